Context: an optimization exercise on an open-source flow, tuned for small area and a short achievable clock period. The choices shown serve that exercise and are no tape-out recipe.
RTL that was checked went through simulation tests only; none was proved equivalent to the original.
The runs stand in the order in which they began. Some may have run side by side, so a run need not build on the results above it, and the first need not be the original design.
Some runs may be left out. An edit can pass the tests and still lose a function that they never use.
No functional check of the RTL was part of runs 4, 5, 8 and 20 to 22.
No activity file was given, so power comes from the tool's default toggle rates.

[flow/design.v]
`default_nettype none
package trace_pkg;
  localparam int num_rules       = 2;
  localparam int buf_bytes       = 4;
  localparam int buf_width       = buf_bytes * 8;
  localparam int fifo_depth      = 16;
  localparam int fifo_addr_width = 4;
  typedef struct packed {
    logic [15-num_rules-8:0] pad;    
    logic [num_rules-1:0]    rules;
    logic [7:0]              stamp;
  } event_t;
  localparam logic [7:0] reg_ctrl         = 8'h00;
  localparam logic [7:0] reg_rule_en      = 8'h01;
  localparam logic [7:0] reg_trig_en      = 8'h02;
  localparam logic [7:0] reg_trig_delay   = 8'h03;
  localparam logic [7:0] reg_trig_width   = 8'h04;
  localparam logic [7:0] reg_status       = 8'h05;
  localparam logic [7:0] reg_fifo_lo      = 8'h06;
  localparam logic [7:0] reg_fifo_hi      = 8'h07;
  localparam logic [7:0] reg_count0       = 8'h08;
  localparam logic [7:0] reg_count1       = 8'h09;
  localparam logic [7:0] reg_pattern_base = 8'h10;    
  localparam logic [7:0] reg_mask_base    = 8'h20;    
  localparam logic [1:0] trig_idle  = 2'd0;
  localparam logic [1:0] trig_wait  = 2'd1;
  localparam logic [1:0] trig_pulse = 2'd2;
endpackage
`default_nettype wire
`timescale 1ns/1ps
`default_nettype none
import trace_pkg::*;
module trace_regs (
  input  logic                     fe_clk,
  input  logic                     reset,
  input  logic [7:0]               reg_addr,
  input  logic [7:0]               reg_wdata,
  input  logic                     reg_write,
  input  logic                     reg_read,
  output logic [7:0]               reg_rdata,
  input  logic [7:0]               match_count0,
  input  logic [7:0]               match_count1,
  input  trace_pkg::event_t                   fifo_head,
  input  logic                     fifo_empty,
  input  logic                     fifo_full,
  input  logic                     fifo_overflow,
  input  logic                     trig_busy,
  output logic                     fifo_pop,
  output logic [buf_width-1:0]     cfg_pattern0,
  output logic [buf_width-1:0]     cfg_pattern1,
  output logic [buf_width-1:0]     cfg_mask0,
  output logic [buf_width-1:0]     cfg_mask1,
  output logic [num_rules-1:0]     cfg_rule_en,
  output logic [num_rules-1:0]     cfg_trig_en,
  output logic                     cfg_armed,
  output logic                     cfg_arm_pulse,    
  output logic [7:0]               cfg_trig_delay,
  output logic [7:0]               cfg_trig_width
);
  logic [7:0] addr;
  logic       in_pattern;
  logic       in_mask;
  logic       rule_sel;
  logic [4:0] bit_base;      
  logic [7:0] rd_value;
  assign addr       = reg_addr;
  assign in_pattern = ({addr[7:3], 3'b000} == reg_pattern_base);
  assign in_mask    = ({addr[7:3], 3'b000} == reg_mask_base);
  assign rule_sel   = addr[2];
  assign bit_base   = {addr[1:0], 3'b000};
  assign fifo_pop = reg_read && (reg_addr == reg_fifo_hi) && !fifo_empty;
  always_ff @(posedge fe_clk) begin
    if (reset) begin
      cfg_armed      <= 1'b0;
      cfg_arm_pulse  <= 1'b0;
      cfg_rule_en    <= '0;
      cfg_trig_en    <= '0;
      cfg_trig_delay <= '0;
      cfg_trig_width <= '0;
      cfg_pattern0   <= '0;
      cfg_pattern1   <= '0;
      cfg_mask0      <= '0;
      cfg_mask1      <= '0;
    end else begin
      cfg_arm_pulse <= 1'b0;
      if (reg_write) begin
        case (reg_addr)
          reg_ctrl: begin
            cfg_armed     <= reg_wdata[0];
            cfg_arm_pulse <= reg_wdata[0];    
          end
          reg_rule_en:    cfg_rule_en    <= reg_wdata[num_rules-1:0];
          reg_trig_en:    cfg_trig_en    <= reg_wdata[num_rules-1:0];
          reg_trig_delay: cfg_trig_delay <= reg_wdata;
          reg_trig_width: cfg_trig_width <= reg_wdata;
          default: begin
            if (in_pattern) begin
              if (rule_sel) cfg_pattern1[bit_base +: 8] <= reg_wdata;
              else          cfg_pattern0[bit_base +: 8] <= reg_wdata;
            end
            if (in_mask) begin
              if (rule_sel) cfg_mask1[bit_base +: 8] <= reg_wdata;
              else          cfg_mask0[bit_base +: 8] <= reg_wdata;
            end
          end
        endcase
      end
    end
  end
  always_comb begin
    rd_value = 8'h00;
    case (reg_addr)
      reg_ctrl:       rd_value = {7'b0, cfg_armed};
      reg_rule_en:    rd_value = {{(8-num_rules){1'b0}}, cfg_rule_en};
      reg_trig_en:    rd_value = {{(8-num_rules){1'b0}}, cfg_trig_en};
      reg_trig_delay: rd_value = cfg_trig_delay;
      reg_trig_width: rd_value = cfg_trig_width;
      reg_status:     rd_value = {4'b0, trig_busy, fifo_overflow, fifo_full, fifo_empty};
      reg_fifo_lo:    rd_value = fifo_empty ? 8'h00 : fifo_head[7:0];
      reg_fifo_hi:    rd_value = fifo_empty ? 8'h00 : fifo_head[15:8];
      reg_count0:     rd_value = match_count0;
      reg_count1:     rd_value = match_count1;
      default: begin
        if (in_pattern)
          rd_value = rule_sel ? cfg_pattern1[bit_base +: 8] : cfg_pattern0[bit_base +: 8];
        else if (in_mask)
          rd_value = rule_sel ? cfg_mask1[bit_base +: 8] : cfg_mask0[bit_base +: 8];
      end
    endcase
  end
  always_ff @(posedge fe_clk) begin
    if (reset)
      reg_rdata <= 8'h00;
    else if (reg_read)
      reg_rdata <= rd_value;
  end
endmodule
`default_nettype wire
`timescale 1ns/1ps
`default_nettype none
import trace_pkg::*;
module pattern_matcher (
  input  logic                 fe_clk,
  input  logic                 reset,
  input  logic [7:0]           trace_data,
  input  logic                 trace_valid,
  input  logic [buf_width-1:0] cfg_pattern0,
  input  logic [buf_width-1:0] cfg_pattern1,
  input  logic [buf_width-1:0] cfg_mask0,
  input  logic [buf_width-1:0] cfg_mask1,
  input  logic [num_rules-1:0] cfg_rule_en,
  output logic [num_rules-1:0] match,
  output logic                 byte_seen,
  output logic [7:0]           match_count0,
  output logic [7:0]           match_count1
);
  logic [buf_width-1:0] trace_buf;    
  logic [num_rules-1:0] hit;
  always_ff @(posedge fe_clk) begin
    if (reset) begin
      trace_buf <= '0;
      byte_seen <= 1'b0;
    end else begin
      byte_seen <= trace_valid;
      if (trace_valid)
        trace_buf <= {trace_buf[buf_width-9:0], trace_data};
    end
  end
  assign hit[0] = cfg_rule_en[0] && (((trace_buf ^ cfg_pattern0) & cfg_mask0) == '0);
  assign hit[1] = cfg_rule_en[1] && (((trace_buf ^ cfg_pattern1) & cfg_mask1) == '0);
  always_ff @(posedge fe_clk) begin
    if (reset)
      match <= '0;
    else
      match <= byte_seen ? hit : '0;    
  end
  always_ff @(posedge fe_clk) begin
    if (reset) begin
      match_count0 <= 8'h00;
      match_count1 <= 8'h00;
    end else begin
      if (match[0] && match_count0 != 8'hff)
        match_count0 <= match_count0 + 8'd1;
      if (match[1] && match_count1 != 8'hff)
        match_count1 <= match_count1 + 8'd1;
    end
  end
endmodule
`default_nettype wire
`timescale 1ns/1ps
`default_nettype none
import trace_pkg::*;
module event_capture (
  input  logic                 fe_clk,
  input  logic                 reset,
  input  logic [num_rules-1:0] match,
  input  logic                 byte_seen,
  input  logic                 cfg_armed,
  input  logic                 cfg_arm_pulse,
  output logic                 ev_write,
  output trace_pkg::event_t               ev_data
);
  logic [7:0] stamp;    
  always_ff @(posedge fe_clk) begin
    if (reset)
      stamp <= 8'h00;
    else if (cfg_arm_pulse)
      stamp <= 8'h00;
    else if (byte_seen)
      stamp <= stamp + 8'd1;
  end
  always_ff @(posedge fe_clk) begin
    if (reset)
      ev_write <= 1'b0;
    else
      ev_write <= cfg_armed && (match != '0);
  end
  always_ff @(posedge fe_clk) begin
    ev_data.pad   <= '0;
    ev_data.rules <= match;
    ev_data.stamp <= stamp;
  end
endmodule
`default_nettype wire
`timescale 1ns/1ps
`default_nettype none
import trace_pkg::*;
module event_fifo (
  input  logic   fe_clk,
  input  logic   reset,
  input  logic   ev_write,
  input  trace_pkg::event_t ev_data,
  input  logic   pop,
  input  logic   clear_overflow,
  output trace_pkg::event_t head,
  output logic   empty,
  output logic   full,
  output logic   overflow
);
  logic [15:0]              mem [fifo_depth];
  logic [fifo_addr_width:0] wr_ptr;    
  logic [fifo_addr_width:0] rd_ptr;
  assign empty = (wr_ptr == rd_ptr);
  assign full  = (wr_ptr[fifo_addr_width] != rd_ptr[fifo_addr_width]) &&
                 (wr_ptr[fifo_addr_width-1:0] == rd_ptr[fifo_addr_width-1:0]);
  assign head  = mem[rd_ptr[fifo_addr_width-1:0]];
  always_ff @(posedge fe_clk) begin
    if (ev_write && !full)
      mem[wr_ptr[fifo_addr_width-1:0]] <= ev_data;
  end
  always_ff @(posedge fe_clk) begin
    if (reset) begin
      wr_ptr   <= '0;
      rd_ptr   <= '0;
      overflow <= 1'b0;
    end else begin
      if (clear_overflow)
        overflow <= 1'b0;
      if (ev_write && full)
        overflow <= 1'b1;    
      else if (ev_write)
        wr_ptr <= wr_ptr + 1'b1;
      if (pop && !empty)
        rd_ptr <= rd_ptr + 1'b1;
    end
  end
endmodule
`default_nettype wire
`timescale 1ns/1ps
`default_nettype none
import trace_pkg::*;
module trigger_pulse (
  input  logic                 fe_clk,
  input  logic                 reset,
  input  logic [num_rules-1:0] match,
  input  logic                 cfg_armed,
  input  logic [num_rules-1:0] cfg_trig_en,
  input  logic [7:0]           cfg_trig_delay,
  input  logic [7:0]           cfg_trig_width,
  output logic                 trig_out,
  output logic                 busy
);
  logic [1:0] state;
  logic [7:0] cnt;    
  assign busy = (state != trig_idle);
  always_ff @(posedge fe_clk) begin
    if (reset) begin
      state    <= trig_idle;
      cnt      <= 8'h00;
      trig_out <= 1'b0;
    end else begin
      case (state)
        trig_idle: begin
          if (cfg_armed && (match & cfg_trig_en) != '0) begin
            state <= trig_wait;
            cnt   <= cfg_trig_delay;
          end
        end
        trig_wait: begin
          if (cnt == 8'h00) begin
            state    <= trig_pulse;
            trig_out <= 1'b1;
            cnt      <= (cfg_trig_width == 8'h00) ? 8'h00 : cfg_trig_width - 8'd1;
          end else
            cnt <= cnt - 8'd1;
        end
        trig_pulse: begin
          if (cnt == 8'h00) begin
            state    <= trig_idle;
            trig_out <= 1'b0;
          end else
            cnt <= cnt - 8'd1;
        end
        default: state <= trig_idle;
      endcase
    end
  end
endmodule
`default_nettype wire
`timescale 1ns/1ps
`default_nettype none
import trace_pkg::*;
module trace_top (
  input  logic       fe_clk,
  input  logic       reset,
  input  logic [7:0] reg_addr,
  input  logic [7:0] reg_wdata,
  input  logic       reg_write,
  input  logic       reg_read,
  output logic [7:0] reg_rdata,
  input  logic [7:0] trace_data,
  input  logic       trace_valid,
  output logic       capturing,
  output logic       trig_out
);
  logic [num_rules-1:0] match;
  logic                 byte_seen;
  logic [7:0]           match_count0;
  logic [7:0]           match_count1;
  logic                 ev_write;
  trace_pkg::event_t               ev_data;
  logic                 fifo_pop;
  trace_pkg::event_t               fifo_head;
  logic                 fifo_empty;
  logic                 fifo_full;
  logic                 fifo_overflow;
  logic                 trig_busy;
  logic [buf_width-1:0] cfg_pattern0;
  logic [buf_width-1:0] cfg_pattern1;
  logic [buf_width-1:0] cfg_mask0;
  logic [buf_width-1:0] cfg_mask1;
  logic [num_rules-1:0] cfg_rule_en;
  logic [num_rules-1:0] cfg_trig_en;
  logic                 cfg_armed;
  logic                 cfg_arm_pulse;
  logic [7:0]           cfg_trig_delay;
  logic [7:0]           cfg_trig_width;
  assign capturing = cfg_armed;
  trace_regs u_regs (
    .fe_clk         (fe_clk),
    .reset          (reset),
    .reg_addr       (reg_addr),
    .reg_wdata      (reg_wdata),
    .reg_write      (reg_write),
    .reg_read       (reg_read),
    .reg_rdata      (reg_rdata),
    .match_count0   (match_count0),
    .match_count1   (match_count1),
    .fifo_head      (fifo_head),
    .fifo_empty     (fifo_empty),
    .fifo_full      (fifo_full),
    .fifo_overflow  (fifo_overflow),
    .trig_busy      (trig_busy),
    .fifo_pop       (fifo_pop),
    .cfg_pattern0   (cfg_pattern0),
    .cfg_pattern1   (cfg_pattern1),
    .cfg_mask0      (cfg_mask0),
    .cfg_mask1      (cfg_mask1),
    .cfg_rule_en    (cfg_rule_en),
    .cfg_trig_en    (cfg_trig_en),
    .cfg_armed      (cfg_armed),
    .cfg_arm_pulse  (cfg_arm_pulse),
    .cfg_trig_delay (cfg_trig_delay),
    .cfg_trig_width (cfg_trig_width)
  );
  pattern_matcher u_matcher (
    .fe_clk       (fe_clk),
    .reset        (reset),
    .trace_data   (trace_data),
    .trace_valid  (trace_valid),
    .cfg_pattern0 (cfg_pattern0),
    .cfg_pattern1 (cfg_pattern1),
    .cfg_mask0    (cfg_mask0),
    .cfg_mask1    (cfg_mask1),
    .cfg_rule_en  (cfg_rule_en),
    .match        (match),
    .byte_seen    (byte_seen),
    .match_count0 (match_count0),
    .match_count1 (match_count1)
  );
  event_capture u_capture (
    .fe_clk        (fe_clk),
    .reset         (reset),
    .match         (match),
    .byte_seen     (byte_seen),
    .cfg_armed     (cfg_armed),
    .cfg_arm_pulse (cfg_arm_pulse),
    .ev_write      (ev_write),
    .ev_data       (ev_data)
  );
  event_fifo u_fifo (
    .fe_clk         (fe_clk),
    .reset          (reset),
    .ev_write       (ev_write),
    .ev_data        (ev_data),
    .pop            (fifo_pop),
    .clear_overflow (cfg_arm_pulse),
    .head           (fifo_head),
    .empty          (fifo_empty),
    .full           (fifo_full),
    .overflow       (fifo_overflow)
  );
  trigger_pulse u_trigger (
    .fe_clk         (fe_clk),
    .reset          (reset),
    .match          (match),
    .cfg_armed      (cfg_armed),
    .cfg_trig_en    (cfg_trig_en),
    .cfg_trig_delay (cfg_trig_delay),
    .cfg_trig_width (cfg_trig_width),
    .trig_out       (trig_out),
    .busy           (trig_busy)
  );
endmodule
`default_nettype wire
[flow/run.sh]
#!/bin/bash
# synth_recipe.tcl (not shown) runs the flow's synth.tcl, then flattens the netlist and writes it again
# the make line also repeats each setting of config.mk as NAME=value (left out here)
make -C /OpenROAD-flow-scripts/flow DESIGN_CONFIG=/design/flow/config.mk WORK_HOME=/design/flow/orfs CLKGATE_MAP_FILE= SYNTH_SCRIPT=/design/flow/synth_recipe.tcl finish
[flow/config.mk]
export PLATFORM = sky130hd
export DESIGN_NAME = trace_top
export DESIGN_NICKNAME = trace_top
export VERILOG_FILES = /design/flow/design.v
export SDC_FILE = /design/flow/constraint.sdc
export NUM_CORES = 4
export LEC_CHECK = 0
export CAP_MARGIN = 20
export CORE_MARGIN = 2
export CORE_UTILIZATION = 40
export SLEW_MARGIN = 20
[flow/constraint.sdc]
create_clock -name core_clock -period 4.0 [get_ports {fe_clk}]
set_input_delay 0.8000 -clock core_clock [delete_from_list [all_inputs] [get_ports {fe_clk}]]
set_output_delay 0.8000 -clock core_clock [all_outputs]
set_load 0.01 [all_outputs]
==> flow_summary_export.csv, run 1 <==
group,metric,value,unit
outcome,outcome,"no timing/DRC/antenna violations",
layout,finalNonFillerCells,2213,
power_and_ir_drop,vdd_ir_drop_max,355,uV
sta,skew,30.3,ps
power_and_ir_drop,p_clk_share,45.8,%
sta,rsz0062_at_grt,"false",
placed_design,dp_slack,552,ps
layout,nNetsFinal,1632,
drt,antenna_left,0,
yosys,yosys-top-cells-count,"dfxtp_1, nor2_1, edfxtp_1, a32oi_1, clkbuf_1",
layout,area_growth,14.1,%
layout,drive_above_1_share,13.0,%
global_routing,antenna_found_initial,0,
sta,slew_violations,0,
layout,n_antenna_cell,0,
sta,final_hold_viol_count,0,
yosys,ys_types,67,
global_routing,use_met2,34.4,%
drt,dr.pass1.iters,5,
global_routing,grt_use_met1,30.6,%
sta,fmax,337,MHz
sta,maxSlewHeadroom,19.6,%
yosys,syn_inst,1560,
yosys,yosys.area.top_type_share,27.9,%
global_routing,track_usage,22.1,%
placed_design,gp_congestion,0.937,
layout,final_util,46.0,%
power_and_ir_drop,power.total,9.18,mW
worst_setup_path,start_kind,"primary input",
power_and_ir_drop,p_comb_share,5.9,%
power_and_ir_drop,power_frac_seq,48.3,%
clocking,clockBufferDepth,3,
worst_setup_path,path_max_fanout,8,
worst_setup_path,end_kind,"register",
drt,drtIter0Drc,1267,
global_routing,grt-busiest-layer,"met2",
clocking,ctsHtreeMaxLevel,2,
power_and_ir_drop,power-per-cell-area,441,mW/mm^2
worst_setup_path,endpoint,"u_regs.reg_rdata[5]$_SDFFE_PP0P_",
floorplanning,fp.dieArea,0.0473,mm^2
power_and_ir_drop,p_sw_share,23.6,%
clocking,clkTransAtPathRegs,60,ps
worst_setup_path,crit_cells,7,
floorplanning,core-area,0.0452,mm^2
hold_path,hold_path_class,"reg -> reg",
worst_setup_path,r2r_start,"u_fifo.wr_ptr[2]$_SDFFE_PP0P_",
sta,finalCriticalPeriod,2960,ps
clocking,root_buffer,"clkbuf_16",
worst_setup_path,slowest_stage,"or4_1",
global_routing,grt_pass1_vias,12700,
yosys,ys_warn_count,5,
power_and_ir_drop,p_leak,7.38,nW
worst_setup_path,max_stage_delay,670,ps
yosys,postSynthAreaPerCell,11.7,um^2
placed_design,numPlacedInstances,2132,
global_routing,grt_max_degree,52,
worst_setup_path,regToRegSetupSlack,1130,ps
yosys,synth_most_common_cell,"dfxtp_1",
worst_setup_path,cp.required,4440,ps
global_routing,grt-ovfl-total,0,
yosys,synth-edff-count,160,
floorplanning,start_util,40.3,%
drt,viasPerCell,5.96,
worst_setup_path,r2r_cells,6,
yosys,yosysTopAreaCell,"dfxtp_1",
worst_setup_path,path_cells,"clkdlybuf4s50_1 -> or4_1 -> nor4b_2 -> nand2_1 -> o21ai_0 -> a211oi_1 -> a2111oi_0",
power_and_ir_drop,power.switching,2.17,mW
clocking,clock_sinks,414,
global_routing,use_met3,3.88,%
yosys,synth-seq-cells,414,
clocking,cts_post_setup_buffers_inserted,0,
worst_setup_path,crit_buf_inv,1,
yosys,async_flop_share,0,%
worst_setup_path,crit_arrival,3400,ps
layout,fin_area,0.0208,mm^2
run,drv_cap,0,
worst_setup_path,critPathKind,"in -> reg",
sta,fin_tns_setup,0,ps
clocking,clkLatencyLatePin,600,ps
yosys,syn-num-nets,1612,
sta,worst_pin_slew,1200,ps
sta,worst_slack,1040,ps
yosys,synth_area,0.0182,mm^2
drt,post_drt_wl_per_cell,23.7,um
yosys,ys_dominant_reg_cell,"dfxtp_1",
clocking,cts_resized,0,
yosys,synth.yosys.seq_area_share,54.3,%
placed_design,io_buffers,38,
placed_design,placed_cell_area,0.0193,mm^2
drt,drt_wl_total,52.4,mm
floorplanning,fp-row-count,78,
worst_setup_path,crit_family,"simple AND/OR/NAND/NOR gates",
floorplanning,die_h,217,um
yosys,synthTopCellsByArea,"dfxtp_1, edfxtp_1, mux4_2",
sta,min_period_over_period,74.1,%
floorplanning,die_w,217,um
sta,fin_hold_ws,365,ps
drt,vias,13200,
clocking,ctsHoldBuffers,0,
sta,setup_viol,0,
placed_design,dpl.hpwl,34.7,mm
floorplanning,io-pin-count,39,
power_and_ir_drop,internal_power,7.01,mW
worst_setup_path,startpoint,"reg_addr[5]",
drt,drc,0,
clocking,cts_buffers,46,
clocking,cts_tree,"built",
global_routing,grt_pass1_wl,79.3,mm
worst_setup_path,reg2reg_to,"u_fifo.mem[10][1]$_DFFE_PP_",
## placed cells by master, fill, tap and decap left out, types with 5 or more instances in the layout
cell type        instances
a211oi_1                13
a21oi_1                 50
a221oi_1                18
a22o_1                  16
a22oi_1                 12
a31oi_1                  5
a32oi_1                130
and3_1                   6
buf_4                   47
clkbuf_1                10
clkbuf_16               47
clkdlybuf4s50_1         33
clkinv_1                 6
clkinv_2                 7
dfxtp_1                253
edfxtp_1               160
ha_1                    23
inv_1                   19
mux2i_1                 59
mux4_2                  74
nand2_1                 83
nand2b_1                 5
nand3_1                 17
nand4_1                 18
nor2_1                 245
nor2b_1                 12
nor3_1                  22
nor4_1                   7
o211ai_1                 6
o21ai_0                 13
o221ai_1                 7
or3_1                    7
xnor2_1                 15
xor2_1                  88
## power by group through the flow
| stage | registers [mW] | logic, mW | clock network, mW |
|---|---|---|---|
| after detailed placement | 4.52 | 0.534 | 0 |
| after floorplan | 4.51 | 0.379 | 0 |
| after global routing | 4.43 | 0.585 | 4.45 |
| final | 4.43 | 0.542 | 4.20 |
| after global placement | 4.52 | 0.529 | 0 |
| after CTS | 4.43 | 0.537 | 4.28 |
## kinds of logic (layout without fill, tap and decap cells)
family / Yosys count / after routing / share of synthesized area (%)
AOI/OAI and AO/OA: 296 / 296 / 12.7
muxes: 134 / 134 / 12.4
DFF: 414 / 414 / 54.3
and+or+nand+nor: 456 / 456 / 11.2
adders and majority gates: 23 / 23 / 1.58
xor gates and xnor gates: 103 / 103 / 4.95
buffers and inverters: 134 / 187 / 2.90
## sequential cells by signal, indices dropped and copies added (netlist names), 2 cells and up, named ones only
| signal | count |
|---|---|
| u_regs.cfg_rule_en | 2 |
| u_regs.cfg_trig_width | 8 |
| u_capture.stamp | 8 |
| u_fifo.rd_ptr | 5 |
| u_regs.reg_rdata | 8 |
| u_matcher.match_count0 | 8 |
| u_regs.cfg_mask1 | 32 |
| u_fifo.mem | 160 |
| u_capture.ev_data | 10 |
| u_trigger.cnt | 8 |
| u_matcher.match | 2 |
| u_regs.cfg_pattern1 | 32 |
| u_matcher.trace_buf | 32 |
| u_regs.cfg_trig_delay | 8 |
| u_fifo.wr_ptr | 5 |
| u_regs.cfg_mask0 | 32 |
| u_matcher.match_count1 | 8 |
| u_regs.cfg_pattern0 | 32 |
| u_trigger.state | 2 |
| u_regs.cfg_trig_en | 2 |
## metal layers
layer	wire, um	share of wire [%]
met5	0	0
met4	2020	3.9
met3	3840	7.3
met2	23800	45
met1	22700	43
## area by class of cell
cell class | instances | area, um^2
timing repair buffer | 86 | 734
multi-input combinational | 1012 | 7840
fill | 4109 | 24400
clock buffer | 61 | 1270
tap | 600 | 751
sequential | 414 | 9890
clock inverter | 20 | 228
inverter | 20 | 75.1
## worst min-delay path by stage
stage	start	to	slack, ps	cells past startpoint
after global placement	u_capture.stamp[7]$_SDFFE_PP0P_	u_capture.ev_data[7]$_DFF_P_	350	0
after detailed placement	u_capture.stamp[7]$_SDFFE_PP0P_	u_capture.ev_data[7]$_DFF_P_	360	0
after CTS	u_capture.stamp[7]$_SDFFE_PP0P_	u_capture.ev_data[7]$_DFF_P_	370	0
final	u_capture.stamp[7]$_SDFFE_PP0P_	u_capture.ev_data[7]$_DFF_P_	370	0
after floorplan	u_capture.stamp[7]$_SDFFE_PP0P_	u_capture.ev_data[7]$_DFF_P_	340	0
after global routing	u_capture.stamp[7]$_SDFFE_PP0P_	u_capture.ev_data[7]$_DFF_P_	370	0
==> run 2: changes to the inputs <==
--- a/flow/config.mk
+++ b/flow/config.mk
@@ -9,3 +9,4 @@
 export CORE_MARGIN = 2
 export CORE_UTILIZATION = 40
+export SETUP_SLACK_MARGIN = 1.5
 export SLEW_MARGIN = 20
==> run 2 against run 1 <==
Die area did not move. Combinational power rose by 8.1%. Largest power group unchanged. Still clean. Via count rose by 2.0%. Global-route usage rose by 0.47 points. Highest routed layer unchanged. Clock skew barely moved. Critical endpoint is now u_regs.cfg_pattern0[7]$_SDFFE_PP0P_. Setup slack improved by 480 ps.
==> flow_summary_export.csv, run 2 <==
group,metric,value,unit
layout,largest_register_ffs,160,
sta,maxSlewHeadroom,20.3,%
yosys,ys_dominant_reg_cell,"dfxtp_1",
worst_setup_path,end_kind,"register",
yosys,synth-edff-count,160,
layout,fillers,4002,
floorplanning,die_h,217,um
floorplanning,fp.dieArea,0.0473,mm^2
drt,dr.pass1.iters,6,
clocking,ctsHtreeMaxLevel,2,
sta,fin_hold_ws,359,ps
power_and_ir_drop,p_leak,7.61,nW
power_and_ir_drop,power.total,9.31,mW
power_and_ir_drop,vdd_ir_drop_max,350,uV
yosys,yosysTopAreaCell,"dfxtp_1",
layout,nNetsFinal,1647,
power_and_ir_drop,power-per-cell-area,439,mW/mm^2
hold_path,hold_path_class,"reg -> reg",
layout,fin_area,0.0212,mm^2
placed_design,io_buffers,38,
sta,fmax,403,MHz
global_routing,grt_pass1_wl,81.2,mm
global_routing,grt_max_degree,81,
placed_design,placed_cell_area,0.0193,mm^2
clocking,ctsHoldBuffers,0,
drt,viasPerCell,6.03,
clocking,clkLatencyLatePin,600,ps
worst_setup_path,critPathKind,"in -> reg",
clocking,cts_tree,"built",
yosys,async_flop_share,0,%
layout,layout_common_cells,"dfxtp_1, nor2_1, edfxtp_1, a32oi_1, xor2_1",
yosys,ys_warn_count,5,
drt,drc,0,
sta,rsz0062_at_grt,"true",
yosys,synth_area,0.0182,mm^2
sta,final_hold_viol_count,0,
layout,finalNonFillerCells,2233,
global_routing,antenna_found_initial,0,
clocking,clock_sinks,414,
worst_setup_path,start_kind,"primary input",
sta,min_period_over_period,62.0,%
worst_setup_path,cp.required,4450,ps
yosys,syn_inst,1560,
yosys,synth_most_common_cell,"dfxtp_1",
layout,drive_above_1_share,16.4,%
yosys,yosys.area.top_type_share,27.9,%
drt,drt_wl_total,53.7,mm
sta,slew_violations,0,
yosys,ys_types,67,
floorplanning,core-area,0.0452,mm^2
global_routing,grt_pass1_vias,12900,
global_routing,track_usage,22.6,%
layout,area_growth,16.5,%
layout,n_antenna_cell,0,
drt,antenna_left,0,
clocking,cts_buffers,46,
worst_setup_path,path_max_fanout,16,
sta,finalCriticalPeriod,2480,ps
sta,setup_viol,0,
worst_setup_path,crit_arrival,2930,ps
outcome,outcome,"no timing/DRC/antenna violations",
floorplanning,io-pin-count,39,
yosys,synthTopCellsByArea,"dfxtp_1, edfxtp_1, mux4_2",
yosys,synth-seq-cells,414,
layout,final_common_cell,"dfxtp_1",
floorplanning,fp-row-count,78,
drt,drtIter0Drc,1600,
clocking,root_buffer,"clkbuf_16",
run,drv_cap,0,
placed_design,numPlacedInstances,2131,
yosys,postSynthAreaPerCell,11.7,um^2
clocking,clockBufferDepth,3,
drt,post_drt_wl_per_cell,24.1,um
yosys,synth.yosys.seq_area_share,54.3,%
drt,vias,13500,
sta,skew,30.5,ps
floorplanning,die_w,217,um
yosys,syn-num-nets,1612,
sta,worst_pin_slew,1190,ps
clocking,clkTransAtPathRegs,60,ps
placed_design,gp_congestion,0.922,
sta,fin_tns_setup,0,ps
placed_design,dpl.hpwl,34.9,mm
floorplanning,start_util,40.3,%
yosys,yosys-top-cells-count,"dfxtp_1, nor2_1, edfxtp_1, a32oi_1, clkbuf_1",
global_routing,grt-ovfl-total,0,
-- run 2: cell counts after synthesis --
Identical to the previous run, type by type.
-- run 2: through the flow --
stage / setup slack, ps / util [%]
detailed placement: 672 / 42.7
floorplan: 1470 / -
finish: 1520 / 47.0
CTS: 1480 / 46.4
global placement: 673 / 42.8
global route: 1450 / 47.0
-- run 2: area by class of cell --
class / instances / area (um^2) / share of cell area [%]
clock buffer: 55 / 1230 / 5.78
clock inverter: 31 / 328 / 1.54
inverter: 20 / 75.1 / 0.354
multi-input combinational: 1013 / 8060 / 38.0
sequential: 414 / 9900 / 46.6
tap: 600 / 751 / 3.54
timing repair buffer: 100 / 891 / 4.20
-- run 2: kinds of logic after synthesis --
group	Yosys count	synth area share (%)
buffers and inverters	134	2.90
and+or+nand+nor	456	11.2
muxes	134	12.4
DFF	414	54.3
xor gates and xnor gates	103	4.95
AOI/OAI and AO/OA	296	12.7
adders and majority gates	23	1.58
-- run 2: routing by layer --
| layer | wire length, um | track usage, % | vias to the layer above |
|---|---|---|---|
| li1 | - | - | 6016 |
| met1 | 23600 | 32.5 | 6701 |
| met2 | 24000 | 34.1 | 636 |
| met3 | 4340 | 3.81 | 111 |
| met4 | 1810 | 8.54 | 0 |
| met5 | 0 | 0 | - |
-- run 2: path summary, 6_finish.rpt --
path | start | to | slack, ps | cells after the start
setup / recovery | reg_addr[1] | u_regs.cfg_pattern0[7]$_SDFFE_PP0P_ | 1520 | 7
hold / removal | u_capture.stamp[7]$_SDFFE_PP0P_ | u_capture.ev_data[7]$_DFF_P_ | 360 | 0
setup reg to reg | u_trigger.cnt[2]$_SDFFE_PP0P_ | u_trigger.cnt[2]$_SDFFE_PP0P_ | 1610 | 6
hold reg to reg | u_capture.stamp[7]$_SDFFE_PP0P_ | u_capture.ev_data[7]$_DFF_P_ | 360 | 0
-- run 2: worst max-delay path, stage by stage --
cell and delay (ps):
clkdlybuf4s50_1 450, inv_1 170, buf_4 280, ha_1 440, nand2_1 430, a32oi_1 290
nor2_1 60
-- run 2: power breakdown --
part | switching [mW] | internal (mW) | leakage, nW
Clock | 1.81 | 2.48 | 0.751
Combinational | 0.373 | 0.213 | 3.36
Sequential | 0.0476 | 4.39 | 3.49
Total | 2.23 | 7.08 | 7.61
-- run 2: repair_timing --
| item | 4_1_cts | 5_1_grt |
|---|---|---|
| pin swaps | 1 | 7 |
| cloned | 0 | 1 |
| endpoints found under the setup margin | 274 | 211 |
| resized for setup | 26 | 32 |
| setup buffers | 3 | 12 |
==> run 3: changes to the inputs <==
--- a/flow/config.mk
+++ b/flow/config.mk
@@ -6,7 +6,8 @@
 export NUM_CORES = 4
 export LEC_CHECK = 0
+export ABC_CLOCK_PERIOD_IN_PS = 1800
 export CAP_MARGIN = 20
 export CORE_MARGIN = 2
 export CORE_UTILIZATION = 40
-export SETUP_SLACK_MARGIN = 1.5
+export SETUP_SLACK_MARGIN = 2.2
 export SLEW_MARGIN = 20
==> run 3 against run 2 <==
Clock power is 2% higher. Final area up 16%. Sequential power hardly changed. Largest cell class unchanged. Sequential share of layout area fell by 6.1 points. Clock-buffer cell count rose by 7.
==> flow_summary_export.csv, run 3 <==
group,metric,value,unit
clocking,clkLatencyLatePin,600,ps
global_routing,antenna_found_initial,0,
yosys,ys_dominant_reg_cell,"dfxtp_1",
floorplanning,die_w,217,um
clocking,clkTransAtPathRegs,50,ps
yosys,syn_inst,1560,
yosys,synth_area,0.0182,mm^2
global_routing,grt_max_degree,139,
drt,drt_wl_total,61.9,mm
floorplanning,fp-row-count,78,
yosys,syn-num-nets,1612,
sta,worst_pin_slew,1370,ps
yosys,synthTopCellsByArea,"dfxtp_1, edfxtp_1, mux4_2",
drt,drc,0,
outcome,outcome,"no timing/DRC/antenna violations",
sta,finalCriticalPeriod,2350,ps
sta,setup_viol,0,
placed_design,io_buffers,38,
layout,n_antenna_cell,0,
yosys,postSynthAreaPerCell,11.7,um^2
layout,drive_above_1_share,34.1,%
worst_setup_path,start_kind,"register",
sta,fmax,425,MHz
layout,final_util,54.4,%
power_and_ir_drop,p_leak,8.88,nW
drt,vias,14700,
drt,antenna_left,0,
sta,fin_tns_setup,0,ps
floorplanning,core-area,0.0452,mm^2
layout,nNetsFinal,1786,
clocking,ctsHtreeMaxLevel,2,
placed_design,numPlacedInstances,2115,
floorplanning,die_h,217,um
sta,min_period_over_period,58.9,%
yosys,yosys-top-cells-count,"dfxtp_1, nor2_1, edfxtp_1, a32oi_1, clkbuf_1",
drt,wl_met3,5.61,mm
sta,maxSlewHeadroom,8.56,%
floorplanning,fp.dieArea,0.0473,mm^2
global_routing,track_usage,24.4,%
sta,slew_violations,0,
yosys,ys_warn_count,5,
hold_path,hold_depth,0,
worst_setup_path,end_kind,"register",
layout,finalNonFillerCells,2370,
yosys,async_flop_share,0,%
worst_setup_path,cp.required,4490,ps
clocking,cts_tree,"built",
worst_setup_path,crit_arrival,2840,ps
yosys,synth_most_common_cell,"dfxtp_1",
worst_setup_path,r2r_cells,6,
drt,drtIter0Drc,1777,
global_routing,grt-ovfl-total,0,
clocking,clock_sinks,414,
drt,top_layer_used,"met4",
layout,area_growth,35.0,%
placed_design,gp_congestion,0.921,
drt,viasPerCell,6.20,
layout,layout_common_cells,"nor2_1, dfxtp_1, edfxtp_1, a32oi_1, xor2_1",
placed_design,placed_cell_area,0.0196,mm^2
hold_path,min_to,"u_capture.ev_data[7]$_DFF_P_",
yosys,synth-seq-cells,414,
global_routing,grt_pass1_wl,87.7,mm
floorplanning,start_util,40.3,%
yosys,yosys.area.top_type_share,27.9,%
sta,skew,19.8,ps
worst_setup_path,reg2reg_to,"u_trigger.cnt[2]$_SDFFE_PP0P_",
power_and_ir_drop,vdd_ir_drop_max,311,uV
yosys,yosysTopAreaCell,"dfxtp_1",
yosys,ys_types,67,
layout,fin_area,0.0246,mm^2
drt,wl_met1,25.1,mm
run,drv_cap,0,
worst_setup_path,regToRegSetupSlack,1650,ps
clocking,root_buffer,"clkbuf_16",
sta,final_hold_viol_count,0,
clocking,ctsHoldBuffers,0,
yosys,synth-edff-count,160,
drt,dr.pass1.iters,6,
hold_path,hold_path_class,"reg -> reg",
worst_setup_path,critPathKind,"reg -> reg",
global_routing,grt_pass1_vias,13800,
floorplanning,io-pin-count,39,
placed_design,dpl.hpwl,35.3,mm
drt,post_drt_wl_per_cell,26.1,um
worst_setup_path,path_max_fanout,7,
sta,fin_hold_ws,358,ps
worst_setup_path,r2r_start,"u_trigger.cnt[3]$_SDFFE_PP0P_",
sta,rsz0062_at_grt,"true",
clocking,clockBufferDepth,3,
clocking,cts_buffers,46,
hold_path,min-delay-start,"u_capture.stamp[7]$_SDFFE_PP0P_",
layout,fillers,3670,
yosys,synth.yosys.seq_area_share,54.3,%
drt,wl_met2,28.3,mm
layout,largest_register_ffs,160,
power_and_ir_drop,power-per-cell-area,392,mW/mm^2
run 3: logic make-up after synthesis:
logic type	share of synthesized area, %
and+or+nand+nor	11.2
DFF	54.3
AOI/OAI and AO/OA	12.7
buffers and inverters	2.90
muxes	12.4
xor gates and xnor gates	4.95
adders and majority gates	1.58
run 3: worst max-delay path by stage:
stage	slack, ps	to	from
2_1_floorplan	1620	u_regs.reg_rdata[4]$_SDFFE_PP0P_	reg_addr[0]
3_3_place_gp	650	u_regs.reg_rdata[7]$_SDFFE_PP0P_	reg_addr[1]
3_5_place_dp	590	u_regs.reg_rdata[5]$_SDFFE_PP0P_	reg_addr[1]
4_1_cts	1720	u_trigger.cnt[2]$_SDFFE_PP0P_	u_trigger.cnt[5]$_SDFFE_PP0P_
5_1_grt	1610	u_trigger.cnt[4]$_SDFFE_PP0P_	u_trigger.cnt[3]$_SDFFE_PP0P_
6_report	1650	u_trigger.cnt[2]$_SDFFE_PP0P_	u_trigger.cnt[3]$_SDFFE_PP0P_
run 3: critical path, stage by stage (launching register included):
cell and delay [ps]:
dfxtp_2 320, or4_4 540, or4b_4 610, a21oi_4 340, o31a_1 180, o21ai_1 70, a32o_1 200
run 3: metal layers:
layer | up-vias | track usage, %
li1 | 6293 | -
met5 | - | 0
met1 | 7329 | 33.7
met4 | 0 | 8.84
met3 | 217 | 4.27
met2 | 858 | 38.4
run 3: through the flow:
stage / total power [mW] / setup WS, ps
finish: 9.64 / 1650
global route: 9.90 / 1610
CTS: 9.58 / 1720
detailed placement: 5.10 / 593
global placement: 5.10 / 647
floorplan: 4.94 / 1620
run 3: power breakdown:
part	total, mW	internal (mW)	switching [mW]
Sequential	4.43	4.38	0.0474
Clock	4.36	2.57	1.80
Combinational	0.853	0.376	0.477
run 3: timing repair:
item | in CTS | in global routing
endpoints found under the setup margin | 359 | 326
setup buffers | 113 | 38
cloned | 9 | 11
resized for setup | 298 | 176
pin swaps | 96 | 126
run 3: layout make-up:
type | count | area, um^2 | share of cell area, %
inverter | 20 | 91.3 | 0.371
timing repair buffer | 239 | 2950 | 12.0
tap | 600 | 751 | 3.05
multi-input combinational | 1013 | 9310 | 37.8
sequential | 414 | 9960 | 40.5
clock buffer | 62 | 1270 | 5.17
clock inverter | 22 | 270 | 1.10
==> run 4: changes to the inputs <==
==> flow/design.v (replaced) <==
`default_nettype none
package trace_pkg;
  localparam int num_rules       = 2;
  localparam int buf_bytes       = 4;
  localparam int buf_width       = buf_bytes * 8;
  localparam int fifo_depth      = 16;
  localparam int fifo_addr_width = 4;
  typedef struct packed {
    logic [15-num_rules-8:0] pad;    
    logic [num_rules-1:0]    rules;
    logic [7:0]              stamp;
  } event_t;
  localparam logic [7:0] reg_ctrl         = 8'h00;
  localparam logic [7:0] reg_rule_en      = 8'h01;
  localparam logic [7:0] reg_trig_en      = 8'h02;
  localparam logic [7:0] reg_trig_delay   = 8'h03;
  localparam logic [7:0] reg_trig_width   = 8'h04;
  localparam logic [7:0] reg_status       = 8'h05;
  localparam logic [7:0] reg_fifo_lo      = 8'h06;
  localparam logic [7:0] reg_fifo_hi      = 8'h07;
  localparam logic [7:0] reg_count0       = 8'h08;
  localparam logic [7:0] reg_count1       = 8'h09;
  localparam logic [7:0] reg_pattern_base = 8'h10;    
  localparam logic [7:0] reg_mask_base    = 8'h20;    
  localparam logic [1:0] trig_idle  = 2'd0;
  localparam logic [1:0] trig_wait  = 2'd1;
  localparam logic [1:0] trig_pulse = 2'd2;
endpackage
`default_nettype wire
`timescale 1ns/1ps
`default_nettype none
module trace_top (
  input  logic       fe_clk,
  input  logic       reset,
  input  logic [7:0] reg_addr,
  input  logic [7:0] reg_wdata,
  input  logic       reg_write,
  input  logic       reg_read,
  output logic [7:0] reg_rdata,
  input  logic [7:0] trace_data,
  input  logic       trace_valid,
  output logic       capturing,
  output logic       trig_out
);
  logic       page0;           
  logic [7:0] grp;             
  logic [7:0] lo;              
  assign page0 = (reg_addr[7:6] == 2'b00);
  always_comb begin
    grp = '0; grp[reg_addr[5:3]] = 1'b1;
    lo  = '0; lo[reg_addr[2:0]]  = 1'b1;
  end
  logic [7:0] wd;
  assign wd = reg_wdata & {8{~reset}};
  logic wr0;                   
  logic wrp, wrm;              
  assign wr0 = reg_write & page0 & grp[0];
  assign wrp = reg_write & page0 & grp[2];
  assign wrm = reg_write & page0 & grp[4];
  logic [31:0] pat0, pat1, msk0, msk1;
  logic [1:0]  rule_en, trig_en;
  logic [7:0]  trig_delay, trig_width;
  logic        armed, arm_pulse;
  always_ff @(posedge fe_clk) begin
    for (int b = 0; b < 4; b++) begin
      if (reset | (wrp & lo[b]))     pat0[8*b +: 8] <= wd;
      if (reset | (wrp & lo[b+4]))   pat1[8*b +: 8] <= wd;
      if (reset | (wrm & lo[b]))     msk0[8*b +: 8] <= wd;
      if (reset | (wrm & lo[b+4]))   msk1[8*b +: 8] <= wd;
    end
    if (reset | (wr0 & lo[0])) armed      <= wd[0];
    if (reset | (wr0 & lo[1])) rule_en    <= wd[1:0];
    if (reset | (wr0 & lo[2])) trig_en    <= wd[1:0];
    if (reset | (wr0 & lo[3])) trig_delay <= wd;
    if (reset | (wr0 & lo[4])) trig_width <= wd;
    arm_pulse <= wr0 & lo[0] & wd[0];
  end
  assign capturing = armed;
  logic [31:0] tbuf;           
  logic        byte_seen;
  logic [1:0]  match;
  logic [1:0]  hit;
  always_ff @(posedge fe_clk) begin
    if (reset | trace_valid)
      tbuf <= {tbuf[23:0], trace_data} & {32{~reset}};
    byte_seen <= trace_valid & ~reset;
    match     <= hit & {2{byte_seen & ~reset}};
  end
  assign hit[0] = rule_en[0] & ~|((tbuf ^ pat0) & msk0);
  assign hit[1] = rule_en[1] & ~|((tbuf ^ pat1) & msk1);
  logic [7:0] cnt0, cnt1;
  always_ff @(posedge fe_clk) begin
    cnt0 <= (cnt0 + {7'b0, match[0] & ~&cnt0}) & {8{~reset}};
    cnt1 <= (cnt1 + {7'b0, match[1] & ~&cnt1}) & {8{~reset}};
  end
  logic [7:0] stamp;
  always_ff @(posedge fe_clk) begin
    stamp <= (stamp + {7'b0, byte_seen}) & {8{~(reset | arm_pulse)}};
  end
  logic       ev_write;
  logic [1:0] ev_rules;
  logic [7:0] ev_stamp;
  always_ff @(posedge fe_clk) begin
    ev_write <= armed & (|match) & ~reset;
    ev_rules <= match;
    ev_stamp <= stamp;
  end
  logic [9:0] mem [16];
  logic [4:0] wp, rp;
  logic       ovf;
  logic       empty, full, pop, push;
  logic [9:0] head;
  assign empty = (wp == rp);
  assign full  = (wp[4] != rp[4]) && (wp[3:0] == rp[3:0]);
  assign head  = mem[rp[3:0]];
  assign push  = ev_write & ~full;
  assign pop   = reg_read & page0 & grp[0] & lo[7] & ~empty;
  always_ff @(posedge fe_clk) begin
    if (push)
      mem[wp[3:0]] <= {ev_rules, ev_stamp};
  end
  always_ff @(posedge fe_clk) begin
    wp  <= (wp + {4'b0, push}) & {5{~reset}};
    rp  <= (rp + {4'b0, pop}) & {5{~reset}};
    ovf <= ((ev_write & full) | (ovf & ~arm_pulse)) & ~reset;
  end
  logic       busy;
  logic [7:0] tcnt;
  logic       start, tcnt_zero, tcnt_le1;
  assign start     = ~busy & armed & |(match & trig_en);
  assign tcnt_zero = (tcnt == 8'h00);
  assign tcnt_le1  = (tcnt[7:1] == 7'h00);
  always_ff @(posedge fe_clk) begin
    if (reset) begin
      busy     <= 1'b0;
      trig_out <= 1'b0;
    end else if (!busy) begin
      busy <= start;
    end else if (!trig_out) begin
      if (tcnt_zero) trig_out <= 1'b1;
    end else if (tcnt_le1) begin
      busy     <= 1'b0;
      trig_out <= 1'b0;
    end
  end
  always_ff @(posedge fe_clk) begin
    if (!busy)
      tcnt <= trig_delay;
    else if (!trig_out && tcnt_zero)
      tcnt <= trig_width;
    else
      tcnt <= tcnt - 8'd1;
  end
  logic [7:0] g0, g1, g2, g4, rd_value;
  always_comb begin
    case (reg_addr[2:0])
      3'd0: g0 = {7'b0, armed};
      3'd1: g0 = {6'b0, rule_en};
      3'd2: g0 = {6'b0, trig_en};
      3'd3: g0 = trig_delay;
      3'd4: g0 = trig_width;
      3'd5: g0 = {4'b0, busy, ovf, full, empty};
      3'd6: g0 = empty ? 8'h00 : head[7:0];
      default: g0 = empty ? 8'h00 : {6'b0, head[9:8]};
    endcase
    case (reg_addr[2:0])
      3'd0: g1 = cnt0;
      3'd1: g1 = cnt1;
      default: g1 = 8'h00;
    endcase
    case (reg_addr[2:0])
      3'd0: g2 = pat0[7:0];
      3'd1: g2 = pat0[15:8];
      3'd2: g2 = pat0[23:16];
      3'd3: g2 = pat0[31:24];
      3'd4: g2 = pat1[7:0];
      3'd5: g2 = pat1[15:8];
      3'd6: g2 = pat1[23:16];
      default: g2 = pat1[31:24];
    endcase
    case (reg_addr[2:0])
      3'd0: g4 = msk0[7:0];
      3'd1: g4 = msk0[15:8];
      3'd2: g4 = msk0[23:16];
      3'd3: g4 = msk0[31:24];
      3'd4: g4 = msk1[7:0];
      3'd5: g4 = msk1[15:8];
      3'd6: g4 = msk1[23:16];
      default: g4 = msk1[31:24];
    endcase
    rd_value = ({8{grp[0]}} & g0) | ({8{grp[1]}} & g1) |
               ({8{grp[2]}} & g2) | ({8{grp[4]}} & g4);
    rd_value = rd_value & {8{page0 & ~reset}};
  end
  always_ff @(posedge fe_clk) begin
    if (reset | reg_read)
      reg_rdata <= rd_value;
  end
endmodule
`default_nettype wire
--- a/flow/config.mk
+++ b/flow/config.mk
@@ -6,8 +6,7 @@
 export NUM_CORES = 4
 export LEC_CHECK = 0
-export ABC_CLOCK_PERIOD_IN_PS = 1800
 export CAP_MARGIN = 20
 export CORE_MARGIN = 2
 export CORE_UTILIZATION = 40
-export SETUP_SLACK_MARGIN = 2.2
+export SETUP_SLACK_MARGIN = 1.5
 export SLEW_MARGIN = 20
==> run 4 against run 3 <==
Still clean. Global-route usage fell by 3.1 points. Worst hold slack improved by 3.1 ps. Non-clock buffer count fell by 113. Wire length fell by 23%. Final area fell by 15%. Setup slack got worse by 190 ps. Area after synthesis fell by 6.3%. Largest power group unchanged.
==> flow_summary_export.csv, run 4 <==
group,metric,value,unit
hold_path,hold_path_class,"reg -> reg",
sta,setup_viol,0,
worst_setup_path,r2r_cells,5,
yosys,synthTopCellsByArea,"edfxtp_1, dfxtp_1, mux4_2",
layout,finalNonFillerCells,1805,
clocking,clock_sinks,409,
yosys,yosysTopAreaCell,"edfxtp_1",
yosys,ys_types,60,
yosys,async_flop_share,0,%
layout,fin_area,0.0208,mm^2
yosys,syn_inst,1112,
power_and_ir_drop,power-per-cell-area,466,mW/mm^2
drt,vias,10700,
run,drv_cap,0,
yosys,yosys-top-cells-count,"edfxtp_1, xor2_1, nor2_1, dfxtp_1, nor2b_1",
floorplanning,die_w,211,um
clocking,ctsHtreeMaxLevel,2,
placed_design,numPlacedInstances,1684,
global_routing,grt-ovfl-total,0,
drt,dr.pass1.iters,11,
hold_path,hold_depth,0,
yosys,synth_area,0.0171,mm^2
yosys,synth-seq-cells,409,
clocking,root_buffer,"clkbuf_16",
floorplanning,fp.dieArea,0.0444,mm^2
power_and_ir_drop,vdd_ir_drop_max,341,uV
sta,worst_slack,1450,ps
layout,layout_common_cells,"edfxtp_1, xor2_1, nor2_1, buf_4, nor2b_1",
clocking,cts_tree,"built",
yosys,ys_warn_count,1,
sta,slew_violations,0,
power_and_ir_drop,p_leak,7.17,nW
clocking,clockBufferDepth,3,
sta,rsz0062_at_grt,"true",
worst_setup_path,critPathKind,"in -> reg",
worst_setup_path,crit_arrival,2820,ps
yosys,synth-edff-count,349,
global_routing,grt_pass1_vias,10500,
floorplanning,die_h,211,um
yosys,yosys.area.top_type_share,61.4,%
clocking,clkTransAtPathRegs,60,ps
worst_setup_path,path_max_fanout,21,
worst_setup_path,cp.required,4270,ps
floorplanning,start_util,40.6,%
layout,largest_register_ffs,160,
yosys,postSynthAreaPerCell,15.4,um^2
global_routing,grt_pass1_wl,68.6,mm
placed_design,placed_cell_area,0.0185,mm^2
layout,nNetsFinal,1279,
drt,drc,0,
drt,post_drt_wl_per_cell,26.4,um
worst_setup_path,r2r_start,"rp[0]$_DFF_P_",
sta,worst_pin_slew,831,ps
global_routing,grt_max_degree,52,
drt,antenna_left,0,
floorplanning,core-area,0.0420,mm^2
floorplanning,io-pin-count,39,
global_routing,antenna_found_initial,1,
layout,n_antenna_cell,0,
layout,drive_above_1_share,22.7,%
sta,finalCriticalPeriod,2550,ps
sta,maxSlewHeadroom,44.6,%
hold_path,min-delay-start,"stamp[0]$_DFF_P_",
sta,min_period_over_period,63.7,%
yosys,synth_most_common_cell,"edfxtp_1",
placed_design,io_buffers,38,
drt,viasPerCell,5.93,
layout,area_growth,21.8,%
floorplanning,fp-row-count,75,
yosys,ys_dominant_reg_cell,"edfxtp_1",
sta,fmax,392,MHz
worst_setup_path,startpoint,"reg_addr[0]",
placed_design,dp_slack,356,ps
worst_setup_path,start_kind,"primary input",
yosys,syn-num-nets,1161,
clocking,ctsHoldBuffers,0,
outcome,outcome,"no timing/DRC/antenna violations",
sta,final_hold_viol_count,0,
layout,final_common_cell,"edfxtp_1",
placed_design,gp_congestion,0.913,
drt,drt_wl_total,47.6,mm
global_routing,track_usage,21.2,%
sta,fin_tns_setup,0,ps
yosys,synth.yosys.seq_area_share,68.4,%
clocking,clkLatencyLatePin,560,ps
worst_setup_path,end_kind,"register",
placed_design,dpl.hpwl,31.3,mm
sta,skew,24.0,ps
drt,drtIter0Drc,1389,
clocking,cts_buffers,45,
run 4: changes by cell type after synthesis, moves of 48 or more:
cell | before | now
dfxtp_1 | 254 | 60
a32oi_1 | 130 | 1
nor2_1 | 247 | 65
mux2i_1 | 59 | 3
edfxtp_1 | 160 | 349
nand2_1 | 83 | 35
clkbuf_1 | 96 | 38
run 4: per-stage QoR:
step	hold slack (ps)	power [mW]	utilization [%]
after floorplan	334	5.31	-
after global routing	376	9.97	49.5
after detailed placement	353	5.59	44.1
after CTS	362	9.72	48.8
final	361	9.69	49.5
after global placement	340	5.59	44.1
run 4: cell type report:
type	count	area (um^2)
Sequential cell	409	11700
Multi-Input combinational cell	632	5530
Tap cell	539	674
Clock buffer	63	1250
Timing Repair Buffer	126	1360
Inverter	16	70.1
Clock inverter	20	214
Fill cell	3564	21200
run 4: critical path, cell delays in order:
cell and delay [ps]:
buf_4 140, inv_4 50, ha_2 200, buf_12 160, and2_4 190, a222oi_1 540, a41oi_2 290, o31ai_2 310
o21ai_1 140
run 4: layer usage:
metal  GRT usage (%)  up-vias  wire [um]
met5               0        -          0
met4            7.24        0       1370
met3            6.63       80       5560
met2            30.7      610      20600
met1            30.4     5385      20100
li1                -     4622          -
run 4: what timing repair did:
item / CTS / global route
endpoints found under the setup margin: 281 / 196
pin swaps: 22 / 14
setup buffers: 23 / 10
gates resized for setup: 44 / 44
gates cloned: 2 / 3
run 4: cells by family (layout without fill, tap and decap cells):
| family | Yosys count | in the layout | synth area share, % |
|---|---|---|---|
| AOI/OAI and AO/OA | 188 | 188 | 8.64 |
| xor gates and xnor gates | 95 | 95 | 4.87 |
| adders and majority gates | 20 | 20 | 1.46 |
| buffers and inverters | 71 | 225 | 1.73 |
| DFF | 409 | 409 | 68.4 |
| muxes | 59 | 59 | 6.70 |
| and+or+nand+nor | 270 | 270 | 8.21 |
run 4: path summary, 6_finish.rpt:
| path | end | slack [ps] |
|---|---|---|
| setup / recovery | reg_rdata[5]$_DFFE_PP_ | 1450 |
| hold / removal | ev_stamp[0]$_DFF_P_ | 360 |
| setup reg to reg | reg_rdata[5]$_DFFE_PP_ | 1580 |
| hold reg to reg | ev_stamp[0]$_DFF_P_ | 360 |
run 4: power breakdown:
group / internal (mW) / switching (mW)
clock: 2.45 / 1.66
combinational: 0.270 / 0.348
sequential: 4.79 / 0.171
==> run 5: changes to the inputs <==
--- a/flow/config.mk
+++ b/flow/config.mk
@@ -9,4 +9,4 @@
 export CORE_MARGIN = 2
 export CORE_UTILIZATION = 40
-export SETUP_SLACK_MARGIN = 1.5
+export SETUP_SLACK_MARGIN = 1.9
 export SLEW_MARGIN = 20
==> run 5 against run 4 <==
Area after synthesis stayed put. Register-to-register slack better by 60 ps. Sequential cell count stayed put. Worst hold slack better by 5.8 ps. Fmax up 6.5%. Largest power group unchanged. Core utilization up 3.6 points.
==> flow_summary_export.csv, run 5 <==
group,metric,value,unit
sta,fin_tns_setup,0,ps
yosys,synth_area,0.0171,mm^2
sta,fmax,418,MHz
yosys,synth.yosys.seq_area_share,68.4,%
clocking,cts_buffers,43,
drt,dr.pass1.iters,9,
yosys,ys_dominant_reg_cell,"edfxtp_1",
drt,viasPerCell,5.88,
global_routing,grt_max_degree,51,
layout,fin_area,0.0223,mm^2
sta,min_period_over_period,59.8,%
layout,nNetsFinal,1361,
worst_setup_path,end_kind,"register",
layout,final_common_cell,"edfxtp_1",
drt,drc,0,
worst_setup_path,path_max_fanout,5,
layout,drive_above_1_share,32.2,%
worst_setup_path,crit_arrival,2680,ps
worst_setup_path,path_cells,"buf_12 -> inv_6 -> ha_4 -> ha_4 -> clkbuf_4 -> a222oi_1 -> a41oi_1 -> o31ai_2 -> o221ai_2",
power_and_ir_drop,power.switching,2.23,mW
outcome,outcome,"no timing/DRC/antenna violations",
clocking,ctsHoldBuffers,0,
yosys,synth_most_common_cell,"edfxtp_1",
power_and_ir_drop,p_clk_share,42.2,%
layout,largest_register_ffs,160,
sta,skew,29.2,ps
sta,maxSlewHeadroom,56.3,%
yosys,synthTopCellsByArea,"edfxtp_1, dfxtp_1, mux4_2",
power_and_ir_drop,internal_power,7.55,mW
floorplanning,io-pin-count,39,
sta,finalCriticalPeriod,2390,ps
worst_setup_path,max_stage_delay,450,ps
clocking,ctsHtreeMaxLevel,2,
power_and_ir_drop,p_comb_share,7.0,%
yosys,async_flop_share,0,%
yosys,yosys.area.top_type_share,61.4,%
layout,layout_common_cells,"edfxtp_1, buf_4, xor2_1, nor2_1",
floorplanning,core-area,0.0420,mm^2
worst_setup_path,start_kind,"primary input",
clocking,root_buffer,"clkbuf_16",
layout,area_growth,30.7,%
global_routing,grt-ovfl-total,0,
run,drv_cap,0,
yosys,syn_inst,1112,
hold_path,hold_path_class,"reg -> reg",
power_and_ir_drop,power.total,9.78,mW
worst_setup_path,slowest_stage,"a222oi_1",
power_and_ir_drop,p_leak,7.73,nW
drt,drt_wl_total,50.2,mm
layout,final_util,53.1,%
layout,fillers,3346,
yosys,synth-seq-cells,409,
global_routing,grt_pass1_vias,10800,
yosys,yosys-top-cells-count,"edfxtp_1, xor2_1, nor2_1, dfxtp_1, nor2b_1",
worst_setup_path,critPathKind,"in -> reg",
sta,worst_pin_slew,655,ps
yosys,syn-num-nets,1161,
global_routing,grt_pass1_wl,72.8,mm
clocking,clock_sinks,409,
power_and_ir_drop,p_sw_share,22.8,%
yosys,synth-edff-count,349,
global_routing,antenna_found_initial,0,
drt,antenna_left,0,
yosys,ys_types,60,
yosys,yosysTopAreaCell,"edfxtp_1",
drt,drtIter0Drc,1527,
power_and_ir_drop,power_frac_seq,50.8,%
worst_setup_path,cp.required,4290,ps
clocking,clkLatencyLatePin,580,ps
clocking,clockBufferDepth,3,
drt,post_drt_wl_per_cell,26.6,um
sta,slew_violations,0,
sta,rsz0062_at_grt,"true",
power_and_ir_drop,power-per-cell-area,438,mW/mm^2
floorplanning,fp-row-count,75,
floorplanning,start_util,40.6,%
power_and_ir_drop,vdd_ir_drop_max,367,uV
yosys,postSynthAreaPerCell,15.4,um^2
placed_design,io_buffers,38,
global_routing,track_usage,22.6,%
floorplanning,fp.dieArea,0.0444,mm^2
clocking,clkTransAtPathRegs,60,ps
floorplanning,die_h,211,um
placed_design,gp_congestion,0.930,
placed_design,placed_cell_area,0.0188,mm^2
drt,vias,11100,
layout,n_antenna_cell,0,
worst_setup_path,worst_path_most_repeated_cell,"ha_4",
clocking,cts_tree,"built",
sta,fin_hold_ws,367,ps
placed_design,dpl.hpwl,31.8,mm
floorplanning,die_w,211,um
yosys,ys_warn_count,1,
sta,final_hold_viol_count,0,
sta,setup_viol,0,
-- run 5: cell counts after synthesis --
No cell type changed its count.
-- run 5: power by group through the flow --
stage               logic [mW]  registers (mW)  clock network (mW)
CTS                      0.649            4.96                4.19
floorplan                0.360            4.97                   0
detailed placement       0.559            5.05                   0
finish                   0.689            4.97                4.13
global placement         0.554            5.05                   0
global route             0.728            4.97                4.36
-- run 5: what timing repair did --
item	in CTS	in global routing
setup buffers	103	29
gates resized for setup	165	49
endpoints found under the hold margin	0	0
pin swaps	66	45
setup endpoints to repair	340	312
gates cloned	7	0
-- run 5: worst paths after layout --
path	startpoint	cells past startpoint	slack [ps]	endpoint
worst max register to register	rp[0]$_DFF_P_	5	1640	reg_rdata[5]$_DFFE_PP_
worst min-delay path	stamp[0]$_DFF_P_	0	370	ev_stamp[0]$_DFF_P_
worst max-delay path	reg_addr[1]	9	1610	reg_rdata[4]$_DFFE_PP_
worst min register to register	stamp[0]$_DFF_P_	0	370	ev_stamp[0]$_DFF_P_
-- run 5: cells by family (layout without fill, tap and decap cells) --
group / count (synthesis) / count (layout) / synth area share [%]
flops: 409 / 409 / 68.4
simple gates: 270 / 270 / 8.21
compound gates: 188 / 188 / 8.64
xor+xnor: 95 / 95 / 4.87
buf+inv: 71 / 305 / 1.73
mux: 59 / 59 / 6.70
fa+ha+maj: 20 / 20 / 1.46
-- run 5: final cells by class --
class | instances | area, um^2 | share of cell area, %
flip-flops and latches | 409 | 11700 | 52.4
multi-input cells | 632 | 6020 | 27.0
repair buffers | 210 | 2370 | 10.6
clock buffers | 49 | 1100 | 4.92
well taps | 539 | 674 | 3.02
clock inverters | 30 | 357 | 1.60
inverters | 16 | 100 | 0.448
-- run 5: metrics by stage --
stage | setup WS [ps] | instances
global placement | 123 | 1667
finish | 1610 | 1885
CTS | 1630 | 1856
global route | 1580 | 1885
detailed placement | 90.4 | 1667
floorplan | 1430 | 1112
-- run 5: critical path: cells and delay by family --
family	cells	cell delay, ps
buf+inv	3	320
fa+ha+maj	2	350
compound gates	4	1210
-- run 5: per-layer routing --
metal | track usage, % | share of wire, %
met1 | 32.3 | 43
met2 | 33.9 | 44
met3 | 5.20 | 8.8
met4 | 7.99 | 3.8
met5 | 0 | 0
==> run 6: changes to the inputs <==
--- a/flow/design.v
+++ b/flow/design.v
@@ -43,19 +43,36 @@
   output logic       trig_out
 );
-  logic       page0;           
-  logic [7:0] grp;             
+  function automatic [7:0] inc8(input [7:0] q, input en);
+    integer i;
+    for (i = 0; i < 8; i = i + 1)
+      inc8[i] = q[i] ^ (en & (&(q | ~((8'd1 << i) - 8'd1))));
+  endfunction
+  function automatic [7:0] dec8(input [7:0] q);
+    integer i;
+    for (i = 0; i < 8; i = i + 1)
+      dec8[i] = q[i] ^ (&(~q | ~((8'd1 << i) - 8'd1)));
+  endfunction
+  function automatic [3:0] inc4(input [3:0] q, input en);
+    integer i;
+    for (i = 0; i < 4; i = i + 1)
+      inc4[i] = q[i] ^ (en & (&(q | ~((4'd1 << i) - 4'd1))));
+  endfunction
+  logic page0;
+  logic hi0, hi1, hi2, hi4;    
+  assign page0 = (reg_addr[7:6] == 2'b00);
+  assign hi0   = (reg_addr[7:3] == 5'b00000);
+  assign hi1   = (reg_addr[7:3] == 5'b00001);
+  assign hi2   = (reg_addr[7:3] == 5'b00010);
+  assign hi4   = (reg_addr[7:3] == 5'b00100);
   logic [7:0] lo;              
-  assign page0 = (reg_addr[7:6] == 2'b00);
-  always_comb begin
-    grp = '0; grp[reg_addr[5:3]] = 1'b1;
-    lo  = '0; lo[reg_addr[2:0]]  = 1'b1;
-  end
+  always_comb
+    for (int i = 0; i < 8; i++)
+      lo[i] = (reg_addr[2:0] == i[2:0]);
   logic [7:0] wd;
   assign wd = reg_wdata & {8{~reset}};
-  logic wr0;                   
-  logic wrp, wrm;              
-  assign wr0 = reg_write & page0 & grp[0];
-  assign wrp = reg_write & page0 & grp[2];
-  assign wrm = reg_write & page0 & grp[4];
+  logic wr0, wrp, wrm;
+  assign wr0 = reg_write & hi0;
+  assign wrp = reg_write & hi2;
+  assign wrm = reg_write & hi4;
   logic [31:0] pat0, pat1, msk0, msk1;
   logic [1:0]  rule_en, trig_en;
@@ -77,11 +94,12 @@
   end
   assign capturing = armed;
-  logic [31:0] tbuf;           
+  localparam logic [31:0] INV = 32'hff00ff00;
+  logic [31:0] tbq, tbuf;      
   logic        byte_seen;
-  logic [1:0]  match;
-  logic [1:0]  hit;
+  logic [1:0]  match, hit;
+  assign tbuf = tbq ^ INV;
   always_ff @(posedge fe_clk) begin
     if (reset | trace_valid)
-      tbuf <= {tbuf[23:0], trace_data} & {32{~reset}};
+      tbq <= ({tbuf[23:0], trace_data} & {32{~reset}}) ^ INV;
     byte_seen <= trace_valid & ~reset;
     match     <= hit & {2{byte_seen & ~reset}};
@@ -91,11 +109,10 @@
   logic [7:0] cnt0, cnt1;
   always_ff @(posedge fe_clk) begin
-    cnt0 <= (cnt0 + {7'b0, match[0] & ~&cnt0}) & {8{~reset}};
-    cnt1 <= (cnt1 + {7'b0, match[1] & ~&cnt1}) & {8{~reset}};
+    cnt0 <= inc8(cnt0, match[0] & ~&cnt0) & {8{~reset}};
+    cnt1 <= inc8(cnt1, match[1] & ~&cnt1) & {8{~reset}};
   end
   logic [7:0] stamp;
-  always_ff @(posedge fe_clk) begin
-    stamp <= (stamp + {7'b0, byte_seen}) & {8{~(reset | arm_pulse)}};
-  end
+  always_ff @(posedge fe_clk)
+    stamp <= inc8(stamp, byte_seen) & {8{~(reset | arm_pulse)}};
   logic       ev_write;
   logic [1:0] ev_rules;
@@ -107,21 +124,25 @@
   end
   logic [9:0] mem [16];
-  logic [4:0] wp, rp;
-  logic       ovf;
-  logic       empty, full, pop, push;
+  logic [3:0] wp, rp;
+  logic       empty, full, ovf;
+  logic       pop, push;
   logic [9:0] head;
-  assign empty = (wp == rp);
-  assign full  = (wp[4] != rp[4]) && (wp[3:0] == rp[3:0]);
-  assign head  = mem[rp[3:0]];
-  assign push  = ev_write & ~full;
-  assign pop   = reg_read & page0 & grp[0] & lo[7] & ~empty;
-  always_ff @(posedge fe_clk) begin
-    if (push)
-      mem[wp[3:0]] <= {ev_rules, ev_stamp};
-  end
-  always_ff @(posedge fe_clk) begin
-    wp  <= (wp + {4'b0, push}) & {5{~reset}};
-    rp  <= (rp + {4'b0, pop}) & {5{~reset}};
-    ovf <= ((ev_write & full) | (ovf & ~arm_pulse)) & ~reset;
+  assign head = mem[rp];
+  assign push = ev_write & ~full;
+  assign pop  = reg_read & hi0 & lo[7] & ~empty;
+  always_ff @(posedge fe_clk) begin
+    for (int i = 0; i < 16; i++)
+      if (push & (wp == i[3:0]))
+        mem[i] <= {ev_rules, ev_stamp};
+  end
+  logic wp1_eq_rp, rp1_eq_wp;
+  assign wp1_eq_rp = (inc4(wp, 1'b1) == rp);
+  assign rp1_eq_wp = (inc4(rp, 1'b1) == wp);
+  always_ff @(posedge fe_clk) begin
+    wp    <= inc4(wp, push) & {4{~reset}};
+    rp    <= inc4(rp, pop) & {4{~reset}};
+    full  <= ~reset & (full ? ~pop : (push & ~pop & wp1_eq_rp));
+    empty <= reset | (empty ? ~push : (pop & ~push & rp1_eq_wp));
+    ovf   <= ((ev_write & full) | (ovf & ~arm_pulse)) & ~reset;
   end
   logic       busy;
@@ -150,5 +171,5 @@
       tcnt <= trig_width;
     else
-      tcnt <= tcnt - 8'd1;
+      tcnt <= dec8(tcnt);
   end
   logic [7:0] g0, g1, g2, g4, rd_value;
@@ -189,7 +210,6 @@
       default: g4 = msk1[31:24];
     endcase
-    rd_value = ({8{grp[0]}} & g0) | ({8{grp[1]}} & g1) |
-               ({8{grp[2]}} & g2) | ({8{grp[4]}} & g4);
-    rd_value = rd_value & {8{page0 & ~reset}};
+    rd_value = (({8{hi0}} & g0) | ({8{hi1}} & g1) |
+                ({8{hi2}} & g2) | ({8{hi4}} & g4)) & {8{~reset}};
   end
   always_ff @(posedge fe_clk) begin
--- a/flow/config.mk
+++ b/flow/config.mk
@@ -9,4 +9,4 @@
 export CORE_MARGIN = 2
 export CORE_UTILIZATION = 40
-export SETUP_SLACK_MARGIN = 1.9
+export SETUP_SLACK_MARGIN = 1.7
 export SLEW_MARGIN = 20
==> run 6 against run 5 <==
First-iteration DRC count up 0.72%. Critical path depth unchanged. Sequential power is essentially flat. Via count fell by 0.11%.
==> flow_summary_export.csv, run 6 <==
group,metric,value,unit
outcome,outcome,"no timing/DRC/antenna violations",
power_and_ir_drop,vdd_ir_drop_max,327,uV
drt,dr.pass1.iters,6,
placed_design,dpl.hpwl,32.1,mm
layout,largest_register_ffs,160,
yosys,ys_dominant_reg_cell,"edfxtp_1",
floorplanning,die_w,212,um
placed_design,io_buffers,38,
yosys,yosys-top-cells-count,"edfxtp_1, nor2_1, dfxtp_1, nand2_1, xor2_1",
hold_path,hold_path_class,"reg -> reg",
clocking,root_buffer,"clkbuf_16",
yosys,synthTopCellsByArea,"edfxtp_1, dfxtp_1, mux4_2",
global_routing,grt-ovfl-total,0,
drt,vias,11100,
sta,maxSlewHeadroom,36.7,%
global_routing,use_met3,5.68,%
clocking,cts_tree,"built",
yosys,ys_types,71,
yosys,async_flop_share,0,%
yosys,syn_inst,1197,
clocking,cts_buffers,45,
yosys,synth-seq-cells,409,
drt,drc,0,
run,drv_cap,0,
layout,final_common_cell,"edfxtp_1",
sta,worst_pin_slew,945,ps
global_routing,track_usage,21.6,%
sta,final_hold_viol_count,0,
drt,post_drt_wl_per_cell,26.1,um
worst_setup_path,critPathKind,"reg -> reg",
sta,slew_violations,0,
yosys,synth_area,0.0173,mm^2
clocking,clockBufferDepth,3,
sta,min_period_over_period,58.0,%
layout,fillers,3664,
clocking,ctsHoldBuffers,0,
global_routing,use_met2,31.1,%
floorplanning,fp.dieArea,0.0448,mm^2
layout,fin_area,0.0205,mm^2
clocking,ctsHtreeMaxLevel,2,
floorplanning,io-pin-count,39,
layout,final_util,48.0,%
global_routing,grt_pass1_vias,10600,
placed_design,placed_cell_area,0.0184,mm^2
placed_design,numPlacedInstances,1760,
clocking,clkLatencyLatePin,590,ps
global_routing,grt_max_degree,63,
drt,antenna_left,0,
yosys,synth.yosys.seq_area_share,67.7,%
layout,nNetsFinal,1336,
global_routing,grt-busiest-layer,"met1",
sta,setup_viol,0,
drt,drt_wl_total,48.9,mm
worst_setup_path,start_kind,"register",
global_routing,grt_use_met1,31.7,%
layout,drive_above_1_share,19.3,%
yosys,synth_most_common_cell,"edfxtp_1",
power_and_ir_drop,power-per-cell-area,471,mW/mm^2
clocking,clock_sinks,409,
power_and_ir_drop,p_leak,6.92,nW
sta,skew,20.2,ps
sta,fmax,431,MHz
yosys,synth-edff-count,349,
layout,finalNonFillerCells,1873,
floorplanning,start_util,40.3,%
yosys,postSynthAreaPerCell,14.4,um^2
yosys,syn-num-nets,1244,
layout,layout_common_cells,"edfxtp_1, nor2_1, buf_4, dfxtp_1, nand2_1",
drt,viasPerCell,5.92,
worst_setup_path,end_kind,"register",
sta,fin_tns_setup,0,ps
global_routing,grt_pass1_wl,70.0,mm
yosys,yosys.area.top_type_share,60.7,%
yosys,ys_warn_count,2,
placed_design,gp_congestion,0.943,
global_routing,antenna_found_initial,3,
sta,fin_hold_ws,368,ps
worst_setup_path,crit_arrival,2630,ps
drt,drtIter0Drc,1538,
worst_setup_path,cp.required,4310,ps
sta,finalCriticalPeriod,2320,ps
floorplanning,fp-row-count,76,
clocking,clkTransAtPathRegs,60,ps
layout,area_growth,19.0,%
floorplanning,core-area,0.0428,mm^2
floorplanning,die_h,212,um
worst_setup_path,path_max_fanout,6,
yosys,yosysTopAreaCell,"edfxtp_1",
sta,rsz0062_at_grt,"true",
-- run 6: cell types whose count changed in the layout (fill, tap and decap cells not counted), moves of 28 or more --
cell,before,now
nor2b_1,53,22
nor2_1,55,99
xnor2_1,7,47
xor2_1,81,49
buf_6,47,6
buf_4,91,63
-- run 6: worst paths after layout --
check                   startpoint                endpoint  slack [ps]  depth (start not counted)
setup / recovery     rp[1]$_DFF_P_  reg_rdata[2]$_DFFE_PP_        1680                          9
hold / removal    stamp[7]$_DFF_P_     ev_stamp[7]$_DFF_P_         370                          0
setup reg to reg     rp[1]$_DFF_P_  reg_rdata[2]$_DFFE_PP_        1680                          9
hold reg to reg   stamp[7]$_DFF_P_     ev_stamp[7]$_DFF_P_         370                          0
-- run 6: critical path, stage by stage, from the launching register on --
cell and delay (ps):
dfxtp_4 370, buf_6 120, ha_4 190, buf_6 130, buf_4 140, a221oi_2 320, mux4_2 330, nand2_4 90
a221oi_4 240, o22ai_1 110
-- run 6: what timing repair did --
| action | 4_1_cts | 5_1_grt |
|---|---|---|
| gates resized for setup | 58 | 24 |
| setup endpoints to repair | 97 | 37 |
| gates cloned | 0 | 2 |
| setup buffers | 16 | 10 |
| pin swaps | 11 | 17 |
-- run 6: cell type report --
type	instances	area (um^2)	area share (%)
timing repair buffer	110	1030	4.99
antenna	1	2.50	0.0122
clock buffer	55	1210	5.91
clock inverter	29	285	1.39
sequential	409	11700	56.9
multi-input combinational	705	5570	27.1
inverter	18	67.6	0.329
tap	546	683	3.33
-- run 6: metal layers --
metal  vias to the layer above  wire [um]  part of all wire [%]
met1                      5592      21500                    44
met4                         4       1500                   3.1
li1                       4834          -                     -
met2                       557      21100                    43
met3                        94       4760                   9.7
met5                         -         26                 0.053
-- run 6: where the power goes --
| part | internal [mW] | switching, mW | total (mW) |
|---|---|---|---|
| clock network | 2.44 | 1.75 | 4.19 |
| logic | 0.236 | 0.301 | 0.537 |
| registers | 4.79 | 0.161 | 4.95 |
| total | 7.47 | 2.21 | 9.68 |
-- run 6: logic make-up after synthesis --
group | synth area share (%)
AO/OA/AOI/OAI | 10.5
buffers and inverters | 2.33
adder cells (fa/ha/maj) | 1.31
multiplexers | 4.97
AND/OR/NAND/NOR | 8.37
flip-flops | 67.7
XOR/XNOR | 4.87
-- run 6: metrics by stage --
| stage | setup WS, ps | total power, mW |
|---|---|---|
| 2_1_floorplan | 1630 | 5.30 |
| 3_3_place_gp | 786 | 5.55 |
| 3_5_place_dp | 709 | 5.55 |
| 4_1_cts | 1660 | 9.72 |
| 5_1_grt | 1600 | 9.95 |
| 6_report | 1680 | 9.68 |
==> run 7: changes to the inputs <==
--- a/flow/config.mk
+++ b/flow/config.mk
@@ -9,4 +9,7 @@
 export CORE_MARGIN = 2
 export CORE_UTILIZATION = 40
+export CTS_BUF_LIST = sky130_fd_sc_hd__clkbuf_16
+export CTS_CLUSTER_DIAMETER = 60
+export CTS_CLUSTER_SIZE = 20
 export SETUP_SLACK_MARGIN = 1.7
 export SLEW_MARGIN = 20
==> run 7 against run 6 <==
Still clean on timing, DRC and antenna. Highest routed layer unchanged. Combinational power down 0.7%. Clock power down 18%. Area after synthesis did not move. Worst hold slack better by 3.2 ps. Sequential share of layout area increased by 1.4 points. Register-to-register slack hardly changed. Final area decreased by 2.4%. Synthesized cell count is the same. Setup slack lost 2.0 ps. Power fell by 8.0%.
==> flow_summary_export.csv, run 7 <==
group,metric,value,unit
sta,fmax,431,MHz
worst_setup_path,regToRegSetupSlack,1680,ps
sta,slew_violations,0,
worst_setup_path,crit_family,"compound AO/OA/AOI/OAI gates",
placed_design,dpl.hpwl,32.1,mm
drt,dr.pass1.iters,7,
run,drv_cap,0,
worst_setup_path,end_kind,"register",
yosys,synth_compound_area_share,10.5,%
drt,drtIter0Drc,1441,
sta,fin_tns_setup,0,ps
yosys,synth.yosys.seq_area_share,67.7,%
drt,post_drt_wl_per_cell,25.9,um
floorplanning,die_h,212,um
floorplanning,fp-row-count,76,
yosys,synthTopCellsByArea,"edfxtp_1, dfxtp_1, mux4_2",
yosys,yosysTopAreaCell,"edfxtp_1",
global_routing,antenna_found_initial,3,
floorplanning,die_w,212,um
global_routing,grt_max_degree,63,
yosys,synth_area,0.0173,mm^2
yosys,ys_dominant_reg_cell,"edfxtp_1",
yosys,synth_fa_ha_area_share,1.31,%
yosys,synth_comb_area_leader,"compound AO/OA/AOI/OAI gates",
global_routing,grt_pass1_vias,10400,
sta,finalCriticalPeriod,2320,ps
drt,drt_wl_total,47.6,mm
sta,worst_pin_slew,916,ps
yosys,ys_types,71,
power_and_ir_drop,power-per-cell-area,444,mW/mm^2
global_routing,grt_pass1_wl,69.1,mm
global_routing,track_usage,21.2,%
worst_setup_path,critPathKind,"reg -> reg",
yosys,synthSimpleGateAreaFrac,8.37,%
yosys,yosys.area.top_type_share,60.7,%
layout,drive_above_1_share,17.8,%
worst_setup_path,startpoint,"rp[1]$_DFF_P_",
sta,maxSlewHeadroom,38.9,%
power_and_ir_drop,vdd_ir_drop_max,336,uV
sta,final_hold_viol_count,0,
floorplanning,core-area,0.0428,mm^2
clocking,clock_sinks,409,
worst_setup_path,crit_arrival,2650,ps
drt,antenna_left,0,
worst_setup_path,r2r_start,"rp[1]$_DFF_P_",
yosys,synth_most_common_cell,"edfxtp_1",
layout,area_growth,16.2,%
layout,nNetsFinal,1312,
drt,drc,0,
drt,vias,10900,
layout,layout_common_cells,"edfxtp_1, nor2_1, dfxtp_1, buf_4, nand2_1",
clocking,cts_tree,"built",
worst_setup_path,max_stage_delay,370,ps
clocking,ctsHoldBuffers,0,
worst_setup_path,slowest_stage,"dfxtp_4",
worst_setup_path,start_kind,"register",
worst_setup_path,crit_cells,9,
sta,skew,25.9,ps
yosys,async_flop_share,0,%
worst_setup_path,cp.required,4320,ps
worst_setup_path,crit_buf_inv,2,
power_and_ir_drop,p_leak,6.69,nW
sta,setup_viol,0,
layout,final_common_cell,"edfxtp_1",
worst_setup_path,r2r_cells,9,
outcome,outcome,"no timing/DRC/antenna violations",
drt,viasPerCell,5.93,
hold_path,min-delay-start,"stamp[7]$_DFF_P_",
placed_design,io_buffers,38,
layout,fin_area,0.0201,mm^2
yosys,ys_warn_count,2,
yosys,syn-num-nets,1244,
clocking,cts_buffers,31,
floorplanning,io-pin-count,39,
clocking,root_buffer,"clkbuf_16",
worst_setup_path,path_cells,"buf_6 -> ha_4 -> buf_12 -> a222oi_1 -> a311oi_1 -> nor3_2 -> a21oi_2 -> a221oi_2 -> o22ai_1",
yosys,synth-edff-count,349,
clocking,clkLatencyLatePin,600,ps
placed_design,gp_congestion,0.943,
yosys,synth-xor-area-share,4.87,%
clocking,ctsHtreeMaxLevel,1,
hold_path,hold_path_class,"reg -> reg",
worst_setup_path,path_max_fanout,5,
yosys,postSynthAreaPerCell,14.4,um^2
yosys,yosys-top-cells-count,"edfxtp_1, nor2_1, dfxtp_1, nand2_1, xor2_1",
placed_design,placed_cell_area,0.0184,mm^2
sta,min_period_over_period,58.1,%
clocking,clockBufferDepth,3,
yosys,synth-seq-cells,409,
clocking,clkTransAtPathRegs,80,ps
layout,largest_register_ffs,160,
yosys,synth.area.mux_share,4.97,%
yosys,syn_inst,1197,
sta,rsz0062_at_grt,"true",
global_routing,grt-ovfl-total,0,
floorplanning,start_util,40.3,%
hold_path,hold_depth,0,
floorplanning,fp.dieArea,0.0448,mm^2
-- run 7: cell counts after synthesis --
No cell type changed its count.
-- run 7: worst register-to-register path, cell delays in order (launching register included) --
cell and delay [ps]:
dfxtp_4 370, buf_6 120, ha_4 180, buf_12 150, a222oi_1 360, a311oi_1 160, nor3_2 290, a21oi_2 110
a221oi_2 180, o22ai_1 120
-- run 7: what timing repair did --
item	4_1_cts	5_1_grt
setup endpoints to repair	84	38
gates cloned	0	1
pin swaps	9	17
resized for setup	52	29
setup buffers	11	6
-- run 7: metal layers --
metal | global-route usage (%) | vias to the layer above | routed length (um)
li1 | - | 4778 | -
met1 | 31.3 | 5521 | 20700
met2 | 31.2 | 501 | 21000
met3 | 5.21 | 71 | 4650
met4 | 5.71 | 4 | 1240
met5 | 0 | - | 23
-- run 7: cells by family (layout without fill, tap and decap cells) --
logic type	after synthesis	after routing
adders and majority gates	18	18
and+or+nand+nor	291	291
buffers and inverters	83	174
xor gates and xnor gates	96	96
muxes	57	57
DFF	409	409
other	0	1
AOI/OAI and AO/OA	243	243
-- run 7: path summary, 6_finish.rpt --
path | to
setup / recovery | reg_rdata[5]$_DFFE_PP_
hold / removal | ev_stamp[7]$_DFF_P_
setup reg to reg | reg_rdata[5]$_DFFE_PP_
hold reg to reg | ev_stamp[7]$_DFF_P_
-- run 7: final cells by class --
| class | count | area [um^2] |
|---|---|---|
| inverter | 18 | 67.6 |
| fill | 3711 | 22700 |
| tap | 546 | 683 |
| antenna | 1 | 2.50 |
| timing repair buffer | 100 | 931 |
| sequential | 409 | 11700 |
| clock inverter | 25 | 343 |
| multi-input combinational | 705 | 5560 |
| clock buffer | 31 | 776 |
-- run 7: metrics by stage --
step | instances | power, mW | setup slack (ps) | hold WS, ps | util (%)
2_1_floorplan | 1197 | 5.30 | 1630 | 348 | -
3_3_place_gp | 1759 | 5.55 | 786 | 353 | 43.0
3_5_place_dp | 1760 | 5.55 | 709 | 361 | 43.1
4_1_cts | 1827 | 8.95 | 1600 | 372 | 46.3
5_1_grt | 1835 | 9.17 | 1590 | 383 | 46.9
6_report | 1835 | 8.91 | 1680 | 371 | 46.9
-- run 7: report_power, final --
group          internal, mW  switching (mW)
clock                  1.80            1.63
combinational         0.234           0.299
sequential             4.78           0.160
total                  6.82            2.09
==> run 8: changes to the inputs <==
--- a/flow/design.v
+++ b/flow/design.v
@@ -115,12 +115,8 @@
   always_ff @(posedge fe_clk)
     stamp <= inc8(stamp, byte_seen) & {8{~(reset | arm_pulse)}};
-  logic       ev_write;
-  logic [1:0] ev_rules;
-  logic [7:0] ev_stamp;
-  always_ff @(posedge fe_clk) begin
-    ev_write <= armed & (|match) & ~reset;
-    ev_rules <= match;
-    ev_stamp <= stamp;
-  end
+  logic ev_now, ev_write;
+  assign ev_now = armed & (|match);
+  always_ff @(posedge fe_clk)
+    ev_write <= ev_now & ~reset;
   logic [9:0] mem [16];
   logic [3:0] wp, rp;
@@ -131,14 +127,18 @@
   assign push = ev_write & ~full;
   assign pop  = reg_read & hi0 & lo[7] & ~empty;
-  always_ff @(posedge fe_clk) begin
-    for (int i = 0; i < 16; i++)
-      if (push & (wp == i[3:0]))
-        mem[i] <= {ev_rules, ev_stamp};
-  end
   logic wp1_eq_rp, rp1_eq_wp;
+  logic [3:0] wp_n;
+  logic       nf_early;
   assign wp1_eq_rp = (inc4(wp, 1'b1) == rp);
   assign rp1_eq_wp = (inc4(rp, 1'b1) == wp);
-  always_ff @(posedge fe_clk) begin
-    wp    <= inc4(wp, push) & {4{~reset}};
+  assign wp_n      = inc4(wp, push);
+  assign nf_early  = ~full & ~(push & wp1_eq_rp);
+  always_ff @(posedge fe_clk) begin
+    for (int i = 0; i < 16; i++)
+      if (ev_now & (wp_n == i[3:0]) & (nf_early | pop))
+        mem[i] <= {match, stamp};
+  end
+  always_ff @(posedge fe_clk) begin
+    wp    <= wp_n & {4{~reset}};
     rp    <= inc4(rp, pop) & {4{~reset}};
     full  <= ~reset & (full ? ~pop : (push & ~pop & wp1_eq_rp));
==> run 8 against run 7 <==
Clock skew down 2.0 ps. Combinational power grew 8.3%. Wire length is 5.4% higher. Sequential cell count shrank 10. Setup slack got worse by 280 ps. Global-route usage is 1.2 points higher. Via count rose by 4.9%. Clock-buffer cell count is the same. Synthesized cell count is the same. Register-to-register slack got worse by 280 ps. Clock power down 2%. Largest power group unchanged.
==> flow_summary_export.csv, run 8 <==
group,metric,value,unit
global_routing,grt_max_degree,64,
drt,drc,0,
floorplanning,core-area,0.0418,mm^2
yosys,async_flop_share,0,%
layout,fin_area,0.0208,mm^2
power_and_ir_drop,p_leak,7.06,nW
yosys,postSynthAreaPerCell,14.1,um^2
drt,vias,11400,
placed_design,placed_cell_area,0.0182,mm^2
yosys,syn-num-nets,1241,
worst_setup_path,cp.required,4320,ps
drt,dr.pass1.iters,5,
clocking,root_buffer,"clkbuf_16",
worst_setup_path,slowest_stage,"or3b_4",
clocking,ctsHoldBuffers,0,
placed_design,gp_congestion,0.906,
worst_setup_path,crit_family,"simple AND/OR/NAND/NOR gates",
power_and_ir_drop,power.total,8.76,mW
sta,min_period_over_period,65.0,%
floorplanning,die_w,209,um
sta,fin_tns_setup,0,ps
sta,skew,23.9,ps
clocking,ctsHtreeMaxLevel,1,
placed_design,io_buffers,38,
worst_setup_path,end_kind,"register",
yosys,ys_warn_count,2,
worst_setup_path,worst_path_most_repeated_cell,"ha_4",
global_routing,track_usage,22.4,%
drt,post_drt_wl_per_cell,26.4,um
sta,finalCriticalPeriod,2600,ps
power_and_ir_drop,power-per-cell-area,422,mW/mm^2
yosys,yosysTopAreaCell,"edfxtp_1",
floorplanning,fp.dieArea,0.0438,mm^2
yosys,synth_most_common_cell,"edfxtp_1",
clocking,clock_sinks,399,
hold_path,hold_path_class,"in -> reg",
drt,drt_wl_total,50.1,mm
placed_design,numPlacedInstances,1762,
yosys,yosys-top-cells-count,"edfxtp_1, nor2_1, nand2_1, dfxtp_1, o21ai_0",
clocking,clockBufferDepth,3,
worst_setup_path,crit_buf_inv,3,
yosys,synth-seq-cells,399,
layout,layout_common_cells,"edfxtp_1, nor2_1, buf_4, nand2_1, xnor2_1",
drt,viasPerCell,6.02,
worst_setup_path,max_stage_delay,440,ps
floorplanning,fp-row-count,75,
clocking,clkLatencyLatePin,600,ps
placed_design,dp_slack,388,ps
sta,setup_viol,0,
power_and_ir_drop,vdd_ir_drop_max,316,uV
run,drv_cap,0,
sta,final_hold_viol_count,0,
worst_setup_path,path_cells,"ha_4 -> ha_4 -> xor2_1 -> nor2_1 -> a41o_1 -> a21oi_4 -> or3b_4 -> buf_6 -> nor2_4 -> buf_12 -> buf_16",
yosys,synth_area,0.0168,mm^2
yosys,synth-edff-count,349,
layout,drive_above_1_share,23.2,%
clocking,clkTransAtPathRegs,80,ps
yosys,ys_types,59,
yosys,synthTopCellsByArea,"edfxtp_1, dfxtp_1, nor2_1",
sta,worst_pin_slew,1150,ps
layout,area_growth,23.2,%
yosys,yosys.area.top_type_share,62.2,%
worst_setup_path,start_kind,"register",
sta,fin_hold_ws,434,ps
layout,final_util,49.7,%
global_routing,grt_pass1_wl,72.5,mm
sta,worst_slack,1400,ps
layout,final_common_cell,"edfxtp_1",
worst_setup_path,crit_arrival,2920,ps
worst_setup_path,critPathKind,"reg -> reg",
floorplanning,die_h,209,um
floorplanning,start_util,40.3,%
clocking,cts_buffers,31,
global_routing,grt-ovfl-total,0,
global_routing,antenna_found_initial,1,
yosys,syn_inst,1197,
worst_setup_path,path_max_fanout,5,
floorplanning,io-pin-count,39,
sta,maxSlewHeadroom,23.3,%
layout,largest_register_ffs,160,
global_routing,grt_pass1_vias,10900,
layout,finalNonFillerCells,1896,
drt,drtIter0Drc,1518,
outcome,outcome,"no timing/DRC/antenna violations",
drt,antenna_left,0,
layout,fillers,3437,
placed_design,dpl.hpwl,33.0,mm
sta,fmax,385,MHz
sta,rsz0062_at_grt,"true",
clocking,cts_tree,"built",
yosys,synth.yosys.seq_area_share,68.2,%
sta,slew_violations,0,
layout,nNetsFinal,1375,
yosys,ys_dominant_reg_cell,"edfxtp_1",
run 8: what timing repair did:
action	in CTS	in global routing
pin swaps	35	47
setup buffers	47	19
endpoints found under the setup margin	262	253
gates resized for setup	86	59
cloned	4	5
run 8: worst paths after layout:
path,start,cells past startpoint,endpoint,slack [ps]
max reg2reg,wp[0]$_DFF_P_,11,mem[6][6]$_DFFE_PP_,1400
max,wp[0]$_DFF_P_,11,mem[6][6]$_DFFE_PP_,1400
min,reset,2,byte_seen$_DFF_P_,430
min reg2reg,ev_write$_DFF_P_,2,ovf$_DFF_P_,500
run 8: power breakdown:
group	internal, mW	switching (mW)
Clock	1.74	1.62
Sequential	4.68	0.143
Combinational	0.246	0.331
Total	6.67	2.09
run 8: metal layers:
metal,global-route usage (%),vias to the layer above,part of all wire [%]
li1,-,4912,-
met1,33.2,5738,42
met2,33.8,671,44
met3,4.12,89,10
met4,6.33,2,2.8
met5,0,-,0.036
run 8: area by class of cell:
| cell class | count | area [um^2] | area share [%] |
|---|---|---|---|
| antenna | 1 | 2.50 | 0.0121 |
| clock buffer | 31 | 776 | 3.74 |
| clock inverter | 27 | 323 | 1.56 |
| inverter | 18 | 72.6 | 0.350 |
| multi-input combinational | 721 | 5580 | 26.9 |
| sequential | 399 | 11500 | 55.4 |
| tap | 539 | 674 | 3.25 |
| timing repair buffer | 160 | 1840 | 8.86 |
run 8: worst reg2reg max path: stages, from the launching register on:
cell	delay, ps
dfxtp_2	340
ha_4	170
ha_4	260
xor2_1	150
nor2_1	60
a41o_1	220
a21oi_4	200
or3b_4	440
buf_6	140
nor2_4	120
buf_12	120
buf_16	100
run 8: kinds of logic after synthesis:
family	synth area share, %
mux	4.65
flops	68.2
buf+inv	1.89
simple gates	8.70
fa+ha+maj	1.11
compound gates	10.4
xor+xnor	5.10
==> run 9: changes to the inputs <==
--- a/flow/design.v
+++ b/flow/design.v
@@ -115,8 +115,12 @@
   always_ff @(posedge fe_clk)
     stamp <= inc8(stamp, byte_seen) & {8{~(reset | arm_pulse)}};
-  logic ev_now, ev_write;
-  assign ev_now = armed & (|match);
-  always_ff @(posedge fe_clk)
-    ev_write <= ev_now & ~reset;
+  logic       ev_write;
+  logic [1:0] ev_rules;
+  logic [7:0] ev_stamp;
+  always_ff @(posedge fe_clk) begin
+    ev_write <= armed & (|match) & ~reset;
+    ev_rules <= match;
+    ev_stamp <= stamp;
+  end
   logic [9:0] mem [16];
   logic [3:0] wp, rp;
@@ -127,18 +131,14 @@
   assign push = ev_write & ~full;
   assign pop  = reg_read & hi0 & lo[7] & ~empty;
+  always_ff @(posedge fe_clk) begin
+    for (int i = 0; i < 16; i++)
+      if (push & (wp == i[3:0]))
+        mem[i] <= {ev_rules, ev_stamp};
+  end
   logic wp1_eq_rp, rp1_eq_wp;
-  logic [3:0] wp_n;
-  logic       nf_early;
   assign wp1_eq_rp = (inc4(wp, 1'b1) == rp);
   assign rp1_eq_wp = (inc4(rp, 1'b1) == wp);
-  assign wp_n      = inc4(wp, push);
-  assign nf_early  = ~full & ~(push & wp1_eq_rp);
-  always_ff @(posedge fe_clk) begin
-    for (int i = 0; i < 16; i++)
-      if (ev_now & (wp_n == i[3:0]) & (nf_early | pop))
-        mem[i] <= {match, stamp};
-  end
-  always_ff @(posedge fe_clk) begin
-    wp    <= wp_n & {4{~reset}};
+  always_ff @(posedge fe_clk) begin
+    wp    <= inc4(wp, push) & {4{~reset}};
     rp    <= inc4(rp, pop) & {4{~reset}};
     full  <= ~reset & (full ? ~pop : (push & ~pop & wp1_eq_rp));
==> flow/flow/run.sh (new file) <==
#!/bin/bash
# Standard layout, with the port buffers made from buf_4 cells instead of
# the resizer's default pick.
set -euo pipefail
export BUFFER_PORTS_ARGS="-buffer_cell sky130_fd_sc_hd__buf_4"
bash standard.sh > standard.log 2>&1
==> flow/standard.sh (new file) <==
#!/bin/bash
# synth_recipe.tcl (not shown) runs the flow's synth.tcl, then flattens the netlist and writes it again
# the make line also repeats each setting of config.mk as NAME=value (left out here)
make -C /OpenROAD-flow-scripts/flow DESIGN_CONFIG=/design/flow/config.mk WORK_HOME=/design/flow/orfs CLKGATE_MAP_FILE= SYNTH_SCRIPT=/design/flow/synth_recipe.tcl "${@:-finish}"
removed: flow/run.sh
==> run 9 against run 8 <==
Global-route usage down 1.3 points. Critical path depth down 2. Fmax increased by 15%. Worst hold slack lost 69 ps. Final area down 3.1%. Highest routed layer is now met4. Non-clock buffer count shrank 61. Power up 3.1%. Wire length shrank 6.2%. Clock skew is essentially flat. Die area is 2.4% higher.
==> flow_summary_export.csv, run 9 <==
group,metric,value,unit
floorplanning,fp.dieArea,0.0448,mm^2
sta,rsz0062_at_grt,"true",
clocking,clkTransAtPathRegs,80,ps
layout,finalNonFillerCells,1839,
sta,skew,24.0,ps
floorplanning,start_util,40.3,%
drt,wl_met2,20.3,mm
yosys,yosysTopAreaCell,"edfxtp_1",
yosys,synth-seq-cells,409,
yosys,synth_comb_area_leader,"compound AO/OA/AOI/OAI gates",
drt,top_layer_used,"met4",
yosys,postSynthAreaPerCell,14.4,um^2
worst_setup_path,crit_arrival,2550,ps
yosys,ys_warn_count,2,
yosys,async_flop_share,0,%
outcome,outcome,"no timing/DRC/antenna violations",
placed_design,dp_slack,736,ps
yosys,synth_area,0.0173,mm^2
placed_design,placed_cell_area,0.0183,mm^2
drt,drt_wl_total,47.0,mm
yosys,yosys-top-cells-count,"edfxtp_1, nor2_1, dfxtp_1, nand2_1, xor2_1",
worst_setup_path,cp.required,4290,ps
worst_setup_path,path_cells,"inv_2 -> ha_4 -> buf_8 -> a222oi_1 -> a311oi_1 -> nor3_2 -> a21oi_1 -> a221oi_2 -> o22ai_1",
floorplanning,core-area,0.0428,mm^2
drt,drc,0,
worst_setup_path,critPathKind,"reg -> reg",
drt,drtIter0Drc,1179,
clocking,cts_tree,"built",
sta,setup_viol,0,
yosys,synth_most_common_cell,"edfxtp_1",
layout,final_util,47.0,%
sta,maxSlewHeadroom,37.6,%
clocking,clockBufferDepth,3,
sta,worst_slack,1730,ps
drt,post_drt_wl_per_cell,25.6,um
yosys,synthTopCellsByArea,"edfxtp_1, dfxtp_1, mux4_2",
placed_design,gp_congestion,0.897,
yosys,synth.area.mux_share,4.97,%
worst_setup_path,start_kind,"register",
worst_setup_path,crit_buf_inv,2,
worst_setup_path,slowest_stage,"dfxtp_4",
yosys,ys_dominant_reg_cell,"edfxtp_1",
yosys,yosys.area.top_type_share,60.7,%
drt,vias,10800,
layout,fillers,3736,
sta,fmax,441,MHz
floorplanning,io-pin-count,39,
global_routing,grt_pass1_vias,10400,
yosys,synth_fa_ha_area_share,1.31,%
sta,slew_violations,0,
worst_setup_path,max_stage_delay,390,ps
placed_design,dpl.hpwl,31.4,mm
sta,worst_pin_slew,936,ps
global_routing,track_usage,21.1,%
global_routing,grt_pass1_wl,68.7,mm
drt,antenna_left,0,
yosys,syn-num-nets,1244,
worst_setup_path,crit_family,"compound AO/OA/AOI/OAI gates",
sta,finalCriticalPeriod,2270,ps
clocking,ctsHtreeMaxLevel,2,
yosys,ys_types,71,
layout,fin_area,0.0201,mm^2
drt,wl_met1,20.7,mm
layout,layout_common_cells,"edfxtp_1, nor2_1, buf_4, dfxtp_1, nand2_1",
power_and_ir_drop,power.total,9.04,mW
yosys,syn_inst,1197,
clocking,cts_buffers,34,
drt,wl_met3,4.38,mm
global_routing,grt-ovfl-total,0,
power_and_ir_drop,p_leak,6.73,nW
layout,final_common_cell,"edfxtp_1",
sta,fin_tns_setup,0,ps
worst_setup_path,end_kind,"register",
global_routing,antenna_found_initial,1,
hold_path,hold_path_class,"reg -> reg",
sta,min_period_over_period,56.6,%
global_routing,grt_max_degree,56,
floorplanning,die_w,212,um
clocking,clock_sinks,409,
drt,dr.pass1.iters,7,
run,drv_cap,0,
layout,nNetsFinal,1315,
placed_design,numPlacedInstances,1755,
yosys,synth-xor-area-share,4.87,%
clocking,root_buffer,"clkbuf_16",
yosys,synth-edff-count,349,
power_and_ir_drop,vdd_ir_drop_max,271,uV
floorplanning,fp-row-count,76,
sta,final_hold_viol_count,0,
power_and_ir_drop,power-per-cell-area,449,mW/mm^2
layout,drive_above_1_share,20.4,%
placed_design,io_buffers,38,
clocking,clkLatencyLatePin,560,ps
yosys,synth_compound_area_share,10.5,%
yosys,synthSimpleGateAreaFrac,8.37,%
worst_setup_path,path_max_fanout,14,
yosys,synth.yosys.seq_area_share,67.7,%
layout,largest_register_ffs,160,
layout,area_growth,16.6,%
floorplanning,die_h,212,um
drt,viasPerCell,5.89,
sta,fin_hold_ws,365,ps
run 9: cell count changes after synthesis, sizes merged, moves of 11 or more:
cell / before / now
buf: 26 / 43
o21bai: 0 / 25
nand2b: 8 / 25
o21ai: 49 / 26
clkbuf: 33 / 22
a22oi: 33 / 14
nand3: 37 / 22
run 9: logic make-up (layout without fill, tap and decap cells):
| kind of cell | count (synthesis) | in the layout |
|---|---|---|
| AOI/OAI and AO/OA | 243 | 243 |
| xor gates and xnor gates | 96 | 96 |
| adders and majority gates | 18 | 18 |
| buffers and inverters | 83 | 177 |
| DFF | 409 | 409 |
| muxes | 57 | 57 |
| other | 0 | 1 |
| and+or+nand+nor | 291 | 292 |
run 9: timing repair:
action / 4_1_cts / 5_1_grt
gates resized for setup: 45 / 25
pin swaps: 12 / 20
setup buffers: 6 / 14
hold buffers: 0 / 0
endpoints found under the setup margin: 74 / 84
cloned: 1 / 2
run 9: worst paths after layout:
path / from / end / slack, ps / cells after the start
setup / recovery: rp[0]$_DFF_P_ / reg_rdata[5]$_DFFE_PP_ / 1730 / 9
hold / removal: stamp[7]$_DFF_P_ / ev_stamp[7]$_DFF_P_ / 370 / 0
setup reg to reg: rp[0]$_DFF_P_ / reg_rdata[5]$_DFFE_PP_ / 1730 / 9
hold reg to reg: stamp[7]$_DFF_P_ / ev_stamp[7]$_DFF_P_ / 370 / 0
run 9: area by class of cell:
| class | instances | area, um^2 | area share [%] |
|---|---|---|---|
| Tap cell | 546 | 683 | 3.40 |
| Timing Repair Buffer | 99 | 941 | 4.68 |
| Inverter | 18 | 70.1 | 0.348 |
| Multi-Input combinational cell | 706 | 5550 | 27.6 |
| Clock buffer | 35 | 876 | 4.35 |
| Antenna cell | 1 | 2.50 | 0.0124 |
| Sequential cell | 409 | 11700 | 58.1 |
| Clock inverter | 25 | 299 | 1.49 |
run 9: worst reg2reg max path: cells and delay by family, from the launching register on:
family	cells	cell delay (ps)
AOI/OAI and AO/OA	5	990
adders and majority gates	1	170
and+or+nand+nor	1	240
DFF	1	390
buffers and inverters	2	220
run 9: per-layer routing:
metal	up-vias	GRT usage, %
met4	0	7.80
met1	5446	31.4
met3	86	4.35
li1	4790	-
met5	-	0
met2	508	30.3
run 9: power breakdown:
group	switching, mW	internal, mW
registers	0.147	4.78
clock network	1.68	1.88
logic	0.309	0.241
total	2.14	6.90
==> run 10: changes to the inputs <==
--- a/flow/design.v
+++ b/flow/design.v
@@ -173,43 +173,36 @@
       tcnt <= dec8(tcnt);
   end
-  logic [7:0] g0, g1, g2, g4, rd_value;
+  logic [7:0] rd_value, rd_sel;
   always_comb begin
-    case (reg_addr[2:0])
-      3'd0: g0 = {7'b0, armed};
-      3'd1: g0 = {6'b0, rule_en};
-      3'd2: g0 = {6'b0, trig_en};
-      3'd3: g0 = trig_delay;
-      3'd4: g0 = trig_width;
-      3'd5: g0 = {4'b0, busy, ovf, full, empty};
-      3'd6: g0 = empty ? 8'h00 : head[7:0];
-      default: g0 = empty ? 8'h00 : {6'b0, head[9:8]};
+    case (reg_addr[5:0])
+      6'h00: rd_sel = {7'b0, armed};
+      6'h01: rd_sel = {6'b0, rule_en};
+      6'h02: rd_sel = {6'b0, trig_en};
+      6'h03: rd_sel = trig_delay;
+      6'h04: rd_sel = trig_width;
+      6'h05: rd_sel = {4'b0, busy, ovf, full, empty};
+      6'h06: rd_sel = empty ? 8'h00 : head[7:0];
+      6'h07: rd_sel = empty ? 8'h00 : {6'b0, head[9:8]};
+      6'h08: rd_sel = cnt0;
+      6'h09: rd_sel = cnt1;
+      6'h10: rd_sel = pat0[7:0];
+      6'h11: rd_sel = pat0[15:8];
+      6'h12: rd_sel = pat0[23:16];
+      6'h13: rd_sel = pat0[31:24];
+      6'h14: rd_sel = pat1[7:0];
+      6'h15: rd_sel = pat1[15:8];
+      6'h16: rd_sel = pat1[23:16];
+      6'h17: rd_sel = pat1[31:24];
+      6'h20: rd_sel = msk0[7:0];
+      6'h21: rd_sel = msk0[15:8];
+      6'h22: rd_sel = msk0[23:16];
+      6'h23: rd_sel = msk0[31:24];
+      6'h24: rd_sel = msk1[7:0];
+      6'h25: rd_sel = msk1[15:8];
+      6'h26: rd_sel = msk1[23:16];
+      6'h27: rd_sel = msk1[31:24];
+      default: rd_sel = 8'h00;
     endcase
-    case (reg_addr[2:0])
-      3'd0: g1 = cnt0;
-      3'd1: g1 = cnt1;
-      default: g1 = 8'h00;
-    endcase
-    case (reg_addr[2:0])
-      3'd0: g2 = pat0[7:0];
-      3'd1: g2 = pat0[15:8];
-      3'd2: g2 = pat0[23:16];
-      3'd3: g2 = pat0[31:24];
-      3'd4: g2 = pat1[7:0];
-      3'd5: g2 = pat1[15:8];
-      3'd6: g2 = pat1[23:16];
-      default: g2 = pat1[31:24];
-    endcase
-    case (reg_addr[2:0])
-      3'd0: g4 = msk0[7:0];
-      3'd1: g4 = msk0[15:8];
-      3'd2: g4 = msk0[23:16];
-      3'd3: g4 = msk0[31:24];
-      3'd4: g4 = msk1[7:0];
-      3'd5: g4 = msk1[15:8];
-      3'd6: g4 = msk1[23:16];
-      default: g4 = msk1[31:24];
-    endcase
-    rd_value = (({8{hi0}} & g0) | ({8{hi1}} & g1) |
-                ({8{hi2}} & g2) | ({8{hi4}} & g4)) & {8{~reset}};
+    rd_value = rd_sel & {8{page0 & ~reset}};
   end
   always_ff @(posedge fe_clk) begin
==> run 10 against run 9 <==
First-iteration DRC count grew 18%. Core utilization decreased by 0.97 points. Largest power group unchanged. Fmax shrank 3.6%. Still clean. Sequential power about the same. Worst hold slack gained 10 ps. Die area down 1.2%. Clock power fell by 12%. Synthesized cell count up 1.3%. Largest cell class unchanged.
==> flow_summary_export.csv, run 10 <==
group,metric,value,unit
placed_design,dp_slack,826,ps
power_and_ir_drop,internal_power,6.44,mW
yosys,synthTopCellsByArea,"edfxtp_1, dfxtp_1, a22oi_1",
yosys,synth_area,0.0170,mm^2
global_routing,antenna_found_initial,0,
yosys,synth_most_common_cell,"edfxtp_1",
global_routing,grt_pass1_vias,10500,
layout,area_growth,13.6,%
floorplanning,io-pin-count,39,
yosys,yosys-top-cells-count,"edfxtp_1, nor2_1, a22oi_1, nand2_1, dfxtp_1",
clocking,clkTransAtPathRegs,80,ps
global_routing,use_met2,35.0,%
global_routing,grt-busiest-layer,"met2",
yosys,async_flop_share,0,%
sta,worst_slack,1650,ps
worst_setup_path,regToRegSetupSlack,1730,ps
sta,fmax,426,MHz
global_routing,grt_pass1_wl,74.0,mm
layout,final_common_cell,"edfxtp_1",
power_and_ir_drop,p_sw_share,24.6,%
global_routing,use_met3,4.66,%
layout,layout_common_cells,"edfxtp_1, nor2_1, buf_4, a22oi_1, nand2_1",
yosys,synth-edff-count,349,
placed_design,dpl.hpwl,35.8,mm
drt,post_drt_wl_per_cell,28.0,um
clocking,ctsHoldBuffers,0,
yosys,yosys.area.top_type_share,61.5,%
sta,worst_pin_slew,943,ps
worst_setup_path,critPathKind,"in -> reg",
drt,antenna_left,0,
sta,final_hold_viol_count,0,
clocking,cts_tree,"built",
clocking,root_buffer,"clkbuf_16",
power_and_ir_drop,p_leak,6.64,nW
yosys,postSynthAreaPerCell,14.1,um^2
yosys,yosysTopAreaCell,"edfxtp_1",
clocking,clkLatencyLatePin,630,ps
power_and_ir_drop,power_frac_seq,58.0,%
floorplanning,start_util,40.5,%
layout,fillers,3749,
drt,vias,11100,
power_and_ir_drop,power.switching,2.11,mW
yosys,ys_types,71,
worst_setup_path,start_kind,"primary input",
worst_setup_path,r2r_start,"rp[2]$_DFF_P_",
yosys,synth-seq-cells,409,
yosys,ys_dominant_reg_cell,"edfxtp_1",
power_and_ir_drop,vdd_ir_drop_max,361,uV
worst_setup_path,crit_arrival,2700,ps
global_routing,grt_use_met1,34.0,%
drt,viasPerCell,6.04,
drt,drt_wl_total,51.6,mm
layout,n_antenna_cell,0,
drt,drc,0,
global_routing,grt-ovfl-total,0,
yosys,syn-num-nets,1259,
floorplanning,die_h,210,um
sta,maxSlewHeadroom,37.1,%
global_routing,track_usage,23.0,%
worst_setup_path,cp.required,4350,ps
floorplanning,fp.dieArea,0.0443,mm^2
worst_setup_path,end_kind,"register",
yosys,synth.yosys.seq_area_share,68.5,%
power_and_ir_drop,p_comb_share,5.3,%
floorplanning,core-area,0.0420,mm^2
yosys,ys_warn_count,2,
worst_setup_path,r2r_cells,5,
drt,drtIter0Drc,1389,
layout,largest_register_ffs,160,
worst_setup_path,endpoint,"reg_rdata[6]$_DFFE_PP_",
sta,min_period_over_period,58.7,%
drt,dr.pass1.iters,5,
sta,fin_tns_setup,0,ps
layout,nNetsFinal,1325,
layout,drive_above_1_share,16.1,%
outcome,outcome,"no timing/DRC/antenna violations",
placed_design,io_buffers,38,
power_and_ir_drop,power-per-cell-area,441,mW/mm^2
worst_setup_path,path_max_fanout,12,
sta,setup_viol,0,
hold_path,hold_path_class,"reg -> reg",
clocking,clockBufferDepth,3,
sta,rsz0062_at_grt,"true",
clocking,cts_buffers,31,
floorplanning,fp-row-count,75,
clocking,ctsHtreeMaxLevel,1,
global_routing,grt_max_degree,43,
sta,skew,45.7,ps
sta,finalCriticalPeriod,2350,ps
yosys,syn_inst,1212,
run,drv_cap,0,
placed_design,gp_congestion,0.993,
worst_setup_path,startpoint,"reg_addr[0]",
clocking,clock_sinks,409,
worst_setup_path,reg2reg_to,"reg_rdata[0]$_DFFE_PP_",
power_and_ir_drop,p_clk_share,36.7,%
sta,slew_violations,0,
floorplanning,die_w,210,um
==> run 10: worst min-delay path by stage <==
| stage | startpoint | end | depth (start not counted) |
|---|---|---|---|
| 6_report | stamp[0]$_DFF_P_ | ev_stamp[0]$_DFF_P_ | 0 |
| 5_1_grt | stamp[3]$_DFF_P_ | ev_stamp[3]$_DFF_P_ | 0 |
| 4_1_cts | stamp[0]$_DFF_P_ | ev_stamp[0]$_DFF_P_ | 0 |
| 3_5_place_dp | stamp[0]$_DFF_P_ | ev_stamp[0]$_DFF_P_ | 0 |
| 3_3_place_gp | stamp[0]$_DFF_P_ | ev_stamp[0]$_DFF_P_ | 0 |
| 2_1_floorplan | stamp[0]$_DFF_P_ | ev_stamp[0]$_DFF_P_ | 0 |
==> run 10: repair_timing <==
action                                  in CTS  in global routing
pin swaps                                    6                  6
endpoints found under the setup margin      33                 36
setup buffers                               14                  1
resized for setup                           29                 14
==> run 10: metal layers <==
layer / vias up / routed length [um] / part of all wire, %
met5: - / 0 / 0
met4: 0 / 1110 / 2.1
met3: 74 / 4700 / 9.1
met2: 561 / 22800 / 44
met1: 5665 / 23000 / 45
li1: 4816 / - / -
==> run 10: power by group through the flow <==
stage	logic (mW)	registers [mW]	clock network, mW
finish	0.451	4.96	3.14
detailed placement	0.437	5.05	0
global route	0.476	4.97	3.32
floorplan	0.265	4.96	0
global placement	0.438	5.06	0
CTS	0.441	4.95	3.18
==> run 10: worst max-delay path, cell delays in order <==
cell and delay, ps:
buf_4 200, or2_1 350, nor2_1 280, a222oi_1 400, nand3_1 120, nor2_1 350
a41oi_1 190
==> run 10: through the flow <==
stage	utilization [%]	total power, mW	std cells	hold slack (ps)	area [um^2]
after detailed placement	42.9	5.49	1769	368	18100
after CTS	45.9	8.57	1840	379	19300
after global routing	46.0	8.76	1841	391	19400
after global placement	42.9	5.49	1769	360	18100
after floorplan	-	5.22	1212	348	17100
final	46.0	8.55	1841	375	19400
==> run 10: area by class of cell <==
class,count,area [um^2],area share (%)
Inverter,19,75.1,0.388
Timing Repair Buffer,91,706,3.65
Tap cell,539,674,3.48
Multi-Input combinational cell,726,5200,26.9
Sequential cell,409,11700,60.4
Clock inverter,26,233,1.20
Clock buffer,31,776,4.01
==> run 10: cell families after synthesis <==
| logic type | after synthesis | synth area share, % |
|---|---|---|
| DFF | 409 | 68.5 |
| and+or+nand+nor | 311 | 9.57 |
| adders and majority gates | 18 | 1.32 |
| muxes | 23 | 1.63 |
| xor gates and xnor gates | 97 | 4.99 |
| buffers and inverters | 77 | 1.95 |
| AOI/OAI and AO/OA | 277 | 12.0 |
==> run 11: changes to the inputs <==
--- a/flow/config.mk
+++ b/flow/config.mk
@@ -12,4 +12,4 @@
 export CTS_CLUSTER_DIAMETER = 60
 export CTS_CLUSTER_SIZE = 20
-export SETUP_SLACK_MARGIN = 1.7
+export SETUP_SLACK_MARGIN = 1.9
 export SLEW_MARGIN = 20
==> run 11 against run 10 <==
Still clean on timing, DRC and antenna. Clock power is 16% higher. Fmax is 2.0% higher. Via count is 1.4% higher. Non-clock buffer count is 23 higher. Global-route usage is 0.36 points higher. First-iteration DRC count is 22% higher. Setup slack better by 46 ps. Largest cell class unchanged. Core utilization is 1.9 points higher. Final area is 4.1% higher. Clock skew is 26 ps lower. Clock-buffer cell count is 6 higher. Critical path depth is 1 higher.
==> flow_summary_export.csv, run 11 <==
group,metric,value,unit
outcome,outcome,"no timing/DRC/antenna violations",
floorplanning,start_util,40.5,%
global_routing,use_met3,7.37,%
sta,setup_viol,0,
yosys,yosysTopAreaCell,"edfxtp_1",
sta,slew_violations,0,
yosys,ys_warn_count,2,
clocking,root_buffer,"clkbuf_16",
clocking,clkLatencyLatePin,540,ps
global_routing,grt_pass1_wl,74.5,mm
sta,worst_pin_slew,991,ps
power_and_ir_drop,p_leak,6.96,nW
layout,n_antenna_cell,0,
yosys,synth_area,0.0170,mm^2
global_routing,grt_pass1_vias,10800,
global_routing,grt_max_degree,67,
yosys,syn-num-nets,1259,
drt,post_drt_wl_per_cell,27.9,um
global_routing,track_usage,23.4,%
yosys,synth.yosys.seq_area_share,68.5,%
drt,drc,0,
clocking,ctsHoldBuffers,0,
clocking,cts_tree,"built",
yosys,synth-seq-cells,409,
global_routing,grt_use_met1,34.4,%
worst_setup_path,critPathKind,"reg -> reg",
placed_design,gp_congestion,1.03,
yosys,synth-edff-count,349,
sta,min_period_over_period,57.6,%
layout,nNetsFinal,1351,
sta,final_hold_viol_count,0,
yosys,async_flop_share,0,%
floorplanning,io-pin-count,39,
hold_path,hold_path_class,"reg -> reg",
worst_setup_path,cp.required,4250,ps
clocking,clkTransAtPathRegs,80,ps
sta,skew,20.2,ps
layout,drive_above_1_share,20.9,%
floorplanning,die_h,210,um
power_and_ir_drop,vdd_ir_drop_max,225,uV
layout,final_common_cell,"edfxtp_1",
yosys,ys_dominant_reg_cell,"edfxtp_1",
sta,finalCriticalPeriod,2300,ps
power_and_ir_drop,power-per-cell-area,451,mW/mm^2
clocking,clockBufferDepth,3,
drt,drtIter0Drc,1691,
placed_design,io_buffers,38,
sta,fin_tns_setup,0,ps
sta,fmax,434,MHz
sta,maxSlewHeadroom,33.5,%
clocking,clock_sinks,409,
layout,fillers,3638,
worst_setup_path,end_kind,"register",
drt,antenna_left,0,
run,drv_cap,0,
worst_setup_path,crit_arrival,2560,ps
yosys,yosys.area.top_type_share,61.5,%
global_routing,antenna_found_initial,1,
global_routing,grt-ovfl-total,0,
global_routing,use_met2,32.2,%
clocking,cts_buffers,34,
drt,vias,11300,
floorplanning,fp-row-count,75,
layout,largest_register_ffs,160,
sta,rsz0062_at_grt,"true",
layout,layout_common_cells,"edfxtp_1, buf_4, nor2_1, a22oi_1, nand2_1",
yosys,yosys-top-cells-count,"edfxtp_1, nor2_1, a22oi_1, nand2_1, dfxtp_1",
floorplanning,core-area,0.0420,mm^2
drt,dr.pass1.iters,6,
yosys,ys_types,71,
floorplanning,fp.dieArea,0.0443,mm^2
drt,drt_wl_total,52.0,mm
yosys,synth_most_common_cell,"edfxtp_1",
placed_design,dpl.hpwl,34.7,mm
clocking,ctsHtreeMaxLevel,2,
drt,viasPerCell,6.04,
yosys,syn_inst,1212,
yosys,postSynthAreaPerCell,14.1,um^2
layout,area_growth,18.2,%
worst_setup_path,path_max_fanout,7,
global_routing,grt-busiest-layer,"met1",
floorplanning,die_w,210,um
sta,fin_hold_ws,374,ps
worst_setup_path,start_kind,"register",
yosys,synthTopCellsByArea,"edfxtp_1, dfxtp_1, a22oi_1",
==> run 11: cell count changes in the layout (fill, tap and decap cells not counted), sizes merged <==
cell	change
buf	+23
clkinv	-7
clkbuf	+6
bufinv	+4
clkinvlp	-2
inv	+2
==> run 11: worst max-delay path, cell delays in order, from the launching register on <==
cell	delay, ps
dfxtp_4	370
buf_6	120
ha_4	200
a22oi_1	200
a22oi_1	130
a222oi_1	550
o22ai_1	150
o21ai_1	210
a21oi_1	90
==> run 11: final timing paths <==
path,cells past startpoint,startpoint,slack [ps],to
max,8,rp[0]$_DFF_P_,1700,reg_rdata[1]$_DFFE_PP_
min,0,stamp[0]$_DFF_P_,370,ev_stamp[0]$_DFF_P_
max reg2reg,8,rp[0]$_DFF_P_,1700,reg_rdata[1]$_DFFE_PP_
min reg2reg,0,stamp[0]$_DFF_P_,370,ev_stamp[0]$_DFF_P_
==> run 11: metrics by stage <==
stage / util (%) / instance area (um^2) / std cells / worst slack (ps) / total power, mW
6_report: 47.9 / 20100 / 1867 / 1700 / 9.09
5_1_grt: 47.9 / 20100 / 1867 / 1630 / 9.33
3_5_place_dp: 43.3 / 18200 / 1771 / 885 / 5.48
2_1_floorplan: - / 17200 / 1212 / 1740 / 5.24
4_1_cts: 47.4 / 19900 / 1857 / 1720 / 9.10
3_3_place_gp: 43.3 / 18200 / 1771 / 930 / 5.49
==> run 11: final cells by class <==
type,instances,area (um^2),share of cell area [%]
sequential,409,11700,58.1
multi-input combinational,726,5470,27.2
timing repair buffer,114,1020,5.05
clock buffer,37,926,4.60
tap,539,674,3.35
clock inverter,23,283,1.40
inverter,19,76.3,0.379
==> run 11: report_power, final <==
group	switching, mW	total, mW	leakage [nW]	internal [mW]
Sequential	0.181	4.96	3.80	4.78
Combinational	0.283	0.480	2.55	0.197
Clock	1.66	3.65	0.608	1.99
Total	2.12	9.09	6.96	6.97
==> run 11: what timing repair did <==
item,4_1_cts,5_1_grt
resized for setup,62,26
pin swaps,28,18
setup buffers,26,10
setup endpoints to repair,51,95
==> run 11: routing by layer <==
layer	share of wire, %	up-vias
met5	0.025	-
met4	3.8	2
met3	12	120
met2	41	627
met1	43	5663
li1	-	4865
==> run 11: kinds of logic after synthesis <==
family / synth area share [%]
flip-flops: 68.5
AND/OR/NAND/NOR: 9.57
AO/OA/AOI/OAI: 12.0
XOR/XNOR: 4.99
buffers and inverters: 1.95
multiplexers: 1.63
adder cells (fa/ha/maj): 1.32
==> run 12: changes to the inputs <==
--- a/flow/config.mk
+++ b/flow/config.mk
@@ -8,8 +8,8 @@
 export CAP_MARGIN = 20
 export CORE_MARGIN = 2
-export CORE_UTILIZATION = 40
+export CORE_UTILIZATION = 60
 export CTS_BUF_LIST = sky130_fd_sc_hd__clkbuf_16
-export CTS_CLUSTER_DIAMETER = 60
-export CTS_CLUSTER_SIZE = 20
-export SETUP_SLACK_MARGIN = 1.9
+export CTS_CLUSTER_DIAMETER = 100
+export CTS_CLUSTER_SIZE = 30
+export SETUP_SLACK_MARGIN = 1.7
 export SLEW_MARGIN = 20
==> run 12 against run 11 <==
Still clean. Clock power decreased by 43%. Worst hold slack improved by 7.8 ps. Synthesized cell count unchanged. Sequential cell count unchanged. Register-to-register slack got worse by 20 ps. Sequential power about the same. Largest cell class unchanged.
==> flow_summary_export.csv, run 12 <==
group,metric,value,unit
yosys,async_flop_share,0,%
yosys,synth_most_common_cell,"edfxtp_1",
power_and_ir_drop,p_comb_share,6.2,%
clocking,clkTransAtPathRegs,120,ps
clocking,cts_buffers,17,
drt,antenna_left,0,
yosys,yosys-top-cells-count,"edfxtp_1, nor2_1, a22oi_1, nand2_1, dfxtp_1",
hold_path,hold_depth,0,
drt,dr.pass1.iters,6,
layout,n_antenna_cell,0,
floorplanning,die_w,173,um
placed_design,gp_congestion,1.02,
clocking,cts_tree,"built",
floorplanning,core-area,0.0279,mm^2
worst_setup_path,end_kind,"register",
drt,drt_wl_total,49.0,mm
floorplanning,start_util,61.2,%
layout,nNetsFinal,1325,
layout,fillers,2025,
yosys,syn_inst,1212,
drt,drtIter0Drc,1878,
sta,fin_tns_setup,0,ps
sta,fmax,431,MHz
global_routing,antenna_found_initial,0,
power_and_ir_drop,power_frac_seq,66.1,%
worst_setup_path,reg2reg_to,"reg_rdata[1]$_DFFE_PP_",
drt,vias,11200,
worst_setup_path,regToRegSetupSlack,1680,ps
yosys,synth_area,0.0170,mm^2
yosys,postSynthAreaPerCell,14.1,um^2
yosys,synthTopCellsByArea,"edfxtp_1, dfxtp_1, a22oi_1",
layout,final_common_cell,"edfxtp_1",
layout,fin_area,0.0189,mm^2
sta,maxSlewHeadroom,43.3,%
sta,skew,20.2,ps
worst_setup_path,critPathKind,"reg -> reg",
global_routing,grt_pass1_vias,10900,
worst_setup_path,cp.required,4290,ps
power_and_ir_drop,p_sw_share,23.0,%
floorplanning,io-pin-count,39,
drt,viasPerCell,6.71,
drt,post_drt_wl_per_cell,29.4,um
power_and_ir_drop,p_leak,6.53,nW
hold_path,min_to,"ev_stamp[0]$_DFF_P_",
clocking,root_buffer,"clkbuf_16",
hold_path,hold_path_class,"reg -> reg",
yosys,synth.yosys.seq_area_share,68.5,%
layout,finalNonFillerCells,1667,
yosys,syn-num-nets,1259,
run,drv_cap,0,
sta,finalCriticalPeriod,2320,ps
layout,drive_above_1_share,16.0,%
yosys,synth-seq-cells,409,
yosys,ys_types,71,
yosys,ys_warn_count,2,
worst_setup_path,r2r_cells,9,
worst_setup_path,r2r_start,"rp[1]$_DFF_P_",
clocking,clock_sinks,409,
layout,layout_common_cells,"edfxtp_1, buf_4, nor2_1, a22oi_1, nand2_1",
sta,slew_violations,0,
clocking,clockBufferDepth,3,
placed_design,io_buffers,38,
sta,worst_pin_slew,850,ps
worst_setup_path,start_kind,"register",
worst_setup_path,path_max_fanout,7,
layout,area_growth,11.0,%
sta,worst_slack,1680,ps
power_and_ir_drop,power.switching,1.72,mW
layout,final_util,67.9,%
sta,fin_hold_ws,382,ps
yosys,ys_dominant_reg_cell,"edfxtp_1",
clocking,clkLatencyLatePin,540,ps
power_and_ir_drop,vdd_ir_drop_max,349,uV
placed_design,dpl.hpwl,33.8,mm
drt,drc,0,
layout,largest_register_ffs,160,
layout,multi_input_area,0.00531,mm^2
layout,seq_area,0.0117,mm^2
global_routing,grt-ovfl-total,0,
sta,setup_viol,0,
floorplanning,fp-row-count,61,
sta,final_hold_viol_count,0,
floorplanning,die_h,173,um
floorplanning,fp.dieArea,0.0298,mm^2
outcome,outcome,"no timing/DRC/antenna violations",
placed_design,placed_cell_area,0.0179,mm^2
power_and_ir_drop,power.total,7.49,mW
sta,min_period_over_period,58.0,%
worst_setup_path,crit_arrival,2610,ps
placed_design,numPlacedInstances,1608,
sta,rsz0062_at_grt,"true",
yosys,yosysTopAreaCell,"edfxtp_1",
power_and_ir_drop,p_clk_share,27.7,%
hold_path,min-delay-start,"stamp[0]$_DFF_P_",
yosys,yosys.area.top_type_share,61.5,%
global_routing,track_usage,32.9,%
power_and_ir_drop,power-per-cell-area,396,mW/mm^2
clocking,ctsHtreeMaxLevel,1,
global_routing,grt_pass1_wl,71.7,mm
placed_design,dp_slack,703,ps
power_and_ir_drop,internal_power,5.76,mW
yosys,synth-edff-count,349,
global_routing,grt_max_degree,57,
[run 12: what timing repair did]
item                       4_1_cts  5_1_grt
pin swaps                       15       21
gates resized for setup         41       26
setup buffers                   20        8
hold endpoints to repair         0        0
hold buffers                     0        0
setup endpoints to repair       66      114
[run 12: cell families (layout without fill, tap and decap cells)]
group | count (synthesis) | count (layout) | synth area share (%)
xor+xnor | 97 | 97 | 4.99
buf+inv | 77 | 154 | 1.95
fa+ha+maj | 18 | 18 | 1.32
flops | 409 | 409 | 68.5
simple gates | 311 | 311 | 9.57
mux | 23 | 23 | 1.63
compound gates | 277 | 277 | 12.0
[run 12: worst max-delay path, stage by stage, from the launching register on]
cell and delay [ps]:
dfxtp_4 390, buf_6 120, ha_4 200, buf_6 150, a22oi_2 160, a22oi_2 100
a222oi_1 540, o22ai_1 150, o21ai_1 160, a21oi_1 80
[run 12: cell type report]
type | count | share of cell area (%)
clock inverters | 13 | 0.324
multi-input cells | 726 | 28.1
repair buffers | 105 | 4.63
flip-flops and latches | 409 | 61.8
inverters | 19 | 0.377
clock buffers | 17 | 2.25
well taps | 378 | 2.50
[run 12: per-layer routing]
layer / part of all wire (%) / vias up / wire length, um / track usage (%)
li1: - / 4792 / - / -
met1: 42 / 5518 / 20600 / 50.7
met2: 42 / 761 / 20400 / 45.8
met3: 13 / 110 / 6370 / 8.66
met4: 3.5 / 0 / 1700 / 10.4
met5: 0 / - / 0 / 0
[run 12: worst max path at each step]
stage / cells after the start / slack [ps] / startpoint / endpoint
floorplan: 5 / 1570 / reg_addr[3] / msk1[24]$_DFFE_PP_
global placement: 8 / 730 / reg_addr[1] / reg_rdata[0]$_DFFE_PP_
detailed placement: 8 / 700 / reg_addr[1] / reg_rdata[0]$_DFFE_PP_
CTS: 6 / 1520 / reg_addr[7] / pat1[26]$_DFFE_PP_
global route: 9 / 1570 / rp[1]$_DFF_P_ / reg_rdata[1]$_DFFE_PP_
finish: 9 / 1680 / rp[1]$_DFF_P_ / reg_rdata[1]$_DFFE_PP_
[run 12: power groups by stage]
stage / combinational, mW / sequential [mW] / clock, mW
detailed placement: 0.430 / 5.04 / 0
floorplan: 0.265 / 4.96 / 0
global placement: 0.429 / 5.05 / 0
global route: 0.488 / 4.96 / 2.21
CTS: 0.437 / 4.94 / 2.08
finish: 0.463 / 4.95 / 2.07
==> run 13: changes to the inputs <==
==> flow/flow/run.sh (replaced) <==
#!/bin/bash
# Standard layout, with the port buffers made from buf_2 cells instead of
# the resizer's default pick.
set -euo pipefail
export BUFFER_PORTS_ARGS="-buffer_cell sky130_fd_sc_hd__buf_2"
bash standard.sh > standard.log 2>&1
--- a/flow/config.mk
+++ b/flow/config.mk
@@ -8,8 +8,8 @@
 export CAP_MARGIN = 20
 export CORE_MARGIN = 2
-export CORE_UTILIZATION = 60
+export CORE_UTILIZATION = 40
 export CTS_BUF_LIST = sky130_fd_sc_hd__clkbuf_16
-export CTS_CLUSTER_DIAMETER = 100
-export CTS_CLUSTER_SIZE = 30
-export SETUP_SLACK_MARGIN = 1.7
+export CTS_CLUSTER_DIAMETER = 60
+export CTS_CLUSTER_SIZE = 20
+export SETUP_SLACK_MARGIN = 1.9
 export SLEW_MARGIN = 20
==> run 13 against run 12 <==
Clock-buffer cell count is 21 higher. Final area is 7.0% higher. Core utilization is 20 points lower. Clock power is 79% higher. Via count is 2.0% higher. Area after synthesis stayed put. Sequential power hardly changed. Power is 22% higher. Still clean on timing, DRC and antenna.
==> flow_summary_export.csv, run 13 <==
group,metric,value,unit
drt,drt_wl_total,54.5,mm
power_and_ir_drop,p_sw_share,24.7,%
clocking,clockBufferDepth,3,
yosys,yosys.area.top_type_share,61.5,%
hold_path,hold_depth,0,
drt,drc,0,
worst_setup_path,crit_cells,10,
worst_setup_path,cp.required,4280,ps
sta,fmax,428,MHz
power_and_ir_drop,p_comb_share,5.1,%
floorplanning,fp.dieArea,0.0443,mm^2
hold_path,hold_path_class,"reg -> reg",
global_routing,grt_max_degree,67,
placed_design,dpl.hpwl,36.3,mm
yosys,synth-seq-cells,409,
placed_design,gp_congestion,0.938,
sta,worst_pin_slew,980,ps
worst_setup_path,end_kind,"register",
yosys,ys_dominant_reg_cell,"edfxtp_1",
run,drv_cap,0,
global_routing,grt-ovfl-total,0,
clocking,clkLatencyLatePin,580,ps
drt,antenna_left,0,
clocking,ctsHtreeMaxLevel,2,
worst_setup_path,r2r_cells,10,
sta,min_period_over_period,58.4,%
worst_setup_path,critPathKind,"reg -> reg",
layout,finalNonFillerCells,1878,
floorplanning,core-area,0.0420,mm^2
layout,fillers,3628,
clocking,clkTransAtPathRegs,90,ps
yosys,yosys-top-cells-count,"edfxtp_1, nor2_1, a22oi_1, nand2_1, dfxtp_1",
outcome,outcome,"no timing/DRC/antenna violations",
power_and_ir_drop,power-per-cell-area,451,mW/mm^2
global_routing,grt_pass1_vias,10800,
placed_design,numPlacedInstances,1771,
floorplanning,die_w,210,um
power_and_ir_drop,p_leak,7.01,nW
layout,n_antenna_cell,0,
layout,layout_common_cells,"edfxtp_1, nor2_1, a22oi_1, nand2_1, buf_4",
global_routing,grt_pass1_wl,78.6,mm
clocking,cts_buffers,36,
drt,drtIter0Drc,1627,
clocking,cts_tree,"built",
sta,rsz0062_at_grt,"true",
layout,drive_above_1_share,22.1,%
drt,dr.pass1.iters,6,
sta,setup_viol,0,
power_and_ir_drop,internal_power,6.87,mW
worst_setup_path,crit_family,"compound AO/OA/AOI/OAI gates",
sta,final_hold_viol_count,0,
worst_setup_path,path_cells,"buf_4 -> ha_4 -> buf_6 -> buf_6 -> a22oi_1 -> nand4_1 -> o211ai_1 -> a21oi_1 -> o31ai_2 -> a21oi_1",
sta,fin_tns_setup,0,ps
layout,area_growth,18.7,%
floorplanning,start_util,40.5,%
clocking,clock_sinks,409,
worst_setup_path,max_stage_delay,380,ps
yosys,syn-num-nets,1259,
yosys,ys_types,71,
drt,vias,11400,
layout,fin_area,0.0202,mm^2
sta,finalCriticalPeriod,2330,ps
power_and_ir_drop,p_clk_share,40.6,%
layout,largest_register_ffs,160,
worst_setup_path,crit_arrival,2610,ps
floorplanning,die_h,210,um
power_and_ir_drop,vdd_ir_drop_max,238,uV
yosys,synth_most_common_cell,"edfxtp_1",
worst_setup_path,slowest_stage,"dfxtp_4",
worst_setup_path,path_max_fanout,11,
yosys,async_flop_share,0,%
worst_setup_path,crit_buf_inv,3,
yosys,postSynthAreaPerCell,14.1,um^2
global_routing,antenna_found_initial,1,
placed_design,io_buffers,38,
placed_design,placed_cell_area,0.0181,mm^2
yosys,synth_area,0.0170,mm^2
layout,nNetsFinal,1358,
sta,skew,40.1,ps
yosys,ys_warn_count,2,
worst_setup_path,start_kind,"register",
layout,final_common_cell,"edfxtp_1",
global_routing,track_usage,24.9,%
power_and_ir_drop,power.switching,2.26,mW
yosys,synthTopCellsByArea,"edfxtp_1, dfxtp_1, a22oi_1",
yosys,synth.yosys.seq_area_share,68.5,%
sta,maxSlewHeadroom,34.2,%
yosys,yosysTopAreaCell,"edfxtp_1",
clocking,root_buffer,"clkbuf_16",
yosys,syn_inst,1212,
drt,post_drt_wl_per_cell,29.0,um
sta,slew_violations,0,
floorplanning,fp-row-count,75,
power_and_ir_drop,power_frac_seq,54.3,%
drt,viasPerCell,6.07,
floorplanning,io-pin-count,39,
yosys,synth-edff-count,349,
run 13: path summary, 6_finish.rpt:
kind / start / to / slack [ps]
worst max-delay path: rp[0]$_DFF_P_ / reg_rdata[0]$_DFFE_PP_ / 1670
worst min-delay path: stamp[0]$_DFF_P_ / ev_stamp[0]$_DFF_P_ / 370
worst min register to register: stamp[0]$_DFF_P_ / ev_stamp[0]$_DFF_P_ / 370
worst max register to register: rp[0]$_DFF_P_ / reg_rdata[0]$_DFFE_PP_ / 1670
run 13: cells by family after synthesis:
group	count (synthesis)	share of synthesized area [%]
mux	23	1.63
compound gates	277	12.0
buf+inv	77	1.95
fa+ha+maj	18	1.32
xor+xnor	97	4.99
flops	409	68.5
simple gates	311	9.57
run 13: cell type report:
| type | instances | area (um^2) | share of cell area, % |
|---|---|---|---|
| sequential | 409 | 11700 | 57.8 |
| multi-input combinational | 726 | 5540 | 27.4 |
| timing repair buffer | 119 | 987 | 4.88 |
| clock buffer | 38 | 951 | 4.70 |
| tap | 539 | 674 | 3.33 |
| clock inverter | 28 | 312 | 1.54 |
| inverter | 19 | 73.8 | 0.365 |
run 13: repair_timing:
action	in CTS	in global routing
endpoints found under the setup margin	124	84
endpoints found under the hold margin	0	0
resized for setup	92	14
cloned	1	0
setup buffers	36	4
pin swaps	38	13
hold buffers	0	0
run 13: per-stage QoR:
step	hold slack (ps)	worst slack, ps	util (%)	total power, mW
after global placement	356	504	43.1	5.49
final	373	1670	48.1	9.13
after CTS	379	1740	48.0	9.17
after floorplan	348	1740	-	5.24
after global routing	390	1580	48.1	9.38
after detailed placement	368	541	43.1	5.49
run 13: worst reg2reg max path: stages, from the launching register on:
cell	delay [ps]
dfxtp_4	380
buf_4	150
ha_4	200
buf_6	170
buf_6	150
a22oi_1	180
nand4_1	120
o211ai_1	120
a21oi_1	110
o31ai_2	340
a21oi_1	120
run 13: routing by layer:
layer	vias up	wire length, um	GRT usage (%)
li1	4900	-	-
met1	5787	24800	38.6
met2	619	22800	35.2
met3	93	5470	5.41
met4	2	1400	6.65
met5	-	13	0
run 13: power by group through the flow:
stage | registers [mW] | logic, mW | clock network, mW
2_1_floorplan | 4.96 | 0.280 | 0
3_3_place_gp | 5.05 | 0.435 | 0
3_5_place_dp | 5.05 | 0.436 | 0
4_1_cts | 4.95 | 0.460 | 3.76
5_1_grt | 4.97 | 0.499 | 3.91
6_report | 4.96 | 0.468 | 3.70
==> run 14: changes to the inputs <==
==> flow/flow/run.sh (replaced) <==
#!/bin/bash
# Standard layout, with the port buffers made from buf_4 cells instead of
# the resizer's default pick.
set -euo pipefail
export BUFFER_PORTS_ARGS="-buffer_cell sky130_fd_sc_hd__buf_4"
bash standard.sh > standard.log 2>&1
--- a/flow/config.mk
+++ b/flow/config.mk
@@ -8,8 +8,8 @@
 export CAP_MARGIN = 20
 export CORE_MARGIN = 2
-export CORE_UTILIZATION = 40
+export CORE_UTILIZATION = 75
 export CTS_BUF_LIST = sky130_fd_sc_hd__clkbuf_16
-export CTS_CLUSTER_DIAMETER = 60
-export CTS_CLUSTER_SIZE = 20
-export SETUP_SLACK_MARGIN = 1.9
+export CTS_CLUSTER_DIAMETER = 80
+export CTS_CLUSTER_SIZE = 25
+export SETUP_SLACK_MARGIN = 1.7
 export SLEW_MARGIN = 20
==> run 14 against run 13 <==
Clock-buffer cell count down 17. Largest cell class unchanged. Critical path type unchanged. Clock skew down 18 ps. Clock power down 37%. Via count up 5.1%. Still clean.
==> flow_summary_export.csv, run 14 <==
group,metric,value,unit
sta,rsz0062_at_grt,"true",
placed_design,io_buffers,38,
global_routing,grt_max_degree,61,
sta,skew,22.0,ps
power_and_ir_drop,vdd_ir_drop_max,477,uV
layout,finalNonFillerCells,1575,
yosys,ys_warn_count,2,
clocking,clock_sinks,409,
floorplanning,core-area,0.0225,mm^2
yosys,synth.yosys.seq_area_share,68.5,%
placed_design,placed_cell_area,0.0178,mm^2
worst_setup_path,cp.required,4270,ps
layout,nNetsFinal,1321,
worst_setup_path,path_cells,"buf_4 -> ha_4 -> buf_4 -> buf_4 -> a222oi_1 -> mux4_2 -> nand3_4 -> nand2_4 -> a31oi_1",
clocking,cts_tree,"built",
yosys,async_flop_share,0,%
layout,fin_area,0.0189,mm^2
clocking,clkLatencyLatePin,550,ps
worst_setup_path,crit_buf_inv,3,
layout,area_growth,11.0,%
layout,final_common_cell,"edfxtp_1",
sta,worst_slack,1550,ps
worst_setup_path,worst_path_most_repeated_cell,"buf_4",
layout,final_util,84.1,%
global_routing,grt_pass1_vias,11200,
clocking,cts_buffers,20,
drt,drc,0,
clocking,root_buffer,"clkbuf_16",
clocking,clockBufferDepth,3,
outcome,outcome,"no timing/DRC/antenna violations",
placed_design,numPlacedInstances,1513,
global_routing,antenna_found_initial,1,
worst_setup_path,crit_family,"compound AO/OA/AOI/OAI gates",
floorplanning,io-pin-count,39,
drt,drtIter0Drc,2756,
yosys,syn-num-nets,1259,
yosys,postSynthAreaPerCell,14.1,um^2
floorplanning,start_util,75.7,%
worst_setup_path,r2r_cells,9,
layout,layout_common_cells,"edfxtp_1, buf_4, nor2_1, a22oi_1, nand2_1",
sta,worst_pin_slew,917,ps
worst_setup_path,end_kind,"register",
drt,drt_wl_total,52.9,mm
drt,viasPerCell,7.61,
global_routing,grt-ovfl-total,0,
yosys,synth-seq-cells,409,
clocking,ctsHtreeMaxLevel,1,
layout,largest_register_ffs,160,
yosys,ys_dominant_reg_cell,"edfxtp_1",
drt,antenna_left,0,
yosys,yosys.area.top_type_share,61.5,%
sta,fin_tns_setup,0,ps
clocking,clkTransAtPathRegs,110,ps
placed_design,dpl.hpwl,34.5,mm
worst_setup_path,max_stage_delay,420,ps
floorplanning,fp.dieArea,0.0239,mm^2
sta,slew_violations,0,
floorplanning,die_w,155,um
hold_path,hold_path_class,"reg -> reg",
yosys,ys_types,71,
worst_setup_path,start_kind,"register",
worst_setup_path,slowest_stage,"a222oi_1",
sta,setup_viol,0,
placed_design,gp_congestion,1.12,
placed_design,dp_slack,607,ps
drt,dr.pass1.iters,8,
run,drv_cap,0,
hold_path,hold_depth,0,
yosys,synth_most_common_cell,"edfxtp_1",
worst_setup_path,crit_arrival,2720,ps
sta,final_hold_viol_count,0,
global_routing,grt_pass1_wl,74.0,mm
yosys,syn_inst,1212,
sta,maxSlewHeadroom,38.4,%
sta,finalCriticalPeriod,2450,ps
floorplanning,die_h,155,um
worst_setup_path,critPathKind,"reg -> reg",
yosys,yosys-top-cells-count,"edfxtp_1, nor2_1, a22oi_1, nand2_1, dfxtp_1",
yosys,synth-edff-count,349,
yosys,synth_area,0.0170,mm^2
floorplanning,fp-row-count,55,
drt,vias,12000,
power_and_ir_drop,p_leak,6.56,nW
worst_setup_path,crit_cells,9,
worst_setup_path,path_max_fanout,6,
sta,min_period_over_period,61.3,%
yosys,yosysTopAreaCell,"edfxtp_1",
layout,drive_above_1_share,16.0,%
global_routing,track_usage,43.2,%
sta,fmax,408,MHz
drt,post_drt_wl_per_cell,33.6,um
yosys,synthTopCellsByArea,"edfxtp_1, dfxtp_1, a22oi_1",
power_and_ir_drop,power-per-cell-area,410,mW/mm^2
run 14: cell counts after synthesis:
No cell type changed its count.
run 14: final timing paths:
path | slack, ps | from | to
hold / removal | 390 | stamp[3]$_DFF_P_ | ev_stamp[3]$_DFF_P_
setup reg to reg | 1550 | rp[0]$_DFF_P_ | reg_rdata[5]$_DFFE_PP_
setup / recovery | 1550 | rp[0]$_DFF_P_ | reg_rdata[5]$_DFFE_PP_
hold reg to reg | 390 | stamp[3]$_DFF_P_ | ev_stamp[3]$_DFF_P_
run 14: cell type report:
class                      count  area (um^2)
tap                          285          357
clock inverter                15         87.6
clock buffer                  21          526
inverter                      19         71.3
sequential                   409        11700
antenna                        2         5.00
fill                        1053         3580
multi-input combinational    726         5360
timing repair buffer          98          822
run 14: power by group:
group,switching [mW],leakage (nW),internal [mW]
clock network,1.30,0.342,1.03
logic,0.295,2.42,0.174
registers,0.178,3.80,4.78
run 14: cells by family after synthesis:
| kind of cell | count (synthesis) | share of synthesized area [%] |
|---|---|---|
| xor gates and xnor gates | 97 | 4.99 |
| muxes | 23 | 1.63 |
| buffers and inverters | 77 | 1.95 |
| DFF | 409 | 68.5 |
| and+or+nand+nor | 311 | 9.57 |
| AOI/OAI and AO/OA | 277 | 12.0 |
| adders and majority gates | 18 | 1.32 |
run 14: routing by layer:
metal / GRT usage (%) / part of all wire [%]
met5: 0 / 0
met4: 13.7 / 4.8
met3: 13.0 / 18
met1: 63.8 / 34
met2: 63.1 / 43
run 14: metrics by stage:
step / hold WS [ps] / total power [mW]
floorplan: 348 / 5.22
CTS: 388 / 7.67
detailed placement: 375 / 5.47
finish: 391 / 7.75
global route: 396 / 7.87
global placement: 356 / 5.46
run 14: repair_timing:
action,in CTS,in global routing
resized for setup,38,29
pin swaps,16,14
setup endpoints to repair,103,119
hold buffers,0,0
setup buffers,14,8
cloned,1,0
==> run 15: changes to the inputs <==
--- a/flow/config.mk
+++ b/flow/config.mk
@@ -8,8 +8,8 @@
 export CAP_MARGIN = 20
 export CORE_MARGIN = 2
-export CORE_UTILIZATION = 75
+export CORE_UTILIZATION = 60
 export CTS_BUF_LIST = sky130_fd_sc_hd__clkbuf_16
 export CTS_CLUSTER_DIAMETER = 80
 export CTS_CLUSTER_SIZE = 25
-export SETUP_SLACK_MARGIN = 1.7
+export SETUP_SLACK_MARGIN = 1.9
 export SLEW_MARGIN = 20
==> run 15 against run 14 <==
Still clean on timing, DRC and antenna. Wire length shrank 3.3%. Critical path depth shrank 4. Global-route usage shrank 9.1 points. Combinational power grew 1%. Clock power shrank 3%. Die area grew 24%. Setup slack gained 7.2 ps. Core utilization shrank 14 points. Power shrank 1.1%. Sequential cell count is the same. Non-clock buffer count grew 22.
==> flow_summary_export.csv, run 15 <==
group,metric,value,unit
outcome,outcome,"no timing/DRC/antenna violations",
yosys,ys_types,71,
placed_design,gp_congestion,0.994,
global_routing,track_usage,34.1,%
drt,vias,11400,
global_routing,grt_max_degree,65,
power_and_ir_drop,internal_power,5.90,mW
sta,fin_tns_setup,0,ps
layout,n_antenna_cell,0,
power_and_ir_drop,power.switching,1.77,mW
clocking,clkLatencyLatePin,570,ps
layout,largest_register_ffs,160,
drt,viasPerCell,6.76,
clocking,ctsHtreeMaxLevel,1,
sta,rsz0062_at_grt,"true",
sta,skew,29.7,ps
sta,fmax,409,MHz
yosys,yosysTopAreaCell,"edfxtp_1",
floorplanning,die_w,173,um
placed_design,placed_cell_area,0.0180,mm^2
sta,slew_violations,0,
yosys,ys_warn_count,2,
placed_design,io_buffers,38,
run,drv_cap,0,
floorplanning,die_h,173,um
layout,layout_common_cells,"edfxtp_1, buf_4, nor2_1, a22oi_1, nand2_1",
floorplanning,start_util,61.2,%
yosys,synth-xor-area-share,4.99,%
drt,dr.pass1.iters,8,
sta,maxSlewHeadroom,30.6,%
power_and_ir_drop,p_leak,6.76,nW
yosys,synth_most_common_cell,"edfxtp_1",
yosys,postSynthAreaPerCell,14.1,um^2
worst_setup_path,end_kind,"register",
yosys,syn_inst,1212,
yosys,synthSimpleGateAreaFrac,9.57,%
hold_path,hold_path_class,"reg -> reg",
clocking,cts_buffers,20,
power_and_ir_drop,power-per-cell-area,393,mW/mm^2
layout,area_growth,14.6,%
worst_setup_path,start_kind,"register",
power_and_ir_drop,power_frac_seq,64.5,%
power_and_ir_drop,p_clk_share,29.3,%
yosys,synth_comb_area_leader,"compound AO/OA/AOI/OAI gates",
layout,seq_area,0.0117,mm^2
clocking,root_buffer,"clkbuf_16",
yosys,synth_compound_area_share,12.0,%
floorplanning,core-area,0.0279,mm^2
layout,fillers,1878,
global_routing,grt_pass1_vias,10700,
layout,multi_input_area,0.00553,mm^2
layout,drive_above_1_share,20.1,%
yosys,yosys.area.top_type_share,61.5,%
yosys,synth.yosys.seq_area_share,68.5,%
layout,finalNonFillerCells,1688,
yosys,syn-num-nets,1259,
power_and_ir_drop,p_sw_share,23.0,%
drt,antenna_left,0,
placed_design,numPlacedInstances,1608,
yosys,ys_dominant_reg_cell,"edfxtp_1",
worst_setup_path,critPathKind,"reg -> reg",
yosys,async_flop_share,0,%
global_routing,grt-ovfl-total,0,
sta,setup_viol,0,
layout,final_common_cell,"edfxtp_1",
drt,drt_wl_total,51.2,mm
drt,post_drt_wl_per_cell,30.3,um
yosys,synth.area.mux_share,1.63,%
placed_design,dpl.hpwl,34.1,mm
worst_setup_path,crit_arrival,2690,ps
drt,drc,0,
layout,fin_area,0.0195,mm^2
sta,min_period_over_period,61.1,%
power_and_ir_drop,vdd_ir_drop_max,433,uV
global_routing,antenna_found_initial,0,
yosys,yosys-top-cells-count,"edfxtp_1, nor2_1, a22oi_1, nand2_1, dfxtp_1",
sta,finalCriticalPeriod,2450,ps
worst_setup_path,cp.required,4250,ps
sta,worst_pin_slew,1030,ps
worst_setup_path,path_max_fanout,18,
floorplanning,fp.dieArea,0.0298,mm^2
clocking,clockBufferDepth,3,
yosys,synth-seq-cells,409,
clocking,clock_sinks,409,
global_routing,grt_pass1_wl,73.9,mm
floorplanning,fp-row-count,61,
drt,drtIter0Drc,1869,
sta,final_hold_viol_count,0,
yosys,synth_area,0.0170,mm^2
layout,nNetsFinal,1343,
clocking,clkTransAtPathRegs,100,ps
yosys,synth_fa_ha_area_share,1.32,%
clocking,cts_tree,"built",
yosys,synthTopCellsByArea,"edfxtp_1, dfxtp_1, a22oi_1",
power_and_ir_drop,p_comb_share,6.2,%
floorplanning,io-pin-count,39,
yosys,synth-edff-count,349,
-- run 15: per-stage QoR --
step / setup WS, ps / hold slack [ps] / util, % / power (mW)
floorplan: 1740 / 348 / - / 5.24
global placement: 896 / 354 / 64.5 / 5.48
detailed placement: 834 / 358 / 64.6 / 5.47
CTS: 1600 / 370 / 68.9 / 7.65
global route: 1500 / 387 / 70.1 / 7.85
finish: 1550 / 367 / 70.1 / 7.67
-- run 15: repair_timing --
| action | CTS | global route |
|---|---|---|
| setup buffers | 27 | 13 |
| hold buffers | 0 | 0 |
| gates cloned | 2 | 2 |
| hold endpoints to repair | 0 | 0 |
| gates resized for setup | 84 | 26 |
| pin swaps | 42 | 30 |
| setup endpoints to repair | 31 | 134 |
-- run 15: cell families (layout without fill, tap and decap cells) --
group           after synthesis  count (layout)
flops                       409             409
simple gates                311             311
compound gates              277             277
xor+xnor                     97              97
buf+inv                      77             175
mux                          23              23
fa+ha+maj                    18              18
-- run 15: area by class of cell --
type,count,area share (%)
repair buffers,120,6.00
well taps,378,2.42
multi-input cells,726,28.3
inverters,19,0.391
clock inverters,16,0.423
flip-flops and latches,409,59.9
clock buffers,20,2.56
-- run 15: power by group through the flow --
stage / Clock (mW) / Sequential [mW] / Combinational, mW
after global routing: 2.40 / 4.96 / 0.499
after floorplan: 0 / 4.96 / 0.280
final: 2.25 / 4.95 / 0.474
after detailed placement: 0 / 5.04 / 0.434
after CTS: 2.26 / 4.94 / 0.443
after global placement: 0 / 5.04 / 0.434
-- run 15: routing by layer --
layer	vias to the layer above	share of wire [%]	GRT usage (%)	routed length, um
met1	5637	41	52.6	21100
met5	-	0	0	0
met2	838	41	47.0	21000
met4	0	3.4	9.72	1770
li1	4842	-	-	-
met3	99	14	10.1	7360
-- run 15: worst paths after layout --
kind / startpoint / depth (start not counted) / slack (ps) / endpoint
setup / recovery: rp[2]$_DFF_P_ / 5 / 1550 / reg_rdata[0]$_DFFE_PP_
hold reg to reg: stamp[7]$_DFF_P_ / 0 / 370 / ev_stamp[7]$_DFF_P_
hold / removal: stamp[7]$_DFF_P_ / 0 / 370 / ev_stamp[7]$_DFF_P_
setup reg to reg: rp[2]$_DFF_P_ / 5 / 1550 / reg_rdata[0]$_DFFE_PP_
-- run 15: worst max-delay path, cell delays in order, from the launching register on --
cell,delay (ps)
dfxtp_4,580
mux4_2,570
a22oi_1,380
a21oi_2,130
o31ai_4,360
a21oi_2,120
==> run 16: changes to the inputs <==
--- a/flow/config.mk
+++ b/flow/config.mk
@@ -12,4 +12,4 @@
 export CTS_CLUSTER_DIAMETER = 80
 export CTS_CLUSTER_SIZE = 25
-export SETUP_SLACK_MARGIN = 1.9
+export SETUP_SLACK_MARGIN = 1.7
 export SLEW_MARGIN = 20
==> run 16 against run 15 <==
Sequential power barely moved. Wire length fell by 4.4%. Die area stayed put. Power shrank 0.28%. Fmax increased by 2.7%. Clock power about the same. Area after synthesis unchanged. First-iteration DRC count fell by 8.6%. Sequential cell count stayed put.
==> flow_summary_export.csv, run 16 <==
group,metric,value,unit
outcome,outcome,"no timing/DRC/antenna violations",
floorplanning,fp-row-count,61,
layout,n_antenna_cell,0,
placed_design,dp_slack,703,ps
power_and_ir_drop,power_frac_seq,64.8,%
global_routing,grt_max_degree,57,
placed_design,gp_congestion,1.02,
sta,fmax,420,MHz
clocking,clock_sinks,409,
layout,largest_register_ffs,160,
sta,finalCriticalPeriod,2380,ps
yosys,async_flop_share,0,%
drt,drt_wl_total,48.9,mm
sta,fin_tns_setup,0,ps
yosys,yosys.area.top_type_share,61.5,%
worst_setup_path,critPathKind,"in -> reg",
drt,drtIter0Drc,1708,
yosys,syn_inst,1212,
clocking,clkTransAtPathRegs,100,ps
global_routing,antenna_found_initial,0,
clocking,ctsHtreeMaxLevel,1,
sta,skew,38.4,ps
power_and_ir_drop,p_comb_share,5.9,%
power_and_ir_drop,power-per-cell-area,404,mW/mm^2
drt,vias,11200,
sta,slew_violations,0,
yosys,synth-seq-cells,409,
layout,final_common_cell,"edfxtp_1",
power_and_ir_drop,internal_power,5.89,mW
drt,wl_met3,6.12,mm
yosys,ys_dominant_reg_cell,"edfxtp_1",
layout,layout_common_cells,"edfxtp_1, nor2_1, buf_4, a22oi_1, nand2_1",
drt,dr.pass1.iters,9,
layout,fin_area,0.0189,mm^2
worst_setup_path,end_kind,"register",
sta,min_period_over_period,59.5,%
floorplanning,die_w,173,um
power_and_ir_drop,p_leak,6.52,nW
layout,drive_above_1_share,15.9,%
drt,viasPerCell,6.73,
clocking,ctsHoldBuffers,0,
floorplanning,die_h,173,um
power_and_ir_drop,p_sw_share,23.0,%
sta,setup_viol,0,
yosys,syn-num-nets,1259,
yosys,synth_area,0.0170,mm^2
global_routing,track_usage,32.9,%
layout,nNetsFinal,1320,
clocking,cts_tree,"built",
layout,area_growth,11.0,%
worst_setup_path,cp.required,4250,ps
global_routing,grt_pass1_vias,10900,
placed_design,numPlacedInstances,1608,
sta,rsz0062_at_grt,"true",
drt,wl_met2,20.3,mm
yosys,yosys-top-cells-count,"edfxtp_1, nor2_1, a22oi_1, nand2_1, dfxtp_1",
placed_design,placed_cell_area,0.0179,mm^2
layout,final_util,67.9,%
worst_setup_path,start_kind,"primary input",
floorplanning,start_util,61.2,%
yosys,synth_most_common_cell,"edfxtp_1",
floorplanning,fp.dieArea,0.0298,mm^2
run,drv_cap,0,
placed_design,dpl.hpwl,33.8,mm
global_routing,grt-ovfl-total,0,
drt,wl_met1,20.7,mm
drt,drc,0,
sta,final_hold_viol_count,0,
yosys,synth-edff-count,349,
clocking,root_buffer,"clkbuf_16",
yosys,synth.yosys.seq_area_share,68.5,%
yosys,synthTopCellsByArea,"edfxtp_1, dfxtp_1, a22oi_1",
floorplanning,io-pin-count,39,
worst_setup_path,path_max_fanout,13,
yosys,ys_warn_count,2,
floorplanning,core-area,0.0279,mm^2
power_and_ir_drop,vdd_ir_drop_max,369,uV
sta,worst_pin_slew,1280,ps
global_routing,grt_pass1_wl,71.9,mm
yosys,yosysTopAreaCell,"edfxtp_1",
clocking,cts_buffers,20,
clocking,clockBufferDepth,3,
power_and_ir_drop,p_clk_share,29.3,%
clocking,clkLatencyLatePin,570,ps
placed_design,io_buffers,38,
yosys,ys_types,71,
yosys,postSynthAreaPerCell,14.1,um^2
sta,worst_slack,1620,ps
power_and_ir_drop,power.switching,1.76,mW
drt,top_layer_used,"met4",
drt,post_drt_wl_per_cell,29.4,um
hold_path,hold_path_class,"reg -> reg",
worst_setup_path,crit_arrival,2630,ps
layout,finalNonFillerCells,1665,
drt,antenna_left,0,
sta,maxSlewHeadroom,14.4,%
run 16: cell types whose count changed in the layout (fill, tap and decap cells not counted), sizes merged:
cell and delta:
buf -21, clkbuf -2, clkinv -2, clkinvlp +2
run 16: through the flow:
step / total power [mW] / hold WS, ps
3_3_place_gp: 5.48 / 359
4_1_cts: 7.65 / 380
3_5_place_dp: 5.47 / 363
5_1_grt: 7.85 / 398
2_1_floorplan: 5.22 / 348
6_report: 7.65 / 378
run 16: worst paths after layout:
kind / start / to / slack (ps) / depth (start not counted)
setup / recovery: reg_addr[1] / reg_rdata[0]$_DFFE_PP_ / 1620 / 8
hold / removal: stamp[0]$_DFF_P_ / ev_stamp[0]$_DFF_P_ / 380 / 0
setup reg to reg: rp[1]$_DFF_P_ / reg_rdata[1]$_DFFE_PP_ / 1650 / 9
hold reg to reg: stamp[0]$_DFF_P_ / ev_stamp[0]$_DFF_P_ / 380 / 0
run 16: routing by layer:
layer,up-vias,global-route usage (%)
met5,-,0
met4,0,10.3
li1,4790,-
met3,117,8.97
met2,730,46.1
met1,5568,50.3
run 16: kinds of logic (layout without fill, tap and decap cells):
group / count (synthesis) / count (layout) / synth area share (%)
flops: 409 / 409 / 68.5
simple gates: 311 / 311 / 9.57
compound gates: 277 / 277 / 12.0
xor+xnor: 97 / 97 / 4.99
buf+inv: 77 / 152 / 1.95
mux: 23 / 23 / 1.63
fa+ha+maj: 18 / 18 / 1.32
run 16: critical path, cell delays in order:
cell      delay [ps]
buf_4            190
nand2b_2         260
buf_4            240
nor2_1           170
a22oi_1          200
nand4_1          170
nor4_4           460
a21oi_1          130
run 16: what timing repair did:
| item | CTS | global route |
|---|---|---|
| setup buffers | 17 | 4 |
| pin swaps | 14 | 24 |
| setup endpoints to repair | 66 | 36 |
| resized for setup | 42 | 23 |
run 16: final cells by class:
type                       instances  area [um^2]
multi-input combinational        726         5300
clock inverter                    16         93.8
clock buffer                      20          500
sequential                       409        11700
inverter                          19         71.3
tap                              378          473
timing repair buffer              97          778
fill                            2025         8950
run 16: power by group through the flow:
stage                     Sequential [mW]  Clock [mW]  Combinational, mW
after floorplan                      4.96           0              0.265
after global placement               5.05           0              0.429
after detailed placement             5.04           0              0.430
after CTS                            4.94        2.28              0.437
after global routing                 4.96        2.41              0.478
final                                4.95        2.24              0.452
==> run 17: changes to the inputs <==
--- a/flow/config.mk
+++ b/flow/config.mk
@@ -12,4 +12,5 @@
 export CTS_CLUSTER_DIAMETER = 80
 export CTS_CLUSTER_SIZE = 25
-export SETUP_SLACK_MARGIN = 1.7
+export SETUP_SLACK_MARGIN = 1.9
 export SLEW_MARGIN = 20
+export TNS_END_PERCENT = 10
==> run 17 against run 16 <==
Register-to-register slack got worse by 180 ps. Core utilization up 1.1 points. Non-clock buffer count grew 7. Die area is the same. Wire length rose by 6.2%. Synthesized cell count unchanged. Critical endpoint is now reg_rdata[1]$_DFFE_PP_. Sequential power about the same. Global-route usage rose by 1.5 points. Critical path type is now reg -> reg.
==> flow_summary_export.csv, run 17 <==
group,metric,value,unit
outcome,outcome,"no timing/DRC/antenna violations",
worst_setup_path,regToRegSetupSlack,1470,ps
clocking,cts_tree,"built",
drt,dr.pass1.iters,6,
clocking,clkLatencyLatePin,550,ps
drt,vias,11400,
global_routing,grt_max_degree,65,
placed_design,placed_cell_area,0.0179,mm^2
layout,n_antenna_cell,0,
floorplanning,io-pin-count,39,
hold_path,hold_path_class,"reg -> reg",
floorplanning,die_w,173,um
layout,drive_above_1_share,17.3,%
layout,final_common_cell,"edfxtp_1",
yosys,synth_most_common_cell,"edfxtp_1",
yosys,yosysTopAreaCell,"edfxtp_1",
yosys,yosys-top-cells-count,"edfxtp_1, nor2_1, a22oi_1, nand2_1, dfxtp_1",
layout,nNetsFinal,1327,
sta,rsz0062_at_grt,"true",
floorplanning,die_h,173,um
floorplanning,fp-row-count,61,
yosys,synthTopCellsByArea,"edfxtp_1, dfxtp_1, a22oi_1",
yosys,synth_fa_ha_area_share,1.32,%
layout,fillers,1894,
yosys,synth.area.mux_share,1.63,%
worst_setup_path,cp.required,4260,ps
global_routing,grt_pass1_wl,73.7,mm
worst_setup_path,path_cells,"buf_12 -> ha_4 -> buf_12 -> a222oi_1 -> o21ai_1 -> a222oi_1 -> o22ai_1 -> o21ai_2 -> a21oi_1",
yosys,ys_types,71,
run,drv_cap,0,
drt,drc,0,
yosys,synth-edff-count,349,
drt,post_drt_wl_per_cell,31.1,um
layout,area_growth,12.7,%
yosys,yosys.area.top_type_share,61.5,%
global_routing,antenna_found_initial,0,
worst_setup_path,crit_buf_inv,2,
clocking,ctsHtreeMaxLevel,1,
worst_setup_path,max_stage_delay,440,ps
sta,worst_pin_slew,1020,ps
yosys,postSynthAreaPerCell,14.1,um^2
yosys,syn_inst,1212,
yosys,ys_dominant_reg_cell,"edfxtp_1",
yosys,synth-seq-cells,409,
yosys,syn-num-nets,1259,
placed_design,dpl.hpwl,34.7,mm
clocking,clock_sinks,409,
clocking,root_buffer,"clkbuf_16",
layout,final_util,69.0,%
yosys,synth_area,0.0170,mm^2
worst_setup_path,path_max_fanout,8,
worst_setup_path,crit_arrival,2800,ps
drt,antenna_left,0,
yosys,synth_compound_area_share,12.0,%
sta,fin_tns_setup,0,ps
sta,min_period_over_period,63.3,%
sta,finalCriticalPeriod,2530,ps
drt,viasPerCell,6.83,
power_and_ir_drop,power-per-cell-area,401,mW/mm^2
yosys,synth-xor-area-share,4.99,%
yosys,ys_warn_count,2,
placed_design,gp_congestion,1.00,
worst_setup_path,critPathKind,"reg -> reg",
placed_design,io_buffers,38,
drt,drt_wl_total,52.0,mm
worst_setup_path,crit_family,"compound AO/OA/AOI/OAI gates",
power_and_ir_drop,vdd_ir_drop_max,301,uV
power_and_ir_drop,power.total,7.71,mW
drt,drtIter0Drc,1754,
layout,fin_area,0.0192,mm^2
worst_setup_path,end_kind,"register",
floorplanning,core-area,0.0279,mm^2
yosys,synth.yosys.seq_area_share,68.5,%
sta,slew_violations,0,
yosys,synthSimpleGateAreaFrac,9.57,%
floorplanning,fp.dieArea,0.0298,mm^2
power_and_ir_drop,p_leak,6.65,nW
clocking,clkTransAtPathRegs,110,ps
global_routing,grt-ovfl-total,0,
layout,layout_common_cells,"edfxtp_1, buf_4, nor2_1, a22oi_1, nand2_1",
sta,setup_viol,0,
clocking,cts_buffers,20,
clocking,clockBufferDepth,3,
global_routing,grt_pass1_vias,10800,
layout,largest_register_ffs,160,
sta,final_hold_viol_count,0,
floorplanning,start_util,61.2,%
worst_setup_path,start_kind,"register",
worst_setup_path,slowest_stage,"a222oi_1",
sta,maxSlewHeadroom,31.3,%
yosys,async_flop_share,0,%
yosys,synth_comb_area_leader,"compound AO/OA/AOI/OAI gates",
global_routing,track_usage,34.4,%
sta,skew,22.1,ps
sta,fmax,395,MHz
[run 17: layout make-up]
| cell class | instances | area, um^2 | share of cell area (%) |
|---|---|---|---|
| multi-input combinational | 726 | 5410 | 28.2 |
| timing repair buffer | 104 | 963 | 5.02 |
| inverter | 19 | 73.8 | 0.384 |
| clock inverter | 15 | 68.8 | 0.358 |
| clock buffer | 21 | 526 | 2.74 |
| tap | 378 | 473 | 2.46 |
| sequential | 409 | 11700 | 60.9 |
[run 17: cell families after synthesis]
logic type,count (synthesis)
buffers and inverters,77
adders and majority gates,18
xor gates and xnor gates,97
and+or+nand+nor,311
AOI/OAI and AO/OA,277
DFF,409
muxes,23
[run 17: worst paths after layout]
check / start / to / cells past startpoint
max: rp[0]$_DFF_P_ / reg_rdata[1]$_DFFE_PP_ / 9
min: stamp[0]$_DFF_P_ / ev_stamp[0]$_DFF_P_ / 0
max reg2reg: rp[0]$_DFF_P_ / reg_rdata[1]$_DFFE_PP_ / 9
min reg2reg: stamp[0]$_DFF_P_ / ev_stamp[0]$_DFF_P_ / 0
[run 17: per-layer routing]
metal	vias up	wire length (um)	track usage, %
met4	0	2140	12.1
met3	127	7230	12.9
li1	4806	-	-
met2	775	21100	46.3
met1	5715	21600	51.5
met5	-	0	0
[run 17: power breakdown]
group	internal [mW]	total [mW]	switching [mW]
Combinational	0.176	0.455	0.279
Sequential	4.78	4.96	0.181
Clock	0.970	2.29	1.32
Total	5.93	7.71	1.78
[run 17: per-stage QoR]
step	cells	hold slack [ps]	worst slack, ps
finish	1672	375	1470
global route	1672	394	1400
CTS	1669	379	1580
detailed placement	1604	366	908
global placement	1603	358	968
floorplan	1212	348	1680
[run 17: repair_timing]
item / 4_1_cts / 5_1_grt
hold buffers: 0 / 0
pin swaps: 33 / 9
gates resized for setup: 72 / 15
cloned: 4 / 0
endpoints found under the setup margin: 105 / 207
setup buffers: 25 / 3
==> run 18: changes to the inputs <==
--- a/flow/config.mk
+++ b/flow/config.mk
@@ -8,9 +8,8 @@
 export CAP_MARGIN = 20
 export CORE_MARGIN = 2
-export CORE_UTILIZATION = 60
+export CORE_UTILIZATION = 50
 export CTS_BUF_LIST = sky130_fd_sc_hd__clkbuf_16
 export CTS_CLUSTER_DIAMETER = 80
 export CTS_CLUSTER_SIZE = 25
-export SETUP_SLACK_MARGIN = 1.9
+export SETUP_SLACK_MARGIN = 1.7
 export SLEW_MARGIN = 20
-export TNS_END_PERCENT = 10
==> run 18 against run 17 <==
Still clean on timing, DRC and antenna. Area after synthesis is the same. Setup slack improved by 160 ps. Critical path depth decreased by 3. Synthesized cell count unchanged. Largest power group unchanged.
==> flow_summary_export.csv, run 18 <==
group,metric,value,unit
layout,drive_above_1_share,18.4,%
hold_path,hold_path_class,"reg -> reg",
clocking,ctsHoldBuffers,0,
drt,viasPerCell,6.36,
sta,skew,24.6,ps
floorplanning,die_h,189,um
drt,antenna_left,0,
floorplanning,start_util,50.8,%
layout,final_common_cell,"edfxtp_1",
placed_design,io_buffers,38,
yosys,ys_dominant_reg_cell,"edfxtp_1",
placed_design,dpl.hpwl,35.7,mm
worst_setup_path,end_kind,"register",
floorplanning,core-area,0.0335,mm^2
sta,worst_pin_slew,1060,ps
power_and_ir_drop,vdd_ir_drop_max,347,uV
yosys,yosys-top-cells-count,"edfxtp_1, nor2_1, a22oi_1, nand2_1, dfxtp_1",
yosys,syn_inst,1212,
worst_setup_path,crit_arrival,2730,ps
placed_design,placed_cell_area,0.0180,mm^2
yosys,postSynthAreaPerCell,14.1,um^2
drt,vias,11100,
worst_setup_path,path_max_fanout,12,
global_routing,antenna_found_initial,1,
drt,drtIter0Drc,1513,
worst_setup_path,cp.required,4360,ps
drt,drt_wl_total,52.8,mm
yosys,synth-seq-cells,409,
power_and_ir_drop,p_leak,6.67,nW
floorplanning,fp-row-count,67,
global_routing,grt-ovfl-total,0,
yosys,ys_warn_count,2,
yosys,yosysTopAreaCell,"edfxtp_1",
placed_design,gp_congestion,1.01,
sta,min_period_over_period,59.3,%
layout,fin_area,0.0194,mm^2
yosys,syn-num-nets,1259,
layout,largest_register_ffs,160,
outcome,outcome,"no timing/DRC/antenna violations",
sta,fin_tns_setup,0,ps
drt,dr.pass1.iters,6,
floorplanning,die_w,189,um
sta,fmax,422,MHz
clocking,ctsHtreeMaxLevel,1,
clocking,root_buffer,"clkbuf_16",
power_and_ir_drop,power-per-cell-area,421,mW/mm^2
yosys,synthTopCellsByArea,"edfxtp_1, dfxtp_1, a22oi_1",
global_routing,track_usage,29.8,%
layout,layout_common_cells,"edfxtp_1, nor2_1, buf_4, a22oi_1, nand2_1",
clocking,clockBufferDepth,3,
clocking,cts_tree,"built",
yosys,yosys.area.top_type_share,61.5,%
drt,drc,0,
floorplanning,io-pin-count,39,
layout,nNetsFinal,1329,
global_routing,grt_pass1_vias,10500,
clocking,clkTransAtPathRegs,90,ps
global_routing,grt_max_degree,66,
sta,maxSlewHeadroom,28.7,%
floorplanning,fp.dieArea,0.0356,mm^2
clocking,clock_sinks,409,
clocking,clkLatencyLatePin,560,ps
worst_setup_path,critPathKind,"in -> reg",
sta,slew_violations,0,
sta,rsz0062_at_grt,"true",
yosys,synth-edff-count,349,
clocking,cts_buffers,24,
yosys,synth_area,0.0170,mm^2
sta,finalCriticalPeriod,2370,ps
yosys,synth_most_common_cell,"edfxtp_1",
drt,post_drt_wl_per_cell,30.2,um
yosys,async_flop_share,0,%
worst_setup_path,start_kind,"primary input",
sta,final_hold_viol_count,0,
layout,area_growth,13.9,%
layout,n_antenna_cell,0,
global_routing,grt_pass1_wl,75.6,mm
sta,setup_viol,0,
yosys,ys_types,71,
run,drv_cap,0,
yosys,synth.yosys.seq_area_share,68.5,%
-- run 18: cell counts after synthesis --
Identical to the previous run, type by type.
-- run 18: logic make-up (layout without fill, tap and decap cells) --
kind of cell	after synthesis	after routing	share of synthesized area [%]
buf+inv	77	164	1.95
flops	409	409	68.5
fa+ha+maj	18	18	1.32
compound gates	277	277	12.0
simple gates	311	311	9.57
mux	23	23	1.63
xor+xnor	97	97	4.99
-- run 18: power by group --
group	leakage, nW	switching, mW	internal [mW]	total, mW
sequential	3.80	0.179	4.78	4.96
combinational	2.46	0.273	0.173	0.446
clock	0.415	1.53	1.24	2.77
-- run 18: cell type report --
cell class	instances	area [um^2]
fill	2672	14100
clock inverter	17	163
inverter	19	76.3
sequential	409	11700
timing repair buffer	102	898
tap	448	561
clock buffer	26	651
multi-input combinational	726	5370
-- run 18: worst paths after layout --
path | start | to | slack (ps) | depth (start not counted)
worst max-delay path | reg_addr[0] | reg_rdata[2]$_DFFE_PP_ | 1630 | 6
worst min-delay path | stamp[0]$_DFF_P_ | ev_stamp[0]$_DFF_P_ | 380 | 0
worst max register to register | rp[0]$_DFF_P_ | reg_rdata[1]$_DFFE_PP_ | 1630 | 10
worst min register to register | stamp[0]$_DFF_P_ | ev_stamp[0]$_DFF_P_ | 380 | 0
-- run 18: metrics by stage --
| step | utilization (%) | instances | hold slack, ps | total power, mW | worst slack, ps |
|---|---|---|---|---|---|
| 5_1_grt | 57.9 | 1747 | 389 | 8.40 | 1600 |
| 6_report | 57.9 | 1747 | 376 | 8.18 | 1630 |
| 4_1_cts | 57.3 | 1742 | 378 | 8.18 | 1650 |
| 3_3_place_gp | 53.6 | 1678 | 357 | 5.48 | 667 |
| 3_5_place_dp | 53.6 | 1678 | 364 | 5.48 | 726 |
| 2_1_floorplan | - | 1212 | 348 | 5.22 | 1570 |
-- run 18: metal layers --
| layer | share of wire [%] | wire length, um | GRT usage (%) | vias to the layer above |
|---|---|---|---|---|
| li1 | - | - | - | 4821 |
| met1 | 45 | 24000 | 47.8 | 5573 |
| met2 | 41 | 21600 | 40.7 | 658 |
| met3 | 12 | 6220 | 7.75 | 67 |
| met4 | 2.0 | 1030 | 5.71 | 0 |
| met5 | 0 | 0 | 0 | - |
-- run 18: what timing repair did --
action / 4_1_cts / 5_1_grt
setup buffers: 20 / 5
endpoints found under the setup margin: 45 / 30
pin swaps: 19 / 20
gates resized for setup: 51 / 34
cloned: 1 / 0
-- run 18: worst max-delay path, stage by stage --
cell	delay, ps
buf_4	210
nand2_2	310
nor2_1	690
a222oi_1	280
and3_1	200
a31oi_1	230
==> run 19: changes to the inputs <==
--- a/flow/config.mk
+++ b/flow/config.mk
@@ -8,8 +8,8 @@
 export CAP_MARGIN = 20
 export CORE_MARGIN = 2
-export CORE_UTILIZATION = 50
+export CORE_UTILIZATION = 60
 export CTS_BUF_LIST = sky130_fd_sc_hd__clkbuf_16
 export CTS_CLUSTER_DIAMETER = 80
 export CTS_CLUSTER_SIZE = 25
-export SETUP_SLACK_MARGIN = 1.7
+export SETUP_SLACK_MARGIN = 1.6
 export SLEW_MARGIN = 20
==> run 19 against run 18 <==
Final area is 2.9% lower. Still clean on timing, DRC and antenna. Synthesized cell count stayed put. Global-route usage is 3.3 points higher. Wire length is 5.4% lower. Power is 5.9% lower. Sequential share of layout area is 1.8 points higher. Largest power group unchanged. Worst hold slack worse by 4.2 ps. Area after synthesis stayed put. Cell count is 4.6% lower. Die area is 16% lower. Fmax is 0.43% lower. Core utilization is 9.7 points higher.
==> flow_summary_export.csv, run 19 <==
group,metric,value,unit
outcome,outcome,"no timing/DRC/antenna violations",
global_routing,grt_pass1_vias,10600,
floorplanning,die_w,173,um
floorplanning,io-pin-count,39,
layout,nNetsFinal,1321,
sta,rsz0062_at_grt,"true",
floorplanning,core-area,0.0279,mm^2
sta,worst_pin_slew,911,ps
layout,final_common_cell,"edfxtp_1",
yosys,synth_most_common_cell,"edfxtp_1",
yosys,yosysTopAreaCell,"edfxtp_1",
drt,viasPerCell,6.70,
worst_setup_path,cp.required,4290,ps
yosys,ys_types,71,
floorplanning,fp-row-count,61,
sta,slew_violations,0,
worst_setup_path,r2r_cells,10,
global_routing,grt-ovfl-total,0,
worst_setup_path,crit_arrival,2670,ps
power_and_ir_drop,vdd_ir_drop_max,441,uV
yosys,async_flop_share,0,%
layout,drive_above_1_share,15.1,%
floorplanning,fp.dieArea,0.0298,mm^2
placed_design,gp_congestion,0.990,
yosys,yosys-top-cells-count,"edfxtp_1, nor2_1, a22oi_1, nand2_1, dfxtp_1",
sta,finalCriticalPeriod,2380,ps
worst_setup_path,path_max_fanout,9,
clocking,clock_sinks,409,
drt,drc,0,
placed_design,io_buffers,38,
drt,drt_wl_total,50.0,mm
worst_setup_path,end_kind,"register",
clocking,cts_tree,"built",
drt,vias,11200,
drt,dr.pass1.iters,6,
yosys,ys_warn_count,2,
yosys,syn_inst,1212,
yosys,synth-edff-count,349,
clocking,clockBufferDepth,3,
run,drv_cap,0,
clocking,clkLatencyLatePin,580,ps
clocking,clkTransAtPathRegs,100,ps
worst_setup_path,start_kind,"register",
drt,post_drt_wl_per_cell,30.0,um
drt,drtIter0Drc,1848,
hold_path,hold_path_class,"reg -> reg",
layout,area_growth,10.5,%
sta,fmax,420,MHz
clocking,cts_buffers,20,
yosys,yosys.area.top_type_share,61.5,%
sta,skew,36.7,ps
yosys,synth_area,0.0170,mm^2
power_and_ir_drop,power-per-cell-area,409,mW/mm^2
placed_design,dpl.hpwl,34.1,mm
layout,finalNonFillerCells,1667,
global_routing,antenna_found_initial,1,
floorplanning,die_h,173,um
yosys,ys_dominant_reg_cell,"edfxtp_1",
sta,final_hold_viol_count,0,
yosys,synthTopCellsByArea,"edfxtp_1, dfxtp_1, a22oi_1",
clocking,root_buffer,"clkbuf_16",
worst_setup_path,critPathKind,"reg -> reg",
global_routing,track_usage,33.1,%
placed_design,numPlacedInstances,1616,
sta,min_period_over_period,59.5,%
yosys,syn-num-nets,1259,
power_and_ir_drop,p_leak,6.52,nW
hold_path,hold_depth,0,
sta,setup_viol,0,
sta,maxSlewHeadroom,39.3,%
layout,largest_register_ffs,160,
yosys,synth-seq-cells,409,
drt,antenna_left,0,
floorplanning,start_util,61.2,%
layout,layout_common_cells,"edfxtp_1, buf_4, nor2_1, a22oi_1, nand2_1",
clocking,ctsHtreeMaxLevel,1,
global_routing,grt_pass1_wl,72.3,mm
global_routing,grt_max_degree,53,
yosys,postSynthAreaPerCell,14.1,um^2
yosys,synth.yosys.seq_area_share,68.5,%
sta,fin_tns_setup,0,ps
run 19: changes by cell type in the layout (fill, tap and decap cells not counted), moves of 4 or more:
cell and change:
a22oi_1 +7, a22oi_2 -7, buf_12 -4, o21bai_1 +4
clkinv_8 -4, clkbuf_16 -6, o21ai_2 -4, inv_1 +5
run 19: layer usage:
metal | GRT usage [%] | up-vias | routed length, um
met5 | 0 | - | 13
li1 | - | 4787 | -
met2 | 45.5 | 748 | 20500
met4 | 8.76 | 2 | 1370
met1 | 52.5 | 5540 | 21400
met3 | 8.42 | 94 | 6650
run 19: critical path: stages, from the launching register on:
cell      delay (ps)
dfxtp_4          380
inv_2             60
ha_4             200
buf_4            150
buf_4            170
a222oi_1         350
nand2_1          160
a32oi_2          270
nand2_2          120
nand2_2          150
a31oi_1          100
run 19: worst paths after layout:
kind                                          endpoint        startpoint  slack (ps)
worst max-delay path            reg_rdata[3]$_DFFE_PP_     rp[0]$_DFF_P_        1620
worst min-delay path               ev_stamp[0]$_DFF_P_  stamp[0]$_DFF_P_         370
worst max register to register  reg_rdata[3]$_DFFE_PP_     rp[0]$_DFF_P_        1620
worst min register to register     ev_stamp[0]$_DFF_P_  stamp[0]$_DFF_P_         370
run 19: cell type report:
type	count	area (um^2)
sequential	409	11700
antenna	1	2.50
timing repair buffer	98	783
fill	2048	9020
clock buffer	20	500
multi-input combinational	726	5210
tap	378	473
clock inverter	16	93.8
inverter	19	75.1
run 19: per-stage QoR:
step                      util, %  instance area [um^2]  total power [mW]  hold WS, ps  setup WS, ps
final                        67.6                 18800              7.70          371          1620
after global routing         67.6                 18800              7.89          381          1560
after CTS                    67.2                 18700              7.68          374          1480
after detailed placement     64.3                 17900              5.46          361           760
after global placement       64.3                 17900              5.46          356           761
after floorplan                 -                 17000              5.22          348          1430
run 19: report_power, final:
group	internal (mW)	leakage [nW]	switching, mW
combinational	0.173	2.39	0.277
clock	0.941	0.331	1.36
sequential	4.78	3.80	0.164
run 19: logic make-up (layout without fill, tap and decap cells):
family                   after synthesis  in the layout  share of synthesized area [%]
adder cells (fa/ha/maj)               18             18                           1.32
multiplexers                          23             23                           1.63
flip-flops                           409            409                           68.5
other                                  0              1                              0
AND/OR/NAND/NOR                      311            311                           9.57
buffers and inverters                 77            153                           1.95
AO/OA/AOI/OAI                        277            277                           12.0
XOR/XNOR                              97             97                           4.99
run 19: timing repair:
item                                    4_1_cts  5_1_grt
pin swaps                                     6        9
endpoints found under the setup margin       25       24
setup buffers                                11        3
hold buffers                                  0        0
resized for setup                            28       19
==> run 20: changes to the inputs <==
--- a/flow/design.v
+++ b/flow/design.v
@@ -115,12 +115,8 @@
   always_ff @(posedge fe_clk)
     stamp <= inc8(stamp, byte_seen) & {8{~(reset | arm_pulse)}};
-  logic       ev_write;
-  logic [1:0] ev_rules;
-  logic [7:0] ev_stamp;
-  always_ff @(posedge fe_clk) begin
-    ev_write <= armed & (|match) & ~reset;
-    ev_rules <= match;
-    ev_stamp <= stamp;
-  end
+  logic ev_now, ev_write;
+  assign ev_now = armed & (|match);
+  always_ff @(posedge fe_clk)
+    ev_write <= ev_now & ~reset;
   logic [9:0] mem [16];
   logic [3:0] wp, rp;
@@ -131,16 +127,29 @@
   assign push = ev_write & ~full;
   assign pop  = reg_read & hi0 & lo[7] & ~empty;
-  always_ff @(posedge fe_clk) begin
+  logic       af, rp1_eq_wp;
+  logic [3:0] wp_n, rp_n;
+  logic [15:0] wdec, wsel_n;
+  logic       nf_early;
+  assign wp_n      = inc4(wp, push);
+  assign rp_n      = inc4(rp, pop);
+  assign rp1_eq_wp = (inc4(rp, 1'b1) == wp);
+  assign nf_early  = ~full & ~(push & af);
+  always_comb
     for (int i = 0; i < 16; i++)
-      if (push & (wp == i[3:0]))
-        mem[i] <= {ev_rules, ev_stamp};
-  end
-  logic wp1_eq_rp, rp1_eq_wp;
-  assign wp1_eq_rp = (inc4(wp, 1'b1) == rp);
-  assign rp1_eq_wp = (inc4(rp, 1'b1) == wp);
-  always_ff @(posedge fe_clk) begin
-    wp    <= inc4(wp, push) & {4{~reset}};
-    rp    <= inc4(rp, pop) & {4{~reset}};
-    full  <= ~reset & (full ? ~pop : (push & ~pop & wp1_eq_rp));
+      wdec[i] = (wp == i[3:0]);
+  always_comb
+    for (int i = 0; i < 16; i++)
+      wsel_n[i] = push ? wdec[(i + 15) % 16] : wdec[i];
+  always_ff @(posedge fe_clk) begin
+    for (int i = 0; i < 16; i++)
+      if (ev_now & wsel_n[i] & (nf_early | pop))
+        mem[i] <= {match, stamp};
+  end
+  always_ff @(posedge fe_clk)
+    af <= ~reset & (inc4(wp_n, 1'b1) == rp_n);
+  always_ff @(posedge fe_clk) begin
+    wp    <= wp_n & {4{~reset}};
+    rp    <= rp_n & {4{~reset}};
+    full  <= ~reset & (full ? ~pop : (push & ~pop & af));
     empty <= reset | (empty ? ~push : (pop & ~push & rp1_eq_wp));
     ovf   <= ((ev_write & full) | (ovf & ~arm_pulse)) & ~reset;
--- a/flow/config.mk
+++ b/flow/config.mk
@@ -12,4 +12,4 @@
 export CTS_CLUSTER_DIAMETER = 80
 export CTS_CLUSTER_SIZE = 25
-export SETUP_SLACK_MARGIN = 1.6
+export SETUP_SLACK_MARGIN = 1.7
 export SLEW_MARGIN = 20
==> run 20 against run 19 <==
Die area decreased by 0.78%. Synthesized cell count about the same. Worst hold slack improved by 110 ps. Register-to-register slack got worse by 70 ps. Area after synthesis decreased by 0.80%. Cell count increased by 2.2%. Via count increased by 5.1%. Setup slack got worse by 71 ps. Critical path depth unchanged. Sequential cell count decreased by 9.
==> flow_summary_export.csv, run 20 <==
group,metric,value,unit
yosys,synthTopCellsByArea,"edfxtp_1, dfxtp_1, xnor2_1",
yosys,yosysTopAreaCell,"edfxtp_1",
placed_design,gp_congestion,0.992,
yosys,ys_warn_count,2,
global_routing,grt-ovfl-total,0,
clocking,clock_sinks,400,
yosys,synth_area,0.0169,mm^2
power_and_ir_drop,vdd_ir_drop_max,469,uV
placed_design,numPlacedInstances,1605,
worst_setup_path,path_max_fanout,13,
power_and_ir_drop,power.total,7.60,mW
floorplanning,io-pin-count,39,
layout,drive_above_1_share,20.4,%
drt,dr.pass1.iters,8,
worst_setup_path,start_kind,"register",
worst_setup_path,end_kind,"register",
layout,area_growth,17.2,%
sta,final_hold_viol_count,0,
sta,min_period_over_period,61.3,%
global_routing,grt-busiest-layer,"met2",
yosys,ys_types,68,
yosys,synth.yosys.seq_area_share,68.0,%
yosys,syn_inst,1211,
sta,maxSlewHeadroom,34.8,%
yosys,ys_dominant_reg_cell,"edfxtp_1",
clocking,cts_buffers,20,
yosys,synth-seq-cells,400,
worst_setup_path,crit_arrival,2730,ps
sta,finalCriticalPeriod,2450,ps
power_and_ir_drop,p_leak,6.71,nW
yosys,synth-edff-count,349,
drt,drt_wl_total,53.3,mm
placed_design,dpl.hpwl,36.2,mm
global_routing,grt_max_degree,35,
drt,antenna_left,0,
yosys,syn-num-nets,1255,
layout,layout_common_cells,"edfxtp_1, buf_4, nor2_1, nand2_1, xnor2_1",
global_routing,use_met3,6.64,%
sta,fmax,408,MHz
drt,drtIter0Drc,1915,
clocking,ctsHtreeMaxLevel,1,
global_routing,grt_pass1_wl,74.7,mm
global_routing,track_usage,36.1,%
floorplanning,die_w,172,um
layout,largest_register_ffs,160,
power_and_ir_drop,power-per-cell-area,384,mW/mm^2
floorplanning,fp-row-count,61,
yosys,yosys.area.top_type_share,62.0,%
worst_setup_path,crit_buf_inv,3,
outcome,outcome,"no timing/DRC/antenna violations",
floorplanning,start_util,60.8,%
sta,rsz0062_at_grt,"true",
sta,slew_violations,0,
global_routing,grt_use_met1,44.0,%
worst_setup_path,crit_family,"compound AO/OA/AOI/OAI gates",
clocking,clkTransAtPathRegs,100,ps
run,drv_cap,0,
placed_design,dp_slack,637,ps
sta,worst_slack,1550,ps
clocking,clockBufferDepth,3,
layout,finalNonFillerCells,1704,
layout,final_common_cell,"edfxtp_1",
yosys,yosys-top-cells-count,"edfxtp_1, nor2_1, nand2_1, a22oi_1, xnor2_1",
sta,worst_pin_slew,977,ps
drt,viasPerCell,6.89,
drt,drc,0,
layout,fin_area,0.0198,mm^2
sta,skew,22.5,ps
worst_setup_path,cp.required,4280,ps
clocking,clkLatencyLatePin,540,ps
worst_setup_path,critPathKind,"reg -> reg",
clocking,ctsHoldBuffers,0,
yosys,synth_most_common_cell,"edfxtp_1",
clocking,root_buffer,"clkbuf_16",
layout,nNetsFinal,1355,
clocking,cts_tree,"built",
global_routing,antenna_found_initial,0,
global_routing,grt_pass1_vias,11100,
yosys,postSynthAreaPerCell,14.0,um^2
worst_setup_path,max_stage_delay,430,ps
floorplanning,core-area,0.0278,mm^2
sta,fin_tns_setup,0,ps
placed_design,placed_cell_area,0.0179,mm^2
yosys,async_flop_share,0,%
floorplanning,die_h,172,um
placed_design,io_buffers,38,
drt,vias,11700,
worst_setup_path,path_cells,"inv_4 -> ha_4 -> buf_4 -> buf_6 -> a22oi_1 -> a21oi_1 -> a21oi_2 -> nand3_2 -> o211ai_1 -> a41oi_1",
global_routing,use_met2,59.2,%
worst_setup_path,slowest_stage,"dfxtp_4",
floorplanning,fp.dieArea,0.0295,mm^2
drt,post_drt_wl_per_cell,31.3,um
sta,setup_viol,0,
hold_path,hold_path_class,"in -> reg",
[run 20: cell count changes after synthesis, moves of 6 or more]
cell / delta
a22oi_1: -31
a22o_1: +18
a221oi_1: +16
buf_2: -14
nand2_1: -12
clkbuf_1: +11
dfxtp_1: -9
a222oi_1: -8
nor2b_1: +8
a211oi_1: +7
buf_1: +7
and4_1: +6
[run 20: metrics by stage]
step	hold WS, ps	utilization (%)
6_report	480	71.3
5_1_grt	490	71.3
4_1_cts	468	69.2
3_5_place_dp	505	64.5
3_3_place_gp	501	64.5
2_1_floorplan	448	-
[run 20: path summary, 6_finish.rpt]
kind / startpoint / to / slack [ps] / cells past startpoint
max: rp[0]$_DFF_P_ / reg_rdata[7]$_DFFE_PP_ / 1550 / 10
min: trace_valid / byte_seen$_DFF_P_ / 480 / 2
max reg2reg: rp[0]$_DFF_P_ / reg_rdata[7]$_DFFE_PP_ / 1550 / 10
min reg2reg: tcnt[7]$_DFF_P_ / tcnt[7]$_DFF_P_ / 520 / 2
[run 20: layout make-up]
class	count	area, um^2
Multi-Input combinational cell	739	5700
Fill cell	1896	7960
Inverter	15	58.8
Clock buffer	21	526
Sequential cell	400	11500
Clock inverter	15	77.6
Timing Repair Buffer	135	1470
Tap cell	378	473
Antenna cell	1	2.50
[run 20: layer usage]
layer,vias to the layer above,routed length (um)
li1,4936,-
met1,5727,18600
met2,833,25200
met3,245,5020
met4,0,4470
met5,-,0
[run 20: worst register-to-register path: cells and delay by family, from the launching register on]
family,cells,cell delay [ps]
flops,1,430
simple gates,1,170
buf+inv,3,380
compound gates,5,1000
fa+ha+maj,1,220
[run 20: repair_timing]
| item | 4_1_cts | 5_1_grt |
|---|---|---|
| setup endpoints to repair | 150 | 189 |
| gates resized for setup | 62 | 59 |
| setup buffers | 33 | 21 |
| cloned | 2 | 6 |
| pin swaps | 22 | 45 |
| hold endpoints to repair | 0 | 0 |
[run 20: report_power, final]
group | total, mW | internal [mW] | leakage [nW] | switching, mW
Clock | 2.29 | 0.976 | 0.338 | 1.31
Sequential | 4.85 | 4.69 | 3.73 | 0.162
Combinational | 0.463 | 0.190 | 2.64 | 0.274
[run 20: logic make-up (layout without fill, tap and decap cells)]
| group | Yosys count | after routing | share of synthesized area (%) |
|---|---|---|---|
| AO/OA/AOI/OAI | 292 | 292 | 13.0 |
| XOR/XNOR | 100 | 100 | 5.23 |
| adder cells (fa/ha/maj) | 15 | 15 | 1.11 |
| buffers and inverters | 72 | 186 | 1.64 |
| flip-flops | 400 | 400 | 68.0 |
| multiplexers | 16 | 16 | 1.13 |
| other | 0 | 1 | 0 |
| AND/OR/NAND/NOR | 316 | 316 | 9.85 |
==> run 21: changes to the inputs <==
--- a/flow/design.v
+++ b/flow/design.v
@@ -115,8 +115,12 @@
   always_ff @(posedge fe_clk)
     stamp <= inc8(stamp, byte_seen) & {8{~(reset | arm_pulse)}};
-  logic ev_now, ev_write;
-  assign ev_now = armed & (|match);
-  always_ff @(posedge fe_clk)
-    ev_write <= ev_now & ~reset;
+  logic       ev_write;
+  logic [1:0] ev_rules;
+  logic [7:0] ev_stamp;
+  always_ff @(posedge fe_clk) begin
+    ev_write <= armed & (|match) & ~reset;
+    ev_rules <= match;
+    ev_stamp <= stamp;
+  end
   logic [9:0] mem [16];
   logic [3:0] wp, rp;
@@ -127,29 +131,16 @@
   assign push = ev_write & ~full;
   assign pop  = reg_read & hi0 & lo[7] & ~empty;
-  logic       af, rp1_eq_wp;
-  logic [3:0] wp_n, rp_n;
-  logic [15:0] wdec, wsel_n;
-  logic       nf_early;
-  assign wp_n      = inc4(wp, push);
-  assign rp_n      = inc4(rp, pop);
+  always_ff @(posedge fe_clk) begin
+    for (int i = 0; i < 16; i++)
+      if (push & (wp == i[3:0]))
+        mem[i] <= {ev_rules, ev_stamp};
+  end
+  logic wp1_eq_rp, rp1_eq_wp;
+  assign wp1_eq_rp = (inc4(wp, 1'b1) == rp);
   assign rp1_eq_wp = (inc4(rp, 1'b1) == wp);
-  assign nf_early  = ~full & ~(push & af);
-  always_comb
-    for (int i = 0; i < 16; i++)
-      wdec[i] = (wp == i[3:0]);
-  always_comb
-    for (int i = 0; i < 16; i++)
-      wsel_n[i] = push ? wdec[(i + 15) % 16] : wdec[i];
-  always_ff @(posedge fe_clk) begin
-    for (int i = 0; i < 16; i++)
-      if (ev_now & wsel_n[i] & (nf_early | pop))
-        mem[i] <= {match, stamp};
-  end
-  always_ff @(posedge fe_clk)
-    af <= ~reset & (inc4(wp_n, 1'b1) == rp_n);
-  always_ff @(posedge fe_clk) begin
-    wp    <= wp_n & {4{~reset}};
-    rp    <= rp_n & {4{~reset}};
-    full  <= ~reset & (full ? ~pop : (push & ~pop & af));
+  always_ff @(posedge fe_clk) begin
+    wp    <= inc4(wp, push) & {4{~reset}};
+    rp    <= inc4(rp, pop) & {4{~reset}};
+    full  <= ~reset & (full ? ~pop : (push & ~pop & wp1_eq_rp));
     empty <= reset | (empty ? ~push : (pop & ~push & rp1_eq_wp));
     ovf   <= ((ev_write & full) | (ovf & ~arm_pulse)) & ~reset;
@@ -182,41 +173,46 @@
       tcnt <= dec8(tcnt);
   end
-  logic [7:0] rd_value, rd_sel;
+  logic [7:0] rd_a, rd_b, rdata_a, rdata_b;
   always_comb begin
     case (reg_addr[5:0])
-      6'h00: rd_sel = {7'b0, armed};
-      6'h01: rd_sel = {6'b0, rule_en};
-      6'h02: rd_sel = {6'b0, trig_en};
-      6'h03: rd_sel = trig_delay;
-      6'h04: rd_sel = trig_width;
-      6'h05: rd_sel = {4'b0, busy, ovf, full, empty};
-      6'h06: rd_sel = empty ? 8'h00 : head[7:0];
-      6'h07: rd_sel = empty ? 8'h00 : {6'b0, head[9:8]};
-      6'h08: rd_sel = cnt0;
-      6'h09: rd_sel = cnt1;
-      6'h10: rd_sel = pat0[7:0];
-      6'h11: rd_sel = pat0[15:8];
-      6'h12: rd_sel = pat0[23:16];
-      6'h13: rd_sel = pat0[31:24];
-      6'h14: rd_sel = pat1[7:0];
-      6'h15: rd_sel = pat1[15:8];
-      6'h16: rd_sel = pat1[23:16];
-      6'h17: rd_sel = pat1[31:24];
-      6'h20: rd_sel = msk0[7:0];
-      6'h21: rd_sel = msk0[15:8];
-      6'h22: rd_sel = msk0[23:16];
-      6'h23: rd_sel = msk0[31:24];
-      6'h24: rd_sel = msk1[7:0];
-      6'h25: rd_sel = msk1[15:8];
-      6'h26: rd_sel = msk1[23:16];
-      6'h27: rd_sel = msk1[31:24];
-      default: rd_sel = 8'h00;
+      6'h00: rd_a = {7'b0, armed};
+      6'h01: rd_a = {6'b0, rule_en};
+      6'h02: rd_a = {6'b0, trig_en};
+      6'h03: rd_a = trig_delay;
+      6'h04: rd_a = trig_width;
+      6'h05: rd_a = {4'b0, busy, ovf, full, empty};
+      6'h06: rd_a = empty ? 8'h00 : head[7:0];
+      6'h07: rd_a = empty ? 8'h00 : {6'b0, head[9:8]};
+      6'h08: rd_a = cnt0;
+      6'h09: rd_a = cnt1;
+      default: rd_a = 8'h00;
     endcase
-    rd_value = rd_sel & {8{page0 & ~reset}};
-  end
-  always_ff @(posedge fe_clk) begin
-    if (reset | reg_read)
-      reg_rdata <= rd_value;
-  end
+    case (reg_addr[5:0])
+      6'h10: rd_b = pat0[7:0];
+      6'h11: rd_b = pat0[15:8];
+      6'h12: rd_b = pat0[23:16];
+      6'h13: rd_b = pat0[31:24];
+      6'h14: rd_b = pat1[7:0];
+      6'h15: rd_b = pat1[15:8];
+      6'h16: rd_b = pat1[23:16];
+      6'h17: rd_b = pat1[31:24];
+      6'h20: rd_b = msk0[7:0];
+      6'h21: rd_b = msk0[15:8];
+      6'h22: rd_b = msk0[23:16];
+      6'h23: rd_b = msk0[31:24];
+      6'h24: rd_b = msk1[7:0];
+      6'h25: rd_b = msk1[15:8];
+      6'h26: rd_b = msk1[23:16];
+      6'h27: rd_b = msk1[31:24];
+      default: rd_b = 8'h00;
+    endcase
+  end
+  always_ff @(posedge fe_clk) begin
+    if (reset | reg_read) begin
+      rdata_a <= rd_a & {8{page0 & ~reset}};
+      rdata_b <= rd_b & {8{page0 & ~reset}};
+    end
+  end
+  assign reg_rdata = rdata_a | rdata_b;
 endmodule
 `default_nettype wire
==> run 21 against run 20 <==
Cell count decreased by 0.59%. Combinational power decreased by 6.9%. Largest power group unchanged. Clock-buffer cell count is 1 lower. Largest cell class unchanged. Worst hold slack worse by 110 ps. Critical path depth decreased by 1. Core utilization down 3.5 points.
==> flow_summary_export.csv, run 21 <==
group,metric,value,unit
floorplanning,io-pin-count,39,
yosys,synthTopCellsByArea,"edfxtp_1, dfxtp_1, a22oi_1",
clocking,ctsHtreeMaxLevel,1,
clocking,clkTransAtPathRegs,100,ps
power_and_ir_drop,power.switching,1.72,mW
worst_setup_path,cp.required,4270,ps
layout,final_util,67.8,%
yosys,ys_dominant_reg_cell,"edfxtp_1",
yosys,yosys.area.top_type_share,62.2,%
outcome,outcome,"no timing/DRC/antenna violations",
layout,layout_common_cells,"edfxtp_1, buf_4, nor2_1, a22oi_1, nand2_1",
power_and_ir_drop,vdd_ir_drop_max,416,uV
yosys,postSynthAreaPerCell,14.1,um^2
placed_design,gp_congestion,0.999,
worst_setup_path,start_kind,"register",
sta,slew_violations,0,
floorplanning,core-area,0.0285,mm^2
worst_setup_path,max_stage_delay,380,ps
sta,min_period_over_period,58.5,%
global_routing,grt_use_met1,42.2,%
layout,area_growth,12.0,%
global_routing,grt-busiest-layer,"met2",
power_and_ir_drop,power_frac_seq,65.4,%
yosys,yosysTopAreaCell,"edfxtp_1",
sta,final_hold_viol_count,0,
worst_setup_path,r2r_start,"rp[1]$_DFF_P_",
global_routing,grt-ovfl-total,0,
sta,finalCriticalPeriod,2340,ps
drt,drt_wl_total,47.5,mm
drt,post_drt_wl_per_cell,28.0,um
clocking,cts_tree,"built",
placed_design,dp_slack,898,ps
clocking,cts_buffers,20,
layout,final_common_cell,"edfxtp_1",
worst_setup_path,path_cells,"buf_12 -> ha_4 -> buf_4 -> nor2b_1 -> a32oi_1 -> nor2_1 -> a221o_1 -> o31ai_4 -> a31oi_1",
placed_design,placed_cell_area,0.0182,mm^2
clocking,clkLatencyLatePin,540,ps
clocking,ctsHoldBuffers,0,
yosys,yosys-top-cells-count,"edfxtp_1, nor2_1, a22oi_1, nand2_1, dfxtp_1",
global_routing,grt_max_degree,67,
layout,fin_area,0.0193,mm^2
yosys,syn-num-nets,1265,
worst_setup_path,end_kind,"register",
global_routing,grt_pass1_wl,69.5,mm
sta,fmax,428,MHz
layout,drive_above_1_share,16.9,%
global_routing,antenna_found_initial,1,
yosys,syn_inst,1218,
worst_setup_path,r2r_cells,9,
worst_setup_path,path_max_fanout,7,
placed_design,io_buffers,38,
layout,n_antenna_cell,0,
floorplanning,fp.dieArea,0.0301,mm^2
floorplanning,die_w,173,um
global_routing,use_met2,53.3,%
worst_setup_path,crit_arrival,2610,ps
global_routing,track_usage,31.3,%
drt,vias,11100,
worst_setup_path,endpoint,"rdata_a[7]$_DFFE_PP_",
layout,fillers,2055,
worst_setup_path,reg2reg_to,"rdata_a[7]$_DFFE_PP_",
drt,drc,0,
clocking,clock_sinks,417,
sta,worst_slack,1660,ps
drt,antenna_left,0,
yosys,synth_most_common_cell,"edfxtp_1",
clocking,root_buffer,"clkbuf_16",
power_and_ir_drop,power.total,7.70,mW
hold_path,hold_path_class,"reg -> reg",
sta,setup_viol,0,
worst_setup_path,critPathKind,"reg -> reg",
yosys,synth_area,0.0172,mm^2
drt,dr.pass1.iters,8,
sta,fin_tns_setup,0,ps
yosys,ys_types,70,
yosys,async_flop_share,0,%
yosys,synth.yosys.seq_area_share,69.2,%
drt,viasPerCell,6.57,
power_and_ir_drop,p_clk_share,29.0,%
drt,drtIter0Drc,1568,
power_and_ir_drop,internal_power,5.98,mW
worst_setup_path,slowest_stage,"dfxtp_4",
global_routing,use_met3,3.42,%
power_and_ir_drop,p_leak,6.62,nW
layout,largest_register_ffs,160,
worst_setup_path,startpoint,"rp[1]$_DFF_P_",
power_and_ir_drop,p_comb_share,5.6,%
sta,worst_pin_slew,899,ps
sta,skew,20.7,ps
power_and_ir_drop,power-per-cell-area,399,mW/mm^2
yosys,synth-seq-cells,417,
power_and_ir_drop,p_sw_share,22.3,%
clocking,clockBufferDepth,3,
placed_design,dpl.hpwl,31.4,mm
floorplanning,die_h,173,um
run,drv_cap,0,
sta,maxSlewHeadroom,39.8,%
global_routing,grt_pass1_vias,10700,
worst_setup_path,regToRegSetupSlack,1660,ps
floorplanning,start_util,60.5,%
layout,nNetsFinal,1343,
yosys,ys_warn_count,2,
floorplanning,fp-row-count,62,
yosys,synth-edff-count,357,
sta,rsz0062_at_grt,"true",
run 21: cell types whose count changed after synthesis, moves of 7 or more:
cell	change
a21oi_1	-15
nor2_1	+15
o211ai_1	-7
dfxtp_1	+9
edfxtp_1	+8
nand3_1	-12
a22oi_1	+40
a221oi_1	-19
a22o_1	-13
or2_2	+9
run 21: worst min path at each step:
stage	from	cells past startpoint	end
floorplan	stamp[0]$_DFF_P_	0	ev_stamp[0]$_DFF_P_
global placement	stamp[0]$_DFF_P_	0	ev_stamp[0]$_DFF_P_
detailed placement	stamp[0]$_DFF_P_	0	ev_stamp[0]$_DFF_P_
CTS	stamp[7]$_DFF_P_	0	ev_stamp[7]$_DFF_P_
global route	stamp[7]$_DFF_P_	0	ev_stamp[7]$_DFF_P_
finish	stamp[7]$_DFF_P_	0	ev_stamp[7]$_DFF_P_
run 21: timing repair:
| item | in CTS | in global routing |
|---|---|---|
| setup buffers | 17 | 17 |
| resized for setup | 34 | 27 |
| setup endpoints to repair | 19 | 45 |
| pin swaps | 11 | 24 |
run 21: area by class of cell:
type	instances	area, um^2	area share, %
clock buffers	20	500	2.59
clock inverters	16	75.1	0.389
inverters	17	67.6	0.350
multi-input cells	732	5340	27.7
flip-flops and latches	417	11900	61.8
well taps	384	480	2.49
repair buffers	108	901	4.67
run 21: cell families after synthesis:
kind of cell,share of synthesized area [%]
flip-flops,69.2
AND/OR/NAND/NOR,9.35
AO/OA/AOI/OAI,11.9
XOR/XNOR,5.03
buffers and inverters,1.61
multiplexers,1.55
adder cells (fa/ha/maj),1.31
run 21: per-layer routing:
layer  share of wire (%)  vias up
li1                    -     4850
met1                  39     5553
met2                  50      594
met3                 7.1      135
met4                 3.8        0
met5                   0        -
run 21: worst max-delay path, delay by kind of cell (launching register included):
kind                       cells  cell delay, ps
AOI/OAI and AO/OA              4             960
adders and majority gates      1             190
buffers and inverters          2             300
and+or+nand+nor                2             240
DFF                            1             380
run 21: stage by stage:
step	hold slack [ps]	cells
floorplan	348	1218
global placement	358	1624
detailed placement	367	1624
CTS	377	1677
global route	381	1694
finish	372	1694
run 21: power groups by stage:
stage	logic (mW)	registers [mW]	clock network, mW
finish	0.431	5.03	2.23
global route	0.461	5.04	2.41
CTS	0.417	5.03	2.26
detailed placement	0.416	5.13	0
global placement	0.411	5.13	0
floorplan	0.265	5.05	0
==> run 22: changes to the inputs <==
--- a/flow/config.mk
+++ b/flow/config.mk
@@ -12,4 +12,4 @@
 export CTS_CLUSTER_DIAMETER = 80
 export CTS_CLUSTER_SIZE = 25
-export SETUP_SLACK_MARGIN = 1.7
+export SETUP_SLACK_MARGIN = 1.9
 export SLEW_MARGIN = 20
==> run 22 against run 21 <==
Power grew 1.7%. Fmax is 0.71% higher. Synthesized cell count is the same. Sequential share of layout area is 1.5 points lower. Global-route usage is 0.99 points higher. Core utilization is 1.6 points higher. Register-to-register slack gained 20 ps. Critical path depth is the same. Highest routed layer unchanged.
==> flow_summary_export.csv, run 22 <==
group,metric,value,unit
outcome,outcome,"no timing/DRC/antenna violations",
yosys,synth_most_common_cell,"edfxtp_1",
clocking,ctsHoldBuffers,0,
worst_setup_path,r2r_cells,9,
worst_setup_path,crit_arrival,2600,ps
placed_design,io_buffers,38,
yosys,synth_fa_ha_area_share,1.31,%
yosys,async_flop_share,0,%
placed_design,gp_congestion,0.975,
yosys,synthSimpleGateAreaFrac,9.35,%
hold_path,hold_path_class,"reg -> reg",
sta,fin_tns_setup,0,ps
layout,fin_area,0.0198,mm^2
worst_setup_path,regToRegSetupSlack,1680,ps
hold_path,min-delay-start,"stamp[7]$_DFF_P_",
global_routing,grt-ovfl-total,0,
sta,skew,29.7,ps
global_routing,track_usage,32.3,%
layout,drive_above_1_share,19.9,%
layout,layout_common_cells,"edfxtp_1, a22oi_1, nor2_1, buf_4",
clocking,ctsHtreeMaxLevel,1,
placed_design,numPlacedInstances,1625,
clocking,clkTransAtPathRegs,100,ps
worst_setup_path,cp.required,4280,ps
worst_setup_path,end_kind,"register",
drt,vias,11400,
hold_path,min_to,"ev_stamp[7]$_DFF_P_",
worst_setup_path,reg2reg_to,"rdata_a[6]$_DFFE_PP_",
yosys,syn-num-nets,1265,
layout,final_common_cell,"edfxtp_1",
sta,rsz0062_at_grt,"true",
drt,post_drt_wl_per_cell,28.5,um
layout,area_growth,14.7,%
yosys,synth_comb_area_leader,"compound AO/OA/AOI/OAI gates",
clocking,clockBufferDepth,3,
sta,worst_slack,1680,ps
clocking,clkLatencyLatePin,550,ps
global_routing,grt_max_degree,65,
sta,fmax,431,MHz
yosys,synth_compound_area_share,11.9,%
layout,largest_register_ffs,160,
drt,drt_wl_total,48.6,mm
layout,finalNonFillerCells,1707,
yosys,syn_inst,1218,
sta,maxSlewHeadroom,43.3,%
yosys,synth-xor-area-share,5.03,%
worst_setup_path,critPathKind,"reg -> reg",
hold_path,hold_depth,0,
drt,viasPerCell,6.66,
yosys,synth_area,0.0172,mm^2
placed_design,dpl.hpwl,31.3,mm
layout,nNetsFinal,1354,
floorplanning,fp.dieArea,0.0301,mm^2
global_routing,antenna_found_initial,0,
global_routing,grt_pass1_wl,71.3,mm
worst_setup_path,start_kind,"register",
power_and_ir_drop,power-per-cell-area,396,mW/mm^2
global_routing,grt_pass1_vias,10800,
floorplanning,fp-row-count,62,
clocking,cts_buffers,21,
layout,final_util,69.4,%
worst_setup_path,r2r_start,"rp[0]$_DFF_P_",
run,drv_cap,0,
yosys,synth.yosys.seq_area_share,69.2,%
placed_design,dp_slack,881,ps
placed_design,placed_cell_area,0.0182,mm^2
yosys,ys_types,70,
power_and_ir_drop,vdd_ir_drop_max,446,uV
yosys,synthTopCellsByArea,"edfxtp_1, dfxtp_1, a22oi_1",
drt,antenna_left,0,
drt,dr.pass1.iters,6,
sta,fin_hold_ws,369,ps
floorplanning,die_h,173,um
clocking,cts_tree,"built",
clocking,clock_sinks,417,
drt,drc,0,
yosys,synth.area.mux_share,1.55,%
yosys,ys_dominant_reg_cell,"edfxtp_1",
floorplanning,start_util,60.5,%
power_and_ir_drop,p_leak,6.76,nW
clocking,root_buffer,"clkbuf_16",
worst_setup_path,path_max_fanout,6,
floorplanning,core-area,0.0285,mm^2
yosys,yosysTopAreaCell,"edfxtp_1",
yosys,synth-seq-cells,417,
yosys,yosys.area.top_type_share,62.2,%
yosys,ys_warn_count,2,
sta,setup_viol,0,
sta,min_period_over_period,58.0,%
layout,fillers,2010,
sta,slew_violations,0,
yosys,synth-edff-count,357,
sta,final_hold_viol_count,0,
floorplanning,die_w,173,um
yosys,postSynthAreaPerCell,14.1,um^2
yosys,yosys-top-cells-count,"edfxtp_1, nor2_1, a22oi_1, nand2_1, dfxtp_1",
floorplanning,io-pin-count,39,
sta,worst_pin_slew,850,ps
sta,finalCriticalPeriod,2320,ps
power_and_ir_drop,power.total,7.83,mW
drt,drtIter0Drc,1822,
## run 22: cell counts after synthesis
No cell type changed its count.
## run 22: layout make-up
cell class | instances | area [um^2] | share of cell area [%]
Antenna cell | 1 | 2.50 | 0.0127
Clock buffer | 21 | 526 | 2.66
Clock inverter | 17 | 93.8 | 0.475
Inverter | 17 | 63.8 | 0.323
Multi-Input combinational cell | 732 | 5530 | 28.0
Sequential cell | 417 | 11900 | 60.4
Tap cell | 384 | 480 | 2.43
Timing Repair Buffer | 118 | 1130 | 5.73
## run 22: critical path: stages, from the launching register on
cell      delay [ps]
dfxtp_4          380
ha_4             180
buf_12           140
buf_8            120
a222oi_1         400
mux2i_1          180
a222oi_1         260
nand2_1          180
a21oi_2          170
nor2_1            60
## run 22: how the worst max path moves through the flow
stage               slack (ps)          start              endpoint  depth (start not counted)
global route              1600  rp[0]$_DFF_P_  rdata_a[6]$_DFFE_PP_                          9
floorplan                 1570    reg_addr[2]         rp[0]$_DFF_P_                          6
global placement           980  rp[0]$_DFF_P_  rdata_a[3]$_DFFE_PP_                          9
finish                    1680  rp[0]$_DFF_P_  rdata_a[6]$_DFFE_PP_                          9
detailed placement         880  rp[0]$_DFF_P_  rdata_a[3]$_DFFE_PP_                          8
CTS                       1690  rp[0]$_DFF_P_  rdata_a[6]$_DFFE_PP_                          9
## run 22: timing repair
action / in CTS / in global routing
setup endpoints to repair: 161 / 101
resized for setup: 95 / 28
setup buffers: 39 / 1
pin swaps: 51 / 24
gates cloned: 3 / 0
## run 22: where the power goes
group	internal (mW)	switching, mW	leakage (nW)
Sequential	4.87	0.155	3.89
Combinational	0.191	0.269	2.52
Clock	0.987	1.36	0.344
Total	6.05	1.78	6.76
## run 22: cells by family after synthesis
group / after synthesis
flip-flops: 417
AND/OR/NAND/NOR: 318
AO/OA/AOI/OAI: 274
XOR/XNOR: 99
buffers and inverters: 69
multiplexers: 23
adder cells (fa/ha/maj): 18
## run 22: layer usage
layer / routed length (um) / vias to the layer above / global-route usage [%]
li1: - / 4882 / -
met3: 5390 / 109 / 6.78
met4: 1410 / 0 / 7.94
met5: 0 / - / 0
met2: 20800 / 698 / 46.5
met1: 21000 / 5680 / 50.5
==> run 23: changes to the inputs <==
--- a/flow/design.v
+++ b/flow/design.v
@@ -123,23 +123,32 @@
     ev_stamp <= stamp;
   end
-  logic [9:0] mem [16];
-  logic [3:0] wp, rp;
-  logic       empty, full, ovf;
-  logic       pop, push;
-  logic [9:0] head;
-  assign head = mem[rp];
+  logic [9:0]  mem [16];
+  logic [3:0]  wp;
+  logic [15:0] rsel;           
+  logic [15:0] wdec;           
+  logic        empty, full, ovf;
+  logic        pop, push;
+  logic [9:0]  head;
+  always_comb begin
+    head = '0;
+    for (int i = 0; i < 16; i++) begin
+      wdec[i] = (wp == i[3:0]);
+      head    = head | ({10{rsel[i]}} & mem[i]);
+    end
+  end
   assign push = ev_write & ~full;
   assign pop  = reg_read & hi0 & lo[7] & ~empty;
   always_ff @(posedge fe_clk) begin
     for (int i = 0; i < 16; i++)
-      if (push & (wp == i[3:0]))
+      if (push & wdec[i])
         mem[i] <= {ev_rules, ev_stamp};
   end
   logic wp1_eq_rp, rp1_eq_wp;
-  assign wp1_eq_rp = (inc4(wp, 1'b1) == rp);
-  assign rp1_eq_wp = (inc4(rp, 1'b1) == wp);
-  always_ff @(posedge fe_clk) begin
+  assign wp1_eq_rp = |({wdec[14:0], wdec[15]} & rsel);
+  assign rp1_eq_wp = |({rsel[14:0], rsel[15]} & wdec);
+  always_ff @(posedge fe_clk) begin
+    if (reset | pop)
+      rsel <= reset ? 16'h0001 : {rsel[14:0], rsel[15]};
     wp    <= inc4(wp, push) & {4{~reset}};
-    rp    <= inc4(rp, pop) & {4{~reset}};
     full  <= ~reset & (full ? ~pop : (push & ~pop & wp1_eq_rp));
     empty <= reset | (empty ? ~push : (pop & ~push & rp1_eq_wp));
@@ -173,46 +182,41 @@
       tcnt <= dec8(tcnt);
   end
-  logic [7:0] rd_a, rd_b, rdata_a, rdata_b;
+  logic [7:0] rd_value, rd_sel;
   always_comb begin
     case (reg_addr[5:0])
-      6'h00: rd_a = {7'b0, armed};
-      6'h01: rd_a = {6'b0, rule_en};
-      6'h02: rd_a = {6'b0, trig_en};
-      6'h03: rd_a = trig_delay;
-      6'h04: rd_a = trig_width;
-      6'h05: rd_a = {4'b0, busy, ovf, full, empty};
-      6'h06: rd_a = empty ? 8'h00 : head[7:0];
-      6'h07: rd_a = empty ? 8'h00 : {6'b0, head[9:8]};
-      6'h08: rd_a = cnt0;
-      6'h09: rd_a = cnt1;
-      default: rd_a = 8'h00;
+      6'h00: rd_sel = {7'b0, armed};
+      6'h01: rd_sel = {6'b0, rule_en};
+      6'h02: rd_sel = {6'b0, trig_en};
+      6'h03: rd_sel = trig_delay;
+      6'h04: rd_sel = trig_width;
+      6'h05: rd_sel = {4'b0, busy, ovf, full, empty};
+      6'h06: rd_sel = empty ? 8'h00 : head[7:0];
+      6'h07: rd_sel = empty ? 8'h00 : {6'b0, head[9:8]};
+      6'h08: rd_sel = cnt0;
+      6'h09: rd_sel = cnt1;
+      6'h10: rd_sel = pat0[7:0];
+      6'h11: rd_sel = pat0[15:8];
+      6'h12: rd_sel = pat0[23:16];
+      6'h13: rd_sel = pat0[31:24];
+      6'h14: rd_sel = pat1[7:0];
+      6'h15: rd_sel = pat1[15:8];
+      6'h16: rd_sel = pat1[23:16];
+      6'h17: rd_sel = pat1[31:24];
+      6'h20: rd_sel = msk0[7:0];
+      6'h21: rd_sel = msk0[15:8];
+      6'h22: rd_sel = msk0[23:16];
+      6'h23: rd_sel = msk0[31:24];
+      6'h24: rd_sel = msk1[7:0];
+      6'h25: rd_sel = msk1[15:8];
+      6'h26: rd_sel = msk1[23:16];
+      6'h27: rd_sel = msk1[31:24];
+      default: rd_sel = 8'h00;
     endcase
-    case (reg_addr[5:0])
-      6'h10: rd_b = pat0[7:0];
-      6'h11: rd_b = pat0[15:8];
-      6'h12: rd_b = pat0[23:16];
-      6'h13: rd_b = pat0[31:24];
-      6'h14: rd_b = pat1[7:0];
-      6'h15: rd_b = pat1[15:8];
-      6'h16: rd_b = pat1[23:16];
-      6'h17: rd_b = pat1[31:24];
-      6'h20: rd_b = msk0[7:0];
-      6'h21: rd_b = msk0[15:8];
-      6'h22: rd_b = msk0[23:16];
-      6'h23: rd_b = msk0[31:24];
-      6'h24: rd_b = msk1[7:0];
-      6'h25: rd_b = msk1[15:8];
-      6'h26: rd_b = msk1[23:16];
-      6'h27: rd_b = msk1[31:24];
-      default: rd_b = 8'h00;
-    endcase
-  end
-  always_ff @(posedge fe_clk) begin
-    if (reset | reg_read) begin
-      rdata_a <= rd_a & {8{page0 & ~reset}};
-      rdata_b <= rd_b & {8{page0 & ~reset}};
-    end
-  end
-  assign reg_rdata = rdata_a | rdata_b;
+    rd_value = rd_sel & {8{page0 & ~reset}};
+  end
+  always_ff @(posedge fe_clk) begin
+    if (reset | reg_read)
+      reg_rdata <= rd_value;
+  end
 endmodule
 `default_nettype wire
--- a/flow/config.mk
+++ b/flow/config.mk
@@ -12,4 +12,4 @@
 export CTS_CLUSTER_DIAMETER = 80
 export CTS_CLUSTER_SIZE = 25
-export SETUP_SLACK_MARGIN = 1.9
+export SETUP_SLACK_MARGIN = 1.7
 export SLEW_MARGIN = 20
==> run 23 against run 22 <==
Non-clock buffer count shrank 8. Clock power up 2%. Final area shrank 2.5%. Via count up 5.0%. Sequential cell count rose by 4. Cell count is 0.47% higher. Largest cell class unchanged. Largest power group unchanged. Highest routed layer is now met5.
==> flow_summary_export.csv, run 23 <==
group,metric,value,unit
worst_setup_path,crit_arrival,2510,ps
global_routing,grt-ovfl-total,0,
drt,dr.pass1.iters,7,
placed_design,placed_cell_area,0.0183,mm^2
worst_setup_path,startpoint,"reg_addr[2]",
outcome,outcome,"no timing/DRC/antenna violations",
drt,drt_wl_total,53.2,mm
placed_design,dpl.hpwl,35.9,mm
yosys,synthTopCellsByArea,"edfxtp_1, dfxtp_1, nand3_1",
placed_design,io_buffers,38,
yosys,yosysTopAreaCell,"edfxtp_1",
drt,viasPerCell,6.96,
layout,fin_area,0.0193,mm^2
yosys,synth-edff-count,365,
sta,worst_slack,1740,ps
worst_setup_path,cp.required,4260,ps
yosys,ys_dominant_reg_cell,"edfxtp_1",
floorplanning,die_w,175,um
layout,largest_register_ffs,160,
global_routing,grt_pass1_wl,77.1,mm
global_routing,grt_max_degree,68,
floorplanning,die_h,175,um
floorplanning,io-pin-count,39,
yosys,yosys.area.top_type_share,62.6,%
hold_path,hold_path_class,"reg -> reg",
yosys,synth-seq-cells,421,
clocking,clockBufferDepth,3,
sta,setup_viol,0,
clocking,cts_tree,"built",
floorplanning,fp-row-count,62,
yosys,yosys-top-cells-count,"edfxtp_1, nand3_1, dfxtp_1, nand4_1, nor2_1",
layout,nNetsFinal,1352,
yosys,ys_warn_count,2,
clocking,clkLatencyLatePin,560,ps
sta,rsz0062_at_grt,"true",
global_routing,track_usage,35.0,%
sta,slew_violations,0,
worst_setup_path,r2r_cells,6,
floorplanning,start_util,61.0,%
floorplanning,core-area,0.0287,mm^2
global_routing,antenna_found_initial,3,
yosys,postSynthAreaPerCell,13.8,um^2
drt,post_drt_wl_per_cell,31.0,um
yosys,synth.yosys.seq_area_share,69.0,%
placed_design,gp_congestion,1.03,
layout,n_antenna_cell,0,
layout,fillers,2040,
drt,vias,11900,
sta,fin_tns_setup,0,ps
yosys,synth_most_common_cell,"edfxtp_1",
power_and_ir_drop,p_leak,6.57,nW
yosys,ys_types,64,
worst_setup_path,critPathKind,"in -> reg",
worst_setup_path,reg2reg_to,"reg_rdata[4]$_DFFE_PP_",
drt,antenna_left,0,
sta,finalCriticalPeriod,2260,ps
sta,maxSlewHeadroom,19.6,%
global_routing,grt_pass1_vias,11100,
layout,drive_above_1_share,14.3,%
drt,drc,0,
sta,skew,28.3,ps
layout,area_growth,10.1,%
clocking,root_buffer,"clkbuf_16",
worst_setup_path,start_kind,"primary input",
layout,layout_common_cells,"edfxtp_1, nand3_1, buf_4, nand4_1",
sta,min_period_over_period,56.4,%
floorplanning,fp.dieArea,0.0306,mm^2
run,drv_cap,0,
placed_design,dp_slack,1050,ps
worst_setup_path,r2r_start,"rsel[4]$_SDFFCE_PP0P_",
layout,final_common_cell,"edfxtp_1",
power_and_ir_drop,vdd_ir_drop_max,436,uV
worst_setup_path,end_kind,"register",
worst_setup_path,regToRegSetupSlack,1760,ps
yosys,synth_area,0.0175,mm^2
clocking,clock_sinks,421,
sta,final_hold_viol_count,0,
yosys,syn_inst,1266,
worst_setup_path,endpoint,"reg_rdata[3]$_DFFE_PP_",
clocking,ctsHtreeMaxLevel,1,
yosys,syn-num-nets,1302,
yosys,async_flop_share,0,%
clocking,clkTransAtPathRegs,90,ps
clocking,cts_buffers,21,
power_and_ir_drop,power-per-cell-area,422,mW/mm^2
drt,drtIter0Drc,1875,
worst_setup_path,path_max_fanout,32,
sta,worst_pin_slew,1200,ps
sta,fmax,443,MHz
[run 23: cells by family (layout without fill, tap and decap cells)]
logic type	count (synthesis)	in the layout	synth area share (%)
buf+inv	99	164	2.41
xor+xnor	86	86	4.30
simple gates	434	434	13.6
fa+ha+maj	7	7	0.500
compound gates	205	205	9.32
flops	421	421	69.0
mux	14	14	0.921
[run 23: worst min path at each step]
stage                          start                  end  slack [ps]  cells after the start
floorplan           stamp[6]$_DFF_P_  ev_stamp[6]$_DFF_P_         330                      0
global placement    stamp[6]$_DFF_P_  ev_stamp[6]$_DFF_P_         340                      0
detailed placement  stamp[6]$_DFF_P_  ev_stamp[6]$_DFF_P_         350                      0
CTS                 stamp[6]$_DFF_P_  ev_stamp[6]$_DFF_P_         360                      0
global route        stamp[6]$_DFF_P_  ev_stamp[6]$_DFF_P_         370                      0
finish              stamp[6]$_DFF_P_  ev_stamp[6]$_DFF_P_         360                      0
[run 23: stage by stage]
stage / cells / utilization (%) / hold WS [ps] / power [mW]
2_1_floorplan: 1266 / - / 331 / 5.47
3_3_place_gp: 1642 / 63.7 / 336 / 5.78
3_5_place_dp: 1642 / 63.7 / 345 / 5.77
4_1_cts: 1698 / 66.4 / 361 / 8.09
5_1_grt: 1715 / 67.2 / 369 / 8.33
6_report: 1715 / 67.2 / 358 / 8.13
[run 23: routing by layer]
metal | part of all wire (%) | GRT usage, % | wire length [um]
met5 | 0.13 | 1.76 | 69
met2 | 42 | 49.5 | 22300
met4 | 3.2 | 8.92 | 1700
met3 | 13 | 7.90 | 7110
met1 | 41 | 55.1 | 22100
[run 23: what timing repair did]
item                                    4_1_cts  5_1_grt
gates resized for setup                       2       12
hold buffers                                  0        0
setup buffers                                18       17
pin swaps                                     1        5
endpoints found under the setup margin       34       60
gates cloned                                  0        0
[run 23: area by class of cell]
class / instances / area (um^2) / share of cell area (%)
repair buffers: 110 / 863 / 4.48
clock buffers: 22 / 551 / 2.86
flip-flops and latches: 421 / 12100 / 62.7
multi-input cells: 746 / 5150 / 26.7
inverters: 16 / 63.8 / 0.331
well taps: 384 / 480 / 2.49
clock inverters: 16 / 81.3 / 0.422
[run 23: critical path, cell delays in order]
cell and delay, ps:
buf_4 200, nor4bb_4 190, buf_4 260, nand3_1 170
nand4_1 170, nor4_1 540, a21oi_1 150
[run 23: power breakdown]
part	internal (mW)	leakage, nW	total [mW]	switching (mW)
clock network	1.02	0.350	2.39	1.37
registers	4.94	3.93	5.15	0.213
logic	0.235	2.28	0.591	0.356
total	6.20	6.57	8.13	1.94
==> run 24: changes to the inputs <==
--- a/flow/config.mk
+++ b/flow/config.mk
@@ -12,4 +12,4 @@
 export CTS_CLUSTER_DIAMETER = 80
 export CTS_CLUSTER_SIZE = 25
-export SETUP_SLACK_MARGIN = 1.7
+export SETUP_SLACK_MARGIN = 1.9
 export SLEW_MARGIN = 20
==> run 24 against run 23 <==
Wire length shrank 2.4%. Setup slack better by 100 ps. Worst hold slack got worse by 2.7 ps. Via count is 0.67% higher. Global-route usage shrank 0.82 points. Sequential power fell by 0.8%. Sequential share of layout area down 1.2 points. Non-clock buffer count is 10 higher. Combinational power rose by 11%. Synthesized cell count is the same. Power about the same. Clock power about the same. Largest cell class unchanged. Highest routed layer unchanged.
==> flow_summary_export.csv, run 24 <==
group,metric,value,unit
layout,final_util,68.5,%
clocking,clkLatencyLatePin,560,ps
yosys,synth.yosys.seq_area_share,69.0,%
yosys,syn-num-nets,1302,
hold_path,min_to,"ev_stamp[6]$_DFF_P_",
floorplanning,fp.dieArea,0.0306,mm^2
yosys,ys_types,64,
worst_setup_path,reg2reg_to,"reg_rdata[0]$_DFFE_PP_",
yosys,yosys.area.top_type_share,62.6,%
yosys,yosysTopAreaCell,"edfxtp_1",
yosys,async_flop_share,0,%
layout,area_growth,12.2,%
worst_setup_path,r2r_cells,6,
floorplanning,start_util,61.0,%
layout,fin_area,0.0197,mm^2
layout,fillers,2042,
global_routing,grt-ovfl-total,0,
floorplanning,die_w,175,um
global_routing,antenna_found_initial,3,
outcome,outcome,"no timing/DRC/antenna violations",
sta,slew_violations,0,
power_and_ir_drop,power.total,8.13,mW
worst_setup_path,crit_arrival,2520,ps
clocking,clockBufferDepth,3,
drt,viasPerCell,6.97,
worst_setup_path,regToRegSetupSlack,1870,ps
hold_path,hold_depth,0,
sta,min_period_over_period,53.9,%
yosys,yosys-top-cells-count,"edfxtp_1, nand3_1, dfxtp_1, nand4_1, nor2_1",
floorplanning,io-pin-count,39,
layout,largest_register_ffs,160,
clocking,ctsHoldBuffers,0,
drt,vias,12000,
layout,nNetsFinal,1362,
clocking,cts_tree,"built",
placed_design,dpl.hpwl,33.8,mm
power_and_ir_drop,p_sw_share,24.0,%
yosys,synth_area,0.0175,mm^2
placed_design,placed_cell_area,0.0184,mm^2
yosys,ys_dominant_reg_cell,"edfxtp_1",
clocking,clkTransAtPathRegs,90,ps
placed_design,gp_congestion,0.971,
sta,skew,24.2,ps
yosys,synthTopCellsByArea,"edfxtp_1, dfxtp_1, nand3_1",
floorplanning,fp-row-count,62,
layout,finalNonFillerCells,1725,
worst_setup_path,cp.required,4360,ps
placed_design,io_buffers,38,
worst_setup_path,r2r_start,"rsel[1]$_SDFFCE_PP0P_",
placed_design,dp_slack,1080,ps
worst_setup_path,path_max_fanout,32,
hold_path,hold_path_class,"reg -> reg",
drt,dr.pass1.iters,7,
worst_setup_path,start_kind,"primary input",
power_and_ir_drop,power-per-cell-area,414,mW/mm^2
global_routing,grt_pass1_wl,75.8,mm
layout,drive_above_1_share,17.4,%
power_and_ir_drop,p_leak,6.71,nW
layout,layout_common_cells,"edfxtp_1, nand3_1, buf_4, nand4_1",
layout,n_antenna_cell,0,
drt,drtIter0Drc,2089,
sta,finalCriticalPeriod,2150,ps
sta,worst_slack,1850,ps
worst_setup_path,critPathKind,"in -> reg",
drt,drc,0,
power_and_ir_drop,power_frac_seq,62.8,%
clocking,clock_sinks,421,
yosys,syn_inst,1266,
yosys,synth-seq-cells,421,
drt,antenna_left,0,
power_and_ir_drop,internal_power,6.18,mW
yosys,postSynthAreaPerCell,13.8,um^2
power_and_ir_drop,power.switching,1.95,mW
power_and_ir_drop,vdd_ir_drop_max,485,uV
power_and_ir_drop,p_clk_share,29.1,%
clocking,root_buffer,"clkbuf_16",
worst_setup_path,end_kind,"register",
run,drv_cap,0,
clocking,ctsHtreeMaxLevel,1,
layout,final_common_cell,"edfxtp_1",
placed_design,numPlacedInstances,1637,
hold_path,min-delay-start,"stamp[6]$_DFF_P_",
sta,worst_pin_slew,742,ps
sta,fmax,464,MHz
global_routing,track_usage,34.2,%
sta,setup_viol,0,
drt,post_drt_wl_per_cell,30.1,um
yosys,ys_warn_count,2,
yosys,synth_most_common_cell,"edfxtp_1",
clocking,cts_buffers,21,
sta,maxSlewHeadroom,50.3,%
sta,fin_tns_setup,0,ps
drt,drt_wl_total,52.0,mm
global_routing,grt_pass1_vias,11200,
floorplanning,core-area,0.0287,mm^2
sta,final_hold_viol_count,0,
sta,rsz0062_at_grt,"true",
sta,fin_hold_ws,355,ps
power_and_ir_drop,p_comb_share,8.1,%
yosys,synth-edff-count,365,
floorplanning,die_h,175,um
global_routing,grt_max_degree,56,
run 24: cell count changes in the layout (fill, tap and decap cells not counted), moves of 4 or more:
cell,delta
a41o_1,-4
a21o_1,-6
buf_12,+6
nor2_1,-4
a21o_2,+4
a221oi_1,-15
a221oi_2,+15
run 24: power by group through the flow:
stage,clock [mW],combinational (mW),sequential [mW]
2_1_floorplan,0,0.364,5.12
3_3_place_gp,0,0.525,5.24
3_5_place_dp,0,0.531,5.24
4_1_cts,2.37,0.631,5.10
5_1_grt,2.52,0.687,5.12
6_report,2.37,0.657,5.11
run 24: cells by family after synthesis:
| group | synth area share [%] |
|---|---|
| xor+xnor | 4.30 |
| mux | 0.921 |
| fa+ha+maj | 0.500 |
| simple gates | 13.6 |
| buf+inv | 2.41 |
| compound gates | 9.32 |
| flops | 69.0 |
run 24: worst max-delay path, cell delays in order:
cell	delay, ps
buf_4	280
nor4bb_4	350
buf_4	440
nand3_1	120
nand4_1	190
nor4_1	100
a31oi_1	210
run 24: layout make-up:
cell class	count	area, um^2	area share (%)
sequential	421	12100	61.5
multi-input combinational	746	5390	27.4
timing repair buffer	120	1020	5.21
clock buffer	21	526	2.67
tap	384	480	2.44
clock inverter	17	91.3	0.465
inverter	16	67.6	0.344
run 24: per-layer routing:
metal,track usage [%],share of wire [%]
met1,53.8,42
met2,48.4,42
met3,7.22,12
met4,9.65,3.6
met5,0,0.035
run 24: worst max path at each step:
stage / from / endpoint / slack [ps] / cells after the start
4_1_cts: reg_addr[2] / pat1[24]$_DFFE_PP_ / 1890 / 4
5_1_grt: rsel[1]$_SDFFCE_PP0P_ / reg_rdata[0]$_DFFE_PP_ / 1830 / 6
6_report: reg_addr[2] / reg_rdata[0]$_DFFE_PP_ / 1850 / 7
3_3_place_gp: reg_addr[1] / reg_rdata[2]$_DFFE_PP_ / 1120 / 7
2_1_floorplan: reg_addr[6] / msk0[0]$_DFFE_PP_ / 1840 / 4
3_5_place_dp: reg_addr[1] / reg_rdata[2]$_DFFE_PP_ / 1080 / 7
run 24: what timing repair did:
item | CTS | global route
gates cloned | 0 | 0
endpoints found under the hold margin | 0 | 0
gates resized for setup | 12 | 33
setup endpoints to repair | 102 | 148
setup buffers | 49 | 1
pin swaps | 3 | 13
==> run 25: changes to the inputs <==
--- a/flow/config.mk
+++ b/flow/config.mk
@@ -12,4 +12,4 @@
 export CTS_CLUSTER_DIAMETER = 80
 export CTS_CLUSTER_SIZE = 25
-export SETUP_SLACK_MARGIN = 1.9
+export SETUP_SLACK_MARGIN = 2.3
 export SLEW_MARGIN = 20
==> run 25 against run 24 <==
Critical endpoint is now reg_rdata[5]$_DFFE_PP_. Final area is 8.6% higher. Still clean. Synthesized cell count did not move. Global-route usage is 2.0 points higher. Clock skew decreased by 0.83 ps. Worst hold slack improved by 9.8 ps.
==> flow_summary_export.csv, run 25 <==
group,metric,value,unit
yosys,ys_warn_count,2,
yosys,synth-seq-cells,421,
floorplanning,fp-row-count,62,
yosys,ys_types,64,
global_routing,grt_max_degree,71,
floorplanning,io-pin-count,39,
worst_setup_path,path_max_fanout,6,
drt,vias,12600,
drt,antenna_left,0,
yosys,yosys.area.top_type_share,62.6,%
power_and_ir_drop,power-per-cell-area,391,mW/mm^2
run,drv_cap,0,
sta,min_period_over_period,53.0,%
drt,dr.pass1.iters,10,
layout,fillers,1778,
yosys,synth_area,0.0175,mm^2
hold_path,min_to,"ev_stamp[6]$_DFF_P_",
global_routing,grt_pass1_vias,11600,
sta,worst_pin_slew,687,ps
layout,n_antenna_cell,0,
sta,skew,23.4,ps
worst_setup_path,slowest_stage,"edfxtp_1",
clocking,clock_sinks,421,
worst_setup_path,crit_family,"compound AO/OA/AOI/OAI gates",
layout,final_common_cell,"edfxtp_1",
placed_design,dpl.hpwl,33.0,mm
worst_setup_path,crit_cells,7,
drt,drt_wl_total,56.4,mm
global_routing,track_usage,36.2,%
clocking,cts_tree,"built",
yosys,syn_inst,1266,
clocking,ctsHoldBuffers,0,
sta,setup_viol,0,
floorplanning,core-area,0.0287,mm^2
worst_setup_path,r2r_cells,7,
yosys,synth_most_common_cell,"edfxtp_1",
global_routing,antenna_found_initial,0,
drt,drtIter0Drc,2141,
sta,final_hold_viol_count,0,
sta,fin_tns_setup,0,ps
worst_setup_path,crit_arrival,2420,ps
sta,fmax,471,MHz
worst_setup_path,r2r_start,"rsel[11]$_SDFFCE_PP0P_",
sta,maxSlewHeadroom,54.1,%
worst_setup_path,crit_buf_inv,2,
yosys,ys_dominant_reg_cell,"edfxtp_1",
layout,largest_register_ffs,160,
yosys,syn-num-nets,1302,
placed_design,io_buffers,38,
drt,post_drt_wl_per_cell,31.6,um
yosys,synthTopCellsByArea,"edfxtp_1, dfxtp_1, nand3_1",
worst_setup_path,path_cells,"buf_4 -> buf_6 -> a22o_1 -> a221oi_2 -> nand4_1 -> a21oi_2 -> a21oi_1",
sta,finalCriticalPeriod,2120,ps
yosys,postSynthAreaPerCell,13.8,um^2
layout,area_growth,21.9,%
layout,nNetsFinal,1422,
hold_path,min-delay-start,"stamp[6]$_DFF_P_",
placed_design,gp_congestion,0.976,
layout,multi_input_area,0.00617,mm^2
drt,viasPerCell,7.05,
clocking,root_buffer,"clkbuf_16",
power_and_ir_drop,power_frac_seq,61.1,%
clocking,clockBufferDepth,3,
yosys,async_flop_share,0,%
power_and_ir_drop,p_sw_share,24.3,%
outcome,outcome,"no timing/DRC/antenna violations",
yosys,synth.yosys.seq_area_share,69.0,%
hold_path,hold_depth,0,
yosys,synth-edff-count,365,
power_and_ir_drop,p_clk_share,29.2,%
power_and_ir_drop,internal_power,6.33,mW
layout,seq_area,0.0121,mm^2
sta,rsz0062_at_grt,"true",
floorplanning,die_w,175,um
clocking,clkTransAtPathRegs,100,ps
power_and_ir_drop,power.switching,2.03,mW
power_and_ir_drop,p_comb_share,9.7,%
layout,final_util,74.4,%
clocking,ctsHtreeMaxLevel,1,
global_routing,grt-ovfl-total,0,
worst_setup_path,start_kind,"register",
layout,drive_above_1_share,27.8,%
clocking,cts_buffers,21,
drt,drc,0,
worst_setup_path,critPathKind,"reg -> reg",
global_routing,grt_pass1_wl,79.4,mm
worst_setup_path,max_stage_delay,550,ps
floorplanning,die_h,175,um
floorplanning,start_util,61.0,%
hold_path,hold_path_class,"reg -> reg",
power_and_ir_drop,p_leak,7.33,nW
worst_setup_path,reg2reg_to,"reg_rdata[5]$_DFFE_PP_",
worst_setup_path,cp.required,4290,ps
floorplanning,fp.dieArea,0.0306,mm^2
yosys,yosys-top-cells-count,"edfxtp_1, nand3_1, dfxtp_1, nand4_1, nor2_1",
worst_setup_path,end_kind,"register",
yosys,yosysTopAreaCell,"edfxtp_1",
sta,slew_violations,0,
power_and_ir_drop,vdd_ir_drop_max,385,uV
worst_setup_path,regToRegSetupSlack,1880,ps
layout,layout_common_cells,"edfxtp_1, nand3_1, buf_4, nand4_1, a22o_1",
clocking,clkLatencyLatePin,560,ps
run 25: cell counts after synthesis:
Identical to the previous run, type by type.
run 25: area by class of cell:
cell class	instances	area share, %
Sequential cell	421	56.7
Clock buffer	21	2.46
Timing Repair Buffer	171	8.81
Clock inverter	17	0.533
Inverter	16	0.340
Multi-Input combinational cell	754	28.9
Tap cell	384	2.25
Timing Repair inverter	1	0.0410
run 25: per-stage QoR:
| step | hold slack [ps] | worst slack (ps) | instance area [um^2] | power [mW] | cells |
|---|---|---|---|---|---|
| 6_report | 365 | 1880 | 21400 | 8.36 | 1785 |
| 2_1_floorplan | 331 | 1840 | 18200 | 5.52 | 1266 |
| 3_5_place_dp | 349 | 1040 | 18500 | 5.77 | 1617 |
| 3_3_place_gp | 335 | 1110 | 18500 | 5.77 | 1617 |
| 4_1_cts | 363 | 1950 | 20700 | 8.26 | 1749 |
| 5_1_grt | 370 | 1840 | 21400 | 8.55 | 1785 |
run 25: how the worst max path moves through the flow:
stage | startpoint | to
global route | rsel[4]$_SDFFCE_PP0P_ | reg_rdata[3]$_DFFE_PP_
CTS | reg_rdata[4]$_DFFE_PP_ | reg_rdata[4]
finish | rsel[11]$_SDFFCE_PP0P_ | reg_rdata[5]$_DFFE_PP_
detailed placement | reg_addr[2] | reg_rdata[1]$_DFFE_PP_
floorplan | reg_addr[7] | msk0[0]$_DFFE_PP_
global placement | reg_addr[2] | reg_rdata[1]$_DFFE_PP_
run 25: logic make-up after synthesis:
logic type	count (synthesis)	share of synthesized area (%)
simple gates	434	13.6
mux	14	0.921
buf+inv	99	2.41
compound gates	205	9.32
flops	421	69.0
fa+ha+maj	7	0.500
xor+xnor	86	4.30
run 25: worst reg2reg max path: stages, from the launching register on:
cell and delay (ps):
edfxtp_1 550, buf_4 210, buf_6 130, a22o_1 230
a221oi_2 170, nand4_1 270, a21oi_2 220, a21oi_1 70
run 25: per-layer routing:
metal  global-route usage [%]  wire length, um  vias up
met4                     10.3             1930        0
met2                     49.6            23600     1056
met3                     11.7             8300      152
li1                         -                -     5193
met5                        0                0        -
met1                     55.6            22600     6178
run 25: power groups by stage:
stage                     Sequential (mW)  Combinational, mW  Clock, mW
after global routing                 5.12              0.837       2.59
after floorplan                      5.13              0.390          0
final                                5.11              0.810       2.44
after global placement               5.24              0.526          0
after CTS                            5.10              0.717       2.44
after detailed placement             5.24              0.529          0
run 25: repair_timing:
| item | 4_1_cts | 5_1_grt |
|---|---|---|
| setup endpoints to repair | 424 | 281 |
| gates cloned | 10 | 5 |
| pin swaps | 57 | 36 |
| setup buffers | 84 | 31 |
| gates resized for setup | 125 | 71 |
==> run 26: changes to the inputs <==
--- a/flow/config.mk
+++ b/flow/config.mk
@@ -12,4 +12,4 @@
 export CTS_CLUSTER_DIAMETER = 80
 export CTS_CLUSTER_SIZE = 25
-export SETUP_SLACK_MARGIN = 2.3
+export SETUP_SLACK_MARGIN = 2.1
 export SLEW_MARGIN = 20
==> run 26 against run 25 <==
Clock power shrank 4%. Wire length shrank 5.7%. Sequential cell count is the same. Via count shrank 4.6%. Area after synthesis is the same. Final area shrank 5.5%. Cell count shrank 2.9%. Critical path depth shrank 1. First-iteration DRC count shrank 4.9%. Non-clock buffer count shrank 44.
==> flow_summary_export.csv, run 26 <==
group,metric,value,unit
global_routing,grt-ovfl-total,0,
drt,vias,12000,
layout,final_common_cell,"edfxtp_1",
hold_path,min-delay-start,"stamp[6]$_DFF_P_",
layout,area_growth,15.2,%
worst_setup_path,end_kind,"register",
worst_setup_path,critPathKind,"reg -> reg",
floorplanning,fp.dieArea,0.0306,mm^2
sta,worst_pin_slew,1030,ps
sta,fmax,483,MHz
placed_design,gp_congestion,0.967,
floorplanning,die_h,175,um
drt,drt_wl_total,53.2,mm
yosys,yosys.area.top_type_share,62.6,%
placed_design,io_buffers,38,
drt,post_drt_wl_per_cell,30.7,um
yosys,syn_inst,1266,
yosys,yosys-top-cells-count,"edfxtp_1, nand3_1, dfxtp_1, nand4_1, nor2_1",
drt,wl_met1,21.7,mm
clocking,cts_tree,"built",
yosys,synthTopCellsByArea,"edfxtp_1, dfxtp_1, nand3_1",
sta,min_period_over_period,51.7,%
layout,nNetsFinal,1371,
global_routing,grt_max_degree,52,
layout,drive_above_1_share,21.2,%
yosys,yosysTopAreaCell,"edfxtp_1",
drt,top_layer_used,"met4",
drt,dr.pass1.iters,5,
yosys,synth-seq-cells,421,
worst_setup_path,cp.required,4270,ps
run,drv_cap,0,
worst_setup_path,r2r_start,"rsel[15]$_SDFFCE_PP0P_",
drt,wl_met2,22.6,mm
yosys,syn-num-nets,1302,
sta,fin_tns_setup,0,ps
global_routing,track_usage,35.1,%
sta,finalCriticalPeriod,2070,ps
drt,viasPerCell,6.92,
power_and_ir_drop,vdd_ir_drop_max,351,uV
worst_setup_path,path_max_fanout,5,
drt,antenna_left,0,
global_routing,antenna_found_initial,1,
placed_design,placed_cell_area,0.0185,mm^2
floorplanning,die_w,175,um
worst_setup_path,reg2reg_to,"reg_rdata[1]$_DFFE_PP_",
worst_setup_path,start_kind,"register",
global_routing,grt_pass1_wl,77.6,mm
sta,skew,19.1,ps
sta,slew_violations,0,
layout,n_antenna_cell,0,
yosys,synth.yosys.seq_area_share,69.0,%
layout,fin_area,0.0202,mm^2
floorplanning,io-pin-count,39,
global_routing,grt_pass1_vias,11500,
layout,largest_register_ffs,160,
placed_design,dpl.hpwl,34.4,mm
hold_path,min_to,"ev_stamp[6]$_DFF_P_",
clocking,ctsHtreeMaxLevel,1,
clocking,clockBufferDepth,3,
worst_setup_path,r2r_cells,6,
layout,layout_common_cells,"edfxtp_1, nand3_1, buf_4, nand4_1, a22o_1",
power_and_ir_drop,p_leak,6.83,nW
sta,rsz0062_at_grt,"true",
floorplanning,fp-row-count,62,
hold_path,hold_depth,0,
worst_setup_path,crit_arrival,2340,ps
power_and_ir_drop,power-per-cell-area,405,mW/mm^2
outcome,outcome,"no timing/DRC/antenna violations",
yosys,async_flop_share,0,%
yosys,synth_area,0.0175,mm^2
drt,drtIter0Drc,2037,
sta,setup_viol,0,
clocking,root_buffer,"clkbuf_16",
yosys,ys_dominant_reg_cell,"edfxtp_1",
sta,final_hold_viol_count,0,
yosys,postSynthAreaPerCell,13.8,um^2
worst_setup_path,regToRegSetupSlack,1930,ps
yosys,ys_types,64,
clocking,clock_sinks,421,
yosys,synth_most_common_cell,"edfxtp_1",
layout,fillers,1926,
yosys,synth-edff-count,365,
clocking,ctsHoldBuffers,0,
clocking,clkTransAtPathRegs,90,ps
floorplanning,start_util,61.0,%
sta,maxSlewHeadroom,30.9,%
drt,drc,0,
clocking,cts_buffers,21,
drt,wl_met3,7.61,mm
hold_path,hold_path_class,"reg -> reg",
floorplanning,core-area,0.0287,mm^2
yosys,ys_warn_count,2,
clocking,clkLatencyLatePin,560,ps
## run 26: changes by cell type in the layout (fill, tap and decap cells not counted), sizes merged
cell	previous run	this run
nor2	58	56
bufinv	1	0
clkinv	1	2
buf	167	127
clkinvlp	0	1
inv	32	30
and4b	2	1
or2	7	6
bufbuf	1	0
clkbuf	24	21
a31o	9	7
## run 26: worst max path at each step
stage / to / cells past startpoint / from
2_1_floorplan: msk0[0]$_DFFE_PP_ / 4 / reg_addr[7]
3_3_place_gp: reg_rdata[2]$_DFFE_PP_ / 7 / reg_addr[2]
3_5_place_dp: msk0[11]$_DFFE_PP_ / 5 / reg_addr[7]
4_1_cts: reg_rdata[3] / 1 / reg_rdata[3]$_DFFE_PP_
5_1_grt: reg_rdata[0]$_DFFE_PP_ / 6 / rsel[4]$_SDFFCE_PP0P_
6_report: reg_rdata[1]$_DFFE_PP_ / 6 / rsel[15]$_SDFFCE_PP0P_
## run 26: logic make-up (layout without fill, tap and decap cells)
family                     count (synthesis)  in the layout  share of synthesized area [%]
buffers and inverters                     99            181                           2.41
AOI/OAI and AO/OA                        205            205                           9.32
xor gates and xnor gates                  86             86                           4.30
and+or+nand+nor                          434            436                           13.6
muxes                                     14             14                          0.921
DFF                                      421            421                           69.0
adders and majority gates                  7              7                          0.500
## run 26: power by group
group	leakage [nW]	total, mW	internal, mW	switching (mW)
Sequential	3.93	5.12	4.94	0.179
Clock	0.346	2.35	0.984	1.37
Combinational	2.55	0.697	0.282	0.414
## run 26: timing repair
| item | in CTS | in global routing |
|---|---|---|
| endpoints found under the setup margin | 260 | 164 |
| setup buffers | 57 | 3 |
| pin swaps | 23 | 14 |
| cloned | 2 | 0 |
| gates resized for setup | 63 | 28 |
## run 26: layout make-up
cell class                      count  area, um^2  area share (%)
Clock buffer                       21         526            2.60
Inverter                           16        67.6           0.335
Timing Repair Buffer              127        1210            6.02
Multi-Input combinational cell    748        5720            28.3
Sequential cell                   421       12100            59.9
Tap cell                          384         480            2.38
Clock inverter                     17        87.6           0.434
## run 26: metrics by stage
stage                     hold slack [ps]  setup WS, ps  power [mW]  std cells  util, %
final                                 357          1930        8.17       1734     70.3
after global routing                  371          1920        8.38       1734     70.3
after CTS                             362          1930        8.15       1731     69.7
after detailed placement              348          1250        5.78       1634     64.5
after global placement                335          1280        5.78       1634     64.5
after floorplan                       331          1850        5.51       1266        -
## run 26: per-layer routing
metal,vias to the layer above,global-route usage [%]
met2,861,50.3
li1,5068,-
met1,5995,53.2
met4,0,7.60
met3,82,10.8
met5,-,0
## run 26: worst max-delay path: stages (launching register included)
cell,delay [ps]
edfxtp_1,560
buf_4,250
a22o_1,200
a221oi_1,210
nand4_1,270
a22oi_2,210
a31oi_1,100
==> run 27: changes to the inputs <==
--- a/flow/config.mk
+++ b/flow/config.mk
@@ -8,5 +8,5 @@
 export CAP_MARGIN = 20
 export CORE_MARGIN = 2
-export CORE_UTILIZATION = 60
+export CORE_UTILIZATION = 65
 export CTS_BUF_LIST = sky130_fd_sc_hd__clkbuf_16
 export CTS_CLUSTER_DIAMETER = 80
==> run 27 against run 26 <==
Final area is 1.3% higher. Critical path depth is the same. First-iteration DRC count rose by 27%. Critical path type unchanged. Clock power barely moved. Cell count decreased by 1.4%.
==> flow_summary_export.csv, run 27 <==
group,metric,value,unit
outcome,outcome,"no timing/DRC/antenna violations",
placed_design,io_buffers,38,
global_routing,track_usage,37.6,%
clocking,ctsHtreeMaxLevel,1,
floorplanning,core-area,0.0267,mm^2
floorplanning,start_util,65.5,%
sta,rsz0062_at_grt,"true",
sta,fin_tns_setup,0,ps
worst_setup_path,end_kind,"register",
power_and_ir_drop,p_comb_share,8.9,%
clocking,root_buffer,"clkbuf_16",
placed_design,placed_cell_area,0.0184,mm^2
layout,n_antenna_cell,0,
global_routing,grt-ovfl-total,0,
drt,dr.pass1.iters,7,
layout,seq_area,0.0121,mm^2
power_and_ir_drop,p_sw_share,24.2,%
floorplanning,die_h,168,um
floorplanning,fp-row-count,60,
yosys,postSynthAreaPerCell,13.8,um^2
sta,min_period_over_period,53.1,%
sta,setup_viol,0,
layout,fin_area,0.0204,mm^2
global_routing,grt_pass1_wl,76.8,mm
worst_setup_path,path_max_fanout,3,
yosys,ys_types,64,
sta,skew,14.9,ps
power_and_ir_drop,p_clk_share,28.8,%
power_and_ir_drop,internal_power,6.22,mW
layout,final_common_cell,"edfxtp_1",
placed_design,dpl.hpwl,33.2,mm
layout,largest_register_ffs,160,
layout,nNetsFinal,1390,
power_and_ir_drop,power_frac_seq,62.3,%
layout,area_growth,16.7,%
global_routing,grt_pass1_vias,11400,
placed_design,gp_congestion,0.974,
yosys,synth_area,0.0175,mm^2
global_routing,antenna_found_initial,1,
clocking,clkLatencyLatePin,540,ps
yosys,synth.yosys.seq_area_share,69.0,%
placed_design,numPlacedInstances,1585,
drt,post_drt_wl_per_cell,31.6,um
drt,viasPerCell,7.25,
clocking,clock_sinks,421,
yosys,synth_most_common_cell,"edfxtp_1",
yosys,synth-seq-cells,421,
clocking,ctsHoldBuffers,0,
worst_setup_path,r2r_start,"rsel[15]$_SDFFCE_PP0P_",
clocking,clockBufferDepth,3,
yosys,syn_inst,1266,
layout,layout_common_cells,"edfxtp_1, nand3_1, buf_4, nand4_1, a22o_1",
power_and_ir_drop,p_leak,6.98,nW
sta,finalCriticalPeriod,2120,ps
power_and_ir_drop,vdd_ir_drop_max,530,uV
yosys,async_flop_share,0,%
global_routing,grt_max_degree,82,
floorplanning,io-pin-count,39,
sta,maxSlewHeadroom,29.6,%
drt,vias,12400,
worst_setup_path,start_kind,"register",
floorplanning,die_w,168,um
yosys,synth-edff-count,365,
worst_setup_path,cp.required,4280,ps
drt,drc,0,
layout,finalNonFillerCells,1710,
sta,slew_violations,0,
layout,drive_above_1_share,23.4,%
worst_setup_path,critPathKind,"reg -> reg",
clocking,cts_tree,"built",
drt,drt_wl_total,54.0,mm
run,drv_cap,0,
layout,multi_input_area,0.00584,mm^2
yosys,yosys.area.top_type_share,62.6,%
sta,worst_pin_slew,1050,ps
drt,antenna_left,0,
clocking,cts_buffers,21,
yosys,synthTopCellsByArea,"edfxtp_1, dfxtp_1, nand3_1",
sta,fmax,471,MHz
power_and_ir_drop,power.switching,1.99,mW
layout,fillers,1638,
yosys,syn-num-nets,1302,
floorplanning,fp.dieArea,0.0283,mm^2
yosys,yosysTopAreaCell,"edfxtp_1",
drt,drtIter0Drc,2591,
hold_path,hold_path_class,"reg -> reg",
clocking,clkTransAtPathRegs,110,ps
hold_path,min-delay-start,"stamp[6]$_DFF_P_",
yosys,ys_dominant_reg_cell,"edfxtp_1",
worst_setup_path,startpoint,"rsel[15]$_SDFFCE_PP0P_",
power_and_ir_drop,power-per-cell-area,402,mW/mm^2
worst_setup_path,crit_arrival,2400,ps
sta,final_hold_viol_count,0,
yosys,ys_warn_count,2,
yosys,yosys-top-cells-count,"edfxtp_1, nand3_1, dfxtp_1, nand4_1, nor2_1",
[run 27: cell counts after synthesis]
No cell type changed its count.
[run 27: stage by stage]
step | hold slack [ps] | utilization (%) | setup WS [ps] | power (mW)
2_1_floorplan | 331 | - | 1850 | 5.51
3_3_place_gp | 335 | 69.0 | 1310 | 5.77
3_5_place_dp | 341 | 69.0 | 1280 | 5.78
4_1_cts | 357 | 75.4 | 1960 | 8.15
5_1_grt | 366 | 76.5 | 1810 | 8.38
6_report | 355 | 76.5 | 1880 | 8.21
[run 27: path summary, 6_finish.rpt]
path                                               end  slack, ps  depth (start not counted)
worst min-delay path               ev_stamp[6]$_DFF_P_        360                          0
worst min register to register     ev_stamp[6]$_DFF_P_        360                          0
worst max register to register  reg_rdata[3]$_DFFE_PP_       1880                          6
worst max-delay path            reg_rdata[3]$_DFFE_PP_       1880                          6
[run 27: routing by layer]
layer | vias up | global-route usage [%] | routed length (um)
met5 | - | 0 | 0
met4 | 0 | 11.5 | 1870
met3 | 143 | 8.72 | 7690
met2 | 1012 | 53.3 | 23000
met1 | 6122 | 58.5 | 21500
li1 | 5113 | - | -
[run 27: cell families (layout without fill, tap and decap cells)]
kind of cell / after synthesis / count (layout) / synth area share [%]
XOR/XNOR: 86 / 86 / 4.30
AND/OR/NAND/NOR: 434 / 437 / 13.6
flip-flops: 421 / 421 / 69.0
buffers and inverters: 99 / 198 / 2.41
AO/OA/AOI/OAI: 205 / 206 / 9.32
multiplexers: 14 / 14 / 0.921
adder cells (fa/ha/maj): 7 / 7 / 0.500
[run 27: power groups by stage]
stage / Clock (mW) / Combinational [mW] / Sequential, mW
floorplan: 0 / 0.382 / 5.13
global placement: 0 / 0.522 / 5.25
detailed placement: 0 / 0.530 / 5.25
CTS: 2.36 / 0.680 / 5.10
global route: 2.49 / 0.756 / 5.13
finish: 2.36 / 0.730 / 5.12
[run 27: what timing repair did]
action,CTS,global route
cloned,2,2
pin swaps,30,19
setup endpoints to repair,278,223
resized for setup,85,29
setup buffers,70,13
[run 27: cell type report]
type	instances	area share, %
Inverter	16	0.318
Timing Repair Buffer	144	6.84
Clock buffer	21	2.57
Multi-Input combinational cell	750	28.6
Clock inverter	17	0.453
Tap cell	341	2.09
Sequential cell	421	59.1
[run 27: worst max-delay path, stage by stage, from the launching register on]
cell	delay (ps)
edfxtp_1	500
buf_4	190
a22o_1	210
a221oi_2	220
nand4_1	270
a2111oi_4	350
a21oi_1	120
==> run 28: changes to the inputs <==
--- a/flow/config.mk
+++ b/flow/config.mk
@@ -8,8 +8,8 @@
 export CAP_MARGIN = 20
 export CORE_MARGIN = 2
-export CORE_UTILIZATION = 65
+export CORE_UTILIZATION = 60
 export CTS_BUF_LIST = sky130_fd_sc_hd__clkbuf_16
-export CTS_CLUSTER_DIAMETER = 80
-export CTS_CLUSTER_SIZE = 25
+export CTS_CLUSTER_DIAMETER = 70
+export CTS_CLUSTER_SIZE = 30
 export SETUP_SLACK_MARGIN = 2.1
 export SLEW_MARGIN = 20
==> run 28 against run 27 <==
Combinational power down 2%. Core utilization down 4.6 points. Clock-buffer cell count up 5. Via count down 1.6%. Fmax up 2.3%. Power up 7.0%. Wire length down 0.48%. Setup slack better by 48 ps. Cell count up 2.5%. Sequential share of layout area down 0.54 points.
==> flow_summary_export.csv, run 28 <==
group,metric,value,unit
sta,finalCriticalPeriod,2080,ps
global_routing,antenna_found_initial,1,
worst_setup_path,max_stage_delay,390,ps
yosys,ys_types,64,
power_and_ir_drop,internal_power,6.54,mW
drt,viasPerCell,6.96,
sta,min_period_over_period,51.9,%
sta,slew_violations,0,
drt,post_drt_wl_per_cell,30.7,um
sta,fin_hold_ws,356,ps
worst_setup_path,start_kind,"primary input",
floorplanning,core-area,0.0287,mm^2
sta,fin_tns_setup,0,ps
power_and_ir_drop,power.switching,2.24,mW
layout,nNetsFinal,1386,
yosys,ys_dominant_reg_cell,"edfxtp_1",
worst_setup_path,crit_family,"simple AND/OR/NAND/NOR gates",
yosys,syn_inst,1266,
sta,fmax,482,MHz
drt,antenna_left,0,
layout,largest_register_ffs,160,
clocking,clockBufferDepth,3,
clocking,root_buffer,"clkbuf_16",
sta,setup_viol,0,
power_and_ir_drop,p_clk_share,33.5,%
power_and_ir_drop,power-per-cell-area,426,mW/mm^2
global_routing,grt_pass1_wl,78.9,mm
floorplanning,fp-row-count,62,
clocking,cts_tree,"built",
sta,final_hold_viol_count,0,
layout,multi_input_area,0.00578,mm^2
yosys,synth_most_common_cell,"edfxtp_1",
power_and_ir_drop,p_sw_share,25.5,%
hold_path,hold_path_class,"reg -> reg",
power_and_ir_drop,p_comb_share,8.1,%
drt,drc,0,
global_routing,track_usage,35.5,%
floorplanning,die_h,175,um
global_routing,grt_max_degree,52,
layout,drive_above_1_share,23.7,%
worst_setup_path,crit_buf_inv,2,
floorplanning,fp.dieArea,0.0306,mm^2
worst_setup_path,critPathKind,"in -> reg",
clocking,ctsHoldBuffers,0,
floorplanning,start_util,61.0,%
drt,dr.pass1.iters,6,
placed_design,dpl.hpwl,34.4,mm
placed_design,gp_congestion,0.967,
clocking,cts_buffers,25,
outcome,outcome,"no timing/DRC/antenna violations",
layout,n_antenna_cell,0,
yosys,syn-num-nets,1302,
global_routing,grt-ovfl-total,0,
clocking,ctsHtreeMaxLevel,1,
drt,vias,12200,
yosys,ys_warn_count,2,
worst_setup_path,path_max_fanout,32,
yosys,postSynthAreaPerCell,13.8,um^2
layout,area_growth,17.8,%
yosys,synth-edff-count,365,
drt,drt_wl_total,53.7,mm
floorplanning,die_w,175,um
yosys,synthTopCellsByArea,"edfxtp_1, dfxtp_1, nand3_1",
worst_setup_path,cp.required,4410,ps
layout,final_common_cell,"edfxtp_1",
yosys,yosysTopAreaCell,"edfxtp_1",
sta,skew,31.9,ps
yosys,yosys-top-cells-count,"edfxtp_1, nand3_1, dfxtp_1, nand4_1, nor2_1",
worst_setup_path,crit_arrival,2490,ps
sta,worst_pin_slew,994,ps
sta,rsz0062_at_grt,"true",
yosys,synth-seq-cells,421,
layout,seq_area,0.0121,mm^2
power_and_ir_drop,p_leak,7.01,nW
yosys,synth_area,0.0175,mm^2
floorplanning,io-pin-count,39,
worst_setup_path,slowest_stage,"nor4bb_4",
run,drv_cap,0,
clocking,clkLatencyLatePin,570,ps
global_routing,grt_pass1_vias,11600,
clocking,clock_sinks,421,
placed_design,io_buffers,38,
layout,layout_common_cells,"edfxtp_1, nand3_1, buf_4, nand4_1, a22o_1",
drt,drtIter0Drc,1945,
power_and_ir_drop,vdd_ir_drop_max,471,uV
yosys,yosys.area.top_type_share,62.6,%
power_and_ir_drop,power_frac_seq,58.3,%
worst_setup_path,path_cells,"buf_4 -> nor4bb_4 -> buf_12 -> nand3_1 -> nand4_1 -> a211oi_1 -> a21oi_1",
worst_setup_path,end_kind,"register",
yosys,async_flop_share,0,%
clocking,clkTransAtPathRegs,110,ps
sta,maxSlewHeadroom,33.4,%
layout,fillers,1890,
yosys,synth.yosys.seq_area_share,69.0,%
[run 28: power groups by stage]
stage	Sequential, mW	Clock, mW	Combinational [mW]
floorplan	5.13	0	0.382
global placement	5.25	0	0.523
detailed placement	5.25	0	0.526
CTS	5.11	2.95	0.667
global route	5.13	3.10	0.747
finish	5.12	2.94	0.714
[run 28: what timing repair did]
action,in CTS,in global routing
setup buffers,59,12
resized for setup,75,34
pin swaps,29,19
setup endpoints to repair,253,151
endpoints found under the hold margin,0,0
cloned,2,0
[run 28: path summary, 6_finish.rpt]
| path | startpoint | to | slack [ps] | depth (start not counted) |
|---|---|---|---|---|
| worst max-delay path | reg_addr[5] | reg_rdata[2]$_DFFE_PP_ | 1920 | 7 |
| worst min-delay path | stamp[6]$_DFF_P_ | ev_stamp[6]$_DFF_P_ | 360 | 0 |
| worst max register to register | rsel[0]$_SDFFCE_PP1P_ | reg_rdata[0]$_DFFE_PP_ | 1930 | 6 |
| worst min register to register | stamp[6]$_DFF_P_ | ev_stamp[6]$_DFF_P_ | 360 | 0 |
[run 28: area by class of cell]
type	instances	share of cell area, %
clock buffer	26	3.15
clock inverter	19	1.13
inverter	16	0.328
multi-input combinational	748	28.0
sequential	421	58.6
tap	384	2.33
timing repair buffer	138	6.44
[run 28: worst reg2reg max path: stages (launching register included)]
cell,delay (ps)
edfxtp_1,570
buf_6,220
a22o_1,220
a221oi_2,180
nand4_1,190
a221oi_2,310
a31oi_1,110
[run 28: routing by layer]
layer  share of wire (%)  up-vias  GRT usage, %
met1                  41     6035          55.7
met5                   0        -             0
li1                    -     5108             -
met2                  42      933          50.5
met3                  14      116          8.03
met4                 3.0        0          9.10
[run 28: cell families after synthesis]
family                     Yosys count  share of synthesized area, %
muxes                               14                         0.921
adders and majority gates            7                         0.500
and+or+nand+nor                    434                          13.6
buffers and inverters               99                          2.41
DFF                                421                          69.0
AOI/OAI and AO/OA                  205                          9.32
xor gates and xnor gates            86                          4.30
[run 28: metrics by stage]
stage | instance area [um^2] | power (mW) | worst slack (ps) | util (%) | instances
floorplan | 18000 | 5.51 | 1850 | - | 1266
global placement | 18500 | 5.78 | 1280 | 64.5 | 1634
detailed placement | 18500 | 5.78 | 1250 | 64.5 | 1634
CTS | 20300 | 8.73 | 1940 | 70.9 | 1740
global route | 20600 | 8.98 | 1890 | 71.9 | 1752
finish | 20600 | 8.78 | 1920 | 71.9 | 1752
==> run 29: changes to the inputs <==
--- a/flow/config.mk
+++ b/flow/config.mk
@@ -10,6 +10,6 @@
 export CORE_UTILIZATION = 60
 export CTS_BUF_LIST = sky130_fd_sc_hd__clkbuf_16
-export CTS_CLUSTER_DIAMETER = 70
-export CTS_CLUSTER_SIZE = 30
-export SETUP_SLACK_MARGIN = 2.1
+export CTS_CLUSTER_DIAMETER = 80
+export CTS_CLUSTER_SIZE = 25
+export SETUP_SLACK_MARGIN = 2.0
 export SLEW_MARGIN = 20
==> run 29 against run 28 <==
Clock power down about 20%. Register-to-register slack worse by 70 ps. Final area down 2.7%. Still clean on timing, DRC and antenna. Core utilization down 1.9 points. Cell count down 0.11%. Synthesized cell count unchanged. Largest power group unchanged. Power down 7.2%. Critical path depth unchanged. Fmax down 3.1%. Critical endpoint is now reg_rdata[1]$_DFFE_PP_. First-iteration DRC count down 14%. Worst hold slack better by 9.1 ps. Sequential share of layout area up 1.6 points.
==> flow_summary_export.csv, run 29 <==
group,metric,value,unit
yosys,syn-num-nets,1302,
layout,fillers,2024,
layout,multi_input_area,0.00562,mm^2
yosys,synth_fa_ha_area_share,0.500,%
sta,rsz0062_at_grt,"true",
yosys,ys_dominant_reg_cell,"edfxtp_1",
worst_setup_path,cp.required,4260,ps
sta,finalCriticalPeriod,2140,ps
placed_design,placed_cell_area,0.0186,mm^2
layout,final_util,69.9,%
clocking,ctsHtreeMaxLevel,1,
placed_design,io_buffers,38,
worst_setup_path,regToRegSetupSlack,1860,ps
yosys,synth_most_common_cell,"edfxtp_1",
yosys,synth-xor-area-share,4.30,%
yosys,syn_inst,1266,
sta,fin_tns_setup,0,ps
yosys,synth_area,0.0175,mm^2
hold_path,min_to,"ev_stamp[6]$_DFF_P_",
drt,drt_wl_total,53.3,mm
placed_design,dpl.hpwl,34.5,mm
layout,seq_area,0.0121,mm^2
clocking,root_buffer,"clkbuf_16",
worst_setup_path,r2r_cells,7,
drt,post_drt_wl_per_cell,30.4,um
worst_setup_path,start_kind,"register",
worst_setup_path,path_max_fanout,4,
yosys,yosys-top-cells-count,"edfxtp_1, nand3_1, dfxtp_1, nand4_1, nor2_1",
run,drv_cap,0,
floorplanning,core-area,0.0287,mm^2
global_routing,antenna_found_initial,2,
layout,final_common_cell,"edfxtp_1",
yosys,postSynthAreaPerCell,13.8,um^2
sta,min_period_over_period,53.6,%
floorplanning,io-pin-count,39,
yosys,synth-seq-cells,421,
global_routing,track_usage,34.8,%
sta,worst_slack,1860,ps
floorplanning,fp-row-count,62,
floorplanning,die_h,175,um
yosys,synthSimpleGateAreaFrac,13.6,%
clocking,clkLatencyLatePin,540,ps
layout,layout_common_cells,"edfxtp_1, nand3_1, buf_4, nand4_1, a22o_1",
layout,area_growth,14.6,%
clocking,clock_sinks,421,
yosys,synth_comb_area_leader,"simple AND/OR/NAND/NOR gates",
yosys,synth.yosys.seq_area_share,69.0,%
layout,drive_above_1_share,21.6,%
yosys,synth-edff-count,365,
power_and_ir_drop,power-per-cell-area,406,mW/mm^2
worst_setup_path,critPathKind,"reg -> reg",
worst_setup_path,r2r_start,"rsel[15]$_SDFFCE_PP0P_",
drt,antenna_left,0,
clocking,ctsHoldBuffers,0,
yosys,ys_types,64,
drt,viasPerCell,6.85,
yosys,synthTopCellsByArea,"edfxtp_1, dfxtp_1, nand3_1",
clocking,clockBufferDepth,3,
layout,fin_area,0.0201,mm^2
placed_design,gp_congestion,0.951,
sta,setup_viol,0,
clocking,cts_buffers,21,
global_routing,grt_pass1_vias,11400,
drt,dr.pass1.iters,7,
layout,nNetsFinal,1385,
worst_setup_path,crit_arrival,2400,ps
global_routing,grt_pass1_wl,76.3,mm
yosys,synth_compound_area_share,9.32,%
hold_path,min-delay-start,"stamp[6]$_DFF_P_",
yosys,ys_warn_count,2,
hold_path,hold_path_class,"reg -> reg",
sta,fmax,467,MHz
sta,maxSlewHeadroom,43.2,%
power_and_ir_drop,vdd_ir_drop_max,346,uV
sta,skew,12.6,ps
worst_setup_path,end_kind,"register",
hold_path,hold_depth,0,
placed_design,dp_slack,1110,ps
global_routing,grt-ovfl-total,0,
drt,drc,0,
outcome,outcome,"no timing/DRC/antenna violations",
floorplanning,fp.dieArea,0.0306,mm^2
sta,slew_violations,0,
floorplanning,die_w,175,um
yosys,yosys.area.top_type_share,62.6,%
sta,final_hold_viol_count,0,
clocking,clkTransAtPathRegs,90,ps
floorplanning,start_util,61.0,%
drt,drtIter0Drc,1678,
yosys,synth.area.mux_share,0.921,%
yosys,async_flop_share,0,%
layout,largest_register_ffs,160,
sta,worst_pin_slew,849,ps
power_and_ir_drop,p_leak,6.86,nW
drt,vias,12000,
yosys,yosysTopAreaCell,"edfxtp_1",
global_routing,grt_max_degree,60,
worst_setup_path,reg2reg_to,"reg_rdata[1]$_DFFE_PP_",
clocking,cts_tree,"built",
run 29: cells by family (layout without fill, tap and decap cells):
family	after synthesis	after routing
simple gates	434	434
compound gates	205	206
mux	14	14
flops	421	421
fa+ha+maj	7	7
other cells	0	2
xor+xnor	86	86
buf+inv	99	196
run 29: worst max path at each step:
stage / startpoint / end / cells past startpoint
detailed placement: reg_addr[2] / reg_rdata[2]$_DFFE_PP_ / 7
CTS: rsel[1]$_SDFFCE_PP0P_ / reg_rdata[3]$_DFFE_PP_ / 5
global placement: reg_addr[2] / reg_rdata[6]$_DFFE_PP_ / 7
floorplan: reg_addr[7] / msk0[0]$_DFFE_PP_ / 4
global route: rsel[15]$_SDFFCE_PP0P_ / reg_rdata[1]$_DFFE_PP_ / 7
finish: rsel[15]$_SDFFCE_PP0P_ / reg_rdata[1]$_DFFE_PP_ / 7
run 29: layer usage:
layer  share of wire (%)  wire [um]  vias to the layer above  GRT usage, %
li1                    -          -                     5103             -
met1                  40      21300                     5880          52.3
met2                  42      22600                      906          49.4
met3                  15       7770                      102          10.5
met4                 2.9       1540                        2          10.1
met5               0.024         13                        -             0
run 29: metrics by stage:
stage	hold slack, ps	total power [mW]	cells
after global routing	378	8.36	1748
final	365	8.15	1750
after CTS	368	8.10	1736
after global placement	355	5.78	1639
after detailed placement	355	5.78	1640
after floorplan	331	5.50	1266
run 29: layout make-up:
cell class                 instances  area share, %
clock inverter                    17          0.449
tap                              384           2.39
inverter                          16          0.324
timing repair buffer             142           6.00
antenna                            2         0.0249
sequential                       421           60.2
clock buffer                      21           2.62
multi-input combinational        747           28.0
run 29: what timing repair did:
item	4_1_cts	5_1_grt
hold endpoints to repair	0	0
resized for setup	36	31
setup endpoints to repair	195	98
setup buffers	57	12
gates cloned	1	0
pin swaps	17	14
run 29: report_power, final:
group	total, mW	switching, mW	internal [mW]
logic	0.698	0.421	0.277
registers	5.10	0.167	4.94
clock network	2.35	1.36	0.985
run 29: critical path, stage by stage (launching register included):
cell and delay (ps):
edfxtp_1 540, buf_4 210, buf_6 110, a22o_1 190, a221oi_2 170, nand4_1 270
a22oi_2 250, a31oi_1 110
==> run 30: changes to the inputs <==
==> flow/run.sh (new file) <==
#!/bin/bash
# synth_recipe.tcl (not shown) runs the flow's synth.tcl, then flattens the netlist and writes it again
# the make line also repeats each setting of config.mk as NAME=value (left out here)
make -C /OpenROAD-flow-scripts/flow DESIGN_CONFIG=/design/flow/config.mk WORK_HOME=/design/flow/orfs CLKGATE_MAP_FILE= SYNTH_SCRIPT=/design/flow/synth_recipe.tcl finish
--- a/flow/config.mk
+++ b/flow/config.mk
@@ -12,4 +12,4 @@
 export CTS_CLUSTER_DIAMETER = 80
 export CTS_CLUSTER_SIZE = 25
-export SETUP_SLACK_MARGIN = 2.0
+export SETUP_SLACK_MARGIN = 2.1
 export SLEW_MARGIN = 20
removed: flow/flow/run.sh
removed: flow/standard.sh
==> run 30 against run 29 <==
Fmax down 0.68%. Largest power group unchanged. Critical path type unchanged. Clock power up 3%. Critical endpoint is now reg_rdata[0]$_DFFE_PP_. Core utilization up 1.5 points. Sequential cell count unchanged. Highest routed layer unchanged.
==> flow_summary_export.csv, run 30 <==
group,metric,value,unit
layout,final_common_cell,"edfxtp_1",
yosys,ys_warn_count,2,
yosys,syn-num-nets,1302,
sta,fmax,463,MHz
global_routing,grt-ovfl-total,0,
worst_setup_path,r2r_start,"rsel[4]$_SDFFCE_PP0P_",
drt,drc,0,
yosys,ys_types,64,
yosys,synth.yosys.seq_area_share,69.0,%
worst_setup_path,crit_arrival,2440,ps
worst_setup_path,critPathKind,"reg -> reg",
layout,fillers,1938,
clocking,root_buffer,"clkbuf_16",
global_routing,track_usage,35.3,%
placed_design,gp_congestion,0.976,
clocking,clockBufferDepth,3,
placed_design,numPlacedInstances,1634,
drt,wl_met1,21.8,mm
floorplanning,fp.dieArea,0.0306,mm^2
drt,viasPerCell,6.91,
layout,nNetsFinal,1394,
yosys,synth_area,0.0175,mm^2
worst_setup_path,startpoint,"rsel[4]$_SDFFCE_PP0P_",
sta,fin_hold_ws,356,ps
sta,skew,29.5,ps
yosys,async_flop_share,0,%
sta,min_period_over_period,53.9,%
yosys,yosys-top-cells-count,"edfxtp_1, nand3_1, dfxtp_1, nand4_1, nor2_1",
yosys,postSynthAreaPerCell,13.8,um^2
clocking,cts_tree,"built",
global_routing,grt_max_degree,77,
placed_design,io_buffers,38,
outcome,outcome,"no timing/DRC/antenna violations",
power_and_ir_drop,power-per-cell-area,403,mW/mm^2
global_routing,antenna_found_initial,0,
drt,antenna_left,0,
clocking,cts_buffers,21,
worst_setup_path,cp.required,4280,ps
global_routing,grt_pass1_wl,77.6,mm
floorplanning,fp-row-count,62,
layout,seq_area,0.0121,mm^2
sta,maxSlewHeadroom,34.6,%
yosys,yosysTopAreaCell,"edfxtp_1",
drt,post_drt_wl_per_cell,30.9,um
yosys,syn_inst,1266,
run,drv_cap,0,
placed_design,placed_cell_area,0.0187,mm^2
worst_setup_path,start_kind,"register",
sta,finalCriticalPeriod,2160,ps
sta,final_hold_viol_count,0,
layout,layout_common_cells,"edfxtp_1, nand3_1, buf_4, nand4_1, a22o_1",
yosys,synth_most_common_cell,"edfxtp_1",
floorplanning,core-area,0.0287,mm^2
layout,multi_input_area,0.00581,mm^2
sta,worst_slack,1840,ps
drt,wl_met2,22.4,mm
placed_design,dpl.hpwl,33.8,mm
floorplanning,start_util,61.0,%
sta,worst_pin_slew,976,ps
yosys,yosys.area.top_type_share,62.6,%
hold_path,hold_path_class,"reg -> reg",
drt,drtIter0Drc,2050,
worst_setup_path,path_max_fanout,5,
yosys,synth-edff-count,365,
clocking,ctsHtreeMaxLevel,1,
sta,rsz0062_at_grt,"true",
power_and_ir_drop,vdd_ir_drop_max,486,uV
sta,slew_violations,0,
sta,fin_tns_setup,0,ps
floorplanning,die_h,175,um
clocking,clkLatencyLatePin,560,ps
layout,largest_register_ffs,160,
layout,area_growth,17.0,%
floorplanning,die_w,175,um
drt,vias,12100,
drt,top_layer_used,"met5",
layout,n_antenna_cell,0,
floorplanning,io-pin-count,39,
yosys,synthTopCellsByArea,"edfxtp_1, dfxtp_1, nand3_1",
worst_setup_path,end_kind,"register",
power_and_ir_drop,p_leak,6.96,nW
hold_path,min-delay-start,"stamp[6]$_DFF_P_",
clocking,clkTransAtPathRegs,100,ps
sta,setup_viol,0,
placed_design,dp_slack,627,ps
layout,finalNonFillerCells,1757,
drt,dr.pass1.iters,5,
global_routing,grt_pass1_vias,11400,
yosys,ys_dominant_reg_cell,"edfxtp_1",
drt,wl_met3,7.80,mm
drt,drt_wl_total,54.2,mm
layout,drive_above_1_share,22.2,%
clocking,clock_sinks,421,
layout,fin_area,0.0205,mm^2
yosys,synth-seq-cells,421,
run 30: cell counts after synthesis:
Identical to the previous run, type by type.
run 30: layer usage:
metal	global-route usage (%)	up-vias
met5	3.37	-
met4	11.0	4
met3	12.3	132
met2	47.8	877
met1	53.5	6009
li1	-	5124
run 30: stage by stage:
stage / utilization (%) / total power, mW
after detailed placement: 65.0 / 5.79
after CTS: 70.9 / 8.21
final: 71.4 / 8.26
after global placement: 65.0 / 5.79
after global routing: 71.4 / 8.45
after floorplan: - / 5.51
run 30: final timing paths:
check | to | slack (ps) | cells after the start
worst max-delay path | reg_rdata[0]$_DFFE_PP_ | 1840 | 6
worst max register to register | reg_rdata[0]$_DFFE_PP_ | 1840 | 6
worst min register to register | ev_stamp[6]$_DFF_P_ | 360 | 0
worst min-delay path | ev_stamp[6]$_DFF_P_ | 360 | 0
run 30: cell families (layout without fill, tap and decap cells):
logic type	count (synthesis)	count (layout)	share of synthesized area [%]
multiplexers	14	14	0.921
AO/OA/AOI/OAI	205	206	9.32
flip-flops	421	421	69.0
buffers and inverters	99	204	2.41
adder cells (fa/ha/maj)	7	7	0.500
XOR/XNOR	86	86	4.30
AND/OR/NAND/NOR	434	435	13.6
run 30: final cells by class:
| class | instances | share of cell area, % |
|---|---|---|
| repair buffers | 149 | 6.85 |
| clock inverters | 16 | 0.439 |
| repair inverters | 1 | 0.0366 |
| clock buffers | 22 | 2.69 |
| inverters | 16 | 0.330 |
| well taps | 384 | 2.34 |
| multi-input cells | 748 | 28.3 |
| flip-flops and latches | 421 | 59.0 |
run 30: worst max-delay path: stages, from the launching register on:
cell and delay, ps:
edfxtp_1 560, buf_6 210, a22o_1 220, a221oi_2 190, nand4_1 270, a221oi_2 340, a31oi_1 110
run 30: timing repair:
action,4_1_cts,5_1_grt
setup buffers,73,7
resized for setup,165,24
endpoints found under the setup margin,319,247
hold buffers,0,0
pin swaps,39,23
cloned,4,1
run 30: power breakdown:
part	switching [mW]	internal, mW	total (mW)
sequential	0.181	4.94	5.12
clock	1.39	1.02	2.42
combinational	0.425	0.298	0.723
==> run 31: changes to the inputs <==
==> flow/flow/run.sh (new file) <==
#!/bin/bash
# Standard layout, with the port buffers made from buf_4 cells instead of
# the resizer's default pick.
set -euo pipefail
export BUFFER_PORTS_ARGS="-buffer_cell sky130_fd_sc_hd__buf_4"
bash standard.sh > standard.log 2>&1
==> flow/standard.sh (new file) <==
#!/bin/bash
# synth_recipe.tcl (not shown) runs the flow's synth.tcl, then flattens the netlist and writes it again
# the make line also repeats each setting of config.mk as NAME=value (left out here)
make -C /OpenROAD-flow-scripts/flow DESIGN_CONFIG=/design/flow/config.mk WORK_HOME=/design/flow/orfs CLKGATE_MAP_FILE= SYNTH_SCRIPT=/design/flow/synth_recipe.tcl "${@:-finish}"
--- a/flow/config.mk
+++ b/flow/config.mk
@@ -6,5 +6,5 @@
 export NUM_CORES = 4
 export LEC_CHECK = 0
-export CAP_MARGIN = 20
+export CAP_MARGIN = 10
 export CORE_MARGIN = 2
 export CORE_UTILIZATION = 60
@@ -13,3 +13,3 @@
 export CTS_CLUSTER_SIZE = 25
 export SETUP_SLACK_MARGIN = 2.1
-export SLEW_MARGIN = 20
+export SLEW_MARGIN = 10
removed: flow/run.sh
==> run 31 against run 30 <==
Clock skew decreased by 10 ps. Clock-buffer cell count decreased by 1. Synthesized cell count unchanged. Largest power group unchanged. Register-to-register slack improved by 90 ps. Via count decreased by 1.2%. Clock power decreased by 3%. Final area decreased by 1.6%.
==> flow_summary_export.csv, run 31 <==
group,metric,value,unit
hold_path,hold_path_class,"reg -> reg",
floorplanning,die_h,175,um
clocking,root_buffer,"clkbuf_16",
drt,drt_wl_total,53.2,mm
worst_setup_path,path_max_fanout,5,
global_routing,grt_pass1_vias,11500,
outcome,outcome,"no timing/DRC/antenna violations",
layout,area_growth,15.2,%
yosys,postSynthAreaPerCell,13.8,um^2
sta,slew_violations,0,
power_and_ir_drop,vdd_ir_drop_max,351,uV
yosys,synth-seq-cells,421,
clocking,ctsHtreeMaxLevel,1,
placed_design,placed_cell_area,0.0185,mm^2
global_routing,grt_pass1_wl,77.6,mm
worst_setup_path,max_stage_delay,560,ps
yosys,ys_warn_count,2,
worst_setup_path,path_cells,"buf_4 -> a22o_1 -> a221oi_1 -> nand4_1 -> a22oi_2 -> a31oi_1",
layout,layout_common_cells,"edfxtp_1, nand3_1, buf_4, nand4_1, a22o_1",
floorplanning,start_util,61.0,%
power_and_ir_drop,p_clk_share,28.8,%
global_routing,antenna_found_initial,1,
worst_setup_path,start_kind,"register",
yosys,ys_dominant_reg_cell,"edfxtp_1",
power_and_ir_drop,power.switching,1.96,mW
layout,largest_register_ffs,160,
power_and_ir_drop,power-per-cell-area,405,mW/mm^2
floorplanning,io-pin-count,39,
drt,viasPerCell,6.92,
worst_setup_path,critPathKind,"reg -> reg",
placed_design,io_buffers,38,
floorplanning,fp-row-count,62,
yosys,synth.yosys.seq_area_share,69.0,%
power_and_ir_drop,p_leak,6.83,nW
clocking,cts_buffers,21,
layout,drive_above_1_share,21.2,%
clocking,clock_sinks,421,
sta,finalCriticalPeriod,2070,ps
yosys,synthTopCellsByArea,"edfxtp_1, dfxtp_1, nand3_1",
drt,antenna_left,0,
sta,skew,19.1,ps
worst_setup_path,cp.required,4270,ps
worst_setup_path,crit_arrival,2340,ps
worst_setup_path,end_kind,"register",
sta,rsz0062_at_grt,"true",
yosys,syn-num-nets,1302,
yosys,yosys.area.top_type_share,62.6,%
layout,final_common_cell,"edfxtp_1",
yosys,ys_types,64,
placed_design,gp_congestion,0.967,
drt,dr.pass1.iters,5,
yosys,async_flop_share,0,%
sta,final_hold_viol_count,0,
layout,n_antenna_cell,0,
drt,post_drt_wl_per_cell,30.7,um
clocking,clockBufferDepth,3,
worst_setup_path,crit_family,"compound AO/OA/AOI/OAI gates",
yosys,yosysTopAreaCell,"edfxtp_1",
clocking,cts_tree,"built",
floorplanning,fp.dieArea,0.0306,mm^2
power_and_ir_drop,p_comb_share,8.5,%
floorplanning,die_w,175,um
floorplanning,core-area,0.0287,mm^2
clocking,ctsHoldBuffers,0,
clocking,clkTransAtPathRegs,90,ps
sta,setup_viol,0,
clocking,clkLatencyLatePin,560,ps
layout,fin_area,0.0202,mm^2
placed_design,numPlacedInstances,1634,
run,drv_cap,0,
placed_design,dpl.hpwl,34.4,mm
yosys,synth-edff-count,365,
yosys,synth_most_common_cell,"edfxtp_1",
layout,finalNonFillerCells,1734,
sta,maxSlewHeadroom,30.9,%
layout,nNetsFinal,1371,
worst_setup_path,slowest_stage,"edfxtp_1",
yosys,synth_area,0.0175,mm^2
yosys,yosys-top-cells-count,"edfxtp_1, nand3_1, dfxtp_1, nand4_1, nor2_1",
sta,worst_pin_slew,1030,ps
yosys,syn_inst,1266,
drt,drc,0,
drt,vias,12000,
drt,drtIter0Drc,2037,
worst_setup_path,crit_buf_inv,1,
sta,fmax,483,MHz
power_and_ir_drop,power_frac_seq,62.7,%
sta,fin_tns_setup,0,ps
power_and_ir_drop,internal_power,6.20,mW
global_routing,grt-ovfl-total,0,
global_routing,track_usage,35.1,%
sta,min_period_over_period,51.7,%
power_and_ir_drop,p_sw_share,24.0,%
global_routing,grt_max_degree,52,
-- run 31: changes by cell type in the layout (fill, tap and decap cells not counted), sizes merged, moves of 2 or more --
| cell | change |
|---|---|
| clkbuf | -2 |
| inv | +2 |
| clkdlybuf4s50 | -18 |
| dlygate4sd2 | -2 |
-- run 31: through the flow --
stage | worst slack [ps] | total power, mW | hold WS (ps) | utilization, %
2_1_floorplan | 1850 | 5.51 | 331 | -
3_3_place_gp | 1280 | 5.78 | 335 | 64.5
3_5_place_dp | 1250 | 5.78 | 348 | 64.5
4_1_cts | 1930 | 8.15 | 362 | 69.7
5_1_grt | 1920 | 8.38 | 371 | 70.3
6_report | 1930 | 8.17 | 357 | 70.3
-- run 31: final cells by class --
cell class	instances	area (um^2)
repair buffers	127	1210
clock inverters	17	87.6
fillers	1926	8520
clock buffers	21	526
flip-flops and latches	421	12100
well taps	384	480
inverters	16	67.6
multi-input cells	748	5720
-- run 31: power by group through the flow --
stage	sequential, mW	combinational, mW	clock, mW
finish	5.12	0.697	2.35
global route	5.13	0.730	2.52
CTS	5.11	0.662	2.38
detailed placement	5.25	0.526	0
global placement	5.25	0.523	0
floorplan	5.13	0.382	0
-- run 31: repair_timing --
item                                    CTS  global route
setup buffers                            57             3
endpoints found under the setup margin  260           164
cloned                                    2             0
pin swaps                                23            14
resized for setup                        63            28
-- run 31: metal layers --
metal	vias to the layer above	wire length (um)	global-route usage (%)
li1	5068	-	-
met1	5995	21700	53.2
met2	861	22600	50.3
met3	82	7610	10.8
met4	0	1300	7.60
met5	-	0	0
-- run 31: worst paths after layout --
path | start | to | slack (ps) | cells past startpoint
max | rsel[15]$_SDFFCE_PP0P_ | reg_rdata[1]$_DFFE_PP_ | 1930 | 6
min | stamp[6]$_DFF_P_ | ev_stamp[6]$_DFF_P_ | 360 | 0
max reg2reg | rsel[15]$_SDFFCE_PP0P_ | reg_rdata[1]$_DFFE_PP_ | 1930 | 6
min reg2reg | stamp[6]$_DFF_P_ | ev_stamp[6]$_DFF_P_ | 360 | 0
-- run 31: logic make-up (layout without fill, tap and decap cells) --
| kind of cell | Yosys count | count (layout) | synth area share [%] |
|---|---|---|---|
| adders and majority gates | 7 | 7 | 0.500 |
| AOI/OAI and AO/OA | 205 | 205 | 9.32 |
| muxes | 14 | 14 | 0.921 |
| buffers and inverters | 99 | 181 | 2.41 |
| and+or+nand+nor | 434 | 436 | 13.6 |
| xor gates and xnor gates | 86 | 86 | 4.30 |
| DFF | 421 | 421 | 69.0 |
==> run 32: changes to the inputs <==
--- a/flow/config.mk
+++ b/flow/config.mk
@@ -6,5 +6,5 @@
 export NUM_CORES = 4
 export LEC_CHECK = 0
-export CAP_MARGIN = 10
+export CAP_MARGIN = 20
 export CORE_MARGIN = 2
 export CORE_UTILIZATION = 60
@@ -12,4 +12,5 @@
 export CTS_CLUSTER_DIAMETER = 80
 export CTS_CLUSTER_SIZE = 25
+export PLACE_DENSITY = 0.7
 export SETUP_SLACK_MARGIN = 2.1
-export SLEW_MARGIN = 10
+export SLEW_MARGIN = 20
==> run 32 against run 31 <==
Still clean. Register-to-register slack better by 30 ps. Via count up 1.4%. Fmax up 1.3%. Sequential power about the same.
==> flow_summary_export.csv, run 32 <==
group,metric,value,unit
outcome,outcome,"no timing/DRC/antenna violations",
layout,area_growth,16.5,%
worst_setup_path,cp.required,4310,ps
global_routing,antenna_found_initial,0,
global_routing,grt_pass1_wl,76.9,mm
worst_setup_path,path_max_fanout,4,
sta,fin_tns_setup,0,ps
drt,dr.pass1.iters,6,
floorplanning,start_util,61.0,%
sta,finalCriticalPeriod,2040,ps
clocking,ctsHoldBuffers,0,
placed_design,dpl.hpwl,33.7,mm
worst_setup_path,worst_path_most_repeated_cell,"a221oi_2",
sta,min_period_over_period,51.1,%
yosys,synthTopCellsByArea,"edfxtp_1, dfxtp_1, nand3_1",
worst_setup_path,regToRegSetupSlack,1960,ps
global_routing,grt_pass1_vias,11400,
drt,drt_wl_total,52.8,mm
worst_setup_path,r2r_start,"rsel[1]$_SDFFCE_PP0P_",
layout,drive_above_1_share,23.1,%
power_and_ir_drop,internal_power,6.27,mW
power_and_ir_drop,p_sw_share,24.1,%
sta,final_hold_viol_count,0,
yosys,synth-seq-cells,421,
layout,largest_register_ffs,160,
floorplanning,io-pin-count,39,
placed_design,gp_congestion,1.02,
drt,drc,0,
yosys,syn_inst,1266,
worst_setup_path,critPathKind,"reg -> reg",
worst_setup_path,crit_cells,6,
power_and_ir_drop,power-per-cell-area,405,mW/mm^2
layout,layout_common_cells,"edfxtp_1, nand3_1, buf_4, nand4_1, a22o_1",
hold_path,hold_path_class,"reg -> reg",
hold_path,min-delay-start,"stamp[6]$_DFF_P_",
clocking,clkLatencyLatePin,570,ps
worst_setup_path,crit_arrival,2350,ps
power_and_ir_drop,vdd_ir_drop_max,304,uV
layout,fillers,1932,
clocking,clockBufferDepth,3,
worst_setup_path,r2r_cells,6,
global_routing,grt-ovfl-total,0,
sta,fmax,490,MHz
global_routing,track_usage,34.6,%
power_and_ir_drop,power.switching,1.99,mW
floorplanning,fp.dieArea,0.0306,mm^2
clocking,clkTransAtPathRegs,100,ps
sta,slew_violations,0,
yosys,yosys-top-cells-count,"edfxtp_1, nand3_1, dfxtp_1, nand4_1, nor2_1",
sta,worst_pin_slew,898,ps
yosys,yosysTopAreaCell,"edfxtp_1",
yosys,ys_dominant_reg_cell,"edfxtp_1",
layout,final_common_cell,"edfxtp_1",
power_and_ir_drop,p_comb_share,8.6,%
sta,rsz0062_at_grt,"true",
yosys,postSynthAreaPerCell,13.8,um^2
yosys,ys_warn_count,2,
power_and_ir_drop,p_leak,6.93,nW
worst_setup_path,reg2reg_to,"reg_rdata[0]$_DFFE_PP_",
drt,drtIter0Drc,2104,
floorplanning,die_h,175,um
yosys,syn-num-nets,1302,
power_and_ir_drop,power_frac_seq,61.9,%
hold_path,hold_depth,0,
hold_path,min_to,"ev_stamp[6]$_DFF_P_",
sta,fin_hold_ws,354,ps
yosys,synth.yosys.seq_area_share,69.0,%
floorplanning,core-area,0.0287,mm^2
clocking,cts_tree,"built",
worst_setup_path,max_stage_delay,530,ps
drt,antenna_left,0,
placed_design,dp_slack,1190,ps
power_and_ir_drop,p_clk_share,29.6,%
yosys,synth_most_common_cell,"edfxtp_1",
placed_design,placed_cell_area,0.0185,mm^2
worst_setup_path,crit_family,"compound AO/OA/AOI/OAI gates",
yosys,synth-edff-count,365,
yosys,yosys.area.top_type_share,62.6,%
layout,n_antenna_cell,0,
clocking,root_buffer,"clkbuf_16",
sta,skew,25.4,ps
clocking,ctsHtreeMaxLevel,1,
yosys,ys_types,64,
yosys,async_flop_share,0,%
clocking,cts_buffers,21,
sta,worst_slack,1960,ps
layout,nNetsFinal,1383,
worst_setup_path,crit_buf_inv,1,
drt,viasPerCell,6.97,
floorplanning,fp-row-count,62,
worst_setup_path,start_kind,"register",
worst_setup_path,path_cells,"buf_4 -> a22o_1 -> a221oi_2 -> nand4_1 -> a221oi_2 -> a31oi_1",
worst_setup_path,end_kind,"register",
placed_design,io_buffers,38,
drt,vias,12200,
sta,maxSlewHeadroom,39.8,%
sta,setup_viol,0,
power_and_ir_drop,power.total,8.26,mW
worst_setup_path,slowest_stage,"edfxtp_1",
drt,post_drt_wl_per_cell,30.3,um
layout,fin_area,0.0204,mm^2
run,drv_cap,0,
global_routing,grt_max_degree,75,
clocking,clock_sinks,421,
floorplanning,die_w,175,um
yosys,synth_area,0.0175,mm^2
## run 32: cell types whose count changed in the layout (fill, tap and decap cells not counted), moves of 4 or more
cell	before	now
buf_6	19	28
a221oi_2	22	29
nor4_1	7	3
a221oi_1	30	24
buf_4	92	96
## run 32: metal layers
metal  GRT usage (%)  vias up  routed length [um]
met2            49.7      903               22700
met1            54.3     6059               21600
met4            8.47        0                1560
met3            7.51      123                7020
met5               0        -                   0
li1                -     5088                   -
## run 32: power by group through the flow
stage | clock network [mW] | logic, mW | registers, mW
after floorplan | 0 | 0.382 | 5.13
after global placement | 0 | 0.523 | 5.25
after detailed placement | 0 | 0.531 | 5.25
after CTS | 2.44 | 0.671 | 5.10
after global routing | 2.58 | 0.738 | 5.12
final | 2.44 | 0.709 | 5.11
## run 32: how the worst max path moves through the flow
stage                                 from                endpoint  slack, ps
detailed placement             reg_addr[2]  reg_rdata[6]$_DFFE_PP_       1190
finish               rsel[1]$_SDFFCE_PP0P_  reg_rdata[0]$_DFFE_PP_       1960
global route         rsel[1]$_SDFFCE_PP0P_  reg_rdata[0]$_DFFE_PP_       1890
global placement               reg_addr[2]  reg_rdata[6]$_DFFE_PP_       1230
floorplan                      reg_addr[7]       msk0[0]$_DFFE_PP_       1850
CTS                 rsel[14]$_SDFFCE_PP0P_  reg_rdata[3]$_DFFE_PP_       1970
## run 32: kinds of logic (layout without fill, tap and decap cells)
family	after synthesis	in the layout	share of synthesized area [%]
AOI/OAI and AO/OA	205	206	9.32
xor gates and xnor gates	86	86	4.30
adders and majority gates	7	7	0.500
buffers and inverters	99	192	2.41
DFF	421	421	69.0
muxes	14	14	0.921
and+or+nand+nor	434	436	13.6
## run 32: repair_timing
| action | 4_1_cts | 5_1_grt |
|---|---|---|
| setup buffers | 67 | 10 |
| endpoints found under the setup margin | 325 | 164 |
| gates resized for setup | 91 | 25 |
| cloned | 2 | 1 |
| pin swaps | 26 | 22 |
## run 32: cell type report
cell class | count | area, um^2 | area share (%)
inverter | 16 | 65.1 | 0.319
multi-input combinational | 749 | 5830 | 28.6
timing repair buffer | 138 | 1310 | 6.40
sequential | 421 | 12100 | 59.2
tap | 384 | 480 | 2.35
clock inverter | 17 | 115 | 0.564
clock buffer | 21 | 526 | 2.57
## run 32: per-stage QoR
step | std cells | util [%]
floorplan | 1266 | -
global placement | 1628 | 64.4
detailed placement | 1628 | 64.4
CTS | 1735 | 70.3
global route | 1746 | 71.1
finish | 1746 | 71.1
## run 32: worst register-to-register path, stage by stage, from the launching register on
cell and delay [ps]:
edfxtp_1 530, buf_4 190, a22o_1 220, a221oi_2 220, nand4_1 230, a221oi_2 300
a31oi_1 110
==> run 33: changes to the inputs <==
--- a/flow/config.mk
+++ b/flow/config.mk
@@ -13,4 +13,4 @@
 export CTS_CLUSTER_SIZE = 25
 export PLACE_DENSITY = 0.7
-export SETUP_SLACK_MARGIN = 2.1
+export SETUP_SLACK_MARGIN = 2.2
 export SLEW_MARGIN = 20
==> run 33 against run 32 <==
Area after synthesis is the same. Still clean. Sequential cell count is the same. Critical endpoint unchanged. Critical path depth is the same. Fmax shrank 2.2%. Synthesized cell count is the same.
==> flow_summary_export.csv, run 33 <==
group,metric,value,unit
outcome,outcome,"no timing/DRC/antenna violations",
worst_setup_path,crit_arrival,2350,ps
layout,final_common_cell,"edfxtp_1",
floorplanning,fp.dieArea,0.0306,mm^2
power_and_ir_drop,power-per-cell-area,397,mW/mm^2
yosys,synth_most_common_cell,"edfxtp_1",
power_and_ir_drop,power_frac_seq,62.2,%
drt,dr.pass1.iters,7,
clocking,root_buffer,"clkbuf_16",
sta,slew_violations,0,
clocking,clockBufferDepth,3,
run,drv_cap,0,
power_and_ir_drop,vdd_ir_drop_max,348,uV
sta,min_period_over_period,52.2,%
worst_setup_path,critPathKind,"reg -> reg",
layout,fin_area,0.0207,mm^2
placed_design,io_buffers,38,
yosys,synthTopCellsByArea,"edfxtp_1, dfxtp_1, nand3_1",
yosys,yosys-top-cells-count,"edfxtp_1, nand3_1, dfxtp_1, nand4_1, nor2_1",
drt,viasPerCell,7.02,
global_routing,grt_max_degree,81,
worst_setup_path,r2r_start,"rsel[15]$_SDFFCE_PP0P_",
yosys,yosysTopAreaCell,"edfxtp_1",
yosys,syn_inst,1266,
yosys,ys_warn_count,2,
sta,final_hold_viol_count,0,
yosys,ys_dominant_reg_cell,"edfxtp_1",
worst_setup_path,path_max_fanout,4,
power_and_ir_drop,p_clk_share,28.7,%
power_and_ir_drop,p_comb_share,9.2,%
placed_design,placed_cell_area,0.0185,mm^2
clocking,ctsHtreeMaxLevel,1,
sta,setup_viol,0,
worst_setup_path,crit_buf_inv,1,
worst_setup_path,crit_family,"compound AO/OA/AOI/OAI gates",
floorplanning,die_w,175,um
clocking,clkTransAtPathRegs,90,ps
yosys,synth_area,0.0175,mm^2
floorplanning,core-area,0.0287,mm^2
clocking,clkLatencyLatePin,560,ps
power_and_ir_drop,p_sw_share,24.3,%
layout,drive_above_1_share,25.3,%
sta,fmax,479,MHz
worst_setup_path,path_cells,"buf_6 -> a22o_1 -> a221oi_2 -> nand4_1 -> a221oi_2 -> a31oi_1",
power_and_ir_drop,power.switching,2.00,mW
hold_path,min-delay-start,"stamp[6]$_DFF_P_",
drt,post_drt_wl_per_cell,30.7,um
worst_setup_path,end_kind,"register",
yosys,synth-seq-cells,421,
yosys,yosys.area.top_type_share,62.6,%
placed_design,dpl.hpwl,33.7,mm
drt,drtIter0Drc,2039,
layout,layout_common_cells,"edfxtp_1, nand3_1, buf_4, nand4_1, a22o_1",
worst_setup_path,regToRegSetupSlack,1910,ps
global_routing,grt-ovfl-total,0,
clocking,clock_sinks,421,
global_routing,grt_pass1_wl,78.3,mm
worst_setup_path,startpoint,"rsel[15]$_SDFFCE_PP0P_",
drt,drc,0,
yosys,postSynthAreaPerCell,13.8,um^2
layout,largest_register_ffs,160,
sta,skew,25.6,ps
placed_design,gp_congestion,0.998,
drt,drt_wl_total,54.1,mm
clocking,ctsHoldBuffers,0,
layout,nNetsFinal,1400,
global_routing,track_usage,35.3,%
worst_setup_path,worst_path_most_repeated_cell,"a221oi_2",
global_routing,antenna_found_initial,0,
floorplanning,fp-row-count,62,
yosys,synth-edff-count,365,
worst_setup_path,max_stage_delay,570,ps
floorplanning,start_util,61.0,%
layout,fillers,1947,
layout,n_antenna_cell,0,
clocking,cts_buffers,21,
sta,maxSlewHeadroom,28.6,%
floorplanning,die_h,175,um
yosys,synth.yosys.seq_area_share,69.0,%
sta,rsz0062_at_grt,"true",
worst_setup_path,cp.required,4260,ps
worst_setup_path,start_kind,"register",
sta,fin_tns_setup,0,ps
layout,area_growth,18.4,%
global_routing,grt_pass1_vias,11700,
hold_path,hold_path_class,"reg -> reg",
floorplanning,io-pin-count,39,
power_and_ir_drop,p_leak,7.07,nW
drt,vias,12400,
drt,antenna_left,0,
yosys,async_flop_share,0,%
sta,finalCriticalPeriod,2090,ps
yosys,syn-num-nets,1302,
sta,worst_pin_slew,1070,ps
worst_setup_path,slowest_stage,"edfxtp_1",
clocking,cts_tree,"built",
power_and_ir_drop,internal_power,6.23,mW
yosys,ys_types,64,
run 33: metal layers:
| layer | wire length [um] | global-route usage [%] | vias to the layer above |
|---|---|---|---|
| li1 | - | - | 5141 |
| met5 | 0 | 0 | - |
| met4 | 1670 | 9.97 | 0 |
| met2 | 23000 | 49.7 | 943 |
| met3 | 7370 | 8.94 | 130 |
| met1 | 22000 | 54.7 | 6158 |
run 33: logic make-up after synthesis:
family | Yosys count | share of synthesized area [%]
adders and majority gates | 7 | 0.500
and+or+nand+nor | 434 | 13.6
xor gates and xnor gates | 86 | 4.30
AOI/OAI and AO/OA | 205 | 9.32
buffers and inverters | 99 | 2.41
DFF | 421 | 69.0
muxes | 14 | 0.921
run 33: path summary, 6_finish.rpt:
| kind | end | cells past startpoint |
|---|---|---|
| hold reg to reg | ev_stamp[6]$_DFF_P_ | 0 |
| hold / removal | ev_stamp[6]$_DFF_P_ | 0 |
| setup reg to reg | reg_rdata[0]$_DFFE_PP_ | 6 |
| setup / recovery | reg_rdata[0]$_DFFE_PP_ | 6 |
run 33: final cells by class:
class | instances | area (um^2) | area share [%]
inverters | 16 | 67.6 | 0.326
repair buffers | 152 | 1510 | 7.28
clock inverters | 17 | 90.1 | 0.434
multi-input cells | 752 | 5960 | 28.8
well taps | 384 | 480 | 2.32
flip-flops and latches | 421 | 12100 | 58.3
clock buffers | 21 | 526 | 2.53
run 33: through the flow:
step | hold WS, ps | power, mW | util [%] | setup slack (ps) | cells
after detailed placement | 343 | 5.78 | 64.5 | 1090 | 1628
after global routing | 365 | 8.41 | 72.2 | 1860 | 1763
after floorplan | 331 | 5.51 | - | 1840 | 1266
after global placement | 337 | 5.78 | 64.5 | 1180 | 1628
final | 357 | 8.22 | 72.2 | 1910 | 1763
after CTS | 359 | 8.16 | 71.5 | 1940 | 1757
run 33: what timing repair did:
item                                    CTS  global route
pin swaps                                54            24
resized for setup                       106            33
cloned                                    4             3
endpoints found under the setup margin  399           129
setup buffers                            87             3
run 33: power by group through the flow:
stage               clock network, mW  logic (mW)  registers, mW
floorplan                           0       0.384           5.13
global placement                    0       0.526           5.25
detailed placement                  0       0.526           5.25
CTS                              2.36       0.704           5.10
global route                     2.51       0.782           5.12
finish                           2.36       0.753           5.11

## separate check: timing with driven ports
Ports are ideal in the flow. The routed layouts listed here were re-timed in OpenROAD.
Step 1 sets driving cells, clkbuf_16 on the clock port and buf_2 on the other inputs (assumed; they add their load-dependent delay and slew).
Step 2 times the ports against the registers' clock, not the clock port: input delays grow and output delays shrink by t, the midpoint of the rising clock arrivals with the driver on.
Slacks: ideal ports / drivers / drivers and shift; pairs: ideal ports / drivers.
| run | t, ns | setup WS [ns] | slew at the worst register clock pin (ns) |
|---|---|---|---|
| run 1 | 0.643 | 1.036 / 1.069 / 0.426 | 0.06 / 0.06 |
| run 2 | 0.639 | 1.521 / 1.496 / 0.905 | 0.06 / 0.06 |
| run 3 | 0.655 | 1.645 / 1.645 / 1.298 | 0.07 / 0.07 |
| run 4 | 0.604 | 1.452 / 1.421 / 0.817 | 0.06 / 0.06 |
| run 5 | 0.623 | 1.608 / 1.594 / 0.972 | 0.07 / 0.07 |
| run 6 | 0.633 | 1.679 / 1.679 / 1.090 | 0.07 / 0.07 |
| run 7 | 0.647 | 1.677 / 1.677 / 1.048 | 0.09 / 0.09 |
| run 8 | 0.648 | 1.401 / 1.401 / 0.820 | 0.09 / 0.09 |
| run 9 | 0.605 | 1.734 / 1.734 / 1.162 | 0.09 / 0.09 |
| run 10 | 0.661 | 1.651 / 1.675 / 1.014 | 0.08 / 0.08 |
| run 11 | 0.587 | 1.697 / 1.697 / 1.203 | 0.08 / 0.08 |
| run 12 | 0.587 | 1.680 / 1.680 / 1.151 | 0.12 / 0.12 |
| run 13 | 0.617 | 1.666 / 1.666 / 1.082 | 0.09 / 0.09 |
| run 14 | 0.587 | 1.548 / 1.548 / 1.110 | 0.11 / 0.11 |
| run 15 | 0.604 | 1.555 / 1.555 / 1.098 | 0.11 / 0.11 |
| run 16 | 0.605 | 1.619 / 1.644 / 1.039 | 0.11 / 0.11 |
| run 17 | 0.591 | 1.466 / 1.466 / 1.057 | 0.11 / 0.11 |
| run 18 | 0.606 | 1.629 / 1.635 / 1.051 | 0.10 / 0.10 |
| run 19 | 0.609 | 1.619 / 1.619 / 1.065 | 0.11 / 0.11 |
| run 20 | 0.585 | 1.548 / 1.515 / 0.930 | 0.11 / 0.11 |
| run 21 | 0.586 | 1.662 / 1.662 / 1.110 | 0.10 / 0.10 |
| run 22 | 0.595 | 1.678 / 1.678 / 1.254 | 0.10 / 0.10 |
| run 23 | 0.597 | 1.743 / 1.761 / 1.175 | 0.11 / 0.11 |
| run 24 | 0.601 | 1.845 / 1.868 / 1.268 | 0.10 / 0.10 |
| run 25 | 0.601 | 1.878 / 1.878 / 1.314 | 0.10 / 0.10 |
| run 26 | 0.601 | 1.930 / 1.885 / 1.377 | 0.11 / 0.11 |
| run 27 | 0.588 | 1.876 / 1.876 / 1.401 | 0.11 / 0.11 |
| run 28 | 0.613 | 1.924 / 1.885 / 1.329 | 0.11 / 0.11 |
| run 29 | 0.591 | 1.857 / 1.857 / 1.374 | 0.10 / 0.10 |
| run 30 | 0.601 | 1.842 / 1.842 / 1.430 | 0.11 / 0.11 |
| run 31 | 0.601 | 1.930 / 1.885 / 1.377 | 0.11 / 0.11 |
| run 32 | 0.607 | 1.958 / 1.938 / 1.396 | 0.11 / 0.11 |
| run 33 | 0.601 | 1.912 / 1.886 / 1.444 | 0.11 / 0.11 |
After both steps setup and hold are still met in every run listed. The setup slack of run 10, which loses most, moves by +0.024 ns with the drivers and by -0.637 ns with both steps.
